From an optimization exercise on the open Yosys and OpenROAD flow, aimed at small area, a short achievable clock period and few clock cycles per item; shortcuts taken in it are not production practice. The RTL was checked by simulation tests, not by an equivalence proof against the original design. The runs stand in the order in which they began. Some may have run side by side, so a run need not build on the results above it, and the first need not be the original design. Not every run is shown, and edits may drop behaviour that the tests do not exercise. Power figures rest on the tool's default switching activity, not on a simulated workload.

[flow/config.mk]
export PLATFORM = sky130hd
export DESIGN_NAME = iu_core
export DESIGN_NICKNAME = iu_core
export VERILOG_FILES = /design/flow/design.v
export SDC_FILE = /design/flow/constraint.sdc
export NUM_CORES = 4
export LEC_CHECK = 0
export CAP_MARGIN = 20
export CORE_MARGIN = 2
export CORE_UTILIZATION = 40
export SLEW_MARGIN = 20
[flow/constraint.sdc]
create_clock -name core_clock -period 10.0 [get_ports {forever_cpuclk}]
set_input_delay 2.0000 -clock core_clock [delete_from_list [all_inputs] [get_ports {forever_cpuclk}]]
set_output_delay 2.0000 -clock core_clock [all_outputs]
set_load 0.01 [all_outputs]
[flow/design.v]
`timescale 1ns/100ps
package iu_pkg;
  localparam int XLEN      = 32;
  localparam int PREG_W    = 6;
  localparam int FUNC_W    = 4;
  localparam int DIV_STEPS = 32;
  localparam int DIV_CNT_W = $clog2(DIV_STEPS);
  typedef enum logic [1:0] {
    UNIT_ALU = 2'd0,
    UNIT_MUL = 2'd1,
    UNIT_DIV = 2'd2
  } iu_unit_e;
  typedef enum logic [FUNC_W-1:0] {
    ALU_ADD  = 4'd0,
    ALU_SUB  = 4'd1,
    ALU_AND  = 4'd2,
    ALU_OR   = 4'd3,
    ALU_XOR  = 4'd4,
    ALU_SLL  = 4'd5,
    ALU_SRL  = 4'd6,
    ALU_SRA  = 4'd7,
    ALU_SLT  = 4'd8,
    ALU_SLTU = 4'd9
  } iu_alu_op_e;
  typedef enum logic [FUNC_W-1:0] {
    MUL_MUL   = 4'd0,
    MUL_MULH  = 4'd1,
    MUL_MULHU = 4'd2
  } iu_mul_op_e;
  typedef enum logic [FUNC_W-1:0] {
    DIV_DIV  = 4'd0,
    DIV_DIVU = 4'd1,
    DIV_REM  = 4'd2,
    DIV_REMU = 4'd3
  } iu_div_op_e;
  typedef struct packed {
    logic              vld;
    iu_unit_e          unit;
    logic [FUNC_W-1:0] func;
    logic [XLEN-1:0]   src0;
    logic [XLEN-1:0]   src1;
    logic [PREG_W-1:0] dst_preg;
  } iu_issue_t;
  typedef struct packed {
    logic              vld;
    logic [PREG_W-1:0] preg;
    logic [XLEN-1:0]   data;
  } iu_rslt_t;
endpackage
`timescale 1ns/100ps
module iu_alu (
  input  logic [iu_pkg::FUNC_W-1:0] func,
  input  logic [iu_pkg::XLEN-1:0]   src0,
  input  logic [iu_pkg::XLEN-1:0]   src1,
  output logic [iu_pkg::XLEN-1:0]   rslt
);
  iu_pkg::iu_alu_op_e op;
  logic [4:0] shamt;
  assign op = iu_pkg::iu_alu_op_e'(func);
  assign shamt = src1[4:0];
  always_comb begin
    case (op)
      iu_pkg::ALU_ADD: begin
        rslt = src0 + src1;
      end
      iu_pkg::ALU_SUB: begin
        rslt = src0 - src1;
      end
      iu_pkg::ALU_AND: begin
        rslt = src0 & src1;
      end
      iu_pkg::ALU_OR: begin
        rslt = src0 | src1;
      end
      iu_pkg::ALU_XOR: begin
        rslt = src0 ^ src1;
      end
      iu_pkg::ALU_SLL: begin
        rslt = src0 << shamt;
      end
      iu_pkg::ALU_SRL: begin
        rslt = src0 >> shamt;
      end
      iu_pkg::ALU_SRA: begin
        rslt = $signed(src0) >>> shamt;
      end
      iu_pkg::ALU_SLT: begin
        rslt = {{(iu_pkg::XLEN-1){1'b0}}, $signed(src0) < $signed(src1)};
      end
      iu_pkg::ALU_SLTU: begin
        rslt = {{(iu_pkg::XLEN-1){1'b0}}, src0 < src1};
      end
      default: begin
        rslt = '0;
      end
    endcase
  end
endmodule
`timescale 1ns/100ps
module iu_mul (
  input  logic                      forever_cpuclk,
  input  logic                      rst_n,
  input  logic                      flush,
  input  logic                      sel,
  input  logic [iu_pkg::FUNC_W-1:0] func,
  input  logic [iu_pkg::XLEN-1:0]   src0,
  input  logic [iu_pkg::XLEN-1:0]   src1,
  input  logic [iu_pkg::PREG_W-1:0] dst_preg,
  output iu_pkg::iu_rslt_t          mul_ex2
);
  iu_pkg::iu_mul_op_e             op;
  logic                   signed_op;
  logic                   high_sel;
  logic [iu_pkg::XLEN:0]          src0_ext;
  logic [iu_pkg::XLEN:0]          src1_ext;
  logic [2*iu_pkg::XLEN+1:0]      prod_full;
  logic [2*iu_pkg::XLEN-1:0]      product;
  logic [iu_pkg::XLEN-1:0]        rslt_ex1;
  assign op = iu_pkg::iu_mul_op_e'(func);
  always_comb begin
    case (op)
      iu_pkg::MUL_MULH: begin
        signed_op = 1'b1;
        high_sel  = 1'b1;
      end
      iu_pkg::MUL_MULHU: begin
        signed_op = 1'b0;
        high_sel  = 1'b1;
      end
      default: begin
        signed_op = 1'b0;
        high_sel  = 1'b0;
      end
    endcase
  end
  assign src0_ext  = {signed_op & src0[iu_pkg::XLEN-1], src0};
  assign src1_ext  = {signed_op & src1[iu_pkg::XLEN-1], src1};
  assign prod_full = $signed(src0_ext) * $signed(src1_ext);
  assign product   = prod_full[2*iu_pkg::XLEN-1:0];
  assign rslt_ex1  = high_sel ? product[2*iu_pkg::XLEN-1:iu_pkg::XLEN] : product[iu_pkg::XLEN-1:0];
  always_ff @(posedge forever_cpuclk) begin
    if (!rst_n) begin
      mul_ex2.vld <= 1'b0;
    end else begin
      mul_ex2.vld <= sel & ~flush;
    end
    if (sel) begin
      mul_ex2.preg <= dst_preg;
      mul_ex2.data <= rslt_ex1;
    end
  end
endmodule
`timescale 1ns/100ps
module iu_div (
  input  logic                      forever_cpuclk,
  input  logic                      rst_n,
  input  logic                      flush,
  input  logic                      sel,
  input  logic [iu_pkg::FUNC_W-1:0] func,
  input  logic [iu_pkg::XLEN-1:0]   src0,
  input  logic [iu_pkg::XLEN-1:0]   src1,
  input  logic [iu_pkg::PREG_W-1:0] dst_preg,
  output iu_pkg::iu_rslt_t          div_ex2,
  output logic                      div_busy
);
  iu_pkg::iu_div_op_e           op;
  logic                 is_signed;
  logic                 s0_neg;
  logic                 s1_neg;
  logic [iu_pkg::XLEN-1:0]      dvd_abs;
  logic [iu_pkg::XLEN-1:0]      dvs_abs;
  logic [iu_pkg::DIV_CNT_W-1:0] cnt_q;
  logic                 last_step;
  logic [iu_pkg::XLEN-1:0]      acc_q;
  logic [iu_pkg::XLEN-1:0]      quo_q;
  logic [iu_pkg::XLEN-1:0]      dvs_q;
  logic                 q_neg_q;
  logic                 r_neg_q;
  logic                 rem_sel_q;
  logic [iu_pkg::PREG_W-1:0]    preg_q;
  logic [iu_pkg::XLEN:0]        part_shift;
  logic [iu_pkg::XLEN:0]        part_diff;
  logic [iu_pkg::XLEN:0]        acc_nxt;
  logic [iu_pkg::XLEN-1:0]      quo_nxt;
  logic [iu_pkg::XLEN-1:0]      quo_fix;
  logic [iu_pkg::XLEN-1:0]      rem_fix;
  assign op        = iu_pkg::iu_div_op_e'(func);
  assign is_signed = (op == iu_pkg::DIV_DIV) | (op == iu_pkg::DIV_REM);
  assign s0_neg    = is_signed & src0[iu_pkg::XLEN-1];
  assign s1_neg    = is_signed & src1[iu_pkg::XLEN-1];
  assign dvd_abs   = s0_neg ? -src0 : src0;
  assign dvs_abs   = s1_neg ? -src1 : src1;
  assign last_step = div_busy & (cnt_q == iu_pkg::DIV_CNT_W'(iu_pkg::DIV_STEPS - 1));
  always_ff @(posedge forever_cpuclk) begin
    if (!rst_n || flush) begin
      div_busy <= 1'b0;
      cnt_q    <= '0;
    end else if (sel) begin
      div_busy <= 1'b1;
      cnt_q    <= '0;
    end else if (div_busy) begin
      cnt_q <= cnt_q + 1'b1;
      if (last_step) begin
        div_busy <= 1'b0;
      end
    end
  end
  always_ff @(posedge forever_cpuclk) begin
    if (sel) begin
      acc_q     <= '0;
      quo_q     <= dvd_abs;
      dvs_q     <= dvs_abs;
      q_neg_q   <= (s0_neg ^ s1_neg) & (src1 != '0);
      r_neg_q   <= s0_neg;
      rem_sel_q <= (op == iu_pkg::DIV_REM) | (op == iu_pkg::DIV_REMU);
      preg_q    <= dst_preg;
    end else if (div_busy) begin
      acc_q <= acc_nxt[iu_pkg::XLEN-1:0];
      quo_q <= quo_nxt;
    end
  end
  always_comb begin
    part_shift = {acc_q, quo_q[iu_pkg::XLEN-1]};
    part_diff  = part_shift - {1'b0, dvs_q};
    if (part_diff[iu_pkg::XLEN]) begin
      acc_nxt = part_shift;
      quo_nxt = {quo_q[iu_pkg::XLEN-2:0], 1'b0};
    end else begin
      acc_nxt = part_diff;
      quo_nxt = {quo_q[iu_pkg::XLEN-2:0], 1'b1};
    end
  end
  assign quo_fix = q_neg_q ? -quo_nxt : quo_nxt;
  assign rem_fix = r_neg_q ? -acc_nxt[iu_pkg::XLEN-1:0] : acc_nxt[iu_pkg::XLEN-1:0];
  always_ff @(posedge forever_cpuclk) begin
    if (!rst_n) begin
      div_ex2.vld <= 1'b0;
    end else begin
      div_ex2.vld <= last_step & ~flush;
    end
    if (last_step) begin
      div_ex2.preg <= preg_q;
      div_ex2.data <= rem_sel_q ? rem_fix : quo_fix;
    end
  end
endmodule
`timescale 1ns/100ps
module iu_wb_ctrl (
  input  logic                    forever_cpuclk,
  input  logic                    rst_n,
  input  logic                    flush,
  input  iu_pkg::iu_issue_t       issue,
  input  logic [iu_pkg::XLEN-1:0] alu_rslt,
  input  iu_pkg::iu_rslt_t        mul_ex2,
  input  iu_pkg::iu_rslt_t        div_ex2,
  input  logic                    div_busy,
  output iu_pkg::iu_rslt_t        wb,
  output iu_pkg::iu_rslt_t        ex1_fwd,
  output logic                    ex1_stall
);
  logic     alu_issue;
  logic     alu_go;
  logic     ex2_vld;
  iu_pkg::iu_rslt_t wb_nxt;
  assign alu_issue = issue.vld & (issue.unit == iu_pkg::UNIT_ALU);
  assign ex2_vld   = mul_ex2.vld | div_ex2.vld;
  assign ex1_stall = div_busy | (ex2_vld & alu_issue);
  assign alu_go    = alu_issue & ~ex1_stall & ~flush;
  always_comb begin
    ex1_fwd.vld  = alu_go;
    ex1_fwd.preg = issue.dst_preg;
    ex1_fwd.data = alu_rslt;
  end
  always_comb begin
    if (mul_ex2.vld) begin
      wb_nxt = mul_ex2;
    end else if (div_ex2.vld) begin
      wb_nxt = div_ex2;
    end else begin
      wb_nxt = ex1_fwd;
    end
  end
  always_ff @(posedge forever_cpuclk) begin
    if (!rst_n) begin
      wb.vld <= 1'b0;
    end else begin
      wb.vld <= wb_nxt.vld & ~flush;
    end
    wb.preg <= wb_nxt.preg;
    wb.data <= wb_nxt.data;
  end
endmodule
`timescale 1ns/100ps
module iu_top (
  input  logic              forever_cpuclk,
  input  logic              rst_n,
  input  logic              flush,
  input  iu_pkg::iu_issue_t issue,
  output iu_pkg::iu_rslt_t  wb,
  output iu_pkg::iu_rslt_t  ex1_fwd,
  output logic              ex1_stall
);
  logic            issue_go;
  logic            alu_sel;
  logic            mul_sel;
  logic            div_sel;
  logic [iu_pkg::XLEN-1:0] alu_src0;
  logic [iu_pkg::XLEN-1:0] alu_src1;
  logic [iu_pkg::XLEN-1:0] alu_rslt;
  iu_pkg::iu_rslt_t        mul_ex2;
  iu_pkg::iu_rslt_t        div_ex2;
  logic            div_busy;
  assign issue_go = issue.vld & ~ex1_stall & ~flush;
  assign alu_sel  = issue_go & (issue.unit == iu_pkg::UNIT_ALU);
  assign mul_sel  = issue_go & (issue.unit == iu_pkg::UNIT_MUL);
  assign div_sel  = issue_go & (issue.unit == iu_pkg::UNIT_DIV);
  assign alu_src0 = alu_sel ? issue.src0 : '0;
  assign alu_src1 = alu_sel ? issue.src1 : '0;
  iu_alu u_alu (
    .func (issue.func),
    .src0 (alu_src0  ),
    .src1 (alu_src1  ),
    .rslt (alu_rslt  )
  );
  iu_mul u_mul (
    .forever_cpuclk (forever_cpuclk),
    .rst_n          (rst_n         ),
    .flush          (flush         ),
    .sel            (mul_sel       ),
    .func           (issue.func    ),
    .src0           (issue.src0    ),
    .src1           (issue.src1    ),
    .dst_preg       (issue.dst_preg),
    .mul_ex2        (mul_ex2       )
  );
  iu_div u_div (
    .forever_cpuclk (forever_cpuclk),
    .rst_n          (rst_n         ),
    .flush          (flush         ),
    .sel            (div_sel       ),
    .func           (issue.func    ),
    .src0           (issue.src0    ),
    .src1           (issue.src1    ),
    .dst_preg       (issue.dst_preg),
    .div_ex2        (div_ex2       ),
    .div_busy       (div_busy      )
  );
  iu_wb_ctrl u_wb_ctrl (
    .forever_cpuclk (forever_cpuclk),
    .rst_n          (rst_n         ),
    .flush          (flush         ),
    .issue          (issue         ),
    .alu_rslt       (alu_rslt      ),
    .mul_ex2        (mul_ex2       ),
    .div_ex2        (div_ex2       ),
    .div_busy       (div_busy      ),
    .wb             (wb            ),
    .ex1_fwd        (ex1_fwd       ),
    .ex1_stall      (ex1_stall     )
  );
endmodule
`timescale 1ns/100ps
module iu_core (
  input  logic        forever_cpuclk,
  input  logic        rst_n,
  input  logic        flush,
  input  logic        issue_vld,
  input  logic [1:0]  issue_unit,
  input  logic [3:0]  issue_func,
  input  logic [31:0] issue_src0,
  input  logic [31:0] issue_src1,
  input  logic [5:0]  issue_dst_preg,
  output logic        wb_vld,
  output logic [5:0]  wb_preg,
  output logic [31:0] wb_data,
  output logic        ex1_fwd_vld,
  output logic [5:0]  ex1_fwd_preg,
  output logic [31:0] ex1_fwd_data,
  output logic        ex1_stall
);
  iu_pkg::iu_issue_t issue;
  iu_pkg::iu_rslt_t  wb;
  iu_pkg::iu_rslt_t  ex1_fwd;
  always_comb begin
    issue.vld      = issue_vld;
    issue.unit     = iu_pkg::iu_unit_e'(issue_unit);
    issue.func     = issue_func;
    issue.src0     = issue_src0;
    issue.src1     = issue_src1;
    issue.dst_preg = issue_dst_preg;
  end
  iu_top u_iu_top (
    .forever_cpuclk (forever_cpuclk),
    .rst_n          (rst_n         ),
    .flush          (flush         ),
    .issue          (issue         ),
    .wb             (wb            ),
    .ex1_fwd        (ex1_fwd       ),
    .ex1_stall      (ex1_stall     )
  );
  assign wb_vld       = wb.vld;
  assign wb_preg      = wb.preg;
  assign wb_data      = wb.data;
  assign ex1_fwd_vld  = ex1_fwd.vld;
  assign ex1_fwd_preg = ex1_fwd.preg;
  assign ex1_fwd_data = ex1_fwd.data;
endmodule
[flow/run.sh]
#!/bin/bash
# synth_recipe.tcl (not shown) runs the flow's synth.tcl, then flattens the netlist and writes it again
# the make line also repeats each setting of config.mk as NAME=value (left out here)
make -C /OpenROAD-flow-scripts/flow DESIGN_CONFIG=/design/flow/config.mk WORK_HOME=/design/flow/orfs CLKGATE_MAP_FILE= SYNTH_SCRIPT=/design/flow/synth_recipe.tcl finish
==> qor.json, run 1 <==
{
  "outcome": {
    "status": "finished clean"
  },
  "worst_setup_path": {
    "crit_start": "issue_src1[11]",
    "critical_path.endpoint": "u_iu_top.u_mul.mul_ex2[16]",
    "critPathBufInv": 8,
    "cp-end-kind": "flop",
    "timing.critical_path.slowest_stage_cell": "sky130_fd_sc_hd__buf_2",
    "crit-reg2reg-launch": "u_iu_top.u_div.quo_q[31]",
    "worst_path_largest_cell_delay_ns": 0.56,
    "arrival_worst_endpoint_ns": 9.94,
    "timing.critical_path.max_delay_family": "adder cells",
    "reg2regPathDepth": 20,
    "timing.critical_path.from_type": "primary input",
    "critPathKind": "in -> reg",
    "rr_endpoint": "u_iu_top.u_div.div_ex2[28]",
    "worst-endpoint-required_ns": 10.29,
    "r2r_setup_slack_ns": 3.97,
    "total_stage_count_of_the_critical_path": 28,
    "worst-path-max-fanout": 16,
    "critPathMostFrequentCell": "sky130_fd_sc_hd__fa_1"
  },
  "cells_and_area": {
    "synthToLayoutAreaGrowth_pct": 12.84,
    "postLayoutCoreUtil_pct": 45.41,
    "layout.nets": 8974,
    "drive_gt1_share_pct": 11.13
  },
  "yosys": {
    "synth_fp_nets": 8705,
    "synth_edf_count": 149,
    "compound_gate_fraction_of_synth_area_pct": 12.85,
    "synth-seq-cells": 228,
    "mappedNetlistArea_mm2": 0.06105,
    "synth_largest_type_area_fraction_pct": 36.99,
    "post_synth_mux_area_share_pct": 3.131,
    "synth-adder-area-share_pct": 44.10,
    "synth_area_per_cell_um2": 8.539,
    "yosysWarningCount": 5,
    "synth_simple_gate_area_share_pct": 15.86,
    "synthDominantAreaCellType": "sky130_fd_sc_hd__fa_1",
    "ys.flop_type": "sky130_fd_sc_hd__edfxtp_1",
    "synthDistinctLibCells": 103,
    "synth_comb_area_leader": "adder cells",
    "synth.top_cells.by_count": "1311 x sky130_fd_sc_hd__inv_1, 1128 x sky130_fd_sc_hd__fa_1, 1064 x sky130_fd_sc_hd__nand2_1",
    "synthesis.instances": 7150,
    "synth-xor-area-share_pct": 3.041,
    "synth_most_common_cell": "sky130_fd_sc_hd__inv_1",
    "synth.top_cells.by_area": "sky130_fd_sc_hd__fa_1 37%, sky130_fd_sc_hd__inv_1 8.1%, sky130_fd_sc_hd__edfxtp_1 7.3%",
    "seq_area_frac_synth_pct": 9.919,
    "ys_async_sr_fraction_pct": 0
  },
  "grt": {
    "wire_length_of_the_first_global_routing_pass_um": 350400,
    "via_count_of_the_first_global_routing_pass": 54947,
    "grt_start_max_net_pins": 68,
    "grt_antenna_before_repair": 29,
    "overflow": 0,
    "gr-usage-all-layers_pct": 29.57
  },
  "clock_tree": {
    "clkTransAtPathRegs_ns": 0.06,
    "cts.sinks": 228,
    "holdBufCountCts": 0,
    "root_buffer": "sky130_fd_sc_hd__clkbuf_16",
    "h_tree_depth": 1,
    "clockBufferDepth": 3,
    "tritoncts_clock_tree": "built",
    "cts_made_buffers": 26,
    "clock_insertion_delay_worst_skew_ns": 0.56
  },
  "route": {
    "detail_route.vias_per_cell": 5.584,
    "dr.pass1.iters": 6,
    "route.detailed.drc": 0,
    "per_cell_routed_wire_length_um": 24.43,
    "detailedRoute.firstIterationViolations": 4314,
    "detail_route_antenna_nets": 0,
    "detailroute.via_count": 52933,
    "drt-total-wl_um": 231600
  },
  "sta": {
    "unrepaired_setup_endpoints_after_global_routing": "false",
    "finalSetupViolCount": 0,
    "layout_worst_path_cycle_share_pct": 96.49,
    "timing.slew.headroom_pct": 25.94,
    "whs_ns": 0.4224,
    "final_critical_period_ns": 9.649,
    "clock-skew-final_ns": 0.01732,
    "report.final.slew_viol_count": 0,
    "fin_setup_tns_ns": 0,
    "worst_tran_pin_value_ns": 1.111,
    "final-hold-violation-count": 0,
    "achievable-frequency_mhz": 103.6
  },
  "placed_design": {
    "gp_congestion": 1.064,
    "hpwl_um": 192800,
    "number_of_input_and_output_port_buffers_inserted": 158
  },
  "floorplan": {
    "chipWidth_um": 394.7,
    "die_y_um": 394.7,
    "initial_utilization_pct": 40.24,
    "row_count": 143,
    "floorplan_core_area_mm2": 0.1517,
    "design.die.area_mm2": 0.1558,
    "num_io_pins": 159
  },
  "run": {
    "drv_cap": 0
  },
  "worst_hold_path": {
    "tightest_hold_check_type": "reg -> reg",
    "min_delay_path_depth": 0
  }
}
-- logic make-up after synthesis --
| family | after synthesis |
|---|---|
| simple gates | 2114 |
| compound gates | 1185 |
| buf+inv | 1787 |
| mux | 149 |
| xor+xnor | 212 |
| fa+ha+maj | 1475 |
| flops | 228 |
-- metrics by stage --
| step | std cells | worst slack [ns] | area, um^2 |
|---|---|---|---|
| finish | 9480 | 0.3512 | 68890 |
| global route | 9470 | 0.006663 | 68870 |
| CTS | 9465 | 0.003702 | 68760 |
| detailed placement | 9416 | -0.7775 | 67900 |
| global placement | 9416 | -0.7132 | 67900 |
| floorplan | 7150 | -0.1485 | 61390 |
-- placed cells by master, fill, tap and decap left out, types with 31 or more instances in the layout --
master and n:
sky130_fd_sc_hd__inv_1 1300, sky130_fd_sc_hd__fa_1 1123, sky130_fd_sc_hd__nand2_1 1058, sky130_fd_sc_hd__buf_4 500
sky130_fd_sc_hd__ha_1 347, sky130_fd_sc_hd__nor2_1 329, sky130_fd_sc_hd__and2_1 310, sky130_fd_sc_hd__o21ai_0 298
sky130_fd_sc_hd__a21oi_1 295, sky130_fd_sc_hd__edfxtp_1 149, sky130_fd_sc_hd__xnor2_1 133, sky130_fd_sc_hd__clkdlybuf4s50_1 95
sky130_fd_sc_hd__mux2i_1 94, sky130_fd_sc_hd__xor2_1 79, sky130_fd_sc_hd__dfxtp_1 78, sky130_fd_sc_hd__nor3_1 75
sky130_fd_sc_hd__a21o_1 58, sky130_fd_sc_hd__nand3_1 57, sky130_fd_sc_hd__buf_2 57, sky130_fd_sc_hd__and3_1 52
sky130_fd_sc_hd__a211oi_1 51, sky130_fd_sc_hd__buf_12 48, sky130_fd_sc_hd__o31ai_1 44, sky130_fd_sc_hd__o211ai_1 40
sky130_fd_sc_hd__nand2b_1 39, sky130_fd_sc_hd__a31oi_1 32, sky130_fd_sc_hd__o21bai_1 31, sky130_fd_sc_hd__o22ai_1 31
sky130_fd_sc_hd__mux4_2 31
-- sequential cells by signal, indices dropped and copies added (netlist names) --
name,cells
u_iu_top.u_div.div_ex2,39
u_iu_top.u_mul.mul_ex2,39
u_iu_top.u_wb_ctrl.wb,39
u_iu_top.u_div.acc_q,32
u_iu_top.u_div.dvs_q,32
u_iu_top.u_div.quo_q,32
u_iu_top.u_div.preg_q,6
u_iu_top.u_div.cnt_q,5
u_iu_top.u_div.div_busy,1
u_iu_top.u_div.q_neg_q,1
u_iu_top.u_div.r_neg_q,1
u_iu_top.u_div.rem_sel_q,1
-- worst min-delay path by stage --
stage                                        start                          to  slack, ns
final                     u_iu_top.u_div.preg_q[2]  u_iu_top.u_div.div_ex2[34]       0.42
after detailed placement  u_iu_top.u_div.preg_q[2]  u_iu_top.u_div.div_ex2[34]       0.40
after global placement    u_iu_top.u_div.preg_q[4]  u_iu_top.u_div.div_ex2[36]       0.40
after global routing      u_iu_top.u_div.preg_q[2]  u_iu_top.u_div.div_ex2[34]       0.44
after CTS                 u_iu_top.u_div.preg_q[2]  u_iu_top.u_div.div_ex2[34]       0.42
after floorplan           u_iu_top.u_div.preg_q[0]  u_iu_top.u_div.div_ex2[32]       0.40
-- repair_timing --
| item | 4_1_cts | 5_1_grt |
|---|---|---|
| gates resized for setup | 7 | 17 |
| setup endpoints to repair | 8 | 20 |
| setup buffers | 1 | 4 |
| pin swaps | 5 | 12 |
-- final cells by class --
type                       instances  area [um^2]
inverter                        1323         4976
clock buffer                      32        694.4
antenna                           11        27.53
sequential                       228         6057
clock inverter                    16        133.9
timing repair buffer             705         6012
fill                           14910        82830
tap                             2030         2540
multi-input combinational       5135        48450
-- routing by layer --
metal	global-route usage (%)	routed length (um)	share of wire (%)
met1	39.20	93550	40
met5	0	92	0.040
met3	4.814	19710	8.5
met2	48.49	107500	46
met4	11.19	10690	4.6
Testbench counts, summed over its fixed seeds: cycles 22,274, items 8,000.
Power of run 1 is not shown: default switching activity piles up to over one toggle a cycle in this logic, so the estimate is an artifact.
==> run 2, diff against run 1 <==
==> flow/design.v (replaced) <==
`timescale 1ns/100ps
package iu_pkg;
  localparam int XLEN      = 32;
  localparam int PREG_W    = 6;
  localparam int FUNC_W    = 4;
  localparam int DIV_STEPS = 32;
  localparam int DIV_CNT_W = $clog2(DIV_STEPS);
  typedef enum logic [1:0] {
    UNIT_ALU = 2'd0,
    UNIT_MUL = 2'd1,
    UNIT_DIV = 2'd2
  } iu_unit_e;
  typedef enum logic [FUNC_W-1:0] {
    ALU_ADD  = 4'd0,
    ALU_SUB  = 4'd1,
    ALU_AND  = 4'd2,
    ALU_OR   = 4'd3,
    ALU_XOR  = 4'd4,
    ALU_SLL  = 4'd5,
    ALU_SRL  = 4'd6,
    ALU_SRA  = 4'd7,
    ALU_SLT  = 4'd8,
    ALU_SLTU = 4'd9
  } iu_alu_op_e;
  typedef enum logic [FUNC_W-1:0] {
    MUL_MUL   = 4'd0,
    MUL_MULH  = 4'd1,
    MUL_MULHU = 4'd2
  } iu_mul_op_e;
  typedef enum logic [FUNC_W-1:0] {
    DIV_DIV  = 4'd0,
    DIV_DIVU = 4'd1,
    DIV_REM  = 4'd2,
    DIV_REMU = 4'd3
  } iu_div_op_e;
  typedef struct packed {
    logic              vld;
    iu_unit_e          unit;
    logic [FUNC_W-1:0] func;
    logic [XLEN-1:0]   src0;
    logic [XLEN-1:0]   src1;
    logic [PREG_W-1:0] dst_preg;
  } iu_issue_t;
  typedef struct packed {
    logic              vld;
    logic [PREG_W-1:0] preg;
    logic [XLEN-1:0]   data;
  } iu_rslt_t;
endpackage
`timescale 1ns/100ps
module iu_alu (
  input  logic [iu_pkg::FUNC_W-1:0] func,
  input  logic [iu_pkg::XLEN-1:0]   src0,
  input  logic [iu_pkg::XLEN-1:0]   src1,
  output logic [iu_pkg::XLEN-1:0]   rslt
);
  logic        sub;
  logic [32:0] sum;
  logic        ltu;
  logic        lt;
  logic        left;
  logic        arith;
  logic [31:0] sh_in;
  logic [32:0] sh_ext;
  logic [31:0] sh_out;
  logic [31:0] sh_rslt;
  assign sub = func[0] | func[3];
  assign sum = {1'b0, src0} + {1'b0, src1 ^ {32{sub}}} + {32'd0, sub};
  assign ltu = ~sum[32];
  assign lt  = (src0[31] ^ src1[31]) ? src0[31] : sum[31];
  assign left  = ~func[1];
  assign arith = func[0] & func[1];
  always_comb begin
    for (int i = 0; i < 32; i++) begin
      sh_in[i] = left ? src0[31-i] : src0[i];
    end
  end
  assign sh_ext = $signed({arith & src0[31], sh_in}) >>> src1[4:0];
  assign sh_out = sh_ext[31:0];
  always_comb begin
    for (int i = 0; i < 32; i++) begin
      sh_rslt[i] = left ? sh_out[31-i] : sh_out[i];
    end
  end
  always_comb begin
    if (func[3]) begin
      rslt = {31'd0, func[0] ? ltu : lt};
    end else begin
      case (func[2:0])
        3'd0, 3'd1: rslt = sum[31:0];
        3'd2:       rslt = src0 & src1;
        3'd3:       rslt = src0 | src1;
        3'd4:       rslt = src0 ^ src1;
        default:    rslt = sh_rslt;
      endcase
    end
  end
endmodule
`timescale 1ns/100ps
module iu_mul (
  input  logic                      forever_cpuclk,
  input  logic                      rst_n,
  input  logic                      flush,
  input  logic                      sel,
  input  logic [iu_pkg::FUNC_W-1:0] func,
  input  logic [iu_pkg::XLEN-1:0]   src0,
  input  logic [iu_pkg::XLEN-1:0]   src1,
  output logic                      mul_busy,
  output logic [iu_pkg::XLEN-1:0]   mul_rslt
);
  logic        signed_op;
  logic        high_sel;
  logic [32:0] a_ext;
  logic [32:0] a_q;
  logic [16:0] bh_q;
  logic [48:0] acc_q;
  logic        high_q;
  logic [32:0] mx;
  logic [16:0] my;
  logic [32:0] mz;
  logic [49:0] mp;
  assign signed_op = (func == iu_pkg::MUL_MULH);
  assign high_sel  = func[0] | func[1];
  assign a_ext     = {signed_op & src0[31], src0};
  assign mx = mul_busy ? a_q : a_ext;
  assign my = mul_busy ? bh_q : {1'b0, src1[15:0]};
  assign mz = mul_busy ? acc_q[48:16] : 33'd0;
  iu_mac u_mac (
    .x (mx),
    .y (my),
    .z (mz),
    .p (mp)
  );
  always_ff @(posedge forever_cpuclk) begin
    if (!rst_n || flush) begin
      mul_busy <= 1'b0;
    end else begin
      mul_busy <= sel;
    end
  end
  always_ff @(posedge forever_cpuclk) begin
    if (sel) begin
      a_q    <= a_ext;
      bh_q   <= {signed_op & src1[31], src1[31:16]};
      acc_q  <= mp[48:0];
      high_q <= high_sel;
    end
  end
  assign mul_rslt = high_q ? mp[47:16] : {mp[15:0], acc_q[15:0]};
endmodule
module iu_mac (
  input  logic [32:0] x,
  input  logic [16:0] y,
  input  logic [32:0] z,
  output logic [49:0] p
);
  logic neg0, one0, two0;
  logic [33:0] pp0;
  logic neg1, one1, two1;
  logic [33:0] pp1;
  logic neg2, one2, two2;
  logic [33:0] pp2;
  logic neg3, one3, two3;
  logic [33:0] pp3;
  logic neg4, one4, two4;
  logic [33:0] pp4;
  logic neg5, one5, two5;
  logic [33:0] pp5;
  logic neg6, one6, two6;
  logic [33:0] pp6;
  logic neg7, one7, two7;
  logic [33:0] pp7;
  logic neg8, one8, two8;
  logic [33:0] pp8;
  logic s1, c2;
  logic s3, c4;
  logic s5, c6;
  logic s7, c8;
  logic s9, c10;
  logic s11, c12;
  logic s13, c14;
  logic s15, c16;
  logic s17, c18;
  logic s19, c20;
  logic s21, c22;
  logic s23, c24;
  logic s25, c26;
  logic s27, c28;
  logic s29, c30;
  logic s31, c32;
  logic s33, c34;
  logic s35, c36;
  logic s37, c38;
  logic s39, c40;
  logic s41, c42;
  logic s43, c44;
  logic s45, c46;
  logic s47, c48;
  logic s49, c50;
  logic s51, c52;
  logic s53, c54;
  logic s55, c56;
  logic s57, c58;
  logic s59, c60;
  logic s61, c62;
  logic s63, c64;
  logic s65, c66;
  logic s67, c68;
  logic s69, c70;
  logic s71, c72;
  logic s73, c74;
  logic s75, c76;
  logic s77, c78;
  logic s79, c80;
  logic s81, c82;
  logic s83, c84;
  logic s85, c86;
  logic s87, c88;
  logic s89, c90;
  logic s91, c92;
  logic s93, c94;
  logic s95, c96;
  logic s97, c98;
  logic s99, c100;
  logic s101, c102;
  logic s103, c104;
  logic s105, c106;
  logic s107, c108;
  logic s109, c110;
  logic s111, c112;
  logic s113, c114;
  logic s115, c116;
  logic s117, c118;
  logic s119, c120;
  logic s121, c122;
  logic s123, c124;
  logic s125, c126;
  logic s127, c128;
  logic s129, c130;
  logic s131, c132;
  logic s133, c134;
  logic s135, c136;
  logic s137, c138;
  logic s139, c140;
  logic s141, c142;
  logic s143, c144;
  logic s145, c146;
  logic s147, c148;
  logic s149, c150;
  logic s151, c152;
  logic s153, c154;
  logic s155, c156;
  logic s157, c158;
  logic s159, c160;
  logic s161, c162;
  logic s163, c164;
  logic s165, c166;
  logic s167, c168;
  logic s169, c170;
  logic s171, c172;
  logic s173, c174;
  logic s175, c176;
  logic s177, c178;
  logic s179, c180;
  logic s181, c182;
  logic s183, c184;
  logic s185, c186;
  logic s187, c188;
  logic s189, c190;
  logic s191, c192;
  logic s193, c194;
  logic s195, c196;
  logic s197, c198;
  logic s199, c200;
  logic s201, c202;
  logic s203, c204;
  logic s205, c206;
  logic s207, c208;
  logic s209, c210;
  logic s211, c212;
  logic s213, c214;
  logic s215, c216;
  logic s217, c218;
  logic s219, c220;
  logic s221, c222;
  logic s223, c224;
  logic s225, c226;
  logic s227, c228;
  logic s229, c230;
  logic s231, c232;
  logic s233, c234;
  logic s235, c236;
  logic s237, c238;
  logic s239, c240;
  logic s241, c242;
  logic s243, c244;
  logic s245, c246;
  logic s247, c248;
  logic s249, c250;
  logic s251, c252;
  logic s253, c254;
  logic s255, c256;
  logic s257, c258;
  logic s259, c260;
  logic s261, c262;
  logic s263, c264;
  logic s265, c266;
  logic s267, c268;
  logic s269, c270;
  logic s271, c272;
  logic s273, c274;
  logic s275, c276;
  logic s277, c278;
  logic s279, c280;
  logic s281, c282;
  logic s283, c284;
  logic s285, c286;
  logic s287, c288;
  logic s289, c290;
  logic s291, c292;
  logic s293, c294;
  logic s295, c296;
  logic s297, c298;
  logic s299, c300;
  logic s301, c302;
  logic s303, c304;
  logic s305, c306;
  logic s307, c308;
  logic s309, c310;
  logic s311, c312;
  logic s313, c314;
  logic s315, c316;
  logic s317, c318;
  logic s319, c320;
  logic s321, c322;
  logic s323, c324;
  logic s325, c326;
  logic s327, c328;
  logic s329, c330;
  logic s331, c332;
  logic s333, c334;
  logic s335, c336;
  logic s337, c338;
  logic s339, c340;
  logic s341, c342;
  logic s343, c344;
  logic s345, c346;
  logic s347, c348;
  logic s349, c350;
  logic s351, c352;
  logic s353, c354;
  logic s355, c356;
  logic s357, c358;
  logic s359, c360;
  logic s361, c362;
  logic s363, c364;
  logic s365, c366;
  logic s367, c368;
  logic s369, c370;
  logic s371, c372;
  logic s373, c374;
  logic s375, c376;
  logic s377, c378;
  logic s379, c380;
  logic s381, c382;
  logic s383, c384;
  logic s385, c386;
  logic s387, c388;
  logic s389, c390;
  logic s391, c392;
  logic s393, c394;
  logic s395, c396;
  logic s397, c398;
  logic s399, c400;
  logic s401, c402;
  logic s403, c404;
  logic s405, c406;
  logic s407, c408;
  logic s409, c410;
  logic s411, c412;
  logic s413, c414;
  logic s415, c416;
  logic s417, c418;
  logic s419, c420;
  logic s421, c422;
  logic s423, c424;
  logic s425, c426;
  logic s427, c428;
  logic s429, c430;
  logic s431, c432;
  logic s433, c434;
  logic s435, c436;
  logic s437, c438;
  logic s439, c440;
  logic s441, c442;
  logic s443, c444;
  logic s445, c446;
  logic s447, c448;
  logic s449, c450;
  logic s451, c452;
  logic s453, c454;
  logic s455, c456;
  logic s457, c458;
  logic s459, c460;
  logic s461, c462;
  logic s463, c464;
  logic s465, c466;
  logic s467, c468;
  logic s469, c470;
  logic s471, c472;
  logic s473, c474;
  logic s475, c476;
  logic s477, c478;
  logic s479, c480;
  logic s481, c482;
  logic s483, c484;
  logic s485, c486;
  logic s487, c488;
  logic s489, c490;
  logic s491, c492;
  logic s493, c494;
  logic s495, c496;
  logic s497, c498;
  logic s499, c500;
  logic s501, c502;
  logic s503, c504;
  logic s505, c506;
  logic s507, c508;
  logic s509, c510;
  logic s511, c512;
  logic s513, c514;
  logic s515, c516;
  logic s517, c518;
  logic s519, c520;
  logic s521, c522;
  logic s523, c524;
  logic s525, c526;
  logic s527, c528;
  logic s529, c530;
  logic s531, c532;
  logic s533, c534;
  logic s535, c536;
  logic s537, c538;
  logic s539, c540;
  logic s541, c542;
  logic s543, c544;
  logic s545, c546;
  logic s547, c548;
  logic s549, c550;
  logic s551, c552;
  logic s553, c554;
  logic s555, c556;
  logic s557, c558;
  logic s559, c560;
  logic s561, c562;
  logic s563, c564;
  logic s565, c566;
  logic s567, c568;
  logic s569, c570;
  logic s571, c572;
  logic s573, c574;
  logic s575, c576;
  logic s577, c578;
  logic s579, c580;
  logic s581, c582;
  logic s583, c584;
  logic s585, c586;
  logic s587, c588;
  logic s589, c590;
  logic s591, c592;
  logic s593, c594;
  logic [49:0] ra, rb;
  assign neg0 = y[1] & ~(y[0] & 1'b0);
  assign one0 = y[0] ^ 1'b0;
  assign two0 = (y[1] & ~y[0] & ~1'b0) | (~y[1] & y[0] & 1'b0);
  assign pp0[0] = ((one0 & x[0]) | (two0 & 1'b0)) ^ neg0;
  assign pp0[1] = ((one0 & x[1]) | (two0 & x[0])) ^ neg0;
  assign pp0[2] = ((one0 & x[2]) | (two0 & x[1])) ^ neg0;
  assign pp0[3] = ((one0 & x[3]) | (two0 & x[2])) ^ neg0;
  assign pp0[4] = ((one0 & x[4]) | (two0 & x[3])) ^ neg0;
  assign pp0[5] = ((one0 & x[5]) | (two0 & x[4])) ^ neg0;
  assign pp0[6] = ((one0 & x[6]) | (two0 & x[5])) ^ neg0;
  assign pp0[7] = ((one0 & x[7]) | (two0 & x[6])) ^ neg0;
  assign pp0[8] = ((one0 & x[8]) | (two0 & x[7])) ^ neg0;
  assign pp0[9] = ((one0 & x[9]) | (two0 & x[8])) ^ neg0;
  assign pp0[10] = ((one0 & x[10]) | (two0 & x[9])) ^ neg0;
  assign pp0[11] = ((one0 & x[11]) | (two0 & x[10])) ^ neg0;
  assign pp0[12] = ((one0 & x[12]) | (two0 & x[11])) ^ neg0;
  assign pp0[13] = ((one0 & x[13]) | (two0 & x[12])) ^ neg0;
  assign pp0[14] = ((one0 & x[14]) | (two0 & x[13])) ^ neg0;
  assign pp0[15] = ((one0 & x[15]) | (two0 & x[14])) ^ neg0;
  assign pp0[16] = ((one0 & x[16]) | (two0 & x[15])) ^ neg0;
  assign pp0[17] = ((one0 & x[17]) | (two0 & x[16])) ^ neg0;
  assign pp0[18] = ((one0 & x[18]) | (two0 & x[17])) ^ neg0;
  assign pp0[19] = ((one0 & x[19]) | (two0 & x[18])) ^ neg0;
  assign pp0[20] = ((one0 & x[20]) | (two0 & x[19])) ^ neg0;
  assign pp0[21] = ((one0 & x[21]) | (two0 & x[20])) ^ neg0;
  assign pp0[22] = ((one0 & x[22]) | (two0 & x[21])) ^ neg0;
  assign pp0[23] = ((one0 & x[23]) | (two0 & x[22])) ^ neg0;
  assign pp0[24] = ((one0 & x[24]) | (two0 & x[23])) ^ neg0;
  assign pp0[25] = ((one0 & x[25]) | (two0 & x[24])) ^ neg0;
  assign pp0[26] = ((one0 & x[26]) | (two0 & x[25])) ^ neg0;
  assign pp0[27] = ((one0 & x[27]) | (two0 & x[26])) ^ neg0;
  assign pp0[28] = ((one0 & x[28]) | (two0 & x[27])) ^ neg0;
  assign pp0[29] = ((one0 & x[29]) | (two0 & x[28])) ^ neg0;
  assign pp0[30] = ((one0 & x[30]) | (two0 & x[29])) ^ neg0;
  assign pp0[31] = ((one0 & x[31]) | (two0 & x[30])) ^ neg0;
  assign pp0[32] = ((one0 & x[32]) | (two0 & x[31])) ^ neg0;
  assign pp0[33] = ((one0 & x[32]) | (two0 & x[32])) ^ neg0;
  assign neg1 = y[3] & ~(y[2] & y[1]);
  assign one1 = y[2] ^ y[1];
  assign two1 = (y[3] & ~y[2] & ~y[1]) | (~y[3] & y[2] & y[1]);
  assign pp1[0] = ((one1 & x[0]) | (two1 & 1'b0)) ^ neg1;
  assign pp1[1] = ((one1 & x[1]) | (two1 & x[0])) ^ neg1;
  assign pp1[2] = ((one1 & x[2]) | (two1 & x[1])) ^ neg1;
  assign pp1[3] = ((one1 & x[3]) | (two1 & x[2])) ^ neg1;
  assign pp1[4] = ((one1 & x[4]) | (two1 & x[3])) ^ neg1;
  assign pp1[5] = ((one1 & x[5]) | (two1 & x[4])) ^ neg1;
  assign pp1[6] = ((one1 & x[6]) | (two1 & x[5])) ^ neg1;
  assign pp1[7] = ((one1 & x[7]) | (two1 & x[6])) ^ neg1;
  assign pp1[8] = ((one1 & x[8]) | (two1 & x[7])) ^ neg1;
  assign pp1[9] = ((one1 & x[9]) | (two1 & x[8])) ^ neg1;
  assign pp1[10] = ((one1 & x[10]) | (two1 & x[9])) ^ neg1;
  assign pp1[11] = ((one1 & x[11]) | (two1 & x[10])) ^ neg1;
  assign pp1[12] = ((one1 & x[12]) | (two1 & x[11])) ^ neg1;
  assign pp1[13] = ((one1 & x[13]) | (two1 & x[12])) ^ neg1;
  assign pp1[14] = ((one1 & x[14]) | (two1 & x[13])) ^ neg1;
  assign pp1[15] = ((one1 & x[15]) | (two1 & x[14])) ^ neg1;
  assign pp1[16] = ((one1 & x[16]) | (two1 & x[15])) ^ neg1;
  assign pp1[17] = ((one1 & x[17]) | (two1 & x[16])) ^ neg1;
  assign pp1[18] = ((one1 & x[18]) | (two1 & x[17])) ^ neg1;
  assign pp1[19] = ((one1 & x[19]) | (two1 & x[18])) ^ neg1;
  assign pp1[20] = ((one1 & x[20]) | (two1 & x[19])) ^ neg1;
  assign pp1[21] = ((one1 & x[21]) | (two1 & x[20])) ^ neg1;
  assign pp1[22] = ((one1 & x[22]) | (two1 & x[21])) ^ neg1;
  assign pp1[23] = ((one1 & x[23]) | (two1 & x[22])) ^ neg1;
  assign pp1[24] = ((one1 & x[24]) | (two1 & x[23])) ^ neg1;
  assign pp1[25] = ((one1 & x[25]) | (two1 & x[24])) ^ neg1;
  assign pp1[26] = ((one1 & x[26]) | (two1 & x[25])) ^ neg1;
  assign pp1[27] = ((one1 & x[27]) | (two1 & x[26])) ^ neg1;
  assign pp1[28] = ((one1 & x[28]) | (two1 & x[27])) ^ neg1;
  assign pp1[29] = ((one1 & x[29]) | (two1 & x[28])) ^ neg1;
  assign pp1[30] = ((one1 & x[30]) | (two1 & x[29])) ^ neg1;
  assign pp1[31] = ((one1 & x[31]) | (two1 & x[30])) ^ neg1;
  assign pp1[32] = ((one1 & x[32]) | (two1 & x[31])) ^ neg1;
  assign pp1[33] = ((one1 & x[32]) | (two1 & x[32])) ^ neg1;
  assign neg2 = y[5] & ~(y[4] & y[3]);
  assign one2 = y[4] ^ y[3];
  assign two2 = (y[5] & ~y[4] & ~y[3]) | (~y[5] & y[4] & y[3]);
  assign pp2[0] = ((one2 & x[0]) | (two2 & 1'b0)) ^ neg2;
  assign pp2[1] = ((one2 & x[1]) | (two2 & x[0])) ^ neg2;
  assign pp2[2] = ((one2 & x[2]) | (two2 & x[1])) ^ neg2;
  assign pp2[3] = ((one2 & x[3]) | (two2 & x[2])) ^ neg2;
  assign pp2[4] = ((one2 & x[4]) | (two2 & x[3])) ^ neg2;
  assign pp2[5] = ((one2 & x[5]) | (two2 & x[4])) ^ neg2;
  assign pp2[6] = ((one2 & x[6]) | (two2 & x[5])) ^ neg2;
  assign pp2[7] = ((one2 & x[7]) | (two2 & x[6])) ^ neg2;
  assign pp2[8] = ((one2 & x[8]) | (two2 & x[7])) ^ neg2;
  assign pp2[9] = ((one2 & x[9]) | (two2 & x[8])) ^ neg2;
  assign pp2[10] = ((one2 & x[10]) | (two2 & x[9])) ^ neg2;
  assign pp2[11] = ((one2 & x[11]) | (two2 & x[10])) ^ neg2;
  assign pp2[12] = ((one2 & x[12]) | (two2 & x[11])) ^ neg2;
  assign pp2[13] = ((one2 & x[13]) | (two2 & x[12])) ^ neg2;
  assign pp2[14] = ((one2 & x[14]) | (two2 & x[13])) ^ neg2;
  assign pp2[15] = ((one2 & x[15]) | (two2 & x[14])) ^ neg2;
  assign pp2[16] = ((one2 & x[16]) | (two2 & x[15])) ^ neg2;
  assign pp2[17] = ((one2 & x[17]) | (two2 & x[16])) ^ neg2;
  assign pp2[18] = ((one2 & x[18]) | (two2 & x[17])) ^ neg2;
  assign pp2[19] = ((one2 & x[19]) | (two2 & x[18])) ^ neg2;
  assign pp2[20] = ((one2 & x[20]) | (two2 & x[19])) ^ neg2;
  assign pp2[21] = ((one2 & x[21]) | (two2 & x[20])) ^ neg2;
  assign pp2[22] = ((one2 & x[22]) | (two2 & x[21])) ^ neg2;
  assign pp2[23] = ((one2 & x[23]) | (two2 & x[22])) ^ neg2;
  assign pp2[24] = ((one2 & x[24]) | (two2 & x[23])) ^ neg2;
  assign pp2[25] = ((one2 & x[25]) | (two2 & x[24])) ^ neg2;
  assign pp2[26] = ((one2 & x[26]) | (two2 & x[25])) ^ neg2;
  assign pp2[27] = ((one2 & x[27]) | (two2 & x[26])) ^ neg2;
  assign pp2[28] = ((one2 & x[28]) | (two2 & x[27])) ^ neg2;
  assign pp2[29] = ((one2 & x[29]) | (two2 & x[28])) ^ neg2;
  assign pp2[30] = ((one2 & x[30]) | (two2 & x[29])) ^ neg2;
  assign pp2[31] = ((one2 & x[31]) | (two2 & x[30])) ^ neg2;
  assign pp2[32] = ((one2 & x[32]) | (two2 & x[31])) ^ neg2;
  assign pp2[33] = ((one2 & x[32]) | (two2 & x[32])) ^ neg2;
  assign neg3 = y[7] & ~(y[6] & y[5]);
  assign one3 = y[6] ^ y[5];
  assign two3 = (y[7] & ~y[6] & ~y[5]) | (~y[7] & y[6] & y[5]);
  assign pp3[0] = ((one3 & x[0]) | (two3 & 1'b0)) ^ neg3;
  assign pp3[1] = ((one3 & x[1]) | (two3 & x[0])) ^ neg3;
  assign pp3[2] = ((one3 & x[2]) | (two3 & x[1])) ^ neg3;
  assign pp3[3] = ((one3 & x[3]) | (two3 & x[2])) ^ neg3;
  assign pp3[4] = ((one3 & x[4]) | (two3 & x[3])) ^ neg3;
  assign pp3[5] = ((one3 & x[5]) | (two3 & x[4])) ^ neg3;
  assign pp3[6] = ((one3 & x[6]) | (two3 & x[5])) ^ neg3;
  assign pp3[7] = ((one3 & x[7]) | (two3 & x[6])) ^ neg3;
  assign pp3[8] = ((one3 & x[8]) | (two3 & x[7])) ^ neg3;
  assign pp3[9] = ((one3 & x[9]) | (two3 & x[8])) ^ neg3;
  assign pp3[10] = ((one3 & x[10]) | (two3 & x[9])) ^ neg3;
  assign pp3[11] = ((one3 & x[11]) | (two3 & x[10])) ^ neg3;
  assign pp3[12] = ((one3 & x[12]) | (two3 & x[11])) ^ neg3;
  assign pp3[13] = ((one3 & x[13]) | (two3 & x[12])) ^ neg3;
  assign pp3[14] = ((one3 & x[14]) | (two3 & x[13])) ^ neg3;
  assign pp3[15] = ((one3 & x[15]) | (two3 & x[14])) ^ neg3;
  assign pp3[16] = ((one3 & x[16]) | (two3 & x[15])) ^ neg3;
  assign pp3[17] = ((one3 & x[17]) | (two3 & x[16])) ^ neg3;
  assign pp3[18] = ((one3 & x[18]) | (two3 & x[17])) ^ neg3;
  assign pp3[19] = ((one3 & x[19]) | (two3 & x[18])) ^ neg3;
  assign pp3[20] = ((one3 & x[20]) | (two3 & x[19])) ^ neg3;
  assign pp3[21] = ((one3 & x[21]) | (two3 & x[20])) ^ neg3;
  assign pp3[22] = ((one3 & x[22]) | (two3 & x[21])) ^ neg3;
  assign pp3[23] = ((one3 & x[23]) | (two3 & x[22])) ^ neg3;
  assign pp3[24] = ((one3 & x[24]) | (two3 & x[23])) ^ neg3;
  assign pp3[25] = ((one3 & x[25]) | (two3 & x[24])) ^ neg3;
  assign pp3[26] = ((one3 & x[26]) | (two3 & x[25])) ^ neg3;
  assign pp3[27] = ((one3 & x[27]) | (two3 & x[26])) ^ neg3;
  assign pp3[28] = ((one3 & x[28]) | (two3 & x[27])) ^ neg3;
  assign pp3[29] = ((one3 & x[29]) | (two3 & x[28])) ^ neg3;
  assign pp3[30] = ((one3 & x[30]) | (two3 & x[29])) ^ neg3;
  assign pp3[31] = ((one3 & x[31]) | (two3 & x[30])) ^ neg3;
  assign pp3[32] = ((one3 & x[32]) | (two3 & x[31])) ^ neg3;
  assign pp3[33] = ((one3 & x[32]) | (two3 & x[32])) ^ neg3;
  assign neg4 = y[9] & ~(y[8] & y[7]);
  assign one4 = y[8] ^ y[7];
  assign two4 = (y[9] & ~y[8] & ~y[7]) | (~y[9] & y[8] & y[7]);
  assign pp4[0] = ((one4 & x[0]) | (two4 & 1'b0)) ^ neg4;
  assign pp4[1] = ((one4 & x[1]) | (two4 & x[0])) ^ neg4;
  assign pp4[2] = ((one4 & x[2]) | (two4 & x[1])) ^ neg4;
  assign pp4[3] = ((one4 & x[3]) | (two4 & x[2])) ^ neg4;
  assign pp4[4] = ((one4 & x[4]) | (two4 & x[3])) ^ neg4;
  assign pp4[5] = ((one4 & x[5]) | (two4 & x[4])) ^ neg4;
  assign pp4[6] = ((one4 & x[6]) | (two4 & x[5])) ^ neg4;
  assign pp4[7] = ((one4 & x[7]) | (two4 & x[6])) ^ neg4;
  assign pp4[8] = ((one4 & x[8]) | (two4 & x[7])) ^ neg4;
  assign pp4[9] = ((one4 & x[9]) | (two4 & x[8])) ^ neg4;
  assign pp4[10] = ((one4 & x[10]) | (two4 & x[9])) ^ neg4;
  assign pp4[11] = ((one4 & x[11]) | (two4 & x[10])) ^ neg4;
  assign pp4[12] = ((one4 & x[12]) | (two4 & x[11])) ^ neg4;
  assign pp4[13] = ((one4 & x[13]) | (two4 & x[12])) ^ neg4;
  assign pp4[14] = ((one4 & x[14]) | (two4 & x[13])) ^ neg4;
  assign pp4[15] = ((one4 & x[15]) | (two4 & x[14])) ^ neg4;
  assign pp4[16] = ((one4 & x[16]) | (two4 & x[15])) ^ neg4;
  assign pp4[17] = ((one4 & x[17]) | (two4 & x[16])) ^ neg4;
  assign pp4[18] = ((one4 & x[18]) | (two4 & x[17])) ^ neg4;
  assign pp4[19] = ((one4 & x[19]) | (two4 & x[18])) ^ neg4;
  assign pp4[20] = ((one4 & x[20]) | (two4 & x[19])) ^ neg4;
  assign pp4[21] = ((one4 & x[21]) | (two4 & x[20])) ^ neg4;
  assign pp4[22] = ((one4 & x[22]) | (two4 & x[21])) ^ neg4;
  assign pp4[23] = ((one4 & x[23]) | (two4 & x[22])) ^ neg4;
  assign pp4[24] = ((one4 & x[24]) | (two4 & x[23])) ^ neg4;
  assign pp4[25] = ((one4 & x[25]) | (two4 & x[24])) ^ neg4;
  assign pp4[26] = ((one4 & x[26]) | (two4 & x[25])) ^ neg4;
  assign pp4[27] = ((one4 & x[27]) | (two4 & x[26])) ^ neg4;
  assign pp4[28] = ((one4 & x[28]) | (two4 & x[27])) ^ neg4;
  assign pp4[29] = ((one4 & x[29]) | (two4 & x[28])) ^ neg4;
  assign pp4[30] = ((one4 & x[30]) | (two4 & x[29])) ^ neg4;
  assign pp4[31] = ((one4 & x[31]) | (two4 & x[30])) ^ neg4;
  assign pp4[32] = ((one4 & x[32]) | (two4 & x[31])) ^ neg4;
  assign pp4[33] = ((one4 & x[32]) | (two4 & x[32])) ^ neg4;
  assign neg5 = y[11] & ~(y[10] & y[9]);
  assign one5 = y[10] ^ y[9];
  assign two5 = (y[11] & ~y[10] & ~y[9]) | (~y[11] & y[10] & y[9]);
  assign pp5[0] = ((one5 & x[0]) | (two5 & 1'b0)) ^ neg5;
  assign pp5[1] = ((one5 & x[1]) | (two5 & x[0])) ^ neg5;
  assign pp5[2] = ((one5 & x[2]) | (two5 & x[1])) ^ neg5;
  assign pp5[3] = ((one5 & x[3]) | (two5 & x[2])) ^ neg5;
  assign pp5[4] = ((one5 & x[4]) | (two5 & x[3])) ^ neg5;
  assign pp5[5] = ((one5 & x[5]) | (two5 & x[4])) ^ neg5;
  assign pp5[6] = ((one5 & x[6]) | (two5 & x[5])) ^ neg5;
  assign pp5[7] = ((one5 & x[7]) | (two5 & x[6])) ^ neg5;
  assign pp5[8] = ((one5 & x[8]) | (two5 & x[7])) ^ neg5;
  assign pp5[9] = ((one5 & x[9]) | (two5 & x[8])) ^ neg5;
  assign pp5[10] = ((one5 & x[10]) | (two5 & x[9])) ^ neg5;
  assign pp5[11] = ((one5 & x[11]) | (two5 & x[10])) ^ neg5;
  assign pp5[12] = ((one5 & x[12]) | (two5 & x[11])) ^ neg5;
  assign pp5[13] = ((one5 & x[13]) | (two5 & x[12])) ^ neg5;
  assign pp5[14] = ((one5 & x[14]) | (two5 & x[13])) ^ neg5;
  assign pp5[15] = ((one5 & x[15]) | (two5 & x[14])) ^ neg5;
  assign pp5[16] = ((one5 & x[16]) | (two5 & x[15])) ^ neg5;
  assign pp5[17] = ((one5 & x[17]) | (two5 & x[16])) ^ neg5;
  assign pp5[18] = ((one5 & x[18]) | (two5 & x[17])) ^ neg5;
  assign pp5[19] = ((one5 & x[19]) | (two5 & x[18])) ^ neg5;
  assign pp5[20] = ((one5 & x[20]) | (two5 & x[19])) ^ neg5;
  assign pp5[21] = ((one5 & x[21]) | (two5 & x[20])) ^ neg5;
  assign pp5[22] = ((one5 & x[22]) | (two5 & x[21])) ^ neg5;
  assign pp5[23] = ((one5 & x[23]) | (two5 & x[22])) ^ neg5;
  assign pp5[24] = ((one5 & x[24]) | (two5 & x[23])) ^ neg5;
  assign pp5[25] = ((one5 & x[25]) | (two5 & x[24])) ^ neg5;
  assign pp5[26] = ((one5 & x[26]) | (two5 & x[25])) ^ neg5;
  assign pp5[27] = ((one5 & x[27]) | (two5 & x[26])) ^ neg5;
  assign pp5[28] = ((one5 & x[28]) | (two5 & x[27])) ^ neg5;
  assign pp5[29] = ((one5 & x[29]) | (two5 & x[28])) ^ neg5;
  assign pp5[30] = ((one5 & x[30]) | (two5 & x[29])) ^ neg5;
  assign pp5[31] = ((one5 & x[31]) | (two5 & x[30])) ^ neg5;
  assign pp5[32] = ((one5 & x[32]) | (two5 & x[31])) ^ neg5;
  assign pp5[33] = ((one5 & x[32]) | (two5 & x[32])) ^ neg5;
  assign neg6 = y[13] & ~(y[12] & y[11]);
  assign one6 = y[12] ^ y[11];
  assign two6 = (y[13] & ~y[12] & ~y[11]) | (~y[13] & y[12] & y[11]);
  assign pp6[0] = ((one6 & x[0]) | (two6 & 1'b0)) ^ neg6;
  assign pp6[1] = ((one6 & x[1]) | (two6 & x[0])) ^ neg6;
  assign pp6[2] = ((one6 & x[2]) | (two6 & x[1])) ^ neg6;
  assign pp6[3] = ((one6 & x[3]) | (two6 & x[2])) ^ neg6;
  assign pp6[4] = ((one6 & x[4]) | (two6 & x[3])) ^ neg6;
  assign pp6[5] = ((one6 & x[5]) | (two6 & x[4])) ^ neg6;
  assign pp6[6] = ((one6 & x[6]) | (two6 & x[5])) ^ neg6;
  assign pp6[7] = ((one6 & x[7]) | (two6 & x[6])) ^ neg6;
  assign pp6[8] = ((one6 & x[8]) | (two6 & x[7])) ^ neg6;
  assign pp6[9] = ((one6 & x[9]) | (two6 & x[8])) ^ neg6;
  assign pp6[10] = ((one6 & x[10]) | (two6 & x[9])) ^ neg6;
  assign pp6[11] = ((one6 & x[11]) | (two6 & x[10])) ^ neg6;
  assign pp6[12] = ((one6 & x[12]) | (two6 & x[11])) ^ neg6;
  assign pp6[13] = ((one6 & x[13]) | (two6 & x[12])) ^ neg6;
  assign pp6[14] = ((one6 & x[14]) | (two6 & x[13])) ^ neg6;
  assign pp6[15] = ((one6 & x[15]) | (two6 & x[14])) ^ neg6;
  assign pp6[16] = ((one6 & x[16]) | (two6 & x[15])) ^ neg6;
  assign pp6[17] = ((one6 & x[17]) | (two6 & x[16])) ^ neg6;
  assign pp6[18] = ((one6 & x[18]) | (two6 & x[17])) ^ neg6;
  assign pp6[19] = ((one6 & x[19]) | (two6 & x[18])) ^ neg6;
  assign pp6[20] = ((one6 & x[20]) | (two6 & x[19])) ^ neg6;
  assign pp6[21] = ((one6 & x[21]) | (two6 & x[20])) ^ neg6;
  assign pp6[22] = ((one6 & x[22]) | (two6 & x[21])) ^ neg6;
  assign pp6[23] = ((one6 & x[23]) | (two6 & x[22])) ^ neg6;
  assign pp6[24] = ((one6 & x[24]) | (two6 & x[23])) ^ neg6;
  assign pp6[25] = ((one6 & x[25]) | (two6 & x[24])) ^ neg6;
  assign pp6[26] = ((one6 & x[26]) | (two6 & x[25])) ^ neg6;
  assign pp6[27] = ((one6 & x[27]) | (two6 & x[26])) ^ neg6;
  assign pp6[28] = ((one6 & x[28]) | (two6 & x[27])) ^ neg6;
  assign pp6[29] = ((one6 & x[29]) | (two6 & x[28])) ^ neg6;
  assign pp6[30] = ((one6 & x[30]) | (two6 & x[29])) ^ neg6;
  assign pp6[31] = ((one6 & x[31]) | (two6 & x[30])) ^ neg6;
  assign pp6[32] = ((one6 & x[32]) | (two6 & x[31])) ^ neg6;
  assign pp6[33] = ((one6 & x[32]) | (two6 & x[32])) ^ neg6;
  assign neg7 = y[15] & ~(y[14] & y[13]);
  assign one7 = y[14] ^ y[13];
  assign two7 = (y[15] & ~y[14] & ~y[13]) | (~y[15] & y[14] & y[13]);
  assign pp7[0] = ((one7 & x[0]) | (two7 & 1'b0)) ^ neg7;
  assign pp7[1] = ((one7 & x[1]) | (two7 & x[0])) ^ neg7;
  assign pp7[2] = ((one7 & x[2]) | (two7 & x[1])) ^ neg7;
  assign pp7[3] = ((one7 & x[3]) | (two7 & x[2])) ^ neg7;
  assign pp7[4] = ((one7 & x[4]) | (two7 & x[3])) ^ neg7;
  assign pp7[5] = ((one7 & x[5]) | (two7 & x[4])) ^ neg7;
  assign pp7[6] = ((one7 & x[6]) | (two7 & x[5])) ^ neg7;
  assign pp7[7] = ((one7 & x[7]) | (two7 & x[6])) ^ neg7;
  assign pp7[8] = ((one7 & x[8]) | (two7 & x[7])) ^ neg7;
  assign pp7[9] = ((one7 & x[9]) | (two7 & x[8])) ^ neg7;
  assign pp7[10] = ((one7 & x[10]) | (two7 & x[9])) ^ neg7;
  assign pp7[11] = ((one7 & x[11]) | (two7 & x[10])) ^ neg7;
  assign pp7[12] = ((one7 & x[12]) | (two7 & x[11])) ^ neg7;
  assign pp7[13] = ((one7 & x[13]) | (two7 & x[12])) ^ neg7;
  assign pp7[14] = ((one7 & x[14]) | (two7 & x[13])) ^ neg7;
  assign pp7[15] = ((one7 & x[15]) | (two7 & x[14])) ^ neg7;
  assign pp7[16] = ((one7 & x[16]) | (two7 & x[15])) ^ neg7;
  assign pp7[17] = ((one7 & x[17]) | (two7 & x[16])) ^ neg7;
  assign pp7[18] = ((one7 & x[18]) | (two7 & x[17])) ^ neg7;
  assign pp7[19] = ((one7 & x[19]) | (two7 & x[18])) ^ neg7;
  assign pp7[20] = ((one7 & x[20]) | (two7 & x[19])) ^ neg7;
  assign pp7[21] = ((one7 & x[21]) | (two7 & x[20])) ^ neg7;
  assign pp7[22] = ((one7 & x[22]) | (two7 & x[21])) ^ neg7;
  assign pp7[23] = ((one7 & x[23]) | (two7 & x[22])) ^ neg7;
  assign pp7[24] = ((one7 & x[24]) | (two7 & x[23])) ^ neg7;
  assign pp7[25] = ((one7 & x[25]) | (two7 & x[24])) ^ neg7;
  assign pp7[26] = ((one7 & x[26]) | (two7 & x[25])) ^ neg7;
  assign pp7[27] = ((one7 & x[27]) | (two7 & x[26])) ^ neg7;
  assign pp7[28] = ((one7 & x[28]) | (two7 & x[27])) ^ neg7;
  assign pp7[29] = ((one7 & x[29]) | (two7 & x[28])) ^ neg7;
  assign pp7[30] = ((one7 & x[30]) | (two7 & x[29])) ^ neg7;
  assign pp7[31] = ((one7 & x[31]) | (two7 & x[30])) ^ neg7;
  assign pp7[32] = ((one7 & x[32]) | (two7 & x[31])) ^ neg7;
  assign pp7[33] = ((one7 & x[32]) | (two7 & x[32])) ^ neg7;
  assign neg8 = y[16] & ~(y[16] & y[15]);
  assign one8 = y[16] ^ y[15];
  assign two8 = (y[16] & ~y[16] & ~y[15]) | (~y[16] & y[16] & y[15]);
  assign pp8[0] = ((one8 & x[0]) | (two8 & 1'b0)) ^ neg8;
  assign pp8[1] = ((one8 & x[1]) | (two8 & x[0])) ^ neg8;
  assign pp8[2] = ((one8 & x[2]) | (two8 & x[1])) ^ neg8;
  assign pp8[3] = ((one8 & x[3]) | (two8 & x[2])) ^ neg8;
  assign pp8[4] = ((one8 & x[4]) | (two8 & x[3])) ^ neg8;
  assign pp8[5] = ((one8 & x[5]) | (two8 & x[4])) ^ neg8;
  assign pp8[6] = ((one8 & x[6]) | (two8 & x[5])) ^ neg8;
  assign pp8[7] = ((one8 & x[7]) | (two8 & x[6])) ^ neg8;
  assign pp8[8] = ((one8 & x[8]) | (two8 & x[7])) ^ neg8;
  assign pp8[9] = ((one8 & x[9]) | (two8 & x[8])) ^ neg8;
  assign pp8[10] = ((one8 & x[10]) | (two8 & x[9])) ^ neg8;
  assign pp8[11] = ((one8 & x[11]) | (two8 & x[10])) ^ neg8;
  assign pp8[12] = ((one8 & x[12]) | (two8 & x[11])) ^ neg8;
  assign pp8[13] = ((one8 & x[13]) | (two8 & x[12])) ^ neg8;
  assign pp8[14] = ((one8 & x[14]) | (two8 & x[13])) ^ neg8;
  assign pp8[15] = ((one8 & x[15]) | (two8 & x[14])) ^ neg8;
  assign pp8[16] = ((one8 & x[16]) | (two8 & x[15])) ^ neg8;
  assign pp8[17] = ((one8 & x[17]) | (two8 & x[16])) ^ neg8;
  assign pp8[18] = ((one8 & x[18]) | (two8 & x[17])) ^ neg8;
  assign pp8[19] = ((one8 & x[19]) | (two8 & x[18])) ^ neg8;
  assign pp8[20] = ((one8 & x[20]) | (two8 & x[19])) ^ neg8;
  assign pp8[21] = ((one8 & x[21]) | (two8 & x[20])) ^ neg8;
  assign pp8[22] = ((one8 & x[22]) | (two8 & x[21])) ^ neg8;
  assign pp8[23] = ((one8 & x[23]) | (two8 & x[22])) ^ neg8;
  assign pp8[24] = ((one8 & x[24]) | (two8 & x[23])) ^ neg8;
  assign pp8[25] = ((one8 & x[25]) | (two8 & x[24])) ^ neg8;
  assign pp8[26] = ((one8 & x[26]) | (two8 & x[25])) ^ neg8;
  assign pp8[27] = ((one8 & x[27]) | (two8 & x[26])) ^ neg8;
  assign pp8[28] = ((one8 & x[28]) | (two8 & x[27])) ^ neg8;
  assign pp8[29] = ((one8 & x[29]) | (two8 & x[28])) ^ neg8;
  assign pp8[30] = ((one8 & x[30]) | (two8 & x[29])) ^ neg8;
  assign pp8[31] = ((one8 & x[31]) | (two8 & x[30])) ^ neg8;
  assign pp8[32] = ((one8 & x[32]) | (two8 & x[31])) ^ neg8;
  assign pp8[33] = ((one8 & x[32]) | (two8 & x[32])) ^ neg8;
  assign s1 = pp0[14] ^ pp1[12];
  assign c2 = pp0[14] & pp1[12];
  assign s3 = pp0[15] ^ pp1[13];
  assign c4 = pp0[15] & pp1[13];
  assign s5 = pp0[16] ^ pp1[14] ^ pp2[12];
  assign c6 = (pp0[16] & pp1[14]) | (pp0[16] & pp2[12]) | (pp1[14] & pp2[12]);
  assign s7 = pp3[10] ^ pp4[8];
  assign c8 = pp3[10] & pp4[8];
  assign s9 = pp0[17] ^ pp1[15] ^ pp2[13];
  assign c10 = (pp0[17] & pp1[15]) | (pp0[17] & pp2[13]) | (pp1[15] & pp2[13]);
  assign s11 = pp3[11] ^ pp4[9];
  assign c12 = pp3[11] & pp4[9];
  assign s13 = pp0[18] ^ pp1[16] ^ pp2[14];
  assign c14 = (pp0[18] & pp1[16]) | (pp0[18] & pp2[14]) | (pp1[16] & pp2[14]);
  assign s15 = pp3[12] ^ pp4[10];
  assign c16 = pp3[12] & pp4[10];
  assign s17 = pp0[19] ^ pp1[17] ^ pp2[15];
  assign c18 = (pp0[19] & pp1[17]) | (pp0[19] & pp2[15]) | (pp1[17] & pp2[15]);
  assign s19 = pp3[13] ^ pp4[11];
  assign c20 = pp3[13] & pp4[11];
  assign s21 = pp0[20] ^ pp1[18] ^ pp2[16];
  assign c22 = (pp0[20] & pp1[18]) | (pp0[20] & pp2[16]) | (pp1[18] & pp2[16]);
  assign s23 = pp3[14] ^ pp4[12];
  assign c24 = pp3[14] & pp4[12];
  assign s25 = pp0[21] ^ pp1[19] ^ pp2[17];
  assign c26 = (pp0[21] & pp1[19]) | (pp0[21] & pp2[17]) | (pp1[19] & pp2[17]);
  assign s27 = pp3[15] ^ pp4[13];
  assign c28 = pp3[15] & pp4[13];
  assign s29 = pp0[22] ^ pp1[20] ^ pp2[18];
  assign c30 = (pp0[22] & pp1[20]) | (pp0[22] & pp2[18]) | (pp1[20] & pp2[18]);
  assign s31 = pp3[16] ^ pp4[14];
  assign c32 = pp3[16] & pp4[14];
  assign s33 = pp0[23] ^ pp1[21] ^ pp2[19];
  assign c34 = (pp0[23] & pp1[21]) | (pp0[23] & pp2[19]) | (pp1[21] & pp2[19]);
  assign s35 = pp3[17] ^ pp4[15];
  assign c36 = pp3[17] & pp4[15];
  assign s37 = pp0[24] ^ pp1[22] ^ pp2[20];
  assign c38 = (pp0[24] & pp1[22]) | (pp0[24] & pp2[20]) | (pp1[22] & pp2[20]);
  assign s39 = pp3[18] ^ pp4[16];
  assign c40 = pp3[18] & pp4[16];
  assign s41 = pp0[25] ^ pp1[23] ^ pp2[21];
  assign c42 = (pp0[25] & pp1[23]) | (pp0[25] & pp2[21]) | (pp1[23] & pp2[21]);
  assign s43 = pp3[19] ^ pp4[17];
  assign c44 = pp3[19] & pp4[17];
  assign s45 = pp0[26] ^ pp1[24] ^ pp2[22];
  assign c46 = (pp0[26] & pp1[24]) | (pp0[26] & pp2[22]) | (pp1[24] & pp2[22]);
  assign s47 = pp3[20] ^ pp4[18];
  assign c48 = pp3[20] & pp4[18];
  assign s49 = pp0[27] ^ pp1[25] ^ pp2[23];
  assign c50 = (pp0[27] & pp1[25]) | (pp0[27] & pp2[23]) | (pp1[25] & pp2[23]);
  assign s51 = pp3[21] ^ pp4[19];
  assign c52 = pp3[21] & pp4[19];
  assign s53 = pp0[28] ^ pp1[26] ^ pp2[24];
  assign c54 = (pp0[28] & pp1[26]) | (pp0[28] & pp2[24]) | (pp1[26] & pp2[24]);
  assign s55 = pp3[22] ^ pp4[20];
  assign c56 = pp3[22] & pp4[20];
  assign s57 = pp0[29] ^ pp1[27] ^ pp2[25];
  assign c58 = (pp0[29] & pp1[27]) | (pp0[29] & pp2[25]) | (pp1[27] & pp2[25]);
  assign s59 = pp3[23] ^ pp4[21];
  assign c60 = pp3[23] & pp4[21];
  assign s61 = pp0[30] ^ pp1[28] ^ pp2[26];
  assign c62 = (pp0[30] & pp1[28]) | (pp0[30] & pp2[26]) | (pp1[28] & pp2[26]);
  assign s63 = pp3[24] ^ pp4[22];
  assign c64 = pp3[24] & pp4[22];
  assign s65 = pp0[31] ^ pp1[29] ^ pp2[27];
  assign c66 = (pp0[31] & pp1[29]) | (pp0[31] & pp2[27]) | (pp1[29] & pp2[27]);
  assign s67 = pp3[25] ^ pp4[23];
  assign c68 = pp3[25] & pp4[23];
  assign s69 = pp0[32] ^ pp1[30] ^ pp2[28];
  assign c70 = (pp0[32] & pp1[30]) | (pp0[32] & pp2[28]) | (pp1[30] & pp2[28]);
  assign s71 = pp3[26] ^ pp4[24] ^ pp5[22];
  assign c72 = (pp3[26] & pp4[24]) | (pp3[26] & pp5[22]) | (pp4[24] & pp5[22]);
  assign s73 = ~pp0[33] ^ pp1[31] ^ pp2[29];
  assign c74 = (~pp0[33] & pp1[31]) | (~pp0[33] & pp2[29]) | (pp1[31] & pp2[29]);
  assign s75 = pp1[32] ^ pp2[30];
  assign c76 = pp1[32] & pp2[30];
  assign s77 = pp0[8] ^ pp1[6];
  assign c78 = pp0[8] & pp1[6];
  assign s79 = pp0[9] ^ pp1[7];
  assign c80 = pp0[9] & pp1[7];
  assign s81 = pp0[10] ^ pp1[8] ^ pp2[6];
  assign c82 = (pp0[10] & pp1[8]) | (pp0[10] & pp2[6]) | (pp1[8] & pp2[6]);
  assign s83 = pp3[4] ^ pp4[2];
  assign c84 = pp3[4] & pp4[2];
  assign s85 = pp0[11] ^ pp1[9] ^ pp2[7];
  assign c86 = (pp0[11] & pp1[9]) | (pp0[11] & pp2[7]) | (pp1[9] & pp2[7]);
  assign s87 = pp3[5] ^ pp4[3];
  assign c88 = pp3[5] & pp4[3];
  assign s89 = pp0[12] ^ pp1[10] ^ pp2[8];
  assign c90 = (pp0[12] & pp1[10]) | (pp0[12] & pp2[8]) | (pp1[10] & pp2[8]);
  assign s91 = pp3[6] ^ pp4[4] ^ pp5[2];
  assign c92 = (pp3[6] & pp4[4]) | (pp3[6] & pp5[2]) | (pp4[4] & pp5[2]);
  assign s93 = pp6[0] ^ neg6;
  assign c94 = pp6[0] & neg6;
  assign s95 = pp0[13] ^ pp1[11] ^ pp2[9];
  assign c96 = (pp0[13] & pp1[11]) | (pp0[13] & pp2[9]) | (pp1[11] & pp2[9]);
  assign s97 = pp3[7] ^ pp4[5] ^ pp5[3];
  assign c98 = (pp3[7] & pp4[5]) | (pp3[7] & pp5[3]) | (pp4[5] & pp5[3]);
  assign s99 = pp6[1] ^ z[13];
  assign c100 = pp6[1] & z[13];
  assign s101 = s1 ^ pp2[10] ^ pp3[8];
  assign c102 = (s1 & pp2[10]) | (s1 & pp3[8]) | (pp2[10] & pp3[8]);
  assign s103 = pp4[6] ^ pp5[4] ^ pp6[2];
  assign c104 = (pp4[6] & pp5[4]) | (pp4[6] & pp6[2]) | (pp5[4] & pp6[2]);
  assign s105 = pp7[0] ^ neg7 ^ z[14];
  assign c106 = (pp7[0] & neg7) | (pp7[0] & z[14]) | (neg7 & z[14]);
  assign s107 = s3 ^ pp2[11] ^ pp3[9];
  assign c108 = (s3 & pp2[11]) | (s3 & pp3[9]) | (pp2[11] & pp3[9]);
  assign s109 = pp4[7] ^ pp5[5] ^ pp6[3];
  assign c110 = (pp4[7] & pp5[5]) | (pp4[7] & pp6[3]) | (pp5[5] & pp6[3]);
  assign s111 = pp7[1] ^ z[15] ^ c2;
  assign c112 = (pp7[1] & z[15]) | (pp7[1] & c2) | (z[15] & c2);
  assign s113 = s5 ^ s7 ^ pp5[6];
  assign c114 = (s5 & s7) | (s5 & pp5[6]) | (s7 & pp5[6]);
  assign s115 = pp6[4] ^ pp7[2] ^ pp8[0];
  assign c116 = (pp6[4] & pp7[2]) | (pp6[4] & pp8[0]) | (pp7[2] & pp8[0]);
  assign s117 = neg8 ^ z[16] ^ c4;
  assign c118 = (neg8 & z[16]) | (neg8 & c4) | (z[16] & c4);
  assign s119 = s9 ^ s11 ^ pp5[7];
  assign c120 = (s9 & s11) | (s9 & pp5[7]) | (s11 & pp5[7]);
  assign s121 = pp6[5] ^ pp7[3] ^ pp8[1];
  assign c122 = (pp6[5] & pp7[3]) | (pp6[5] & pp8[1]) | (pp7[3] & pp8[1]);
  assign s123 = z[17] ^ c6 ^ c8;
  assign c124 = (z[17] & c6) | (z[17] & c8) | (c6 & c8);
  assign s125 = s13 ^ s15 ^ pp5[8];
  assign c126 = (s13 & s15) | (s13 & pp5[8]) | (s15 & pp5[8]);
  assign s127 = pp6[6] ^ pp7[4] ^ pp8[2];
  assign c128 = (pp6[6] & pp7[4]) | (pp6[6] & pp8[2]) | (pp7[4] & pp8[2]);
  assign s129 = z[18] ^ c10 ^ c12;
  assign c130 = (z[18] & c10) | (z[18] & c12) | (c10 & c12);
  assign s131 = s17 ^ s19 ^ pp5[9];
  assign c132 = (s17 & s19) | (s17 & pp5[9]) | (s19 & pp5[9]);
  assign s133 = pp6[7] ^ pp7[5] ^ pp8[3];
  assign c134 = (pp6[7] & pp7[5]) | (pp6[7] & pp8[3]) | (pp7[5] & pp8[3]);
  assign s135 = z[19] ^ c14 ^ c16;
  assign c136 = (z[19] & c14) | (z[19] & c16) | (c14 & c16);
  assign s137 = s21 ^ s23 ^ pp5[10];
  assign c138 = (s21 & s23) | (s21 & pp5[10]) | (s23 & pp5[10]);
  assign s139 = pp6[8] ^ pp7[6] ^ pp8[4];
  assign c140 = (pp6[8] & pp7[6]) | (pp6[8] & pp8[4]) | (pp7[6] & pp8[4]);
  assign s141 = z[20] ^ c18 ^ c20;
  assign c142 = (z[20] & c18) | (z[20] & c20) | (c18 & c20);
  assign s143 = s25 ^ s27 ^ pp5[11];
  assign c144 = (s25 & s27) | (s25 & pp5[11]) | (s27 & pp5[11]);
  assign s145 = pp6[9] ^ pp7[7] ^ pp8[5];
  assign c146 = (pp6[9] & pp7[7]) | (pp6[9] & pp8[5]) | (pp7[7] & pp8[5]);
  assign s147 = z[21] ^ c22 ^ c24;
  assign c148 = (z[21] & c22) | (z[21] & c24) | (c22 & c24);
  assign s149 = s29 ^ s31 ^ pp5[12];
  assign c150 = (s29 & s31) | (s29 & pp5[12]) | (s31 & pp5[12]);
  assign s151 = pp6[10] ^ pp7[8] ^ pp8[6];
  assign c152 = (pp6[10] & pp7[8]) | (pp6[10] & pp8[6]) | (pp7[8] & pp8[6]);
  assign s153 = z[22] ^ c26 ^ c28;
  assign c154 = (z[22] & c26) | (z[22] & c28) | (c26 & c28);
  assign s155 = s33 ^ s35 ^ pp5[13];
  assign c156 = (s33 & s35) | (s33 & pp5[13]) | (s35 & pp5[13]);
  assign s157 = pp6[11] ^ pp7[9] ^ pp8[7];
  assign c158 = (pp6[11] & pp7[9]) | (pp6[11] & pp8[7]) | (pp7[9] & pp8[7]);
  assign s159 = z[23] ^ c30 ^ c32;
  assign c160 = (z[23] & c30) | (z[23] & c32) | (c30 & c32);
  assign s161 = s37 ^ s39 ^ pp5[14];
  assign c162 = (s37 & s39) | (s37 & pp5[14]) | (s39 & pp5[14]);
  assign s163 = pp6[12] ^ pp7[10] ^ pp8[8];
  assign c164 = (pp6[12] & pp7[10]) | (pp6[12] & pp8[8]) | (pp7[10] & pp8[8]);
  assign s165 = z[24] ^ c34 ^ c36;
  assign c166 = (z[24] & c34) | (z[24] & c36) | (c34 & c36);
  assign s167 = s41 ^ s43 ^ pp5[15];
  assign c168 = (s41 & s43) | (s41 & pp5[15]) | (s43 & pp5[15]);
  assign s169 = pp6[13] ^ pp7[11] ^ pp8[9];
  assign c170 = (pp6[13] & pp7[11]) | (pp6[13] & pp8[9]) | (pp7[11] & pp8[9]);
  assign s171 = z[25] ^ c38 ^ c40;
  assign c172 = (z[25] & c38) | (z[25] & c40) | (c38 & c40);
  assign s173 = s45 ^ s47 ^ pp5[16];
  assign c174 = (s45 & s47) | (s45 & pp5[16]) | (s47 & pp5[16]);
  assign s175 = pp6[14] ^ pp7[12] ^ pp8[10];
  assign c176 = (pp6[14] & pp7[12]) | (pp6[14] & pp8[10]) | (pp7[12] & pp8[10]);
  assign s177 = z[26] ^ c42 ^ c44;
  assign c178 = (z[26] & c42) | (z[26] & c44) | (c42 & c44);
  assign s179 = s49 ^ s51 ^ pp5[17];
  assign c180 = (s49 & s51) | (s49 & pp5[17]) | (s51 & pp5[17]);
  assign s181 = pp6[15] ^ pp7[13] ^ pp8[11];
  assign c182 = (pp6[15] & pp7[13]) | (pp6[15] & pp8[11]) | (pp7[13] & pp8[11]);
  assign s183 = z[27] ^ c46 ^ c48;
  assign c184 = (z[27] & c46) | (z[27] & c48) | (c46 & c48);
  assign s185 = s53 ^ s55 ^ pp5[18];
  assign c186 = (s53 & s55) | (s53 & pp5[18]) | (s55 & pp5[18]);
  assign s187 = pp6[16] ^ pp7[14] ^ pp8[12];
  assign c188 = (pp6[16] & pp7[14]) | (pp6[16] & pp8[12]) | (pp7[14] & pp8[12]);
  assign s189 = z[28] ^ c50 ^ c52;
  assign c190 = (z[28] & c50) | (z[28] & c52) | (c50 & c52);
  assign s191 = s57 ^ s59 ^ pp5[19];
  assign c192 = (s57 & s59) | (s57 & pp5[19]) | (s59 & pp5[19]);
  assign s193 = pp6[17] ^ pp7[15] ^ pp8[13];
  assign c194 = (pp6[17] & pp7[15]) | (pp6[17] & pp8[13]) | (pp7[15] & pp8[13]);
  assign s195 = z[29] ^ c54 ^ c56;
  assign c196 = (z[29] & c54) | (z[29] & c56) | (c54 & c56);
  assign s197 = s61 ^ s63 ^ pp5[20];
  assign c198 = (s61 & s63) | (s61 & pp5[20]) | (s63 & pp5[20]);
  assign s199 = pp6[18] ^ pp7[16] ^ pp8[14];
  assign c200 = (pp6[18] & pp7[16]) | (pp6[18] & pp8[14]) | (pp7[16] & pp8[14]);
  assign s201 = z[30] ^ c58 ^ c60;
  assign c202 = (z[30] & c58) | (z[30] & c60) | (c58 & c60);
  assign s203 = s65 ^ s67 ^ pp5[21];
  assign c204 = (s65 & s67) | (s65 & pp5[21]) | (s67 & pp5[21]);
  assign s205 = pp6[19] ^ pp7[17] ^ pp8[15];
  assign c206 = (pp6[19] & pp7[17]) | (pp6[19] & pp8[15]) | (pp7[17] & pp8[15]);
  assign s207 = z[31] ^ c62 ^ c64;
  assign c208 = (z[31] & c62) | (z[31] & c64) | (c62 & c64);
  assign s209 = s69 ^ s71 ^ pp6[20];
  assign c210 = (s69 & s71) | (s69 & pp6[20]) | (s71 & pp6[20]);
  assign s211 = pp7[18] ^ pp8[16] ^ ~z[32];
  assign c212 = (pp7[18] & pp8[16]) | (pp7[18] & ~z[32]) | (pp8[16] & ~z[32]);
  assign s213 = 1'b1 ^ c66 ^ c68;
  assign c214 = (1'b1 & c66) | (1'b1 & c68) | (c66 & c68);
  assign s215 = s73 ^ pp3[27] ^ pp4[25];
  assign c216 = (s73 & pp3[27]) | (s73 & pp4[25]) | (pp3[27] & pp4[25]);
  assign s217 = pp5[23] ^ pp6[21] ^ pp7[19];
  assign c218 = (pp5[23] & pp6[21]) | (pp5[23] & pp7[19]) | (pp6[21] & pp7[19]);
  assign s219 = pp8[17] ^ c70 ^ c72;
  assign c220 = (pp8[17] & c70) | (pp8[17] & c72) | (c70 & c72);
  assign s221 = s75 ^ pp3[28] ^ pp4[26];
  assign c222 = (s75 & pp3[28]) | (s75 & pp4[26]) | (pp3[28] & pp4[26]);
  assign s223 = pp5[24] ^ pp6[22] ^ pp7[20];
  assign c224 = (pp5[24] & pp6[22]) | (pp5[24] & pp7[20]) | (pp6[22] & pp7[20]);
  assign s225 = pp8[18] ^ 1'b1 ^ c74;
  assign c226 = (pp8[18] & 1'b1) | (pp8[18] & c74) | (1'b1 & c74);
  assign s227 = ~pp1[33] ^ pp2[31] ^ pp3[29];
  assign c228 = (~pp1[33] & pp2[31]) | (~pp1[33] & pp3[29]) | (pp2[31] & pp3[29]);
  assign s229 = pp4[27] ^ pp5[25] ^ pp6[23];
  assign c230 = (pp4[27] & pp5[25]) | (pp4[27] & pp6[23]) | (pp5[25] & pp6[23]);
  assign s231 = pp7[21] ^ pp8[19] ^ c76;
  assign c232 = (pp7[21] & pp8[19]) | (pp7[21] & c76) | (pp8[19] & c76);
  assign s233 = pp2[32] ^ pp3[30] ^ pp4[28];
  assign c234 = (pp2[32] & pp3[30]) | (pp2[32] & pp4[28]) | (pp3[30] & pp4[28]);
  assign s235 = pp5[26] ^ pp6[24] ^ pp7[22];
  assign c236 = (pp5[26] & pp6[24]) | (pp5[26] & pp7[22]) | (pp6[24] & pp7[22]);
  assign s237 = pp8[20] ^ 1'b1;
  assign c238 = pp8[20] & 1'b1;
  assign s239 = ~pp2[33] ^ pp3[31] ^ pp4[29];
  assign c240 = (~pp2[33] & pp3[31]) | (~pp2[33] & pp4[29]) | (pp3[31] & pp4[29]);
  assign s241 = pp5[27] ^ pp6[25] ^ pp7[23];
  assign c242 = (pp5[27] & pp6[25]) | (pp5[27] & pp7[23]) | (pp6[25] & pp7[23]);
  assign s243 = pp3[32] ^ pp4[30] ^ pp5[28];
  assign c244 = (pp3[32] & pp4[30]) | (pp3[32] & pp5[28]) | (pp4[30] & pp5[28]);
  assign s245 = pp6[26] ^ pp7[24];
  assign c246 = pp6[26] & pp7[24];
  assign s247 = ~pp3[33] ^ pp4[31] ^ pp5[29];
  assign c248 = (~pp3[33] & pp4[31]) | (~pp3[33] & pp5[29]) | (pp4[31] & pp5[29]);
  assign s249 = pp4[32] ^ pp5[30];
  assign c250 = pp4[32] & pp5[30];
  assign s251 = pp0[4] ^ pp1[2];
  assign c252 = pp0[4] & pp1[2];
  assign s253 = pp0[5] ^ pp1[3];
  assign c254 = pp0[5] & pp1[3];
  assign s255 = pp0[6] ^ pp1[4] ^ pp2[2];
  assign c256 = (pp0[6] & pp1[4]) | (pp0[6] & pp2[2]) | (pp1[4] & pp2[2]);
  assign s257 = pp3[0] ^ neg3;
  assign c258 = pp3[0] & neg3;
  assign s259 = pp0[7] ^ pp1[5] ^ pp2[3];
  assign c260 = (pp0[7] & pp1[5]) | (pp0[7] & pp2[3]) | (pp1[5] & pp2[3]);
  assign s261 = pp3[1] ^ z[7];
  assign c262 = pp3[1] & z[7];
  assign s263 = s77 ^ pp2[4] ^ pp3[2];
  assign c264 = (s77 & pp2[4]) | (s77 & pp3[2]) | (pp2[4] & pp3[2]);
  assign s265 = pp4[0] ^ neg4 ^ z[8];
  assign c266 = (pp4[0] & neg4) | (pp4[0] & z[8]) | (neg4 & z[8]);
  assign s267 = s79 ^ pp2[5] ^ pp3[3];
  assign c268 = (s79 & pp2[5]) | (s79 & pp3[3]) | (pp2[5] & pp3[3]);
  assign s269 = pp4[1] ^ z[9] ^ c78;
  assign c270 = (pp4[1] & z[9]) | (pp4[1] & c78) | (z[9] & c78);
  assign s271 = s81 ^ s83 ^ pp5[0];
  assign c272 = (s81 & s83) | (s81 & pp5[0]) | (s83 & pp5[0]);
  assign s273 = neg5 ^ z[10] ^ c80;
  assign c274 = (neg5 & z[10]) | (neg5 & c80) | (z[10] & c80);
  assign s275 = s85 ^ s87 ^ pp5[1];
  assign c276 = (s85 & s87) | (s85 & pp5[1]) | (s87 & pp5[1]);
  assign s277 = z[11] ^ c82 ^ c84;
  assign c278 = (z[11] & c82) | (z[11] & c84) | (c82 & c84);
  assign s279 = s89 ^ s91 ^ s93;
  assign c280 = (s89 & s91) | (s89 & s93) | (s91 & s93);
  assign s281 = z[12] ^ c86 ^ c88;
  assign c282 = (z[12] & c86) | (z[12] & c88) | (c86 & c88);
  assign s283 = s95 ^ s97 ^ s99;
  assign c284 = (s95 & s97) | (s95 & s99) | (s97 & s99);
  assign s285 = c90 ^ c92 ^ c94;
  assign c286 = (c90 & c92) | (c90 & c94) | (c92 & c94);
  assign s287 = s101 ^ s103 ^ s105;
  assign c288 = (s101 & s103) | (s101 & s105) | (s103 & s105);
  assign s289 = c96 ^ c98 ^ c100;
  assign c290 = (c96 & c98) | (c96 & c100) | (c98 & c100);
  assign s291 = s107 ^ s109 ^ s111;
  assign c292 = (s107 & s109) | (s107 & s111) | (s109 & s111);
  assign s293 = c102 ^ c104 ^ c106;
  assign c294 = (c102 & c104) | (c102 & c106) | (c104 & c106);
  assign s295 = s113 ^ s115 ^ s117;
  assign c296 = (s113 & s115) | (s113 & s117) | (s115 & s117);
  assign s297 = c108 ^ c110 ^ c112;
  assign c298 = (c108 & c110) | (c108 & c112) | (c110 & c112);
  assign s299 = s119 ^ s121 ^ s123;
  assign c300 = (s119 & s121) | (s119 & s123) | (s121 & s123);
  assign s301 = c114 ^ c116 ^ c118;
  assign c302 = (c114 & c116) | (c114 & c118) | (c116 & c118);
  assign s303 = s125 ^ s127 ^ s129;
  assign c304 = (s125 & s127) | (s125 & s129) | (s127 & s129);
  assign s305 = c120 ^ c122 ^ c124;
  assign c306 = (c120 & c122) | (c120 & c124) | (c122 & c124);
  assign s307 = s131 ^ s133 ^ s135;
  assign c308 = (s131 & s133) | (s131 & s135) | (s133 & s135);
  assign s309 = c126 ^ c128 ^ c130;
  assign c310 = (c126 & c128) | (c126 & c130) | (c128 & c130);
  assign s311 = s137 ^ s139 ^ s141;
  assign c312 = (s137 & s139) | (s137 & s141) | (s139 & s141);
  assign s313 = c132 ^ c134 ^ c136;
  assign c314 = (c132 & c134) | (c132 & c136) | (c134 & c136);
  assign s315 = s143 ^ s145 ^ s147;
  assign c316 = (s143 & s145) | (s143 & s147) | (s145 & s147);
  assign s317 = c138 ^ c140 ^ c142;
  assign c318 = (c138 & c140) | (c138 & c142) | (c140 & c142);
  assign s319 = s149 ^ s151 ^ s153;
  assign c320 = (s149 & s151) | (s149 & s153) | (s151 & s153);
  assign s321 = c144 ^ c146 ^ c148;
  assign c322 = (c144 & c146) | (c144 & c148) | (c146 & c148);
  assign s323 = s155 ^ s157 ^ s159;
  assign c324 = (s155 & s157) | (s155 & s159) | (s157 & s159);
  assign s325 = c150 ^ c152 ^ c154;
  assign c326 = (c150 & c152) | (c150 & c154) | (c152 & c154);
  assign s327 = s161 ^ s163 ^ s165;
  assign c328 = (s161 & s163) | (s161 & s165) | (s163 & s165);
  assign s329 = c156 ^ c158 ^ c160;
  assign c330 = (c156 & c158) | (c156 & c160) | (c158 & c160);
  assign s331 = s167 ^ s169 ^ s171;
  assign c332 = (s167 & s169) | (s167 & s171) | (s169 & s171);
  assign s333 = c162 ^ c164 ^ c166;
  assign c334 = (c162 & c164) | (c162 & c166) | (c164 & c166);
  assign s335 = s173 ^ s175 ^ s177;
  assign c336 = (s173 & s175) | (s173 & s177) | (s175 & s177);
  assign s337 = c168 ^ c170 ^ c172;
  assign c338 = (c168 & c170) | (c168 & c172) | (c170 & c172);
  assign s339 = s179 ^ s181 ^ s183;
  assign c340 = (s179 & s181) | (s179 & s183) | (s181 & s183);
  assign s341 = c174 ^ c176 ^ c178;
  assign c342 = (c174 & c176) | (c174 & c178) | (c176 & c178);
  assign s343 = s185 ^ s187 ^ s189;
  assign c344 = (s185 & s187) | (s185 & s189) | (s187 & s189);
  assign s345 = c180 ^ c182 ^ c184;
  assign c346 = (c180 & c182) | (c180 & c184) | (c182 & c184);
  assign s347 = s191 ^ s193 ^ s195;
  assign c348 = (s191 & s193) | (s191 & s195) | (s193 & s195);
  assign s349 = c186 ^ c188 ^ c190;
  assign c350 = (c186 & c188) | (c186 & c190) | (c188 & c190);
  assign s351 = s197 ^ s199 ^ s201;
  assign c352 = (s197 & s199) | (s197 & s201) | (s199 & s201);
  assign s353 = c192 ^ c194 ^ c196;
  assign c354 = (c192 & c194) | (c192 & c196) | (c194 & c196);
  assign s355 = s203 ^ s205 ^ s207;
  assign c356 = (s203 & s205) | (s203 & s207) | (s205 & s207);
  assign s357 = c198 ^ c200 ^ c202;
  assign c358 = (c198 & c200) | (c198 & c202) | (c200 & c202);
  assign s359 = s209 ^ s211 ^ s213;
  assign c360 = (s209 & s211) | (s209 & s213) | (s211 & s213);
  assign s361 = c204 ^ c206 ^ c208;
  assign c362 = (c204 & c206) | (c204 & c208) | (c206 & c208);
  assign s363 = s215 ^ s217 ^ s219;
  assign c364 = (s215 & s217) | (s215 & s219) | (s217 & s219);
  assign s365 = c210 ^ c212 ^ c214;
  assign c366 = (c210 & c212) | (c210 & c214) | (c212 & c214);
  assign s367 = s221 ^ s223 ^ s225;
  assign c368 = (s221 & s223) | (s221 & s225) | (s223 & s225);
  assign s369 = c216 ^ c218 ^ c220;
  assign c370 = (c216 & c218) | (c216 & c220) | (c218 & c220);
  assign s371 = s227 ^ s229 ^ s231;
  assign c372 = (s227 & s229) | (s227 & s231) | (s229 & s231);
  assign s373 = c222 ^ c224 ^ c226;
  assign c374 = (c222 & c224) | (c222 & c226) | (c224 & c226);
  assign s375 = s233 ^ s235 ^ s237;
  assign c376 = (s233 & s235) | (s233 & s237) | (s235 & s237);
  assign s377 = c228 ^ c230 ^ c232;
  assign c378 = (c228 & c230) | (c228 & c232) | (c230 & c232);
  assign s379 = s239 ^ s241 ^ pp8[21];
  assign c380 = (s239 & s241) | (s239 & pp8[21]) | (s241 & pp8[21]);
  assign s381 = c234 ^ c236 ^ c238;
  assign c382 = (c234 & c236) | (c234 & c238) | (c236 & c238);
  assign s383 = s243 ^ s245 ^ pp8[22];
  assign c384 = (s243 & s245) | (s243 & pp8[22]) | (s245 & pp8[22]);
  assign s385 = 1'b1 ^ c240 ^ c242;
  assign c386 = (1'b1 & c240) | (1'b1 & c242) | (c240 & c242);
  assign s387 = s247 ^ pp6[27] ^ pp7[25];
  assign c388 = (s247 & pp6[27]) | (s247 & pp7[25]) | (pp6[27] & pp7[25]);
  assign s389 = pp8[23] ^ c244 ^ c246;
  assign c390 = (pp8[23] & c244) | (pp8[23] & c246) | (c244 & c246);
  assign s391 = s249 ^ pp6[28] ^ pp7[26];
  assign c392 = (s249 & pp6[28]) | (s249 & pp7[26]) | (pp6[28] & pp7[26]);
  assign s393 = pp8[24] ^ 1'b1 ^ c248;
  assign c394 = (pp8[24] & 1'b1) | (pp8[24] & c248) | (1'b1 & c248);
  assign s395 = ~pp4[33] ^ pp5[31] ^ pp6[29];
  assign c396 = (~pp4[33] & pp5[31]) | (~pp4[33] & pp6[29]) | (pp5[31] & pp6[29]);
  assign s397 = pp7[27] ^ pp8[25] ^ c250;
  assign c398 = (pp7[27] & pp8[25]) | (pp7[27] & c250) | (pp8[25] & c250);
  assign s399 = pp5[32] ^ pp6[30] ^ pp7[28];
  assign c400 = (pp5[32] & pp6[30]) | (pp5[32] & pp7[28]) | (pp6[30] & pp7[28]);
  assign s401 = pp8[26] ^ 1'b1;
  assign c402 = pp8[26] & 1'b1;
  assign s403 = ~pp5[33] ^ pp6[31] ^ pp7[29];
  assign c404 = (~pp5[33] & pp6[31]) | (~pp5[33] & pp7[29]) | (pp6[31] & pp7[29]);
  assign s405 = pp6[32] ^ pp7[30];
  assign c406 = pp6[32] & pp7[30];
  assign s407 = pp0[2] ^ pp1[0];
  assign c408 = pp0[2] & pp1[0];
  assign s409 = pp0[3] ^ pp1[1];
  assign c410 = pp0[3] & pp1[1];
  assign s411 = s251 ^ pp2[0] ^ neg2;
  assign c412 = (s251 & pp2[0]) | (s251 & neg2) | (pp2[0] & neg2);
  assign s413 = s253 ^ pp2[1] ^ z[5];
  assign c414 = (s253 & pp2[1]) | (s253 & z[5]) | (pp2[1] & z[5]);
  assign s415 = s255 ^ s257 ^ z[6];
  assign c416 = (s255 & s257) | (s255 & z[6]) | (s257 & z[6]);
  assign s417 = s259 ^ s261 ^ c256;
  assign c418 = (s259 & s261) | (s259 & c256) | (s261 & c256);
  assign s419 = s263 ^ s265 ^ c260;
  assign c420 = (s263 & s265) | (s263 & c260) | (s265 & c260);
  assign s421 = s267 ^ s269 ^ c264;
  assign c422 = (s267 & s269) | (s267 & c264) | (s269 & c264);
  assign s423 = s271 ^ s273 ^ c268;
  assign c424 = (s271 & s273) | (s271 & c268) | (s273 & c268);
  assign s425 = s275 ^ s277 ^ c272;
  assign c426 = (s275 & s277) | (s275 & c272) | (s277 & c272);
  assign s427 = s279 ^ s281 ^ c276;
  assign c428 = (s279 & s281) | (s279 & c276) | (s281 & c276);
  assign s429 = s283 ^ s285 ^ c280;
  assign c430 = (s283 & s285) | (s283 & c280) | (s285 & c280);
  assign s431 = s287 ^ s289 ^ c284;
  assign c432 = (s287 & s289) | (s287 & c284) | (s289 & c284);
  assign s433 = s291 ^ s293 ^ c288;
  assign c434 = (s291 & s293) | (s291 & c288) | (s293 & c288);
  assign s435 = s295 ^ s297 ^ c292;
  assign c436 = (s295 & s297) | (s295 & c292) | (s297 & c292);
  assign s437 = s299 ^ s301 ^ c296;
  assign c438 = (s299 & s301) | (s299 & c296) | (s301 & c296);
  assign s439 = s303 ^ s305 ^ c300;
  assign c440 = (s303 & s305) | (s303 & c300) | (s305 & c300);
  assign s441 = s307 ^ s309 ^ c304;
  assign c442 = (s307 & s309) | (s307 & c304) | (s309 & c304);
  assign s443 = s311 ^ s313 ^ c308;
  assign c444 = (s311 & s313) | (s311 & c308) | (s313 & c308);
  assign s445 = s315 ^ s317 ^ c312;
  assign c446 = (s315 & s317) | (s315 & c312) | (s317 & c312);
  assign s447 = s319 ^ s321 ^ c316;
  assign c448 = (s319 & s321) | (s319 & c316) | (s321 & c316);
  assign s449 = s323 ^ s325 ^ c320;
  assign c450 = (s323 & s325) | (s323 & c320) | (s325 & c320);
  assign s451 = s327 ^ s329 ^ c324;
  assign c452 = (s327 & s329) | (s327 & c324) | (s329 & c324);
  assign s453 = s331 ^ s333 ^ c328;
  assign c454 = (s331 & s333) | (s331 & c328) | (s333 & c328);
  assign s455 = s335 ^ s337 ^ c332;
  assign c456 = (s335 & s337) | (s335 & c332) | (s337 & c332);
  assign s457 = s339 ^ s341 ^ c336;
  assign c458 = (s339 & s341) | (s339 & c336) | (s341 & c336);
  assign s459 = s343 ^ s345 ^ c340;
  assign c460 = (s343 & s345) | (s343 & c340) | (s345 & c340);
  assign s461 = s347 ^ s349 ^ c344;
  assign c462 = (s347 & s349) | (s347 & c344) | (s349 & c344);
  assign s463 = s351 ^ s353 ^ c348;
  assign c464 = (s351 & s353) | (s351 & c348) | (s353 & c348);
  assign s465 = s355 ^ s357 ^ c352;
  assign c466 = (s355 & s357) | (s355 & c352) | (s357 & c352);
  assign s467 = s359 ^ s361 ^ c356;
  assign c468 = (s359 & s361) | (s359 & c356) | (s361 & c356);
  assign s469 = s363 ^ s365 ^ c360;
  assign c470 = (s363 & s365) | (s363 & c360) | (s365 & c360);
  assign s471 = s367 ^ s369 ^ c364;
  assign c472 = (s367 & s369) | (s367 & c364) | (s369 & c364);
  assign s473 = s371 ^ s373 ^ c368;
  assign c474 = (s371 & s373) | (s371 & c368) | (s373 & c368);
  assign s475 = s375 ^ s377 ^ c372;
  assign c476 = (s375 & s377) | (s375 & c372) | (s377 & c372);
  assign s477 = s379 ^ s381 ^ c376;
  assign c478 = (s379 & s381) | (s379 & c376) | (s381 & c376);
  assign s479 = s383 ^ s385 ^ c380;
  assign c480 = (s383 & s385) | (s383 & c380) | (s385 & c380);
  assign s481 = s387 ^ s389 ^ c384;
  assign c482 = (s387 & s389) | (s387 & c384) | (s389 & c384);
  assign s483 = s391 ^ s393 ^ c388;
  assign c484 = (s391 & s393) | (s391 & c388) | (s393 & c388);
  assign s485 = s395 ^ s397 ^ c392;
  assign c486 = (s395 & s397) | (s395 & c392) | (s397 & c392);
  assign s487 = s399 ^ s401 ^ c396;
  assign c488 = (s399 & s401) | (s399 & c396) | (s401 & c396);
  assign s489 = s403 ^ pp8[27] ^ c400;
  assign c490 = (s403 & pp8[27]) | (s403 & c400) | (pp8[27] & c400);
  assign s491 = s405 ^ pp8[28] ^ 1'b1;
  assign c492 = (s405 & pp8[28]) | (s405 & 1'b1) | (pp8[28] & 1'b1);
  assign s493 = ~pp6[33] ^ pp7[31] ^ pp8[29];
  assign c494 = (~pp6[33] & pp7[31]) | (~pp6[33] & pp8[29]) | (pp7[31] & pp8[29]);
  assign s495 = pp7[32] ^ pp8[30];
  assign c496 = pp7[32] & pp8[30];
  assign s497 = pp0[0] ^ neg0;
  assign c498 = pp0[0] & neg0;
  assign s499 = pp0[1] ^ z[1];
  assign c500 = pp0[1] & z[1];
  assign s501 = s407 ^ neg1 ^ z[2];
  assign c502 = (s407 & neg1) | (s407 & z[2]) | (neg1 & z[2]);
  assign s503 = s409 ^ z[3] ^ c408;
  assign c504 = (s409 & z[3]) | (s409 & c408) | (z[3] & c408);
  assign s505 = s411 ^ z[4] ^ c410;
  assign c506 = (s411 & z[4]) | (s411 & c410) | (z[4] & c410);
  assign s507 = s413 ^ c252 ^ c412;
  assign c508 = (s413 & c252) | (s413 & c412) | (c252 & c412);
  assign s509 = s415 ^ c254 ^ c414;
  assign c510 = (s415 & c254) | (s415 & c414) | (c254 & c414);
  assign s511 = s417 ^ c258 ^ c416;
  assign c512 = (s417 & c258) | (s417 & c416) | (c258 & c416);
  assign s513 = s419 ^ c262 ^ c418;
  assign c514 = (s419 & c262) | (s419 & c418) | (c262 & c418);
  assign s515 = s421 ^ c266 ^ c420;
  assign c516 = (s421 & c266) | (s421 & c420) | (c266 & c420);
  assign s517 = s423 ^ c270 ^ c422;
  assign c518 = (s423 & c270) | (s423 & c422) | (c270 & c422);
  assign s519 = s425 ^ c274 ^ c424;
  assign c520 = (s425 & c274) | (s425 & c424) | (c274 & c424);
  assign s521 = s427 ^ c278 ^ c426;
  assign c522 = (s427 & c278) | (s427 & c426) | (c278 & c426);
  assign s523 = s429 ^ c282 ^ c428;
  assign c524 = (s429 & c282) | (s429 & c428) | (c282 & c428);
  assign s525 = s431 ^ c286 ^ c430;
  assign c526 = (s431 & c286) | (s431 & c430) | (c286 & c430);
  assign s527 = s433 ^ c290 ^ c432;
  assign c528 = (s433 & c290) | (s433 & c432) | (c290 & c432);
  assign s529 = s435 ^ c294 ^ c434;
  assign c530 = (s435 & c294) | (s435 & c434) | (c294 & c434);
  assign s531 = s437 ^ c298 ^ c436;
  assign c532 = (s437 & c298) | (s437 & c436) | (c298 & c436);
  assign s533 = s439 ^ c302 ^ c438;
  assign c534 = (s439 & c302) | (s439 & c438) | (c302 & c438);
  assign s535 = s441 ^ c306 ^ c440;
  assign c536 = (s441 & c306) | (s441 & c440) | (c306 & c440);
  assign s537 = s443 ^ c310 ^ c442;
  assign c538 = (s443 & c310) | (s443 & c442) | (c310 & c442);
  assign s539 = s445 ^ c314 ^ c444;
  assign c540 = (s445 & c314) | (s445 & c444) | (c314 & c444);
  assign s541 = s447 ^ c318 ^ c446;
  assign c542 = (s447 & c318) | (s447 & c446) | (c318 & c446);
  assign s543 = s449 ^ c322 ^ c448;
  assign c544 = (s449 & c322) | (s449 & c448) | (c322 & c448);
  assign s545 = s451 ^ c326 ^ c450;
  assign c546 = (s451 & c326) | (s451 & c450) | (c326 & c450);
  assign s547 = s453 ^ c330 ^ c452;
  assign c548 = (s453 & c330) | (s453 & c452) | (c330 & c452);
  assign s549 = s455 ^ c334 ^ c454;
  assign c550 = (s455 & c334) | (s455 & c454) | (c334 & c454);
  assign s551 = s457 ^ c338 ^ c456;
  assign c552 = (s457 & c338) | (s457 & c456) | (c338 & c456);
  assign s553 = s459 ^ c342 ^ c458;
  assign c554 = (s459 & c342) | (s459 & c458) | (c342 & c458);
  assign s555 = s461 ^ c346 ^ c460;
  assign c556 = (s461 & c346) | (s461 & c460) | (c346 & c460);
  assign s557 = s463 ^ c350 ^ c462;
  assign c558 = (s463 & c350) | (s463 & c462) | (c350 & c462);
  assign s559 = s465 ^ c354 ^ c464;
  assign c560 = (s465 & c354) | (s465 & c464) | (c354 & c464);
  assign s561 = s467 ^ c358 ^ c466;
  assign c562 = (s467 & c358) | (s467 & c466) | (c358 & c466);
  assign s563 = s469 ^ c362 ^ c468;
  assign c564 = (s469 & c362) | (s469 & c468) | (c362 & c468);
  assign s565 = s471 ^ c366 ^ c470;
  assign c566 = (s471 & c366) | (s471 & c470) | (c366 & c470);
  assign s567 = s473 ^ c370 ^ c472;
  assign c568 = (s473 & c370) | (s473 & c472) | (c370 & c472);
  assign s569 = s475 ^ c374 ^ c474;
  assign c570 = (s475 & c374) | (s475 & c474) | (c374 & c474);
  assign s571 = s477 ^ c378 ^ c476;
  assign c572 = (s477 & c378) | (s477 & c476) | (c378 & c476);
  assign s573 = s479 ^ c382 ^ c478;
  assign c574 = (s479 & c382) | (s479 & c478) | (c382 & c478);
  assign s575 = s481 ^ c386 ^ c480;
  assign c576 = (s481 & c386) | (s481 & c480) | (c386 & c480);
  assign s577 = s483 ^ c390 ^ c482;
  assign c578 = (s483 & c390) | (s483 & c482) | (c390 & c482);
  assign s579 = s485 ^ c394 ^ c484;
  assign c580 = (s485 & c394) | (s485 & c484) | (c394 & c484);
  assign s581 = s487 ^ c398 ^ c486;
  assign c582 = (s487 & c398) | (s487 & c486) | (c398 & c486);
  assign s583 = s489 ^ c402 ^ c488;
  assign c584 = (s489 & c402) | (s489 & c488) | (c402 & c488);
  assign s585 = s491 ^ c404 ^ c490;
  assign c586 = (s491 & c404) | (s491 & c490) | (c404 & c490);
  assign s587 = s493 ^ c406 ^ c492;
  assign c588 = (s493 & c406) | (s493 & c492) | (c406 & c492);
  assign s589 = s495 ^ 1'b1 ^ c494;
  assign c590 = (s495 & 1'b1) | (s495 & c494) | (1'b1 & c494);
  assign s591 = ~pp7[33] ^ pp8[31] ^ c496;
  assign c592 = (~pp7[33] & pp8[31]) | (~pp7[33] & c496) | (pp8[31] & c496);
  assign s593 = pp8[32] ^ 1'b1;
  assign c594 = pp8[32] & 1'b1;
  assign ra[0] = s497;
  assign rb[0] = z[0];
  assign ra[1] = s499;
  assign rb[1] = c498;
  assign ra[2] = s501;
  assign rb[2] = c500;
  assign ra[3] = s503;
  assign rb[3] = c502;
  assign ra[4] = s505;
  assign rb[4] = c504;
  assign ra[5] = s507;
  assign rb[5] = c506;
  assign ra[6] = s509;
  assign rb[6] = c508;
  assign ra[7] = s511;
  assign rb[7] = c510;
  assign ra[8] = s513;
  assign rb[8] = c512;
  assign ra[9] = s515;
  assign rb[9] = c514;
  assign ra[10] = s517;
  assign rb[10] = c516;
  assign ra[11] = s519;
  assign rb[11] = c518;
  assign ra[12] = s521;
  assign rb[12] = c520;
  assign ra[13] = s523;
  assign rb[13] = c522;
  assign ra[14] = s525;
  assign rb[14] = c524;
  assign ra[15] = s527;
  assign rb[15] = c526;
  assign ra[16] = s529;
  assign rb[16] = c528;
  assign ra[17] = s531;
  assign rb[17] = c530;
  assign ra[18] = s533;
  assign rb[18] = c532;
  assign ra[19] = s535;
  assign rb[19] = c534;
  assign ra[20] = s537;
  assign rb[20] = c536;
  assign ra[21] = s539;
  assign rb[21] = c538;
  assign ra[22] = s541;
  assign rb[22] = c540;
  assign ra[23] = s543;
  assign rb[23] = c542;
  assign ra[24] = s545;
  assign rb[24] = c544;
  assign ra[25] = s547;
  assign rb[25] = c546;
  assign ra[26] = s549;
  assign rb[26] = c548;
  assign ra[27] = s551;
  assign rb[27] = c550;
  assign ra[28] = s553;
  assign rb[28] = c552;
  assign ra[29] = s555;
  assign rb[29] = c554;
  assign ra[30] = s557;
  assign rb[30] = c556;
  assign ra[31] = s559;
  assign rb[31] = c558;
  assign ra[32] = s561;
  assign rb[32] = c560;
  assign ra[33] = s563;
  assign rb[33] = c562;
  assign ra[34] = s565;
  assign rb[34] = c564;
  assign ra[35] = s567;
  assign rb[35] = c566;
  assign ra[36] = s569;
  assign rb[36] = c568;
  assign ra[37] = s571;
  assign rb[37] = c570;
  assign ra[38] = s573;
  assign rb[38] = c572;
  assign ra[39] = s575;
  assign rb[39] = c574;
  assign ra[40] = s577;
  assign rb[40] = c576;
  assign ra[41] = s579;
  assign rb[41] = c578;
  assign ra[42] = s581;
  assign rb[42] = c580;
  assign ra[43] = s583;
  assign rb[43] = c582;
  assign ra[44] = s585;
  assign rb[44] = c584;
  assign ra[45] = s587;
  assign rb[45] = c586;
  assign ra[46] = s589;
  assign rb[46] = c588;
  assign ra[47] = s591;
  assign rb[47] = c590;
  assign ra[48] = s593;
  assign rb[48] = c592;
  assign ra[49] = ~pp8[33];
  assign rb[49] = c594;
  assign p = ra + rb;
endmodule
`timescale 1ns/100ps
module iu_div (
  input  logic                      forever_cpuclk,
  input  logic                      rst_n,
  input  logic                      flush,
  input  logic                      sel,
  input  logic [iu_pkg::FUNC_W-1:0] func,
  input  logic [iu_pkg::XLEN-1:0]   src0,
  input  logic [iu_pkg::XLEN-1:0]   src1,
  output logic                      div_busy,
  output logic                      div_done,
  output logic [iu_pkg::XLEN-1:0]   div_rslt
);
  logic        is_signed;
  logic        s0_neg;
  logic        s1_neg;
  logic        norm_q;
  logic [31:0] rem_q;
  logic [31:0] dvs_q;
  logic [31:0] quo_q;
  logic [4:0]  cnt_q;
  logic        bz_q;
  logic        q_neg_q;
  logic        r_neg_q;
  logic        rem_sel_q;
  logic [5:0]  za;
  logic [5:0]  zb;
  logic [5:0]  sdiff;
  logic        early;
  logic [31:0] dvs_norm;
  logic [32:0] diff1;
  logic        bit1;
  logic [31:0] rem1;
  logic [31:0] dvs1;
  logic [32:0] diff2;
  logic        bit2;
  logic [31:0] rem2;
  logic [31:0] fin_q;
  logic [31:0] fin_r;
  logic [31:0] fin_v;
  logic        fin_n;
  assign is_signed = ~func[0];
  assign s0_neg    = is_signed & src0[31];
  assign s1_neg    = is_signed & src1[31];
  always_comb begin
    za = 6'd32;
    zb = 6'd32;
    for (int i = 0; i < 32; i++) begin
      if (rem_q[i]) za = 6'(31 - i);
      if (dvs_q[i]) zb = 6'(31 - i);
    end
  end
  assign sdiff    = zb - za;
  assign early    = bz_q | sdiff[5];
  assign dvs_norm = dvs_q << sdiff[4:0];
  assign diff1 = {1'b0, rem_q} - {1'b0, dvs_q};
  assign bit1  = ~diff1[32];
  assign rem1  = bit1 ? diff1[31:0] : rem_q;
  assign dvs1  = {1'b0, dvs_q[31:1]};
  assign diff2 = {1'b0, rem1} - {1'b0, dvs1};
  assign bit2  = ~diff2[32];
  assign rem2  = bit2 ? diff2[31:0] : rem1;
  assign div_done = div_busy & (norm_q ? early : (cnt_q[4:1] == 4'd0));
  always_comb begin
    if (norm_q) begin
      fin_q = {32{bz_q}};
      fin_r = rem_q;
    end else if (cnt_q[0]) begin
      fin_q = {quo_q[29:0], bit1, bit2};
      fin_r = rem2;
    end else begin
      fin_q = {quo_q[30:0], bit1};
      fin_r = rem1;
    end
  end
  assign fin_v    = rem_sel_q ? fin_r : fin_q;
  assign fin_n    = rem_sel_q ? r_neg_q : q_neg_q;
  assign div_rslt = fin_n ? -fin_v : fin_v;
  always_ff @(posedge forever_cpuclk) begin
    if (!rst_n || flush) begin
      div_busy <= 1'b0;
    end else if (sel) begin
      div_busy <= 1'b1;
    end else if (div_done) begin
      div_busy <= 1'b0;
    end
  end
  always_ff @(posedge forever_cpuclk) begin
    if (sel) begin
      norm_q    <= 1'b1;
      rem_q     <= s0_neg ? -src0 : src0;
      dvs_q     <= s1_neg ? -src1 : src1;
      bz_q      <= (src1 == 32'd0);
      q_neg_q   <= (s0_neg ^ s1_neg) & (src1 != 32'd0);
      r_neg_q   <= s0_neg;
      rem_sel_q <= func[1];
    end else if (norm_q) begin
      norm_q <= 1'b0;
      dvs_q  <= dvs_norm;
      quo_q  <= 32'd0;
      cnt_q  <= sdiff[4:0];
    end else begin
      rem_q <= rem2;
      dvs_q <= {2'b00, dvs_q[31:2]};
      quo_q <= {quo_q[29:0], bit1, bit2};
      cnt_q <= cnt_q - 5'd2;
    end
  end
endmodule
`timescale 1ns/100ps
module iu_wb_ctrl (
  input  logic                      forever_cpuclk,
  input  logic                      rst_n,
  input  logic                      flush,
  input  iu_pkg::iu_issue_t         issue,
  input  logic                      alu_sel,
  input  logic                      hold,
  input  logic [iu_pkg::XLEN-1:0]   alu_rslt,
  input  logic                      mul_busy,
  input  logic [iu_pkg::XLEN-1:0]   mul_rslt,
  input  logic                      div_done,
  input  logic [iu_pkg::XLEN-1:0]   div_rslt,
  output iu_pkg::iu_rslt_t          wb,
  output iu_pkg::iu_rslt_t          ex1_fwd
);
  logic [iu_pkg::PREG_W-1:0] preg_q;
  always_comb begin
    ex1_fwd.vld  = alu_sel;
    ex1_fwd.preg = issue.dst_preg;
    ex1_fwd.data = alu_rslt;
  end
  always_ff @(posedge forever_cpuclk) begin
    if (!hold) begin
      preg_q <= issue.dst_preg;
    end
  end
  always_ff @(posedge forever_cpuclk) begin
    if (!rst_n) begin
      wb.vld <= 1'b0;
    end else begin
      wb.vld <= ~flush & (alu_sel | mul_busy | div_done);
    end
    if (hold) begin
      wb.preg <= preg_q;
      wb.data <= mul_busy ? mul_rslt : div_rslt;
    end else begin
      wb.preg <= issue.dst_preg;
      wb.data <= alu_rslt;
    end
  end
endmodule
`timescale 1ns/100ps
module iu_top (
  input  logic              forever_cpuclk,
  input  logic              rst_n,
  input  logic              flush,
  input  iu_pkg::iu_issue_t issue,
  output iu_pkg::iu_rslt_t  wb,
  output iu_pkg::iu_rslt_t  ex1_fwd,
  output logic              ex1_stall
);
  logic                    issue_go;
  logic                    alu_sel;
  logic                    mul_sel;
  logic                    div_sel;
  logic [iu_pkg::XLEN-1:0] alu_rslt;
  logic [iu_pkg::XLEN-1:0] mul_rslt;
  logic [iu_pkg::XLEN-1:0] div_rslt;
  logic                    mul_busy;
  logic                    div_busy;
  logic                    div_done;
  assign ex1_stall = mul_busy | div_busy;
  assign issue_go  = issue.vld & ~ex1_stall & ~flush;
  assign alu_sel   = issue_go & (issue.unit == iu_pkg::UNIT_ALU);
  assign mul_sel   = issue_go & (issue.unit == iu_pkg::UNIT_MUL);
  assign div_sel   = issue_go & (issue.unit == iu_pkg::UNIT_DIV);
  iu_alu u_alu (
    .func (issue.func),
    .src0 (issue.src0),
    .src1 (issue.src1),
    .rslt (alu_rslt  )
  );
  iu_mul u_mul (
    .forever_cpuclk (forever_cpuclk),
    .rst_n          (rst_n         ),
    .flush          (flush         ),
    .sel            (mul_sel       ),
    .func           (issue.func    ),
    .src0           (issue.src0    ),
    .src1           (issue.src1    ),
    .mul_busy       (mul_busy      ),
    .mul_rslt       (mul_rslt      )
  );
  iu_div u_div (
    .forever_cpuclk (forever_cpuclk),
    .rst_n          (rst_n         ),
    .flush          (flush         ),
    .sel            (div_sel       ),
    .func           (issue.func    ),
    .src0           (issue.src0    ),
    .src1           (issue.src1    ),
    .div_busy       (div_busy      ),
    .div_done       (div_done      ),
    .div_rslt       (div_rslt      )
  );
  iu_wb_ctrl u_wb_ctrl (
    .forever_cpuclk (forever_cpuclk),
    .rst_n          (rst_n         ),
    .flush          (flush         ),
    .issue          (issue         ),
    .alu_sel        (alu_sel       ),
    .hold           (ex1_stall     ),
    .alu_rslt       (alu_rslt      ),
    .mul_busy       (mul_busy      ),
    .mul_rslt       (mul_rslt      ),
    .div_done       (div_done      ),
    .div_rslt       (div_rslt      ),
    .wb             (wb            ),
    .ex1_fwd        (ex1_fwd       )
  );
endmodule
`timescale 1ns/100ps
module iu_core (
  input  logic        forever_cpuclk,
  input  logic        rst_n,
  input  logic        flush,
  input  logic        issue_vld,
  input  logic [1:0]  issue_unit,
  input  logic [3:0]  issue_func,
  input  logic [31:0] issue_src0,
  input  logic [31:0] issue_src1,
  input  logic [5:0]  issue_dst_preg,
  output logic        wb_vld,
  output logic [5:0]  wb_preg,
  output logic [31:0] wb_data,
  output logic        ex1_fwd_vld,
  output logic [5:0]  ex1_fwd_preg,
  output logic [31:0] ex1_fwd_data,
  output logic        ex1_stall
);
  iu_pkg::iu_issue_t issue;
  iu_pkg::iu_rslt_t  wb;
  iu_pkg::iu_rslt_t  ex1_fwd;
  always_comb begin
    issue.vld      = issue_vld;
    issue.unit     = iu_pkg::iu_unit_e'(issue_unit);
    issue.func     = issue_func;
    issue.src0     = issue_src0;
    issue.src1     = issue_src1;
    issue.dst_preg = issue_dst_preg;
  end
  iu_top u_iu_top (
    .forever_cpuclk (forever_cpuclk),
    .rst_n          (rst_n         ),
    .flush          (flush         ),
    .issue          (issue         ),
    .wb             (wb            ),
    .ex1_fwd        (ex1_fwd       ),
    .ex1_stall      (ex1_stall     )
  );
  assign wb_vld       = wb.vld;
  assign wb_preg      = wb.preg;
  assign wb_data      = wb.data;
  assign ex1_fwd_vld  = ex1_fwd.vld;
  assign ex1_fwd_preg = ex1_fwd.preg;
  assign ex1_fwd_data = ex1_fwd.data;
endmodule
==> run 2 against run 1 <==
Compared with the run above:
- critical path depth decreased by 11
- sequential share of layout area increased by 5.7 points
- first-iteration DRC count increased by 20%
- highest routed layer unchanged
==> qor.json, run 2 <==
{
  "grt": {
    "grt_start_max_net_pins": 90,
    "gr-usage-all-layers_pct": 33.97,
    "via_count_of_the_first_global_routing_pass": 38511,
    "grt_antenna_before_repair": 11,
    "overflow": 0,
    "wire_length_of_the_first_global_routing_pass_um": 267200
  },
  "worst_setup_path": {
    "worst-endpoint-required_ns": 8.00,
    "worst_path_largest_cell_delay_ns": 1.03,
    "worst-path-max-fanout": 28,
    "timing.critical_path.slowest_stage_cell": "sky130_fd_sc_hd__a221oi_1",
    "r2r_setup_slack_ns": 0.60,
    "total_stage_count_of_the_critical_path": 17,
    "timing.critical_path.max_delay_family": "compound AO/OA/AOI/OAI gates",
    "critPathBufInv": 3,
    "critPathKind": "in -> out",
    "arrival_worst_endpoint_ns": 7.78,
    "timing.critical_path.from_type": "primary input",
    "crit_path_cell_trace": "clkdlybuf4s50_1, nor2_4, buf_4, xnor2_1, ha_1, a2111oi_0, o31a_1, o31ai_1, a211o_1, nand2_1, o21ai_0, a21o_1, a21oi_1, xnor2_1, nand2_1, a221oi_1, clkdlybuf4s50_1",
    "cp-end-kind": "output pin",
    "reg2regPathDepth": 27
  },
  "yosys": {
    "synth_edf_count": 180,
    "synth_largest_type_area_fraction_pct": 13.10,
    "synth-seq-cells": 246,
    "synth_fp_nets": 5634,
    "synthesis.instances": 5036,
    "mappedNetlistArea_mm2": 0.04126,
    "ys_async_sr_fraction_pct": 0,
    "ys.flop_type": "sky130_fd_sc_hd__edfxtp_1",
    "synth.top_cells.by_area": "sky130_fd_sc_hd__edfxtp_1 13%, sky130_fd_sc_hd__fa_1 12%, sky130_fd_sc_hd__ha_1 8.0%",
    "synth_area_per_cell_um2": 8.193,
    "synthDominantAreaCellType": "sky130_fd_sc_hd__edfxtp_1",
    "seq_area_frac_synth_pct": 16.30,
    "synth.top_cells.by_count": "499 x sky130_fd_sc_hd__inv_1, 401 x sky130_fd_sc_hd__nand2_1, 368 x sky130_fd_sc_hd__nor2_1",
    "synthDistinctLibCells": 109,
    "synth_most_common_cell": "sky130_fd_sc_hd__inv_1",
    "yosysWarningCount": 5
  },
  "worst_hold_path": {
    "tightest_hold_check_type": "reg -> reg",
    "min_delay_path_depth": 1
  },
  "route": {
    "drt-total-wl_um": 186200,
    "detail_route.vias_per_cell": 6.247,
    "dr.pass1.iters": 6,
    "detail_route_antenna_nets": 0,
    "detailedRoute.firstIterationViolations": 5185,
    "detailroute.via_count": 40860,
    "route.detailed.drc": 0,
    "per_cell_routed_wire_length_um": 28.47
  },
  "sta": {
    "fin_setup_tns_ns": 0,
    "final-hold-violation-count": 0,
    "achievable-frequency_mhz": 102.3,
    "layout_worst_path_cycle_share_pct": 97.79,
    "timing.slew.headroom_pct": 21.34,
    "unrepaired_setup_endpoints_after_global_routing": "false",
    "report.final.slew_viol_count": 0,
    "finalSetupViolCount": 0,
    "worst_tran_pin_value_ns": 1.180,
    "clock-skew-final_ns": 0.05967,
    "final_critical_period_ns": 9.779
  },
  "cells_and_area": {
    "multi_input_comb_area_mm2": 0.03138,
    "layout.nets": 5740,
    "filler_cell_count": 10237,
    "layout.area.seq_mm2": 0.006731,
    "layout.cells.most_common": "sky130_fd_sc_hd__inv_1",
    "max_ffs_per_register": 49,
    "max_flop_register": "u_iu_top.u_mul.acc_q",
    "final_cell_count_no_fill": 6541,
    "drive_gt1_share_pct": 9.654,
    "layout_common_cells": "498 x sky130_fd_sc_hd__inv_1, 401 x sky130_fd_sc_hd__nand2_1, 359 x sky130_fd_sc_hd__nor2_1",
    "reg_top3": "u_iu_top.u_mul.acc_q (49), u_iu_top.u_wb_ctrl.wb (34), u_iu_top.u_mul.a_q (33)",
    "synthToLayoutAreaGrowth_pct": 12.78
  },
  "floorplan": {
    "die_y_um": 325.2,
    "row_count": 117,
    "chipWidth_um": 325.2,
    "initial_utilization_pct": 40.44,
    "num_io_pins": 159,
    "floorplan_core_area_mm2": 0.1020,
    "design.die.area_mm2": 0.1057
  },
  "clock_tree": {
    "root_buffer": "sky130_fd_sc_hd__clkbuf_16",
    "clockBufferDepth": 3,
    "clock_insertion_delay_worst_skew_ns": 0.62,
    "tritoncts_clock_tree": "built",
    "cts_made_buffers": 35,
    "holdBufCountCts": 0,
    "h_tree_depth": 2,
    "cts.repair_timing.setup_buffer_count": 0,
    "cts.sinks": 246,
    "clkTransAtPathRegs_ns": 0.06
  },
  "placed_design": {
    "number_of_input_and_output_port_buffers_inserted": 158,
    "post-place-cells": 6473,
    "hpwl_um": 148300,
    "gp_congestion": 1.037
  },
  "outcome": {
    "status": "finished clean"
  },
  "run": {
    "drv_cap": 0
  }
}
[run 2: cell types whose count changed in the layout (fill, tap and decap cells not counted), sizes merged, moves of 214 or more]
cell   previous run  this run
nand2          1064       401
inv            1318       505
fa             1128       253
xnor2           133       347
buf             606       264
and2            312        31
a22oi            20       244
[run 2: logic make-up after synthesis]
logic type               share of synthesized area, %
AO/OA/AOI/OAI                                   23.79
AND/OR/NAND/NOR                                 13.88
buffers and inverters                           8.042
XOR/XNOR                                        10.72
adder cells (fa/ha/maj)                         20.31
multiplexers                                    6.956
flip-flops                                      16.30
[run 2: final cells by class]
| cell class | count | share of cell area, % |
|---|---|---|
| clock buffers | 46 | 2.084 |
| repair buffers | 418 | 7.856 |
| well taps | 1368 | 3.678 |
| multi-input cells | 3934 | 67.44 |
| flip-flops and latches | 246 | 14.47 |
| clock inverters | 18 | 0.3630 |
| diodes | 4 | 0.02151 |
| inverters | 507 | 4.095 |
[run 2: path summary, 6_finish.rpt]
path,endpoint,from
worst min register to register,u_iu_top.u_div.quo_q[3],u_iu_top.u_div.quo_q[1]
worst max register to register,u_iu_top.u_wb_ctrl.wb[20],u_iu_top.u_div.rem_q[0]
worst max-delay path,ex1_fwd_data[19],issue_func[3]
worst min-delay path,u_iu_top.u_div.quo_q[3],u_iu_top.u_div.quo_q[1]
[run 2: repair_timing]
action | 4_1_cts | 5_1_grt
endpoints found under the hold margin | 0 | 0
setup endpoints to repair | 0 | 1
resized for setup | 0 | 1
[run 2: metal layers]
metal  part of all wire, %  GRT usage [%]
met2                    43          51.51
met1                    40          46.00
met5                 0.044              0
met3                    10          5.866
met4                   6.3          18.27
[run 2: stage by stage]
stage	util, %	instance area, um^2	hold WS, ns	setup slack (ns)
4_1_cts	45.58	46500	0.5595	0.3190
6_report	45.61	46540	0.5708	0.2205
3_5_place_dp	44.46	45360	0.5789	0.07820
2_1_floorplan	-	41260	0.4987	0.1987
3_3_place_gp	44.45	45350	0.5478	0.09028
5_1_grt	45.60	46530	0.5981	0.1093
Testbench counts for the RTL of run 2, summed over its fixed seeds: cycles 11,630, items 8,000.
Power of run 2 is left out for the same reason.
==> run 3, diff against run 2 <==
--- a/flow/design.v
+++ b/flow/design.v
@@ -1510,4 +1510,7 @@
   input  logic [iu_pkg::XLEN-1:0]   src1,
+  input  logic [iu_pkg::PREG_W-1:0] dst_preg,
   output logic                      div_busy,
   output logic                      div_done,
+  output logic                      div_last,
+  output logic [iu_pkg::PREG_W-1:0] div_preg,
   output logic [iu_pkg::XLEN-1:0]   div_rslt
@@ -1563,3 +1566,4 @@
   assign rem2  = bit2 ? diff2[31:0] : rem1;
-  assign div_done = div_busy & (norm_q ? early : (cnt_q[4:1] == 4'd0));
+  assign div_last = div_busy & ~norm_q & (cnt_q[4:1] == 4'd0);
+  assign div_done = div_last | (div_busy & norm_q & early);
   always_comb begin
@@ -1597,2 +1601,3 @@
       rem_sel_q <= func[1];
+      div_preg  <= dst_preg;
     end else if (norm_q) begin
@@ -1617,3 +1622,3 @@
   input  logic                      alu_sel,
-  input  logic                      hold,
+  input  logic                      mul_sel,
   input  logic [iu_pkg::XLEN-1:0]   alu_rslt,
@@ -1622,2 +1627,3 @@
   input  logic                      div_done,
+  input  logic [iu_pkg::PREG_W-1:0] div_preg,
   input  logic [iu_pkg::XLEN-1:0]   div_rslt,
@@ -1626,3 +1632,5 @@
 );
-  logic [iu_pkg::PREG_W-1:0] preg_q;
+  logic                      s1_vld;
+  logic [iu_pkg::PREG_W-1:0] s1_preg;
+  logic [iu_pkg::XLEN-1:0]   s1_data;
   always_comb begin
@@ -1633,5 +1641,9 @@
   always_ff @(posedge forever_cpuclk) begin
-    if (!hold) begin
-      preg_q <= issue.dst_preg;
+    if (!rst_n) begin
+      s1_vld <= 1'b0;
+    end else begin
+      s1_vld <= ~flush & (alu_sel | mul_sel);
     end
+    s1_preg <= issue.dst_preg;
+    s1_data <= alu_rslt;
   end
@@ -1641,10 +1653,10 @@
     end else begin
-      wb.vld <= ~flush & (alu_sel | mul_busy | div_done);
+      wb.vld <= ~flush & (s1_vld | div_done);
     end
-    if (hold) begin
-      wb.preg <= preg_q;
-      wb.data <= mul_busy ? mul_rslt : div_rslt;
+    if (div_done) begin
+      wb.preg <= div_preg;
+      wb.data <= div_rslt;
     end else begin
-      wb.preg <= issue.dst_preg;
-      wb.data <= alu_rslt;
+      wb.preg <= s1_preg;
+      wb.data <= mul_busy ? mul_rslt : s1_data;
     end
@@ -1672,3 +1684,5 @@
   logic                    div_done;
-  assign ex1_stall = mul_busy | div_busy;
+  logic                    div_last;
+  logic [iu_pkg::PREG_W-1:0] div_preg;
+  assign ex1_stall = (div_busy & ~div_last) | (mul_busy & (issue.unit == iu_pkg::UNIT_MUL));
   assign issue_go  = issue.vld & ~ex1_stall & ~flush;
@@ -1703,3 +1717,6 @@
     .div_busy       (div_busy      ),
+    .dst_preg       (issue.dst_preg),
     .div_done       (div_done      ),
+    .div_last       (div_last      ),
+    .div_preg       (div_preg      ),
     .div_rslt       (div_rslt      )
@@ -1712,3 +1729,3 @@
     .alu_sel        (alu_sel       ),
-    .hold           (ex1_stall     ),
+    .mul_sel        (mul_sel       ),
     .alu_rslt       (alu_rslt      ),
@@ -1717,2 +1734,3 @@
     .div_done       (div_done      ),
+    .div_preg       (div_preg      ),
     .div_rslt       (div_rslt      ),
--- a/flow/config.mk
+++ b/flow/config.mk
@@ -7,2 +7,3 @@
 export LEC_CHECK = 0
+export ABC_CLOCK_PERIOD_IN_PS = 7000
 export CAP_MARGIN = 20
@@ -10,2 +11,3 @@
 export CORE_UTILIZATION = 40
+export SETUP_SLACK_MARGIN = 3
 export SLEW_MARGIN = 20
==> run 3 against run 2 <==
Compared with the run above:
- design area increased by 14%
- clock skew decreased by 0.0069 ns
- routed wire length up 0.37%
- sequential cell count up 45
- via count up 2.0%
- largest cell class unchanged
==> qor.json, run 3 <==
{
  "cells_and_area": {
    "reg_top3": "u_iu_top.u_mul.acc_q (49), u_iu_top.u_wb_ctrl.wb (39), u_iu_top.u_mul.a_q (33)",
    "drive_gt1_share_pct": 23.56,
    "max_ffs_per_register": 49,
    "synthToLayoutAreaGrowth_pct": 29.01,
    "max_flop_register": "u_iu_top.u_mul.acc_q",
    "layout_common_cells": "428 x sky130_fd_sc_hd__inv_1, 391 x sky130_fd_sc_hd__buf_4, 370 x sky130_fd_sc_hd__nand2_1",
    "layout.cells.most_common": "sky130_fd_sc_hd__inv_1",
    "layout.nets": 5961
  },
  "grt": {
    "via_count_of_the_first_global_routing_pass": 39110,
    "grt_util_met2_pct": 49.86,
    "grt_start_max_net_pins": 96,
    "grt_util_met3_pct": 7.352,
    "gr-usage-all-layers_pct": 33.94,
    "grt_antenna_before_repair": 16,
    "overflow": 0,
    "global_route_hottest_layer": "met2",
    "met1_usage_pct": 46.33,
    "wire_length_of_the_first_global_routing_pass_um": 268200
  },
  "yosys": {
    "synth_fp_nets": 5535,
    "synthDistinctLibCells": 87,
    "seq_area_frac_synth_pct": 18.54,
    "mappedNetlistArea_mm2": 0.04113,
    "synth_most_common_cell": "sky130_fd_sc_hd__inv_1",
    "synthDominantAreaCellType": "sky130_fd_sc_hd__edfxtp_1",
    "ys.flop_type": "sky130_fd_sc_hd__edfxtp_1",
    "yosysWarningCount": 5,
    "synth_edf_count": 180,
    "ys_async_sr_fraction_pct": 0,
    "synth.top_cells.by_count": "482 x sky130_fd_sc_hd__inv_1, 383 x sky130_fd_sc_hd__nand2_1, 374 x sky130_fd_sc_hd__nor2_1",
    "synthesis.instances": 4937,
    "synth.top_cells.by_area": "sky130_fd_sc_hd__edfxtp_1 13%, sky130_fd_sc_hd__fa_1 12%, sky130_fd_sc_hd__ha_1 8.1%",
    "synth-seq-cells": 291,
    "synth_largest_type_area_fraction_pct": 13.14,
    "synth_area_per_cell_um2": 8.331
  },
  "route": {
    "dr.pass1.iters": 6,
    "per_cell_routed_wire_length_um": 27.62,
    "detailedRoute.firstIterationViolations": 5502,
    "detailroute.via_count": 41693,
    "drt-total-wl_um": 186900,
    "detail_route.vias_per_cell": 6.160,
    "route.detailed.drc": 0,
    "detail_route_antenna_nets": 0
  },
  "floorplan": {
    "chipWidth_um": 324.7,
    "die_y_um": 324.7,
    "floorplan_core_area_mm2": 0.1019,
    "num_io_pins": 159,
    "row_count": 117,
    "initial_utilization_pct": 40.37,
    "design.die.area_mm2": 0.1054
  },
  "worst_setup_path": {
    "worst-path-max-fanout": 5,
    "crit-reg2reg-launch": "u_iu_top.u_mul.mul_busy",
    "worst-endpoint-required_ns": 10.42,
    "critPathKind": "in -> reg",
    "reg2regPathDepth": 33,
    "crit_start": "issue_src0[25]",
    "r2r_setup_slack_ns": 1.96,
    "arrival_worst_endpoint_ns": 8.83,
    "timing.critical_path.from_type": "primary input",
    "rr_endpoint": "u_iu_top.u_wb_ctrl.wb[29]",
    "cp-end-kind": "flop",
    "critical_path.endpoint": "u_iu_top.u_wb_ctrl.wb[29]"
  },
  "clock_tree": {
    "cts.sinks": 291,
    "h_tree_depth": 2,
    "clkTransAtPathRegs_ns": 0.05,
    "holdBufCountCts": 0,
    "tritoncts_clock_tree": "built",
    "root_buffer": "sky130_fd_sc_hd__clkbuf_16",
    "cts_made_buffers": 39,
    "clockBufferDepth": 3,
    "clock_insertion_delay_worst_skew_ns": 0.62
  },
  "worst_hold_path": {
    "tightest_hold_check_type": "reg -> reg",
    "hold_path.startpoint": "u_iu_top.u_wb_ctrl.s1_preg[1]"
  },
  "sta": {
    "fin_setup_tns_ns": 0,
    "final_critical_period_ns": 8.405,
    "report.final.slew_viol_count": 0,
    "clock-skew-final_ns": 0.05278,
    "final_critical_path_setup_slack_ns": 1.595,
    "worst_tran_pin_value_ns": 1.037,
    "layout_worst_path_cycle_share_pct": 84.05,
    "unrepaired_setup_endpoints_after_global_routing": "true",
    "final-hold-violation-count": 0,
    "timing.slew.headroom_pct": 30.88,
    "finalSetupViolCount": 0,
    "achievable-frequency_mhz": 119.0
  },
  "placed_design": {
    "gp_congestion": 1.048,
    "post-place-ws_ns": 0.1170,
    "hpwl_um": 141700,
    "number_of_input_and_output_port_buffers_inserted": 158
  },
  "run": {
    "drv_cap": 0
  },
  "outcome": {
    "status": "finished clean"
  }
}
==> run 3: changes by cell type after synthesis, sizes merged, moves of 19 or more <==
cell / delta
inv: -19
dfxtp: +45
a21oi: -23
mux2i: +38
nand3: -30
and3: -24
==> run 3: layout make-up <==
| cell class | count | area, um^2 |
|---|---|---|
| diodes | 6 | 15.01 |
| clock buffers | 53 | 1165 |
| clock inverters | 19 | 200.2 |
| fillers | 9522 | 48830 |
| inverters | 491 | 1872 |
| multi-input cells | 3818 | 33450 |
| flip-flops and latches | 291 | 7639 |
| well taps | 1368 | 1712 |
| repair buffers | 722 | 7012 |
==> run 3: cells by family (layout without fill, tap and decap cells) <==
family / Yosys count / after routing / synth area share [%]
compound gates: 1416 / 1417 / 22.49
simple gates: 1120 / 1120 / 12.32
buf+inv: 829 / 1285 / 7.654
xor+xnor: 519 / 519 / 11.07
fa+ha+maj: 518 / 518 / 20.38
flops: 291 / 291 / 18.54
mux: 244 / 244 / 7.547
other cells: 0 / 6 / 0
==> run 3: worst max-delay path: stages <==
cell	delay [ns]
sky130_fd_sc_hd__clkdlybuf4s15_1	0.34
sky130_fd_sc_hd__a21boi_0	0.56
sky130_fd_sc_hd__a21oi_1	0.15
sky130_fd_sc_hd__o22ai_1	0.49
sky130_fd_sc_hd__fa_1	0.51
sky130_fd_sc_hd__inv_2	0.08
sky130_fd_sc_hd__fa_1	0.46
sky130_fd_sc_hd__fa_1	0.52
sky130_fd_sc_hd__inv_1	0.05
sky130_fd_sc_hd__fa_1	0.49
sky130_fd_sc_hd__fa_1	0.46
sky130_fd_sc_hd__ha_4	0.31
sky130_fd_sc_hd__buf_6	0.12
sky130_fd_sc_hd__nand4_1	0.19
sky130_fd_sc_hd__o31ai_4	0.40
sky130_fd_sc_hd__a41oi_2	0.16
sky130_fd_sc_hd__buf_6	0.17
sky130_fd_sc_hd__a21oi_4	0.26
sky130_fd_sc_hd__nand3_1	0.11
sky130_fd_sc_hd__o211ai_1	0.13
sky130_fd_sc_hd__and3_4	0.24
sky130_fd_sc_hd__buf_6	0.09
sky130_fd_sc_hd__o21a_1	0.15
sky130_fd_sc_hd__mux2i_1	0.09
sky130_fd_sc_hd__o211ai_1	0.19
sky130_fd_sc_hd__o21ai_1	0.08
==> run 3: metrics by stage <==
| step | instance area (um^2) | hold slack, ns | util (%) | std cells |
|---|---|---|---|---|
| after floorplan | 41900 | 0.4329 | - | 4937 |
| after global placement | 46130 | 0.4362 | 45.27 | 6413 |
| after detailed placement | 46130 | 0.4433 | 45.27 | 6413 |
| after CTS | 51750 | 0.4568 | 50.79 | 6696 |
| after global routing | 53050 | 0.4731 | 52.07 | 6764 |
| final | 53060 | 0.4524 | 52.08 | 6768 |
==> run 3: routing by layer <==
layer,up-vias,share of wire (%)
li1,18238,-
met3,538,12
met5,-,0.022
met1,20152,40
met4,6,7.1
met2,2759,42
==> run 3: worst min path at each step <==
stage,endpoint,cells past startpoint
finish,u_iu_top.u_wb_ctrl.wb[33],1
global route,u_iu_top.u_wb_ctrl.wb[34],1
CTS,u_iu_top.u_wb_ctrl.wb[33],1
detailed placement,u_iu_top.u_wb_ctrl.wb[32],1
global placement,u_iu_top.u_wb_ctrl.wb[34],1
floorplan,u_iu_top.u_wb_ctrl.wb[32],1
==> run 3: timing repair <==
item	4_1_cts	5_1_grt
gates cloned	11	1
gates resized for setup	748	200
pin swaps	297	139
setup buffers	200	65
endpoints found under the setup margin	111	101
Testbench counts for the RTL of run 3, summed over its fixed seeds: cycles 9,859, items 8,000.
Power of run 3 is left out for the same reason.
==> run 4, diff against run 3 <==
--- a/flow/design.v
+++ b/flow/design.v
@@ -62,5 +62,11 @@
   logic        arith;
-  logic [31:0] sh_in;
-  logic [32:0] sh_ext;
-  logic [31:0] sh_out;
+  logic [4:0]  rot_n;
+  logic        fill;
+  logic [31:0] rot0;
+  logic [31:0] rot1;
+  logic [31:0] rot2;
+  logic [31:0] rot3;
+  logic [31:0] rot4;
+  logic [31:0] ge_sh;
+  logic [31:0] keep;
   logic [31:0] sh_rslt;
@@ -72,14 +78,18 @@
   assign arith = func[0] & func[1];
+  assign rot_n = left ? 5'd0 - src1[4:0] : src1[4:0];
+  assign fill  = arith & src0[31];
+  assign rot0 = rot_n[0] ? {src0[0],     src0[31:1]}  : src0;
+  assign rot1 = rot_n[1] ? {rot0[1:0],   rot0[31:2]}  : rot0;
+  assign rot2 = rot_n[2] ? {rot1[3:0],   rot1[31:4]}  : rot1;
+  assign rot3 = rot_n[3] ? {rot2[7:0],   rot2[31:8]}  : rot2;
+  assign rot4 = rot_n[4] ? {rot3[15:0],  rot3[31:16]} : rot3;
   always_comb begin
     for (int i = 0; i < 32; i++) begin
-      sh_in[i] = left ? src0[31-i] : src0[i];
+      ge_sh[i] = (5'(i) >= src1[4:0]);
     end
-  end
-  assign sh_ext = $signed({arith & src0[31], sh_in}) >>> src1[4:0];
-  assign sh_out = sh_ext[31:0];
-  always_comb begin
     for (int i = 0; i < 32; i++) begin
-      sh_rslt[i] = left ? sh_out[31-i] : sh_out[i];
+      keep[i] = left ? ge_sh[i] : ge_sh[31-i];
     end
   end
+  assign sh_rslt = (rot4 & keep) | ({32{fill}} & ~keep);
   always_comb begin
@@ -107,3 +117,4 @@
   input  logic [iu_pkg::XLEN-1:0]   src1,
-  output logic                      mul_busy,
+  output logic                      mul_busy1,
+  output logic                      mul_busy2,
   output logic [iu_pkg::XLEN-1:0]   mul_rslt
@@ -111,9 +122,6 @@
   logic        signed_op;
-  logic        high_sel;
-  logic [32:0] a_ext;
   logic [32:0] a_q;
-  logic [16:0] bh_q;
+  logic [32:0] b_q;
   logic [48:0] acc_q;
   logic        high_q;
-  logic [32:0] mx;
   logic [16:0] my;
@@ -122,9 +130,6 @@
   assign signed_op = (func == iu_pkg::MUL_MULH);
-  assign high_sel  = func[0] | func[1];
-  assign a_ext     = {signed_op & src0[31], src0};
-  assign mx = mul_busy ? a_q : a_ext;
-  assign my = mul_busy ? bh_q : {1'b0, src1[15:0]};
-  assign mz = mul_busy ? acc_q[48:16] : 33'd0;
+  assign my = mul_busy2 ? b_q[32:16] : {1'b0, b_q[15:0]};
+  assign mz = mul_busy2 ? acc_q[48:16] : 33'd0;
   iu_mac u_mac (
-    .x (mx),
+    .x (a_q),
     .y (my),
@@ -135,5 +140,7 @@
     if (!rst_n || flush) begin
-      mul_busy <= 1'b0;
+      mul_busy1 <= 1'b0;
+      mul_busy2 <= 1'b0;
     end else begin
-      mul_busy <= sel;
+      mul_busy1 <= sel;
+      mul_busy2 <= mul_busy1;
     end
@@ -142,6 +149,8 @@
     if (sel) begin
-      a_q    <= a_ext;
-      bh_q   <= {signed_op & src1[31], src1[31:16]};
+      a_q    <= {signed_op & src0[31], src0};
+      b_q    <= {signed_op & src1[31], src1};
+      high_q <= func[0] | func[1];
+    end
+    if (mul_busy1) begin
       acc_q  <= mp[48:0];
-      high_q <= high_sel;
     end
@@ -1624,3 +1633,3 @@
   input  logic [iu_pkg::XLEN-1:0]   alu_rslt,
-  input  logic                      mul_busy,
+  input  logic                      mul_busy2,
   input  logic [iu_pkg::XLEN-1:0]   mul_rslt,
@@ -1635,2 +1644,5 @@
   logic [iu_pkg::XLEN-1:0]   s1_data;
+  logic                      s2_vld;
+  logic [iu_pkg::PREG_W-1:0] s2_preg;
+  logic [iu_pkg::XLEN-1:0]   s2_data;
   always_comb begin
@@ -1643,4 +1655,8 @@
       s1_vld <= 1'b0;
+      s2_vld <= 1'b0;
+      wb.vld <= 1'b0;
     end else begin
       s1_vld <= ~flush & (alu_sel | mul_sel);
+      s2_vld <= ~flush & (s1_vld | div_done);
+      wb.vld <= ~flush & s2_vld;
     end
@@ -1648,16 +1664,11 @@
     s1_data <= alu_rslt;
-  end
-  always_ff @(posedge forever_cpuclk) begin
-    if (!rst_n) begin
-      wb.vld <= 1'b0;
-    end else begin
-      wb.vld <= ~flush & (s1_vld | div_done);
-    end
     if (div_done) begin
-      wb.preg <= div_preg;
-      wb.data <= div_rslt;
+      s2_preg <= div_preg;
+      s2_data <= div_rslt;
     end else begin
-      wb.preg <= s1_preg;
-      wb.data <= mul_busy ? mul_rslt : s1_data;
+      s2_preg <= s1_preg;
+      s2_data <= s1_data;
     end
+    wb.preg <= s2_preg;
+    wb.data <= mul_busy2 ? mul_rslt : s2_data;
   end
@@ -1681,3 +1692,4 @@
   logic [iu_pkg::XLEN-1:0] div_rslt;
-  logic                    mul_busy;
+  logic                    mul_busy1;
+  logic                    mul_busy2;
   logic                    div_busy;
@@ -1686,3 +1698,3 @@
   logic [iu_pkg::PREG_W-1:0] div_preg;
-  assign ex1_stall = (div_busy & ~div_last) | (mul_busy & (issue.unit == iu_pkg::UNIT_MUL));
+  assign ex1_stall = (div_busy & ~div_last) | (mul_busy1 & (issue.unit == iu_pkg::UNIT_MUL));
   assign issue_go  = issue.vld & ~ex1_stall & ~flush;
@@ -1705,3 +1717,4 @@
     .src1           (issue.src1    ),
-    .mul_busy       (mul_busy      ),
+    .mul_busy1      (mul_busy1     ),
+    .mul_busy2      (mul_busy2     ),
     .mul_rslt       (mul_rslt      )
@@ -1731,3 +1744,3 @@
     .alu_rslt       (alu_rslt      ),
-    .mul_busy       (mul_busy      ),
+    .mul_busy2      (mul_busy2     ),
     .mul_rslt       (mul_rslt      ),
==> run 4 against run 3 <==
Compared with the run above:
- first-iteration DRC count down 9.3%
- maximum frequency up 5.1%
- synthesized cell count up 4.7%
- critical endpoint is now ex1_fwd_data[20]
- die area up 6.0%
- core utilization down 1.3 points
- critical path depth down 5
- count of clock-buffer cells in the layout down 2
- global-route usage down 0.86 points
- non-clock buffer count down 98
- worst setup slack better by 0.41 ns
==> qor.json, run 4 <==
{
  "outcome": {
    "status": "finished clean"
  },
  "worst_setup_path": {
    "r2r_setup_slack_ns": 2.42,
    "timing.critical_path.from_type": "primary input",
    "worst-endpoint-required_ns": 8.00,
    "critPathKind": "in -> out",
    "reg2regPathDepth": 32,
    "crit_path_cell_trace": "buf_6, nor2_4, buf_12, xnor2_2, ha_4, a21oi_4, o21bai_4, a2111oi_4, o32ai_2, a311o_2, buf_4, buf_6, buf_4, a31o_2, a21o_1, a21oi_2, xnor2_1, o21ai_2, a2111oi_4, buf_4, buf_6",
    "timing.critical_path.max_delay_family": "compound AO/OA/AOI/OAI gates",
    "timing.critical_path.slowest_stage_cell": "sky130_fd_sc_hd__a311o_2",
    "worst-path-max-fanout": 3,
    "total_stage_count_of_the_critical_path": 21,
    "cp-end-kind": "output pin",
    "worst_path_largest_cell_delay_ns": 0.45,
    "crit-reg2reg-launch": "u_iu_top.u_mul.mul_busy2",
    "arrival_worst_endpoint_ns": 5.99,
    "rr_endpoint": "u_iu_top.u_wb_ctrl.wb[15]",
    "critPathBufInv": 7
  },
  "route": {
    "detail_route.vias_per_cell": 6.219,
    "route.detailed.drc": 0,
    "detailroute.via_count": 43063,
    "dr.pass1.iters": 7,
    "drt-total-wl_um": 193300,
    "detail_route_antenna_nets": 0,
    "detailedRoute.firstIterationViolations": 4990,
    "per_cell_routed_wire_length_um": 27.91
  },
  "yosys": {
    "synth_most_common_cell": "sky130_fd_sc_hd__inv_1",
    "synthesis.instances": 5167,
    "synth_largest_type_area_fraction_pct": 13.49,
    "synth_area_per_cell_um2": 8.444,
    "synth.top_cells.by_area": "sky130_fd_sc_hd__edfxtp_1 13%, sky130_fd_sc_hd__fa_1 12%, sky130_fd_sc_hd__ha_1 7.7%",
    "synth-seq-cells": 347,
    "synthDominantAreaCellType": "sky130_fd_sc_hd__edfxtp_1",
    "ys.flop_type": "sky130_fd_sc_hd__edfxtp_1",
    "mappedNetlistArea_mm2": 0.04363,
    "synth.top_cells.by_count": "513 x sky130_fd_sc_hd__inv_1, 357 x sky130_fd_sc_hd__xnor2_1, 350 x sky130_fd_sc_hd__a21oi_1",
    "synth_edf_count": 196,
    "seq_area_frac_synth_pct": 20.42,
    "yosysWarningCount": 5,
    "synthDistinctLibCells": 98,
    "ys_async_sr_fraction_pct": 0,
    "synth_fp_nets": 5768
  },
  "cells_and_area": {
    "synthToLayoutAreaGrowth_pct": 26.25,
    "max_ffs_per_register": 49,
    "layout_common_cells": "487 x sky130_fd_sc_hd__inv_1, 353 x sky130_fd_sc_hd__buf_4, 336 x sky130_fd_sc_hd__nand2_1",
    "layout.cells.most_common": "sky130_fd_sc_hd__inv_1",
    "reg_top3": "u_iu_top.u_mul.acc_q (49), u_iu_top.u_wb_ctrl.wb (39)",
    "drive_gt1_share_pct": 21.74,
    "design_area_mm2": 0.05508,
    "layout.nets": 6068,
    "max_flop_register": "u_iu_top.u_mul.acc_q"
  },
  "sta": {
    "final_critical_path_setup_slack_ns": 2.005,
    "layout_worst_path_cycle_share_pct": 79.95,
    "clock-skew-final_ns": 0.05562,
    "final_critical_period_ns": 7.995,
    "fin_setup_tns_ns": 0,
    "finalSetupViolCount": 0,
    "report.final.slew_viol_count": 0,
    "achievable-frequency_mhz": 125.1,
    "final-hold-violation-count": 0,
    "timing.slew.headroom_pct": 25.43,
    "worst_tran_pin_value_ns": 1.118,
    "unrepaired_setup_endpoints_after_global_routing": "true"
  },
  "worst_hold_path": {
    "hold-path-endpoint": "u_iu_top.u_wb_ctrl.wb[37]",
    "tightest_hold_check_type": "reg -> reg",
    "min_delay_path_depth": 0,
    "hold_path.startpoint": "u_iu_top.u_wb_ctrl.s2_preg[5]"
  },
  "placed_design": {
    "dpl_cell_area_mm2": 0.04734,
    "gp_congestion": 1.050,
    "post-place-ws_ns": 0.8286,
    "number_of_input_and_output_port_buffers_inserted": 158,
    "hpwl_um": 142900
  },
  "grt": {
    "via_count_of_the_first_global_routing_pass": 40813,
    "wire_length_of_the_first_global_routing_pass_um": 274700,
    "grt_antenna_before_repair": 16,
    "grt_start_max_net_pins": 94,
    "gr-usage-all-layers_pct": 33.07,
    "overflow": 0
  },
  "floorplan": {
    "design.die.area_mm2": 0.1117,
    "chipWidth_um": 334.3,
    "row_count": 121,
    "floorplan_core_area_mm2": 0.1086,
    "num_io_pins": 159,
    "initial_utilization_pct": 40.19,
    "die_y_um": 334.3
  },
  "clock_tree": {
    "clkTransAtPathRegs_ns": 0.05,
    "cts_made_buffers": 43,
    "tritoncts_clock_tree": "built",
    "h_tree_depth": 2,
    "cts.sinks": 347,
    "clock_insertion_delay_worst_skew_ns": 0.63,
    "clockBufferDepth": 3,
    "root_buffer": "sky130_fd_sc_hd__clkbuf_16"
  },
  "run": {
    "drv_cap": 0
  }
}
[run 4: changes by cell type after synthesis, moves of 28 or more]
cell	before	now
sky130_fd_sc_hd__o211ai_1	73	37
sky130_fd_sc_hd__nand3_1	61	91
sky130_fd_sc_hd__mux2i_1	165	280
sky130_fd_sc_hd__clkbuf_1	265	300
sky130_fd_sc_hd__mux4_2	50	20
sky130_fd_sc_hd__inv_1	482	513
sky130_fd_sc_hd__nor2_1	374	319
sky130_fd_sc_hd__nand2_1	383	344
sky130_fd_sc_hd__dfxtp_1	111	151
sky130_fd_sc_hd__o22ai_1	61	33
sky130_fd_sc_hd__a21oi_1	291	350
sky130_fd_sc_hd__o21ai_1	43	11
[run 4: worst max-delay path by stage]
stage	start	end	slack [ns]
floorplan	issue_func[0]	ex1_fwd_data[30]	2.25
global placement	issue_src1[0]	ex1_fwd_data[30]	0.78
detailed placement	issue_src1[0]	ex1_fwd_data[30]	0.83
CTS	issue_func[3]	ex1_fwd_data[30]	1.95
global route	issue_func[3]	ex1_fwd_data[30]	1.88
finish	issue_func[0]	ex1_fwd_data[20]	2.01
[run 4: layout make-up]
cell class                      count  area (um^2)
Clock buffer                       51         1180
Inverter                          519         1969
Multi-Input combinational cell   3932        35020
Clock inverter                     28        322.8
Tap cell                         1414         1769
Antenna cell                        9        22.52
Sequential cell                   347         8944
Fill cell                       10080        53470
Timing Repair Buffer              624         5861
[run 4: metrics by stage]
stage / util, % / instances / hold slack, ns
2_1_floorplan: - / 5167 / 0.3096
3_3_place_gp: 43.61 / 6540 / 0.3115
5_1_grt: 50.73 / 6916 / 0.3286
3_5_place_dp: 43.61 / 6540 / 0.3138
6_report: 50.75 / 6924 / 0.3256
4_1_cts: 49.02 / 6830 / 0.3274
[run 4: cells by family (layout without fill, tap and decap cells)]
group                      Yosys count  count (layout)  share of synthesized area (%)
AOI/OAI and AO/OA                 1411            1411                          21.28
and+or+nand+nor                   1159            1161                          12.73
buffers and inverters              890            1222                          7.789
adders and majority gates          521             521                          19.29
xor gates and xnor gates           502             502                          10.08
DFF                                347             347                          20.42
muxes                              337             337                          8.411
other                                0               9                              0
[run 4: what timing repair did]
action | CTS | global route
setup endpoints to repair | 131 | 107
setup buffers | 203 | 82
gates cloned | 8 | 3
hold buffers | 0 | 0
resized for setup | 642 | 284
pin swaps | 264 | 159
hold endpoints to repair | 0 | 0
[run 4: per-layer routing]
layer,part of all wire [%],vias to the layer above,wire length [um],global-route usage [%]
met2,44,2716,84640,51.34
met4,8.0,10,15500,21.34
met1,38,20832,73700,42.06
met3,10,705,19360,6.338
li1,-,18800,-,-
met5,0.033,-,64,0
Testbench counts for the RTL of run 4, summed over its fixed seeds: cycles 9,867, items 8,000.
Power of run 4 is left out for the same reason.
==> run 5, diff against run 4 <==
--- a/flow/design.v
+++ b/flow/design.v
@@ -1522,3 +1522,2 @@
   output logic                      div_done,
-  output logic                      div_last,
   output logic [iu_pkg::PREG_W-1:0] div_preg,
@@ -1575,4 +1574,3 @@
   assign rem2  = bit2 ? diff2[31:0] : rem1;
-  assign div_last = div_busy & ~norm_q & (cnt_q[4:1] == 4'd0);
-  assign div_done = div_last | (div_busy & norm_q & early);
+  assign div_done = div_busy & (norm_q ? early : (cnt_q[4:1] == 4'd0));
   always_comb begin
@@ -1696,5 +1694,4 @@
   logic                    div_done;
-  logic                    div_last;
   logic [iu_pkg::PREG_W-1:0] div_preg;
-  assign ex1_stall = (div_busy & ~div_last) | (mul_busy1 & (issue.unit == iu_pkg::UNIT_MUL));
+  assign ex1_stall = (div_busy & ~div_done) | (mul_busy1 & (issue.unit == iu_pkg::UNIT_MUL));
   assign issue_go  = issue.vld & ~ex1_stall & ~flush;
@@ -1732,3 +1729,2 @@
     .div_done       (div_done      ),
-    .div_last       (div_last      ),
     .div_preg       (div_preg      ),
--- a/flow/config.mk
+++ b/flow/config.mk
@@ -7,3 +7,3 @@
 export LEC_CHECK = 0
-export ABC_CLOCK_PERIOD_IN_PS = 7000
+export ABC_CLOCK_PERIOD_IN_PS = 6500
 export CAP_MARGIN = 20
@@ -11,3 +11,4 @@
 export CORE_UTILIZATION = 40
-export SETUP_SLACK_MARGIN = 3
+export SETUP_SLACK_MARGIN = 3.5
 export SLEW_MARGIN = 20
+export TNS_END_PERCENT = 0
==> run 5 against run 4 <==
Compared with the run above:
- still clean
- sequential share of layout area increased by 1.5 points
- first-iteration DRC count increased by 3.3%
- global-route usage decreased by 1.8 points
- worst hold slack improved by 0.00098 ns
- synthesized cell count decreased by 1.1%
- register-to-register slack got worse by 0.27 ns
- core utilization decreased by 3.6 points
- clock skew decreased by 0.014 ns
- maximum frequency increased by 0.31%
- sequential cell count unchanged
- via count decreased by 4.9%
- cell count decreased by 3.3%
==> qor.json, run 5 <==
{
  "yosys": {
    "synth-seq-cells": 347,
    "seq_area_frac_synth_pct": 20.75,
    "post_synth_mux_area_share_pct": 7.879,
    "synthesis.instances": 5111,
    "ys_async_sr_fraction_pct": 0,
    "ys.flop_type": "sky130_fd_sc_hd__edfxtp_1",
    "synthDistinctLibCells": 97,
    "synth_simple_gate_area_share_pct": 12.01,
    "synth_area_per_cell_um2": 8.398,
    "mappedNetlistArea_mm2": 0.04292,
    "synth_fp_nets": 5712,
    "yosysWarningCount": 5,
    "synthDominantAreaCellType": "sky130_fd_sc_hd__edfxtp_1",
    "synth.top_cells.by_count": "511 x sky130_fd_sc_hd__inv_1, 375 x sky130_fd_sc_hd__a21oi_1, 371 x sky130_fd_sc_hd__nand2_1",
    "synth-xor-area-share_pct": 10.61,
    "synth_edf_count": 196,
    "synth_comb_area_leader": "compound AO/OA/AOI/OAI gates",
    "synth.top_cells.by_area": "sky130_fd_sc_hd__edfxtp_1 14%, sky130_fd_sc_hd__fa_1 12%, sky130_fd_sc_hd__ha_1 7.8%",
    "compound_gate_fraction_of_synth_area_pct": 21.26,
    "synth_largest_type_area_fraction_pct": 13.71,
    "synth-adder-area-share_pct": 19.61,
    "synth_most_common_cell": "sky130_fd_sc_hd__inv_1"
  },
  "sta": {
    "worst_tran_pin_value_ns": 1.173,
    "unrepaired_setup_endpoints_after_global_routing": "true",
    "clock-skew-final_ns": 0.04116,
    "final_critical_period_ns": 7.970,
    "layout_worst_path_cycle_share_pct": 79.70,
    "fin_setup_tns_ns": 0,
    "achievable-frequency_mhz": 125.5,
    "final-hold-violation-count": 0,
    "report.final.slew_viol_count": 0,
    "whs_ns": 0.3266,
    "finalSetupViolCount": 0,
    "timing.slew.headroom_pct": 21.73,
    "final_critical_path_setup_slack_ns": 2.030
  },
  "worst_setup_path": {
    "timing.critical_path.max_delay_family": "compound AO/OA/AOI/OAI gates",
    "timing.critical_path.from_type": "primary input",
    "worst-endpoint-required_ns": 8.00,
    "worst_path_largest_cell_delay_ns": 0.82,
    "cp-end-kind": "output pin",
    "worst-path-max-fanout": 6,
    "arrival_worst_endpoint_ns": 5.97,
    "crit_path_cell_trace": "clkdlybuf4s50_1, xnor2_1, ha_1, a21oi_2, o21bai_2, a211oi_2, o21ai_2, a211o_1, a31oi_4, o21ai_2, and2_4, o41ai_4, buf_4, o2111ai_4, a31oi_4, buf_6",
    "total_stage_count_of_the_critical_path": 16,
    "reg2regPathDepth": 29,
    "critPathBufInv": 3,
    "critPathKind": "in -> out",
    "timing.critical_path.slowest_stage_cell": "sky130_fd_sc_hd__clkdlybuf4s50_1"
  },
  "floorplan": {
    "initial_utilization_pct": 40.21,
    "floorplan_core_area_mm2": 0.1068,
    "row_count": 120,
    "design.die.area_mm2": 0.1099,
    "num_io_pins": 159,
    "die_y_um": 331.6,
    "chipWidth_um": 331.6
  },
  "clock_tree": {
    "cts_made_buffers": 43,
    "cts.sinks": 347,
    "clock_insertion_delay_worst_skew_ns": 0.62,
    "holdBufCountCts": 0,
    "clockBufferDepth": 3,
    "h_tree_depth": 2,
    "clkTransAtPathRegs_ns": 0.07,
    "tritoncts_clock_tree": "built",
    "root_buffer": "sky130_fd_sc_hd__clkbuf_16"
  },
  "route": {
    "per_cell_routed_wire_length_um": 26.56,
    "detail_route_antenna_nets": 0,
    "detailroute.via_count": 40942,
    "detail_route.vias_per_cell": 6.116,
    "detailedRoute.firstIterationViolations": 5157,
    "route.detailed.drc": 0,
    "drt-total-wl_um": 177800,
    "dr.pass1.iters": 7
  },
  "worst_hold_path": {
    "tightest_hold_check_type": "reg -> reg",
    "min_delay_path_depth": 0
  },
  "cells_and_area": {
    "layout.cells.most_common": "sky130_fd_sc_hd__inv_1",
    "reg_top3": "u_iu_top.u_mul.acc_q (49), u_iu_top.u_wb_ctrl.wb (39)",
    "layout.nets": 5850,
    "max_ffs_per_register": 49,
    "synthToLayoutAreaGrowth_pct": 17.24,
    "max_flop_register": "u_iu_top.u_mul.acc_q",
    "layout_common_cells": "502 x sky130_fd_sc_hd__inv_1, 369 x sky130_fd_sc_hd__nand2_1, 356 x sky130_fd_sc_hd__a21oi_1",
    "drive_gt1_share_pct": 12.72
  },
  "placed_design": {
    "hpwl_um": 135300,
    "gp_congestion": 1.024,
    "number_of_input_and_output_port_buffers_inserted": 158,
    "post-place-ws_ns": 0.8953
  },
  "grt": {
    "overflow": 0,
    "grt_antenna_before_repair": 9,
    "via_count_of_the_first_global_routing_pass": 39139,
    "gr-usage-all-layers_pct": 31.23,
    "wire_length_of_the_first_global_routing_pass_um": 259900,
    "grt_start_max_net_pins": 77
  },
  "run": {
    "drv_cap": 0
  },
  "outcome": {
    "status": "finished clean"
  }
}
[run 5: cell types whose count changed after synthesis, sizes merged, moves of 9 or more]
cell   before  now
and2       43   34
a21oi     352  376
o21a       35   21
o21ai     289  303
nor2      319  330
mux4       20   10
o22ai      33   23
nor2b      74   65
nand3      91   42
xor2      145  155
a31oi      45   66
nand2     345  373
[run 5: repair_timing]
item / 4_1_cts / 5_1_grt
resized for setup: 206 / 116
cloned: 5 / 1
pin swaps: 79 / 83
setup buffers: 90 / 28
endpoints found under the setup margin: 287 / 252
[run 5: stage by stage]
stage	util, %	instances	area (um^2)
detailed placement	43.52	6483	46460
floorplan	-	5111	43080
global placement	43.51	6483	46450
CTS	46.45	6658	49580
global route	47.12	6687	50310
finish	47.14	6694	50320
[run 5: cell families after synthesis]
| group | Yosys count |
|---|---|
| compound gates | 1415 |
| simple gates | 1107 |
| buf+inv | 880 |
| fa+ha+maj | 521 |
| xor+xnor | 520 |
| flops | 347 |
| mux | 321 |
[run 5: area by class of cell]
cell class,count,area [um^2]
Timing Repair Buffer,456,4197
Clock inverter,22,234.0
Inverter,515,1942
Antenna cell,7,17.52
Clock buffer,58,1236
Fill cell,10346,56430
Tap cell,1403,1755
Multi-Input combinational cell,3886,31990
Sequential cell,347,8949
[run 5: final timing paths]
| check | from | slack [ns] | to |
|---|---|---|---|
| max | issue_src1[5] | 2.03 | ex1_fwd_data[0] |
| min | u_iu_top.u_wb_ctrl.s2_preg[1] | 0.33 | u_iu_top.u_wb_ctrl.wb[33] |
| max reg2reg | u_iu_top.u_mul.b_q[1] | 2.15 | u_iu_top.u_wb_ctrl.wb[31] |
| min reg2reg | u_iu_top.u_wb_ctrl.s2_preg[1] | 0.33 | u_iu_top.u_wb_ctrl.wb[33] |
[run 5: worst reg2reg max path: cells and delay by family, from the launching register on]
| kind | cells | cell delay, ns |
|---|---|---|
| and+or+nand+nor | 2 | 0.46 |
| DFF | 1 | 0.50 |
| adders and majority gates | 6 | 3.04 |
| buffers and inverters | 5 | 0.60 |
| AOI/OAI and AO/OA | 12 | 2.11 |
| muxes | 2 | 0.63 |
| xor gates and xnor gates | 2 | 0.35 |
[run 5: layer usage]
metal	track usage [%]	vias up	part of all wire [%]
li1	-	18153	-
met1	41.93	19891	40
met2	47.49	2419	43
met3	5.133	475	9.7
met4	17.98	4	6.6
met5	0	-	0.015
Testbench counts for the RTL of run 5, summed over its fixed seeds: cycles 9,695, items 8,000.
Power of run 5 is left out for the same reason.
==> run 6, diff against run 5 <==
--- a/flow/design.v
+++ b/flow/design.v
@@ -58,2 +58,4 @@
   logic [32:0] sum;
+  logic [32:0] sum_add;
+  logic [32:0] sum_sub;
   logic        ltu;
@@ -73,3 +75,5 @@
   assign sub = func[0] | func[3];
-  assign sum = {1'b0, src0} + {1'b0, src1 ^ {32{sub}}} + {32'd0, sub};
+  assign sum_add = {1'b0, src0} + {1'b0, src1};
+  assign sum_sub = {1'b0, src0} - {1'b0, src1};
+  assign sum = sub ? {~sum_sub[32], sum_sub[31:0]} : sum_add;
   assign ltu = ~sum[32];
@@ -814,228 +818,228 @@
   assign pp8[33] = ((one8 & x[32]) | (two8 & x[32])) ^ neg8;
-  assign s1 = pp0[14] ^ pp1[12];
-  assign c2 = pp0[14] & pp1[12];
-  assign s3 = pp0[15] ^ pp1[13];
-  assign c4 = pp0[15] & pp1[13];
-  assign s5 = pp0[16] ^ pp1[14] ^ pp2[12];
-  assign c6 = (pp0[16] & pp1[14]) | (pp0[16] & pp2[12]) | (pp1[14] & pp2[12]);
-  assign s7 = pp3[10] ^ pp4[8];
-  assign c8 = pp3[10] & pp4[8];
-  assign s9 = pp0[17] ^ pp1[15] ^ pp2[13];
-  assign c10 = (pp0[17] & pp1[15]) | (pp0[17] & pp2[13]) | (pp1[15] & pp2[13]);
-  assign s11 = pp3[11] ^ pp4[9];
-  assign c12 = pp3[11] & pp4[9];
-  assign s13 = pp0[18] ^ pp1[16] ^ pp2[14];
-  assign c14 = (pp0[18] & pp1[16]) | (pp0[18] & pp2[14]) | (pp1[16] & pp2[14]);
-  assign s15 = pp3[12] ^ pp4[10];
-  assign c16 = pp3[12] & pp4[10];
-  assign s17 = pp0[19] ^ pp1[17] ^ pp2[15];
-  assign c18 = (pp0[19] & pp1[17]) | (pp0[19] & pp2[15]) | (pp1[17] & pp2[15]);
-  assign s19 = pp3[13] ^ pp4[11];
-  assign c20 = pp3[13] & pp4[11];
-  assign s21 = pp0[20] ^ pp1[18] ^ pp2[16];
-  assign c22 = (pp0[20] & pp1[18]) | (pp0[20] & pp2[16]) | (pp1[18] & pp2[16]);
-  assign s23 = pp3[14] ^ pp4[12];
-  assign c24 = pp3[14] & pp4[12];
-  assign s25 = pp0[21] ^ pp1[19] ^ pp2[17];
-  assign c26 = (pp0[21] & pp1[19]) | (pp0[21] & pp2[17]) | (pp1[19] & pp2[17]);
-  assign s27 = pp3[15] ^ pp4[13];
-  assign c28 = pp3[15] & pp4[13];
-  assign s29 = pp0[22] ^ pp1[20] ^ pp2[18];
-  assign c30 = (pp0[22] & pp1[20]) | (pp0[22] & pp2[18]) | (pp1[20] & pp2[18]);
-  assign s31 = pp3[16] ^ pp4[14];
-  assign c32 = pp3[16] & pp4[14];
-  assign s33 = pp0[23] ^ pp1[21] ^ pp2[19];
-  assign c34 = (pp0[23] & pp1[21]) | (pp0[23] & pp2[19]) | (pp1[21] & pp2[19]);
-  assign s35 = pp3[17] ^ pp4[15];
-  assign c36 = pp3[17] & pp4[15];
-  assign s37 = pp0[24] ^ pp1[22] ^ pp2[20];
-  assign c38 = (pp0[24] & pp1[22]) | (pp0[24] & pp2[20]) | (pp1[22] & pp2[20]);
-  assign s39 = pp3[18] ^ pp4[16];
-  assign c40 = pp3[18] & pp4[16];
-  assign s41 = pp0[25] ^ pp1[23] ^ pp2[21];
-  assign c42 = (pp0[25] & pp1[23]) | (pp0[25] & pp2[21]) | (pp1[23] & pp2[21]);
-  assign s43 = pp3[19] ^ pp4[17];
-  assign c44 = pp3[19] & pp4[17];
-  assign s45 = pp0[26] ^ pp1[24] ^ pp2[22];
-  assign c46 = (pp0[26] & pp1[24]) | (pp0[26] & pp2[22]) | (pp1[24] & pp2[22]);
-  assign s47 = pp3[20] ^ pp4[18];
-  assign c48 = pp3[20] & pp4[18];
-  assign s49 = pp0[27] ^ pp1[25] ^ pp2[23];
-  assign c50 = (pp0[27] & pp1[25]) | (pp0[27] & pp2[23]) | (pp1[25] & pp2[23]);
-  assign s51 = pp3[21] ^ pp4[19];
-  assign c52 = pp3[21] & pp4[19];
-  assign s53 = pp0[28] ^ pp1[26] ^ pp2[24];
-  assign c54 = (pp0[28] & pp1[26]) | (pp0[28] & pp2[24]) | (pp1[26] & pp2[24]);
-  assign s55 = pp3[22] ^ pp4[20];
-  assign c56 = pp3[22] & pp4[20];
-  assign s57 = pp0[29] ^ pp1[27] ^ pp2[25];
-  assign c58 = (pp0[29] & pp1[27]) | (pp0[29] & pp2[25]) | (pp1[27] & pp2[25]);
-  assign s59 = pp3[23] ^ pp4[21];
-  assign c60 = pp3[23] & pp4[21];
-  assign s61 = pp0[30] ^ pp1[28] ^ pp2[26];
-  assign c62 = (pp0[30] & pp1[28]) | (pp0[30] & pp2[26]) | (pp1[28] & pp2[26]);
-  assign s63 = pp3[24] ^ pp4[22];
-  assign c64 = pp3[24] & pp4[22];
-  assign s65 = pp0[31] ^ pp1[29] ^ pp2[27];
-  assign c66 = (pp0[31] & pp1[29]) | (pp0[31] & pp2[27]) | (pp1[29] & pp2[27]);
-  assign s67 = pp3[25] ^ pp4[23];
-  assign c68 = pp3[25] & pp4[23];
-  assign s69 = pp0[32] ^ pp1[30] ^ pp2[28];
-  assign c70 = (pp0[32] & pp1[30]) | (pp0[32] & pp2[28]) | (pp1[30] & pp2[28]);
-  assign s71 = pp3[26] ^ pp4[24] ^ pp5[22];
-  assign c72 = (pp3[26] & pp4[24]) | (pp3[26] & pp5[22]) | (pp4[24] & pp5[22]);
+  assign s1 = z[14] ^ pp0[14];
+  assign c2 = z[14] & pp0[14];
+  assign s3 = z[15] ^ pp0[15];
+  assign c4 = z[15] & pp0[15];
+  assign s5 = z[16] ^ pp0[16] ^ pp1[14];
+  assign c6 = (z[16] & pp0[16]) | (z[16] & pp1[14]) | (pp0[16] & pp1[14]);
+  assign s7 = pp2[12] ^ pp3[10];
+  assign c8 = pp2[12] & pp3[10];
+  assign s9 = z[17] ^ pp0[17] ^ pp1[15];
+  assign c10 = (z[17] & pp0[17]) | (z[17] & pp1[15]) | (pp0[17] & pp1[15]);
+  assign s11 = pp2[13] ^ pp3[11];
+  assign c12 = pp2[13] & pp3[11];
+  assign s13 = z[18] ^ pp0[18] ^ pp1[16];
+  assign c14 = (z[18] & pp0[18]) | (z[18] & pp1[16]) | (pp0[18] & pp1[16]);
+  assign s15 = pp2[14] ^ pp3[12];
+  assign c16 = pp2[14] & pp3[12];
+  assign s17 = z[19] ^ pp0[19] ^ pp1[17];
+  assign c18 = (z[19] & pp0[19]) | (z[19] & pp1[17]) | (pp0[19] & pp1[17]);
+  assign s19 = pp2[15] ^ pp3[13];
+  assign c20 = pp2[15] & pp3[13];
+  assign s21 = z[20] ^ pp0[20] ^ pp1[18];
+  assign c22 = (z[20] & pp0[20]) | (z[20] & pp1[18]) | (pp0[20] & pp1[18]);
+  assign s23 = pp2[16] ^ pp3[14];
+  assign c24 = pp2[16] & pp3[14];
+  assign s25 = z[21] ^ pp0[21] ^ pp1[19];
+  assign c26 = (z[21] & pp0[21]) | (z[21] & pp1[19]) | (pp0[21] & pp1[19]);
+  assign s27 = pp2[17] ^ pp3[15];
+  assign c28 = pp2[17] & pp3[15];
+  assign s29 = z[22] ^ pp0[22] ^ pp1[20];
+  assign c30 = (z[22] & pp0[22]) | (z[22] & pp1[20]) | (pp0[22] & pp1[20]);
+  assign s31 = pp2[18] ^ pp3[16];
+  assign c32 = pp2[18] & pp3[16];
+  assign s33 = z[23] ^ pp0[23] ^ pp1[21];
+  assign c34 = (z[23] & pp0[23]) | (z[23] & pp1[21]) | (pp0[23] & pp1[21]);
+  assign s35 = pp2[19] ^ pp3[17];
+  assign c36 = pp2[19] & pp3[17];
+  assign s37 = z[24] ^ pp0[24] ^ pp1[22];
+  assign c38 = (z[24] & pp0[24]) | (z[24] & pp1[22]) | (pp0[24] & pp1[22]);
+  assign s39 = pp2[20] ^ pp3[18];
+  assign c40 = pp2[20] & pp3[18];
+  assign s41 = z[25] ^ pp0[25] ^ pp1[23];
+  assign c42 = (z[25] & pp0[25]) | (z[25] & pp1[23]) | (pp0[25] & pp1[23]);
+  assign s43 = pp2[21] ^ pp3[19];
+  assign c44 = pp2[21] & pp3[19];
+  assign s45 = z[26] ^ pp0[26] ^ pp1[24];
+  assign c46 = (z[26] & pp0[26]) | (z[26] & pp1[24]) | (pp0[26] & pp1[24]);
+  assign s47 = pp2[22] ^ pp3[20];
+  assign c48 = pp2[22] & pp3[20];
+  assign s49 = z[27] ^ pp0[27] ^ pp1[25];
+  assign c50 = (z[27] & pp0[27]) | (z[27] & pp1[25]) | (pp0[27] & pp1[25]);
+  assign s51 = pp2[23] ^ pp3[21];
+  assign c52 = pp2[23] & pp3[21];
+  assign s53 = z[28] ^ pp0[28] ^ pp1[26];
+  assign c54 = (z[28] & pp0[28]) | (z[28] & pp1[26]) | (pp0[28] & pp1[26]);
+  assign s55 = pp2[24] ^ pp3[22];
+  assign c56 = pp2[24] & pp3[22];
+  assign s57 = z[29] ^ pp0[29] ^ pp1[27];
+  assign c58 = (z[29] & pp0[29]) | (z[29] & pp1[27]) | (pp0[29] & pp1[27]);
+  assign s59 = pp2[25] ^ pp3[23];
+  assign c60 = pp2[25] & pp3[23];
+  assign s61 = z[30] ^ pp0[30] ^ pp1[28];
+  assign c62 = (z[30] & pp0[30]) | (z[30] & pp1[28]) | (pp0[30] & pp1[28]);
+  assign s63 = pp2[26] ^ pp3[24];
+  assign c64 = pp2[26] & pp3[24];
+  assign s65 = z[31] ^ pp0[31] ^ pp1[29];
+  assign c66 = (z[31] & pp0[31]) | (z[31] & pp1[29]) | (pp0[31] & pp1[29]);
+  assign s67 = pp2[27] ^ pp3[25];
+  assign c68 = pp2[27] & pp3[25];
+  assign s69 = ~z[32] ^ 1'b1 ^ pp0[32];
+  assign c70 = (~z[32] & 1'b1) | (~z[32] & pp0[32]) | (1'b1 & pp0[32]);
+  assign s71 = pp1[30] ^ pp2[28] ^ pp3[26];
+  assign c72 = (pp1[30] & pp2[28]) | (pp1[30] & pp3[26]) | (pp2[28] & pp3[26]);
   assign s73 = ~pp0[33] ^ pp1[31] ^ pp2[29];
   assign c74 = (~pp0[33] & pp1[31]) | (~pp0[33] & pp2[29]) | (pp1[31] & pp2[29]);
-  assign s75 = pp1[32] ^ pp2[30];
-  assign c76 = pp1[32] & pp2[30];
-  assign s77 = pp0[8] ^ pp1[6];
-  assign c78 = pp0[8] & pp1[6];
-  assign s79 = pp0[9] ^ pp1[7];
-  assign c80 = pp0[9] & pp1[7];
-  assign s81 = pp0[10] ^ pp1[8] ^ pp2[6];
-  assign c82 = (pp0[10] & pp1[8]) | (pp0[10] & pp2[6]) | (pp1[8] & pp2[6]);
-  assign s83 = pp3[4] ^ pp4[2];
-  assign c84 = pp3[4] & pp4[2];
-  assign s85 = pp0[11] ^ pp1[9] ^ pp2[7];
-  assign c86 = (pp0[11] & pp1[9]) | (pp0[11] & pp2[7]) | (pp1[9] & pp2[7]);
-  assign s87 = pp3[5] ^ pp4[3];
-  assign c88 = pp3[5] & pp4[3];
-  assign s89 = pp0[12] ^ pp1[10] ^ pp2[8];
-  assign c90 = (pp0[12] & pp1[10]) | (pp0[12] & pp2[8]) | (pp1[10] & pp2[8]);
-  assign s91 = pp3[6] ^ pp4[4] ^ pp5[2];
-  assign c92 = (pp3[6] & pp4[4]) | (pp3[6] & pp5[2]) | (pp4[4] & pp5[2]);
-  assign s93 = pp6[0] ^ neg6;
-  assign c94 = pp6[0] & neg6;
-  assign s95 = pp0[13] ^ pp1[11] ^ pp2[9];
-  assign c96 = (pp0[13] & pp1[11]) | (pp0[13] & pp2[9]) | (pp1[11] & pp2[9]);
-  assign s97 = pp3[7] ^ pp4[5] ^ pp5[3];
-  assign c98 = (pp3[7] & pp4[5]) | (pp3[7] & pp5[3]) | (pp4[5] & pp5[3]);
-  assign s99 = pp6[1] ^ z[13];
-  assign c100 = pp6[1] & z[13];
-  assign s101 = s1 ^ pp2[10] ^ pp3[8];
-  assign c102 = (s1 & pp2[10]) | (s1 & pp3[8]) | (pp2[10] & pp3[8]);
+  assign s75 = 1'b1 ^ pp1[32];
+  assign c76 = 1'b1 & pp1[32];
+  assign s77 = z[8] ^ pp0[8];
+  assign c78 = z[8] & pp0[8];
+  assign s79 = z[9] ^ pp0[9];
+  assign c80 = z[9] & pp0[9];
+  assign s81 = z[10] ^ pp0[10] ^ pp1[8];
+  assign c82 = (z[10] & pp0[10]) | (z[10] & pp1[8]) | (pp0[10] & pp1[8]);
+  assign s83 = pp2[6] ^ pp3[4];
+  assign c84 = pp2[6] & pp3[4];
+  assign s85 = z[11] ^ pp0[11] ^ pp1[9];
+  assign c86 = (z[11] & pp0[11]) | (z[11] & pp1[9]) | (pp0[11] & pp1[9]);
+  assign s87 = pp2[7] ^ pp3[5];
+  assign c88 = pp2[7] & pp3[5];
+  assign s89 = z[12] ^ pp0[12] ^ pp1[10];
+  assign c90 = (z[12] & pp0[12]) | (z[12] & pp1[10]) | (pp0[12] & pp1[10]);
+  assign s91 = pp2[8] ^ pp3[6] ^ pp4[4];
+  assign c92 = (pp2[8] & pp3[6]) | (pp2[8] & pp4[4]) | (pp3[6] & pp4[4]);
+  assign s93 = pp5[2] ^ pp6[0];
+  assign c94 = pp5[2] & pp6[0];
+  assign s95 = z[13] ^ pp0[13] ^ pp1[11];
+  assign c96 = (z[13] & pp0[13]) | (z[13] & pp1[11]) | (pp0[13] & pp1[11]);
+  assign s97 = pp2[9] ^ pp3[7] ^ pp4[5];
+  assign c98 = (pp2[9] & pp3[7]) | (pp2[9] & pp4[5]) | (pp3[7] & pp4[5]);
+  assign s99 = pp5[3] ^ pp6[1];
+  assign c100 = pp5[3] & pp6[1];
+  assign s101 = pp1[12] ^ pp2[10] ^ pp3[8];
+  assign c102 = (pp1[12] & pp2[10]) | (pp1[12] & pp3[8]) | (pp2[10] & pp3[8]);
   assign s103 = pp4[6] ^ pp5[4] ^ pp6[2];
   assign c104 = (pp4[6] & pp5[4]) | (pp4[6] & pp6[2]) | (pp5[4] & pp6[2]);
-  assign s105 = pp7[0] ^ neg7 ^ z[14];
-  assign c106 = (pp7[0] & neg7) | (pp7[0] & z[14]) | (neg7 & z[14]);
-  assign s107 = s3 ^ pp2[11] ^ pp3[9];
-  assign c108 = (s3 & pp2[11]) | (s3 & pp3[9]) | (pp2[11] & pp3[9]);
+  assign s105 = pp7[0] ^ neg7 ^ s1;
+  assign c106 = (pp7[0] & neg7) | (pp7[0] & s1) | (neg7 & s1);
+  assign s107 = pp1[13] ^ pp2[11] ^ pp3[9];
+  assign c108 = (pp1[13] & pp2[11]) | (pp1[13] & pp3[9]) | (pp2[11] & pp3[9]);
   assign s109 = pp4[7] ^ pp5[5] ^ pp6[3];
   assign c110 = (pp4[7] & pp5[5]) | (pp4[7] & pp6[3]) | (pp5[5] & pp6[3]);
-  assign s111 = pp7[1] ^ z[15] ^ c2;
-  assign c112 = (pp7[1] & z[15]) | (pp7[1] & c2) | (z[15] & c2);
-  assign s113 = s5 ^ s7 ^ pp5[6];
-  assign c114 = (s5 & s7) | (s5 & pp5[6]) | (s7 & pp5[6]);
-  assign s115 = pp6[4] ^ pp7[2] ^ pp8[0];
-  assign c116 = (pp6[4] & pp7[2]) | (pp6[4] & pp8[0]) | (pp7[2] & pp8[0]);
-  assign s117 = neg8 ^ z[16] ^ c4;
-  assign c118 = (neg8 & z[16]) | (neg8 & c4) | (z[16] & c4);
-  assign s119 = s9 ^ s11 ^ pp5[7];
-  assign c120 = (s9 & s11) | (s9 & pp5[7]) | (s11 & pp5[7]);
-  assign s121 = pp6[5] ^ pp7[3] ^ pp8[1];
-  assign c122 = (pp6[5] & pp7[3]) | (pp6[5] & pp8[1]) | (pp7[3] & pp8[1]);
-  assign s123 = z[17] ^ c6 ^ c8;
-  assign c124 = (z[17] & c6) | (z[17] & c8) | (c6 & c8);
-  assign s125 = s13 ^ s15 ^ pp5[8];
-  assign c126 = (s13 & s15) | (s13 & pp5[8]) | (s15 & pp5[8]);
-  assign s127 = pp6[6] ^ pp7[4] ^ pp8[2];
-  assign c128 = (pp6[6] & pp7[4]) | (pp6[6] & pp8[2]) | (pp7[4] & pp8[2]);
-  assign s129 = z[18] ^ c10 ^ c12;
-  assign c130 = (z[18] & c10) | (z[18] & c12) | (c10 & c12);
-  assign s131 = s17 ^ s19 ^ pp5[9];
-  assign c132 = (s17 & s19) | (s17 & pp5[9]) | (s19 & pp5[9]);
-  assign s133 = pp6[7] ^ pp7[5] ^ pp8[3];
-  assign c134 = (pp6[7] & pp7[5]) | (pp6[7] & pp8[3]) | (pp7[5] & pp8[3]);
-  assign s135 = z[19] ^ c14 ^ c16;
-  assign c136 = (z[19] & c14) | (z[19] & c16) | (c14 & c16);
-  assign s137 = s21 ^ s23 ^ pp5[10];
-  assign c138 = (s21 & s23) | (s21 & pp5[10]) | (s23 & pp5[10]);
-  assign s139 = pp6[8] ^ pp7[6] ^ pp8[4];
-  assign c140 = (pp6[8] & pp7[6]) | (pp6[8] & pp8[4]) | (pp7[6] & pp8[4]);
-  assign s141 = z[20] ^ c18 ^ c20;
-  assign c142 = (z[20] & c18) | (z[20] & c20) | (c18 & c20);
-  assign s143 = s25 ^ s27 ^ pp5[11];
-  assign c144 = (s25 & s27) | (s25 & pp5[11]) | (s27 & pp5[11]);
-  assign s145 = pp6[9] ^ pp7[7] ^ pp8[5];
-  assign c146 = (pp6[9] & pp7[7]) | (pp6[9] & pp8[5]) | (pp7[7] & pp8[5]);
-  assign s147 = z[21] ^ c22 ^ c24;
-  assign c148 = (z[21] & c22) | (z[21] & c24) | (c22 & c24);
-  assign s149 = s29 ^ s31 ^ pp5[12];
-  assign c150 = (s29 & s31) | (s29 & pp5[12]) | (s31 & pp5[12]);
-  assign s151 = pp6[10] ^ pp7[8] ^ pp8[6];
-  assign c152 = (pp6[10] & pp7[8]) | (pp6[10] & pp8[6]) | (pp7[8] & pp8[6]);
-  assign s153 = z[22] ^ c26 ^ c28;
-  assign c154 = (z[22] & c26) | (z[22] & c28) | (c26 & c28);
-  assign s155 = s33 ^ s35 ^ pp5[13];
-  assign c156 = (s33 & s35) | (s33 & pp5[13]) | (s35 & pp5[13]);
-  assign s157 = pp6[11] ^ pp7[9] ^ pp8[7];
-  assign c158 = (pp6[11] & pp7[9]) | (pp6[11] & pp8[7]) | (pp7[9] & pp8[7]);
-  assign s159 = z[23] ^ c30 ^ c32;
-  assign c160 = (z[23] & c30) | (z[23] & c32) | (c30 & c32);
-  assign s161 = s37 ^ s39 ^ pp5[14];
-  assign c162 = (s37 & s39) | (s37 & pp5[14]) | (s39 & pp5[14]);
-  assign s163 = pp6[12] ^ pp7[10] ^ pp8[8];
-  assign c164 = (pp6[12] & pp7[10]) | (pp6[12] & pp8[8]) | (pp7[10] & pp8[8]);
-  assign s165 = z[24] ^ c34 ^ c36;
-  assign c166 = (z[24] & c34) | (z[24] & c36) | (c34 & c36);
-  assign s167 = s41 ^ s43 ^ pp5[15];
-  assign c168 = (s41 & s43) | (s41 & pp5[15]) | (s43 & pp5[15]);
-  assign s169 = pp6[13] ^ pp7[11] ^ pp8[9];
-  assign c170 = (pp6[13] & pp7[11]) | (pp6[13] & pp8[9]) | (pp7[11] & pp8[9]);
-  assign s171 = z[25] ^ c38 ^ c40;
-  assign c172 = (z[25] & c38) | (z[25] & c40) | (c38 & c40);
-  assign s173 = s45 ^ s47 ^ pp5[16];
-  assign c174 = (s45 & s47) | (s45 & pp5[16]) | (s47 & pp5[16]);
-  assign s175 = pp6[14] ^ pp7[12] ^ pp8[10];
-  assign c176 = (pp6[14] & pp7[12]) | (pp6[14] & pp8[10]) | (pp7[12] & pp8[10]);
-  assign s177 = z[26] ^ c42 ^ c44;
-  assign c178 = (z[26] & c42) | (z[26] & c44) | (c42 & c44);
-  assign s179 = s49 ^ s51 ^ pp5[17];
-  assign c180 = (s49 & s51) | (s49 & pp5[17]) | (s51 & pp5[17]);
-  assign s181 = pp6[15] ^ pp7[13] ^ pp8[11];
-  assign c182 = (pp6[15] & pp7[13]) | (pp6[15] & pp8[11]) | (pp7[13] & pp8[11]);
-  assign s183 = z[27] ^ c46 ^ c48;
-  assign c184 = (z[27] & c46) | (z[27] & c48) | (c46 & c48);
-  assign s185 = s53 ^ s55 ^ pp5[18];
-  assign c186 = (s53 & s55) | (s53 & pp5[18]) | (s55 & pp5[18]);
-  assign s187 = pp6[16] ^ pp7[14] ^ pp8[12];
-  assign c188 = (pp6[16] & pp7[14]) | (pp6[16] & pp8[12]) | (pp7[14] & pp8[12]);
-  assign s189 = z[28] ^ c50 ^ c52;
-  assign c190 = (z[28] & c50) | (z[28] & c52) | (c50 & c52);
-  assign s191 = s57 ^ s59 ^ pp5[19];
-  assign c192 = (s57 & s59) | (s57 & pp5[19]) | (s59 & pp5[19]);
-  assign s193 = pp6[17] ^ pp7[15] ^ pp8[13];
-  assign c194 = (pp6[17] & pp7[15]) | (pp6[17] & pp8[13]) | (pp7[15] & pp8[13]);
-  assign s195 = z[29] ^ c54 ^ c56;
-  assign c196 = (z[29] & c54) | (z[29] & c56) | (c54 & c56);
-  assign s197 = s61 ^ s63 ^ pp5[20];
-  assign c198 = (s61 & s63) | (s61 & pp5[20]) | (s63 & pp5[20]);
-  assign s199 = pp6[18] ^ pp7[16] ^ pp8[14];
-  assign c200 = (pp6[18] & pp7[16]) | (pp6[18] & pp8[14]) | (pp7[16] & pp8[14]);
-  assign s201 = z[30] ^ c58 ^ c60;
-  assign c202 = (z[30] & c58) | (z[30] & c60) | (c58 & c60);
-  assign s203 = s65 ^ s67 ^ pp5[21];
-  assign c204 = (s65 & s67) | (s65 & pp5[21]) | (s67 & pp5[21]);
-  assign s205 = pp6[19] ^ pp7[17] ^ pp8[15];
-  assign c206 = (pp6[19] & pp7[17]) | (pp6[19] & pp8[15]) | (pp7[17] & pp8[15]);
-  assign s207 = z[31] ^ c62 ^ c64;
-  assign c208 = (z[31] & c62) | (z[31] & c64) | (c62 & c64);
-  assign s209 = s69 ^ s71 ^ pp6[20];
-  assign c210 = (s69 & s71) | (s69 & pp6[20]) | (s71 & pp6[20]);
-  assign s211 = pp7[18] ^ pp8[16] ^ ~z[32];
-  assign c212 = (pp7[18] & pp8[16]) | (pp7[18] & ~z[32]) | (pp8[16] & ~z[32]);
-  assign s213 = 1'b1 ^ c66 ^ c68;
-  assign c214 = (1'b1 & c66) | (1'b1 & c68) | (c66 & c68);
-  assign s215 = s73 ^ pp3[27] ^ pp4[25];
-  assign c216 = (s73 & pp3[27]) | (s73 & pp4[25]) | (pp3[27] & pp4[25]);
-  assign s217 = pp5[23] ^ pp6[21] ^ pp7[19];
-  assign c218 = (pp5[23] & pp6[21]) | (pp5[23] & pp7[19]) | (pp6[21] & pp7[19]);
-  assign s219 = pp8[17] ^ c70 ^ c72;
-  assign c220 = (pp8[17] & c70) | (pp8[17] & c72) | (c70 & c72);
-  assign s221 = s75 ^ pp3[28] ^ pp4[26];
-  assign c222 = (s75 & pp3[28]) | (s75 & pp4[26]) | (pp3[28] & pp4[26]);
+  assign s111 = pp7[1] ^ c2 ^ s3;
+  assign c112 = (pp7[1] & c2) | (pp7[1] & s3) | (c2 & s3);
+  assign s113 = pp4[8] ^ pp5[6] ^ pp6[4];
+  assign c114 = (pp4[8] & pp5[6]) | (pp4[8] & pp6[4]) | (pp5[6] & pp6[4]);
+  assign s115 = pp7[2] ^ pp8[0] ^ neg8;
+  assign c116 = (pp7[2] & pp8[0]) | (pp7[2] & neg8) | (pp8[0] & neg8);
+  assign s117 = c4 ^ s7 ^ s5;
+  assign c118 = (c4 & s7) | (c4 & s5) | (s7 & s5);
+  assign s119 = pp4[9] ^ pp5[7] ^ pp6[5];
+  assign c120 = (pp4[9] & pp5[7]) | (pp4[9] & pp6[5]) | (pp5[7] & pp6[5]);
+  assign s121 = pp7[3] ^ pp8[1] ^ c8;
+  assign c122 = (pp7[3] & pp8[1]) | (pp7[3] & c8) | (pp8[1] & c8);
+  assign s123 = s11 ^ c6 ^ s9;
+  assign c124 = (s11 & c6) | (s11 & s9) | (c6 & s9);
+  assign s125 = pp4[10] ^ pp5[8] ^ pp6[6];
+  assign c126 = (pp4[10] & pp5[8]) | (pp4[10] & pp6[6]) | (pp5[8] & pp6[6]);
+  assign s127 = pp7[4] ^ pp8[2] ^ c12;
+  assign c128 = (pp7[4] & pp8[2]) | (pp7[4] & c12) | (pp8[2] & c12);
+  assign s129 = s15 ^ c10 ^ s13;
+  assign c130 = (s15 & c10) | (s15 & s13) | (c10 & s13);
+  assign s131 = pp4[11] ^ pp5[9] ^ pp6[7];
+  assign c132 = (pp4[11] & pp5[9]) | (pp4[11] & pp6[7]) | (pp5[9] & pp6[7]);
+  assign s133 = pp7[5] ^ pp8[3] ^ c16;
+  assign c134 = (pp7[5] & pp8[3]) | (pp7[5] & c16) | (pp8[3] & c16);
+  assign s135 = s19 ^ c14 ^ s17;
+  assign c136 = (s19 & c14) | (s19 & s17) | (c14 & s17);
+  assign s137 = pp4[12] ^ pp5[10] ^ pp6[8];
+  assign c138 = (pp4[12] & pp5[10]) | (pp4[12] & pp6[8]) | (pp5[10] & pp6[8]);
+  assign s139 = pp7[6] ^ pp8[4] ^ c20;
+  assign c140 = (pp7[6] & pp8[4]) | (pp7[6] & c20) | (pp8[4] & c20);
+  assign s141 = s23 ^ c18 ^ s21;
+  assign c142 = (s23 & c18) | (s23 & s21) | (c18 & s21);
+  assign s143 = pp4[13] ^ pp5[11] ^ pp6[9];
+  assign c144 = (pp4[13] & pp5[11]) | (pp4[13] & pp6[9]) | (pp5[11] & pp6[9]);
+  assign s145 = pp7[7] ^ pp8[5] ^ c24;
+  assign c146 = (pp7[7] & pp8[5]) | (pp7[7] & c24) | (pp8[5] & c24);
+  assign s147 = s27 ^ c22 ^ s25;
+  assign c148 = (s27 & c22) | (s27 & s25) | (c22 & s25);
+  assign s149 = pp4[14] ^ pp5[12] ^ pp6[10];
+  assign c150 = (pp4[14] & pp5[12]) | (pp4[14] & pp6[10]) | (pp5[12] & pp6[10]);
+  assign s151 = pp7[8] ^ pp8[6] ^ c28;
+  assign c152 = (pp7[8] & pp8[6]) | (pp7[8] & c28) | (pp8[6] & c28);
+  assign s153 = s31 ^ c26 ^ s29;
+  assign c154 = (s31 & c26) | (s31 & s29) | (c26 & s29);
+  assign s155 = pp4[15] ^ pp5[13] ^ pp6[11];
+  assign c156 = (pp4[15] & pp5[13]) | (pp4[15] & pp6[11]) | (pp5[13] & pp6[11]);
+  assign s157 = pp7[9] ^ pp8[7] ^ c32;
+  assign c158 = (pp7[9] & pp8[7]) | (pp7[9] & c32) | (pp8[7] & c32);
+  assign s159 = s35 ^ c30 ^ s33;
+  assign c160 = (s35 & c30) | (s35 & s33) | (c30 & s33);
+  assign s161 = pp4[16] ^ pp5[14] ^ pp6[12];
+  assign c162 = (pp4[16] & pp5[14]) | (pp4[16] & pp6[12]) | (pp5[14] & pp6[12]);
+  assign s163 = pp7[10] ^ pp8[8] ^ c36;
+  assign c164 = (pp7[10] & pp8[8]) | (pp7[10] & c36) | (pp8[8] & c36);
+  assign s165 = s39 ^ c34 ^ s37;
+  assign c166 = (s39 & c34) | (s39 & s37) | (c34 & s37);
+  assign s167 = pp4[17] ^ pp5[15] ^ pp6[13];
+  assign c168 = (pp4[17] & pp5[15]) | (pp4[17] & pp6[13]) | (pp5[15] & pp6[13]);
+  assign s169 = pp7[11] ^ pp8[9] ^ c40;
+  assign c170 = (pp7[11] & pp8[9]) | (pp7[11] & c40) | (pp8[9] & c40);
+  assign s171 = s43 ^ c38 ^ s41;
+  assign c172 = (s43 & c38) | (s43 & s41) | (c38 & s41);
+  assign s173 = pp4[18] ^ pp5[16] ^ pp6[14];
+  assign c174 = (pp4[18] & pp5[16]) | (pp4[18] & pp6[14]) | (pp5[16] & pp6[14]);
+  assign s175 = pp7[12] ^ pp8[10] ^ c44;
+  assign c176 = (pp7[12] & pp8[10]) | (pp7[12] & c44) | (pp8[10] & c44);
+  assign s177 = s47 ^ c42 ^ s45;
+  assign c178 = (s47 & c42) | (s47 & s45) | (c42 & s45);
+  assign s179 = pp4[19] ^ pp5[17] ^ pp6[15];
+  assign c180 = (pp4[19] & pp5[17]) | (pp4[19] & pp6[15]) | (pp5[17] & pp6[15]);
+  assign s181 = pp7[13] ^ pp8[11] ^ c48;
+  assign c182 = (pp7[13] & pp8[11]) | (pp7[13] & c48) | (pp8[11] & c48);
+  assign s183 = s51 ^ c46 ^ s49;
+  assign c184 = (s51 & c46) | (s51 & s49) | (c46 & s49);
+  assign s185 = pp4[20] ^ pp5[18] ^ pp6[16];
+  assign c186 = (pp4[20] & pp5[18]) | (pp4[20] & pp6[16]) | (pp5[18] & pp6[16]);
+  assign s187 = pp7[14] ^ pp8[12] ^ c52;
+  assign c188 = (pp7[14] & pp8[12]) | (pp7[14] & c52) | (pp8[12] & c52);
+  assign s189 = s55 ^ c50 ^ s53;
+  assign c190 = (s55 & c50) | (s55 & s53) | (c50 & s53);
+  assign s191 = pp4[21] ^ pp5[19] ^ pp6[17];
+  assign c192 = (pp4[21] & pp5[19]) | (pp4[21] & pp6[17]) | (pp5[19] & pp6[17]);
+  assign s193 = pp7[15] ^ pp8[13] ^ c56;
+  assign c194 = (pp7[15] & pp8[13]) | (pp7[15] & c56) | (pp8[13] & c56);
+  assign s195 = s59 ^ c54 ^ s57;
+  assign c196 = (s59 & c54) | (s59 & s57) | (c54 & s57);
+  assign s197 = pp4[22] ^ pp5[20] ^ pp6[18];
+  assign c198 = (pp4[22] & pp5[20]) | (pp4[22] & pp6[18]) | (pp5[20] & pp6[18]);
+  assign s199 = pp7[16] ^ pp8[14] ^ c60;
+  assign c200 = (pp7[16] & pp8[14]) | (pp7[16] & c60) | (pp8[14] & c60);
+  assign s201 = s63 ^ c58 ^ s61;
+  assign c202 = (s63 & c58) | (s63 & s61) | (c58 & s61);
+  assign s203 = pp4[23] ^ pp5[21] ^ pp6[19];
+  assign c204 = (pp4[23] & pp5[21]) | (pp4[23] & pp6[19]) | (pp5[21] & pp6[19]);
+  assign s205 = pp7[17] ^ pp8[15] ^ c64;
+  assign c206 = (pp7[17] & pp8[15]) | (pp7[17] & c64) | (pp8[15] & c64);
+  assign s207 = s67 ^ c62 ^ s65;
+  assign c208 = (s67 & c62) | (s67 & s65) | (c62 & s65);
+  assign s209 = pp4[24] ^ pp5[22] ^ pp6[20];
+  assign c210 = (pp4[24] & pp5[22]) | (pp4[24] & pp6[20]) | (pp5[22] & pp6[20]);
+  assign s211 = pp7[18] ^ pp8[16] ^ c68;
+  assign c212 = (pp7[18] & pp8[16]) | (pp7[18] & c68) | (pp8[16] & c68);
+  assign s213 = c66 ^ s69 ^ s71;
+  assign c214 = (c66 & s69) | (c66 & s71) | (s69 & s71);
+  assign s215 = pp3[27] ^ pp4[25] ^ pp5[23];
+  assign c216 = (pp3[27] & pp4[25]) | (pp3[27] & pp5[23]) | (pp4[25] & pp5[23]);
+  assign s217 = pp6[21] ^ pp7[19] ^ pp8[17];
+  assign c218 = (pp6[21] & pp7[19]) | (pp6[21] & pp8[17]) | (pp7[19] & pp8[17]);
+  assign s219 = c70 ^ c72 ^ s73;
+  assign c220 = (c70 & c72) | (c70 & s73) | (c72 & s73);
+  assign s221 = pp2[30] ^ pp3[28] ^ pp4[26];
+  assign c222 = (pp2[30] & pp3[28]) | (pp2[30] & pp4[26]) | (pp3[28] & pp4[26]);
   assign s223 = pp5[24] ^ pp6[22] ^ pp7[20];
   assign c224 = (pp5[24] & pp6[22]) | (pp5[24] & pp7[20]) | (pp6[22] & pp7[20]);
-  assign s225 = pp8[18] ^ 1'b1 ^ c74;
-  assign c226 = (pp8[18] & 1'b1) | (pp8[18] & c74) | (1'b1 & c74);
+  assign s225 = pp8[18] ^ s75 ^ c74;
+  assign c226 = (pp8[18] & s75) | (pp8[18] & c74) | (s75 & c74);
   assign s227 = ~pp1[33] ^ pp2[31] ^ pp3[29];
@@ -1046,8 +1050,8 @@
   assign c232 = (pp7[21] & pp8[19]) | (pp7[21] & c76) | (pp8[19] & c76);
-  assign s233 = pp2[32] ^ pp3[30] ^ pp4[28];
-  assign c234 = (pp2[32] & pp3[30]) | (pp2[32] & pp4[28]) | (pp3[30] & pp4[28]);
-  assign s235 = pp5[26] ^ pp6[24] ^ pp7[22];
-  assign c236 = (pp5[26] & pp6[24]) | (pp5[26] & pp7[22]) | (pp6[24] & pp7[22]);
-  assign s237 = pp8[20] ^ 1'b1;
-  assign c238 = pp8[20] & 1'b1;
+  assign s233 = 1'b1 ^ pp2[32] ^ pp3[30];
+  assign c234 = (1'b1 & pp2[32]) | (1'b1 & pp3[30]) | (pp2[32] & pp3[30]);
+  assign s235 = pp4[28] ^ pp5[26] ^ pp6[24];
+  assign c236 = (pp4[28] & pp5[26]) | (pp4[28] & pp6[24]) | (pp5[26] & pp6[24]);
+  assign s237 = pp7[22] ^ pp8[20];
+  assign c238 = pp7[22] & pp8[20];
   assign s239 = ~pp2[33] ^ pp3[31] ^ pp4[29];
@@ -1056,154 +1060,154 @@
   assign c242 = (pp5[27] & pp6[25]) | (pp5[27] & pp7[23]) | (pp6[25] & pp7[23]);
-  assign s243 = pp3[32] ^ pp4[30] ^ pp5[28];
-  assign c244 = (pp3[32] & pp4[30]) | (pp3[32] & pp5[28]) | (pp4[30] & pp5[28]);
-  assign s245 = pp6[26] ^ pp7[24];
-  assign c246 = pp6[26] & pp7[24];
+  assign s243 = 1'b1 ^ pp3[32] ^ pp4[30];
+  assign c244 = (1'b1 & pp3[32]) | (1'b1 & pp4[30]) | (pp3[32] & pp4[30]);
+  assign s245 = pp5[28] ^ pp6[26];
+  assign c246 = pp5[28] & pp6[26];
   assign s247 = ~pp3[33] ^ pp4[31] ^ pp5[29];
   assign c248 = (~pp3[33] & pp4[31]) | (~pp3[33] & pp5[29]) | (pp4[31] & pp5[29]);
-  assign s249 = pp4[32] ^ pp5[30];
-  assign c250 = pp4[32] & pp5[30];
-  assign s251 = pp0[4] ^ pp1[2];
-  assign c252 = pp0[4] & pp1[2];
-  assign s253 = pp0[5] ^ pp1[3];
-  assign c254 = pp0[5] & pp1[3];
-  assign s255 = pp0[6] ^ pp1[4] ^ pp2[2];
-  assign c256 = (pp0[6] & pp1[4]) | (pp0[6] & pp2[2]) | (pp1[4] & pp2[2]);
-  assign s257 = pp3[0] ^ neg3;
-  assign c258 = pp3[0] & neg3;
-  assign s259 = pp0[7] ^ pp1[5] ^ pp2[3];
-  assign c260 = (pp0[7] & pp1[5]) | (pp0[7] & pp2[3]) | (pp1[5] & pp2[3]);
-  assign s261 = pp3[1] ^ z[7];
-  assign c262 = pp3[1] & z[7];
-  assign s263 = s77 ^ pp2[4] ^ pp3[2];
-  assign c264 = (s77 & pp2[4]) | (s77 & pp3[2]) | (pp2[4] & pp3[2]);
-  assign s265 = pp4[0] ^ neg4 ^ z[8];
-  assign c266 = (pp4[0] & neg4) | (pp4[0] & z[8]) | (neg4 & z[8]);
-  assign s267 = s79 ^ pp2[5] ^ pp3[3];
-  assign c268 = (s79 & pp2[5]) | (s79 & pp3[3]) | (pp2[5] & pp3[3]);
-  assign s269 = pp4[1] ^ z[9] ^ c78;
-  assign c270 = (pp4[1] & z[9]) | (pp4[1] & c78) | (z[9] & c78);
-  assign s271 = s81 ^ s83 ^ pp5[0];
-  assign c272 = (s81 & s83) | (s81 & pp5[0]) | (s83 & pp5[0]);
-  assign s273 = neg5 ^ z[10] ^ c80;
-  assign c274 = (neg5 & z[10]) | (neg5 & c80) | (z[10] & c80);
-  assign s275 = s85 ^ s87 ^ pp5[1];
-  assign c276 = (s85 & s87) | (s85 & pp5[1]) | (s87 & pp5[1]);
-  assign s277 = z[11] ^ c82 ^ c84;
-  assign c278 = (z[11] & c82) | (z[11] & c84) | (c82 & c84);
-  assign s279 = s89 ^ s91 ^ s93;
-  assign c280 = (s89 & s91) | (s89 & s93) | (s91 & s93);
-  assign s281 = z[12] ^ c86 ^ c88;
-  assign c282 = (z[12] & c86) | (z[12] & c88) | (c86 & c88);
-  assign s283 = s95 ^ s97 ^ s99;
-  assign c284 = (s95 & s97) | (s95 & s99) | (s97 & s99);
-  assign s285 = c90 ^ c92 ^ c94;
-  assign c286 = (c90 & c92) | (c90 & c94) | (c92 & c94);
-  assign s287 = s101 ^ s103 ^ s105;
-  assign c288 = (s101 & s103) | (s101 & s105) | (s103 & s105);
-  assign s289 = c96 ^ c98 ^ c100;
-  assign c290 = (c96 & c98) | (c96 & c100) | (c98 & c100);
-  assign s291 = s107 ^ s109 ^ s111;
-  assign c292 = (s107 & s109) | (s107 & s111) | (s109 & s111);
-  assign s293 = c102 ^ c104 ^ c106;
-  assign c294 = (c102 & c104) | (c102 & c106) | (c104 & c106);
-  assign s295 = s113 ^ s115 ^ s117;
-  assign c296 = (s113 & s115) | (s113 & s117) | (s115 & s117);
-  assign s297 = c108 ^ c110 ^ c112;
-  assign c298 = (c108 & c110) | (c108 & c112) | (c110 & c112);
-  assign s299 = s119 ^ s121 ^ s123;
-  assign c300 = (s119 & s121) | (s119 & s123) | (s121 & s123);
-  assign s301 = c114 ^ c116 ^ c118;
-  assign c302 = (c114 & c116) | (c114 & c118) | (c116 & c118);
-  assign s303 = s125 ^ s127 ^ s129;
-  assign c304 = (s125 & s127) | (s125 & s129) | (s127 & s129);
-  assign s305 = c120 ^ c122 ^ c124;
-  assign c306 = (c120 & c122) | (c120 & c124) | (c122 & c124);
-  assign s307 = s131 ^ s133 ^ s135;
-  assign c308 = (s131 & s133) | (s131 & s135) | (s133 & s135);
-  assign s309 = c126 ^ c128 ^ c130;
-  assign c310 = (c126 & c128) | (c126 & c130) | (c128 & c130);
-  assign s311 = s137 ^ s139 ^ s141;
-  assign c312 = (s137 & s139) | (s137 & s141) | (s139 & s141);
-  assign s313 = c132 ^ c134 ^ c136;
-  assign c314 = (c132 & c134) | (c132 & c136) | (c134 & c136);
-  assign s315 = s143 ^ s145 ^ s147;
-  assign c316 = (s143 & s145) | (s143 & s147) | (s145 & s147);
-  assign s317 = c138 ^ c140 ^ c142;
-  assign c318 = (c138 & c140) | (c138 & c142) | (c140 & c142);
-  assign s319 = s149 ^ s151 ^ s153;
-  assign c320 = (s149 & s151) | (s149 & s153) | (s151 & s153);
-  assign s321 = c144 ^ c146 ^ c148;
-  assign c322 = (c144 & c146) | (c144 & c148) | (c146 & c148);
-  assign s323 = s155 ^ s157 ^ s159;
-  assign c324 = (s155 & s157) | (s155 & s159) | (s157 & s159);
-  assign s325 = c150 ^ c152 ^ c154;
-  assign c326 = (c150 & c152) | (c150 & c154) | (c152 & c154);
-  assign s327 = s161 ^ s163 ^ s165;
-  assign c328 = (s161 & s163) | (s161 & s165) | (s163 & s165);
-  assign s329 = c156 ^ c158 ^ c160;
-  assign c330 = (c156 & c158) | (c156 & c160) | (c158 & c160);
-  assign s331 = s167 ^ s169 ^ s171;
-  assign c332 = (s167 & s169) | (s167 & s171) | (s169 & s171);
-  assign s333 = c162 ^ c164 ^ c166;
-  assign c334 = (c162 & c164) | (c162 & c166) | (c164 & c166);
-  assign s335 = s173 ^ s175 ^ s177;
-  assign c336 = (s173 & s175) | (s173 & s177) | (s175 & s177);
-  assign s337 = c168 ^ c170 ^ c172;
-  assign c338 = (c168 & c170) | (c168 & c172) | (c170 & c172);
-  assign s339 = s179 ^ s181 ^ s183;
-  assign c340 = (s179 & s181) | (s179 & s183) | (s181 & s183);
-  assign s341 = c174 ^ c176 ^ c178;
-  assign c342 = (c174 & c176) | (c174 & c178) | (c176 & c178);
-  assign s343 = s185 ^ s187 ^ s189;
-  assign c344 = (s185 & s187) | (s185 & s189) | (s187 & s189);
-  assign s345 = c180 ^ c182 ^ c184;
-  assign c346 = (c180 & c182) | (c180 & c184) | (c182 & c184);
-  assign s347 = s191 ^ s193 ^ s195;
-  assign c348 = (s191 & s193) | (s191 & s195) | (s193 & s195);
-  assign s349 = c186 ^ c188 ^ c190;
-  assign c350 = (c186 & c188) | (c186 & c190) | (c188 & c190);
-  assign s351 = s197 ^ s199 ^ s201;
-  assign c352 = (s197 & s199) | (s197 & s201) | (s199 & s201);
-  assign s353 = c192 ^ c194 ^ c196;
-  assign c354 = (c192 & c194) | (c192 & c196) | (c194 & c196);
-  assign s355 = s203 ^ s205 ^ s207;
-  assign c356 = (s203 & s205) | (s203 & s207) | (s205 & s207);
-  assign s357 = c198 ^ c200 ^ c202;
-  assign c358 = (c198 & c200) | (c198 & c202) | (c200 & c202);
-  assign s359 = s209 ^ s211 ^ s213;
-  assign c360 = (s209 & s211) | (s209 & s213) | (s211 & s213);
-  assign s361 = c204 ^ c206 ^ c208;
-  assign c362 = (c204 & c206) | (c204 & c208) | (c206 & c208);
-  assign s363 = s215 ^ s217 ^ s219;
-  assign c364 = (s215 & s217) | (s215 & s219) | (s217 & s219);
-  assign s365 = c210 ^ c212 ^ c214;
-  assign c366 = (c210 & c212) | (c210 & c214) | (c212 & c214);
-  assign s367 = s221 ^ s223 ^ s225;
-  assign c368 = (s221 & s223) | (s221 & s225) | (s223 & s225);
-  assign s369 = c216 ^ c218 ^ c220;
-  assign c370 = (c216 & c218) | (c216 & c220) | (c218 & c220);
-  assign s371 = s227 ^ s229 ^ s231;
-  assign c372 = (s227 & s229) | (s227 & s231) | (s229 & s231);
-  assign s373 = c222 ^ c224 ^ c226;
-  assign c374 = (c222 & c224) | (c222 & c226) | (c224 & c226);
-  assign s375 = s233 ^ s235 ^ s237;
-  assign c376 = (s233 & s235) | (s233 & s237) | (s235 & s237);
-  assign s377 = c228 ^ c230 ^ c232;
-  assign c378 = (c228 & c230) | (c228 & c232) | (c230 & c232);
-  assign s379 = s239 ^ s241 ^ pp8[21];
-  assign c380 = (s239 & s241) | (s239 & pp8[21]) | (s241 & pp8[21]);
-  assign s381 = c234 ^ c236 ^ c238;
-  assign c382 = (c234 & c236) | (c234 & c238) | (c236 & c238);
-  assign s383 = s243 ^ s245 ^ pp8[22];
-  assign c384 = (s243 & s245) | (s243 & pp8[22]) | (s245 & pp8[22]);
-  assign s385 = 1'b1 ^ c240 ^ c242;
-  assign c386 = (1'b1 & c240) | (1'b1 & c242) | (c240 & c242);
-  assign s387 = s247 ^ pp6[27] ^ pp7[25];
-  assign c388 = (s247 & pp6[27]) | (s247 & pp7[25]) | (pp6[27] & pp7[25]);
-  assign s389 = pp8[23] ^ c244 ^ c246;
-  assign c390 = (pp8[23] & c244) | (pp8[23] & c246) | (c244 & c246);
-  assign s391 = s249 ^ pp6[28] ^ pp7[26];
-  assign c392 = (s249 & pp6[28]) | (s249 & pp7[26]) | (pp6[28] & pp7[26]);
-  assign s393 = pp8[24] ^ 1'b1 ^ c248;
-  assign c394 = (pp8[24] & 1'b1) | (pp8[24] & c248) | (1'b1 & c248);
+  assign s249 = 1'b1 ^ pp4[32];
+  assign c250 = 1'b1 & pp4[32];
+  assign s251 = z[4] ^ pp0[4];
+  assign c252 = z[4] & pp0[4];
+  assign s253 = z[5] ^ pp0[5];
+  assign c254 = z[5] & pp0[5];
+  assign s255 = z[6] ^ pp0[6] ^ pp1[4];
+  assign c256 = (z[6] & pp0[6]) | (z[6] & pp1[4]) | (pp0[6] & pp1[4]);
+  assign s257 = pp2[2] ^ pp3[0];
+  assign c258 = pp2[2] & pp3[0];
+  assign s259 = z[7] ^ pp0[7] ^ pp1[5];
+  assign c260 = (z[7] & pp0[7]) | (z[7] & pp1[5]) | (pp0[7] & pp1[5]);
+  assign s261 = pp2[3] ^ pp3[1];
+  assign c262 = pp2[3] & pp3[1];
+  assign s263 = pp1[6] ^ pp2[4] ^ pp3[2];
+  assign c264 = (pp1[6] & pp2[4]) | (pp1[6] & pp3[2]) | (pp2[4] & pp3[2]);
+  assign s265 = pp4[0] ^ neg4 ^ s77;
+  assign c266 = (pp4[0] & neg4) | (pp4[0] & s77) | (neg4 & s77);
+  assign s267 = pp1[7] ^ pp2[5] ^ pp3[3];
+  assign c268 = (pp1[7] & pp2[5]) | (pp1[7] & pp3[3]) | (pp2[5] & pp3[3]);
+  assign s269 = pp4[1] ^ c78 ^ s79;
+  assign c270 = (pp4[1] & c78) | (pp4[1] & s79) | (c78 & s79);
+  assign s271 = pp4[2] ^ pp5[0] ^ neg5;
+  assign c272 = (pp4[2] & pp5[0]) | (pp4[2] & neg5) | (pp5[0] & neg5);
+  assign s273 = c80 ^ s83 ^ s81;
+  assign c274 = (c80 & s83) | (c80 & s81) | (s83 & s81);
+  assign s275 = pp4[3] ^ pp5[1] ^ c84;
+  assign c276 = (pp4[3] & pp5[1]) | (pp4[3] & c84) | (pp5[1] & c84);
+  assign s277 = s87 ^ c82 ^ s85;
+  assign c278 = (s87 & c82) | (s87 & s85) | (c82 & s85);
+  assign s279 = neg6 ^ c88 ^ s93;
+  assign c280 = (neg6 & c88) | (neg6 & s93) | (c88 & s93);
+  assign s281 = c86 ^ s89 ^ s91;
+  assign c282 = (c86 & s89) | (c86 & s91) | (s89 & s91);
+  assign s283 = c94 ^ s99 ^ c90;
+  assign c284 = (c94 & s99) | (c94 & c90) | (s99 & c90);
+  assign s285 = c92 ^ s95 ^ s97;
+  assign c286 = (c92 & s95) | (c92 & s97) | (s95 & s97);
+  assign s287 = c100 ^ c96 ^ c98;
+  assign c288 = (c100 & c96) | (c100 & c98) | (c96 & c98);
+  assign s289 = s101 ^ s103 ^ s105;
+  assign c290 = (s101 & s103) | (s101 & s105) | (s103 & s105);
+  assign s291 = c102 ^ c104 ^ s107;
+  assign c292 = (c102 & c104) | (c102 & s107) | (c104 & s107);
+  assign s293 = s109 ^ c106 ^ s111;
+  assign c294 = (s109 & c106) | (s109 & s111) | (c106 & s111);
+  assign s295 = c108 ^ c110 ^ s113;
+  assign c296 = (c108 & c110) | (c108 & s113) | (c110 & s113);
+  assign s297 = s115 ^ c112 ^ s117;
+  assign c298 = (s115 & c112) | (s115 & s117) | (c112 & s117);
+  assign s299 = c114 ^ c116 ^ s119;
+  assign c300 = (c114 & c116) | (c114 & s119) | (c116 & s119);
+  assign s301 = s121 ^ c118 ^ s123;
+  assign c302 = (s121 & c118) | (s121 & s123) | (c118 & s123);
+  assign s303 = c120 ^ s125 ^ c122;
+  assign c304 = (c120 & s125) | (c120 & c122) | (s125 & c122);
+  assign s305 = s127 ^ c124 ^ s129;
+  assign c306 = (s127 & c124) | (s127 & s129) | (c124 & s129);
+  assign s307 = c126 ^ s131 ^ c128;
+  assign c308 = (c126 & s131) | (c126 & c128) | (s131 & c128);
+  assign s309 = s133 ^ c130 ^ s135;
+  assign c310 = (s133 & c130) | (s133 & s135) | (c130 & s135);
+  assign s311 = c132 ^ s137 ^ c134;
+  assign c312 = (c132 & s137) | (c132 & c134) | (s137 & c134);
+  assign s313 = s139 ^ c136 ^ s141;
+  assign c314 = (s139 & c136) | (s139 & s141) | (c136 & s141);
+  assign s315 = c138 ^ s143 ^ c140;
+  assign c316 = (c138 & s143) | (c138 & c140) | (s143 & c140);
+  assign s317 = s145 ^ c142 ^ s147;
+  assign c318 = (s145 & c142) | (s145 & s147) | (c142 & s147);
+  assign s319 = c144 ^ s149 ^ c146;
+  assign c320 = (c144 & s149) | (c144 & c146) | (s149 & c146);
+  assign s321 = s151 ^ c148 ^ s153;
+  assign c322 = (s151 & c148) | (s151 & s153) | (c148 & s153);
+  assign s323 = c150 ^ s155 ^ c152;
+  assign c324 = (c150 & s155) | (c150 & c152) | (s155 & c152);
+  assign s325 = s157 ^ c154 ^ s159;
+  assign c326 = (s157 & c154) | (s157 & s159) | (c154 & s159);
+  assign s327 = c156 ^ s161 ^ c158;
+  assign c328 = (c156 & s161) | (c156 & c158) | (s161 & c158);
+  assign s329 = s163 ^ c160 ^ s165;
+  assign c330 = (s163 & c160) | (s163 & s165) | (c160 & s165);
+  assign s331 = c162 ^ s167 ^ c164;
+  assign c332 = (c162 & s167) | (c162 & c164) | (s167 & c164);
+  assign s333 = s169 ^ c166 ^ s171;
+  assign c334 = (s169 & c166) | (s169 & s171) | (c166 & s171);
+  assign s335 = c168 ^ s173 ^ c170;
+  assign c336 = (c168 & s173) | (c168 & c170) | (s173 & c170);
+  assign s337 = s175 ^ c172 ^ s177;
+  assign c338 = (s175 & c172) | (s175 & s177) | (c172 & s177);
+  assign s339 = c174 ^ s179 ^ c176;
+  assign c340 = (c174 & s179) | (c174 & c176) | (s179 & c176);
+  assign s341 = s181 ^ c178 ^ s183;
+  assign c342 = (s181 & c178) | (s181 & s183) | (c178 & s183);
+  assign s343 = c180 ^ s185 ^ c182;
+  assign c344 = (c180 & s185) | (c180 & c182) | (s185 & c182);
+  assign s345 = s187 ^ c184 ^ s189;
+  assign c346 = (s187 & c184) | (s187 & s189) | (c184 & s189);
+  assign s347 = c186 ^ s191 ^ c188;
+  assign c348 = (c186 & s191) | (c186 & c188) | (s191 & c188);
+  assign s349 = s193 ^ c190 ^ s195;
+  assign c350 = (s193 & c190) | (s193 & s195) | (c190 & s195);
+  assign s351 = c192 ^ s197 ^ c194;
+  assign c352 = (c192 & s197) | (c192 & c194) | (s197 & c194);
+  assign s353 = s199 ^ c196 ^ s201;
+  assign c354 = (s199 & c196) | (s199 & s201) | (c196 & s201);
+  assign s355 = c198 ^ s203 ^ c200;
+  assign c356 = (c198 & s203) | (c198 & c200) | (s203 & c200);
+  assign s357 = s205 ^ c202 ^ s207;
+  assign c358 = (s205 & c202) | (s205 & s207) | (c202 & s207);
+  assign s359 = c204 ^ s209 ^ c206;
+  assign c360 = (c204 & s209) | (c204 & c206) | (s209 & c206);
+  assign s361 = s211 ^ c208 ^ s213;
+  assign c362 = (s211 & c208) | (s211 & s213) | (c208 & s213);
+  assign s363 = c210 ^ s215 ^ s217;
+  assign c364 = (c210 & s215) | (c210 & s217) | (s215 & s217);
+  assign s365 = c212 ^ c214 ^ s219;
+  assign c366 = (c212 & c214) | (c212 & s219) | (c214 & s219);
+  assign s367 = c216 ^ c218 ^ s221;
+  assign c368 = (c216 & c218) | (c216 & s221) | (c218 & s221);
+  assign s369 = s223 ^ s225 ^ c220;
+  assign c370 = (s223 & s225) | (s223 & c220) | (s225 & c220);
+  assign s371 = c222 ^ c224 ^ s227;
+  assign c372 = (c222 & c224) | (c222 & s227) | (c224 & s227);
+  assign s373 = s229 ^ s231 ^ c226;
+  assign c374 = (s229 & s231) | (s229 & c226) | (s231 & c226);
+  assign s375 = s237 ^ c228 ^ c230;
+  assign c376 = (s237 & c228) | (s237 & c230) | (c228 & c230);
+  assign s377 = s233 ^ s235 ^ c232;
+  assign c378 = (s233 & s235) | (s233 & c232) | (s235 & c232);
+  assign s379 = pp8[21] ^ c238 ^ c234;
+  assign c380 = (pp8[21] & c238) | (pp8[21] & c234) | (c238 & c234);
+  assign s381 = c236 ^ s239 ^ s241;
+  assign c382 = (c236 & s239) | (c236 & s241) | (s239 & s241);
+  assign s383 = pp7[24] ^ pp8[22] ^ s245;
+  assign c384 = (pp7[24] & pp8[22]) | (pp7[24] & s245) | (pp8[22] & s245);
+  assign s385 = c240 ^ c242 ^ s243;
+  assign c386 = (c240 & c242) | (c240 & s243) | (c242 & s243);
+  assign s387 = pp6[27] ^ pp7[25] ^ pp8[23];
+  assign c388 = (pp6[27] & pp7[25]) | (pp6[27] & pp8[23]) | (pp7[25] & pp8[23]);
+  assign s389 = c246 ^ c244 ^ s247;
+  assign c390 = (c246 & c244) | (c246 & s247) | (c244 & s247);
+  assign s391 = pp5[30] ^ pp6[28] ^ pp7[26];
+  assign c392 = (pp5[30] & pp6[28]) | (pp5[30] & pp7[26]) | (pp6[28] & pp7[26]);
+  assign s393 = pp8[24] ^ s249 ^ c248;
+  assign c394 = (pp8[24] & s249) | (pp8[24] & c248) | (s249 & c248);
   assign s395 = ~pp4[33] ^ pp5[31] ^ pp6[29];
@@ -1212,200 +1216,200 @@
   assign c398 = (pp7[27] & pp8[25]) | (pp7[27] & c250) | (pp8[25] & c250);
-  assign s399 = pp5[32] ^ pp6[30] ^ pp7[28];
-  assign c400 = (pp5[32] & pp6[30]) | (pp5[32] & pp7[28]) | (pp6[30] & pp7[28]);
-  assign s401 = pp8[26] ^ 1'b1;
-  assign c402 = pp8[26] & 1'b1;
+  assign s399 = 1'b1 ^ pp5[32] ^ pp6[30];
+  assign c400 = (1'b1 & pp5[32]) | (1'b1 & pp6[30]) | (pp5[32] & pp6[30]);
+  assign s401 = pp7[28] ^ pp8[26];
+  assign c402 = pp7[28] & pp8[26];
   assign s403 = ~pp5[33] ^ pp6[31] ^ pp7[29];
   assign c404 = (~pp5[33] & pp6[31]) | (~pp5[33] & pp7[29]) | (pp6[31] & pp7[29]);
-  assign s405 = pp6[32] ^ pp7[30];
-  assign c406 = pp6[32] & pp7[30];
-  assign s407 = pp0[2] ^ pp1[0];
-  assign c408 = pp0[2] & pp1[0];
-  assign s409 = pp0[3] ^ pp1[1];
-  assign c410 = pp0[3] & pp1[1];
-  assign s411 = s251 ^ pp2[0] ^ neg2;
-  assign c412 = (s251 & pp2[0]) | (s251 & neg2) | (pp2[0] & neg2);
-  assign s413 = s253 ^ pp2[1] ^ z[5];
-  assign c414 = (s253 & pp2[1]) | (s253 & z[5]) | (pp2[1] & z[5]);
-  assign s415 = s255 ^ s257 ^ z[6];
-  assign c416 = (s255 & s257) | (s255 & z[6]) | (s257 & z[6]);
-  assign s417 = s259 ^ s261 ^ c256;
-  assign c418 = (s259 & s261) | (s259 & c256) | (s261 & c256);
-  assign s419 = s263 ^ s265 ^ c260;
-  assign c420 = (s263 & s265) | (s263 & c260) | (s265 & c260);
-  assign s421 = s267 ^ s269 ^ c264;
-  assign c422 = (s267 & s269) | (s267 & c264) | (s269 & c264);
-  assign s423 = s271 ^ s273 ^ c268;
-  assign c424 = (s271 & s273) | (s271 & c268) | (s273 & c268);
-  assign s425 = s275 ^ s277 ^ c272;
-  assign c426 = (s275 & s277) | (s275 & c272) | (s277 & c272);
-  assign s427 = s279 ^ s281 ^ c276;
-  assign c428 = (s279 & s281) | (s279 & c276) | (s281 & c276);
-  assign s429 = s283 ^ s285 ^ c280;
-  assign c430 = (s283 & s285) | (s283 & c280) | (s285 & c280);
-  assign s431 = s287 ^ s289 ^ c284;
-  assign c432 = (s287 & s289) | (s287 & c284) | (s289 & c284);
-  assign s433 = s291 ^ s293 ^ c288;
-  assign c434 = (s291 & s293) | (s291 & c288) | (s293 & c288);
-  assign s435 = s295 ^ s297 ^ c292;
-  assign c436 = (s295 & s297) | (s295 & c292) | (s297 & c292);
-  assign s437 = s299 ^ s301 ^ c296;
-  assign c438 = (s299 & s301) | (s299 & c296) | (s301 & c296);
-  assign s439 = s303 ^ s305 ^ c300;
-  assign c440 = (s303 & s305) | (s303 & c300) | (s305 & c300);
-  assign s441 = s307 ^ s309 ^ c304;
-  assign c442 = (s307 & s309) | (s307 & c304) | (s309 & c304);
-  assign s443 = s311 ^ s313 ^ c308;
-  assign c444 = (s311 & s313) | (s311 & c308) | (s313 & c308);
-  assign s445 = s315 ^ s317 ^ c312;
-  assign c446 = (s315 & s317) | (s315 & c312) | (s317 & c312);
-  assign s447 = s319 ^ s321 ^ c316;
-  assign c448 = (s319 & s321) | (s319 & c316) | (s321 & c316);
-  assign s449 = s323 ^ s325 ^ c320;
-  assign c450 = (s323 & s325) | (s323 & c320) | (s325 & c320);
-  assign s451 = s327 ^ s329 ^ c324;
-  assign c452 = (s327 & s329) | (s327 & c324) | (s329 & c324);
-  assign s453 = s331 ^ s333 ^ c328;
-  assign c454 = (s331 & s333) | (s331 & c328) | (s333 & c328);
-  assign s455 = s335 ^ s337 ^ c332;
-  assign c456 = (s335 & s337) | (s335 & c332) | (s337 & c332);
-  assign s457 = s339 ^ s341 ^ c336;
-  assign c458 = (s339 & s341) | (s339 & c336) | (s341 & c336);
-  assign s459 = s343 ^ s345 ^ c340;
-  assign c460 = (s343 & s345) | (s343 & c340) | (s345 & c340);
-  assign s461 = s347 ^ s349 ^ c344;
-  assign c462 = (s347 & s349) | (s347 & c344) | (s349 & c344);
-  assign s463 = s351 ^ s353 ^ c348;
-  assign c464 = (s351 & s353) | (s351 & c348) | (s353 & c348);
-  assign s465 = s355 ^ s357 ^ c352;
-  assign c466 = (s355 & s357) | (s355 & c352) | (s357 & c352);
-  assign s467 = s359 ^ s361 ^ c356;
-  assign c468 = (s359 & s361) | (s359 & c356) | (s361 & c356);
-  assign s469 = s363 ^ s365 ^ c360;
-  assign c470 = (s363 & s365) | (s363 & c360) | (s365 & c360);
-  assign s471 = s367 ^ s369 ^ c364;
-  assign c472 = (s367 & s369) | (s367 & c364) | (s369 & c364);
-  assign s473 = s371 ^ s373 ^ c368;
-  assign c474 = (s371 & s373) | (s371 & c368) | (s373 & c368);
-  assign s475 = s375 ^ s377 ^ c372;
-  assign c476 = (s375 & s377) | (s375 & c372) | (s377 & c372);
-  assign s477 = s379 ^ s381 ^ c376;
-  assign c478 = (s379 & s381) | (s379 & c376) | (s381 & c376);
-  assign s479 = s383 ^ s385 ^ c380;
-  assign c480 = (s383 & s385) | (s383 & c380) | (s385 & c380);
-  assign s481 = s387 ^ s389 ^ c384;
-  assign c482 = (s387 & s389) | (s387 & c384) | (s389 & c384);
-  assign s483 = s391 ^ s393 ^ c388;
-  assign c484 = (s391 & s393) | (s391 & c388) | (s393 & c388);
-  assign s485 = s395 ^ s397 ^ c392;
-  assign c486 = (s395 & s397) | (s395 & c392) | (s397 & c392);
-  assign s487 = s399 ^ s401 ^ c396;
-  assign c488 = (s399 & s401) | (s399 & c396) | (s401 & c396);
-  assign s489 = s403 ^ pp8[27] ^ c400;
-  assign c490 = (s403 & pp8[27]) | (s403 & c400) | (pp8[27] & c400);
-  assign s491 = s405 ^ pp8[28] ^ 1'b1;
-  assign c492 = (s405 & pp8[28]) | (s405 & 1'b1) | (pp8[28] & 1'b1);
+  assign s405 = 1'b1 ^ pp6[32];
+  assign c406 = 1'b1 & pp6[32];
+  assign s407 = z[2] ^ pp0[2];
+  assign c408 = z[2] & pp0[2];
+  assign s409 = z[3] ^ pp0[3];
+  assign c410 = z[3] & pp0[3];
+  assign s411 = pp1[2] ^ pp2[0] ^ neg2;
+  assign c412 = (pp1[2] & pp2[0]) | (pp1[2] & neg2) | (pp2[0] & neg2);
+  assign s413 = pp1[3] ^ pp2[1] ^ c252;
+  assign c414 = (pp1[3] & pp2[1]) | (pp1[3] & c252) | (pp2[1] & c252);
+  assign s415 = neg3 ^ c254 ^ s257;
+  assign c416 = (neg3 & c254) | (neg3 & s257) | (c254 & s257);
+  assign s417 = c258 ^ s261 ^ c256;
+  assign c418 = (c258 & s261) | (c258 & c256) | (s261 & c256);
+  assign s419 = c262 ^ c260 ^ s263;
+  assign c420 = (c262 & c260) | (c262 & s263) | (c260 & s263);
+  assign s421 = c264 ^ s267 ^ c266;
+  assign c422 = (c264 & s267) | (c264 & c266) | (s267 & c266);
+  assign s423 = c268 ^ s271 ^ c270;
+  assign c424 = (c268 & s271) | (c268 & c270) | (s271 & c270);
+  assign s425 = c272 ^ s275 ^ c274;
+  assign c426 = (c272 & s275) | (c272 & c274) | (s275 & c274);
+  assign s427 = c276 ^ s279 ^ c278;
+  assign c428 = (c276 & s279) | (c276 & c278) | (s279 & c278);
+  assign s429 = c280 ^ s283 ^ c282;
+  assign c430 = (c280 & s283) | (c280 & c282) | (s283 & c282);
+  assign s431 = c284 ^ s287 ^ c286;
+  assign c432 = (c284 & s287) | (c284 & c286) | (s287 & c286);
+  assign s433 = c288 ^ s291 ^ c290;
+  assign c434 = (c288 & s291) | (c288 & c290) | (s291 & c290);
+  assign s435 = c292 ^ s295 ^ c294;
+  assign c436 = (c292 & s295) | (c292 & c294) | (s295 & c294);
+  assign s437 = c296 ^ s299 ^ c298;
+  assign c438 = (c296 & s299) | (c296 & c298) | (s299 & c298);
+  assign s439 = c300 ^ s303 ^ c302;
+  assign c440 = (c300 & s303) | (c300 & c302) | (s303 & c302);
+  assign s441 = c304 ^ s307 ^ c306;
+  assign c442 = (c304 & s307) | (c304 & c306) | (s307 & c306);
+  assign s443 = c308 ^ s311 ^ c310;
+  assign c444 = (c308 & s311) | (c308 & c310) | (s311 & c310);
+  assign s445 = c312 ^ s315 ^ c314;
+  assign c446 = (c312 & s315) | (c312 & c314) | (s315 & c314);
+  assign s447 = c316 ^ s319 ^ c318;
+  assign c448 = (c316 & s319) | (c316 & c318) | (s319 & c318);
+  assign s449 = c320 ^ s323 ^ c322;
+  assign c450 = (c320 & s323) | (c320 & c322) | (s323 & c322);
+  assign s451 = c324 ^ s327 ^ c326;
+  assign c452 = (c324 & s327) | (c324 & c326) | (s327 & c326);
+  assign s453 = c328 ^ s331 ^ c330;
+  assign c454 = (c328 & s331) | (c328 & c330) | (s331 & c330);
+  assign s455 = c332 ^ s335 ^ c334;
+  assign c456 = (c332 & s335) | (c332 & c334) | (s335 & c334);
+  assign s457 = c336 ^ s339 ^ c338;
+  assign c458 = (c336 & s339) | (c336 & c338) | (s339 & c338);
+  assign s459 = c340 ^ s343 ^ c342;
+  assign c460 = (c340 & s343) | (c340 & c342) | (s343 & c342);
+  assign s461 = c344 ^ s347 ^ c346;
+  assign c462 = (c344 & s347) | (c344 & c346) | (s347 & c346);
+  assign s463 = c348 ^ s351 ^ c350;
+  assign c464 = (c348 & s351) | (c348 & c350) | (s351 & c350);
+  assign s465 = c352 ^ s355 ^ c354;
+  assign c466 = (c352 & s355) | (c352 & c354) | (s355 & c354);
+  assign s467 = c356 ^ s359 ^ c358;
+  assign c468 = (c356 & s359) | (c356 & c358) | (s359 & c358);
+  assign s469 = s363 ^ c360 ^ c362;
+  assign c470 = (s363 & c360) | (s363 & c362) | (c360 & c362);
+  assign s471 = c364 ^ s367 ^ s369;
+  assign c472 = (c364 & s367) | (c364 & s369) | (s367 & s369);
+  assign s473 = c368 ^ s371 ^ s373;
+  assign c474 = (c368 & s371) | (c368 & s373) | (s371 & s373);
+  assign s475 = s375 ^ c372 ^ s377;
+  assign c476 = (s375 & c372) | (s375 & s377) | (c372 & s377);
+  assign s477 = c376 ^ s379 ^ s381;
+  assign c478 = (c376 & s379) | (c376 & s381) | (s379 & s381);
+  assign s479 = s383 ^ c380 ^ c382;
+  assign c480 = (s383 & c380) | (s383 & c382) | (c380 & c382);
+  assign s481 = s387 ^ c384 ^ c386;
+  assign c482 = (s387 & c384) | (s387 & c386) | (c384 & c386);
+  assign s483 = c388 ^ s391 ^ s393;
+  assign c484 = (c388 & s391) | (c388 & s393) | (s391 & s393);
+  assign s485 = c392 ^ s395 ^ s397;
+  assign c486 = (c392 & s395) | (c392 & s397) | (s395 & s397);
+  assign s487 = s401 ^ c396 ^ s399;
+  assign c488 = (s401 & c396) | (s401 & s399) | (c396 & s399);
+  assign s489 = pp8[27] ^ c402 ^ c400;
+  assign c490 = (pp8[27] & c402) | (pp8[27] & c400) | (c402 & c400);
+  assign s491 = pp7[30] ^ pp8[28] ^ s405;
+  assign c492 = (pp7[30] & pp8[28]) | (pp7[30] & s405) | (pp8[28] & s405);
   assign s493 = ~pp6[33] ^ pp7[31] ^ pp8[29];
   assign c494 = (~pp6[33] & pp7[31]) | (~pp6[33] & pp8[29]) | (pp7[31] & pp8[29]);
-  assign s495 = pp7[32] ^ pp8[30];
-  assign c496 = pp7[32] & pp8[30];
-  assign s497 = pp0[0] ^ neg0;
-  assign c498 = pp0[0] & neg0;
-  assign s499 = pp0[1] ^ z[1];
-  assign c500 = pp0[1] & z[1];
-  assign s501 = s407 ^ neg1 ^ z[2];
-  assign c502 = (s407 & neg1) | (s407 & z[2]) | (neg1 & z[2]);
-  assign s503 = s409 ^ z[3] ^ c408;
-  assign c504 = (s409 & z[3]) | (s409 & c408) | (z[3] & c408);
-  assign s505 = s411 ^ z[4] ^ c410;
-  assign c506 = (s411 & z[4]) | (s411 & c410) | (z[4] & c410);
-  assign s507 = s413 ^ c252 ^ c412;
-  assign c508 = (s413 & c252) | (s413 & c412) | (c252 & c412);
-  assign s509 = s415 ^ c254 ^ c414;
-  assign c510 = (s415 & c254) | (s415 & c414) | (c254 & c414);
-  assign s511 = s417 ^ c258 ^ c416;
-  assign c512 = (s417 & c258) | (s417 & c416) | (c258 & c416);
-  assign s513 = s419 ^ c262 ^ c418;
-  assign c514 = (s419 & c262) | (s419 & c418) | (c262 & c418);
-  assign s515 = s421 ^ c266 ^ c420;
-  assign c516 = (s421 & c266) | (s421 & c420) | (c266 & c420);
-  assign s517 = s423 ^ c270 ^ c422;
-  assign c518 = (s423 & c270) | (s423 & c422) | (c270 & c422);
-  assign s519 = s425 ^ c274 ^ c424;
-  assign c520 = (s425 & c274) | (s425 & c424) | (c274 & c424);
-  assign s521 = s427 ^ c278 ^ c426;
-  assign c522 = (s427 & c278) | (s427 & c426) | (c278 & c426);
-  assign s523 = s429 ^ c282 ^ c428;
-  assign c524 = (s429 & c282) | (s429 & c428) | (c282 & c428);
-  assign s525 = s431 ^ c286 ^ c430;
-  assign c526 = (s431 & c286) | (s431 & c430) | (c286 & c430);
-  assign s527 = s433 ^ c290 ^ c432;
-  assign c528 = (s433 & c290) | (s433 & c432) | (c290 & c432);
-  assign s529 = s435 ^ c294 ^ c434;
-  assign c530 = (s435 & c294) | (s435 & c434) | (c294 & c434);
-  assign s531 = s437 ^ c298 ^ c436;
-  assign c532 = (s437 & c298) | (s437 & c436) | (c298 & c436);
-  assign s533 = s439 ^ c302 ^ c438;
-  assign c534 = (s439 & c302) | (s439 & c438) | (c302 & c438);
-  assign s535 = s441 ^ c306 ^ c440;
-  assign c536 = (s441 & c306) | (s441 & c440) | (c306 & c440);
-  assign s537 = s443 ^ c310 ^ c442;
-  assign c538 = (s443 & c310) | (s443 & c442) | (c310 & c442);
-  assign s539 = s445 ^ c314 ^ c444;
-  assign c540 = (s445 & c314) | (s445 & c444) | (c314 & c444);
-  assign s541 = s447 ^ c318 ^ c446;
-  assign c542 = (s447 & c318) | (s447 & c446) | (c318 & c446);
-  assign s543 = s449 ^ c322 ^ c448;
-  assign c544 = (s449 & c322) | (s449 & c448) | (c322 & c448);
-  assign s545 = s451 ^ c326 ^ c450;
-  assign c546 = (s451 & c326) | (s451 & c450) | (c326 & c450);
-  assign s547 = s453 ^ c330 ^ c452;
-  assign c548 = (s453 & c330) | (s453 & c452) | (c330 & c452);
-  assign s549 = s455 ^ c334 ^ c454;
-  assign c550 = (s455 & c334) | (s455 & c454) | (c334 & c454);
-  assign s551 = s457 ^ c338 ^ c456;
-  assign c552 = (s457 & c338) | (s457 & c456) | (c338 & c456);
-  assign s553 = s459 ^ c342 ^ c458;
-  assign c554 = (s459 & c342) | (s459 & c458) | (c342 & c458);
-  assign s555 = s461 ^ c346 ^ c460;
-  assign c556 = (s461 & c346) | (s461 & c460) | (c346 & c460);
-  assign s557 = s463 ^ c350 ^ c462;
-  assign c558 = (s463 & c350) | (s463 & c462) | (c350 & c462);
-  assign s559 = s465 ^ c354 ^ c464;
-  assign c560 = (s465 & c354) | (s465 & c464) | (c354 & c464);
-  assign s561 = s467 ^ c358 ^ c466;
-  assign c562 = (s467 & c358) | (s467 & c466) | (c358 & c466);
-  assign s563 = s469 ^ c362 ^ c468;
-  assign c564 = (s469 & c362) | (s469 & c468) | (c362 & c468);
-  assign s565 = s471 ^ c366 ^ c470;
-  assign c566 = (s471 & c366) | (s471 & c470) | (c366 & c470);
-  assign s567 = s473 ^ c370 ^ c472;
-  assign c568 = (s473 & c370) | (s473 & c472) | (c370 & c472);
-  assign s569 = s475 ^ c374 ^ c474;
-  assign c570 = (s475 & c374) | (s475 & c474) | (c374 & c474);
-  assign s571 = s477 ^ c378 ^ c476;
-  assign c572 = (s477 & c378) | (s477 & c476) | (c378 & c476);
-  assign s573 = s479 ^ c382 ^ c478;
-  assign c574 = (s479 & c382) | (s479 & c478) | (c382 & c478);
-  assign s575 = s481 ^ c386 ^ c480;
-  assign c576 = (s481 & c386) | (s481 & c480) | (c386 & c480);
-  assign s577 = s483 ^ c390 ^ c482;
-  assign c578 = (s483 & c390) | (s483 & c482) | (c390 & c482);
-  assign s579 = s485 ^ c394 ^ c484;
-  assign c580 = (s485 & c394) | (s485 & c484) | (c394 & c484);
-  assign s581 = s487 ^ c398 ^ c486;
-  assign c582 = (s487 & c398) | (s487 & c486) | (c398 & c486);
-  assign s583 = s489 ^ c402 ^ c488;
-  assign c584 = (s489 & c402) | (s489 & c488) | (c402 & c488);
-  assign s585 = s491 ^ c404 ^ c490;
-  assign c586 = (s491 & c404) | (s491 & c490) | (c404 & c490);
-  assign s587 = s493 ^ c406 ^ c492;
-  assign c588 = (s493 & c406) | (s493 & c492) | (c406 & c492);
-  assign s589 = s495 ^ 1'b1 ^ c494;
-  assign c590 = (s495 & 1'b1) | (s495 & c494) | (1'b1 & c494);
+  assign s495 = 1'b1 ^ pp7[32];
+  assign c496 = 1'b1 & pp7[32];
+  assign s497 = z[0] ^ pp0[0];
+  assign c498 = z[0] & pp0[0];
+  assign s499 = z[1] ^ pp0[1];
+  assign c500 = z[1] & pp0[1];
+  assign s501 = pp1[0] ^ neg1 ^ s407;
+  assign c502 = (pp1[0] & neg1) | (pp1[0] & s407) | (neg1 & s407);
+  assign s503 = pp1[1] ^ c408 ^ s409;
+  assign c504 = (pp1[1] & c408) | (pp1[1] & s409) | (c408 & s409);
+  assign s505 = c410 ^ s251 ^ s411;
+  assign c506 = (c410 & s251) | (c410 & s411) | (s251 & s411);
+  assign s507 = s253 ^ c412 ^ s413;
+  assign c508 = (s253 & c412) | (s253 & s413) | (c412 & s413);
+  assign s509 = s255 ^ c414 ^ s415;
+  assign c510 = (s255 & c414) | (s255 & s415) | (c414 & s415);
+  assign s511 = s259 ^ c416 ^ s417;
+  assign c512 = (s259 & c416) | (s259 & s417) | (c416 & s417);
+  assign s513 = s265 ^ c418 ^ s419;
+  assign c514 = (s265 & c418) | (s265 & s419) | (c418 & s419);
+  assign s515 = s269 ^ c420 ^ s421;
+  assign c516 = (s269 & c420) | (s269 & s421) | (c420 & s421);
+  assign s517 = s273 ^ c422 ^ s423;
+  assign c518 = (s273 & c422) | (s273 & s423) | (c422 & s423);
+  assign s519 = s277 ^ c424 ^ s425;
+  assign c520 = (s277 & c424) | (s277 & s425) | (c424 & s425);
+  assign s521 = s281 ^ c426 ^ s427;
+  assign c522 = (s281 & c426) | (s281 & s427) | (c426 & s427);
+  assign s523 = s285 ^ c428 ^ s429;
+  assign c524 = (s285 & c428) | (s285 & s429) | (c428 & s429);
+  assign s525 = s289 ^ c430 ^ s431;
+  assign c526 = (s289 & c430) | (s289 & s431) | (c430 & s431);
+  assign s527 = s293 ^ c432 ^ s433;
+  assign c528 = (s293 & c432) | (s293 & s433) | (c432 & s433);
+  assign s529 = s297 ^ c434 ^ s435;
+  assign c530 = (s297 & c434) | (s297 & s435) | (c434 & s435);
+  assign s531 = s301 ^ c436 ^ s437;
+  assign c532 = (s301 & c436) | (s301 & s437) | (c436 & s437);
+  assign s533 = s305 ^ c438 ^ s439;
+  assign c534 = (s305 & c438) | (s305 & s439) | (c438 & s439);
+  assign s535 = s309 ^ c440 ^ s441;
+  assign c536 = (s309 & c440) | (s309 & s441) | (c440 & s441);
+  assign s537 = s313 ^ c442 ^ s443;
+  assign c538 = (s313 & c442) | (s313 & s443) | (c442 & s443);
+  assign s539 = s317 ^ c444 ^ s445;
+  assign c540 = (s317 & c444) | (s317 & s445) | (c444 & s445);
+  assign s541 = s321 ^ c446 ^ s447;
+  assign c542 = (s321 & c446) | (s321 & s447) | (c446 & s447);
+  assign s543 = s325 ^ c448 ^ s449;
+  assign c544 = (s325 & c448) | (s325 & s449) | (c448 & s449);
+  assign s545 = s329 ^ c450 ^ s451;
+  assign c546 = (s329 & c450) | (s329 & s451) | (c450 & s451);
+  assign s547 = s333 ^ c452 ^ s453;
+  assign c548 = (s333 & c452) | (s333 & s453) | (c452 & s453);
+  assign s549 = s337 ^ c454 ^ s455;
+  assign c550 = (s337 & c454) | (s337 & s455) | (c454 & s455);
+  assign s551 = s341 ^ c456 ^ s457;
+  assign c552 = (s341 & c456) | (s341 & s457) | (c456 & s457);
+  assign s553 = s345 ^ c458 ^ s459;
+  assign c554 = (s345 & c458) | (s345 & s459) | (c458 & s459);
+  assign s555 = s349 ^ c460 ^ s461;
+  assign c556 = (s349 & c460) | (s349 & s461) | (c460 & s461);
+  assign s557 = s353 ^ c462 ^ s463;
+  assign c558 = (s353 & c462) | (s353 & s463) | (c462 & s463);
+  assign s559 = s357 ^ c464 ^ s465;
+  assign c560 = (s357 & c464) | (s357 & s465) | (c464 & s465);
+  assign s561 = s361 ^ c466 ^ s467;
+  assign c562 = (s361 & c466) | (s361 & s467) | (c466 & s467);
+  assign s563 = s365 ^ c468 ^ s469;
+  assign c564 = (s365 & c468) | (s365 & s469) | (c468 & s469);
+  assign s565 = c366 ^ c470 ^ s471;
+  assign c566 = (c366 & c470) | (c366 & s471) | (c470 & s471);
+  assign s567 = c370 ^ s473 ^ c472;
+  assign c568 = (c370 & s473) | (c370 & c472) | (s473 & c472);
+  assign s569 = c374 ^ s475 ^ c474;
+  assign c570 = (c374 & s475) | (c374 & c474) | (s475 & c474);
+  assign s571 = c378 ^ s477 ^ c476;
+  assign c572 = (c378 & s477) | (c378 & c476) | (s477 & c476);
+  assign s573 = s385 ^ s479 ^ c478;
+  assign c574 = (s385 & s479) | (s385 & c478) | (s479 & c478);
+  assign s575 = s389 ^ c480 ^ s481;
+  assign c576 = (s389 & c480) | (s389 & s481) | (c480 & s481);
+  assign s577 = c390 ^ c482 ^ s483;
+  assign c578 = (c390 & c482) | (c390 & s483) | (c482 & s483);
+  assign s579 = c394 ^ s485 ^ c484;
+  assign c580 = (c394 & s485) | (c394 & c484) | (s485 & c484);
+  assign s581 = c398 ^ s487 ^ c486;
+  assign c582 = (c398 & s487) | (c398 & c486) | (s487 & c486);
+  assign s583 = s403 ^ s489 ^ c488;
+  assign c584 = (s403 & s489) | (s403 & c488) | (s489 & c488);
+  assign s585 = c404 ^ s491 ^ c490;
+  assign c586 = (c404 & s491) | (c404 & c490) | (s491 & c490);
+  assign s587 = c406 ^ s493 ^ c492;
+  assign c588 = (c406 & s493) | (c406 & c492) | (s493 & c492);
+  assign s589 = pp8[30] ^ s495 ^ c494;
+  assign c590 = (pp8[30] & s495) | (pp8[30] & c494) | (s495 & c494);
   assign s591 = ~pp7[33] ^ pp8[31] ^ c496;
   assign c592 = (~pp7[33] & pp8[31]) | (~pp7[33] & c496) | (pp8[31] & c496);
-  assign s593 = pp8[32] ^ 1'b1;
-  assign c594 = pp8[32] & 1'b1;
+  assign s593 = 1'b1 ^ pp8[32];
+  assign c594 = 1'b1 & pp8[32];
   assign ra[0] = s497;
-  assign rb[0] = z[0];
+  assign rb[0] = neg0;
   assign ra[1] = s499;
--- a/flow/config.mk
+++ b/flow/config.mk
@@ -7,3 +7,2 @@
 export LEC_CHECK = 0
-export ABC_CLOCK_PERIOD_IN_PS = 6500
 export CAP_MARGIN = 20
@@ -11,3 +10,3 @@
 export CORE_UTILIZATION = 40
-export SETUP_SLACK_MARGIN = 3.5
+export SETUP_SLACK_MARGIN = 4
 export SLEW_MARGIN = 20
==> run 6 against run 5 <==
Compared with the run above:
- core utilization grew 0.66 points
- via count down 1.0%
- clock skew increased by 0.0083 ns
- count of clock-buffer cells in the layout increased by 1
- critical path type unchanged
- maximum frequency barely moved
- critical endpoint is now ex1_fwd_data[30]
- global-route usage decreased by 0.078 points
- worst hold slack worse by 0.0013 ns
- area after synthesis is 0.94% higher
- sequential share of layout area fell by 0.37 points
- routed wire length grew 0.25%
==> qor.json, run 6 <==
{
  "yosys": {
    "synth_edf_count": 196,
    "synth_area_per_cell_um2": 8.505,
    "post_synth_mux_area_share_pct": 8.924,
    "synth_most_common_cell": "sky130_fd_sc_hd__inv_1",
    "synth_simple_gate_area_share_pct": 11.86,
    "seq_area_frac_synth_pct": 20.56,
    "synth.top_cells.by_count": "459 x sky130_fd_sc_hd__inv_1, 364 x sky130_fd_sc_hd__nand2_1, 355 x sky130_fd_sc_hd__a21oi_1",
    "mappedNetlistArea_mm2": 0.04332,
    "synth_largest_type_area_fraction_pct": 13.59,
    "ys.flop_type": "sky130_fd_sc_hd__edfxtp_1",
    "synthDistinctLibCells": 100,
    "synth-seq-cells": 347,
    "compound_gate_fraction_of_synth_area_pct": 21.90,
    "synth_fp_nets": 5694,
    "ys_async_sr_fraction_pct": 0,
    "synth_comb_area_leader": "compound AO/OA/AOI/OAI gates",
    "synth.top_cells.by_area": "sky130_fd_sc_hd__edfxtp_1 14%, sky130_fd_sc_hd__fa_1 12%, sky130_fd_sc_hd__ha_1 7.7%",
    "synth-adder-area-share_pct": 19.40,
    "yosysWarningCount": 5,
    "synth-xor-area-share_pct": 10.03,
    "synthesis.instances": 5094,
    "synthDominantAreaCellType": "sky130_fd_sc_hd__edfxtp_1"
  },
  "cells_and_area": {
    "layout.cells.most_common": "sky130_fd_sc_hd__inv_1",
    "synthToLayoutAreaGrowth_pct": 18.28,
    "filler_cell_count": 10447,
    "reg_top3": "u_iu_top.u_mul.acc_q (49), u_iu_top.u_wb_ctrl.wb (39)",
    "layout.area.seq_mm2": 0.008920,
    "layout_common_cells": "431 x sky130_fd_sc_hd__inv_1, 359 x sky130_fd_sc_hd__nand2_1, 333 x sky130_fd_sc_hd__a21oi_1",
    "multi_input_comb_area_mm2": 0.03313,
    "max_flop_register": "u_iu_top.u_mul.acc_q",
    "drive_gt1_share_pct": 14.86,
    "layout.nets": 5826,
    "max_ffs_per_register": 49
  },
  "sta": {
    "fin_setup_tns_ns": 0,
    "layout_worst_path_cycle_share_pct": 79.62,
    "clock-skew-final_ns": 0.04942,
    "final-hold-violation-count": 0,
    "finalSetupViolCount": 0,
    "final_critical_period_ns": 7.962,
    "worst_tran_pin_value_ns": 1.225,
    "achievable-frequency_mhz": 125.6,
    "timing.slew.headroom_pct": 18.34,
    "report.final.slew_viol_count": 0,
    "unrepaired_setup_endpoints_after_global_routing": "true"
  },
  "worst_hold_path": {
    "hold-path-endpoint": "u_iu_top.u_wb_ctrl.wb[35]",
    "hold_path.startpoint": "u_iu_top.u_wb_ctrl.s2_preg[3]",
    "min_delay_path_depth": 0,
    "tightest_hold_check_type": "reg -> reg"
  },
  "grt": {
    "gr-usage-all-layers_pct": 31.15,
    "grt_antenna_before_repair": 25,
    "overflow": 0,
    "grt_start_max_net_pins": 61,
    "wire_length_of_the_first_global_routing_pass_um": 260400,
    "via_count_of_the_first_global_routing_pass": 39064
  },
  "clock_tree": {
    "clockBufferDepth": 3,
    "root_buffer": "sky130_fd_sc_hd__clkbuf_16",
    "clkTransAtPathRegs_ns": 0.06,
    "cts.sinks": 347,
    "clock_insertion_delay_worst_skew_ns": 0.65,
    "holdBufCountCts": 0,
    "h_tree_depth": 2,
    "tritoncts_clock_tree": "built",
    "cts_made_buffers": 45
  },
  "worst_setup_path": {
    "cp-end-kind": "output pin",
    "worst_path_largest_cell_delay_ns": 0.47,
    "crit-reg2reg-launch": "u_iu_top.u_mul.mul_busy2",
    "reg2regPathDepth": 30,
    "crit_path_cell_trace": "clkdlybuf4s15_1, inv_2, ha_4, nor2_1, nand3_1, or3_1, o21ba_4, a2111o_1, a211oi_2, o31a_1, o21ai_2, nor4_4, o21ai_1, mux2i_1, nand3_2, clkdlybuf4s15_2",
    "r2r_setup_slack_ns": 2.19,
    "worst-endpoint-required_ns": 8.00,
    "critPathKind": "in -> out",
    "worst-path-max-fanout": 7,
    "rr_endpoint": "u_iu_top.u_wb_ctrl.wb[28]",
    "critPathBufInv": 3,
    "timing.critical_path.from_type": "primary input",
    "timing.critical_path.slowest_stage_cell": "sky130_fd_sc_hd__a2111o_1",
    "arrival_worst_endpoint_ns": 5.96,
    "timing.critical_path.max_delay_family": "compound AO/OA/AOI/OAI gates"
  },
  "route": {
    "route.detailed.drc": 0,
    "drt-total-wl_um": 178200,
    "per_cell_routed_wire_length_um": 26.73,
    "detail_route_antenna_nets": 0,
    "detailroute.via_count": 40534,
    "detailedRoute.firstIterationViolations": 5295,
    "detail_route.vias_per_cell": 6.080,
    "dr.pass1.iters": 7
  },
  "floorplan": {
    "design.die.area_mm2": 0.1110,
    "num_io_pins": 159,
    "die_y_um": 333.1,
    "initial_utilization_pct": 40.41,
    "floorplan_core_area_mm2": 0.1072,
    "row_count": 120,
    "chipWidth_um": 333.1
  },
  "placed_design": {
    "hpwl_um": 134300,
    "gp_congestion": 1.001,
    "number_of_input_and_output_port_buffers_inserted": 158
  },
  "outcome": {
    "status": "finished clean"
  },
  "run": {
    "drv_cap": 0
  }
}
==> run 6: changes by cell type after synthesis, moves of 20 or more <==
cell	change
sky130_fd_sc_hd__a21oi_1	-20
sky130_fd_sc_hd__a31oi_1	-31
sky130_fd_sc_hd__inv_1	-52
sky130_fd_sc_hd__nor2_1	-33
sky130_fd_sc_hd__o21ai_0	+24
sky130_fd_sc_hd__o21ai_1	+35
sky130_fd_sc_hd__xnor2_1	-27
==> run 6: cell type report <==
type	count	area share (%)
flip-flops and latches	347	17.41
diodes	1	0.004884
multi-input cells	3918	64.66
repair buffers	449	8.119
well taps	1403	3.426
clock inverters	25	0.4664
inverters	465	3.499
clock buffers	59	2.420
==> run 6: cell families after synthesis <==
kind of cell / count (synthesis)
AOI/OAI and AO/OA: 1455
and+or+nand+nor: 1086
buffers and inverters: 833
adders and majority gates: 520
xor gates and xnor gates: 496
muxes: 357
DFF: 347
==> run 6: per-stage QoR <==
stage / hold slack (ns) / utilization, % / worst slack, ns / instances / cell area [um^2]
after CTS: 0.3253 / 47.33 / 2.235 / 6640 / 50740
after detailed placement: 0.3121 / 43.70 / 0.6484 / 6434 / 46840
after global placement: 0.3112 / 43.70 / 0.5828 / 6434 / 46840
after floorplan: 0.3096 / - / 2.831 / 5094 / 43750
after global routing: 0.3340 / 47.80 / 1.987 / 6667 / 51240
final: 0.3252 / 47.80 / 2.038 / 6667 / 51240
==> run 6: how the worst max path moves through the flow <==
stage | startpoint | end | slack, ns | cells after the start
detailed placement | issue_src0[0] | ex1_fwd_data[28] | 0.65 | 20
finish | issue_src0[15] | ex1_fwd_data[30] | 2.04 | 16
global placement | issue_src0[0] | ex1_fwd_data[28] | 0.58 | 22
floorplan | issue_src1[1] | ex1_fwd_data[0] | 2.83 | 19
global route | u_iu_top.u_mul.mul_busy2 | u_iu_top.u_wb_ctrl.wb[28] | 1.99 | 30
CTS | u_iu_top.u_mul.mul_busy2 | u_iu_top.u_wb_ctrl.wb[28] | 2.24 | 32
==> run 6: metal layers <==
metal  share of wire (%)  track usage (%)  wire, um
met5                0.11                0       197
met3                  10            6.413     17950
met2                  42            46.54     75240
met1                  40            41.24     72170
met4                 7.1            19.09     12660
==> run 6: timing repair <==
item	in CTS	in global routing
setup buffers	117	24
pin swaps	115	43
gates resized for setup	421	58
setup endpoints to repair	348	345
cloned	5	2
Testbench counts for the RTL of run 6, summed over its fixed seeds: cycles 9,695, items 8,000.
Power of run 6 is not shown: the default activity estimate is doubtful for this run.
==> run 7, diff against run 6 <==
--- a/flow/config.mk
+++ b/flow/config.mk
@@ -9,3 +9,4 @@
 export CORE_MARGIN = 2
-export CORE_UTILIZATION = 40
+export CORE_UTILIZATION = 60
+export PLACE_DENSITY = 0.7
 export SETUP_SLACK_MARGIN = 4
==> run 7 against run 6 <==
Compared with the run above:
- global-route usage grew 14 points
- worst setup slack gained 0.13 ns
- cell count shrank 7.9%
- count of clock-buffer cells in the layout shrank 3
- maximum frequency grew 1.6%
==> qor.json, run 7 <==
{
  "yosys": {
    "synthDominantAreaCellType": "sky130_fd_sc_hd__edfxtp_1",
    "synthesis.instances": 5094,
    "ys.flop_type": "sky130_fd_sc_hd__edfxtp_1",
    "synthDistinctLibCells": 100,
    "synth_largest_type_area_fraction_pct": 13.59,
    "yosysWarningCount": 5,
    "mappedNetlistArea_mm2": 0.04332,
    "synth_edf_count": 196,
    "synth.top_cells.by_count": "459 x sky130_fd_sc_hd__inv_1, 364 x sky130_fd_sc_hd__nand2_1, 355 x sky130_fd_sc_hd__a21oi_1",
    "ys_async_sr_fraction_pct": 0,
    "synth_fp_nets": 5694,
    "synth-seq-cells": 347,
    "seq_area_frac_synth_pct": 20.56,
    "synth_area_per_cell_um2": 8.505,
    "synth.top_cells.by_area": "sky130_fd_sc_hd__edfxtp_1 14%, sky130_fd_sc_hd__fa_1 12%, sky130_fd_sc_hd__ha_1 7.7%",
    "synth_most_common_cell": "sky130_fd_sc_hd__inv_1"
  },
  "placed_design": {
    "hpwl_um": 129700,
    "number_of_input_and_output_port_buffers_inserted": 158,
    "gp_congestion": 1.030
  },
  "cells_and_area": {
    "postLayoutCoreUtil_pct": 69.89,
    "layout.nets": 5751,
    "antenna_cells_inserted": 0,
    "max_flop_register": "u_iu_top.u_mul.acc_q",
    "max_ffs_per_register": 49,
    "drive_gt1_share_pct": 13.75,
    "reg_top3": "u_iu_top.u_mul.acc_q (49), u_iu_top.u_wb_ctrl.wb (39)",
    "layout_common_cells": "436 x sky130_fd_sc_hd__inv_1, 359 x sky130_fd_sc_hd__nand2_1, 331 x sky130_fd_sc_hd__xnor2_1",
    "layout.cells.most_common": "sky130_fd_sc_hd__inv_1",
    "filler_cell_count": 5736,
    "synthToLayoutAreaGrowth_pct": 15.32
  },
  "sta": {
    "report.final.slew_viol_count": 0,
    "final_critical_period_ns": 7.834,
    "achievable-frequency_mhz": 127.6,
    "unrepaired_setup_endpoints_after_global_routing": "true",
    "fin_setup_tns_ns": 0,
    "worst_tran_pin_value_ns": 1.257,
    "layout_worst_path_cycle_share_pct": 78.34,
    "timing.slew.headroom_pct": 16.19,
    "clock-skew-final_ns": 0.02046,
    "finalSetupViolCount": 0,
    "final-hold-violation-count": 0
  },
  "worst_setup_path": {
    "total_stage_count_of_the_critical_path": 17,
    "critPathBufInv": 6,
    "crit_start": "issue_src1[0]",
    "worst-path-max-fanout": 32,
    "timing.critical_path.from_type": "primary input",
    "worst-endpoint-required_ns": 8.00,
    "timing.critical_path.max_delay_family": "buffers and inverters",
    "crit_path_cell_trace": "buf_6, buf_6, inv_2, ha_1, mux2i_4, buf_4, buf_16, nor2_1, a21oi_2, mux2i_1, mux2i_1, mux2i_1, mux2i_1, nand2_1, o21ai_0, a221oi_2, clkdlybuf4s50_1",
    "reg2regPathDepth": 36,
    "r2r_setup_slack_ns": 2.27,
    "rr_endpoint": "u_iu_top.u_wb_ctrl.s2_data[8]",
    "cp-end-kind": "output pin",
    "worst_path_largest_cell_delay_ns": 0.61,
    "critical_path.endpoint": "ex1_fwd_data[9]",
    "timing.critical_path.slowest_stage_cell": "sky130_fd_sc_hd__clkdlybuf4s50_1",
    "critPathMostFrequentCell": "sky130_fd_sc_hd__mux2i_1",
    "critPathKind": "in -> out",
    "arrival_worst_endpoint_ns": 5.83,
    "crit-reg2reg-launch": "u_iu_top.u_div.rem_q[0]"
  },
  "floorplan": {
    "die_y_um": 272.7,
    "design.die.area_mm2": 0.07437,
    "row_count": 98,
    "num_io_pins": 159,
    "floorplan_core_area_mm2": 0.07149,
    "chipWidth_um": 272.7,
    "initial_utilization_pct": 60.60
  },
  "grt": {
    "grt_antenna_before_repair": 9,
    "wire_length_of_the_first_global_routing_pass_um": 252100,
    "grt_start_max_net_pins": 72,
    "gr-usage-all-layers_pct": 45.06,
    "overflow": 0,
    "via_count_of_the_first_global_routing_pass": 39484
  },
  "route": {
    "detail_route_antenna_nets": 0,
    "per_cell_routed_wire_length_um": 28.01,
    "dr.pass1.iters": 9,
    "detailedRoute.firstIterationViolations": 5938,
    "detail_route.vias_per_cell": 6.758,
    "detailroute.via_count": 41472,
    "drt-total-wl_um": 171900,
    "route.detailed.drc": 0
  },
  "clock_tree": {
    "holdBufCountCts": 0,
    "cts_made_buffers": 44,
    "clock_insertion_delay_worst_skew_ns": 0.62,
    "cts.sinks": 347,
    "tritoncts_clock_tree": "built",
    "h_tree_depth": 2,
    "clkTransAtPathRegs_ns": 0.06,
    "clockBufferDepth": 3,
    "root_buffer": "sky130_fd_sc_hd__clkbuf_16"
  },
  "outcome": {
    "status": "finished clean"
  },
  "worst_hold_path": {
    "tightest_hold_check_type": "reg -> reg"
  },
  "run": {
    "drv_cap": 0
  }
}
[run 7: worst min-delay path by stage]
stage / startpoint / to / cells after the start
3_5_place_dp: u_iu_top.u_wb_ctrl.s2_preg[0] / u_iu_top.u_wb_ctrl.wb[32] / 0
5_1_grt: u_iu_top.u_wb_ctrl.s2_preg[2] / u_iu_top.u_wb_ctrl.wb[34] / 0
4_1_cts: u_iu_top.u_wb_ctrl.s2_preg[2] / u_iu_top.u_wb_ctrl.wb[34] / 0
2_1_floorplan: u_iu_top.u_wb_ctrl.s2_preg[0] / u_iu_top.u_wb_ctrl.wb[32] / 0
6_report: u_iu_top.u_wb_ctrl.s2_preg[4] / u_iu_top.u_wb_ctrl.wb[36] / 0
3_3_place_gp: u_iu_top.u_wb_ctrl.s2_preg[0] / u_iu_top.u_wb_ctrl.wb[32] / 0
[run 7: worst register-to-register path: cells and delay by family (launching register included)]
kind,cells,cell delay [ns]
adders and majority gates,5,1.38
and+or+nand+nor,3,0.67
AOI/OAI and AO/OA,20,3.75
xor gates and xnor gates,1,0.36
buffers and inverters,7,0.97
DFF,1,0.44
[run 7: cell families (layout without fill, tap and decap cells)]
group | Yosys count | in the layout | synth area share, %
AO/OA/AOI/OAI | 1455 | 1456 | 21.90
XOR/XNOR | 496 | 496 | 10.03
adder cells (fa/ha/maj) | 520 | 520 | 19.40
buffers and inverters | 833 | 923 | 7.318
flip-flops | 347 | 347 | 20.56
multiplexers | 357 | 357 | 8.924
AND/OR/NAND/NOR | 1086 | 1088 | 11.86
[run 7: per-layer routing]
layer | share of wire (%) | up-vias | GRT usage (%)
met5 | 0.016 | - | 0
met4 | 7.5 | 4 | 26.78
met3 | 12 | 623 | 10.68
met2 | 43 | 2923 | 67.57
met1 | 38 | 19925 | 59.23
li1 | - | 17997 | -
[run 7: metrics by stage]
step / worst slack [ns] / cells / area [um^2] / hold WS, ns
floorplan: 2.831 / 5094 / 43750 / 0.3096
global placement: 1.014 / 5934 / 45950 / 0.3113
detailed placement: 0.9354 / 5934 / 45950 / 0.3164
CTS: 2.315 / 6103 / 49230 / 0.3287
global route: 2.023 / 6137 / 49960 / 0.3314
finish: 2.166 / 6137 / 49960 / 0.3284
[run 7: repair_timing]
item	CTS	global route
gates resized for setup	376	96
gates cloned	5	0
pin swaps	83	70
setup endpoints to repair	342	347
setup buffers	82	34
[run 7: final cells by class]
| class | count | area, um^2 | share of cell area (%) |
|---|---|---|---|
| inverter | 465 | 1790 | 3.584 |
| tap | 950 | 1189 | 2.379 |
| clock inverter | 26 | 296.5 | 0.5935 |
| clock buffer | 56 | 1270 | 2.542 |
| multi-input combinational | 3917 | 32980 | 66.01 |
| sequential | 347 | 8920 | 17.85 |
| timing repair buffer | 376 | 3517 | 7.040 |
Power of run 7 is not shown: the default activity estimate is doubtful for this run.
==> run 8, diff against run 7 <==
--- a/flow/design.v
+++ b/flow/design.v
@@ -58,4 +58,2 @@
   logic [32:0] sum;
-  logic [32:0] sum_add;
-  logic [32:0] sum_sub;
   logic        ltu;
@@ -75,5 +73,9 @@
   assign sub = func[0] | func[3];
-  assign sum_add = {1'b0, src0} + {1'b0, src1};
-  assign sum_sub = {1'b0, src0} - {1'b0, src1};
-  assign sum = sub ? {~sum_sub[32], sum_sub[31:0]} : sum_add;
+  iu_ks_add u_add (
+    .a  (src0),
+    .b  (src1 ^ {32{sub}}),
+    .ci (sub),
+    .s  (sum[31:0]),
+    .co (sum[32])
+  );
   assign ltu = ~sum[32];
@@ -112,2 +114,503 @@
 endmodule
+module iu_ks_add (
+  input  logic [31:0] a,
+  input  logic [31:0] b,
+  input  logic        ci,
+  output logic [31:0] s,
+  output logic        co
+);
+  logic [31:0] p;
+  logic [31:0] g0;
+  assign p = a ^ b;
+  assign g0 = a & b;
+  logic gc0;
+  assign gc0 = g0[0] | (p[0] & ci);
+  logic g1_1;
+  assign g1_1 = g0[1] | (p[1] & gc0);
+  logic g1_2;
+  assign g1_2 = g0[2] | (p[2] & g0[1]);
+  logic p1_2;
+  assign p1_2 = p[2] & p[1];
+  logic g1_3;
+  assign g1_3 = g0[3] | (p[3] & g0[2]);
+  logic p1_3;
+  assign p1_3 = p[3] & p[2];
+  logic g1_4;
+  assign g1_4 = g0[4] | (p[4] & g0[3]);
+  logic p1_4;
+  assign p1_4 = p[4] & p[3];
+  logic g1_5;
+  assign g1_5 = g0[5] | (p[5] & g0[4]);
+  logic p1_5;
+  assign p1_5 = p[5] & p[4];
+  logic g1_6;
+  assign g1_6 = g0[6] | (p[6] & g0[5]);
+  logic p1_6;
+  assign p1_6 = p[6] & p[5];
+  logic g1_7;
+  assign g1_7 = g0[7] | (p[7] & g0[6]);
+  logic p1_7;
+  assign p1_7 = p[7] & p[6];
+  logic g1_8;
+  assign g1_8 = g0[8] | (p[8] & g0[7]);
+  logic p1_8;
+  assign p1_8 = p[8] & p[7];
+  logic g1_9;
+  assign g1_9 = g0[9] | (p[9] & g0[8]);
+  logic p1_9;
+  assign p1_9 = p[9] & p[8];
+  logic g1_10;
+  assign g1_10 = g0[10] | (p[10] & g0[9]);
+  logic p1_10;
+  assign p1_10 = p[10] & p[9];
+  logic g1_11;
+  assign g1_11 = g0[11] | (p[11] & g0[10]);
+  logic p1_11;
+  assign p1_11 = p[11] & p[10];
+  logic g1_12;
+  assign g1_12 = g0[12] | (p[12] & g0[11]);
+  logic p1_12;
+  assign p1_12 = p[12] & p[11];
+  logic g1_13;
+  assign g1_13 = g0[13] | (p[13] & g0[12]);
+  logic p1_13;
+  assign p1_13 = p[13] & p[12];
+  logic g1_14;
+  assign g1_14 = g0[14] | (p[14] & g0[13]);
+  logic p1_14;
+  assign p1_14 = p[14] & p[13];
+  logic g1_15;
+  assign g1_15 = g0[15] | (p[15] & g0[14]);
+  logic p1_15;
+  assign p1_15 = p[15] & p[14];
+  logic g1_16;
+  assign g1_16 = g0[16] | (p[16] & g0[15]);
+  logic p1_16;
+  assign p1_16 = p[16] & p[15];
+  logic g1_17;
+  assign g1_17 = g0[17] | (p[17] & g0[16]);
+  logic p1_17;
+  assign p1_17 = p[17] & p[16];
+  logic g1_18;
+  assign g1_18 = g0[18] | (p[18] & g0[17]);
+  logic p1_18;
+  assign p1_18 = p[18] & p[17];
+  logic g1_19;
+  assign g1_19 = g0[19] | (p[19] & g0[18]);
+  logic p1_19;
+  assign p1_19 = p[19] & p[18];
+  logic g1_20;
+  assign g1_20 = g0[20] | (p[20] & g0[19]);
+  logic p1_20;
+  assign p1_20 = p[20] & p[19];
+  logic g1_21;
+  assign g1_21 = g0[21] | (p[21] & g0[20]);
+  logic p1_21;
+  assign p1_21 = p[21] & p[20];
+  logic g1_22;
+  assign g1_22 = g0[22] | (p[22] & g0[21]);
+  logic p1_22;
+  assign p1_22 = p[22] & p[21];
+  logic g1_23;
+  assign g1_23 = g0[23] | (p[23] & g0[22]);
+  logic p1_23;
+  assign p1_23 = p[23] & p[22];
+  logic g1_24;
+  assign g1_24 = g0[24] | (p[24] & g0[23]);
+  logic p1_24;
+  assign p1_24 = p[24] & p[23];
+  logic g1_25;
+  assign g1_25 = g0[25] | (p[25] & g0[24]);
+  logic p1_25;
+  assign p1_25 = p[25] & p[24];
+  logic g1_26;
+  assign g1_26 = g0[26] | (p[26] & g0[25]);
+  logic p1_26;
+  assign p1_26 = p[26] & p[25];
+  logic g1_27;
+  assign g1_27 = g0[27] | (p[27] & g0[26]);
+  logic p1_27;
+  assign p1_27 = p[27] & p[26];
+  logic g1_28;
+  assign g1_28 = g0[28] | (p[28] & g0[27]);
+  logic p1_28;
+  assign p1_28 = p[28] & p[27];
+  logic g1_29;
+  assign g1_29 = g0[29] | (p[29] & g0[28]);
+  logic p1_29;
+  assign p1_29 = p[29] & p[28];
+  logic g1_30;
+  assign g1_30 = g0[30] | (p[30] & g0[29]);
+  logic p1_30;
+  assign p1_30 = p[30] & p[29];
+  logic g1_31;
+  assign g1_31 = g0[31] | (p[31] & g0[30]);
+  logic p1_31;
+  assign p1_31 = p[31] & p[30];
+  logic g2_2;
+  assign g2_2 = g1_2 | (p1_2 & gc0);
+  logic g2_3;
+  assign g2_3 = g1_3 | (p1_3 & g1_1);
+  logic g2_4;
+  assign g2_4 = g1_4 | (p1_4 & g1_2);
+  logic p2_4;
+  assign p2_4 = p1_4 & p1_2;
+  logic g2_5;
+  assign g2_5 = g1_5 | (p1_5 & g1_3);
+  logic p2_5;
+  assign p2_5 = p1_5 & p1_3;
+  logic g2_6;
+  assign g2_6 = g1_6 | (p1_6 & g1_4);
+  logic p2_6;
+  assign p2_6 = p1_6 & p1_4;
+  logic g2_7;
+  assign g2_7 = g1_7 | (p1_7 & g1_5);
+  logic p2_7;
+  assign p2_7 = p1_7 & p1_5;
+  logic g2_8;
+  assign g2_8 = g1_8 | (p1_8 & g1_6);
+  logic p2_8;
+  assign p2_8 = p1_8 & p1_6;
+  logic g2_9;
+  assign g2_9 = g1_9 | (p1_9 & g1_7);
+  logic p2_9;
+  assign p2_9 = p1_9 & p1_7;
+  logic g2_10;
+  assign g2_10 = g1_10 | (p1_10 & g1_8);
+  logic p2_10;
+  assign p2_10 = p1_10 & p1_8;
+  logic g2_11;
+  assign g2_11 = g1_11 | (p1_11 & g1_9);
+  logic p2_11;
+  assign p2_11 = p1_11 & p1_9;
+  logic g2_12;
+  assign g2_12 = g1_12 | (p1_12 & g1_10);
+  logic p2_12;
+  assign p2_12 = p1_12 & p1_10;
+  logic g2_13;
+  assign g2_13 = g1_13 | (p1_13 & g1_11);
+  logic p2_13;
+  assign p2_13 = p1_13 & p1_11;
+  logic g2_14;
+  assign g2_14 = g1_14 | (p1_14 & g1_12);
+  logic p2_14;
+  assign p2_14 = p1_14 & p1_12;
+  logic g2_15;
+  assign g2_15 = g1_15 | (p1_15 & g1_13);
+  logic p2_15;
+  assign p2_15 = p1_15 & p1_13;
+  logic g2_16;
+  assign g2_16 = g1_16 | (p1_16 & g1_14);
+  logic p2_16;
+  assign p2_16 = p1_16 & p1_14;
+  logic g2_17;
+  assign g2_17 = g1_17 | (p1_17 & g1_15);
+  logic p2_17;
+  assign p2_17 = p1_17 & p1_15;
+  logic g2_18;
+  assign g2_18 = g1_18 | (p1_18 & g1_16);
+  logic p2_18;
+  assign p2_18 = p1_18 & p1_16;
+  logic g2_19;
+  assign g2_19 = g1_19 | (p1_19 & g1_17);
+  logic p2_19;
+  assign p2_19 = p1_19 & p1_17;
+  logic g2_20;
+  assign g2_20 = g1_20 | (p1_20 & g1_18);
+  logic p2_20;
+  assign p2_20 = p1_20 & p1_18;
+  logic g2_21;
+  assign g2_21 = g1_21 | (p1_21 & g1_19);
+  logic p2_21;
+  assign p2_21 = p1_21 & p1_19;
+  logic g2_22;
+  assign g2_22 = g1_22 | (p1_22 & g1_20);
+  logic p2_22;
+  assign p2_22 = p1_22 & p1_20;
+  logic g2_23;
+  assign g2_23 = g1_23 | (p1_23 & g1_21);
+  logic p2_23;
+  assign p2_23 = p1_23 & p1_21;
+  logic g2_24;
+  assign g2_24 = g1_24 | (p1_24 & g1_22);
+  logic p2_24;
+  assign p2_24 = p1_24 & p1_22;
+  logic g2_25;
+  assign g2_25 = g1_25 | (p1_25 & g1_23);
+  logic p2_25;
+  assign p2_25 = p1_25 & p1_23;
+  logic g2_26;
+  assign g2_26 = g1_26 | (p1_26 & g1_24);
+  logic p2_26;
+  assign p2_26 = p1_26 & p1_24;
+  logic g2_27;
+  assign g2_27 = g1_27 | (p1_27 & g1_25);
+  logic p2_27;
+  assign p2_27 = p1_27 & p1_25;
+  logic g2_28;
+  assign g2_28 = g1_28 | (p1_28 & g1_26);
+  logic p2_28;
+  assign p2_28 = p1_28 & p1_26;
+  logic g2_29;
+  assign g2_29 = g1_29 | (p1_29 & g1_27);
+  logic p2_29;
+  assign p2_29 = p1_29 & p1_27;
+  logic g2_30;
+  assign g2_30 = g1_30 | (p1_30 & g1_28);
+  logic p2_30;
+  assign p2_30 = p1_30 & p1_28;
+  logic g2_31;
+  assign g2_31 = g1_31 | (p1_31 & g1_29);
+  logic p2_31;
+  assign p2_31 = p1_31 & p1_29;
+  logic g3_4;
+  assign g3_4 = g2_4 | (p2_4 & gc0);
+  logic g3_5;
+  assign g3_5 = g2_5 | (p2_5 & g1_1);
+  logic g3_6;
+  assign g3_6 = g2_6 | (p2_6 & g2_2);
+  logic g3_7;
+  assign g3_7 = g2_7 | (p2_7 & g2_3);
+  logic g3_8;
+  assign g3_8 = g2_8 | (p2_8 & g2_4);
+  logic p3_8;
+  assign p3_8 = p2_8 & p2_4;
+  logic g3_9;
+  assign g3_9 = g2_9 | (p2_9 & g2_5);
+  logic p3_9;
+  assign p3_9 = p2_9 & p2_5;
+  logic g3_10;
+  assign g3_10 = g2_10 | (p2_10 & g2_6);
+  logic p3_10;
+  assign p3_10 = p2_10 & p2_6;
+  logic g3_11;
+  assign g3_11 = g2_11 | (p2_11 & g2_7);
+  logic p3_11;
+  assign p3_11 = p2_11 & p2_7;
+  logic g3_12;
+  assign g3_12 = g2_12 | (p2_12 & g2_8);
+  logic p3_12;
+  assign p3_12 = p2_12 & p2_8;
+  logic g3_13;
+  assign g3_13 = g2_13 | (p2_13 & g2_9);
+  logic p3_13;
+  assign p3_13 = p2_13 & p2_9;
+  logic g3_14;
+  assign g3_14 = g2_14 | (p2_14 & g2_10);
+  logic p3_14;
+  assign p3_14 = p2_14 & p2_10;
+  logic g3_15;
+  assign g3_15 = g2_15 | (p2_15 & g2_11);
+  logic p3_15;
+  assign p3_15 = p2_15 & p2_11;
+  logic g3_16;
+  assign g3_16 = g2_16 | (p2_16 & g2_12);
+  logic p3_16;
+  assign p3_16 = p2_16 & p2_12;
+  logic g3_17;
+  assign g3_17 = g2_17 | (p2_17 & g2_13);
+  logic p3_17;
+  assign p3_17 = p2_17 & p2_13;
+  logic g3_18;
+  assign g3_18 = g2_18 | (p2_18 & g2_14);
+  logic p3_18;
+  assign p3_18 = p2_18 & p2_14;
+  logic g3_19;
+  assign g3_19 = g2_19 | (p2_19 & g2_15);
+  logic p3_19;
+  assign p3_19 = p2_19 & p2_15;
+  logic g3_20;
+  assign g3_20 = g2_20 | (p2_20 & g2_16);
+  logic p3_20;
+  assign p3_20 = p2_20 & p2_16;
+  logic g3_21;
+  assign g3_21 = g2_21 | (p2_21 & g2_17);
+  logic p3_21;
+  assign p3_21 = p2_21 & p2_17;
+  logic g3_22;
+  assign g3_22 = g2_22 | (p2_22 & g2_18);
+  logic p3_22;
+  assign p3_22 = p2_22 & p2_18;
+  logic g3_23;
+  assign g3_23 = g2_23 | (p2_23 & g2_19);
+  logic p3_23;
+  assign p3_23 = p2_23 & p2_19;
+  logic g3_24;
+  assign g3_24 = g2_24 | (p2_24 & g2_20);
+  logic p3_24;
+  assign p3_24 = p2_24 & p2_20;
+  logic g3_25;
+  assign g3_25 = g2_25 | (p2_25 & g2_21);
+  logic p3_25;
+  assign p3_25 = p2_25 & p2_21;
+  logic g3_26;
+  assign g3_26 = g2_26 | (p2_26 & g2_22);
+  logic p3_26;
+  assign p3_26 = p2_26 & p2_22;
+  logic g3_27;
+  assign g3_27 = g2_27 | (p2_27 & g2_23);
+  logic p3_27;
+  assign p3_27 = p2_27 & p2_23;
+  logic g3_28;
+  assign g3_28 = g2_28 | (p2_28 & g2_24);
+  logic p3_28;
+  assign p3_28 = p2_28 & p2_24;
+  logic g3_29;
+  assign g3_29 = g2_29 | (p2_29 & g2_25);
+  logic p3_29;
+  assign p3_29 = p2_29 & p2_25;
+  logic g3_30;
+  assign g3_30 = g2_30 | (p2_30 & g2_26);
+  logic p3_30;
+  assign p3_30 = p2_30 & p2_26;
+  logic g3_31;
+  assign g3_31 = g2_31 | (p2_31 & g2_27);
+  logic p3_31;
+  assign p3_31 = p2_31 & p2_27;
+  logic g4_8;
+  assign g4_8 = g3_8 | (p3_8 & gc0);
+  logic g4_9;
+  assign g4_9 = g3_9 | (p3_9 & g1_1);
+  logic g4_10;
+  assign g4_10 = g3_10 | (p3_10 & g2_2);
+  logic g4_11;
+  assign g4_11 = g3_11 | (p3_11 & g2_3);
+  logic g4_12;
+  assign g4_12 = g3_12 | (p3_12 & g3_4);
+  logic g4_13;
+  assign g4_13 = g3_13 | (p3_13 & g3_5);
+  logic g4_14;
+  assign g4_14 = g3_14 | (p3_14 & g3_6);
+  logic g4_15;
+  assign g4_15 = g3_15 | (p3_15 & g3_7);
+  logic g4_16;
+  assign g4_16 = g3_16 | (p3_16 & g3_8);
+  logic p4_16;
+  assign p4_16 = p3_16 & p3_8;
+  logic g4_17;
+  assign g4_17 = g3_17 | (p3_17 & g3_9);
+  logic p4_17;
+  assign p4_17 = p3_17 & p3_9;
+  logic g4_18;
+  assign g4_18 = g3_18 | (p3_18 & g3_10);
+  logic p4_18;
+  assign p4_18 = p3_18 & p3_10;
+  logic g4_19;
+  assign g4_19 = g3_19 | (p3_19 & g3_11);
+  logic p4_19;
+  assign p4_19 = p3_19 & p3_11;
+  logic g4_20;
+  assign g4_20 = g3_20 | (p3_20 & g3_12);
+  logic p4_20;
+  assign p4_20 = p3_20 & p3_12;
+  logic g4_21;
+  assign g4_21 = g3_21 | (p3_21 & g3_13);
+  logic p4_21;
+  assign p4_21 = p3_21 & p3_13;
+  logic g4_22;
+  assign g4_22 = g3_22 | (p3_22 & g3_14);
+  logic p4_22;
+  assign p4_22 = p3_22 & p3_14;
+  logic g4_23;
+  assign g4_23 = g3_23 | (p3_23 & g3_15);
+  logic p4_23;
+  assign p4_23 = p3_23 & p3_15;
+  logic g4_24;
+  assign g4_24 = g3_24 | (p3_24 & g3_16);
+  logic p4_24;
+  assign p4_24 = p3_24 & p3_16;
+  logic g4_25;
+  assign g4_25 = g3_25 | (p3_25 & g3_17);
+  logic p4_25;
+  assign p4_25 = p3_25 & p3_17;
+  logic g4_26;
+  assign g4_26 = g3_26 | (p3_26 & g3_18);
+  logic p4_26;
+  assign p4_26 = p3_26 & p3_18;
+  logic g4_27;
+  assign g4_27 = g3_27 | (p3_27 & g3_19);
+  logic p4_27;
+  assign p4_27 = p3_27 & p3_19;
+  logic g4_28;
+  assign g4_28 = g3_28 | (p3_28 & g3_20);
+  logic p4_28;
+  assign p4_28 = p3_28 & p3_20;
+  logic g4_29;
+  assign g4_29 = g3_29 | (p3_29 & g3_21);
+  logic p4_29;
+  assign p4_29 = p3_29 & p3_21;
+  logic g4_30;
+  assign g4_30 = g3_30 | (p3_30 & g3_22);
+  logic p4_30;
+  assign p4_30 = p3_30 & p3_22;
+  logic g4_31;
+  assign g4_31 = g3_31 | (p3_31 & g3_23);
+  logic p4_31;
+  assign p4_31 = p3_31 & p3_23;
+  logic g5_16;
+  assign g5_16 = g4_16 | (p4_16 & gc0);
+  logic g5_17;
+  assign g5_17 = g4_17 | (p4_17 & g1_1);
+  logic g5_18;
+  assign g5_18 = g4_18 | (p4_18 & g2_2);
+  logic g5_19;
+  assign g5_19 = g4_19 | (p4_19 & g2_3);
+  logic g5_20;
+  assign g5_20 = g4_20 | (p4_20 & g3_4);
+  logic g5_21;
+  assign g5_21 = g4_21 | (p4_21 & g3_5);
+  logic g5_22;
+  assign g5_22 = g4_22 | (p4_22 & g3_6);
+  logic g5_23;
+  assign g5_23 = g4_23 | (p4_23 & g3_7);
+  logic g5_24;
+  assign g5_24 = g4_24 | (p4_24 & g4_8);
+  logic g5_25;
+  assign g5_25 = g4_25 | (p4_25 & g4_9);
+  logic g5_26;
+  assign g5_26 = g4_26 | (p4_26 & g4_10);
+  logic g5_27;
+  assign g5_27 = g4_27 | (p4_27 & g4_11);
+  logic g5_28;
+  assign g5_28 = g4_28 | (p4_28 & g4_12);
+  logic g5_29;
+  assign g5_29 = g4_29 | (p4_29 & g4_13);
+  logic g5_30;
+  assign g5_30 = g4_30 | (p4_30 & g4_14);
+  logic g5_31;
+  assign g5_31 = g4_31 | (p4_31 & g4_15);
+  assign s[0] = p[0] ^ ci;
+  assign s[1] = p[1] ^ gc0;
+  assign s[2] = p[2] ^ g1_1;
+  assign s[3] = p[3] ^ g2_2;
+  assign s[4] = p[4] ^ g2_3;
+  assign s[5] = p[5] ^ g3_4;
+  assign s[6] = p[6] ^ g3_5;
+  assign s[7] = p[7] ^ g3_6;
+  assign s[8] = p[8] ^ g3_7;
+  assign s[9] = p[9] ^ g4_8;
+  assign s[10] = p[10] ^ g4_9;
+  assign s[11] = p[11] ^ g4_10;
+  assign s[12] = p[12] ^ g4_11;
+  assign s[13] = p[13] ^ g4_12;
+  assign s[14] = p[14] ^ g4_13;
+  assign s[15] = p[15] ^ g4_14;
+  assign s[16] = p[16] ^ g4_15;
+  assign s[17] = p[17] ^ g5_16;
+  assign s[18] = p[18] ^ g5_17;
+  assign s[19] = p[19] ^ g5_18;
+  assign s[20] = p[20] ^ g5_19;
+  assign s[21] = p[21] ^ g5_20;
+  assign s[22] = p[22] ^ g5_21;
+  assign s[23] = p[23] ^ g5_22;
+  assign s[24] = p[24] ^ g5_23;
+  assign s[25] = p[25] ^ g5_24;
+  assign s[26] = p[26] ^ g5_25;
+  assign s[27] = p[27] ^ g5_26;
+  assign s[28] = p[28] ^ g5_27;
+  assign s[29] = p[29] ^ g5_28;
+  assign s[30] = p[30] ^ g5_29;
+  assign s[31] = p[31] ^ g5_30;
+  assign co = g5_31;
+endmodule
 `timescale 1ns/100ps
@@ -157,5 +660,5 @@
     end
-    if (mul_busy1) begin
-      acc_q  <= mp[48:0];
-    end
+  end
+  always_ff @(posedge forever_cpuclk) begin
+    acc_q <= mp[48:0];
   end
@@ -1527,3 +2030,4 @@
   output logic [iu_pkg::PREG_W-1:0] div_preg,
-  output logic [iu_pkg::XLEN-1:0]   div_rslt
+  output logic [iu_pkg::XLEN-1:0]   div_rslt,
+  output logic                      div_neg
 );
@@ -1532,3 +2036,5 @@
   logic        s1_neg;
-  logic        norm_q;
+  logic        early_q;
+  logic [31:0] abs0;
+  logic [31:0] abs1;
   logic [31:0] rem_q;
@@ -1546,3 +2052,3 @@
   logic [31:0] dvs_norm;
-  logic [32:0] diff1;
+  logic [31:0] diff1;
   logic        bit1;
@@ -1550,3 +2056,3 @@
   logic [31:0] dvs1;
-  logic [32:0] diff2;
+  logic [31:0] diff2;
   logic        bit2;
@@ -1555,4 +2061,2 @@
   logic [31:0] fin_r;
-  logic [31:0] fin_v;
-  logic        fin_n;
   assign is_signed = ~func[0];
@@ -1560,2 +2064,4 @@
   assign s1_neg    = is_signed & src1[31];
+  assign abs0 = s0_neg ? -src0 : src0;
+  assign abs1 = s1_neg ? -src1 : src1;
   always_comb begin
@@ -1564,4 +2070,4 @@
     for (int i = 0; i < 32; i++) begin
-      if (rem_q[i]) za = 6'(31 - i);
-      if (dvs_q[i]) zb = 6'(31 - i);
+      if (abs0[i]) za = 6'(31 - i);
+      if (abs1[i]) zb = 6'(31 - i);
     end
@@ -1569,14 +2075,24 @@
   assign sdiff    = zb - za;
-  assign early    = bz_q | sdiff[5];
-  assign dvs_norm = dvs_q << sdiff[4:0];
-  assign diff1 = {1'b0, rem_q} - {1'b0, dvs_q};
-  assign bit1  = ~diff1[32];
-  assign rem1  = bit1 ? diff1[31:0] : rem_q;
-  assign dvs1  = {1'b0, dvs_q[31:1]};
-  assign diff2 = {1'b0, rem1} - {1'b0, dvs1};
-  assign bit2  = ~diff2[32];
-  assign rem2  = bit2 ? diff2[31:0] : rem1;
-  assign div_done = div_busy & (norm_q ? early : (cnt_q[4:1] == 4'd0));
+  assign early    = (src1 == 32'd0) | sdiff[5];
+  assign dvs_norm = abs1 << sdiff[4:0];
+  iu_bk_add u_step1 (
+    .a  (rem_q),
+    .b  (~dvs_q),
+    .ci (1'b1),
+    .s  (diff1),
+    .co (bit1)
+  );
+  assign rem1 = bit1 ? diff1 : rem_q;
+  assign dvs1 = {1'b0, dvs_q[31:1]};
+  iu_bk_add u_step2 (
+    .a  (rem1),
+    .b  (~dvs1),
+    .ci (1'b1),
+    .s  (diff2),
+    .co (bit2)
+  );
+  assign rem2 = bit2 ? diff2 : rem1;
+  assign div_done = div_busy & (early_q | (cnt_q[4:1] == 4'd0));
   always_comb begin
-    if (norm_q) begin
+    if (early_q) begin
       fin_q = {32{bz_q}};
@@ -1591,5 +2107,4 @@
   end
-  assign fin_v    = rem_sel_q ? fin_r : fin_q;
-  assign fin_n    = rem_sel_q ? r_neg_q : q_neg_q;
-  assign div_rslt = fin_n ? -fin_v : fin_v;
+  assign div_rslt = rem_sel_q ? fin_r : fin_q;
+  assign div_neg  = rem_sel_q ? r_neg_q : q_neg_q;
   always_ff @(posedge forever_cpuclk) begin
@@ -1605,5 +2120,7 @@
     if (sel) begin
-      norm_q    <= 1'b1;
-      rem_q     <= s0_neg ? -src0 : src0;
-      dvs_q     <= s1_neg ? -src1 : src1;
+      early_q   <= early;
+      rem_q     <= abs0;
+      dvs_q     <= dvs_norm;
+      quo_q     <= 32'd0;
+      cnt_q     <= sdiff[4:0];
       bz_q      <= (src1 == 32'd0);
@@ -1613,7 +2130,2 @@
       div_preg  <= dst_preg;
-    end else if (norm_q) begin
-      norm_q <= 1'b0;
-      dvs_q  <= dvs_norm;
-      quo_q  <= 32'd0;
-      cnt_q  <= sdiff[4:0];
     end else begin
@@ -1626,2 +2138,215 @@
 endmodule
+module iu_bk_add (
+  input  logic [31:0] a,
+  input  logic [31:0] b,
+  input  logic        ci,
+  output logic [31:0] s,
+  output logic        co
+);
+  logic [31:0] g;
+  logic [31:0] p;
+  assign g = a & b;
+  assign p = a ^ b;
+  logic g0c;
+  assign g0c = g[0] | (p[0] & ci);
+  logic gg1;
+  assign gg1 = g[1] | (p[1] & g0c);
+  logic gg2;
+  assign gg2 = g[3] | (p[3] & g[2]);
+  logic pp2;
+  assign pp2 = p[3] & p[2];
+  logic gg3;
+  assign gg3 = g[5] | (p[5] & g[4]);
+  logic pp3;
+  assign pp3 = p[5] & p[4];
+  logic gg4;
+  assign gg4 = g[7] | (p[7] & g[6]);
+  logic pp4;
+  assign pp4 = p[7] & p[6];
+  logic gg5;
+  assign gg5 = g[9] | (p[9] & g[8]);
+  logic pp5;
+  assign pp5 = p[9] & p[8];
+  logic gg6;
+  assign gg6 = g[11] | (p[11] & g[10]);
+  logic pp6;
+  assign pp6 = p[11] & p[10];
+  logic gg7;
+  assign gg7 = g[13] | (p[13] & g[12]);
+  logic pp7;
+  assign pp7 = p[13] & p[12];
+  logic gg8;
+  assign gg8 = g[15] | (p[15] & g[14]);
+  logic pp8;
+  assign pp8 = p[15] & p[14];
+  logic gg9;
+  assign gg9 = g[17] | (p[17] & g[16]);
+  logic pp9;
+  assign pp9 = p[17] & p[16];
+  logic gg10;
+  assign gg10 = g[19] | (p[19] & g[18]);
+  logic pp10;
+  assign pp10 = p[19] & p[18];
+  logic gg11;
+  assign gg11 = g[21] | (p[21] & g[20]);
+  logic pp11;
+  assign pp11 = p[21] & p[20];
+  logic gg12;
+  assign gg12 = g[23] | (p[23] & g[22]);
+  logic pp12;
+  assign pp12 = p[23] & p[22];
+  logic gg13;
+  assign gg13 = g[25] | (p[25] & g[24]);
+  logic pp13;
+  assign pp13 = p[25] & p[24];
+  logic gg14;
+  assign gg14 = g[27] | (p[27] & g[26]);
+  logic pp14;
+  assign pp14 = p[27] & p[26];
+  logic gg15;
+  assign gg15 = g[29] | (p[29] & g[28]);
+  logic pp15;
+  assign pp15 = p[29] & p[28];
+  logic gg16;
+  assign gg16 = g[31] | (p[31] & g[30]);
+  logic pp16;
+  assign pp16 = p[31] & p[30];
+  logic gg17;
+  assign gg17 = gg2 | (pp2 & gg1);
+  logic gg18;
+  assign gg18 = gg4 | (pp4 & gg3);
+  logic pp18;
+  assign pp18 = pp4 & pp3;
+  logic gg19;
+  assign gg19 = gg6 | (pp6 & gg5);
+  logic pp19;
+  assign pp19 = pp6 & pp5;
+  logic gg20;
+  assign gg20 = gg8 | (pp8 & gg7);
+  logic pp20;
+  assign pp20 = pp8 & pp7;
+  logic gg21;
+  assign gg21 = gg10 | (pp10 & gg9);
+  logic pp21;
+  assign pp21 = pp10 & pp9;
+  logic gg22;
+  assign gg22 = gg12 | (pp12 & gg11);
+  logic pp22;
+  assign pp22 = pp12 & pp11;
+  logic gg23;
+  assign gg23 = gg14 | (pp14 & gg13);
+  logic pp23;
+  assign pp23 = pp14 & pp13;
+  logic gg24;
+  assign gg24 = gg16 | (pp16 & gg15);
+  logic pp24;
+  assign pp24 = pp16 & pp15;
+  logic gg25;
+  assign gg25 = gg18 | (pp18 & gg17);
+  logic gg26;
+  assign gg26 = gg20 | (pp20 & gg19);
+  logic pp26;
+  assign pp26 = pp20 & pp19;
+  logic gg27;
+  assign gg27 = gg22 | (pp22 & gg21);
+  logic pp27;
+  assign pp27 = pp22 & pp21;
+  logic gg28;
+  assign gg28 = gg24 | (pp24 & gg23);
+  logic pp28;
+  assign pp28 = pp24 & pp23;
+  logic gg29;
+  assign gg29 = gg26 | (pp26 & gg25);
+  logic gg30;
+  assign gg30 = gg28 | (pp28 & gg27);
+  logic pp30;
+  assign pp30 = pp28 & pp27;
+  logic gg31;
+  assign gg31 = gg30 | (pp30 & gg29);
+  logic gg32;
+  assign gg32 = gg27 | (pp27 & gg29);
+  logic gg33;
+  assign gg33 = gg19 | (pp19 & gg25);
+  logic gg34;
+  assign gg34 = gg21 | (pp21 & gg29);
+  logic gg35;
+  assign gg35 = gg23 | (pp23 & gg32);
+  logic gg36;
+  assign gg36 = gg3 | (pp3 & gg17);
+  logic gg37;
+  assign gg37 = gg5 | (pp5 & gg25);
+  logic gg38;
+  assign gg38 = gg7 | (pp7 & gg33);
+  logic gg39;
+  assign gg39 = gg9 | (pp9 & gg29);
+  logic gg40;
+  assign gg40 = gg11 | (pp11 & gg34);
+  logic gg41;
+  assign gg41 = gg13 | (pp13 & gg32);
+  logic gg42;
+  assign gg42 = gg15 | (pp15 & gg35);
+  logic gg43;
+  assign gg43 = g[2] | (p[2] & gg1);
+  logic gg44;
+  assign gg44 = g[4] | (p[4] & gg17);
+  logic gg45;
+  assign gg45 = g[6] | (p[6] & gg36);
+  logic gg46;
+  assign gg46 = g[8] | (p[8] & gg25);
+  logic gg47;
+  assign gg47 = g[10] | (p[10] & gg37);
+  logic gg48;
+  assign gg48 = g[12] | (p[12] & gg33);
+  logic gg49;
+  assign gg49 = g[14] | (p[14] & gg38);
+  logic gg50;
+  assign gg50 = g[16] | (p[16] & gg29);
+  logic gg51;
+  assign gg51 = g[18] | (p[18] & gg39);
+  logic gg52;
+  assign gg52 = g[20] | (p[20] & gg34);
+  logic gg53;
+  assign gg53 = g[22] | (p[22] & gg40);
+  logic gg54;
+  assign gg54 = g[24] | (p[24] & gg32);
+  logic gg55;
+  assign gg55 = g[26] | (p[26] & gg41);
+  logic gg56;
+  assign gg56 = g[28] | (p[28] & gg35);
+  logic gg57;
+  assign gg57 = g[30] | (p[30] & gg42);
+  assign s[0] = p[0] ^ ci;
+  assign s[1] = p[1] ^ g0c;
+  assign s[2] = p[2] ^ gg1;
+  assign s[3] = p[3] ^ gg43;
+  assign s[4] = p[4] ^ gg17;
+  assign s[5] = p[5] ^ gg44;
+  assign s[6] = p[6] ^ gg36;
+  assign s[7] = p[7] ^ gg45;
+  assign s[8] = p[8] ^ gg25;
+  assign s[9] = p[9] ^ gg46;
+  assign s[10] = p[10] ^ gg37;
+  assign s[11] = p[11] ^ gg47;
+  assign s[12] = p[12] ^ gg33;
+  assign s[13] = p[13] ^ gg48;
+  assign s[14] = p[14] ^ gg38;
+  assign s[15] = p[15] ^ gg49;
+  assign s[16] = p[16] ^ gg29;
+  assign s[17] = p[17] ^ gg50;
+  assign s[18] = p[18] ^ gg39;
+  assign s[19] = p[19] ^ gg51;
+  assign s[20] = p[20] ^ gg34;
+  assign s[21] = p[21] ^ gg52;
+  assign s[22] = p[22] ^ gg40;
+  assign s[23] = p[23] ^ gg53;
+  assign s[24] = p[24] ^ gg32;
+  assign s[25] = p[25] ^ gg54;
+  assign s[26] = p[26] ^ gg41;
+  assign s[27] = p[27] ^ gg55;
+  assign s[28] = p[28] ^ gg35;
+  assign s[29] = p[29] ^ gg56;
+  assign s[30] = p[30] ^ gg42;
+  assign s[31] = p[31] ^ gg57;
+  assign co = gg31;
+endmodule
 `timescale 1ns/100ps
@@ -1640,2 +2365,3 @@
   input  logic [iu_pkg::XLEN-1:0]   div_rslt,
+  input  logic                      div_neg,
   output iu_pkg::iu_rslt_t          wb,
@@ -1649,2 +2375,3 @@
   logic [iu_pkg::XLEN-1:0]   s2_data;
+  logic                      s2_neg;
   always_comb begin
@@ -1673,4 +2400,5 @@
     end
+    s2_neg  <= div_done & div_neg;
     wb.preg <= s2_preg;
-    wb.data <= mul_busy2 ? mul_rslt : s2_data;
+    wb.data <= mul_busy2 ? mul_rslt : (s2_neg ? -s2_data : s2_data);
   end
@@ -1694,2 +2422,3 @@
   logic [iu_pkg::XLEN-1:0] div_rslt;
+  logic                    div_neg;
   logic                    mul_busy1;
@@ -1734,3 +2463,4 @@
     .div_preg       (div_preg      ),
-    .div_rslt       (div_rslt      )
+    .div_rslt       (div_rslt      ),
+    .div_neg        (div_neg       )
   );
@@ -1749,2 +2479,3 @@
     .div_rslt       (div_rslt      ),
+    .div_neg        (div_neg       ),
     .wb             (wb            ),
--- a/flow/config.mk
+++ b/flow/config.mk
@@ -9,4 +9,4 @@
 export CORE_MARGIN = 2
-export CORE_UTILIZATION = 60
-export PLACE_DENSITY = 0.7
+export CORE_UTILIZATION = 70
+export PLACE_DENSITY = 0.8
 export SETUP_SLACK_MARGIN = 4
==> run 8 against run 7 <==
Compared with the run above:
- maximum frequency is 5.1% higher
- cell count down 5.6%
- die area decreased by 16%
- sequential cell count rose by 1
- area after synthesis is 2.2% lower
- critical path depth is 1 lower
- clock skew grew 0.022 ns
- worst hold slack worse by 0.0090 ns
- count of clock-buffer cells in the layout fell by 2
- synthesized cell count is 3.5% lower
- register-to-register slack improved by 0.33 ns
==> qor.json, run 8 <==
{
  "power": {
    "power_report.internal_total_uw": 6807,
    "p_sw_share_pct": 52.23,
    "switch_pwr_uw": 7443,
    "cellPowerDensity_mw_per_mm2": 294.9,
    "p_leak_uw": 0.02039,
    "power.clock.fraction_pct": 11.2,
    "sequential_group_share_of_total_power_pct": 14.8,
    "worst_ir_drop_vdd_mv": 0.2563,
    "comb_power_share_pct": 74.0
  },
  "yosys": {
    "synth_largest_type_area_fraction_pct": 13.32,
    "synth-seq-cells": 348,
    "ys_async_sr_fraction_pct": 0,
    "synthDistinctLibCells": 101,
    "synthesis.instances": 4917,
    "synth.top_cells.by_area": "sky130_fd_sc_hd__fa_1 13%, sky130_fd_sc_hd__dfxtp_1 13%, sky130_fd_sc_hd__ha_1 7.8%",
    "synth_area_per_cell_um2": 8.620,
    "synth.top_cells.by_count": "429 x sky130_fd_sc_hd__inv_1, 327 x sky130_fd_sc_hd__xnor2_1, 300 x sky130_fd_sc_hd__a21oi_1",
    "ys.flop_type": "sky130_fd_sc_hd__dfxtp_1",
    "yosysWarningCount": 5,
    "seq_area_frac_synth_pct": 18.30,
    "mappedNetlistArea_mm2": 0.04238,
    "synth_most_common_cell": "sky130_fd_sc_hd__inv_1",
    "synth_fp_nets": 5543,
    "synth_edf_count": 79,
    "synthDominantAreaCellType": "sky130_fd_sc_hd__fa_1"
  },
  "worst_setup_path": {
    "crit_start": "issue_func[0]",
    "critPathKind": "in -> out",
    "r2r_setup_slack_ns": 2.60,
    "worst_path_largest_cell_delay_ns": 0.39,
    "worst-path-max-fanout": 6,
    "crit_path_cell_trace": "buf_6, nor2_4, buf_6, xnor2_1, ha_1, buf_4, a211oi_4, o21ai_1, a31o_2, o21a_1, a21o_1, a21oi_2, xor2_1, o21ai_1, and3b_2, clkdlybuf4s15_2",
    "critical_path.endpoint": "ex1_fwd_data[16]",
    "crit-reg2reg-launch": "u_iu_top.u_div.dvs_q[25]",
    "timing.critical_path.from_type": "primary input",
    "arrival_worst_endpoint_ns": 5.45,
    "reg2regPathDepth": 21,
    "rr_endpoint": "u_iu_top.u_wb_ctrl.s2_data[9]",
    "timing.critical_path.slowest_stage_cell": "sky130_fd_sc_hd__xor2_1",
    "cp-end-kind": "output pin",
    "worst-endpoint-required_ns": 8.00
  },
  "sta": {
    "report.final.slew_viol_count": 0,
    "timing.slew.headroom_pct": 18.63,
    "worst_tran_pin_value_ns": 1.221,
    "layout_worst_path_cycle_share_pct": 74.51,
    "clock-skew-final_ns": 0.04271,
    "fin_setup_tns_ns": 0,
    "unrepaired_setup_endpoints_after_global_routing": "true",
    "final_critical_period_ns": 7.451,
    "achievable-frequency_mhz": 134.2,
    "final-hold-violation-count": 0,
    "finalSetupViolCount": 0
  },
  "floorplan": {
    "design.die.area_mm2": 0.06253,
    "chipWidth_um": 250.1,
    "initial_utilization_pct": 70.48,
    "floorplan_core_area_mm2": 0.06013,
    "row_count": 90,
    "num_io_pins": 159,
    "die_y_um": 250.1
  },
  "cells_and_area": {
    "synthToLayoutAreaGrowth_pct": 14.00,
    "reg_top3": "u_iu_top.u_mul.acc_q (49), u_iu_top.u_wb_ctrl.wb (39)",
    "max_ffs_per_register": 49,
    "layout_common_cells": "425 x sky130_fd_sc_hd__inv_1, 317 x sky130_fd_sc_hd__xnor2_1, 288 x sky130_fd_sc_hd__a21oi_1",
    "final_cell_count_no_fill": 5793,
    "layout.nets": 5596,
    "drive_gt1_share_pct": 13.24,
    "layout.cells.most_common": "sky130_fd_sc_hd__inv_1",
    "max_flop_register": "u_iu_top.u_mul.acc_q",
    "layout.area.seq_mm2": 0.007761,
    "multi_input_comb_area_mm2": 0.03279,
    "filler_cell_count": 3863
  },
  "grt": {
    "via_count_of_the_first_global_routing_pass": 41143,
    "grt_antenna_before_repair": 7,
    "overflow": 0,
    "grt_start_max_net_pins": 85,
    "wire_length_of_the_first_global_routing_pass_um": 253600,
    "gr-usage-all-layers_pct": 53.53
  },
  "worst_hold_path": {
    "tightest_hold_check_type": "reg -> reg"
  },
  "clock_tree": {
    "clock_insertion_delay_worst_skew_ns": 0.62,
    "root_buffer": "sky130_fd_sc_hd__clkbuf_16",
    "cts.sinks": 348,
    "tritoncts_clock_tree": "built",
    "clkTransAtPathRegs_ns": 0.07,
    "cts_made_buffers": 42,
    "h_tree_depth": 2,
    "holdBufCountCts": 0,
    "clockBufferDepth": 3
  },
  "placed_design": {
    "post-place-cells": 5602,
    "gp_congestion": 1.088,
    "number_of_input_and_output_port_buffers_inserted": 158,
    "hpwl_um": 120700
  },
  "route": {
    "route.detailed.drc": 0,
    "detail_route.vias_per_cell": 7.264,
    "drt-total-wl_um": 171400,
    "detailroute.via_count": 42082,
    "dr.pass1.iters": 10,
    "per_cell_routed_wire_length_um": 29.58,
    "detail_route_antenna_nets": 0,
    "detailedRoute.firstIterationViolations": 6053
  },
  "outcome": {
    "status": "finished clean"
  },
  "run": {
    "drv_cap": 0
  }
}
## run 8: worst min path at each step
stage	depth (start not counted)	to	from
finish	0	u_iu_top.u_wb_ctrl.wb[35]	u_iu_top.u_wb_ctrl.s2_preg[3]
global route	0	u_iu_top.u_wb_ctrl.wb[35]	u_iu_top.u_wb_ctrl.s2_preg[3]
CTS	0	u_iu_top.u_wb_ctrl.wb[35]	u_iu_top.u_wb_ctrl.s2_preg[3]
detailed placement	0	u_iu_top.u_wb_ctrl.wb[35]	u_iu_top.u_wb_ctrl.s2_preg[3]
global placement	0	u_iu_top.u_wb_ctrl.wb[37]	u_iu_top.u_wb_ctrl.s2_preg[5]
floorplan	0	u_iu_top.u_wb_ctrl.wb[32]	u_iu_top.u_wb_ctrl.s2_preg[0]
## run 8: kinds of logic (layout without fill, tap and decap cells)
kind of cell	count (synthesis)	in the layout	synth area share (%)
flops	348	348	18.30
mux	352	353	9.875
fa+ha+maj	546	546	21.11
other cells	0	10	0
buf+inv	818	898	7.522
compound gates	1324	1325	20.84
xor+xnor	490	490	10.21
simple gates	1039	1041	12.14
## run 8: critical path: cells and delay by family
family,cells,cell delay [ns]
AOI/OAI and AO/OA,7,1.33
buffers and inverters,4,0.73
and+or+nand+nor,2,0.54
xor gates and xnor gates,2,0.47
adders and majority gates,1,0.37
## run 8: routing by layer
metal	global-route usage (%)	part of all wire (%)	vias to the layer above
met5	0	0.011	-
met4	47.68	12	2
li1	-	-	17471
met3	17.44	14	1223
met2	79.16	42	3678
met1	62.25	33	19708
## run 8: cell type report
| type | instances | share of cell area [%] |
|---|---|---|
| multi-input combinational | 3755 | 67.86 |
| sequential | 348 | 16.06 |
| timing repair buffer | 388 | 7.683 |
| inverter | 435 | 3.400 |
| clock buffer | 54 | 2.416 |
| tap | 782 | 2.025 |
| clock inverter | 21 | 0.4972 |
| antenna | 10 | 0.05179 |
## run 8: repair_timing
action,in CTS,in global routing
endpoints found under the setup margin,206,203
pin swaps,65,11
resized for setup,344,57
gates cloned,8,1
setup buffers,84,13
## run 8: power by group through the flow
stage / Clock (uW) / Combinational, uW / Sequential, uW
6_report: 1600 / 10500 / 2110
5_1_grt: 1640 / 11200 / 2130
4_1_cts: 1580 / 9800 / 2090
3_5_place_dp: 0 / 9510 / 2110
3_3_place_gp: 0 / 9250 / 2100
2_1_floorplan: 0 / 6820 / 2010
## run 8: metrics by stage
| stage | util, % | area (um^2) | total power (uW) | setup slack, ns | hold WS (ns) |
|---|---|---|---|---|---|
| after floorplan | - | 42450 | 8834 | 2.614 | 0.3096 |
| after global placement | 74.07 | 44540 | 11350 | 1.422 | 0.3106 |
| after detailed placement | 74.07 | 44540 | 11620 | 1.413 | 0.3121 |
| after CTS | 79.64 | 47890 | 13460 | 2.795 | 0.3221 |
| after global routing | 80.32 | 48300 | 14980 | 2.445 | 0.3238 |
| final | 80.35 | 48320 | 14250 | 2.549 | 0.3194 |
Testbench counts for the RTL of run 8, summed over its fixed seeds: cycles 9,475, items 8,000.
==> run 9, diff against run 8 <==
--- a/flow/config.mk
+++ b/flow/config.mk
@@ -9,4 +9,4 @@
 export CORE_MARGIN = 2
-export CORE_UTILIZATION = 70
-export PLACE_DENSITY = 0.8
+export CORE_UTILIZATION = 80
+export PLACE_DENSITY = 0.9
 export SETUP_SLACK_MARGIN = 4
==> run 9 against run 8 <==
Compared with the run above:
- the run now fails in global routing
- synthesized cell count unchanged
- area after synthesis unchanged
==> qor.json, run 9 <==
{
  "outcome": {
    "status": "stopped before the end",
    "failed_stage": "global routing",
    "tool.error": "[ERROR GRT-0116] Global routing finished with congestion. Check the congestion regions in the DRC Viewer."
  },
  "grt": {
    "wire_length_of_the_first_global_routing_pass_um": 373300,
    "overflow": 1036,
    "gr-usage-all-layers_pct": 91.17,
    "grt_start_max_net_pins": 68,
    "via_count_of_the_first_global_routing_pass": 54856
  },
  "placed_design": {
    "dpl_cell_area_mm2": 0.04438,
    "number_of_input_and_output_port_buffers_inserted": 158,
    "hpwl_um": 121800,
    "gp_congestion": 1.181,
    "post-place-cells": 5499
  },
  "clock_tree": {
    "root_buffer": "sky130_fd_sc_hd__clkbuf_16",
    "h_tree_depth": 2,
    "cts.sinks": 348,
    "holdBufCountCts": 0,
    "clockBufferDepth": 3,
    "cts_made_buffers": 41
  },
  "yosys": {
    "synthDominantAreaCellType": "sky130_fd_sc_hd__fa_1",
    "synth.top_cells.by_count": "429 x sky130_fd_sc_hd__inv_1, 327 x sky130_fd_sc_hd__xnor2_1, 300 x sky130_fd_sc_hd__a21oi_1",
    "synth_most_common_cell": "sky130_fd_sc_hd__inv_1",
    "synth-seq-cells": 348,
    "synth_area_per_cell_um2": 8.620,
    "mappedNetlistArea_mm2": 0.04238,
    "synthesis.instances": 4917,
    "ys_async_sr_fraction_pct": 0,
    "ys.flop_type": "sky130_fd_sc_hd__dfxtp_1",
    "synth.top_cells.by_area": "sky130_fd_sc_hd__fa_1 13%, sky130_fd_sc_hd__dfxtp_1 13%, sky130_fd_sc_hd__ha_1 7.8%",
    "synthDistinctLibCells": 101,
    "synth_largest_type_area_fraction_pct": 13.32,
    "yosysWarningCount": 5,
    "synth_edf_count": 79,
    "seq_area_frac_synth_pct": 18.30,
    "synth_fp_nets": 5543
  },
  "floorplan": {
    "chipWidth_um": 234.2,
    "row_count": 84,
    "die_y_um": 234.2,
    "num_io_pins": 159,
    "initial_utilization_pct": 80.81
  }
}
run 9: worst min path at each step:
stage | startpoint | endpoint | cells after the start | slack (ns)
after CTS | u_iu_top.u_wb_ctrl.s2_preg[5] | u_iu_top.u_wb_ctrl.wb[37] | 0 | 0.33
after floorplan | u_iu_top.u_wb_ctrl.s2_preg[0] | u_iu_top.u_wb_ctrl.wb[32] | 0 | 0.31
after detailed placement | u_iu_top.u_wb_ctrl.s2_preg[5] | u_iu_top.u_wb_ctrl.wb[37] | 0 | 0.31
after global placement | u_iu_top.u_wb_ctrl.s2_preg[1] | u_iu_top.u_wb_ctrl.wb[33] | 0 | 0.31
run 9: repair_timing:
action                     4_1_cts
pin swaps                       62
cloned                          11
resized for setup              365
setup endpoints to repair      205
setup buffers                  101
run 9: cells by family after synthesis:
| group | count (synthesis) | synth area share, % |
|---|---|---|
| AOI/OAI and AO/OA | 1324 | 20.84 |
| and+or+nand+nor | 1039 | 12.14 |
| buffers and inverters | 818 | 7.522 |
| adders and majority gates | 546 | 21.11 |
| xor gates and xnor gates | 490 | 10.21 |
| muxes | 352 | 9.875 |
| DFF | 348 | 18.30 |
run 9: routing by layer:
layer	overflow	track usage (%)
met1	86	88.53
met2	549	101.8
met3	88	83.44
met4	294	92.29
met5	19	70.27
run 9: per-stage QoR:
step / hold WS, ns / worst slack (ns) / utilization [%]
after CTS: 0.3286 / 2.825 / 91.72
after global placement: 0.3099 / 1.271 / 84.63
after floorplan: 0.3096 / 2.614 / -
after detailed placement: 0.3143 / 1.207 / 84.63
==> run 10, diff against run 9 <==
--- a/flow/design.v
+++ b/flow/design.v
@@ -58,2 +58,4 @@
   logic [32:0] sum;
+  logic [32:0] sum_add;
+  logic [32:0] sum_sub;
   logic        ltu;
@@ -75,7 +77,15 @@
     .a  (src0),
-    .b  (src1 ^ {32{sub}}),
-    .ci (sub),
-    .s  (sum[31:0]),
-    .co (sum[32])
+    .b  (src1),
+    .ci (1'b0),
+    .s  (sum_add[31:0]),
+    .co (sum_add[32])
   );
+  iu_ks_add u_sub (
+    .a  (src0),
+    .b  (~src1),
+    .ci (1'b1),
+    .s  (sum_sub[31:0]),
+    .co (sum_sub[32])
+  );
+  assign sum = sub ? sum_sub : sum_add;
   assign ltu = ~sum[32];
--- a/flow/config.mk
+++ b/flow/config.mk
@@ -9,4 +9,4 @@
 export CORE_MARGIN = 2
-export CORE_UTILIZATION = 80
-export PLACE_DENSITY = 0.9
+export CORE_UTILIZATION = 70
+export PLACE_DENSITY = 0.8
 export SETUP_SLACK_MARGIN = 4
==> run 10 against run 9 <==
Compared with the run above:
- the run now finishes clean
- area after synthesis hardly changed
- synthesized cell count grew 2.9%
==> qor.json, run 10 <==
{
  "yosys": {
    "synth_area_per_cell_um2": 8.379,
    "synth_fp_nets": 5688,
    "mappedNetlistArea_mm2": 0.04240,
    "ys.flop_type": "sky130_fd_sc_hd__dfxtp_1",
    "synth.top_cells.by_count": "458 x sky130_fd_sc_hd__inv_1, 302 x sky130_fd_sc_hd__nand2_1, 301 x sky130_fd_sc_hd__a21oi_1",
    "synthDistinctLibCells": 96,
    "synth-seq-cells": 348,
    "yosysWarningCount": 5,
    "synthesis.instances": 5060,
    "synth.top_cells.by_area": "sky130_fd_sc_hd__fa_1 13%, sky130_fd_sc_hd__dfxtp_1 13%, sky130_fd_sc_hd__ha_1 7.8%",
    "ys_async_sr_fraction_pct": 0,
    "synth_most_common_cell": "sky130_fd_sc_hd__inv_1",
    "synth_largest_type_area_fraction_pct": 13.36,
    "seq_area_frac_synth_pct": 18.30,
    "synthDominantAreaCellType": "sky130_fd_sc_hd__fa_1",
    "synth_edf_count": 79
  },
  "route": {
    "detailedRoute.firstIterationViolations": 5867,
    "drt-total-wl_um": 170600,
    "detail_route_antenna_nets": 0,
    "detailroute.via_count": 42254,
    "dr.pass1.iters": 9,
    "per_cell_routed_wire_length_um": 28.82,
    "route.detailed.drc": 0,
    "detail_route.vias_per_cell": 7.139
  },
  "worst_setup_path": {
    "crit-reg2reg-launch": "u_iu_top.u_mul.mul_busy2",
    "worst-path-max-fanout": 34,
    "rr_endpoint": "u_iu_top.u_wb_ctrl.wb[27]",
    "critPathKind": "reg -> reg",
    "r2r_setup_slack_ns": 2.36,
    "worst-endpoint-required_ns": 10.53,
    "reg2regPathDepth": 27,
    "cp-end-kind": "flop",
    "arrival_worst_endpoint_ns": 8.16,
    "timing.critical_path.from_type": "flop"
  },
  "cells_and_area": {
    "layout.cells.most_common": "sky130_fd_sc_hd__inv_1",
    "max_ffs_per_register": 49,
    "max_flop_register": "u_iu_top.u_mul.acc_q",
    "synthToLayoutAreaGrowth_pct": 14.73,
    "layout_common_cells": "444 x sky130_fd_sc_hd__inv_1, 297 x sky130_fd_sc_hd__nand2_1, 284 x sky130_fd_sc_hd__a21oi_1",
    "filler_cell_count": 3893,
    "drive_gt1_share_pct": 13.96,
    "final_cell_count_no_fill": 5919,
    "reg_top3": "u_iu_top.u_mul.acc_q (49), u_iu_top.u_wb_ctrl.wb (39)",
    "multi_input_comb_area_mm2": 0.03322,
    "layout.area.seq_mm2": 0.007761,
    "layout.nets": 5723
  },
  "clock_tree": {
    "clkTransAtPathRegs_ns": 0.06,
    "clock_insertion_delay_worst_skew_ns": 0.60,
    "h_tree_depth": 2,
    "clockBufferDepth": 3,
    "cts_made_buffers": 41,
    "holdBufCountCts": 0,
    "root_buffer": "sky130_fd_sc_hd__clkbuf_16",
    "cts.sinks": 348,
    "tritoncts_clock_tree": "built"
  },
  "floorplan": {
    "num_io_pins": 159,
    "die_y_um": 250.1,
    "row_count": 90,
    "chipWidth_um": 250.1,
    "initial_utilization_pct": 70.51,
    "floorplan_core_area_mm2": 0.06013,
    "design.die.area_mm2": 0.06256
  },
  "power": {
    "switch_pwr_uw": 7283,
    "comb_power_share_pct": 73.6,
    "cellPowerDensity_mw_per_mm2": 290.9,
    "sequential_group_share_of_total_power_pct": 14.8,
    "total_power_uw": 14150,
    "worst_ir_drop_vdd_mv": 0.4171,
    "power_report.internal_total_uw": 6868,
    "power.clock.fraction_pct": 11.6,
    "p_sw_share_pct": 51.47,
    "p_leak_uw": 0.02051
  },
  "grt": {
    "via_count_of_the_first_global_routing_pass": 41081,
    "gr-usage-all-layers_pct": 53.00,
    "wire_length_of_the_first_global_routing_pass_um": 251200,
    "grt_start_max_net_pins": 79,
    "grt_antenna_before_repair": 13,
    "overflow": 0
  },
  "sta": {
    "timing.slew.headroom_pct": 5.527,
    "layout_worst_path_cycle_share_pct": 76.37,
    "worst_tran_pin_value_ns": 1.417,
    "report.final.slew_viol_count": 0,
    "final_critical_period_ns": 7.637,
    "final-hold-violation-count": 0,
    "finalSetupViolCount": 0,
    "achievable-frequency_mhz": 131.0,
    "fin_setup_tns_ns": 0,
    "unrepaired_setup_endpoints_after_global_routing": "true",
    "clock-skew-final_ns": 0.02453
  },
  "worst_hold_path": {
    "hold-path-endpoint": "u_iu_top.u_wb_ctrl.wb[36]",
    "tightest_hold_check_type": "reg -> reg",
    "min_delay_path_depth": 0,
    "hold_path.startpoint": "u_iu_top.u_wb_ctrl.s2_preg[4]"
  },
  "placed_design": {
    "post-place-cells": 5730,
    "number_of_input_and_output_port_buffers_inserted": 158,
    "hpwl_um": 119900,
    "gp_congestion": 1.092
  },
  "run": {
    "drv_cap": 0
  },
  "outcome": {
    "status": "finished clean"
  }
}
[run 10: cell types whose count changed after synthesis, sizes merged, moves of 12 or more]
cell | before | now
xor2 | 158 | 170
buf | 110 | 98
nor2 | 286 | 268
a211oi | 81 | 66
inv | 430 | 461
a31oi | 40 | 80
mux2 | 47 | 61
nand2 | 251 | 303
o211ai | 21 | 56
mux4 | 47 | 10
xnor2 | 332 | 304
nor2b | 36 | 60
o21ai | 239 | 316
[run 10: layer usage]
layer	GRT usage (%)	wire, um
met1	60.77	55290
met2	77.87	70760
met3	17.59	24500
met4	49.72	20030
met5	0	36
[run 10: metrics by stage]
step	util, %	hold WS (ns)	instance area, um^2	worst slack (ns)
4_1_cts	79.83	0.3294	48000	2.596
3_5_place_dp	74.13	0.3150	44580	1.002
6_report	80.90	0.3279	48650	2.364
3_3_place_gp	74.13	0.3105	44580	0.9866
5_1_grt	80.89	0.3308	48640	2.351
2_1_floorplan	-	0.3096	42570	3.047
[run 10: logic make-up after synthesis]
| family | after synthesis | share of synthesized area [%] |
|---|---|---|
| fa+ha+maj | 548 | 21.18 |
| flops | 348 | 18.30 |
| simple gates | 1084 | 12.76 |
| compound gates | 1423 | 21.87 |
| xor+xnor | 474 | 9.862 |
| mux | 334 | 8.360 |
| buf+inv | 849 | 7.676 |
[run 10: area by class of cell]
class | count | area share (%)
antenna | 9 | 0.04630
clock buffer | 57 | 2.572
clock inverter | 19 | 0.4527
inverter | 467 | 3.660
multi-input combinational | 3865 | 68.29
sequential | 348 | 15.95
tap | 782 | 2.011
timing repair buffer | 372 | 7.016
[run 10: what timing repair did]
item,4_1_cts,5_1_grt
setup buffers,85,13
resized for setup,437,107
hold endpoints to repair,0,0
endpoints found under the setup margin,205,202
gates cloned,4,1
pin swaps,70,40
[run 10: power groups by stage]
stage | sequential (uW) | combinational, uW | clock, uW
global placement | 2080 | 9240 | 0
floorplan | 2010 | 6820 | 0
finish | 2090 | 10400 | 1650
CTS | 2070 | 9830 | 1640
global route | 2110 | 11000 | 1690
detailed placement | 2090 | 9480 | 0
[run 10: critical path: stages, from the launching register on]
cell	delay, ns
sky130_fd_sc_hd__dfxtp_4	0.45
sky130_fd_sc_hd__buf_6	0.27
sky130_fd_sc_hd__mux2i_2	0.45
sky130_fd_sc_hd__inv_1	0.09
sky130_fd_sc_hd__ha_1	0.32
sky130_fd_sc_hd__buf_6	0.33
sky130_fd_sc_hd__a22oi_1	0.16
sky130_fd_sc_hd__xor2_1	0.23
sky130_fd_sc_hd__fa_1	0.49
sky130_fd_sc_hd__fa_1	0.50
sky130_fd_sc_hd__inv_1	0.06
sky130_fd_sc_hd__fa_1	0.51
sky130_fd_sc_hd__inv_1	0.05
sky130_fd_sc_hd__fa_1	0.47
sky130_fd_sc_hd__inv_1	0.04
sky130_fd_sc_hd__ha_1	0.44
sky130_fd_sc_hd__nand4_1	0.13
sky130_fd_sc_hd__inv_1	0.12
sky130_fd_sc_hd__o2111ai_1	0.14
sky130_fd_sc_hd__a21oi_1	0.27
sky130_fd_sc_hd__a211oi_1	0.12
sky130_fd_sc_hd__buf_4	0.18
sky130_fd_sc_hd__a31oi_4	0.31
sky130_fd_sc_hd__a211oi_2	0.15
sky130_fd_sc_hd__or2_2	0.38
sky130_fd_sc_hd__o21bai_1	0.25
sky130_fd_sc_hd__xor2_2	0.38
sky130_fd_sc_hd__a31o_1	0.22
[run 10: how the worst max path moves through the flow]
stage / from / endpoint / cells past startpoint
after floorplan: issue_src1[2] / ex1_fwd_data[30] / 16
after global placement: issue_src1[10] / ex1_fwd_data[28] / 15
after detailed placement: issue_src1[10] / ex1_fwd_data[0] / 15
after CTS: issue_src0[2] / ex1_fwd_data[30] / 18
after global routing: u_iu_top.u_mul.mul_busy2 / u_iu_top.u_wb_ctrl.wb[27] / 27
final: u_iu_top.u_mul.mul_busy2 / u_iu_top.u_wb_ctrl.wb[27] / 27
Testbench counts for the RTL of run 10, summed over its fixed seeds: cycles 9,475, items 8,000.
==> run 11, diff against run 10 <==
--- a/flow/design.v
+++ b/flow/design.v
@@ -58,4 +58,2 @@
   logic [32:0] sum;
-  logic [32:0] sum_add;
-  logic [32:0] sum_sub;
   logic        ltu;
@@ -77,15 +75,7 @@
     .a  (src0),
-    .b  (src1),
-    .ci (1'b0),
-    .s  (sum_add[31:0]),
-    .co (sum_add[32])
+    .b  (src1 ^ {32{sub}}),
+    .ci (sub),
+    .s  (sum[31:0]),
+    .co (sum[32])
   );
-  iu_ks_add u_sub (
-    .a  (src0),
-    .b  (~src1),
-    .ci (1'b1),
-    .s  (sum_sub[31:0]),
-    .co (sum_sub[32])
-  );
-  assign sum = sub ? sum_sub : sum_add;
   assign ltu = ~sum[32];
--- a/flow/config.mk
+++ b/flow/config.mk
@@ -9,4 +9,4 @@
 export CORE_MARGIN = 2
-export CORE_UTILIZATION = 70
-export PLACE_DENSITY = 0.8
+export CORE_UTILIZATION = 75
+export PLACE_DENSITY = 0.85
 export SETUP_SLACK_MARGIN = 4
==> run 11 against run 10 <==
Compared with the run above:
- the run now fails in global routing
- synthesized cell count fell by 2.8%
- area after synthesis about the same
==> qor.json, run 11 <==
{
  "yosys": {
    "ys_async_sr_fraction_pct": 0,
    "synthDistinctLibCells": 101,
    "ys.flop_type": "sky130_fd_sc_hd__dfxtp_1",
    "yosysWarningCount": 5,
    "synth_edf_count": 79,
    "synth.top_cells.by_count": "429 x sky130_fd_sc_hd__inv_1, 327 x sky130_fd_sc_hd__xnor2_1, 300 x sky130_fd_sc_hd__a21oi_1",
    "synth_largest_type_area_fraction_pct": 13.32,
    "seq_area_frac_synth_pct": 18.30,
    "synth_most_common_cell": "sky130_fd_sc_hd__inv_1",
    "synth_fp_nets": 5543,
    "synth_area_per_cell_um2": 8.620,
    "mappedNetlistArea_mm2": 0.04238,
    "synthDominantAreaCellType": "sky130_fd_sc_hd__fa_1",
    "synthesis.instances": 4917,
    "synth-seq-cells": 348,
    "synth.top_cells.by_area": "sky130_fd_sc_hd__fa_1 13%, sky130_fd_sc_hd__dfxtp_1 13%, sky130_fd_sc_hd__ha_1 7.8%"
  },
  "outcome": {
    "status": "stopped before the end",
    "failed_stage": "global routing",
    "tool.error": "[ERROR GRT-0232] Routing congestion too high. Check the congestion heatmap in the GUI."
  },
  "grt": {
    "gr-usage-all-layers_pct": 77.32,
    "grt_start_max_net_pins": 72,
    "overflow": 132
  },
  "placed_design": {
    "hpwl_um": 123200,
    "number_of_input_and_output_port_buffers_inserted": 158,
    "post-place-ws_ns": 1.290,
    "dpl_cell_area_mm2": 0.04455,
    "gp_congestion": 1.094
  },
  "clock_tree": {
    "clockBufferDepth": 3,
    "cts.sinks": 348,
    "cts_made_buffers": 41,
    "h_tree_depth": 2,
    "root_buffer": "sky130_fd_sc_hd__clkbuf_16"
  },
  "floorplan": {
    "initial_utilization_pct": 75.46,
    "die_y_um": 241.7,
    "row_count": 87,
    "chipWidth_um": 241.7,
    "num_io_pins": 159
  }
}
-- run 11: cell types whose count changed after synthesis, sizes merged, moves of 15 or more --
cell    before  now
a211oi      66   81
a31oi       80   40
inv        461  430
mux4        10   47
nand2      303  251
nor2       268  286
nor2b       60   36
o211ai      56   21
o21ai      316  239
xnor2      304  332
-- run 11: worst max path at each step --
stage	from	endpoint	slack, ns	depth (start not counted)
2_1_floorplan	issue_func[0]	ex1_fwd_data[0]	2.61	17
3_3_place_gp	issue_func[3]	ex1_fwd_data[22]	1.22	14
3_5_place_dp	issue_func[3]	ex1_fwd_data[22]	1.29	14
4_1_cts	issue_func[3]	ex1_fwd_data[0]	2.75	15
-- run 11: repair_timing --
| action | 4_1_cts |
|---|---|
| resized for setup | 326 |
| hold buffers | 0 |
| endpoints found under the hold margin | 0 |
| gates cloned | 8 |
| setup buffers | 101 |
| pin swaps | 62 |
| setup endpoints to repair | 205 |
-- run 11: cell families after synthesis --
family,share of synthesized area [%]
AOI/OAI and AO/OA,20.84
buffers and inverters,7.522
muxes,9.875
and+or+nand+nor,12.14
xor gates and xnor gates,10.21
adders and majority gates,21.11
DFF,18.30
-- run 11: metal layers --
layer / overflow / track usage, %
met3: 9 / 63.58
met2: 63 / 92.32
met4: 55 / 72.98
met1: 4 / 78.96
met5: 1 / 34.64
-- run 11: per-stage QoR --
| stage | instances | hold WS (ns) |
|---|---|---|
| after global placement | 5581 | 0.3105 |
| after detailed placement | 5581 | 0.3136 |
| after CTS | 5766 | 0.3305 |
| after floorplan | 4917 | 0.3096 |
Testbench counts for the RTL of run 11, summed over its fixed seeds: cycles 9,475, items 8,000.

## separate check: timing with driven ports
No port has a modelled driver above. Below, the same layouts with a new extraction and two added sets of constraints. Step 1 sets driving cells, clkbuf_16 on the clock port and buf_2 on the other inputs (assumed; they add their load-dependent delay and slew). Step 2 moves the port delays by t, midway between the first and last clock arrival at a register: inputs arrive t later, outputs are due t later. That takes back most of the time a late clock gives input paths. a / b / c = no drivers / after step 1 / after step 2; a / b = the first two.
run | shift t [ns] | setup slack, ns | worst data-port slew with drivers (ns) | pins driven straight from the clock port
run 1 | 0.605 | 0.351 / 0.355 / -0.229 | 0.17 | 1
run 2 | 0.665 | 0.221 / 0.198 / -0.115 | 0.05 | 1
run 3 | 0.663 | 1.595 / 1.636 / 0.972 | 0.07 | 1
run 4 | 0.683 | 2.005 / 1.962 / 1.962 | 0.12 | 1
run 5 | 0.676 | 2.030 / 1.930 / 1.930 | 0.21 | 1
run 6 | 0.700 | 2.038 / 2.012 / 2.012 | 0.14 | 1
run 7 | 0.680 | 2.166 / 2.123 / 2.123 | 0.07 | 1
run 8 | 0.673 | 2.549 / 2.518 / 2.021 | 0.05 | 1
run 10 | 0.659 | 2.363 / 2.363 / 1.983 | 0.13 | 1
With both steps, setup timing fails in run 1 and run 2, where it was met with ideal ports. For run 3, which loses most, drivers alone change the setup slack by +0.041 ns; drivers and shift together by -0.623 ns.
